Source: an optimization exercise on an open RTL-to-GDS flow (aim: small area and a short achievable clock period). Production flows keep margins and buffers that such runs may drop.
At most, simulation tests tie the RTL to the original design; equivalence was not proved.
The runs stand in the order in which they began. Some may have run side by side, so a run need not build on the results above it, and the first need not be the original design.
Not every run is shown, and edits may drop behaviour that the tests do not exercise.
For runs 11, 12, 14, 15, 18 to 20 and 27 to 33, only the layout was checked, not whether the RTL still works.
Power is estimated from default activity; no workload was simulated.

==> design/flow/run.sh <==
#!/bin/bash
# synth_recipe.tcl (not shown) runs the flow's synth.tcl, then flattens the netlist and writes it again
# the make line also repeats each setting of config.mk as NAME=value (left out here)
make -C /OpenROAD-flow-scripts/flow DESIGN_CONFIG=/design/flow/config.mk WORK_HOME=/design/flow/orfs CLKGATE_MAP_FILE= SYNTH_SCRIPT=/design/flow/synth_recipe.tcl finish
==> design/flow/config.mk <==
export PLATFORM = sky130hd
export DESIGN_NAME = rc4_memory_bank
export DESIGN_NICKNAME = rc4_memory_bank
export VERILOG_FILES = /design/flow/design.v
export SDC_FILE = /design/flow/constraint.sdc
export NUM_CORES = 4
export LEC_CHECK = 0
export CAP_MARGIN = 20
export CORE_MARGIN = 2
export CORE_UTILIZATION = 40
export SETUP_SLACK_MARGIN = 0.3
export SLEW_MARGIN = 20
==> design/flow/constraint.sdc <==
create_clock -name core_clock -period 6.0 [get_ports {clk}]
set_input_delay 1.2000 -clock core_clock [delete_from_list [all_inputs] [get_ports {clk}]]
set_output_delay 1.2000 -clock core_clock [all_outputs]
set_load 0.01 [all_outputs]
==> design/flow/design.v <==
module rc4_memory_bank #(
  parameter int                          S_DEPTH        = 256,
  parameter int                          MSG_DEPTH      = 32,
  parameter int                          DATA_W         = 8,
  parameter logic [MSG_DEPTH*DATA_W-1:0] ENC_INIT_IMAGE =
    256'hc9dc233605081f6271444b5eadb0878a99ecf3c6d5d82f3201141b6e7d40575a
) (
  input  logic              clk,
  input  logic              rst,
  input  logic [7:0]        s_address,
  input  logic [DATA_W-1:0] s_data,
  input  logic              s_wren,
  output logic [DATA_W-1:0] s_q,
  input  logic [7:0]        enc_address,
  output logic [DATA_W-1:0] enc_q,
  input  logic [7:0]        dec_address,
  input  logic [DATA_W-1:0] dec_data,
  input  logic              dec_wren,
  output logic [DATA_W-1:0] dec_q
);
  localparam int S_AW   = $clog2(S_DEPTH);
  localparam int MSG_AW = $clog2(MSG_DEPTH);
  typedef logic [MSG_DEPTH*DATA_W-1:0] enc_image_t;
  logic [DATA_W-1:0] s_mem   [S_DEPTH];
  logic [DATA_W-1:0] dec_mem [MSG_DEPTH];
  enc_image_t        enc_rom;
  assign enc_rom = ENC_INIT_IMAGE;
  logic [S_AW-1:0]   s_addr_q;
  logic [MSG_AW-1:0] enc_addr_q;
  logic [MSG_AW-1:0] dec_addr_q;
  logic              rd_vld_q;
  logic unused_addr_bits;
  assign unused_addr_bits = ^{enc_address[7:MSG_AW], dec_address[7:MSG_AW]};
  always_ff @(posedge clk or negedge rst) begin
    if (!rst) begin
      s_addr_q   <= '0;
      enc_addr_q <= '0;
      dec_addr_q <= '0;
      rd_vld_q   <= 1'b0;
    end else begin
      s_addr_q   <= s_address[S_AW-1:0];
      enc_addr_q <= enc_address[MSG_AW-1:0];
      dec_addr_q <= dec_address[MSG_AW-1:0];
      rd_vld_q   <= 1'b1;
    end
  end
  always_ff @(posedge clk) begin
    if (rst && s_wren) begin
      s_mem[s_address[S_AW-1:0]] <= s_data;
    end
    if (rst && dec_wren) begin
      dec_mem[dec_address[MSG_AW-1:0]] <= dec_data;
    end
  end
  assign s_q   = rd_vld_q ? s_mem[s_addr_q]                       : '0;
  assign enc_q = rd_vld_q ? enc_rom[enc_addr_q*DATA_W +: DATA_W] : '0;
  assign dec_q = rd_vld_q ? dec_mem[dec_addr_q]                   : '0;
endmodule
==> impl_metrics.env, run 1 <==
export IMPL_status="finished clean"
export IMPL_synthFlopType="edfxtp_1"
export IMPL_finalPower_mw=33.6
export IMPL_period_share_pct=94.1
export IMPL_core_area_sq_um=225000
export IMPL_synth_warnings=1
export IMPL_wl_per_cell_um=29.4
export IMPL_hold_viol_final=0
export IMPL_drtIter0Drc=4929
export IMPL_htreeDepth=4
export IMPL_worstPathRequired_ns=4.80
export IMPL_fin_crit_ns=5.65
export IMPL_rows=174
export IMPL_drc=0
export IMPL_cts_sink_count=2323
export IMPL_critical_path_class="reg2out"
export IMPL_vdd_drop_max_mv=0.302
export IMPL_antenna_found_initial=9
export IMPL_place_hpwl_um=145000
export IMPL_tightest_slew_ns=1.12
export IMPL_place_ws_ns=0.506
export IMPL_setup_slack_ns=0.352
export IMPL_fin_nets=4839
export IMPL_initial_utilization_pct=40.3
export IMPL_netlist_instances=4498
export IMPL_nFillCells=18800
export IMPL_seq_area_frac_synth_pct=76.9
export IMPL_die_w_um=480
export IMPL_routed_via_density=5.71
export IMPL_cts_root_buf="clkbuf_16"
export IMPL_place_gp_congestion=0.836
export IMPL_slew_headroom_pct=25.4
export IMPL_cellPowerDensity_nw_per_um2=324
export IMPL_async_reset_ff_share_pct=0.818
export IMPL_rsz0062_at_grt="true"
export IMPL_layout_drive_gt1_share_pct=22.1
export IMPL_critPathCaptureType="primary output"
export IMPL_netlist_area_sq_um=90500
export IMPL_ctsHoldBuffers=0
export IMPL_setup_tns_ns=0
export IMPL_multi_input_area_sq_um=19700
export IMPL_syn_to_final_growth_pct=14.5
export IMPL_slew_viol_final=0
export IMPL_firstDrtPassIters=6
export IMPL_die_area_sq_um=230000
export IMPL_crit_arrival_ns=4.45
export IMPL_synth_edff_count=2304
export IMPL_drt_wl_total_um=235000
export IMPL_io_buffers=61
export IMPL_synth_distinct_cells=62
export IMPL_path_clk_slew_ns=0.06
export IMPL_overflow=0
export IMPL_timing_fmax_ghz=0.177
export IMPL_cts_inserted_buffers=227
export IMPL_final_seq_area_sq_um=69700
export IMPL_cts_tree="built"
export IMPL_grt_max_degree=174
export IMPL_maxCapViolCount=0
export IMPL_crit_fanout=41
export IMPL_postSynthAreaPerCell_sq_um=20.1
export IMPL_clockBufferDepth=3
export IMPL_grt_pass1_wl_um=333000
export IMPL_die_h_um=480
export IMPL_leakage_nw=32.7
export IMPL_grt_pass1_vias=45700
export IMPL_setup_viol_count_final=0
export IMPL_yosys_register_bits=2323
export IMPL_hold_class="in2async"
export IMPL_antenna_left=0
export IMPL_grt_usage_pct=20.1
export IMPL_vias=45600
export IMPL_synth_nets=4548
export IMPL_cp_start_kind="flop"
export IMPL_ioPinCount=68
==> logic make-up (layout without fill, tap and decap cells) <==
kind of cell             after synthesis  after routing  synth area share [%]
flip-flops                          2323           2323                  76.9
multiplexers                         774            774                  14.7
AND/OR/NAND/NOR                      693            694                  3.33
AO/OA/AOI/OAI                        433            433                  3.31
buffers and inverters                266            757                  1.67
adder cells (fa/ha/maj)                6              6                0.0829
XOR/XNOR                               2              2                0.0194
other                                  1              4               0.00414
==> how the worst max path moves through the flow <==
stage | from | to | slack (ns) | depth (start not counted)
6_report | s_addr_q[4] | s_q[4] | 0.35 | 10
5_1_grt | s_addr_q[0] | s_q[2] | 0.27 | 12
2_1_floorplan | dec_addr_q[0] | dec_q[0] | 2.61 | 6
3_3_place_gp | s_addr_q[0] | s_q[6] | 0.60 | 7
4_1_cts | s_addr_q[1] | s_q[5] | 0.24 | 10
3_5_place_dp | s_addr_q[0] | s_q[6] | 0.51 | 7
==> timing repair <==
action                                  CTS  global route
pin swaps                                 6             8
endpoints found under the setup margin    8             5
setup buffers                            17             2
resized for setup                        48            28
gates cloned                              4             1
==> registers in the layout, summed over array words and instances (netlist names) <==
| register | count |
|---|---|
| s_mem | 2048 |
| dec_addr_q | 5 |
| enc_addr_q | 5 |
| rd_vld_q | 1 |
| dec_mem | 256 |
| s_addr_q | 8 |
==> critical path, cell delays in order (launching register included) <==
cell             delay (ns)
dfrtp_4                0.59
inv_4                  0.42
buf_12                 0.36
o221ai_1               0.26
a21oi_1                0.41
nor3_2                 0.13
and3_1                 0.20
nand4_1                0.32
o41ai_2                0.14
buf_4                  0.20
clkdlybuf4s50_1        0.48
==> cell usage after synthesis (all sizes together), types with 4 or more instances <==
| master | n | area, sq um |
|---|---|---|
| nor3b | 4 | 40.0 |
| edfxtp | 2304 | 69200 |
| a21o | 5 | 37.5 |
| nor2b | 20 | 125 |
| a21oi | 64 | 320 |
| nand2b | 8 | 50.1 |
| a211oi | 48 | 360 |
| o22ai | 109 | 682 |
| nor4 | 23 | 144 |
| o211ai | 6 | 45.0 |
| and2 | 9 | 56.3 |
| inv | 7 | 26.3 |
| a2111oi | 8 | 82.6 |
| or3b | 4 | 35.0 |
| nand4 | 16 | 100 |
| buf | 139 | 1030 |
| o21ai | 44 | 220 |
| o221ai | 77 | 681 |
| a22oi | 44 | 330 |
| nand3 | 35 | 175 |
| nand2 | 150 | 563 |
| mux4 | 441 | 9930 |
| nor3 | 46 | 230 |
| ha | 6 | 75.1 |
| or3 | 8 | 50.1 |
| nand3b | 6 | 45.0 |
| dfrtp | 19 | 475 |
| mux2i | 333 | 3330 |
| a31oi | 7 | 43.8 |
| nor2 | 356 | 1340 |
| clkbuf | 120 | 450 |
==> routing by layer <==
| layer | part of all wire (%) | vias up | track usage [%] |
|---|---|---|---|
| li1 | - | 19200 | - |
| met2 | 49 | 1671 | 32.9 |
| met1 | 41 | 24400 | 27.5 |
| met4 | 3.4 | 2 | 6.51 |
| met3 | 6.5 | 333 | 3.28 |
| met5 | 0.0055 | - | 0 |
==> power breakdown <==
| group | internal [mW] | switching, mW | total (mW) |
|---|---|---|---|
| clock | 7.75 | 6.18 | 13.9 |
| sequential | 17.9 | 0.0408 | 17.9 |
| combinational | 0.615 | 1.12 | 1.73 |
| total | 26.2 | 7.34 | 33.6 |
==> layout by cell type, fill, tap and decap left out, types with 12 or more instances in the layout <==
master	synthesis	layout
o21ai_0	44	43
mux2i_1	333	332
mux4_2	441	441
nand3_1	35	34
edfxtp_1	2304	2304
a21oi_1	64	64
nor2_1	356	354
dfrtp_1	19	12
nand4_1	16	16
clkbuf_8	0	16
bufinv_16	0	15
clkinv_2	0	38
clkbuf_1	120	52
nor4_1	23	21
o221ai_1	76	67
nand2_1	150	141
clkbuf_16	0	228
clkinv_1	0	61
nor3_1	46	44
nor2b_1	20	19
o22ai_1	109	101
buf_4	26	209
a22oi_1	44	43
buf_12	3	28
a211oi_1	48	45
clkdlybuf4s50_1	0	41
==> final cells by class <==
class                   count  share of cell area, %
clock buffers             287                   5.78
flip-flops and latches   2323                   67.2
inverters                   7                 0.0302
repair buffers            320                   3.03
multi-input cells        1910                   19.0
well taps                2992                   3.61
clock inverters           143                   1.30
diodes                      3                0.00724
==> stage by stage <==
stage	area, sq um	hold slack, ns	cells	util, %
after CTS	104000	0.414	7978	46.0
after floorplan	90500	0.904	4498	-
after global routing	104000	0.444	7985	46.1
after detailed placement	95600	1.37	7527	42.5
after global placement	95600	1.36	7527	42.5
final	104000	0.441	7985	46.1
==> inputs of run 2 (changes only) <==
==> design/flow/design.v (replaced) <==
module rc4_memory_bank #(
  parameter int                          S_DEPTH        = 256,
  parameter int                          MSG_DEPTH      = 32,
  parameter int                          DATA_W         = 8,
  parameter logic [MSG_DEPTH*DATA_W-1:0] ENC_INIT_IMAGE =
    256'hc9dc233605081f6271444b5eadb0878a99ecf3c6d5d82f3201141b6e7d40575a
) (
  input  logic              clk,
  input  logic              rst,
  input  logic [7:0]        s_address,
  input  logic [DATA_W-1:0] s_data,
  input  logic              s_wren,
  output logic [DATA_W-1:0] s_q,
  input  logic [7:0]        enc_address,
  output logic [DATA_W-1:0] enc_q,
  input  logic [7:0]        dec_address,
  input  logic [DATA_W-1:0] dec_data,
  input  logic              dec_wren,
  output logic [DATA_W-1:0] dec_q
);
  localparam int S_AW   = $clog2(S_DEPTH);
  localparam int MSG_AW = $clog2(MSG_DEPTH);
  localparam int S_LW   = S_AW / 2;
  localparam int S_HW   = S_AW - S_LW;
  localparam int M_LW   = MSG_AW / 2;
  localparam int M_HW   = MSG_AW - M_LW;
  logic [S_AW-1:0] s_a;
  assign s_a = s_address[S_AW-1:0];
  logic [(1<<S_LW)-1:0] s_lo, s_lo_w;
  logic [(1<<S_HW)-1:0] s_hi;
  logic                 s_we;
  assign s_we = rst & s_wren;
  always_comb begin
    for (int l = 0; l < (1<<S_LW); l++) begin
      s_lo[l]   = (s_a[S_LW-1:0] == l[S_LW-1:0]);
      s_lo_w[l] = s_lo[l] & s_we;
    end
    for (int h = 0; h < (1<<S_HW); h++)
      s_hi[h] = (s_a[S_AW-1:S_LW] == h[S_HW-1:0]);
  end
  logic [DATA_W-1:0] s_mem [S_DEPTH];
  logic [DATA_W-1:0] s_rd;
  always_ff @(posedge clk) begin
    for (int w = 0; w < S_DEPTH; w++)
      if (s_hi[w >> S_LW] & s_lo_w[w % (1<<S_LW)])
        s_mem[w] <= s_data;
  end
  always_comb begin
    s_rd = '0;
    for (int w = 0; w < S_DEPTH; w++)
      s_rd = s_rd | (s_mem[w] & {DATA_W{s_hi[w >> S_LW] & s_lo[w % (1<<S_LW)]}});
  end
  always_ff @(posedge clk or negedge rst) begin
    if (!rst) s_q <= '0;
    else      s_q <= s_wren ? s_data : s_rd;
  end
  logic [MSG_AW-1:0] d_a;
  assign d_a = dec_address[MSG_AW-1:0];
  logic [(1<<M_LW)-1:0] d_lo, d_lo_w;
  logic [(1<<M_HW)-1:0] d_hi;
  logic                 d_we;
  assign d_we = rst & dec_wren;
  always_comb begin
    for (int l = 0; l < (1<<M_LW); l++) begin
      d_lo[l]   = (d_a[M_LW-1:0] == l[M_LW-1:0]);
      d_lo_w[l] = d_lo[l] & d_we;
    end
    for (int h = 0; h < (1<<M_HW); h++)
      d_hi[h] = (d_a[MSG_AW-1:M_LW] == h[M_HW-1:0]);
  end
  logic [DATA_W-1:0] dec_mem [MSG_DEPTH];
  logic [DATA_W-1:0] d_rd;
  always_ff @(posedge clk) begin
    for (int w = 0; w < MSG_DEPTH; w++)
      if (d_hi[w >> M_LW] & d_lo_w[w % (1<<M_LW)])
        dec_mem[w] <= dec_data;
  end
  always_comb begin
    d_rd = '0;
    for (int w = 0; w < MSG_DEPTH; w++)
      d_rd = d_rd | (dec_mem[w] & {DATA_W{d_hi[w >> M_LW] & d_lo[w % (1<<M_LW)]}});
  end
  always_ff @(posedge clk or negedge rst) begin
    if (!rst) dec_q <= '0;
    else      dec_q <= dec_wren ? dec_data : d_rd;
  end
  logic [MSG_DEPTH*DATA_W-1:0] enc_rom;
  assign enc_rom = ENC_INIT_IMAGE;
  always_ff @(posedge clk or negedge rst) begin
    if (!rst) enc_q <= '0;
    else      enc_q <= enc_rom[enc_address[MSG_AW-1:0]*DATA_W +: DATA_W];
  end
  logic unused_addr_bits;
  assign unused_addr_bits = ^{s_address, enc_address[7:MSG_AW], dec_address[7:MSG_AW]};
endmodule
==> impl_metrics.env, run 2 <==
export IMPL_antenna_found_initial=98
export IMPL_grt_util_met1_pct=62.0
export IMPL_layout_common_cells="edfxtp_1 (2304), buf_4 (942), a22oi_1 (471)"
export IMPL_die_h_um=473
export IMPL_synth_nets=5215
export IMPL_path_cells="clkdlybuf4s50_1, buf_12, or4b_2, buf_4, nor2_1, buf_4, a22oi_1, nand4_1, or4_1, nor3_1, buf_4, a41oi_1, buf_4"
export IMPL_worst_r2r_cell_count=8
export IMPL_cellPowerDensity_nw_per_um2=330
export IMPL_place_hpwl_um=416000
export IMPL_period_share_pct=94.5
export IMPL_grt_usage_pct=51.6
export IMPL_wl_per_cell_um=63.2
export IMPL_drt_wl_total_um=588000
export IMPL_yosys_top_cells_area="edfxtp_1 (79%), a22oi_1 (4.0%), a32oi_1 (2.0%), nor2_1 (1.5%), nand3_1 (1.4%)"
export IMPL_crit_fanout=32
export IMPL_layout_drive_gt1_share_pct=25.2
export IMPL_ys_top_cells_by_count="edfxtp_1 (2304), a22oi_1 (471), nor2_1 (355)"
export IMPL_initial_utilization_pct=40.4
export IMPL_grt_busiest_layer="met2"
export IMPL_crit_arrival_ns=6.51
export IMPL_htreeDepth=5
export IMPL_slew_viol_final=0
export IMPL_async_reset_ff_share_pct=1.03
export IMPL_cts_setup_buffers=0
export IMPL_mostFrequentLayoutCell="edfxtp_1"
export IMPL_hold_viol_final=0
export IMPL_drtIter0Drc=19400
export IMPL_crit_buf_inv=6
export IMPL_synthFlopType="edfxtp_1"
export IMPL_clk_latency_ns=0.95
export IMPL_leakage_nw=35.7
export IMPL_cts_sink_count=2328
export IMPL_fin_nets=6243
export IMPL_gr_usage_met3_pct=29.6
export IMPL_timing_fmax_ghz=0.176
export IMPL_path_clk_slew_ns=0.06
export IMPL_place_gp_congestion=1.13
export IMPL_grt_pass1_vias=62300
export IMPL_synth_edff_count=2304
export IMPL_vdd_drop_max_mv=0.255
export IMPL_setup_tns_ns=0
export IMPL_drc=0
export IMPL_cp_common_cell="buf_4"
export IMPL_synth_most_common_cell="edfxtp_1"
export IMPL_die_area_sq_um=223000
export IMPL_synth_warnings=3
export IMPL_yosys_register_bits=2328
export IMPL_status="finished clean"
export IMPL_post_cts_resized=0
export IMPL_slew_headroom_pct=6.09
export IMPL_cp_start_kind="input pin"
export IMPL_yosysTopAreaCell="edfxtp_1"
export IMPL_worstPathRequired_ns=6.84
export IMPL_cts_tree="built"
export IMPL_syn_to_final_growth_pct=24.6
export IMPL_rows=171
export IMPL_overflow=0
export IMPL_fin_crit_ns=5.67
export IMPL_cts_root_buf="clkbuf_16"
export IMPL_vias=72500
export IMPL_critical_path_class="in2reg"
export IMPL_ctsHoldBuffers=0
export IMPL_synth_distinct_cells=69
export IMPL_synth_largest_type_area_fraction_pct=78.8
export IMPL_rsz0062_at_grt="false"
export IMPL_netlist_instances=5164
export IMPL_cts_inserted_buffers=276
export IMPL_critPathTopFamily="simple AND/OR/NAND/NOR gates"
export IMPL_cpPeakStageDelay_ns=0.85
export IMPL_critPathCaptureType="flop"
export IMPL_hold_class="in2async"
export IMPL_r2r_end="s_q[7]"
export IMPL_tightest_slew_ns=1.41
export IMPL_fin_skew_ns=0.0502
export IMPL_maxCapViolCount=0
export IMPL_setup_viol_count_final=0
export IMPL_clockBufferDepth=4
export IMPL_grt_max_degree=143
export IMPL_seq_area_frac_synth_pct=79.5
export IMPL_core_area_sq_um=218000
export IMPL_slowest_stage="nor3_1"
export IMPL_die_w_um=473
export IMPL_antenna_left=0
export IMPL_globalRouteMet2Util_pct=66.1
export IMPL_firstDrtPassIters=19
export IMPL_r2r_start="s_mem[15][7]"
export IMPL_finalPower_mw=36.1
export IMPL_netlist_area_sq_um=87800
export IMPL_rrSetupSlack_ns=1.82
export IMPL_routed_via_density=7.78
export IMPL_postSynthAreaPerCell_sq_um=17.0
export IMPL_ioPinCount=68
export IMPL_io_buffers=61
export IMPL_largest_register_ffs=2048
export IMPL_grt_pass1_wl_um=723000
-- run 2: changes by cell type after synthesis, sizes merged, moves of 75 or more --
| cell | previous run | this run |
|---|---|---|
| mux4 | 441 | 1 |
| a22oi | 44 | 471 |
| mux2i | 333 | 4 |
| nand3 | 35 | 243 |
| a32oi | 0 | 200 |
| nand4 | 16 | 121 |
| and3 | 2 | 105 |
| a22o | 3 | 103 |
| buf | 139 | 224 |
| a221oi | 3 | 81 |
| nand2 | 150 | 75 |
-- run 2: report_power, final --
| part | switching, mW | internal, mW | leakage [nW] | total, mW |
|---|---|---|---|---|
| clock network | 6.89 | 9.53 | 4.16 | 16.4 |
| logic | 1.34 | 0.385 | 10.6 | 1.72 |
| registers | 0.0215 | 17.9 | 21.0 | 17.9 |
-- run 2: how the worst max path moves through the flow --
| stage | slack (ns) | end | cells past startpoint | start |
|---|---|---|---|---|
| floorplan | 2.19 | s_mem[128][0] | 7 | s_address[4] |
| global placement | -0.20 | s_q[7] | 12 | s_address[1] |
| detailed placement | -0.08 | s_q[4] | 13 | s_address[5] |
| CTS | 0.88 | s_q[4] | 13 | s_address[4] |
| global route | 0.75 | s_q[7] | 13 | s_address[2] |
| finish | 0.33 | s_q[4] | 13 | s_address[0] |
-- run 2: cell type report --
| class | count | area, sq um |
|---|---|---|
| clock inverters | 113 | 998 |
| clock buffers | 358 | 7490 |
| repair buffers | 1119 | 9990 |
| flip-flops and latches | 2328 | 69800 |
| multi-input cells | 2457 | 17300 |
| fillers | 18200 | 108000 |
| inverters | 10 | 37.5 |
| diodes | 79 | 198 |
| well taps | 2854 | 3570 |
-- run 2: stage by stage --
| step | std cells | setup WS (ns) | hold WS [ns] | area (sq um) | util [%] |
|---|---|---|---|---|---|
| 2_1_floorplan | 5164 | 2.19 | 0.507 | 87800 | - |
| 3_3_place_gp | 8764 | -0.205 | 0.541 | 101000 | 46.3 |
| 3_5_place_dp | 8767 | -0.0846 | 0.531 | 101000 | 46.3 |
| 4_1_cts | 9238 | 0.878 | 0.409 | 109000 | 50.2 |
| 5_1_grt | 9248 | 0.751 | 0.411 | 109000 | 50.2 |
| 6_report | 9318 | 0.328 | 0.464 | 109000 | 50.3 |
-- run 2: worst reg2reg max path: cells and delay by family, from the launching register on --
family / cells / cell delay, ns
DFF: 1 / 0.37
buffers and inverters: 2 / 0.53
and+or+nand+nor: 2 / 1.37
AOI/OAI and AO/OA: 4 / 1.66
-- run 2: logic make-up after synthesis --
kind of cell | synth area share, %
AO/OA/AOI/OAI | 11.2
XOR/XNOR | 0.00998
adder cells (fa/ha/maj) | 0.0997
buffers and inverters | 1.95
flip-flops | 79.5
multiplexers | 0.0969
AND/OR/NAND/NOR | 7.12
-- run 2: routing by layer --
| metal | up-vias | wire [um] |
|---|---|---|
| li1 | 23900 | - |
| met1 | 37100 | 197000 |
| met2 | 9140 | 222000 |
| met3 | 2320 | 107000 |
| met4 | 64 | 61300 |
| met5 | - | 1270 |
==> inputs of run 3 (changes only) <==
--- a/design/flow/design.v
+++ b/design/flow/design.v
@@ -45,10 +45,26 @@
       if (s_hi[w >> S_LW] & s_lo_w[w % (1<<S_LW)])
         s_mem[w] <= s_data;
   end
+  logic [S_DEPTH-1:0] s_rsel;
+  always_comb
+    for (int w = 0; w < S_DEPTH; w++)
+      s_rsel[w] = s_hi[w >> S_LW] & s_lo[w % (1<<S_LW)];
+  localparam int S_NL = (S_DEPTH + 2) / 3;
+  logic [DATA_W-1:0] s_leaf_n [S_NL];
+  for (genvar g = 0; g < S_NL; g++) begin : g_s_leaf
+    localparam int N = (S_DEPTH - 3*g) < 3 ? (S_DEPTH - 3*g) : 3;
+    logic [N*DATA_W-1:0] words;
+    for (genvar i = 0; i < N; i++) begin : g_w
+      assign words[i*DATA_W +: DATA_W] = s_mem[3*g+i];
+    end
+    rc4mb_aoi #(.N(N), .W(DATA_W)) u_leaf (
+      .sel(s_rsel[3*g +: N]), .words(words), .q_n(s_leaf_n[g])
+    );
+  end
   always_comb begin
-    s_rd = '0;
-    for (int w = 0; w < S_DEPTH; w++)
-      s_rd = s_rd | (s_mem[w] & {DATA_W{s_hi[w >> S_LW] & s_lo[w % (1<<S_LW)]}});
+    s_rd = '1;
+    for (int g = 0; g < S_NL; g++) s_rd = s_rd & s_leaf_n[g];
+    s_rd = ~s_rd;
   end
   always_ff @(posedge clk or negedge rst) begin
     if (!rst) s_q <= '0;
@@ -93,3 +109,18 @@
   logic unused_addr_bits;
   assign unused_addr_bits = ^{s_address, enc_address[7:MSG_AW], dec_address[7:MSG_AW]};
 endmodule
+module rc4mb_aoi #(
+  parameter int N = 3,
+  parameter int W = 8
+) (
+  input  logic [N-1:0]   sel,
+  input  logic [N*W-1:0] words,
+  output logic [W-1:0]   q_n
+);
+  logic [W-1:0] q;
+  always_comb begin
+    q = '0;
+    for (int i = 0; i < N; i++) q = q | (words[i*W +: W] & {W{sel[i]}});
+  end
+  assign q_n = ~q;
+endmodule
--- a/design/flow/config.mk
+++ b/design/flow/config.mk
@@ -10,3 +10,5 @@
 export CORE_UTILIZATION = 40
 export SETUP_SLACK_MARGIN = 0.3
 export SLEW_MARGIN = 20
+export SYNTH_HIERARCHICAL = 1
+export SYNTH_MINIMUM_KEEP_SIZE = 0
==> impl_metrics.env, run 3 <==
export IMPL_period_share_pct=87.5
export IMPL_async_reset_ff_share_pct=1.03
export IMPL_antenna_found_initial=5
export IMPL_seq_area_frac_synth_pct=82.5
export IMPL_core_area_sq_um=210000
export IMPL_cellPowerDensity_nw_per_um2=341
export IMPL_wl_per_cell_um=29.6
export IMPL_ys_top_cells_by_count="edfxtp_1 (2304), a222oi_1 (683), nor2_1 (558)"
export IMPL_ioPinCount=68
export IMPL_htreeDepth=4
export IMPL_die_area_sq_um=215000
export IMPL_timing_fmax_ghz=0.191
export IMPL_die_h_um=464
export IMPL_synth_compound_area_share_pct=9.21
export IMPL_vdd_drop_max_mv=0.320
export IMPL_critical_path_class="in2reg"
export IMPL_layout_drive_gt1_share_pct=11.5
export IMPL_netlist_instances=4538
export IMPL_clockBufferDepth=3
export IMPL_largest_register_ffs=2048
export IMPL_synth_edff_count=2304
export IMPL_crit_arrival_ns=5.94
export IMPL_vias=47700
export IMPL_clk_latency_ns=0.87
export IMPL_fin_skew_ns=0.0555
export IMPL_switching_share_pct=20.6
export IMPL_synth_comb_area_leader="compound AO/OA/AOI/OAI gates"
export IMPL_rsz0062_at_grt="false"
export IMPL_synth_mux_area_share_pct=0.490
export IMPL_fin_crit_ns=5.25
export IMPL_critPathCaptureType="flop"
export IMPL_worst_path_stages=13
export IMPL_path_cells="clkdlybuf4s50_1, nor2_1, nand3_2, buf_4, nor2_1, a222oi_1, nand4_1, nor4_1, buf_4, nand2_1, nor4_1, buf_4, a32oi_1"
export IMPL_crit_fanout=15
export IMPL_place_gp_congestion=0.854
export IMPL_cpPeakStageDelay_ns=0.76
export IMPL_power_share_sequential_pct=54.8
export IMPL_firstDrtPassIters=10
export IMPL_drc=0
export IMPL_antenna_left=0
export IMPL_fin_nets=4743
export IMPL_cts_sink_count=2328
export IMPL_synthSimpleGateAreaFrac_pct=5.85
export IMPL_grt_pass1_vias=46000
export IMPL_crit_buf_inv=4
export IMPL_die_w_um=464
export IMPL_maxCapViolCount=0
export IMPL_synthFlopType="edfxtp_1"
export IMPL_drt_wl_total_um=227000
export IMPL_grt_usage_pct=20.6
export IMPL_critPathTopFamily="simple AND/OR/NAND/NOR gates"
export IMPL_setup_viol_count_final=0
export IMPL_cts_inserted_buffers=225
export IMPL_cp_start_kind="input pin"
export IMPL_layout_common_cells="edfxtp_1 (2304), a222oi_1 (683), nor2_1 (557)"
export IMPL_setup_tns_ns=0
export IMPL_synth_distinct_cells=65
export IMPL_io_buffers=61
export IMPL_rows=168
export IMPL_p_int_mw=26.0
export IMPL_synthXorXnorAreaFrac_pct=0.0104
export IMPL_worst_r2r_cell_count=8
export IMPL_cts_tree="built"
export IMPL_synth_warnings=14
export IMPL_initial_utilization_pct=40.3
export IMPL_slew_viol_final=0
export IMPL_yosysTopAreaCell="edfxtp_1"
export IMPL_grt_pass1_wl_um=327000
export IMPL_slowest_stage="nor4_1"
export IMPL_switchingPower_mw=6.75
export IMPL_routed_via_density=6.20
export IMPL_path_clk_slew_ns=0.06
export IMPL_tightest_slew_ns=1.13
export IMPL_mostFrequentLayoutCell="edfxtp_1"
export IMPL_netlist_area_sq_um=84600
export IMPL_drtIter0Drc=8358
export IMPL_yosys_top_cells_area="edfxtp_1 (82%), a222oi_1 (8.1%), nor2_1 (2.5%), nand4_1 (1.4%), clkbuf_2 (1.0%)"
export IMPL_leakage_nw=29.3
export IMPL_post_cts_resized=0
export IMPL_synth_nets=4589
export IMPL_cp_common_cell="buf_4"
export IMPL_status="finished clean"
export IMPL_synth_fa_ha_area_share_pct=0.104
export IMPL_synth_largest_type_area_fraction_pct=81.8
export IMPL_ctsHoldBuffers=0
export IMPL_overflow=0
export IMPL_grt_max_degree=195
export IMPL_cts_root_buf="clkbuf_16"
export IMPL_hold_class="in2async"
export IMPL_slew_headroom_pct=25.0
export IMPL_finalPower_mw=32.8
export IMPL_yosys_register_bits=2328
export IMPL_hold_viol_final=0
export IMPL_syn_to_final_growth_pct=13.7
export IMPL_cts_setup_buffers=0
export IMPL_synth_most_common_cell="edfxtp_1"
export IMPL_place_hpwl_um=139000
export IMPL_clkPwrFrac_pct=42.5
export IMPL_worstPathRequired_ns=6.69
export IMPL_postSynthAreaPerCell_sq_um=18.6
export IMPL_postLayoutCoreUtil_pct=45.8
export IMPL_pwr_share_comb_pct=2.7
export IMPL_nFillCells=17900
==> run 3: cell count changes in the layout (fill, tap and decap cells not counted), moves of 63 or more <==
cell	previous run	this run
o22ai_1	136	2
nor2_1	325	557
nand3_1	243	69
a221oi_1	81	7
a32oi_1	200	25
nand4_1	121	184
and3_1	105	30
a22o_1	103	10
a22oi_1	471	20
buf_12	113	12
a222oi_1	69	683
buf_4	942	163
diode_2	79	5
==> run 3: logic make-up (layout without fill, tap and decap cells) <==
family                     after synthesis  in the layout
AOI/OAI and AO/OA                      801            801
DFF                                   2328           2328
adders and majority gates                7              7
and+or+nand+nor                       1037           1037
buffers and inverters                  329            675
muxes                                   35             35
other                                    0              5
xor gates and xnor gates                 1              1
==> run 3: worst paths after layout <==
path / start / slack (ns) / to
max: s_address[2] / 0.75 / s_q[6]
min: rst / 0.62 / dec_q[7]
max reg2reg: s_mem[9][6] / 2.71 / s_q[6]
min reg2reg: dec_mem[14][3] / 0.67 / dec_q[3]
max in group asynchronous: rst / 4.76 / s_q[3]
min in group core_clock: dec_mem[14][3] / 0.67 / dec_q[3]
==> run 3: layout make-up <==
type                    instances  area [sq um]  share of cell area, %
inverters                      19          71.3                 0.0742
repair buffers                237          2110                   2.19
multi-input cells            1881         13400                   13.9
flip-flops and latches       2328         69800                   72.6
clock inverters               134          1310                   1.36
clock buffers                 285          5990                   6.23
well taps                    2805          3510                   3.65
diodes                          5          12.5                 0.0130
==> run 3: worst reg2reg max path, stage by stage (launching register included) <==
cell      delay, ns
edfxtp_1       0.36
a222oi_1       0.78
nand4_1        0.18
nor4_1         0.81
buf_4          0.27
nand2_1        0.05
nor4_1         0.42
buf_4          0.19
a32oi_1        0.09
==> run 3: power by group through the flow <==
| stage | Clock [mW] | Sequential (mW) | Combinational, mW |
|---|---|---|---|
| after detailed placement | 0 | 18.3 | 0.882 |
| final | 13.9 | 18.0 | 0.882 |
| after global routing | 14.8 | 17.9 | 0.926 |
| after floorplan | 0 | 18.3 | 0.239 |
| after global placement | 0 | 18.3 | 0.864 |
| after CTS | 14.1 | 18.0 | 0.883 |
==> run 3: per-layer routing <==
metal	up-vias	part of all wire (%)	GRT usage, %
met3	355	9.0	3.81
li1	20000	-	-
met2	2577	48	33.0
met5	-	0	0
met1	24700	40	28.6
met4	0	3.0	6.18
==> run 3: through the flow <==
step / cells / worst slack [ns] / hold WS, ns / area, sq um
after global placement: 7269 / -0.102 / 0.664 / 88800
final: 7694 / 0.751 / 0.618 / 96200
after CTS: 7688 / 0.792 / 0.590 / 96100
after detailed placement: 7269 / -0.109 / 0.656 / 88800
after floorplan: 4538 / 2.32 / 0.562 / 84600
after global routing: 7691 / 0.709 / 0.644 / 96100
==> inputs of run 4 (changes only) <==
--- a/design/flow/config.mk
+++ b/design/flow/config.mk
@@ -8,7 +8,7 @@
 export CAP_MARGIN = 20
 export CORE_MARGIN = 2
 export CORE_UTILIZATION = 40
-export SETUP_SLACK_MARGIN = 0.3
+export SETUP_SLACK_MARGIN = 3.2
 export SLEW_MARGIN = 20
 export SYNTH_HIERARCHICAL = 1
 export SYNTH_MINIMUM_KEEP_SIZE = 0
==> impl_metrics.env, run 4 <==
export IMPL_status="finished clean"
export IMPL_critical_path_class="in2reg"
export IMPL_drt_wl_total_um=231000
export IMPL_multi_input_area_sq_um=15600
export IMPL_cts_inserted_buffers=227
export IMPL_mostFrequentLayoutCell="edfxtp_1"
export IMPL_path_cells="buf_8, buf_12, nand3_4, buf_12, buf_4, nor2_2, a222oi_1, nand4_1, nor4_2, buf_4, nand2_4, nor4_4, buf_4, a32oi_1"
export IMPL_synth_most_common_cell="edfxtp_1"
export IMPL_synth_distinct_cells=65
export IMPL_layout_drive_gt1_share_pct=23.8
export IMPL_die_h_um=464
export IMPL_layout_common_cells="edfxtp_1 (2304), a222oi_1 (683), nor2_2 (301)"
export IMPL_hold_viol_final=0
export IMPL_cellPowerDensity_nw_per_um2=327
export IMPL_rows=168
export IMPL_syn_to_final_growth_pct=18.9
export IMPL_overflow=0
export IMPL_core_area_sq_um=210000
export IMPL_netlist_instances=4538
export IMPL_r2r_start="s_mem[162][6]"
export IMPL_yosys_register_bits=2328
export IMPL_ioPinCount=68
export IMPL_worst_hold_path_num_cells=3
export IMPL_synthXorXnorAreaFrac_pct=0.0104
export IMPL_dp_cells=7252
export IMPL_yosys_top_cells_area="edfxtp_1 (82%), a222oi_1 (8.1%), nor2_1 (2.5%), nand4_1 (1.4%), clkbuf_2 (1.0%)"
export IMPL_grt_max_degree=192
export IMPL_synthSimpleGateAreaFrac_pct=5.85
export IMPL_wl_per_cell_um=29.5
export IMPL_slew_viol_final=0
export IMPL_fin_nets=4916
export IMPL_synth_edff_count=2304
export IMPL_synth_comb_area_leader="compound AO/OA/AOI/OAI gates"
export IMPL_postLayoutCoreUtil_pct=47.9
export IMPL_synth_compound_area_share_pct=9.21
export IMPL_tightest_slew_ns=1.11
export IMPL_die_area_sq_um=215000
export IMPL_largest_register_ffs=2048
export IMPL_cts_tree="built"
export IMPL_worstSetupStartpoint="s_address[1]"
export IMPL_synth_warnings=14
export IMPL_htreeDepth=4
export IMPL_initial_utilization_pct=40.3
export IMPL_hp_start="dec_mem[23][2]"
export IMPL_stdcell_count=7857
export IMPL_routed_via_density=6.18
export IMPL_grt_usage_pct=20.8
export IMPL_cp_start_kind="input pin"
export IMPL_netlist_area_sq_um=84600
export IMPL_synth_mux_area_share_pct=0.490
export IMPL_grt_pass1_wl_um=331000
export IMPL_place_hpwl_um=136000
export IMPL_crit_arrival_ns=4.18
export IMPL_fin_crit_ns=3.46
export IMPL_yosysTopAreaCell="edfxtp_1"
export IMPL_postSynthAreaPerCell_sq_um=18.6
export IMPL_setup_viol_count_final=0
export IMPL_vdd_drop_max_mv=0.327
export IMPL_setup_tns_ns=0
export IMPL_seq_area_frac_synth_pct=82.5
export IMPL_fin_skew_ns=0.0849
export IMPL_crit_fanout=8
export IMPL_drtIter0Drc=8606
export IMPL_hold_class="reg2reg"
export IMPL_nFillCells=17400
export IMPL_cts_root_buf="clkbuf_16"
export IMPL_timing_fmax_ghz=0.289
export IMPL_cts_sink_count=2328
export IMPL_ctsHoldBuffers=0
export IMPL_synth_fa_ha_area_share_pct=0.104
export IMPL_slowest_stage="a222oi_1"
export IMPL_drc=0
export IMPL_synthFlopType="edfxtp_1"
export IMPL_antenna_left=0
export IMPL_firstDrtPassIters=8
export IMPL_synth_nets=4589
export IMPL_clk_latency_ns=0.90
export IMPL_antenna_found_initial=5
export IMPL_io_buffers=61
export IMPL_worstPathRequired_ns=6.71
export IMPL_period_share_pct=57.7
export IMPL_critPathCaptureType="flop"
export IMPL_synth_largest_type_area_fraction_pct=81.8
export IMPL_clockBufferDepth=3
export IMPL_die_w_um=464
export IMPL_vias=48500
export IMPL_maxCapViolCount=0
export IMPL_worst_r2r_cell_count=8
export IMPL_grt_pass1_vias=46700
export IMPL_async_reset_ff_share_pct=1.03
export IMPL_leakage_nw=30.8
export IMPL_final_seq_area_sq_um=69800
export IMPL_rsz0062_at_grt="true"
export IMPL_cp_common_cell="buf_4"
export IMPL_ys_top_cells_by_count="edfxtp_1 (2304), a222oi_1 (683), nor2_1 (558)"
export IMPL_cpPeakStageDelay_ns=0.65
export IMPL_place_gp_congestion=0.850
export IMPL_path_clk_slew_ns=0.06
export IMPL_slew_headroom_pct=24.1
-- run 4: what timing repair did --
| action | CTS | global route |
|---|---|---|
| resized for setup | 478 | 163 |
| gates cloned | 4 | 1 |
| hold endpoints to repair | 0 | 0 |
| pin swaps | 175 | 102 |
| setup endpoints to repair | 2285 | 456 |
| setup buffers | 110 | 73 |
-- run 4: stage by stage --
step           power, mW  setup slack [ns]  area [sq um]  hold WS, ns
2_1_floorplan       18.5              2.57         85300        0.562
3_3_place_gp        19.2            0.0566         89300        0.690
3_5_place_dp        19.2           -0.0740         89300        0.659
4_1_cts             32.9              2.73         99200        0.682
5_1_grt             33.7              2.60        101000        0.701
6_report            32.8              2.54        101000        0.685
-- run 4: kinds of logic after synthesis --
family	Yosys count
buffers and inverters	329
AOI/OAI and AO/OA	801
and+or+nand+nor	1037
adders and majority gates	7
xor gates and xnor gates	1
DFF	2328
muxes	35
-- run 4: power breakdown --
| part | switching [mW] | internal, mW | total, mW |
|---|---|---|---|
| logic | 0.762 | 0.306 | 1.07 |
| registers | 0.0230 | 17.9 | 17.9 |
| clock network | 6.12 | 7.69 | 13.8 |
-- run 4: metal layers --
layer | part of all wire [%] | up-vias | global-route usage (%)
li1 | - | 20400 | -
met5 | 0.0035 | - | 0
met3 | 9.4 | 316 | 3.93
met1 | 40 | 25100 | 29.5
met4 | 2.4 | 2 | 5.46
met2 | 48 | 2709 | 33.0
-- run 4: worst paths after layout --
| path | slack, ns | end |
|---|---|---|
| setup / recovery | 2.54 | s_q[6] |
| hold / removal | 0.69 | dec_q[2] |
| setup reg to reg | 3.26 | s_q[6] |
| hold reg to reg | 0.69 | dec_q[2] |
| max in group asynchronous | 4.74 | s_q[0] |
| min in group asynchronous | 0.81 | enc_q[5] |
-- run 4: final cells by class --
class                           instances  area share, %
Clock buffer                          274           5.83
Timing Repair Buffer                  406           4.35
Multi-Input combinational cell       1883           15.5
Tap cell                             2805           3.49
Antenna cell                            3        0.00747
Sequential cell                      2328           69.4
Inverter                               19         0.0709
Clock inverter                        139           1.36
-- run 4: worst max-delay path: cells and delay by family --
| family | cells | cell delay (ns) |
|---|---|---|
| simple gates | 6 | 1.28 |
| buf+inv | 6 | 0.93 |
| compound gates | 2 | 0.74 |
==> inputs of run 5 (changes only) <==
--- a/design/flow/config.mk
+++ b/design/flow/config.mk
@@ -8,7 +8,7 @@
 export CAP_MARGIN = 20
 export CORE_MARGIN = 2
 export CORE_UTILIZATION = 40
-export SETUP_SLACK_MARGIN = 3.2
+export SETUP_SLACK_MARGIN = 2.5
 export SLEW_MARGIN = 20
 export SYNTH_HIERARCHICAL = 1
 export SYNTH_MINIMUM_KEEP_SIZE = 0
==> impl_metrics.env, run 5 <==
export IMPL_routed_via_density=6.17
export IMPL_grt_usage_pct=20.4
export IMPL_cts_tree="built"
export IMPL_die_area_sq_um=215000
export IMPL_setup_slack_ns=2.39
export IMPL_yosysTopAreaCell="edfxtp_1"
export IMPL_layout_drive_gt1_share_pct=15.0
export IMPL_ioPinCount=68
export IMPL_fin_skew_ns=0.0531
export IMPL_hold_class="in2async"
export IMPL_grt_pass1_vias=46200
export IMPL_period_share_pct=60.2
export IMPL_io_buffers=61
export IMPL_grt_pass1_wl_um=325000
export IMPL_r2r_start="s_mem[162][6]"
export IMPL_synth_edff_count=2304
export IMPL_setup_viol_count_final=0
export IMPL_die_h_um=464
export IMPL_whs_ns=0.585
export IMPL_slew_headroom_pct=22.3
export IMPL_ys_top_cells_by_count="edfxtp_1 (2304), a222oi_1 (683), nor2_1 (558)"
export IMPL_path_clk_slew_ns=0.06
export IMPL_antenna_found_initial=9
export IMPL_place_gp_congestion=0.863
export IMPL_postSynthAreaPerCell_sq_um=18.6
export IMPL_fin_nets=4791
export IMPL_place_hpwl_um=138000
export IMPL_critPathCaptureType="flop"
export IMPL_vdd_drop_max_mv=0.326
export IMPL_initial_utilization_pct=40.3
export IMPL_drtIter0Drc=8313
export IMPL_rsz0062_at_grt="true"
export IMPL_die_w_um=464
export IMPL_grt_max_degree=150
export IMPL_yosys_register_bits=2328
export IMPL_async_reset_ff_share_pct=1.03
export IMPL_synth_most_common_cell="edfxtp_1"
export IMPL_vias=47800
export IMPL_drt_wl_total_um=227000
export IMPL_layout_common_cells="edfxtp_1 (2304), a222oi_1 (683), nor2_1 (493)"
export IMPL_synthFlopType="edfxtp_1"
export IMPL_cellPowerDensity_nw_per_um2=341
export IMPL_cts_sink_count=2328
export IMPL_place_ws_ns=0.296
export IMPL_cts_root_buf="clkbuf_16"
export IMPL_setup_tns_ns=0
export IMPL_maxCapViolCount=0
export IMPL_netlist_instances=4538
export IMPL_tightest_slew_ns=1.17
export IMPL_nFillCells=17600
export IMPL_rows=168
export IMPL_firstDrtPassIters=10
export IMPL_mostFrequentLayoutCell="edfxtp_1"
export IMPL_overflow=0
export IMPL_synth_warnings=14
export IMPL_design_area_sq_um=97900
export IMPL_syn_to_final_growth_pct=15.7
export IMPL_drc=0
export IMPL_wl_per_cell_um=29.3
export IMPL_cts_inserted_buffers=227
export IMPL_seq_area_frac_synth_pct=82.5
export IMPL_synth_distinct_cells=65
export IMPL_core_area_sq_um=210000
export IMPL_synth_nets=4589
export IMPL_place_area_sq_um=88800
export IMPL_rrSetupSlack_ns=3.27
export IMPL_clk_latency_ns=0.87
export IMPL_dp_cells=7256
export IMPL_critical_path_class="in2reg"
export IMPL_status="finished clean"
export IMPL_largest_register_ffs=2048
export IMPL_r2r_end="s_q[6]"
export IMPL_worstPathRequired_ns=6.48
export IMPL_cp_start_kind="input pin"
export IMPL_leakage_nw=30.0
export IMPL_synth_largest_type_area_fraction_pct=81.8
export IMPL_antenna_left=0
export IMPL_fin_crit_ns=3.61
export IMPL_worst_r2r_cell_count=8
export IMPL_stdcell_count=7742
export IMPL_clockBufferDepth=3
export IMPL_slew_viol_final=0
export IMPL_crit_arrival_ns=4.10
export IMPL_crit_fanout=16
export IMPL_netlist_area_sq_um=84600
export IMPL_htreeDepth=4
export IMPL_yosys_top_cells_area="edfxtp_1 (82%), a222oi_1 (8.1%), nor2_1 (2.5%), nand4_1 (1.4%), clkbuf_2 (1.0%)"
export IMPL_timing_fmax_ghz=0.277
export IMPL_hold_viol_final=0
## run 5: cell count changes in the layout (fill, tap and decap cells not counted), moves of 26 or more
cell / previous run / this run
buf_4: 240 / 181
buf_6: 31 / 5
nor2_4: 61 / 3
nor2_2: 301 / 62
buf_12: 67 / 35
nor2_1: 196 / 493
## run 5: worst max path at each step
stage	start	to	slack, ns	depth (start not counted)
final	s_wren	s_mem[27][3]	2.39	4
after global routing	s_wren	s_mem[33][2]	2.31	4
after CTS	s_address[0]	s_q[6]	2.44	11
after detailed placement	s_address[5]	s_q[6]	0.30	12
after global placement	s_address[5]	s_q[7]	-0.07	11
after floorplan	s_address[6]	s_q[0]	2.50	12
## run 5: repair_timing
item | 4_1_cts | 5_1_grt
setup endpoints to repair | 767 | 428
gates resized for setup | 146 | 89
hold buffers | 0 | 0
gates cloned | 1 | 1
setup buffers | 44 | 14
pin swaps | 57 | 58
## run 5: cell families (layout without fill, tap and decap cells)
group | after synthesis | count (layout) | share of synthesized area, %
AO/OA/AOI/OAI | 801 | 801 | 9.21
XOR/XNOR | 1 | 1 | 0.0104
adder cells (fa/ha/maj) | 7 | 7 | 0.104
buffers and inverters | 329 | 725 | 1.80
flip-flops | 2328 | 2328 | 82.5
multiplexers | 35 | 35 | 0.490
other | 0 | 2 | 0
AND/OR/NAND/NOR | 1037 | 1038 | 5.85
## run 5: area by class of cell
type	count	area, sq um	share of cell area, %
Tap cell	2805	3510	3.59
Timing Repair Buffer	282	2790	2.85
Multi-Input combinational cell	1882	14100	14.4
Clock inverter	137	1620	1.66
Antenna cell	2	5.00	0.00511
Sequential cell	2328	69800	71.3
Clock buffer	287	5990	6.12
Inverter	19	71.3	0.0729
## run 5: metrics by stage
| stage | util, % | power [mW] |
|---|---|---|
| detailed placement | 42.3 | 19.2 |
| floorplan | - | 18.5 |
| global placement | 42.3 | 19.1 |
| CTS | 46.4 | 33.5 |
| finish | 46.6 | 33.3 |
| global route | 46.6 | 34.2 |
## run 5: per-layer routing
metal  GRT usage (%)  routed length [um]  vias up
met1            28.3               90900    24700
met3            3.70               20400      342
met2            32.9              109000     2656
li1                -                   -    20100
met4            6.37                6500        6
met5               0                  45        -
## run 5: power breakdown
| group | internal (mW) | switching [mW] |
|---|---|---|
| clock network | 8.34 | 6.11 |
| registers | 17.9 | 0.0258 |
| logic | 0.246 | 0.696 |
## run 5: critical path, cell delays in order
cell,delay [ns]
clkdlybuf4s50_1,0.51
and2_1,0.53
nand3_1,0.89
nor2_1,0.95
==> inputs of run 6 (changes only) <==
--- a/design/flow/design.v
+++ b/design/flow/design.v
@@ -38,34 +38,24 @@
     for (int h = 0; h < (1<<S_HW); h++)
       s_hi[h] = (s_a[S_AW-1:S_LW] == h[S_HW-1:0]);
   end
-  logic [DATA_W-1:0] s_mem [S_DEPTH];
-  logic [DATA_W-1:0] s_rd;
+  logic [DATA_W-1:0]  s_mem [S_DEPTH];
+  logic [S_DEPTH-1:0] s_rsel_n;
+  logic [DATA_W-1:0]  s_rd;
   always_ff @(posedge clk) begin
     for (int w = 0; w < S_DEPTH; w++)
       if (s_hi[w >> S_LW] & s_lo_w[w % (1<<S_LW)])
         s_mem[w] <= s_data;
   end
-  logic [S_DEPTH-1:0] s_rsel;
   always_comb
     for (int w = 0; w < S_DEPTH; w++)
-      s_rsel[w] = s_hi[w >> S_LW] & s_lo[w % (1<<S_LW)];
-  localparam int S_NL = (S_DEPTH + 2) / 3;
-  logic [DATA_W-1:0] s_leaf_n [S_NL];
-  for (genvar g = 0; g < S_NL; g++) begin : g_s_leaf
-    localparam int N = (S_DEPTH - 3*g) < 3 ? (S_DEPTH - 3*g) : 3;
-    logic [N*DATA_W-1:0] words;
-    for (genvar i = 0; i < N; i++) begin : g_w
-      assign words[i*DATA_W +: DATA_W] = s_mem[3*g+i];
-    end
-    rc4mb_aoi #(.N(N), .W(DATA_W)) u_leaf (
-      .sel(s_rsel[3*g +: N]), .words(words), .q_n(s_leaf_n[g])
-    );
+      s_rsel_n[w] = ~(s_hi[w >> S_LW] & s_lo[w % (1<<S_LW)]);
+  logic [S_DEPTH*DATA_W-1:0] s_words;
+  for (genvar w = 0; w < S_DEPTH; w++) begin : g_s_words
+    assign s_words[w*DATA_W +: DATA_W] = s_mem[w];
   end
-  always_comb begin
-    s_rd = '1;
-    for (int g = 0; g < S_NL; g++) s_rd = s_rd & s_leaf_n[g];
-    s_rd = ~s_rd;
-  end
+  rc4mb_rdmux #(.N(S_DEPTH), .W(DATA_W)) u_s_rdmux (
+    .sel_n(s_rsel_n), .words(s_words), .q(s_rd)
+  );
   always_ff @(posedge clk or negedge rst) begin
     if (!rst) s_q <= '0;
     else      s_q <= s_wren ? s_data : s_rd;
@@ -84,18 +74,24 @@
     for (int h = 0; h < (1<<M_HW); h++)
       d_hi[h] = (d_a[MSG_AW-1:M_LW] == h[M_HW-1:0]);
   end
-  logic [DATA_W-1:0] dec_mem [MSG_DEPTH];
-  logic [DATA_W-1:0] d_rd;
+  logic [DATA_W-1:0]    dec_mem [MSG_DEPTH];
+  logic [MSG_DEPTH-1:0] d_rsel_n;
+  logic [DATA_W-1:0]    d_rd;
   always_ff @(posedge clk) begin
     for (int w = 0; w < MSG_DEPTH; w++)
       if (d_hi[w >> M_LW] & d_lo_w[w % (1<<M_LW)])
         dec_mem[w] <= dec_data;
   end
-  always_comb begin
-    d_rd = '0;
+  always_comb
     for (int w = 0; w < MSG_DEPTH; w++)
-      d_rd = d_rd | (dec_mem[w] & {DATA_W{d_hi[w >> M_LW] & d_lo[w % (1<<M_LW)]}});
+      d_rsel_n[w] = ~(d_hi[w >> M_LW] & d_lo[w % (1<<M_LW)]);
+  logic [MSG_DEPTH*DATA_W-1:0] d_words;
+  for (genvar w = 0; w < MSG_DEPTH; w++) begin : g_d_words
+    assign d_words[w*DATA_W +: DATA_W] = dec_mem[w];
   end
+  rc4mb_rdmux #(.N(MSG_DEPTH), .W(DATA_W)) u_d_rdmux (
+    .sel_n(d_rsel_n), .words(d_words), .q(d_rd)
+  );
   always_ff @(posedge clk or negedge rst) begin
     if (!rst) dec_q <= '0;
     else      dec_q <= dec_wren ? dec_data : d_rd;
@@ -107,20 +103,93 @@
     else      enc_q <= enc_rom[enc_address[MSG_AW-1:0]*DATA_W +: DATA_W];
   end
   logic unused_addr_bits;
-  assign unused_addr_bits = ^{s_address, enc_address[7:MSG_AW], dec_address[7:MSG_AW]};
+  assign unused_addr_bits = ^{enc_address[7:MSG_AW], dec_address[7:MSG_AW]};
 endmodule
-module rc4mb_aoi #(
-  parameter int N = 3,
+module rc4mb_rdmux #(
+  parameter int N = 256,
   parameter int W = 8
 ) (
-  input  logic [N-1:0]   sel,
+  input  logic [N-1:0]   sel_n,
   input  logic [N*W-1:0] words,
-  output logic [W-1:0]   q_n
+  output logic [W-1:0]   q
 );
-  logic [W-1:0] q;
+  localparam int N1 = N / 2;                  
+  localparam int N2 = N1 / 2;                 
+  localparam int N3 = N2 / 4;                 
+  localparam int N4 = N3 / 2;                 
+  localparam int N5 = N4 >= 4 ? N4 / 4 : 1;   
+  logic [N1*W-1:0] t1_n;
+  logic [N2*W-1:0] t2;
+  logic [N3*W-1:0] t3_n;
+  logic [N4*W-1:0] t4;
+  logic [N5*W-1:0] t5_n;
+  for (genvar g = 0; g < N1; g++) begin : g_t1
+    for (genvar b = 0; b < W; b++) begin : g_b
+      rc4mb_oai22 u_leaf (
+        .a1(sel_n[2*g]),   .a2(words[(2*g)*W + b]),
+        .b1(sel_n[2*g+1]), .b2(words[(2*g+1)*W + b]),
+        .y(t1_n[g*W + b])
+      );
+    end
+  end
+  for (genvar g = 0; g < N2; g++) begin : g_t2
+    rc4mb_nor #(.N(2), .W(W)) u_nor (.a(t1_n[2*g*W +: 2*W]), .y(t2[g*W +: W]));
+  end
+  for (genvar g = 0; g < N3; g++) begin : g_t3
+    rc4mb_nand #(.N(4), .W(W)) u_nand (.a(t2[4*g*W +: 4*W]), .y(t3_n[g*W +: W]));
+  end
+  for (genvar g = 0; g < N4; g++) begin : g_t4
+    rc4mb_nor #(.N(2), .W(W)) u_nor (.a(t3_n[2*g*W +: 2*W]), .y(t4[g*W +: W]));
+  end
+  if (N4 >= 4) begin : g_t5
+    for (genvar g = 0; g < N5; g++) begin : g_g
+      rc4mb_nand #(.N(4), .W(W)) u_nand (.a(t4[4*g*W +: 4*W]), .y(t5_n[g*W +: W]));
+    end
+  end else begin : g_t5
+    always_comb begin
+      t5_n = '1;
+      for (int i = 0; i < N4; i++) t5_n = t5_n & t4[i*W +: W];
+      t5_n = ~t5_n;
+    end
+  end
   always_comb begin
     q = '0;
-    for (int i = 0; i < N; i++) q = q | (words[i*W +: W] & {W{sel[i]}});
+    for (int i = 0; i < N5; i++) q = q | t5_n[i*W +: W];
+    q = ~q;
   end
-  assign q_n = ~q;
 endmodule
+module rc4mb_oai22 (
+  input  logic a1,
+  input  logic a2,
+  input  logic b1,
+  input  logic b2,
+  output logic y
+);
+  assign y = ~((a1 | a2) & (b1 | b2));
+endmodule
+module rc4mb_nand #(
+  parameter int N = 4,
+  parameter int W = 8
+) (
+  input  logic [N*W-1:0] a,
+  output logic [W-1:0]   y
+);
+  always_comb begin
+    y = '1;
+    for (int i = 0; i < N; i++) y = y & a[i*W +: W];
+    y = ~y;
+  end
+endmodule
+module rc4mb_nor #(
+  parameter int N = 4,
+  parameter int W = 8
+) (
+  input  logic [N*W-1:0] a,
+  output logic [W-1:0]   y
+);
+  always_comb begin
+    y = '0;
+    for (int i = 0; i < N; i++) y = y | a[i*W +: W];
+    y = ~y;
+  end
+endmodule
--- a/design/flow/config.mk
+++ b/design/flow/config.mk
@@ -8,7 +8,7 @@
 export CAP_MARGIN = 20
 export CORE_MARGIN = 2
 export CORE_UTILIZATION = 40
-export SETUP_SLACK_MARGIN = 2.5
+export SETUP_SLACK_MARGIN = 3.2
 export SLEW_MARGIN = 20
 export SYNTH_HIERARCHICAL = 1
 export SYNTH_MINIMUM_KEEP_SIZE = 0
==> impl_metrics.env, run 6 <==
export IMPL_status="finished clean"
export IMPL_period_share_pct=49.3
export IMPL_cts_sink_count=2328
export IMPL_cpPeakStageDelay_ns=0.84
export IMPL_timing_fmax_ghz=0.338
export IMPL_hold_viol_final=0
export IMPL_yosys_register_bits=2328
export IMPL_grt_pass1_wl_um=331000
export IMPL_synth_edff_count=2304
export IMPL_cts_inserted_buffers=222
export IMPL_synth_warnings=13
export IMPL_cts_root_buf="clkbuf_16"
export IMPL_critPathCaptureType="flop"
export IMPL_syn_to_final_growth_pct=20.5
export IMPL_postLayoutCoreUtil_pct=48.5
export IMPL_postSynthAreaPerCell_sq_um=16.4
export IMPL_async_reset_ff_share_pct=1.03
export IMPL_rsz0062_at_grt="true"
export IMPL_critical_path_class="in2reg"
export IMPL_vdd_drop_max_mv=0.300
export IMPL_fin_nets=5582
export IMPL_path_cells="clkdlybuf4s50_1, nand3_1, nor2_2"
export IMPL_netlist_area_sq_um=84300
export IMPL_worstPathRequired_ns=6.49
export IMPL_slew_viol_final=0
export IMPL_overflow=0
export IMPL_r2r_start="s_mem[230][3]"
export IMPL_initial_utilization_pct=40.2
export IMPL_synth_nets=5178
export IMPL_synth_largest_type_area_fraction_pct=82.1
export IMPL_maxCapViolCount=0
export IMPL_tightest_slew_ns=1.11
export IMPL_rrSetupSlack_ns=4.15
export IMPL_worstSetupStartpoint="dec_wren"
export IMPL_path_clk_slew_ns=0.06
export IMPL_antenna_left=0
export IMPL_ys_top_cells_by_count="edfxtp_1 (2304), o22ai_1 (1154), nor2_1 (964)"
export IMPL_clk_latency_ns=0.86
export IMPL_netlist_instances=5127
export IMPL_crit_arrival_ns=3.45
export IMPL_setup_tns_ns=0
export IMPL_die_h_um=463
export IMPL_htreeDepth=4
export IMPL_nFillCells=17300
export IMPL_drt_wl_total_um=238000
export IMPL_routed_via_density=5.90
export IMPL_place_gp_congestion=0.876
export IMPL_slew_headroom_pct=26.0
export IMPL_synthFlopType="edfxtp_1"
export IMPL_cellPowerDensity_nw_per_um2=322
export IMPL_drc=0
export IMPL_synth_distinct_cells=48
export IMPL_synth_most_common_cell="edfxtp_1"
export IMPL_grt_max_degree=184
export IMPL_leakage_nw=31.3
export IMPL_cp_start_kind="input pin"
export IMPL_final_seq_area_sq_um=69800
export IMPL_crit_fanout=12
export IMPL_grt_pass1_vias=47900
export IMPL_layout_drive_gt1_share_pct=23.1
export IMPL_drtIter0Drc=5866
export IMPL_clockBufferDepth=3
export IMPL_grt_usage_pct=21.0
export IMPL_rows=168
export IMPL_multi_input_area_sq_um=17900
export IMPL_antenna_found_initial=10
export IMPL_fin_skew_ns=0.0753
export IMPL_seq_area_frac_synth_pct=82.8
export IMPL_die_w_um=463
export IMPL_cts_tree="built"
export IMPL_wl_per_cell_um=27.9
export IMPL_firstDrtPassIters=5
export IMPL_vias=50300
export IMPL_core_area_sq_um=210000
export IMPL_mostFrequentLayoutCell="edfxtp_1"
export IMPL_yosys_top_cells_area="edfxtp_1 (82%), o22ai_1 (8.6%), nor2_1 (4.3%), nand2_1 (1.4%), nand4_1 (1.2%)"
export IMPL_hold_class="in2async"
export IMPL_place_hpwl_um=139000
export IMPL_ioPinCount=68
export IMPL_io_buffers=61
export IMPL_slowest_stage="clkdlybuf4s50_1"
export IMPL_layout_common_cells="edfxtp_1 (2304), o22ai_1 (1071), nor2_1 (579)"
export IMPL_setup_viol_count_final=0
export IMPL_yosysTopAreaCell="edfxtp_1"
export IMPL_largest_register_ffs=2048
export IMPL_fin_crit_ns=2.96
export IMPL_die_area_sq_um=214000
## run 6: changes by cell type after synthesis, sizes merged, moves of 16 or more
cell / previous run / this run
nand2: 51 / 317
buf: 34 / 50
nand3: 76 / 15
a22oi: 21 / 0
clkbuf: 276 / 32
a32oi: 25 / 0
o22ai: 2 / 1154
and3: 30 / 1
nor4: 46 / 2
nor2: 558 / 973
nand4: 184 / 161
a222oi: 683 / 0
## run 6: stage by stage
step                total power, mW  setup slack, ns  std cells  area, sq um  hold slack (ns)
floorplan                      18.5             3.07       5127        84600            0.754
finish                         32.7             3.04       8522       102000            0.564
CTS                            32.8             2.86       8460        99000            0.471
global route                   33.6             3.01       8520       102000            0.530
global placement               19.1            0.940       7995        89100            0.881
detailed placement             19.1            0.885       7995        89100            0.877
## run 6: cell families (layout without fill, tap and decap cells)
group / count (synthesis) / count (layout) / synth area share [%]
AND/OR/NAND/NOR: 1520 / 1520 / 7.64
other: 0 / 3 / 0
buffers and inverters: 86 / 673 / 0.483
adder cells (fa/ha/maj): 8 / 8 / 0.116
flip-flops: 2328 / 2328 / 82.8
XOR/XNOR: 1 / 1 / 0.0104
AO/OA/AOI/OAI: 1163 / 1163 / 8.65
multiplexers: 21 / 21 / 0.276
## run 6: timing repair
action                                  4_1_cts  5_1_grt
gates cloned                                  1       10
gates resized for setup                     654      470
hold buffers                                  0        0
setup buffers                                57       48
endpoints found under the setup margin     2284     1536
pin swaps                                    53      137
## run 6: critical path: cells and delay by family
family | cells | cell delay (ns)
simple gates | 2 | 1.40
buf+inv | 1 | 0.84
## run 6: final timing paths
path,endpoint,cells after the start
setup reg to reg,s_q[3],7
min in group core_clock,s_mem[65][2],1
hold / removal,s_q[5],2
hold reg to reg,dec_q[0],5
setup / recovery,dec_mem[13][1],3
max in group asynchronous,s_q[7],2
## run 6: power breakdown
group | internal (mW) | total (mW) | switching [mW]
clock network | 7.75 | 13.8 | 6.00
registers | 17.9 | 17.9 | 0.0285
logic | 0.260 | 1.03 | 0.771
## run 6: final cells by class
| cell class | count | share of cell area, % |
|---|---|---|
| antenna | 3 | 0.00739 |
| clock buffer | 269 | 5.69 |
| clock inverter | 138 | 1.34 |
| inverter | 4 | 0.0148 |
| multi-input combinational | 2713 | 17.6 |
| sequential | 2328 | 68.7 |
| tap | 2805 | 3.46 |
| timing repair buffer | 262 | 3.13 |
## run 6: metal layers
metal | global-route usage, % | wire length, um | part of all wire [%] | up-vias
met5 | 0 | 71 | 0.030 | -
met4 | 8.53 | 10900 | 4.6 | 10
met3 | 4.10 | 21500 | 9.0 | 497
met2 | 33.8 | 112000 | 47 | 2468
met1 | 28.0 | 93000 | 39 | 25700
li1 | - | - | - | 21600
## run 6: modules after synthesis (local to each module, per instance), a selection
module           flops+latches  cells  copies in the design  area, sq um
rc4_memory_bank           2328   3159                     1        73600
rc4mb_oai22                  0      1                  1152         6.26
==> inputs of run 7 (changes only) <==
--- a/design/flow/config.mk
+++ b/design/flow/config.mk
@@ -8,7 +8,7 @@
 export CAP_MARGIN = 20
 export CORE_MARGIN = 2
 export CORE_UTILIZATION = 40
-export SETUP_SLACK_MARGIN = 3.2
+export SETUP_SLACK_MARGIN = 3.6
 export SLEW_MARGIN = 20
 export SYNTH_HIERARCHICAL = 1
 export SYNTH_MINIMUM_KEEP_SIZE = 0
==> impl_metrics.env, run 7 <==
export IMPL_status="finished clean"
export IMPL_die_h_um=463
export IMPL_clockBufferDepth=3
export IMPL_synth_warnings=13
export IMPL_worstPathRequired_ns=6.81
export IMPL_yosys_register_bits=2328
export IMPL_ctsHoldBuffers=0
export IMPL_hold_viol_final=0
export IMPL_slew_viol_final=0
export IMPL_nFillCells=17100
export IMPL_cts_sink_count=2328
export IMPL_netlist_area_sq_um=84300
export IMPL_rows=168
export IMPL_crit_fanout=8
export IMPL_io_buffers=61
export IMPL_cp_start_kind="input pin"
export IMPL_grt_pass1_wl_um=335000
export IMPL_timing_fmax_ghz=0.359
export IMPL_crit_arrival_ns=3.60
export IMPL_cts_root_buf="clkbuf_16"
export IMPL_routed_via_density=5.82
export IMPL_cellPowerDensity_nw_per_um2=314
export IMPL_postSynthAreaPerCell_sq_um=16.4
export IMPL_vias=49800
export IMPL_leakage_nw=31.5
export IMPL_htreeDepth=4
export IMPL_cts_inserted_buffers=226
export IMPL_worst_r2r_cell_count=7
export IMPL_synth_edff_count=2304
export IMPL_firstDrtPassIters=5
export IMPL_drc=0
export IMPL_mostFrequentLayoutCell="edfxtp_1"
export IMPL_antenna_found_initial=6
export IMPL_fin_skew_ns=0.0541
export IMPL_synth_largest_type_area_fraction_pct=82.1
export IMPL_drtIter0Drc=5581
export IMPL_syn_to_final_growth_pct=23.1
export IMPL_yosys_top_cells_area="edfxtp_1 (82%), o22ai_1 (8.6%), nor2_1 (4.3%), nand2_1 (1.4%), nand4_1 (1.2%)"
export IMPL_ys_top_cells_by_count="edfxtp_1 (2304), o22ai_1 (1154), nor2_1 (964)"
export IMPL_synthFlopType="edfxtp_1"
export IMPL_seq_area_frac_synth_pct=82.8
export IMPL_grt_max_degree=159
export IMPL_layout_common_cells="edfxtp_1 (2304), o22ai_1 (1021), nor2_1 (549)"
export IMPL_largest_register_ffs=2048
export IMPL_wl_per_cell_um=27.5
export IMPL_rsz0062_at_grt="true"
export IMPL_synth_nets=5178
export IMPL_fin_nets=5610
export IMPL_netlist_instances=5127
export IMPL_layout_drive_gt1_share_pct=25.4
export IMPL_cts_tree="built"
export IMPL_period_share_pct=46.4
export IMPL_antenna_left=0
export IMPL_slew_headroom_pct=23.8
export IMPL_critPathCaptureType="flop"
export IMPL_yosysTopAreaCell="edfxtp_1"
export IMPL_drt_wl_total_um=236000
export IMPL_setup_tns_ns=0
export IMPL_clk_latency_ns=0.88
export IMPL_grt_usage_pct=21.3
export IMPL_vdd_drop_max_mv=0.314
export IMPL_core_area_sq_um=210000
export IMPL_ioPinCount=68
export IMPL_place_hpwl_um=135000
export IMPL_whs_ns=0.235
export IMPL_synth_most_common_cell="edfxtp_1"
export IMPL_final_seq_area_sq_um=69800
export IMPL_async_reset_ff_share_pct=1.03
export IMPL_multi_input_area_sq_um=19600
export IMPL_critical_path_class="in2reg"
export IMPL_place_gp_congestion=0.861
export IMPL_synth_distinct_cells=48
export IMPL_setup_viol_count_final=0
export IMPL_tightest_slew_ns=1.14
export IMPL_fin_crit_ns=2.78
export IMPL_maxCapViolCount=0
export IMPL_path_clk_slew_ns=0.06
export IMPL_hold_class="in2async"
export IMPL_overflow=0
export IMPL_die_w_um=463
export IMPL_initial_utilization_pct=40.2
export IMPL_grt_pass1_vias=48400
export IMPL_die_area_sq_um=214000
==> run 7: final cells by class <==
| type | instances | share of cell area, % |
|---|---|---|
| Sequential cell | 2328 | 67.3 |
| Multi-Input combinational cell | 2714 | 18.9 |
| Clock buffer | 283 | 5.70 |
| Timing Repair Buffer | 285 | 3.61 |
| Tap cell | 2805 | 3.38 |
| Clock inverter | 136 | 1.12 |
| Inverter | 4 | 0.0145 |
| Antenna cell | 3 | 0.00724 |
==> run 7: cell families (layout without fill, tap and decap cells) <==
logic type / count (synthesis) / in the layout / share of synthesized area, %
adder cells (fa/ha/maj): 8 / 8 / 0.116
buffers and inverters: 86 / 708 / 0.483
AO/OA/AOI/OAI: 1163 / 1163 / 8.65
XOR/XNOR: 1 / 1 / 0.0104
multiplexers: 21 / 21 / 0.276
AND/OR/NAND/NOR: 1520 / 1521 / 7.64
flip-flops: 2328 / 2328 / 82.8
other: 0 / 3 / 0
==> run 7: worst paths after layout <==
kind                       slack [ns]           start           to
max reg2reg                      4.21   s_mem[206][1]       s_q[1]
min                              0.23             rst       s_q[7]
min reg2reg                      0.92  dec_mem[29][3]     dec_q[3]
max                              3.22    s_address[1]       s_q[5]
min in group core_clock          0.73       s_data[6]  s_mem[8][6]
max in group asynchronous        5.08             rst     dec_q[1]
==> run 7: per-module statistics from Yosys (local to each module, per instance), excerpt <==
module / flip-flops and latches / times used
rc4mb_oai22: 0 / 1152
rc4_memory_bank: 2328 / 1
==> run 7: metal layers <==
layer / up-vias / wire (um) / GRT usage [%]
met2: 2165 / 113000 / 34.6
met1: 25500 / 95100 / 28.7
li1: 21700 / - / -
met3: 387 / 18600 / 3.66
met5: - / 37 / 0
met4: 4 / 8680 / 8.10
==> run 7: repair_timing <==
item,CTS,global route
pin swaps,166,61
setup buffers,123,13
gates resized for setup,722,173
cloned,10,3
endpoints found under the setup margin,2336,165
==> run 7: where the power goes <==
group,total [mW],switching [mW],internal [mW]
Sequential,18.0,0.0309,17.9
Clock,13.5,6.06,7.47
Combinational,1.08,0.794,0.281
Total,32.6,6.88,25.7
==> run 7: through the flow <==
| stage | cells | instance area [sq um] | utilization [%] | power [mW] | worst slack, ns |
|---|---|---|---|---|---|
| after global placement | 7987 | 91600 | 43.7 | 19.2 | 0.895 |
| after global routing | 8558 | 104000 | 49.5 | 33.4 | 3.25 |
| after floorplan | 5127 | 87800 | - | 18.6 | 3.08 |
| after detailed placement | 7987 | 91600 | 43.7 | 19.2 | 0.858 |
| final | 8558 | 104000 | 49.5 | 32.6 | 3.22 |
| after CTS | 8539 | 103000 | 49.0 | 32.7 | 3.25 |
==> run 7: critical path, stage by stage <==
cell,delay (ns)
buf_6,0.15
nand2b_4,0.18
buf_4,0.13
nor2_4,0.06
buf_12,0.14
clkbuf_16,0.19
nand2_2,0.17
o22ai_1,0.13
nor2_1,0.24
nand4_1,0.19
nor2_4,0.25
nand4_1,0.23
nor2_1,0.16
mux2_4,0.15
==> inputs of run 8 (changes only) <==
--- a/design/flow/config.mk
+++ b/design/flow/config.mk
@@ -8,7 +8,7 @@
 export CAP_MARGIN = 20
 export CORE_MARGIN = 2
 export CORE_UTILIZATION = 40
-export SETUP_SLACK_MARGIN = 3.6
+export SETUP_SLACK_MARGIN = 3.35
 export SLEW_MARGIN = 20
 export SYNTH_HIERARCHICAL = 1
 export SYNTH_MINIMUM_KEEP_SIZE = 0
==> impl_metrics.env, run 8 <==
export IMPL_vias=49800
export IMPL_status="finished clean"
export IMPL_grt_usage_pct=20.9
export IMPL_vdd_drop_max_mv=0.320
export IMPL_layout_drive_gt1_share_pct=22.6
export IMPL_drc=0
export IMPL_synthFlopType="edfxtp_1"
export IMPL_whs_ns=0.548
export IMPL_die_area_sq_um=214000
export IMPL_cts_inserted_buffers=223
export IMPL_path_clk_slew_ns=0.06
export IMPL_clockBufferDepth=3
export IMPL_die_h_um=463
export IMPL_r2r_start="s_mem[47][6]"
export IMPL_core_area_sq_um=210000
export IMPL_synth_nets=5178
export IMPL_fin_skew_ns=0.0774
export IMPL_slowest_stage="nand4_1"
export IMPL_setup_viol_count_final=0
export IMPL_yosys_top_cells_area="edfxtp_1 (82%), o22ai_1 (8.6%), nor2_1 (4.3%), nand2_1 (1.4%), nand4_1 (1.2%)"
export IMPL_largest_register_ffs=2048
export IMPL_rows=168
export IMPL_place_gp_congestion=0.889
export IMPL_cts_root_buf="clkbuf_16"
export IMPL_rsz0062_at_grt="true"
export IMPL_design_area_sq_um=102000
export IMPL_stdcell_count=8557
export IMPL_cts_tree="built"
export IMPL_period_share_pct=50.9
export IMPL_synth_largest_type_area_fraction_pct=82.1
export IMPL_dp_cells=8012
export IMPL_synth_edff_count=2304
export IMPL_setup_tns_ns=0
export IMPL_fin_nets=5622
export IMPL_crit_arrival_ns=3.86
export IMPL_grt_max_degree=149
export IMPL_cellPowerDensity_nw_per_um2=320
export IMPL_async_reset_ff_share_pct=1.03
export IMPL_ys_top_cells_by_count="edfxtp_1 (2304), o22ai_1 (1154), nor2_1 (964)"
export IMPL_grt_pass1_wl_um=329000
export IMPL_postSynthAreaPerCell_sq_um=16.4
export IMPL_wl_per_cell_um=26.9
export IMPL_yosys_register_bits=2328
export IMPL_slew_headroom_pct=27.2
export IMPL_initial_utilization_pct=40.2
export IMPL_worstPathRequired_ns=6.81
export IMPL_overflow=0
export IMPL_r2r_end="s_q[6]"
export IMPL_rrSetupSlack_ns=3.81
export IMPL_place_area_sq_um=90100
export IMPL_cts_sink_count=2328
export IMPL_crit_buf_inv=3
export IMPL_path_cells="buf_12, buf_4, nand2b_4, nor3_4, buf_12, nand2_4, o22ai_1, nor2_1, nand4_1, nor2_4, nand4_1, nor2_1, mux2_2"
export IMPL_syn_to_final_growth_pct=20.6
export IMPL_routed_via_density=5.82
export IMPL_die_w_um=463
export IMPL_grt_pass1_vias=47900
export IMPL_yosysTopAreaCell="edfxtp_1"
export IMPL_hold_viol_final=0
export IMPL_antenna_found_initial=5
export IMPL_firstDrtPassIters=6
export IMPL_crit_fanout=8
export IMPL_leakage_nw=31.0
export IMPL_io_buffers=61
export IMPL_synth_most_common_cell="edfxtp_1"
export IMPL_hold_class="in2async"
export IMPL_worst_r2r_cell_count=7
export IMPL_drt_wl_total_um=230000
export IMPL_htreeDepth=4
export IMPL_critical_path_class="in2reg"
export IMPL_drtIter0Drc=5807
export IMPL_seq_area_frac_synth_pct=82.8
export IMPL_mostFrequentLayoutCell="edfxtp_1"
export IMPL_synth_distinct_cells=48
export IMPL_timing_fmax_ghz=0.328
export IMPL_tightest_slew_ns=1.09
export IMPL_netlist_instances=5127
export IMPL_critPathCaptureType="flop"
export IMPL_cp_start_kind="input pin"
export IMPL_ioPinCount=68
export IMPL_antenna_left=0
export IMPL_cpPeakStageDelay_ns=0.54
export IMPL_finalPower_mw=32.6
export IMPL_fin_crit_ns=3.05
export IMPL_place_hpwl_um=137000
export IMPL_critPathTopFamily="simple AND/OR/NAND/NOR gates"
export IMPL_layout_common_cells="edfxtp_1 (2304), o22ai_1 (1081), nor2_1 (602)"
export IMPL_netlist_area_sq_um=84300
export IMPL_maxCapViolCount=0
export IMPL_slew_viol_final=0
export IMPL_clk_latency_ns=0.87
export IMPL_synth_warnings=13
==> run 8: cell type report <==
class / count / area [sq um]
Antenna cell: 3 / 7.51
Clock buffer: 281 / 5880
Clock inverter: 122 / 1180
Fill cell: 17300 / 108000
Inverter: 4 / 15.0
Multi-Input combinational cell: 2715 / 17900
Sequential cell: 2328 / 69800
Tap cell: 2805 / 3510
Timing Repair Buffer: 299 / 3390
==> run 8: stage by stage <==
step	util, %	setup WS, ns
2_1_floorplan	-	3.07
3_3_place_gp	43.0	0.757
3_5_place_dp	43.0	0.728
4_1_cts	48.1	3.10
5_1_grt	48.5	3.10
6_report	48.5	2.95
==> run 8: what timing repair did <==
action | 4_1_cts | 5_1_grt
cloned | 6 | 0
endpoints found under the hold margin | 0 | 0
gates resized for setup | 772 | 157
setup buffers | 116 | 17
setup endpoints to repair | 2344 | 1175
hold buffers | 0 | 0
pin swaps | 122 | 67
==> run 8: worst register-to-register path: stages, from the launching register on <==
cell and delay, ns:
edfxtp_1 0.33, o22ai_1 0.11, nor2_1 0.17, nand4_1 0.27, nor2_4 0.24, nand4_1 0.54, nor2_1 0.28, mux2_2 0.18
==> run 8: kinds of logic after synthesis <==
group	share of synthesized area, %
AOI/OAI and AO/OA	8.65
buffers and inverters	0.483
and+or+nand+nor	7.64
DFF	82.8
xor gates and xnor gates	0.0104
adders and majority gates	0.116
muxes	0.276
==> run 8: worst max path at each step <==
stage | startpoint | endpoint | slack, ns | depth (start not counted)
floorplan | s_address[0] | s_q[0] | 3.07 | 12
global placement | s_address[0] | s_q[3] | 0.76 | 11
detailed placement | s_address[0] | s_q[6] | 0.73 | 11
CTS | dec_address[1] | dec_mem[10][5] | 3.10 | 5
global route | s_address[5] | s_q[1] | 3.10 | 15
finish | s_address[1] | s_q[6] | 2.95 | 13
==> run 8: layer usage <==
metal	GRT usage, %	wire (um)	vias up
li1	-	-	21700
met1	29.1	94600	25500
met2	33.2	108000	2267
met3	3.93	19800	369
met4	6.58	7300	4
met5	0	62	-
==> run 8: Yosys stat by module (local to each module, per instance), a selection <==
module | cells | copies in the design | area [sq um] | flops+latches
rc4mb_oai22 | 1 | 1152 | 6.26 | 0
rc4_memory_bank | 3159 | 1 | 73600 | 2328
==> run 8: report_power, final <==
group / switching [mW] / internal (mW)
Combinational: 0.760 / 0.257
Clock: 6.00 / 7.59
Sequential: 0.0253 / 17.9
Total: 6.79 / 25.8
==> inputs of run 9 (changes only) <==
--- a/design/flow/config.mk
+++ b/design/flow/config.mk
@@ -7,7 +7,8 @@
 export LEC_CHECK = 0
 export CAP_MARGIN = 20
 export CORE_MARGIN = 2
-export CORE_UTILIZATION = 40
+export CORE_UTILIZATION = 65
+export PLACE_DENSITY = 0.75
 export SETUP_SLACK_MARGIN = 3.35
 export SLEW_MARGIN = 20
 export SYNTH_HIERARCHICAL = 1
==> impl_metrics.env, run 9 <==
export IMPL_cts_tree="built"
export IMPL_setup_tns_ns=0
export IMPL_place_area_sq_um=88700
export IMPL_synth_nets=5178
export IMPL_fin_crit_ns=2.96
export IMPL_drtIter0Drc=7548
export IMPL_io_buffers=61
export IMPL_synth_compound_area_share_pct=8.65
export IMPL_fin_nets=5584
export IMPL_synth_largest_type_area_fraction_pct=82.1
export IMPL_layout_drive_gt1_share_pct=22.0
export IMPL_mostFrequentLayoutCell="edfxtp_1"
export IMPL_clockBufferDepth=3
export IMPL_overflow=0
export IMPL_vias=51500
export IMPL_synth_warnings=13
export IMPL_slew_headroom_pct=28.1
export IMPL_seq_area_frac_synth_pct=82.8
export IMPL_vdd_drop_max_mv=0.325
export IMPL_setup_viol_count_final=0
export IMPL_grt_pass1_wl_um=327000
export IMPL_synthSimpleGateAreaFrac_pct=7.64
export IMPL_die_w_um=364
export IMPL_period_share_pct=49.3
export IMPL_layout_common_cells="edfxtp_1 (2304), o22ai_1 (1081), nor2_1 (582)"
export IMPL_netlist_area_sq_um=84300
export IMPL_initial_utilization_pct=65.2
export IMPL_largest_register_ffs=2048
export IMPL_die_h_um=364
export IMPL_htreeDepth=4
export IMPL_antenna_left=0
export IMPL_routed_via_density=6.91
export IMPL_timing_fmax_ghz=0.338
export IMPL_synth_distinct_cells=48
export IMPL_leakage_nw=30.7
export IMPL_async_reset_ff_share_pct=1.03
export IMPL_clk_latency_ns=0.84
export IMPL_hold_class="in2async"
export IMPL_cp_start_kind="input pin"
export IMPL_worstPathRequired_ns=6.71
export IMPL_synth_most_common_cell="edfxtp_1"
export IMPL_status="finished clean"
export IMPL_postSynthAreaPerCell_sq_um=16.4
export IMPL_place_hpwl_um=130000
export IMPL_rsz0062_at_grt="true"
export IMPL_firstDrtPassIters=8
export IMPL_design_area_sq_um=99800
export IMPL_synth_fa_ha_area_share_pct=0.116
export IMPL_cts_inserted_buffers=216
export IMPL_synth_edff_count=2304
export IMPL_finalPower_mw=32.3
export IMPL_fin_skew_ns=0.0335
export IMPL_crit_arrival_ns=3.67
export IMPL_slew_viol_final=0
export IMPL_place_gp_congestion=0.993
export IMPL_grt_usage_pct=34.4
export IMPL_rows=132
export IMPL_grt_max_degree=147
export IMPL_maxCapViolCount=0
export IMPL_hold_viol_final=0
export IMPL_cts_sink_count=2328
export IMPL_wl_per_cell_um=30.6
export IMPL_die_area_sq_um=133000
export IMPL_antenna_found_initial=3
export IMPL_ioPinCount=68
export IMPL_crit_fanout=8
export IMPL_cts_root_buf="clkbuf_16"
export IMPL_yosys_register_bits=2328
export IMPL_drt_wl_total_um=228000
export IMPL_netlist_instances=5127
export IMPL_ys_top_cells_by_count="edfxtp_1 (2304), o22ai_1 (1154), nor2_1 (964)"
export IMPL_tightest_slew_ns=1.08
export IMPL_ctsHoldBuffers=0
export IMPL_synthXorXnorAreaFrac_pct=0.0104
export IMPL_yosysTopAreaCell="edfxtp_1"
export IMPL_postLayoutCoreUtil_pct=77.3
export IMPL_core_area_sq_um=129000
export IMPL_critical_path_class="in2reg"
export IMPL_critPathCaptureType="flop"
export IMPL_grt_pass1_vias=49400
export IMPL_drc=0
export IMPL_syn_to_final_growth_pct=18.4
export IMPL_cellPowerDensity_nw_per_um2=324
export IMPL_path_clk_slew_ns=0.06
export IMPL_yosys_top_cells_area="edfxtp_1 (82%), o22ai_1 (8.6%), nor2_1 (4.3%), nand2_1 (1.4%), nand4_1 (1.2%)"
export IMPL_synth_mux_area_share_pct=0.276
export IMPL_synth_comb_area_leader="compound AO/OA/AOI/OAI gates"
export IMPL_synthFlopType="edfxtp_1"
-- run 9: cell counts after synthesis --
Identical to the previous run, type by type.
-- run 9: cell families (layout without fill, tap and decap cells) --
kind of cell | Yosys count | count (layout)
adders and majority gates | 8 | 8
xor gates and xnor gates | 1 | 1
AOI/OAI and AO/OA | 1163 | 1163
buffers and inverters | 86 | 673
DFF | 2328 | 2328
other | 0 | 1
and+or+nand+nor | 1520 | 1521
muxes | 21 | 21
-- run 9: worst paths after layout --
check,slack (ns),to,cells after the start,from
max in group asynchronous,4.79,s_q[1],2,rst
setup reg to reg,3.96,s_q[2],7,s_mem[17][2]
setup / recovery,3.04,s_q[4],15,s_address[0]
hold / removal,0.74,s_q[4],2,rst
min in group core_clock,0.79,s_mem[23][0],1,s_data[0]
hold reg to reg,0.92,dec_q[1],5,dec_mem[1][1]
-- run 9: worst max-delay path: stages --
cell,delay [ns]
buf_6,0.09
buf_8,0.13
buf_8,0.14
nor4_4,0.26
buf_6,0.18
buf_12,0.13
buf_16,0.17
nand2_4,0.11
o22ai_1,0.27
nor2_1,0.12
nand4_1,0.19
nor2_4,0.09
nand4_1,0.15
nor2_1,0.08
mux2_4,0.33
-- run 9: repair_timing --
item,CTS,global route
endpoints found under the setup margin,2323,1215
resized for setup,732,163
setup buffers,104,8
pin swaps,140,52
cloned,7,0
-- run 9: cell type report --
class | count | area, sq um
flip-flops and latches | 2328 | 69800
inverters | 4 | 15.0
multi-input cells | 2714 | 17800
fillers | 6838 | 29400
clock buffers | 283 | 5830
repair buffers | 269 | 3100
well taps | 1742 | 2180
diodes | 1 | 2.50
clock inverters | 117 | 1050
-- run 9: per-module statistics from Yosys (local to each module, per instance), a selection --
module / cell area, sq um / cells
rc4mb_oai22: 6.26 / 1
rc4_memory_bank: 73600 / 3159
-- run 9: routing by layer --
metal / wire, um / up-vias / part of all wire [%] / global-route usage (%)
li1: - / 21600 / - / -
met1: 80100 / 25600 / 35 / 46.2
met2: 107000 / 3664 / 47 / 53.7
met3: 26900 / 684 / 12 / 7.27
met4: 14000 / 0 / 6.1 / 18.4
met5: 0 / - / 0 / 0
-- run 9: stage by stage --
step                      worst slack (ns)  cells  hold WS (ns)
after floorplan                       3.07   5127         0.754
after global placement                1.00   6938         0.871
after detailed placement             0.978   6938         0.882
after CTS                             3.12   7449         0.645
after global routing                  3.08   7458         0.722
final                                 3.04   7458         0.739
-- run 9: power by group --
group	leakage (nW)	switching (mW)	total [mW]	internal, mW
Combinational	6.36	0.753	0.997	0.244
Sequential	21.0	0.0247	17.9	17.9
Clock	3.36	5.81	13.4	7.56
Total	30.7	6.59	32.3	25.7
==> inputs of run 10 (changes only) <==
--- a/design/flow/config.mk
+++ b/design/flow/config.mk
@@ -7,9 +7,9 @@
 export LEC_CHECK = 0
 export CAP_MARGIN = 20
 export CORE_MARGIN = 2
-export CORE_UTILIZATION = 65
-export PLACE_DENSITY = 0.75
-export SETUP_SLACK_MARGIN = 3.35
+export CORE_UTILIZATION = 40
+export SETUP_SLACK_MARGIN = 3.6
 export SLEW_MARGIN = 20
 export SYNTH_HIERARCHICAL = 1
 export SYNTH_MINIMUM_KEEP_SIZE = 0
+export TNS_END_PERCENT = 5
==> impl_metrics.env, run 10 <==
export IMPL_status="finished clean"
export IMPL_path_cells="buf_8, bufbuf_16, nand2b_4, nor2_4, buf_12, buf_4, nand2_2, o22ai_1, nor2_1, nand4_1, nor2_1, nand4_1, nor2_1, mux2_4"
export IMPL_htreeDepth=4
export IMPL_yosysTopAreaCell="edfxtp_1"
export IMPL_cts_inserted_buffers=221
export IMPL_overflow=0
export IMPL_place_ws_ns=0.940
export IMPL_cts_root_buf="clkbuf_16"
export IMPL_synth_warnings=13
export IMPL_core_area_sq_um=210000
export IMPL_netlist_instances=5127
export IMPL_yosys_register_bits=2328
export IMPL_synth_largest_type_area_fraction_pct=82.1
export IMPL_grt_pass1_wl_um=331000
export IMPL_async_reset_ff_share_pct=1.03
export IMPL_largest_register_ffs=2048
export IMPL_cpPeakStageDelay_ns=0.35
export IMPL_critical_path_class="in2reg"
export IMPL_seq_area_frac_synth_pct=82.8
export IMPL_ys_top_cells_by_count="edfxtp_1 (2304), o22ai_1 (1154), nor2_1 (964)"
export IMPL_place_hpwl_um=138000
export IMPL_maxCapViolCount=0
export IMPL_setup_viol_count_final=0
export IMPL_ioPinCount=68
export IMPL_layout_common_cells="edfxtp_1 (2304), o22ai_1 (1093), nor2_1 (590)"
export IMPL_critPathTopFamily="simple AND/OR/NAND/NOR gates"
export IMPL_path_clk_slew_ns=0.06
export IMPL_synth_distinct_cells=48
export IMPL_period_share_pct=48.2
export IMPL_slowest_stage="nor2_1"
export IMPL_cellPowerDensity_nw_per_um2=324
export IMPL_firstDrtPassIters=6
export IMPL_antenna_left=0
export IMPL_grt_max_degree=152
export IMPL_postSynthAreaPerCell_sq_um=16.4
export IMPL_drt_wl_total_um=233000
export IMPL_dp_cells=7991
export IMPL_yosys_top_cells_area="edfxtp_1 (82%), o22ai_1 (8.6%), nor2_1 (4.3%), nand2_1 (1.4%), nand4_1 (1.2%)"
export IMPL_setup_tns_ns=0
export IMPL_synth_most_common_cell="edfxtp_1"
export IMPL_cts_sink_count=2328
export IMPL_crit_fanout=8
export IMPL_routed_via_density=5.85
export IMPL_cp_common_cell="nor2_1"
export IMPL_slew_viol_final=0
export IMPL_drc=0
export IMPL_hold_viol_final=0
export IMPL_clk_latency_ns=0.85
export IMPL_synth_nets=5178
export IMPL_stdcell_count=8518
export IMPL_slew_headroom_pct=27.0
export IMPL_design_area_sq_um=101000
export IMPL_cts_tree="built"
export IMPL_whs_ns=0.663
export IMPL_grt_usage_pct=21.0
export IMPL_antenna_found_initial=7
export IMPL_syn_to_final_growth_pct=20.1
export IMPL_die_area_sq_um=214000
export IMPL_mostFrequentLayoutCell="edfxtp_1"
export IMPL_synthFlopType="edfxtp_1"
export IMPL_place_area_sq_um=89200
export IMPL_vdd_drop_max_mv=0.371
export IMPL_synth_edff_count=2304
export IMPL_fin_crit_ns=2.89
export IMPL_critPathCaptureType="flop"
export IMPL_leakage_nw=30.9
export IMPL_fin_skew_ns=0.0603
export IMPL_tightest_slew_ns=1.09
export IMPL_timing_fmax_ghz=0.346
export IMPL_clockBufferDepth=3
export IMPL_rows=168
export IMPL_die_w_um=463
export IMPL_hold_class="in2async"
export IMPL_rsz0062_at_grt="true"
export IMPL_ctsHoldBuffers=0
export IMPL_cp_start_kind="input pin"
export IMPL_place_gp_congestion=0.859
export IMPL_drtIter0Drc=5899
export IMPL_fin_nets=5569
export IMPL_crit_arrival_ns=3.68
export IMPL_initial_utilization_pct=40.2
export IMPL_io_buffers=61
export IMPL_setup_slack_ns=3.11
export IMPL_grt_pass1_vias=48000
export IMPL_netlist_area_sq_um=84300
export IMPL_layout_drive_gt1_share_pct=22.7
export IMPL_wl_per_cell_um=27.4
export IMPL_vias=49800
export IMPL_die_h_um=463
export IMPL_worstPathRequired_ns=6.79
export IMPL_crit_buf_inv=4
-- run 10: cells by family after synthesis --
logic type | after synthesis | synth area share [%]
adder cells (fa/ha/maj) | 8 | 0.116
buffers and inverters | 86 | 0.483
multiplexers | 21 | 0.276
flip-flops | 2328 | 82.8
AO/OA/AOI/OAI | 1163 | 8.65
AND/OR/NAND/NOR | 1520 | 7.64
XOR/XNOR | 1 | 0.0104
-- run 10: metal layers --
metal,track usage (%),share of wire [%],vias up,routed length (um)
li1,-,-,21600,-
met1,28.8,40,25500,94500
met2,33.8,47,2335,111000
met3,3.90,8.4,436,19600
met4,7.43,3.6,6,8510
met5,0,0.016,-,38
-- run 10: final timing paths --
check | slack (ns) | end | startpoint | cells after the start
max reg2reg | 3.97 | s_q[3] | s_mem[76][3] | 7
min | 0.66 | enc_q[3] | rst | 2
max | 3.11 | s_q[6] | s_address[2] | 14
min reg2reg | 0.92 | dec_q[0] | dec_mem[28][0] | 5
max in group asynchronous | 5.01 | s_q[0] | rst | 2
min in group core_clock | 0.76 | s_mem[246][2] | s_data[2] | 1
-- run 10: modules after synthesis, one instance, submodules excluded, excerpt --
module | cell area (sq um) | copies in the design | cells
rc4mb_oai22 | 6.26 | 1152 | 1
rc4_memory_bank | 73600 | 1 | 3159
-- run 10: report_power, final --
part | internal (mW) | switching (mW)
clock network | 7.81 | 5.99
logic | 0.257 | 0.760
registers | 17.9 | 0.0314
-- run 10: repair_timing --
item | in CTS | in global routing
cloned | 6 | 1
setup buffers | 79 | 22
gates resized for setup | 869 | 215
pin swaps | 90 | 53
endpoints found under the setup margin | 2344 | 2009
-- run 10: cell type report --
cell class,count,area [sq um]
inverter,4,15.0
sequential,2328,69800
tap,2805,3510
antenna,5,12.5
fill,17500,108000
clock inverter,140,1300
multi-input combinational,2713,17600
timing repair buffer,250,3100
clock buffer,273,5870
-- run 10: metrics by stage --
stage,power (mW),utilization [%]
2_1_floorplan,18.5,-
3_3_place_gp,19.1,42.6
3_5_place_dp,19.1,42.6
4_1_cts,32.9,47.8
5_1_grt,33.6,48.3
6_report,32.8,48.3
==> inputs of run 11 (changes only) <==
--- a/design/flow/design.v
+++ b/design/flow/design.v
@@ -53,9 +53,16 @@
   for (genvar w = 0; w < S_DEPTH; w++) begin : g_s_words
     assign s_words[w*DATA_W +: DATA_W] = s_mem[w];
   end
-  rc4mb_rdmux #(.N(S_DEPTH), .W(DATA_W)) u_s_rdmux (
-    .sel_n(s_rsel_n), .words(s_words), .q(s_rd)
+  localparam int S_NQ = ((S_DEPTH / 32) >= 4 ? S_DEPTH / 128 : 1);
+  logic [S_NQ*DATA_W-1:0] s_rd_n;
+  rc4mb_rdmux #(.N(S_DEPTH), .W(DATA_W), .NQ(S_NQ)) u_s_rdmux (
+    .sel_n(s_rsel_n), .words(s_words), .q_n(s_rd_n)
   );
+  always_comb begin
+    s_rd = '0;
+    for (int i = 0; i < S_NQ; i++) s_rd = s_rd | s_rd_n[i*DATA_W +: DATA_W];
+    s_rd = ~s_rd;
+  end
   always_ff @(posedge clk or negedge rst) begin
     if (!rst) s_q <= '0;
     else      s_q <= s_wren ? s_data : s_rd;
@@ -89,9 +96,16 @@
   for (genvar w = 0; w < MSG_DEPTH; w++) begin : g_d_words
     assign d_words[w*DATA_W +: DATA_W] = dec_mem[w];
   end
-  rc4mb_rdmux #(.N(MSG_DEPTH), .W(DATA_W)) u_d_rdmux (
-    .sel_n(d_rsel_n), .words(d_words), .q(d_rd)
+  localparam int D_NQ = ((MSG_DEPTH / 32) >= 4 ? MSG_DEPTH / 128 : 1);
+  logic [D_NQ*DATA_W-1:0] d_rd_n;
+  rc4mb_rdmux #(.N(MSG_DEPTH), .W(DATA_W), .NQ(D_NQ)) u_d_rdmux (
+    .sel_n(d_rsel_n), .words(d_words), .q_n(d_rd_n)
   );
+  always_comb begin
+    d_rd = '0;
+    for (int i = 0; i < D_NQ; i++) d_rd = d_rd | d_rd_n[i*DATA_W +: DATA_W];
+    d_rd = ~d_rd;
+  end
   always_ff @(posedge clk or negedge rst) begin
     if (!rst) dec_q <= '0;
     else      dec_q <= dec_wren ? dec_data : d_rd;
@@ -106,12 +120,13 @@
   assign unused_addr_bits = ^{enc_address[7:MSG_AW], dec_address[7:MSG_AW]};
 endmodule
 module rc4mb_rdmux #(
-  parameter int N = 256,
-  parameter int W = 8
-) (
-  input  logic [N-1:0]   sel_n,
-  input  logic [N*W-1:0] words,
-  output logic [W-1:0]   q
+  parameter int N  = 256,
+  parameter int W  = 8,
+  parameter int NQ = 2
+) (
+  input  logic [N-1:0]    sel_n,
+  input  logic [N*W-1:0]  words,
+  output logic [NQ*W-1:0] q_n
 );
   localparam int N1 = N / 2;                  
   localparam int N2 = N1 / 2;                 
@@ -152,11 +167,7 @@
       t5_n = ~t5_n;
     end
   end
-  always_comb begin
-    q = '0;
-    for (int i = 0; i < N5; i++) q = q | t5_n[i*W +: W];
-    q = ~q;
-  end
+  assign q_n = t5_n;
 endmodule
 module rc4mb_oai22 (
   input  logic a1,
--- a/design/flow/config.mk
+++ b/design/flow/config.mk
@@ -8,8 +8,9 @@
 export CAP_MARGIN = 20
 export CORE_MARGIN = 2
 export CORE_UTILIZATION = 40
+export CTS_CLUSTER_DIAMETER = 80
+export CTS_CLUSTER_SIZE = 30
 export SETUP_SLACK_MARGIN = 3.6
 export SLEW_MARGIN = 20
 export SYNTH_HIERARCHICAL = 1
 export SYNTH_MINIMUM_KEEP_SIZE = 0
-export TNS_END_PERCENT = 5
==> impl_metrics.env, run 11 <==
export IMPL_status="finished clean"
export IMPL_netlist_instances=5146
export IMPL_crit_fanout=8
export IMPL_tightest_slew_ns=0.991
export IMPL_period_share_pct=49.5
export IMPL_fin_nets=5531
export IMPL_synth_most_common_cell="edfxtp_1"
export IMPL_antenna_found_initial=3
export IMPL_critPathCaptureType="flop"
export IMPL_layout_common_cells="edfxtp_1 (2304), o22ai_1 (1131), nor2_1 (549)"
export IMPL_vdd_drop_max_mv=0.318
export IMPL_path_clk_slew_ns=0.10
export IMPL_grt_util_met1_pct=29.4
export IMPL_clk_latency_ns=0.80
export IMPL_leakage_nw=29.7
export IMPL_layout_drive_gt1_share_pct=21.5
export IMPL_postSynthAreaPerCell_sq_um=16.4
export IMPL_grt_pass1_wl_um=329000
export IMPL_setup_viol_count_final=0
export IMPL_core_area_sq_um=210000
export IMPL_overflow=0
export IMPL_synth_distinct_cells=46
export IMPL_slew_viol_final=0
export IMPL_die_h_um=463
export IMPL_yosys_top_cells_area="edfxtp_1 (82%), o22ai_1 (8.6%), nor2_1 (4.3%), nand2_1 (1.5%), nand4_1 (1.2%)"
export IMPL_gr_usage_met3_pct=2.79
export IMPL_vias=48900
export IMPL_place_hpwl_um=138000
export IMPL_grt_usage_pct=20.8
export IMPL_synth_warnings=12
export IMPL_rsz0062_at_grt="true"
export IMPL_worstPathRequired_ns=6.70
export IMPL_hold_class="in2async"
export IMPL_fin_skew_ns=0.0381
export IMPL_place_gp_congestion=0.880
export IMPL_cts_tree="built"
export IMPL_synth_nets=5197
export IMPL_setup_tns_ns=0
export IMPL_mostFrequentLayoutCell="edfxtp_1"
export IMPL_routed_via_density=5.84
export IMPL_grt_max_degree=158
export IMPL_synth_edff_count=2304
export IMPL_globalRouteMet2Util_pct=33.1
export IMPL_htreeDepth=3
export IMPL_initial_utilization_pct=40.2
export IMPL_maxCapViolCount=0
export IMPL_syn_to_final_growth_pct=17.4
export IMPL_fin_crit_ns=2.97
export IMPL_r2r_start="s_mem[92][1]"
export IMPL_hold_viol_final=0
export IMPL_grt_busiest_layer="met2"
export IMPL_yosys_register_bits=2328
export IMPL_timing_fmax_ghz=0.336
export IMPL_io_buffers=61
export IMPL_antenna_left=0
export IMPL_firstDrtPassIters=5
export IMPL_die_w_um=463
export IMPL_clockBufferDepth=3
export IMPL_largest_register_ffs=2048
export IMPL_drt_wl_total_um=229000
export IMPL_crit_arrival_ns=3.67
export IMPL_synth_largest_type_area_fraction_pct=82.1
export IMPL_async_reset_ff_share_pct=1.03
export IMPL_die_area_sq_um=214000
export IMPL_cts_sink_count=2328
export IMPL_rows=168
export IMPL_drc=0
export IMPL_grt_pass1_vias=47200
export IMPL_cellPowerDensity_nw_per_um2=284
export IMPL_netlist_area_sq_um=84200
export IMPL_wl_per_cell_um=27.4
export IMPL_ys_top_cells_by_count="edfxtp_1 (2304), o22ai_1 (1154), nor2_1 (958)"
export IMPL_cts_root_buf="clkbuf_16"
export IMPL_synthFlopType="edfxtp_1"
export IMPL_cts_inserted_buffers=105
export IMPL_ioPinCount=68
export IMPL_seq_area_frac_synth_pct=82.8
export IMPL_postLayoutCoreUtil_pct=47.2
export IMPL_drtIter0Drc=5775
export IMPL_slew_headroom_pct=33.9
export IMPL_cp_start_kind="input pin"
export IMPL_critical_path_class="in2reg"
export IMPL_worstSetupStartpoint="s_address[7]"
export IMPL_yosysTopAreaCell="edfxtp_1"
run 11: changes by cell type in the layout (fill, tap and decap cells not counted), sizes merged, moves of 14 or more:
cell	previous run	this run
buf	212	290
clkbuf	276	112
clkinv	104	32
mux2	18	2
inv	10	42
nand2	317	333
clkdlybuf4s15	15	1
run 11: path summary, 6_finish.rpt:
check	slack, ns	end	depth (start not counted)
worst max register to register	3.94	s_q[1]	6
worst min-delay path	0.57	s_q[3]	2
max in group asynchronous	4.92	dec_q[1]	3
worst min register to register	0.86	dec_q[5]	6
min in group core_clock	0.80	s_q[3]	3
worst max-delay path	3.03	s_q[1]	13
run 11: per-stage QoR:
stage / worst slack [ns] / std cells / hold slack (ns) / cell area, sq um / power [mW]
global placement: 0.940 / 8015 / 0.839 / 91300 / 19.2
global route: 3.12 / 8366 / 0.586 / 98900 / 28.8
floorplan: 3.28 / 5146 / 0.731 / 87300 / 18.6
finish: 3.03 / 8368 / 0.573 / 98900 / 28.0
detailed placement: 0.903 / 8015 / 0.845 / 91300 / 19.2
CTS: 3.27 / 8339 / 0.550 / 98300 / 28.2
run 11: Yosys stat by module, one instance, submodules excluded, excerpt:
module / flip-flops and latches / copies in the design / cells inside
rc4mb_oai22: 0 / 1152 / 1
rc4_memory_bank: 2328 / 1 / 3178
run 11: layout make-up:
| cell class | count | area [sq um] |
|---|---|---|
| fillers | 17600 | 111000 |
| flip-flops and latches | 2328 | 69800 |
| multi-input cells | 2725 | 18500 |
| well taps | 2805 | 3510 |
| repair buffers | 308 | 3370 |
| clock buffers | 110 | 2690 |
| clock inverters | 75 | 970 |
| inverters | 12 | 45.0 |
| diodes | 5 | 12.5 |
run 11: critical path: stages:
cell and delay, ns:
buf_6 0.08, buf_12 0.10, nand2b_4 0.24, buf_6 0.14, nor2_4 0.04, buf_12 0.16
nand2_8 0.10, o22ai_1 0.11, nor2_4 0.14, nand4_1 0.27, nor2_4 0.29, nand4_1 0.39
o31ai_1 0.38
run 11: power by group:
part | switching [mW] | internal (mW) | leakage, nW
sequential | 0.0317 | 17.9 | 21.0
combinational | 0.776 | 0.244 | 6.90
clock | 5.27 | 3.83 | 1.78
total | 6.08 | 22.0 | 29.7
run 11: kinds of logic after synthesis:
logic type | synth area share, %
compound gates | 8.78
xor+xnor | 0.0104
fa+ha+maj | 0.104
buf+inv | 0.526
flops | 82.8
mux | 0.0624
simple gates | 7.68
run 11: timing repair:
item / CTS / global route
gates cloned: 5 / 0
setup buffers: 134 / 24
pin swaps: 126 / 79
setup endpoints to repair: 2344 / 1040
resized for setup: 649 / 91
hold buffers: 0 / 0
run 11: metal layers:
metal / part of all wire (%) / up-vias
li1: - / 21400
met1: 41 / 25100
met2: 47 / 2003
met3: 7.9 / 323
met4: 3.8 / 0
met5: 0 / -
==> inputs of run 12 (changes only) <==
--- a/design/flow/config.mk
+++ b/design/flow/config.mk
@@ -8,8 +8,6 @@
 export CAP_MARGIN = 20
 export CORE_MARGIN = 2
 export CORE_UTILIZATION = 40
-export CTS_CLUSTER_DIAMETER = 80
-export CTS_CLUSTER_SIZE = 30
 export SETUP_SLACK_MARGIN = 3.6
 export SLEW_MARGIN = 20
 export SYNTH_HIERARCHICAL = 1
==> impl_metrics.env, run 12 <==
export IMPL_crit_buf_inv=7
export IMPL_synth_distinct_cells=46
export IMPL_ioPinCount=68
export IMPL_vias=49800
export IMPL_place_hpwl_um=138000
export IMPL_rows=168
export IMPL_die_w_um=463
export IMPL_htreeDepth=4
export IMPL_layout_common_cells="edfxtp_1 (2304), o22ai_1 (1124), nor2_1 (563)"
export IMPL_slew_viol_final=0
export IMPL_synthFlopType="edfxtp_1"
export IMPL_yosysTopAreaCell="edfxtp_1"
export IMPL_overflow=0
export IMPL_cp_start_kind="input pin"
export IMPL_slowest_stage="nand4_1"
export IMPL_fin_crit_ns=2.88
export IMPL_leakage_nw=31.0
export IMPL_multi_input_area_sq_um=18500
export IMPL_synth_nets=5197
export IMPL_postSynthAreaPerCell_sq_um=16.4
export IMPL_grt_usage_pct=21.1
export IMPL_synth_largest_type_area_fraction_pct=82.1
export IMPL_layout_drive_gt1_share_pct=22.1
export IMPL_core_area_sq_um=210000
export IMPL_antenna_left=0
export IMPL_io_buffers=61
export IMPL_tightest_slew_ns=1.02
export IMPL_clockBufferDepth=3
export IMPL_yosys_top_cells_area="edfxtp_1 (82%), o22ai_1 (8.6%), nor2_1 (4.3%), nand2_1 (1.5%), nand4_1 (1.2%)"
export IMPL_crit_arrival_ns=3.66
export IMPL_die_area_sq_um=214000
export IMPL_fin_nets=5628
export IMPL_drtIter0Drc=5892
export IMPL_path_cells="buf_8, buf_12, nand2b_4, buf_6, nor2_4, buf_12, buf_8, buf_6, nand2_8, buf_4, o22ai_1, nor2_1, nand4_1, nor2_1, nand4_1, o31ai_1"
export IMPL_period_share_pct=48.1
export IMPL_largest_register_ffs=2048
export IMPL_die_h_um=463
export IMPL_seq_area_frac_synth_pct=82.8
export IMPL_hold_class="in2async"
export IMPL_final_seq_area_sq_um=69800
export IMPL_firstDrtPassIters=5
export IMPL_syn_to_final_growth_pct=21.2
export IMPL_drc=0
export IMPL_status="finished clean"
export IMPL_crit_fanout=7
export IMPL_grt_pass1_wl_um=333000
export IMPL_timing_fmax_ghz=0.347
export IMPL_path_clk_slew_ns=0.06
export IMPL_netlist_instances=5146
export IMPL_netlist_area_sq_um=84200
export IMPL_place_gp_congestion=0.880
export IMPL_wl_per_cell_um=27.1
export IMPL_critPathTopFamily="simple AND/OR/NAND/NOR gates"
export IMPL_finalPower_mw=32.5
export IMPL_grt_max_degree=158
export IMPL_rsz0062_at_grt="true"
export IMPL_setup_tns_ns=0
export IMPL_cts_sink_count=2328
export IMPL_routed_via_density=5.82
export IMPL_maxCapViolCount=0
export IMPL_worstPathRequired_ns=6.78
export IMPL_fin_skew_ns=0.0851
export IMPL_nFillCells=17300
export IMPL_cellPowerDensity_nw_per_um2=318
export IMPL_grt_pass1_vias=48600
export IMPL_synth_edff_count=2304
export IMPL_drt_wl_total_um=232000
export IMPL_async_reset_ff_share_pct=1.03
export IMPL_initial_utilization_pct=40.2
export IMPL_setup_viol_count_final=0
export IMPL_cts_tree="built"
export IMPL_mostFrequentLayoutCell="edfxtp_1"
export IMPL_rrSetupSlack_ns=4.01
export IMPL_critPathCaptureType="flop"
export IMPL_antenna_found_initial=3
export IMPL_hold_viol_final=0
export IMPL_clk_latency_ns=0.88
export IMPL_slew_headroom_pct=32.3
export IMPL_ys_top_cells_by_count="edfxtp_1 (2304), o22ai_1 (1154), nor2_1 (958)"
export IMPL_cts_root_buf="clkbuf_16"
export IMPL_vdd_drop_max_mv=0.308
export IMPL_cpPeakStageDelay_ns=0.36
export IMPL_critical_path_class="in2reg"
export IMPL_synth_most_common_cell="edfxtp_1"
export IMPL_cts_inserted_buffers=226
export IMPL_yosys_register_bits=2328
export IMPL_synth_warnings=12
## run 12: power by group
group | internal [mW] | leakage (nW) | total [mW] | switching [mW]
combinational | 0.249 | 6.64 | 1.03 | 0.777
sequential | 17.9 | 21.0 | 18.0 | 0.0315
clock | 7.51 | 3.40 | 13.5 | 6.04
total | 25.7 | 31.0 | 32.5 | 6.85
## run 12: modules after synthesis, one instance, submodules excluded, a selection
module	cells	cell area, sq um	copies in the design	flops+latches
rc4mb_oai22	1	6.26	1152	0
rc4_memory_bank	3178	73600	1	2328
## run 12: cell type report
cell class              count  area share, %
multi-input cells        2724           18.1
inverters                  12         0.0441
clock inverters           124           1.15
well taps                2805           3.44
repair buffers            285           3.18
flip-flops and latches   2328           68.3
diodes                      2        0.00490
clock buffers             287           5.76
## run 12: stage by stage
| stage | setup WS [ns] | util [%] | area, sq um | hold WS, ns | instances |
|---|---|---|---|---|---|
| 3_5_place_dp | 0.903 | 43.6 | 91300 | 0.845 | 8015 |
| 5_1_grt | 3.23 | 48.7 | 102000 | 0.494 | 8567 |
| 6_report | 3.12 | 48.7 | 102000 | 0.494 | 8567 |
| 3_3_place_gp | 0.940 | 43.6 | 91300 | 0.839 | 8015 |
| 2_1_floorplan | 3.28 | - | 87300 | 0.731 | 5146 |
| 4_1_cts | 3.23 | 48.4 | 101000 | 0.473 | 8539 |
## run 12: metal layers
metal / share of wire (%) / vias to the layer above / GRT usage (%)
li1: - / 21700 / -
met1: 41 / 25400 / 29.5
met2: 47 / 2282 / 33.1
met3: 8.5 / 448 / 3.42
met4: 4.1 / 0 / 8.49
met5: 0 / - / 0
## run 12: cells by family (layout without fill, tap and decap cells)
group / Yosys count / count (layout) / share of synthesized area [%]
compound gates: 1180 / 1180 / 8.78
xor+xnor: 1 / 1 / 0.0104
fa+ha+maj: 7 / 7 / 0.104
buf+inv: 96 / 708 / 0.526
flops: 2328 / 2328 / 82.8
mux: 5 / 5 / 0.0624
other cells: 0 / 2 / 0
simple gates: 1529 / 1531 / 7.68
## run 12: worst paths after layout
path / to / from / cells after the start
max in group asynchronous: dec_q[2] / rst / 3
min in group core_clock: s_q[5] / s_wren / 3
setup / recovery: s_q[7] / s_address[7] / 16
hold / removal: s_q[5] / rst / 2
setup reg to reg: s_q[1] / s_mem[80][1] / 6
hold reg to reg: dec_q[5] / dec_mem[3][5] / 6
## run 12: repair_timing
action	CTS	global route
hold buffers	0	0
gates cloned	3	3
gates resized for setup	589	124
endpoints found under the hold margin	0	0
setup buffers	110	23
setup endpoints to repair	2344	716
pin swaps	104	81
==> inputs of run 13 (changes only) <==
--- a/design/flow/design.v
+++ b/design/flow/design.v
@@ -53,16 +53,9 @@
   for (genvar w = 0; w < S_DEPTH; w++) begin : g_s_words
     assign s_words[w*DATA_W +: DATA_W] = s_mem[w];
   end
-  localparam int S_NQ = ((S_DEPTH / 32) >= 4 ? S_DEPTH / 128 : 1);
-  logic [S_NQ*DATA_W-1:0] s_rd_n;
-  rc4mb_rdmux #(.N(S_DEPTH), .W(DATA_W), .NQ(S_NQ)) u_s_rdmux (
-    .sel_n(s_rsel_n), .words(s_words), .q_n(s_rd_n)
+  rc4mb_rdmux #(.N(S_DEPTH), .W(DATA_W)) u_s_rdmux (
+    .sel_n(s_rsel_n), .words(s_words), .q(s_rd)
   );
-  always_comb begin
-    s_rd = '0;
-    for (int i = 0; i < S_NQ; i++) s_rd = s_rd | s_rd_n[i*DATA_W +: DATA_W];
-    s_rd = ~s_rd;
-  end
   always_ff @(posedge clk or negedge rst) begin
     if (!rst) s_q <= '0;
     else      s_q <= s_wren ? s_data : s_rd;
@@ -96,16 +89,9 @@
   for (genvar w = 0; w < MSG_DEPTH; w++) begin : g_d_words
     assign d_words[w*DATA_W +: DATA_W] = dec_mem[w];
   end
-  localparam int D_NQ = ((MSG_DEPTH / 32) >= 4 ? MSG_DEPTH / 128 : 1);
-  logic [D_NQ*DATA_W-1:0] d_rd_n;
-  rc4mb_rdmux #(.N(MSG_DEPTH), .W(DATA_W), .NQ(D_NQ)) u_d_rdmux (
-    .sel_n(d_rsel_n), .words(d_words), .q_n(d_rd_n)
+  rc4mb_rdmux #(.N(MSG_DEPTH), .W(DATA_W)) u_d_rdmux (
+    .sel_n(d_rsel_n), .words(d_words), .q(d_rd)
   );
-  always_comb begin
-    d_rd = '0;
-    for (int i = 0; i < D_NQ; i++) d_rd = d_rd | d_rd_n[i*DATA_W +: DATA_W];
-    d_rd = ~d_rd;
-  end
   always_ff @(posedge clk or negedge rst) begin
     if (!rst) dec_q <= '0;
     else      dec_q <= dec_wren ? dec_data : d_rd;
@@ -120,13 +106,12 @@
   assign unused_addr_bits = ^{enc_address[7:MSG_AW], dec_address[7:MSG_AW]};
 endmodule
 module rc4mb_rdmux #(
-  parameter int N  = 256,
-  parameter int W  = 8,
-  parameter int NQ = 2
+  parameter int N = 256,
+  parameter int W = 8
 ) (
-  input  logic [N-1:0]    sel_n,
-  input  logic [N*W-1:0]  words,
-  output logic [NQ*W-1:0] q_n
+  input  logic [N-1:0]   sel_n,
+  input  logic [N*W-1:0] words,
+  output logic [W-1:0]   q
 );
   localparam int N1 = N / 2;                  
   localparam int N2 = N1 / 2;                 
@@ -167,7 +152,11 @@
       t5_n = ~t5_n;
     end
   end
-  assign q_n = t5_n;
+  always_comb begin
+    q = '0;
+    for (int i = 0; i < N5; i++) q = q | t5_n[i*W +: W];
+    q = ~q;
+  end
 endmodule
 module rc4mb_oai22 (
   input  logic a1,
--- a/design/flow/config.mk
+++ b/design/flow/config.mk
@@ -8,6 +8,7 @@
 export CAP_MARGIN = 20
 export CORE_MARGIN = 2
 export CORE_UTILIZATION = 40
+export CTS_BUF_LIST = sky130_fd_sc_hd__clkbuf_8
 export SETUP_SLACK_MARGIN = 3.6
 export SLEW_MARGIN = 20
 export SYNTH_HIERARCHICAL = 1
==> impl_metrics.env, run 13 <==
export IMPL_status="finished clean"
export IMPL_netlist_area_sq_um=84300
export IMPL_clockBufferDepth=4
export IMPL_synthFlopType="edfxtp_1"
export IMPL_synth_most_common_cell="edfxtp_1"
export IMPL_r2r_end="s_q[1]"
export IMPL_nFillCells=17400
export IMPL_rsz0062_at_grt="true"
export IMPL_slowest_stage="dfrtp_2"
export IMPL_worstPathRequired_ns=4.80
export IMPL_grt_pass1_wl_um=333000
export IMPL_crit_buf_inv=1
export IMPL_critPathCaptureType="primary output"
export IMPL_crit_fanout=1
export IMPL_yosys_register_bits=2328
export IMPL_antenna_found_initial=8
export IMPL_vdd_drop_max_mv=0.222
export IMPL_critical_path_class="reg2out"
export IMPL_synth_warnings=13
export IMPL_timing_fmax_ghz=0.348
export IMPL_path_clk_slew_ns=0.06
export IMPL_fin_crit_ns=2.87
export IMPL_firstDrtPassIters=5
export IMPL_cts_inserted_buffers=385
export IMPL_ioPinCount=68
export IMPL_fin_nets=5743
export IMPL_cts_sink_count=2328
export IMPL_switching_share_pct=21.9
export IMPL_place_gp_congestion=0.861
export IMPL_io_buffers=61
export IMPL_vias=50400
export IMPL_postSynthAreaPerCell_sq_um=16.4
export IMPL_worst_path_stages=1
export IMPL_die_area_sq_um=214000
export IMPL_worst_r2r_cell_count=7
export IMPL_stdcell_count=8775
export IMPL_cpPeakStageDelay_ns=0.47
export IMPL_overflow=0
export IMPL_path_cells="buf_6"
export IMPL_multi_input_area_sq_um=19900
export IMPL_cellPowerDensity_nw_per_um2=303
export IMPL_synth_edff_count=2304
export IMPL_synth_largest_type_area_fraction_pct=82.1
export IMPL_clkPwrFrac_pct=39.2
export IMPL_async_reset_ff_share_pct=1.03
export IMPL_ctsHoldBuffers=0
export IMPL_clk_latency_ns=1.06
export IMPL_htreeDepth=5
export IMPL_drt_wl_total_um=236000
export IMPL_drtIter0Drc=5462
export IMPL_netlist_instances=5127
export IMPL_setup_viol_count_final=0
export IMPL_leakage_nw=32.0
export IMPL_initial_utilization_pct=40.2
export IMPL_wl_per_cell_um=26.9
export IMPL_r2r_start="s_mem[246][1]"
export IMPL_layout_drive_gt1_share_pct=27.4
export IMPL_die_h_um=463
export IMPL_grt_pass1_vias=48900
export IMPL_antenna_left=0
export IMPL_core_area_sq_um=210000
export IMPL_yosys_top_cells_area="edfxtp_1 (82%), o22ai_1 (8.6%), nor2_1 (4.3%), nand2_1 (1.4%), nand4_1 (1.2%)"
export IMPL_power_share_sequential_pct=57.4
export IMPL_slew_viol_final=0
export IMPL_yosysTopAreaCell="edfxtp_1"
export IMPL_final_seq_area_sq_um=69800
export IMPL_pwr_share_comb_pct=3.4
export IMPL_place_hpwl_um=135000
export IMPL_postLayoutCoreUtil_pct=49.2
export IMPL_rrSetupSlack_ns=4.15
export IMPL_p_int_mw=24.4
export IMPL_fin_skew_ns=0.0959
export IMPL_dp_cells=7987
export IMPL_die_w_um=463
export IMPL_ys_top_cells_by_count="edfxtp_1 (2304), o22ai_1 (1154), nor2_1 (964)"
export IMPL_mostFrequentLayoutCell="edfxtp_1"
export IMPL_syn_to_final_growth_pct=22.4
export IMPL_critPathTopFamily="flip-flops"
export IMPL_cp_start_kind="flop"
export IMPL_layout_common_cells="edfxtp_1 (2304), o22ai_1 (977), nor2_1 (556)"
export IMPL_slew_headroom_pct=25.3
export IMPL_cts_root_buf="clkbuf_8"
export IMPL_grt_max_degree=159
export IMPL_synth_nets=5178
export IMPL_maxCapViolCount=0
export IMPL_period_share_pct=47.9
export IMPL_place_ws_ns=0.858
export IMPL_switchingPower_mw=6.85
export IMPL_routed_via_density=5.75
export IMPL_hold_class="in2async"
export IMPL_grt_usage_pct=21.2
export IMPL_setup_slack_ns=3.13
export IMPL_seq_area_frac_synth_pct=82.8
export IMPL_drc=0
export IMPL_largest_register_ffs=2048
export IMPL_crit_arrival_ns=1.67
export IMPL_synth_distinct_cells=48
export IMPL_rows=168
export IMPL_cts_tree="built"
export IMPL_hold_viol_final=0
export IMPL_setup_tns_ns=0
export IMPL_tightest_slew_ns=1.12
==> run 13: metal layers <==
layer	GRT usage (%)	up-vias	part of all wire (%)	wire length, um
met5	0	-	0.0055	13
met3	3.83	460	8.1	19000
met2	34.2	2349	48	112000
met1	28.4	25600	40	95200
li1	-	22000	-	-
met4	8.78	2	3.9	9290
==> run 13: power groups by stage <==
stage,Combinational [mW],Clock [mW],Sequential (mW)
2_1_floorplan,0.321,0,18.3
3_3_place_gp,0.903,0,18.3
3_5_place_dp,0.918,0,18.3
4_1_cts,1.01,12.5,18.0
5_1_grt,1.11,13.1,18.0
6_report,1.06,12.3,18.0
==> run 13: through the flow <==
step	cell area [sq um]	power (mW)	hold WS [ns]
6_report	103000	31.3	0.102
2_1_floorplan	87800	18.6	0.753
3_3_place_gp	91600	19.2	0.895
4_1_cts	101000	31.5	0.0237
3_5_place_dp	91600	19.2	0.921
5_1_grt	103000	32.2	0.0540
==> run 13: worst max path at each step <==
stage                  from  endpoint  slack (ns)
2_1_floorplan  s_address[7]    s_q[0]        3.08
3_3_place_gp   s_address[5]    s_q[5]        0.90
3_5_place_dp   s_address[7]    s_q[5]        0.86
4_1_cts              s_q[7]    s_q[7]        3.02
5_1_grt              s_q[7]    s_q[7]        3.07
6_report             s_q[7]    s_q[7]        3.13
==> run 13: final cells by class <==
type / count / share of cell area [%]
tap: 2805 / 3.40
clock buffer: 395 / 5.27
clock inverter: 262 / 1.15
multi-input combinational: 2714 / 19.3
inverter: 4 / 0.0146
sequential: 2328 / 67.7
antenna: 8 / 0.0194
timing repair buffer: 259 / 3.15
==> run 13: repair_timing <==
item,in CTS,in global routing
gates cloned,6,4
pin swaps,107,130
setup buffers,85,28
setup endpoints to repair,2115,229
resized for setup,599,368
==> run 13: modules after synthesis (local to each module, per instance), a selection <==
| module | area [sq um] | times used | flops+latches | cells inside |
|---|---|---|---|---|
| rc4_memory_bank | 73600 | 1 | 2328 | 3159 |
| rc4mb_oai22 | 6.26 | 1152 | 0 | 1 |
==> run 13: cells by family after synthesis <==
| logic type | Yosys count | synth area share [%] |
|---|---|---|
| flops | 2328 | 82.8 |
| simple gates | 1520 | 7.64 |
| compound gates | 1163 | 8.65 |
| buf+inv | 86 | 0.483 |
| mux | 21 | 0.276 |
| fa+ha+maj | 8 | 0.116 |
| xor+xnor | 1 | 0.0104 |
==> inputs of run 14 (changes only) <==
--- a/design/flow/design.v
+++ b/design/flow/design.v
@@ -53,9 +53,16 @@
   for (genvar w = 0; w < S_DEPTH; w++) begin : g_s_words
     assign s_words[w*DATA_W +: DATA_W] = s_mem[w];
   end
-  rc4mb_rdmux #(.N(S_DEPTH), .W(DATA_W)) u_s_rdmux (
-    .sel_n(s_rsel_n), .words(s_words), .q(s_rd)
+  localparam int S_NQ = ((S_DEPTH / 32) >= 4 ? S_DEPTH / 128 : 1);
+  logic [S_NQ*DATA_W-1:0] s_rd_n;
+  rc4mb_rdmux #(.N(S_DEPTH), .W(DATA_W), .NQ(S_NQ)) u_s_rdmux (
+    .sel_n(s_rsel_n), .words(s_words), .q_n(s_rd_n)
   );
+  always_comb begin
+    s_rd = '0;
+    for (int i = 0; i < S_NQ; i++) s_rd = s_rd | s_rd_n[i*DATA_W +: DATA_W];
+    s_rd = ~s_rd;
+  end
   always_ff @(posedge clk or negedge rst) begin
     if (!rst) s_q <= '0;
     else      s_q <= s_wren ? s_data : s_rd;
@@ -89,9 +96,16 @@
   for (genvar w = 0; w < MSG_DEPTH; w++) begin : g_d_words
     assign d_words[w*DATA_W +: DATA_W] = dec_mem[w];
   end
-  rc4mb_rdmux #(.N(MSG_DEPTH), .W(DATA_W)) u_d_rdmux (
-    .sel_n(d_rsel_n), .words(d_words), .q(d_rd)
+  localparam int D_NQ = ((MSG_DEPTH / 32) >= 4 ? MSG_DEPTH / 128 : 1);
+  logic [D_NQ*DATA_W-1:0] d_rd_n;
+  rc4mb_rdmux #(.N(MSG_DEPTH), .W(DATA_W), .NQ(D_NQ)) u_d_rdmux (
+    .sel_n(d_rsel_n), .words(d_words), .q_n(d_rd_n)
   );
+  always_comb begin
+    d_rd = '0;
+    for (int i = 0; i < D_NQ; i++) d_rd = d_rd | d_rd_n[i*DATA_W +: DATA_W];
+    d_rd = ~d_rd;
+  end
   always_ff @(posedge clk or negedge rst) begin
     if (!rst) dec_q <= '0;
     else      dec_q <= dec_wren ? dec_data : d_rd;
@@ -106,12 +120,13 @@
   assign unused_addr_bits = ^{enc_address[7:MSG_AW], dec_address[7:MSG_AW]};
 endmodule
 module rc4mb_rdmux #(
-  parameter int N = 256,
-  parameter int W = 8
-) (
-  input  logic [N-1:0]   sel_n,
-  input  logic [N*W-1:0] words,
-  output logic [W-1:0]   q
+  parameter int N  = 256,
+  parameter int W  = 8,
+  parameter int NQ = 2
+) (
+  input  logic [N-1:0]    sel_n,
+  input  logic [N*W-1:0]  words,
+  output logic [NQ*W-1:0] q_n
 );
   localparam int N1 = N / 2;                  
   localparam int N2 = N1 / 2;                 
@@ -152,11 +167,7 @@
       t5_n = ~t5_n;
     end
   end
-  always_comb begin
-    q = '0;
-    for (int i = 0; i < N5; i++) q = q | t5_n[i*W +: W];
-    q = ~q;
-  end
+  assign q_n = t5_n;
 endmodule
 module rc4mb_oai22 (
   input  logic a1,
--- a/design/flow/config.mk
+++ b/design/flow/config.mk
@@ -8,8 +8,10 @@
 export CAP_MARGIN = 20
 export CORE_MARGIN = 2
 export CORE_UTILIZATION = 40
-export CTS_BUF_LIST = sky130_fd_sc_hd__clkbuf_8
+export CTS_CLUSTER_DIAMETER = 80
+export CTS_CLUSTER_SIZE = 30
 export SETUP_SLACK_MARGIN = 3.6
 export SLEW_MARGIN = 20
 export SYNTH_HIERARCHICAL = 1
 export SYNTH_MINIMUM_KEEP_SIZE = 0
+export TNS_END_PERCENT = 20
==> impl_metrics.env, run 14 <==
export IMPL_status="finished clean"
export IMPL_seq_area_frac_synth_pct=82.8
export IMPL_die_h_um=463
export IMPL_gr_usage_met3_pct=3.85
export IMPL_async_reset_ff_share_pct=1.03
export IMPL_cts_sink_count=2328
export IMPL_period_share_pct=48.2
export IMPL_leakage_nw=29.0
export IMPL_slew_viol_final=0
export IMPL_crit_arrival_ns=3.59
export IMPL_ys_top_cells_by_count="edfxtp_1 (2304), o22ai_1 (1154), nor2_1 (958)"
export IMPL_postLayoutCoreUtil_pct=46.7
export IMPL_critPathCaptureType="flop"
export IMPL_nFillCells=17700
export IMPL_path_clk_slew_ns=0.10
export IMPL_grt_usage_pct=20.7
export IMPL_place_gp_congestion=0.882
export IMPL_grt_busiest_layer="met2"
export IMPL_rrSetupSlack_ns=4.12
export IMPL_synth_edff_count=2304
export IMPL_fin_nets=5506
export IMPL_cp_start_kind="input pin"
export IMPL_setup_tns_ns=0
export IMPL_clk_latency_ns=0.78
export IMPL_syn_to_final_growth_pct=16.3
export IMPL_tightest_slew_ns=1.09
export IMPL_hold_viol_final=0
export IMPL_netlist_area_sq_um=84200
export IMPL_place_hpwl_um=136000
export IMPL_fin_skew_ns=0.0351
export IMPL_core_area_sq_um=210000
export IMPL_cellPowerDensity_nw_per_um2=278
export IMPL_setup_slack_ns=3.11
export IMPL_layout_drive_gt1_share_pct=20.4
export IMPL_antenna_found_initial=3
export IMPL_drtIter0Drc=5933
export IMPL_grt_pass1_wl_um=326000
export IMPL_die_w_um=463
export IMPL_rows=168
export IMPL_largest_register_ffs=2048
export IMPL_globalRouteMet2Util_pct=32.8
export IMPL_wl_per_cell_um=27.6
export IMPL_maxCapViolCount=0
export IMPL_multi_input_area_sq_um=18200
export IMPL_synth_nets=5197
export IMPL_antenna_left=0
export IMPL_mostFrequentLayoutCell="edfxtp_1"
export IMPL_timing_fmax_ghz=0.346
export IMPL_dp_cells=8011
export IMPL_htreeDepth=3
export IMPL_yosys_top_cells_area="edfxtp_1 (82%), o22ai_1 (8.6%), nor2_1 (4.3%), nand2_1 (1.5%), nand4_1 (1.2%)"
export IMPL_finalPower_mw=27.2
export IMPL_grt_util_met1_pct=29.1
export IMPL_cts_root_buf="clkbuf_16"
export IMPL_drt_wl_total_um=230000
export IMPL_routed_via_density=5.89
export IMPL_worstPathRequired_ns=6.70
export IMPL_crit_fanout=9
export IMPL_drc=0
export IMPL_hold_class="in2async"
export IMPL_clockBufferDepth=3
export IMPL_synth_most_common_cell="edfxtp_1"
export IMPL_fin_crit_ns=2.89
export IMPL_netlist_instances=5146
export IMPL_vdd_drop_max_mv=0.243
export IMPL_cts_tree="built"
export IMPL_rsz0062_at_grt="true"
export IMPL_setup_viol_count_final=0
export IMPL_slew_headroom_pct=27.7
export IMPL_place_ws_ns=0.724
export IMPL_die_area_sq_um=214000
export IMPL_synthFlopType="edfxtp_1"
export IMPL_grt_pass1_vias=46600
export IMPL_layout_common_cells="edfxtp_1 (2304), o22ai_1 (1115), nor2_1 (570)"
export IMPL_yosysTopAreaCell="edfxtp_1"
export IMPL_final_seq_area_sq_um=69800
export IMPL_critical_path_class="in2reg"
export IMPL_firstDrtPassIters=5
export IMPL_vias=49000
export IMPL_synth_distinct_cells=46
export IMPL_io_buffers=61
export IMPL_ioPinCount=68
export IMPL_synth_warnings=12
export IMPL_stdcell_count=8319
export IMPL_ctsHoldBuffers=0
export IMPL_cts_inserted_buffers=99
export IMPL_yosys_register_bits=2328
export IMPL_synth_largest_type_area_fraction_pct=82.1
export IMPL_grt_max_degree=153
export IMPL_overflow=0
export IMPL_initial_utilization_pct=40.2
export IMPL_postSynthAreaPerCell_sq_um=16.4
-- run 14: cell count changes after synthesis, moves of 2 or more --
| cell | delta |
|---|---|
| mux2_2 | -16 |
| nor2_1 | -6 |
| inv_1 | +8 |
| o21ai_0 | +8 |
| nand2_1 | +15 |
| o31ai_1 | +8 |
| buf_1 | -2 |
| buf_2 | +2 |
| clkbuf_1 | +2 |
-- run 14: Yosys stat by module, one instance, submodules excluded, a selection --
module | flops+latches | area (sq um) | cells | times used
rc4mb_oai22 | 0 | 6.26 | 1 | 1152
rc4_memory_bank | 2328 | 73600 | 3178 | 1
-- run 14: power breakdown --
part,total (mW),switching (mW),internal (mW)
Clock,8.31,5.07,3.24
Combinational,1.01,0.768,0.238
Sequential,17.9,0.0260,17.9
Total,27.2,5.86,21.4
-- run 14: final timing paths --
check	end	cells past startpoint	start
max reg2reg	s_q[3]	6	s_mem[92][3]
min	s_q[2]	2	rst
min in group core_clock	s_q[0]	2	s_wren
min reg2reg	dec_q[2]	6	dec_mem[3][2]
max in group asynchronous	dec_q[2]	2	rst
max	s_q[3]	13	s_address[4]
-- run 14: layout make-up --
cell class | instances | area share (%)
multi-input cells | 2723 | 18.6
repair buffers | 291 | 3.37
well taps | 2805 | 3.58
clock buffers | 108 | 2.61
inverters | 12 | 0.0460
clock inverters | 49 | 0.557
flip-flops and latches | 2328 | 71.2
diodes | 3 | 0.00766
-- run 14: critical path, cell delays in order --
cell,delay (ns)
buf_12,0.13
buf_8,0.13
nand2b_4,0.16
nor3_4,0.11
buf_12,0.17
buf_4,0.15
nand2_4,0.10
o22ai_1,0.08
nor2_1,0.18
nand4_1,0.35
nor2_4,0.26
nand4_1,0.25
o31ai_1,0.29
-- run 14: metrics by stage --
stage,cell area [sq um],hold WS [ns]
2_1_floorplan,86100,0.731
3_3_place_gp,90300,0.837
3_5_place_dp,90300,0.824
4_1_cts,97100,0.459
5_1_grt,98000,0.437
6_report,98000,0.473
-- run 14: logic make-up after synthesis --
family | count (synthesis) | share of synthesized area (%)
xor gates and xnor gates | 1 | 0.0104
adders and majority gates | 7 | 0.104
buffers and inverters | 96 | 0.526
muxes | 5 | 0.0624
DFF | 2328 | 82.8
and+or+nand+nor | 1529 | 7.68
AOI/OAI and AO/OA | 1180 | 8.78
-- run 14: layer usage --
metal / vias to the layer above / wire length [um]
met5: - / 12
met4: 2 / 8620
met3: 350 / 19600
met2: 2128 / 107000
met1: 25200 / 94100
li1: 21300 / -
-- run 14: repair_timing --
item,in CTS,in global routing
endpoints found under the setup margin,2344,1979
pin swaps,149,68
gates cloned,5,0
resized for setup,711,177
setup buffers,103,40
==> inputs of run 15 (changes only) <==
--- a/design/flow/config.mk
+++ b/design/flow/config.mk
@@ -10,8 +10,7 @@
 export CORE_UTILIZATION = 40
 export CTS_CLUSTER_DIAMETER = 80
 export CTS_CLUSTER_SIZE = 30
-export SETUP_SLACK_MARGIN = 3.6
+export SETUP_SLACK_MARGIN = 4.0
 export SLEW_MARGIN = 20
 export SYNTH_HIERARCHICAL = 1
 export SYNTH_MINIMUM_KEEP_SIZE = 0
-export TNS_END_PERCENT = 20
==> impl_metrics.env, run 15 <==
export IMPL_power_share_sequential_pct=62.9
export IMPL_path_clk_slew_ns=0.11
export IMPL_rrSetupSlack_ns=4.03
export IMPL_status="finished clean"
export IMPL_initial_utilization_pct=40.2
export IMPL_antenna_found_initial=4
export IMPL_slew_viol_final=0
export IMPL_slew_headroom_pct=35.7
export IMPL_synth_warnings=12
export IMPL_grt_usage_pct=21.9
export IMPL_htreeDepth=3
export IMPL_clk_latency_ns=0.81
export IMPL_vias=50500
export IMPL_rows=168
export IMPL_maxCapViolCount=0
export IMPL_setup_viol_count_final=0
export IMPL_crit_fanout=8
export IMPL_core_area_sq_um=210000
export IMPL_hold_viol_final=0
export IMPL_hold_class="in2async"
export IMPL_design_area_sq_um=104000
export IMPL_postSynthAreaPerCell_sq_um=16.4
export IMPL_netlist_area_sq_um=84200
export IMPL_syn_to_final_growth_pct=23.6
export IMPL_dp_cells=8012
export IMPL_grt_max_degree=159
export IMPL_whs_ns=0.229
export IMPL_netlist_instances=5146
export IMPL_grt_pass1_wl_um=344000
export IMPL_synth_fa_ha_area_share_pct=0.104
export IMPL_tightest_slew_ns=0.964
export IMPL_synthSimpleGateAreaFrac_pct=7.68
export IMPL_synth_comb_area_leader="compound AO/OA/AOI/OAI gates"
export IMPL_cts_sink_count=2328
export IMPL_critical_path_class="in2reg"
export IMPL_finalPower_mw=28.5
export IMPL_synthXorXnorAreaFrac_pct=0.0104
export IMPL_drt_wl_total_um=244000
export IMPL_synth_compound_area_share_pct=8.78
export IMPL_path_cells="buf_12, buf_12, buf_4, nor3_4, buf_4, nand2_1, o22ai_1, nor2_2, nand4_1, nor2_4, nand4_1, o31ai_1"
export IMPL_fin_skew_ns=0.0584
export IMPL_routed_via_density=5.88
export IMPL_vdd_drop_max_mv=0.273
export IMPL_setup_slack_ns=3.07
export IMPL_synthFlopType="edfxtp_1"
export IMPL_setup_tns_ns=0
export IMPL_stdcell_count=8582
export IMPL_yosysTopAreaCell="edfxtp_1"
export IMPL_synth_edff_count=2304
export IMPL_seq_area_frac_synth_pct=82.8
export IMPL_rsz0062_at_grt="true"
export IMPL_nFillCells=17000
export IMPL_layout_drive_gt1_share_pct=26.5
export IMPL_slowest_stage="o31ai_1"
export IMPL_synth_most_common_cell="edfxtp_1"
export IMPL_ioPinCount=68
export IMPL_period_share_pct=48.8
export IMPL_io_buffers=61
export IMPL_cts_tree="built"
export IMPL_cpPeakStageDelay_ns=0.36
export IMPL_clockBufferDepth=3
export IMPL_drtIter0Drc=6134
export IMPL_pwr_share_comb_pct=4.5
export IMPL_fin_nets=5743
export IMPL_drc=0
export IMPL_die_area_sq_um=214000
export IMPL_antenna_left=0
export IMPL_largest_register_ffs=2048
export IMPL_synth_mux_area_share_pct=0.0624
export IMPL_multi_input_area_sq_um=20100
export IMPL_synth_nets=5197
export IMPL_mostFrequentLayoutCell="edfxtp_1"
export IMPL_switching_share_pct=21.9
export IMPL_grt_pass1_vias=48400
export IMPL_synth_largest_type_area_fraction_pct=82.1
export IMPL_timing_fmax_ghz=0.342
export IMPL_r2r_end="s_q[5]"
export IMPL_place_hpwl_um=140000
export IMPL_worstPathRequired_ns=6.69
export IMPL_cts_inserted_buffers=106
export IMPL_cts_root_buf="clkbuf_16"
export IMPL_place_area_sq_um=91500
export IMPL_yosys_top_cells_area="edfxtp_1 (82%), o22ai_1 (8.6%), nor2_1 (4.3%), nand2_1 (1.5%), nand4_1 (1.2%)"
export IMPL_final_seq_area_sq_um=69800
export IMPL_async_reset_ff_share_pct=1.03
export IMPL_wl_per_cell_um=28.4
export IMPL_critPathCaptureType="flop"
export IMPL_die_w_um=463
export IMPL_place_ws_ns=0.933
export IMPL_firstDrtPassIters=6
export IMPL_r2r_start="s_mem[110][5]"
export IMPL_cp_start_kind="input pin"
export IMPL_clkPwrFrac_pct=32.7
export IMPL_ys_top_cells_by_count="edfxtp_1 (2304), o22ai_1 (1154), nor2_1 (958)"
export IMPL_place_gp_congestion=0.876
export IMPL_layout_common_cells="edfxtp_1 (2304), o22ai_1 (1110), nor2_1 (542)"
export IMPL_crit_arrival_ns=3.62
export IMPL_die_h_um=463
export IMPL_yosys_register_bits=2328
export IMPL_p_int_mw=22.3
export IMPL_postLayoutCoreUtil_pct=49.7
export IMPL_cellPowerDensity_nw_per_um2=274
export IMPL_worst_r2r_cell_count=6
export IMPL_switchingPower_mw=6.25
export IMPL_leakage_nw=32.1
export IMPL_fin_crit_ns=2.93
export IMPL_synth_distinct_cells=46
export IMPL_overflow=0
-- run 15: cell count changes in the layout (fill, tap and decap cells not counted), moves of 11 or more --
cell,before,now
buf_12,62,182
buf_4,128,160
buf_6,36,103
buf_8,15,26
bufinv_16,0,12
clkbuf_2,19,0
nand2_1,133,41
nand2_2,93,107
nand2_4,58,105
nand2_8,49,88
nor2_1,570,542
nor2_2,161,74
nor2_4,236,353
-- run 15: critical path, delay by kind of cell --
family | cells | cell delay, ns
buffers and inverters | 4 | 0.56
AO/OA/AOI/OAI | 2 | 0.49
AND/OR/NAND/NOR | 6 | 1.34
-- run 15: power groups by stage --
stage          registers, mW  logic [mW]  clock network (mW)
6_report                17.9        1.27                9.31
5_1_grt                 17.9        1.31                9.97
4_1_cts                 17.9        1.18                9.41
3_5_place_dp            18.3       0.910                   0
3_3_place_gp            18.3       0.895                   0
2_1_floorplan           18.3       0.317                   0
-- run 15: logic make-up (layout without fill, tap and decap cells) --
logic type / after synthesis / in the layout
flops: 2328 / 2328
simple gates: 1529 / 1541
compound gates: 1180 / 1180
buf+inv: 96 / 711
fa+ha+maj: 7 / 7
mux: 5 / 5
xor+xnor: 1 / 1
other cells: 0 / 4
-- run 15: Yosys stat by module (local to each module, per instance), excerpt --
module	cell area [sq um]	cells inside	copies in the design	flip-flops and latches
rc4_memory_bank	73600	3178	1	2328
rc4mb_oai22	6.26	1	1152	0
-- run 15: per-layer routing --
layer  wire length, um  track usage [%]
met1             96500             29.9
met2            115000             35.1
met3             20500             3.67
met5                 9                0
met4             11900             8.98
-- run 15: repair_timing --
item,CTS,global route
hold buffers,0,0
setup endpoints to repair,2608,2282
gates cloned,23,1
setup buffers,269,84
gates resized for setup,989,267
pin swaps,355,256
-- run 15: layout make-up --
| cell class | count | area share, % |
|---|---|---|
| Clock buffer | 112 | 2.59 |
| Timing Repair Buffer | 510 | 6.65 |
| Inverter | 12 | 0.0468 |
| Tap cell | 2805 | 3.37 |
| Clock inverter | 77 | 1.03 |
| Antenna cell | 4 | 0.00961 |
| Sequential cell | 2328 | 67.0 |
| Multi-Input combinational cell | 2734 | 19.3 |
-- run 15: worst max path at each step --
stage | startpoint | slack [ns] | endpoint | cells past startpoint
4_1_cts | s_q[5] | 3.29 | s_q[5] | 1
6_report | s_address[2] | 3.07 | s_q[5] | 12
3_5_place_dp | s_address[0] | 0.93 | s_q[3] | 11
5_1_grt | s_address[5] | 3.16 | s_q[5] | 14
3_3_place_gp | s_address[0] | 0.98 | s_q[1] | 11
2_1_floorplan | s_address[6] | 3.28 | s_q[4] | 10
==> inputs of run 16 (changes only) <==
--- a/design/flow/design.v
+++ b/design/flow/design.v
@@ -53,16 +53,9 @@
   for (genvar w = 0; w < S_DEPTH; w++) begin : g_s_words
     assign s_words[w*DATA_W +: DATA_W] = s_mem[w];
   end
-  localparam int S_NQ = ((S_DEPTH / 32) >= 4 ? S_DEPTH / 128 : 1);
-  logic [S_NQ*DATA_W-1:0] s_rd_n;
-  rc4mb_rdmux #(.N(S_DEPTH), .W(DATA_W), .NQ(S_NQ)) u_s_rdmux (
-    .sel_n(s_rsel_n), .words(s_words), .q_n(s_rd_n)
+  rc4mb_rdmux #(.N(S_DEPTH), .W(DATA_W)) u_s_rdmux (
+    .sel_n(s_rsel_n), .words(s_words), .q(s_rd)
   );
-  always_comb begin
-    s_rd = '0;
-    for (int i = 0; i < S_NQ; i++) s_rd = s_rd | s_rd_n[i*DATA_W +: DATA_W];
-    s_rd = ~s_rd;
-  end
   always_ff @(posedge clk or negedge rst) begin
     if (!rst) s_q <= '0;
     else      s_q <= s_wren ? s_data : s_rd;
@@ -96,16 +89,9 @@
   for (genvar w = 0; w < MSG_DEPTH; w++) begin : g_d_words
     assign d_words[w*DATA_W +: DATA_W] = dec_mem[w];
   end
-  localparam int D_NQ = ((MSG_DEPTH / 32) >= 4 ? MSG_DEPTH / 128 : 1);
-  logic [D_NQ*DATA_W-1:0] d_rd_n;
-  rc4mb_rdmux #(.N(MSG_DEPTH), .W(DATA_W), .NQ(D_NQ)) u_d_rdmux (
-    .sel_n(d_rsel_n), .words(d_words), .q_n(d_rd_n)
+  rc4mb_rdmux #(.N(MSG_DEPTH), .W(DATA_W)) u_d_rdmux (
+    .sel_n(d_rsel_n), .words(d_words), .q(d_rd)
   );
-  always_comb begin
-    d_rd = '0;
-    for (int i = 0; i < D_NQ; i++) d_rd = d_rd | d_rd_n[i*DATA_W +: DATA_W];
-    d_rd = ~d_rd;
-  end
   always_ff @(posedge clk or negedge rst) begin
     if (!rst) dec_q <= '0;
     else      dec_q <= dec_wren ? dec_data : d_rd;
@@ -120,13 +106,12 @@
   assign unused_addr_bits = ^{enc_address[7:MSG_AW], dec_address[7:MSG_AW]};
 endmodule
 module rc4mb_rdmux #(
-  parameter int N  = 256,
-  parameter int W  = 8,
-  parameter int NQ = 2
+  parameter int N = 256,
+  parameter int W = 8
 ) (
-  input  logic [N-1:0]    sel_n,
-  input  logic [N*W-1:0]  words,
-  output logic [NQ*W-1:0] q_n
+  input  logic [N-1:0]   sel_n,
+  input  logic [N*W-1:0] words,
+  output logic [W-1:0]   q
 );
   localparam int N1 = N / 2;                  
   localparam int N2 = N1 / 2;                 
@@ -167,7 +152,11 @@
       t5_n = ~t5_n;
     end
   end
-  assign q_n = t5_n;
+  always_comb begin
+    q = '0;
+    for (int i = 0; i < N5; i++) q = q | t5_n[i*W +: W];
+    q = ~q;
+  end
 endmodule
 module rc4mb_oai22 (
   input  logic a1,
--- a/design/flow/config.mk
+++ b/design/flow/config.mk
@@ -10,7 +10,7 @@
 export CORE_UTILIZATION = 40
 export CTS_CLUSTER_DIAMETER = 80
 export CTS_CLUSTER_SIZE = 30
-export SETUP_SLACK_MARGIN = 4.0
+export SETUP_SLACK_MARGIN = 3.6
 export SLEW_MARGIN = 20
 export SYNTH_HIERARCHICAL = 1
 export SYNTH_MINIMUM_KEEP_SIZE = 0
==> impl_metrics.env, run 16 <==
export IMPL_critPathCaptureType="flop"
export IMPL_antenna_left=0
export IMPL_multi_input_area_sq_um=19500
export IMPL_place_ws_ns=0.858
export IMPL_layout_drive_gt1_share_pct=24.0
export IMPL_die_area_sq_um=214000
export IMPL_crit_arrival_ns=3.54
export IMPL_ctsHoldBuffers=0
export IMPL_cellPowerDensity_nw_per_um2=280
export IMPL_netlist_instances=5127
export IMPL_setup_slack_ns=3.22
export IMPL_path_clk_slew_ns=0.10
export IMPL_overflow=0
export IMPL_path_cells="buf_12, nand2b_4, buf_12, nor2_4, buf_12, buf_4, nand2_2, o22ai_1, nor2_1, nand4_1, nor2_4, nand4_1, nor2_1, mux2_2"
export IMPL_pwr_share_comb_pct=3.8
export IMPL_antenna_found_initial=8
export IMPL_setup_viol_count_final=0
export IMPL_grt_usage_pct=20.9
export IMPL_fin_skew_ns=0.0653
export IMPL_crit_fanout=11
export IMPL_grt_pass1_wl_um=328000
export IMPL_cts_inserted_buffers=105
export IMPL_layout_common_cells="edfxtp_1 (2304), o22ai_1 (1025), nor2_1 (561)"
export IMPL_globalRouteMet2Util_pct=34.3
export IMPL_seq_area_frac_synth_pct=82.8
export IMPL_hold_class="in2async"
export IMPL_initial_utilization_pct=40.2
export IMPL_wl_per_cell_um=27.7
export IMPL_rows=168
export IMPL_drc=0
export IMPL_postSynthAreaPerCell_sq_um=16.4
export IMPL_whs_ns=0.289
export IMPL_synth_warnings=13
export IMPL_cp_common_cell="buf_12"
export IMPL_switchingPower_mw=6.11
export IMPL_finalPower_mw=28.1
export IMPL_place_gp_congestion=0.861
export IMPL_cts_tree="built"
export IMPL_die_w_um=463
export IMPL_cts_sink_count=2328
export IMPL_place_hpwl_um=135000
export IMPL_worstPathRequired_ns=6.76
export IMPL_power_share_sequential_pct=63.9
export IMPL_clk_latency_ns=0.82
export IMPL_synth_most_common_cell="edfxtp_1"
export IMPL_fin_nets=5486
export IMPL_largest_register_ffs=2048
export IMPL_synth_edff_count=2304
export IMPL_htreeDepth=3
export IMPL_slew_viol_final=0
export IMPL_netlist_area_sq_um=84300
export IMPL_slowest_stage="nand4_1"
export IMPL_yosys_top_cells_area="edfxtp_1 (82%), o22ai_1 (8.6%), nor2_1 (4.3%), nand2_1 (1.4%), nand4_1 (1.2%)"
export IMPL_synth_distinct_cells=48
export IMPL_die_h_um=463
export IMPL_fin_crit_ns=2.78
export IMPL_switching_share_pct=21.8
export IMPL_routed_via_density=5.85
export IMPL_vdd_drop_max_mv=0.329
export IMPL_tightest_slew_ns=1.07
export IMPL_mostFrequentLayoutCell="edfxtp_1"
export IMPL_nFillCells=17500
export IMPL_p_int_mw=22.0
export IMPL_cpPeakStageDelay_ns=0.25
export IMPL_rsz0062_at_grt="true"
export IMPL_grt_pass1_vias=46800
export IMPL_synth_nets=5178
export IMPL_yosysTopAreaCell="edfxtp_1"
export IMPL_grt_busiest_layer="met2"
export IMPL_timing_fmax_ghz=0.360
export IMPL_synthFlopType="edfxtp_1"
export IMPL_io_buffers=61
export IMPL_slew_headroom_pct=28.7
export IMPL_ioPinCount=68
export IMPL_critical_path_class="in2reg"
export IMPL_maxCapViolCount=0
export IMPL_clockBufferDepth=3
export IMPL_drtIter0Drc=5431
export IMPL_async_reset_ff_share_pct=1.03
export IMPL_grt_max_degree=159
export IMPL_setup_tns_ns=0
export IMPL_ys_top_cells_by_count="edfxtp_1 (2304), o22ai_1 (1154), nor2_1 (964)"
export IMPL_leakage_nw=29.9
export IMPL_status="finished clean"
export IMPL_period_share_pct=46.3
export IMPL_vias=48700
export IMPL_yosys_register_bits=2328
export IMPL_hold_viol_final=0
export IMPL_drt_wl_total_um=231000
export IMPL_firstDrtPassIters=5
export IMPL_gr_usage_met3_pct=3.10
export IMPL_grt_util_met1_pct=28.7
export IMPL_cp_start_kind="input pin"
export IMPL_cts_root_buf="clkbuf_16"
export IMPL_clkPwrFrac_pct=32.4
export IMPL_final_seq_area_sq_um=69800
export IMPL_synth_largest_type_area_fraction_pct=82.1
export IMPL_syn_to_final_growth_pct=18.8
export IMPL_core_area_sq_um=210000
## run 16: routing by layer
metal / wire length [um] / vias up
met4: 9030 / 4
met1: 94100 / 25100
met2: 111000 / 1948
met5: 27 / -
li1: - / 21300
met3: 17100 / 351
## run 16: cells by family after synthesis
kind of cell | after synthesis | synth area share (%)
mux | 21 | 0.276
fa+ha+maj | 8 | 0.116
compound gates | 1163 | 8.65
flops | 2328 | 82.8
buf+inv | 86 | 0.483
simple gates | 1520 | 7.64
xor+xnor | 1 | 0.0104
## run 16: worst paths after layout
check	endpoint	cells past startpoint	slack [ns]	from
worst min register to register	dec_q[3]	5	0.95	dec_mem[29][3]
min in group core_clock	s_mem[8][6]	1	0.77	s_data[6]
worst min-delay path	s_q[7]	1	0.29	rst
worst max register to register	s_q[5]	7	4.18	s_mem[36][5]
worst max-delay path	s_q[5]	14	3.22	s_address[0]
max in group asynchronous	enc_q[5]	2	5.12	rst
## run 16: Yosys stat by module (local to each module, per instance), excerpt
module	area [sq um]	copies in the design
rc4_memory_bank	73600	1
rc4mb_oai22	6.26	1152
## run 16: power by group through the flow
stage                     Sequential (mW)  Combinational, mW  Clock (mW)
after floorplan                      18.3              0.321           0
after global placement               18.3              0.903           0
after detailed placement             18.3              0.918           0
after CTS                            17.9               1.04        9.22
after global routing                 17.9               1.11        9.73
final                                17.9               1.06        9.08
## run 16: critical path, delay by kind of cell
family	cells	cell delay (ns)
muxes	1	0.16
AOI/OAI and AO/OA	1	0.14
buffers and inverters	4	0.55
and+or+nand+nor	8	1.46
## run 16: stage by stage
step           util, %  cells  cell area [sq um]
6_report          47.8   8327             100000
5_1_grt           47.8   8325             100000
4_1_cts           47.4   8310              99300
3_5_place_dp      43.7   7987              91600
3_3_place_gp      43.7   7987              91600
2_1_floorplan        -   5127              87800
## run 16: area by class of cell
class,count,share of cell area (%)
inverters,4,0.0150
flip-flops and latches,2328,69.7
well taps,2805,3.51
multi-input cells,2714,19.5
repair buffers,282,3.56
clock inverters,74,0.989
diodes,5,0.0125
clock buffers,115,2.69
## run 16: timing repair
item / 4_1_cts / 5_1_grt
pin swaps: 159 / 53
gates resized for setup: 744 / 155
setup buffers: 124 / 12
endpoints found under the setup margin: 2344 / 158
endpoints found under the hold margin: 0 / 0
gates cloned: 10 / 0
==> inputs of run 17 (changes only) <==
==> design/flow/flow/run.sh (new file) <==
#!/bin/bash
# Standard layout (standard.sh) run stage by stage, with a setup
# repair margin per stage. Before CTS the clock is ideal, so the early
# repairs aim lower: with the propagated clock later the registers' clock
# latency gives the input paths back that time. Each stage's full output
# goes to its own log file in this folder.
set -euo pipefail
M_FLOOR=2.9
M_PLACE=2.9
M_CTS=3.4
M_ROUTE=3.6
bash standard.sh synth > synth.log 2>&1
bash standard.sh SETUP_SLACK_MARGIN=$M_FLOOR floorplan > floorplan.log 2>&1
bash standard.sh SETUP_SLACK_MARGIN=$M_PLACE place > place.log 2>&1
bash standard.sh SETUP_SLACK_MARGIN=$M_CTS cts > cts.log 2>&1
bash standard.sh SETUP_SLACK_MARGIN=$M_ROUTE finish > route_finish.log 2>&1
==> design/flow/standard.sh (new file) <==
#!/bin/bash
# synth_recipe.tcl (not shown) runs the flow's synth.tcl, then flattens the netlist and writes it again
# the make line also repeats each setting of config.mk as NAME=value (left out here)
make -C /OpenROAD-flow-scripts/flow DESIGN_CONFIG=/design/flow/config.mk WORK_HOME=/design/flow/orfs CLKGATE_MAP_FILE= SYNTH_SCRIPT=/design/flow/synth_recipe.tcl "${@:-finish}"
removed: design/flow/run.sh
==> impl_metrics.env, run 17 <==
export IMPL_fin_skew_ns=0.0574
export IMPL_core_area_sq_um=210000
export IMPL_ctsHoldBuffers=0
export IMPL_worst_hold_path_num_cells=1
export IMPL_cp_common_cell="nor2_1"
export IMPL_largest_register_ffs=2048
export IMPL_grt_max_degree=153
export IMPL_die_area_sq_um=214000
export IMPL_fin_nets=5455
export IMPL_cpPeakStageDelay_ns=0.35
export IMPL_htreeDepth=3
export IMPL_vdd_drop_max_mv=0.229
export IMPL_setup_slack_ns=3.08
export IMPL_timing_fmax_ghz=0.342
export IMPL_crit_fanout=10
export IMPL_design_area_sq_um=97800
export IMPL_status="finished clean"
export IMPL_grt_usage_pct=20.7
export IMPL_yosys_register_bits=2328
export IMPL_overflow=0
export IMPL_hold_class="in2reg"
export IMPL_switching_share_pct=21.4
export IMPL_r2r_end="s_q[5]"
export IMPL_drt_wl_total_um=230000
export IMPL_antenna_found_initial=9
export IMPL_synth_compound_area_share_pct=8.65
export IMPL_mostFrequentLayoutCell="edfxtp_1"
export IMPL_dp_cells=8015
export IMPL_rows=168
export IMPL_cellPowerDensity_nw_per_um2=282
export IMPL_synth_warnings=13
export IMPL_layout_drive_gt1_share_pct=21.1
export IMPL_grt_pass1_wl_um=325000
export IMPL_slew_viol_final=0
export IMPL_drc=0
export IMPL_vias=49200
export IMPL_hold_viol_final=0
export IMPL_leakage_nw=29.1
export IMPL_postSynthAreaPerCell_sq_um=16.4
export IMPL_place_ws_ns=0.967
export IMPL_seq_area_frac_synth_pct=82.8
export IMPL_netlist_area_sq_um=84300
export IMPL_cts_sink_count=2328
export IMPL_wl_per_cell_um=27.7
export IMPL_die_w_um=463
export IMPL_clockBufferDepth=3
export IMPL_synthFlopType="edfxtp_1"
export IMPL_ys_top_cells_by_count="edfxtp_1 (2304), o22ai_1 (1154), nor2_1 (964)"
export IMPL_cts_root_buf="clkbuf_16"
export IMPL_whs_ns=0.813
export IMPL_path_clk_slew_ns=0.10
export IMPL_layout_common_cells="edfxtp_1 (2304), o22ai_1 (1086), nor2_1 (588)"
export IMPL_rsz0062_at_grt="true"
export IMPL_power_share_sequential_pct=65.0
export IMPL_routed_via_density=5.94
export IMPL_maxCapViolCount=0
export IMPL_netlist_instances=5127
export IMPL_place_gp_congestion=0.918
export IMPL_cts_tree="built"
export IMPL_yosysTopAreaCell="edfxtp_1"
export IMPL_slew_headroom_pct=25.8
export IMPL_synth_fa_ha_area_share_pct=0.116
export IMPL_stdcell_count=8287
export IMPL_setup_tns_ns=0
export IMPL_synth_mux_area_share_pct=0.276
export IMPL_io_buffers=61
export IMPL_clk_latency_ns=0.81
export IMPL_min_delay_worst_endpoint="s_mem[123][6]"
export IMPL_clkPwrFrac_pct=31.2
export IMPL_synth_distinct_cells=48
export IMPL_synth_comb_area_leader="compound AO/OA/AOI/OAI gates"
export IMPL_synthXorXnorAreaFrac_pct=0.0104
export IMPL_critical_path_class="in2reg"
export IMPL_place_area_sq_um=89000
export IMPL_synthSimpleGateAreaFrac_pct=7.64
export IMPL_drtIter0Drc=6154
export IMPL_yosys_top_cells_area="edfxtp_1 (82%), o22ai_1 (8.6%), nor2_1 (4.3%), nand2_1 (1.4%), nand4_1 (1.2%)"
export IMPL_postLayoutCoreUtil_pct=46.7
export IMPL_switchingPower_mw=5.91
export IMPL_worstPathRequired_ns=6.74
export IMPL_place_hpwl_um=140000
export IMPL_cp_start_kind="input pin"
export IMPL_critPathCaptureType="flop"
export IMPL_fin_crit_ns=2.92
export IMPL_p_int_mw=21.7
export IMPL_path_cells="buf_4, nand2b_4, nor2_1, buf_6, buf_4, nand2_2, o22ai_1, nor2_1, nand4_1, nor2_2, nand4_1, nor2_1, mux2_4"
export IMPL_ioPinCount=68
export IMPL_pwr_share_comb_pct=3.8
export IMPL_grt_pass1_vias=46400
export IMPL_setup_viol_count_final=0
export IMPL_slowest_stage="nor2_2"
export IMPL_antenna_left=0
export IMPL_synth_most_common_cell="edfxtp_1"
export IMPL_worst_r2r_cell_count=7
export IMPL_initial_utilization_pct=40.2
export IMPL_die_h_um=463
export IMPL_firstDrtPassIters=6
export IMPL_tightest_slew_ns=1.11
export IMPL_async_reset_ff_share_pct=1.03
export IMPL_synth_nets=5178
export IMPL_crit_arrival_ns=3.67
export IMPL_rrSetupSlack_ns=4.07
export IMPL_cts_inserted_buffers=100
export IMPL_finalPower_mw=27.6
export IMPL_synth_edff_count=2304
export IMPL_syn_to_final_growth_pct=16.1
export IMPL_nFillCells=17700
export IMPL_hp_start="s_data[6]"
export IMPL_period_share_pct=48.7
export IMPL_synth_largest_type_area_fraction_pct=82.1
export IMPL_r2r_start="s_mem[224][5]"
[run 17: cell counts after synthesis]
No cell type changed its count.
[run 17: per-layer routing]
metal,track usage [%],vias to the layer above,routed length (um)
li1,-,21200,-
met1,29.7,25300,94300
met2,32.0,2316,106000
met3,3.71,345,21000
met4,7.06,4,8290
met5,0,-,31
[run 17: layout make-up]
class                   instances  area (sq um)  share of cell area, %
clock inverters                67           767                  0.784
multi-input cells            2713         18100                   18.5
diodes                          5          12.5                 0.0128
clock buffers                 108          2570                   2.63
inverters                       4          15.0                 0.0153
flip-flops and latches       2328         69800                   71.3
repair buffers                257          3020                   3.09
well taps                    2805          3510                   3.59
[run 17: power groups by stage]
| stage | clock network (mW) | logic (mW) | registers, mW |
|---|---|---|---|
| 4_1_cts | 8.71 | 0.978 | 17.9 |
| 5_1_grt | 9.20 | 1.08 | 17.9 |
| 6_report | 8.60 | 1.04 | 17.9 |
| 2_1_floorplan | 0 | 0.214 | 18.3 |
| 3_5_place_dp | 0 | 0.852 | 18.3 |
| 3_3_place_gp | 0 | 0.837 | 18.3 |
[run 17: how the worst max path moves through the flow]
stage                               from       endpoint  slack, ns  cells past startpoint
after floorplan             s_address[0]         s_q[0]       2.92                     12
after global placement      s_address[3]         s_q[5]       0.97                     12
after detailed placement    s_address[3]         s_q[5]       0.97                     12
after CTS                 dec_address[1]  dec_mem[7][1]       3.05                      5
after global routing        s_address[2]         s_q[5]       3.11                     16
final                       s_address[7]         s_q[0]       3.08                     13
[run 17: logic make-up after synthesis]
group / Yosys count
flops: 2328
buf+inv: 86
compound gates: 1163
mux: 21
xor+xnor: 1
fa+ha+maj: 8
simple gates: 1520
[run 17: worst max-delay path, delay by kind of cell]
kind            cells  cell delay [ns]
buf+inv             3             0.54
mux                 1             0.16
simple gates        8             1.61
compound gates      1             0.13
[run 17: per-module statistics from Yosys (local to each module, per instance), excerpt]
module / times used / cell area [sq um] / flops+latches
rc4_memory_bank: 1 / 73600 / 2328
rc4mb_oai22: 1152 / 6.26 / 0
[run 17: repair_timing]
item,in CTS,in global routing
setup buffers,61,21
resized for setup,1076,272
gates cloned,7,2
pin swaps,123,39
setup endpoints to repair,2344,2219
==> inputs of run 18 (changes only) <==
--- a/design/flow/design.v
+++ b/design/flow/design.v
@@ -20,35 +20,19 @@
 );
   localparam int S_AW   = $clog2(S_DEPTH);
   localparam int MSG_AW = $clog2(MSG_DEPTH);
-  localparam int S_LW   = S_AW / 2;
-  localparam int S_HW   = S_AW - S_LW;
-  localparam int M_LW   = MSG_AW / 2;
-  localparam int M_HW   = MSG_AW - M_LW;
-  logic [S_AW-1:0] s_a;
-  assign s_a = s_address[S_AW-1:0];
-  logic [(1<<S_LW)-1:0] s_lo, s_lo_w;
-  logic [(1<<S_HW)-1:0] s_hi;
-  logic                 s_we;
-  assign s_we = rst & s_wren;
-  always_comb begin
-    for (int l = 0; l < (1<<S_LW); l++) begin
-      s_lo[l]   = (s_a[S_LW-1:0] == l[S_LW-1:0]);
-      s_lo_w[l] = s_lo[l] & s_we;
-    end
-    for (int h = 0; h < (1<<S_HW); h++)
-      s_hi[h] = (s_a[S_AW-1:S_LW] == h[S_HW-1:0]);
-  end
-  logic [DATA_W-1:0]  s_mem [S_DEPTH];
-  logic [S_DEPTH-1:0] s_rsel_n;
-  logic [DATA_W-1:0]  s_rd;
+  logic [S_DEPTH-1:0] s_wsel, s_rsel_n;
+  rc4mb_wdec #(.AW(S_AW)) u_s_wdec (
+    .addr(s_address[S_AW-1:0]), .we(rst & s_wren), .sel(s_wsel)
+  );
+  rc4mb_rdec #(.AW(S_AW)) u_s_rdec (
+    .addr(s_address[S_AW-1:0]), .sel_n(s_rsel_n)
+  );
+  logic [DATA_W-1:0] s_mem [S_DEPTH];
+  logic [DATA_W-1:0] s_rd;
   always_ff @(posedge clk) begin
     for (int w = 0; w < S_DEPTH; w++)
-      if (s_hi[w >> S_LW] & s_lo_w[w % (1<<S_LW)])
-        s_mem[w] <= s_data;
-  end
-  always_comb
-    for (int w = 0; w < S_DEPTH; w++)
-      s_rsel_n[w] = ~(s_hi[w >> S_LW] & s_lo[w % (1<<S_LW)]);
+      if (s_wsel[w]) s_mem[w] <= s_data;
+  end
   logic [S_DEPTH*DATA_W-1:0] s_words;
   for (genvar w = 0; w < S_DEPTH; w++) begin : g_s_words
     assign s_words[w*DATA_W +: DATA_W] = s_mem[w];
@@ -60,31 +44,19 @@
     if (!rst) s_q <= '0;
     else      s_q <= s_wren ? s_data : s_rd;
   end
-  logic [MSG_AW-1:0] d_a;
-  assign d_a = dec_address[MSG_AW-1:0];
-  logic [(1<<M_LW)-1:0] d_lo, d_lo_w;
-  logic [(1<<M_HW)-1:0] d_hi;
-  logic                 d_we;
-  assign d_we = rst & dec_wren;
-  always_comb begin
-    for (int l = 0; l < (1<<M_LW); l++) begin
-      d_lo[l]   = (d_a[M_LW-1:0] == l[M_LW-1:0]);
-      d_lo_w[l] = d_lo[l] & d_we;
-    end
-    for (int h = 0; h < (1<<M_HW); h++)
-      d_hi[h] = (d_a[MSG_AW-1:M_LW] == h[M_HW-1:0]);
-  end
-  logic [DATA_W-1:0]    dec_mem [MSG_DEPTH];
-  logic [MSG_DEPTH-1:0] d_rsel_n;
-  logic [DATA_W-1:0]    d_rd;
+  logic [MSG_DEPTH-1:0] d_wsel, d_rsel_n;
+  rc4mb_wdec #(.AW(MSG_AW)) u_d_wdec (
+    .addr(dec_address[MSG_AW-1:0]), .we(rst & dec_wren), .sel(d_wsel)
+  );
+  rc4mb_rdec #(.AW(MSG_AW)) u_d_rdec (
+    .addr(dec_address[MSG_AW-1:0]), .sel_n(d_rsel_n)
+  );
+  logic [DATA_W-1:0] dec_mem [MSG_DEPTH];
+  logic [DATA_W-1:0] d_rd;
   always_ff @(posedge clk) begin
     for (int w = 0; w < MSG_DEPTH; w++)
-      if (d_hi[w >> M_LW] & d_lo_w[w % (1<<M_LW)])
-        dec_mem[w] <= dec_data;
-  end
-  always_comb
-    for (int w = 0; w < MSG_DEPTH; w++)
-      d_rsel_n[w] = ~(d_hi[w >> M_LW] & d_lo[w % (1<<M_LW)]);
+      if (d_wsel[w]) dec_mem[w] <= dec_data;
+  end
   logic [MSG_DEPTH*DATA_W-1:0] d_words;
   for (genvar w = 0; w < MSG_DEPTH; w++) begin : g_d_words
     assign d_words[w*DATA_W +: DATA_W] = dec_mem[w];
@@ -193,3 +165,38 @@
     y = ~y;
   end
 endmodule
+module rc4mb_wdec #(
+  parameter int AW = 8
+) (
+  input  logic [AW-1:0]      addr,
+  input  logic               we,
+  output logic [(1<<AW)-1:0] sel
+);
+  localparam int LW = AW / 2;
+  localparam int HW = AW - LW;
+  logic [(1<<LW)-1:0] lo_n;
+  logic [(1<<HW)-1:0] hi_n;
+  always_comb begin
+    for (int l = 0; l < (1<<LW); l++) lo_n[l] = ~(we & (addr[LW-1:0] == l[LW-1:0]));
+    for (int h = 0; h < (1<<HW); h++) hi_n[h] = ~(addr[AW-1:LW] == h[HW-1:0]);
+  end
+  for (genvar w = 0; w < (1<<AW); w++) begin : g_w
+    rc4mb_nor #(.N(2), .W(1)) u_sel (.a({hi_n[w >> LW], lo_n[w % (1<<LW)]}), .y(sel[w]));
+  end
+endmodule
+module rc4mb_rdec #(
+  parameter int AW = 8
+) (
+  input  logic [AW-1:0]      addr,
+  output logic [(1<<AW)-1:0] sel_n
+);
+  localparam int LW = AW / 2;
+  localparam int HW = AW - LW;
+  logic [(1<<LW)-1:0] lo;
+  logic [(1<<HW)-1:0] hi;
+  always_comb begin
+    for (int l = 0; l < (1<<LW); l++) lo[l] = (addr[LW-1:0] == l[LW-1:0]);
+    for (int h = 0; h < (1<<HW); h++) hi[h] = (addr[AW-1:LW] == h[HW-1:0]);
+    for (int w = 0; w < (1<<AW); w++) sel_n[w] = ~(hi[w >> LW] & lo[w % (1<<LW)]);
+  end
+endmodule
==> design/flow/run.sh (new file) <==
#!/bin/bash
# synth_recipe.tcl (not shown) runs the flow's synth.tcl, then flattens the netlist and writes it again
# the make line also repeats each setting of config.mk as NAME=value (left out here)
make -C /OpenROAD-flow-scripts/flow DESIGN_CONFIG=/design/flow/config.mk WORK_HOME=/design/flow/orfs CLKGATE_MAP_FILE= SYNTH_SCRIPT=/design/flow/synth_recipe.tcl finish
removed: design/flow/flow/run.sh
removed: design/flow/standard.sh
==> impl_metrics.env, run 18 <==
export IMPL_status="finished clean"
export IMPL_vias=49600
export IMPL_drc=0
export IMPL_netlist_instances=5106
export IMPL_mostFrequentLayoutCell="edfxtp_1"
export IMPL_synthFlopType="edfxtp_1"
export IMPL_synth_edff_count=2304
export IMPL_postSynthAreaPerCell_sq_um=16.6
export IMPL_critPathCaptureType="flop"
export IMPL_whs_ns=0.486
export IMPL_htreeDepth=3
export IMPL_wl_per_cell_um=28.5
export IMPL_seq_area_frac_synth_pct=82.5
export IMPL_stdcell_count=8375
export IMPL_die_area_sq_um=215000
export IMPL_yosysTopAreaCell="edfxtp_1"
export IMPL_netlist_area_sq_um=84600
export IMPL_synth_nets=5157
export IMPL_grt_pass1_vias=47800
export IMPL_crit_arrival_ns=3.57
export IMPL_setup_tns_ns=0
export IMPL_routed_via_density=5.93
export IMPL_ys_top_cells_by_count="edfxtp_1 (2304), o22ai_1 (1152), nor2_1 (953)"
export IMPL_synth_warnings=18
export IMPL_grt_usage_pct=21.3
export IMPL_synth_largest_type_area_fraction_pct=81.8
export IMPL_largest_register_ffs=2048
export IMPL_cp_start_kind="input pin"
export IMPL_vdd_drop_max_mv=0.308
export IMPL_clockBufferDepth=3
export IMPL_initial_utilization_pct=40.3
export IMPL_hold_viol_final=0
export IMPL_antenna_left=0
export IMPL_cellPowerDensity_nw_per_um2=280
export IMPL_slew_headroom_pct=24.1
export IMPL_fin_skew_ns=0.0633
export IMPL_syn_to_final_growth_pct=18.9
export IMPL_switchingPower_mw=6.13
export IMPL_overflow=0
export IMPL_die_w_um=464
export IMPL_layout_drive_gt1_share_pct=24.6
export IMPL_ioPinCount=68
export IMPL_worstPathRequired_ns=6.72
export IMPL_drtIter0Drc=6289
export IMPL_leakage_nw=30.2
export IMPL_clkPwrFrac_pct=32.4
export IMPL_firstDrtPassIters=5
export IMPL_async_reset_ff_share_pct=1.03
export IMPL_path_clk_slew_ns=0.11
export IMPL_synth_most_common_cell="edfxtp_1"
export IMPL_rows=168
export IMPL_clk_latency_ns=0.79
export IMPL_critical_path_class="in2reg"
export IMPL_r2r_end="s_q[0]"
export IMPL_cts_root_buf="clkbuf_16"
export IMPL_fin_nets=5543
export IMPL_worst_r2r_cell_count=7
export IMPL_layout_common_cells="edfxtp_1 (2304), o22ai_1 (1009), nor2_1 (568)"
export IMPL_timing_fmax_ghz=0.351
export IMPL_fin_crit_ns=2.85
export IMPL_worstSetupStartpoint="s_address[1]"
export IMPL_crit_fanout=8
export IMPL_die_h_um=464
export IMPL_power_share_sequential_pct=63.7
export IMPL_yosys_top_cells_area="edfxtp_1 (82%), o22ai_1 (8.5%), nor2_1 (4.2%), nand2_1 (1.3%), nand4_1 (1.2%)"
export IMPL_grt_max_degree=154
export IMPL_setup_viol_count_final=0
export IMPL_place_hpwl_um=138000
export IMPL_core_area_sq_um=210000
export IMPL_maxCapViolCount=0
export IMPL_cts_sink_count=2328
export IMPL_tightest_slew_ns=1.14
export IMPL_antenna_found_initial=1
export IMPL_synth_distinct_cells=45
export IMPL_nFillCells=17400
export IMPL_p_int_mw=22.0
export IMPL_switching_share_pct=21.8
export IMPL_r2r_start="s_mem[85][0]"
export IMPL_slew_viol_final=0
export IMPL_io_buffers=61
export IMPL_pwr_share_comb_pct=3.9
export IMPL_cts_tree="built"
export IMPL_cts_inserted_buffers=107
export IMPL_dp_cells=7991
export IMPL_rrSetupSlack_ns=4.20
export IMPL_cp_endpoint="s_q[0]"
export IMPL_period_share_pct=47.5
export IMPL_place_gp_congestion=0.897
export IMPL_hold_class="in2async"
export IMPL_rsz0062_at_grt="true"
export IMPL_drt_wl_total_um=239000
export IMPL_grt_pass1_wl_um=336000
export IMPL_yosys_register_bits=2328
export IMPL_num_antenna_cells=0
## run 18: cells by family (layout without fill, tap and decap cells)
family	after synthesis	after routing	share of synthesized area (%)
AOI/OAI and AO/OA	1163	1163	8.59
xor gates and xnor gates	1	1	0.0104
adders and majority gates	7	7	0.104
buffers and inverters	78	540	0.673
DFF	2328	2328	82.5
muxes	24	24	0.349
and+or+nand+nor	1505	1507	7.78
## run 18: metal layers
| metal | vias to the layer above | share of wire [%] | track usage, % |
|---|---|---|---|
| li1 | 21500 | - | - |
| met1 | 25600 | 40 | 29.7 |
| met2 | 2214 | 47 | 34.3 |
| met3 | 370 | 8.5 | 3.26 |
| met4 | 0 | 4.2 | 7.34 |
| met5 | - | 0 | 0 |
## run 18: area by class of cell
type	instances	area, sq um	share of cell area, %
Clock buffer	113	2740	2.73
Clock inverter	74	953	0.948
Inverter	6	28.8	0.0286
Multi-Input combinational cell	2702	19300	19.1
Sequential cell	2328	69800	69.4
Tap cell	2805	3510	3.49
Timing Repair Buffer	347	4330	4.30
## run 18: worst min path at each step
| stage | endpoint | slack [ns] | cells past startpoint |
|---|---|---|---|
| floorplan | dec_q[0] | 0.75 | 5 |
| global placement | dec_q[1] | 0.91 | 5 |
| detailed placement | dec_q[1] | 0.89 | 5 |
| CTS | s_q[7] | 0.49 | 2 |
| global route | enc_q[5] | 0.45 | 2 |
| finish | s_q[1] | 0.49 | 2 |
## run 18: power groups by stage
stage	registers, mW	logic, mW	clock network [mW]
floorplan	18.3	0.259	0
global placement	18.3	0.857	0
detailed placement	18.3	0.872	0
CTS	17.9	1.04	9.27
global route	17.9	1.14	9.81
finish	17.9	1.09	9.12
## run 18: metrics by stage
stage / instance area (sq um) / total power [mW] / utilization [%] / setup slack, ns
2_1_floorplan: 85800 / 18.5 / - / 3.00
3_3_place_gp: 90100 / 19.2 / 42.9 / 0.977
3_5_place_dp: 90100 / 19.2 / 42.9 / 0.948
4_1_cts: 99100 / 28.2 / 47.2 / 3.29
5_1_grt: 101000 / 28.9 / 47.9 / 3.19
6_report: 101000 / 28.1 / 47.9 / 3.15
## run 18: worst max-delay path: stages
cell and delay, ns:
buf_12 0.11, buf_12 0.14, buf_4 0.14, and4bb_4 0.24
buf_12 0.15, buf_16 0.17, nand2_2 0.18, o22ai_1 0.10
nor2_1 0.17, nand4_1 0.16, nor2_4 0.27, nand4_1 0.20
nor2_1 0.15, mux2_4 0.15
## run 18: per-module statistics from Yosys, one instance, submodules excluded, a selection
module,cells,times used,flip-flops and latches
rc4_memory_bank,2391,1,2328
rc4mb_oai22,1,1152,0
## run 18: timing repair
action | in CTS | in global routing
cloned | 14 | 4
pin swaps | 135 | 85
hold buffers | 0 | 0
setup buffers | 125 | 54
endpoints found under the setup margin | 2345 | 1019
gates resized for setup | 1057 | 216
==> inputs of run 19 (changes only) <==
--- a/design/flow/config.mk
+++ b/design/flow/config.mk
@@ -7,9 +7,10 @@
 export LEC_CHECK = 0
 export CAP_MARGIN = 20
 export CORE_MARGIN = 2
-export CORE_UTILIZATION = 40
+export CORE_UTILIZATION = 60
 export CTS_CLUSTER_DIAMETER = 80
 export CTS_CLUSTER_SIZE = 30
+export PLACE_DENSITY = 0.7
 export SETUP_SLACK_MARGIN = 3.6
 export SLEW_MARGIN = 20
 export SYNTH_HIERARCHICAL = 1
==> impl_metrics.env, run 19 <==
export IMPL_status="finished clean"
export IMPL_cp_start_kind="input pin"
export IMPL_drc=0
export IMPL_p_int_mw=21.6
export IMPL_timing_fmax_ghz=0.347
export IMPL_worstPathRequired_ns=6.69
export IMPL_grt_usage_pct=30.5
export IMPL_path_clk_slew_ns=0.11
export IMPL_hold_class="in2async"
export IMPL_hold_viol_final=0
export IMPL_setup_viol_count_final=0
export IMPL_clk_latency_ns=0.76
export IMPL_slew_viol_final=0
export IMPL_yosysTopAreaCell="edfxtp_1"
export IMPL_grt_pass1_wl_um=320000
export IMPL_vias=50200
export IMPL_tightest_slew_ns=1.12
export IMPL_wl_per_cell_um=30.5
export IMPL_core_area_sq_um=140000
export IMPL_layout_common_cells="edfxtp_1 (2304), o22ai_1 (1026), nor2_1 (595)"
export IMPL_fin_nets=5465
export IMPL_io_buffers=61
export IMPL_cts_root_buf="clkbuf_16"
export IMPL_largest_register_ffs=2048
export IMPL_maxCapViolCount=0
export IMPL_synthFlopType="edfxtp_1"
export IMPL_crit_arrival_ns=3.57
export IMPL_netlist_area_sq_um=84600
export IMPL_ys_top_cells_by_count="edfxtp_1 (2304), o22ai_1 (1152), nor2_1 (953)"
export IMPL_synth_edff_count=2304
export IMPL_fin_crit_ns=2.88
export IMPL_ioPinCount=68
export IMPL_routed_via_density=6.83
export IMPL_synth_warnings=18
export IMPL_synth_distinct_cells=45
export IMPL_netlist_instances=5106
export IMPL_die_h_um=380
export IMPL_crit_fanout=8
export IMPL_antenna_left=0
export IMPL_switching_share_pct=21.0
export IMPL_period_share_pct=48.0
export IMPL_clkPwrFrac_pct=30.5
export IMPL_grt_pass1_vias=47200
export IMPL_die_w_um=380
export IMPL_synth_nets=5157
export IMPL_place_gp_congestion=0.910
export IMPL_die_area_sq_um=144000
export IMPL_finalPower_mw=27.3
export IMPL_yosys_register_bits=2328
export IMPL_place_hpwl_um=129000
export IMPL_ctsHoldBuffers=0
export IMPL_multi_input_area_sq_um=18700
export IMPL_cellPowerDensity_nw_per_um2=280
export IMPL_rsz0062_at_grt="true"
export IMPL_mostFrequentLayoutCell="edfxtp_1"
export IMPL_place_area_sq_um=89100
export IMPL_initial_utilization_pct=60.6
export IMPL_fin_skew_ns=0.0284
export IMPL_async_reset_ff_share_pct=1.03
export IMPL_setup_tns_ns=0
export IMPL_layout_drive_gt1_share_pct=22.3
export IMPL_clockBufferDepth=3
export IMPL_cts_tree="built"
export IMPL_design_area_sq_um=97600
export IMPL_synth_largest_type_area_fraction_pct=81.8
export IMPL_yosys_top_cells_area="edfxtp_1 (82%), o22ai_1 (8.5%), nor2_1 (4.2%), nand2_1 (1.3%), nand4_1 (1.2%)"
export IMPL_htreeDepth=3
export IMPL_drt_wl_total_um=224000
export IMPL_vdd_drop_max_mv=0.207
export IMPL_grt_max_degree=150
export IMPL_leakage_nw=29.4
export IMPL_nFillCells=8609
export IMPL_seq_area_frac_synth_pct=82.5
export IMPL_overflow=0
export IMPL_postSynthAreaPerCell_sq_um=16.6
export IMPL_syn_to_final_growth_pct=15.4
export IMPL_critPathCaptureType="flop"
export IMPL_pwr_share_comb_pct=3.8
export IMPL_final_seq_area_sq_um=69800
export IMPL_rows=137
export IMPL_firstDrtPassIters=7
export IMPL_switchingPower_mw=5.72
export IMPL_drtIter0Drc=7271
export IMPL_critical_path_class="in2reg"
export IMPL_synth_most_common_cell="edfxtp_1"
export IMPL_antenna_found_initial=4
export IMPL_power_share_sequential_pct=65.7
export IMPL_cts_inserted_buffers=99
export IMPL_slew_headroom_pct=25.5
export IMPL_cts_sink_count=2328
-- run 19: cell counts after synthesis --
No cell type changed its count.
-- run 19: timing repair --
item,CTS,global route
pin swaps,114,39
cloned,15,3
endpoints found under the setup margin,2342,1326
gates resized for setup,947,151
setup buffers,96,10
-- run 19: final timing paths --
check,startpoint,to,slack [ns],depth (start not counted)
setup / recovery,s_address[2],s_q[7],3.12,12
hold / removal,rst,s_q[5],0.43,2
setup reg to reg,s_mem[78][7],s_q[7],4.08,7
hold reg to reg,dec_mem[5][0],dec_q[0],0.87,5
max in group asynchronous,rst,dec_q[6],5.30,2
min in group core_clock,enc_address[0],enc_q[0],0.73,1
-- run 19: final cells by class --
| cell class | count | area share, % |
|---|---|---|
| inverter | 6 | 0.0295 |
| timing repair buffer | 272 | 3.60 |
| sequential | 2328 | 71.5 |
| multi-input combinational | 2707 | 19.2 |
| clock buffer | 110 | 2.60 |
| antenna | 1 | 0.00256 |
| tap | 1876 | 2.40 |
| clock inverter | 51 | 0.656 |
-- run 19: logic make-up after synthesis --
group / count (synthesis) / share of synthesized area (%)
AOI/OAI and AO/OA: 1163 / 8.59
xor gates and xnor gates: 1 / 0.0104
and+or+nand+nor: 1505 / 7.78
muxes: 24 / 0.349
adders and majority gates: 7 / 0.104
buffers and inverters: 78 / 0.673
DFF: 2328 / 82.5
-- run 19: power by group through the flow --
| stage | logic, mW | clock network, mW | registers (mW) |
|---|---|---|---|
| 2_1_floorplan | 0.259 | 0 | 18.3 |
| 3_3_place_gp | 0.832 | 0 | 18.3 |
| 3_5_place_dp | 0.852 | 0 | 18.3 |
| 4_1_cts | 1.00 | 8.38 | 17.9 |
| 5_1_grt | 1.08 | 8.94 | 17.9 |
| 6_report | 1.04 | 8.31 | 17.9 |
-- run 19: per-module statistics from Yosys, one instance, submodules excluded, excerpt --
| module | area, sq um | cells inside |
|---|---|---|
| rc4mb_oai22 | 6.26 | 1 |
| rc4_memory_bank | 70300 | 2391 |
-- run 19: stage by stage --
step                      std cells  hold WS [ns]  utilization [%]  setup WS [ns]
final                          7351         0.433             69.9           3.12
after CTS                      7337         0.457             69.3           3.36
after global placement         7065         0.852             63.8           1.01
after floorplan                5106         0.754                -           3.00
after detailed placement       7065         0.848             63.8          0.929
after global routing           7350         0.428             69.9           3.19
-- run 19: routing by layer --
metal | share of wire, % | wire, um | up-vias | track usage (%)
li1 | - | - | 21300 | -
met1 | 38 | 85500 | 25400 | 45.0
met2 | 46 | 103000 | 3135 | 46.7
met3 | 12 | 27000 | 433 | 5.77
met4 | 3.6 | 8110 | 6 | 10.0
met5 | 0.014 | 32 | - | 0
-- run 19: worst max-delay path, cell delays in order --
cell       delay (ns)
bufbuf_16        0.24
buf_6            0.09
and4bb_4         0.25
buf_12           0.14
nand2_2          0.14
o22ai_1          0.10
nor2_1           0.29
nand4_1          0.29
nor2_1           0.32
nand4_1          0.21
nor2_1           0.15
mux2_4           0.15
==> inputs of run 20 (changes only) <==
--- a/design/flow/config.mk
+++ b/design/flow/config.mk
@@ -7,11 +7,11 @@
 export LEC_CHECK = 0
 export CAP_MARGIN = 20
 export CORE_MARGIN = 2
-export CORE_UTILIZATION = 60
+export CORE_UTILIZATION = 40
 export CTS_CLUSTER_DIAMETER = 80
 export CTS_CLUSTER_SIZE = 30
-export PLACE_DENSITY = 0.7
 export SETUP_SLACK_MARGIN = 3.6
 export SLEW_MARGIN = 20
 export SYNTH_HIERARCHICAL = 1
 export SYNTH_MINIMUM_KEEP_SIZE = 0
+export TNS_END_PERCENT = 5
==> impl_metrics.env, run 20 <==
export IMPL_synth_mux_area_share_pct=0.349
export IMPL_finalPower_mw=27.9
export IMPL_rows=168
export IMPL_vdd_drop_max_mv=0.292
export IMPL_largest_register_ffs=2048
export IMPL_netlist_instances=5106
export IMPL_firstDrtPassIters=6
export IMPL_cp_common_cell="nand4_1"
export IMPL_path_clk_slew_ns=0.11
export IMPL_io_buffers=61
export IMPL_crit_fanout=12
export IMPL_grt_busiest_layer="met2"
export IMPL_core_area_sq_um=210000
export IMPL_synthXorXnorAreaFrac_pct=0.0104
export IMPL_globalRouteMet2Util_pct=33.7
export IMPL_routed_via_density=5.98
export IMPL_synthFlopType="edfxtp_1"
export IMPL_setup_tns_ns=0
export IMPL_grt_pass1_wl_um=340000
export IMPL_pwr_share_comb_pct=4.1
export IMPL_critPathTopFamily="simple AND/OR/NAND/NOR gates"
export IMPL_cellPowerDensity_nw_per_um2=280
export IMPL_die_w_um=464
export IMPL_layout_common_cells="edfxtp_1 (2304), o22ai_1 (1042), nor2_1 (593)"
export IMPL_critical_path_class="in2reg"
export IMPL_yosys_top_cells_area="edfxtp_1 (82%), o22ai_1 (8.5%), nor2_1 (4.2%), nand2_1 (1.3%), nand4_1 (1.2%)"
export IMPL_crit_arrival_ns=3.64
export IMPL_whs_ns=0.635
export IMPL_slew_headroom_pct=28.9
export IMPL_grt_util_met1_pct=30.0
export IMPL_rsz0062_at_grt="true"
export IMPL_grt_max_degree=145
export IMPL_die_area_sq_um=215000
export IMPL_switchingPower_mw=6.03
export IMPL_postSynthAreaPerCell_sq_um=16.6
export IMPL_clockBufferDepth=3
export IMPL_yosysTopAreaCell="edfxtp_1"
export IMPL_synth_warnings=18
export IMPL_slowest_stage="bufbuf_16"
export IMPL_path_cells="buf_6, buf_16, and4b_4, bufbuf_16, nand2_4, o22ai_1, nor2_1, nand4_1, nor2_4, nand4_1, nor2_2, mux2_2"
export IMPL_tightest_slew_ns=1.07
export IMPL_mostFrequentLayoutCell="edfxtp_1"
export IMPL_crit_buf_inv=3
export IMPL_ioPinCount=68
export IMPL_cts_root_buf="clkbuf_16"
export IMPL_status="finished clean"
export IMPL_cpPeakStageDelay_ns=0.32
export IMPL_maxCapViolCount=0
export IMPL_cts_tree="built"
export IMPL_seq_area_frac_synth_pct=82.5
export IMPL_grt_pass1_vias=47800
export IMPL_clk_latency_ns=0.81
export IMPL_grt_usage_pct=21.6
export IMPL_switching_share_pct=21.6
export IMPL_drt_wl_total_um=240000
export IMPL_drtIter0Drc=6581
export IMPL_ys_top_cells_by_count="edfxtp_1 (2304), o22ai_1 (1152), nor2_1 (953)"
export IMPL_leakage_nw=30.5
export IMPL_syn_to_final_growth_pct=17.8
export IMPL_htreeDepth=3
export IMPL_synth_most_common_cell="edfxtp_1"
export IMPL_place_ws_ns=0.744
export IMPL_hold_class="in2async"
export IMPL_place_gp_congestion=0.875
export IMPL_clkPwrFrac_pct=31.7
export IMPL_stdcell_count=8354
export IMPL_netlist_area_sq_um=84600
export IMPL_wl_per_cell_um=28.7
export IMPL_fin_crit_ns=2.90
export IMPL_cts_inserted_buffers=103
export IMPL_cts_sink_count=2328
export IMPL_place_hpwl_um=140000
export IMPL_synthSimpleGateAreaFrac_pct=7.78
export IMPL_slew_viol_final=0
export IMPL_fin_nets=5520
export IMPL_period_share_pct=48.3
export IMPL_overflow=0
export IMPL_initial_utilization_pct=40.3
export IMPL_async_reset_ff_share_pct=1.03
export IMPL_vias=49900
export IMPL_die_h_um=464
export IMPL_dp_cells=8001
export IMPL_antenna_found_initial=8
export IMPL_setup_slack_ns=3.10
export IMPL_worstPathRequired_ns=6.74
export IMPL_power_share_sequential_pct=64.2
export IMPL_synth_largest_type_area_fraction_pct=81.8
export IMPL_synth_comb_area_leader="compound AO/OA/AOI/OAI gates"
export IMPL_gr_usage_met3_pct=4.68
export IMPL_timing_fmax_ghz=0.345
export IMPL_critPathCaptureType="flop"
export IMPL_cp_start_kind="input pin"
export IMPL_synth_edff_count=2304
export IMPL_setup_viol_count_final=0
export IMPL_nFillCells=17500
export IMPL_yosys_register_bits=2328
export IMPL_layout_drive_gt1_share_pct=22.5
export IMPL_synth_compound_area_share_pct=8.59
export IMPL_synth_fa_ha_area_share_pct=0.104
export IMPL_synth_nets=5157
export IMPL_p_int_mw=21.9
export IMPL_synth_distinct_cells=45
export IMPL_drc=0
export IMPL_fin_skew_ns=0.0638
export IMPL_hold_viol_final=0
export IMPL_antenna_left=0
==> run 20: modules after synthesis, one instance, submodules excluded, excerpt <==
module / cell area (sq um) / copies in the design / cells inside
rc4_memory_bank: 70300 / 1 / 2391
rc4mb_oai22: 6.26 / 1152 / 1
==> run 20: metrics by stage <==
stage | util, % | instance area, sq um
detailed placement | 42.5 | 89200
floorplan | - | 84600
global route | 47.5 | 99700
CTS | 47.2 | 99100
global placement | 42.5 | 89200
finish | 47.5 | 99700
==> run 20: final timing paths <==
check	cells after the start	to	slack (ns)	start
worst max-delay path	12	s_q[6]	3.10	s_address[2]
worst min-delay path	2	s_q[2]	0.63	rst
worst max register to register	7	s_q[1]	4.11	s_mem[124][1]
worst min register to register	5	dec_q[3]	0.94	dec_mem[21][3]
max in group asynchronous	2	enc_q[5]	4.91	rst
min in group core_clock	2	s_q[2]	0.78	s_wren
==> run 20: what timing repair did <==
item / in CTS / in global routing
hold buffers: 0 / 0
endpoints found under the setup margin: 2346 / 2205
setup buffers: 121 / 17
gates cloned: 29 / 0
pin swaps: 200 / 30
gates resized for setup: 1211 / 119
==> run 20: kinds of logic (layout without fill, tap and decap cells) <==
logic type | Yosys count | in the layout
buffers and inverters | 78 | 513
multiplexers | 24 | 24
flip-flops | 2328 | 2328
XOR/XNOR | 1 | 1
AO/OA/AOI/OAI | 1163 | 1163
adder cells (fa/ha/maj) | 7 | 7
other | 0 | 2
AND/OR/NAND/NOR | 1505 | 1511
==> run 20: power groups by stage <==
stage | combinational [mW] | sequential, mW | clock (mW)
6_report | 1.13 | 17.9 | 8.84
2_1_floorplan | 0.229 | 18.3 | 0
4_1_cts | 1.10 | 17.9 | 8.96
5_1_grt | 1.18 | 17.9 | 9.49
3_3_place_gp | 0.845 | 18.3 | 0
3_5_place_dp | 0.862 | 18.3 | 0
==> run 20: metal layers <==
layer / vias to the layer above / part of all wire [%]
li1: 21400 / -
met1: 25600 / 40
met2: 2529 / 46
met3: 411 / 10
met4: 8 / 3.7
met5: - / 0.020
==> run 20: layout make-up <==
type | instances | area (sq um) | share of cell area (%)
Clock inverter | 71 | 823 | 0.826
Clock buffer | 112 | 2650 | 2.66
Antenna cell | 2 | 5.00 | 0.00502
Tap cell | 2805 | 3510 | 3.52
Multi-Input combinational cell | 2706 | 18500 | 18.6
Timing Repair Buffer | 324 | 4330 | 4.35
Sequential cell | 2328 | 69800 | 70.0
Inverter | 6 | 25.0 | 0.0251
==> inputs of run 21 (changes only) <==
--- a/design/flow/design.v
+++ b/design/flow/design.v
@@ -37,12 +37,26 @@
   for (genvar w = 0; w < S_DEPTH; w++) begin : g_s_words
     assign s_words[w*DATA_W +: DATA_W] = s_mem[w];
   end
-  rc4mb_rdmux #(.N(S_DEPTH), .W(DATA_W)) u_s_rdmux (
-    .sel_n(s_rsel_n), .words(s_words), .q(s_rd)
-  );
+  localparam int S_NQ = (S_DEPTH >= 128) ? S_DEPTH / 128 : 1;
+  logic [S_NQ*DATA_W-1:0] s_rd_n;
+  rc4mb_rdmux #(.N(S_DEPTH), .W(DATA_W), .NQ(S_NQ)) u_s_rdmux (
+    .sel_n(s_rsel_n), .words(s_words), .q_n(s_rd_n)
+  );
+  logic [DATA_W-1:0] s_part_q [S_NQ];
   always_ff @(posedge clk or negedge rst) begin
-    if (!rst) s_q <= '0;
-    else      s_q <= s_wren ? s_data : s_rd;
+    if (!rst) begin
+      s_part_q[0] <= '1;
+      for (int i = 1; i < S_NQ; i++) s_part_q[i] <= '0;
+    end else begin
+      s_part_q[0] <= s_wren ? ~s_data : s_rd_n[0 +: DATA_W];
+      for (int i = 1; i < S_NQ; i++)
+        s_part_q[i] <= s_wren ? '0 : s_rd_n[i*DATA_W +: DATA_W];
+    end
+  end
+  always_comb begin
+    s_rd = '0;
+    for (int i = 0; i < S_NQ; i++) s_rd = s_rd | s_part_q[i];
+    s_q = ~s_rd;
   end
   logic [MSG_DEPTH-1:0] d_wsel, d_rsel_n;
   rc4mb_wdec #(.AW(MSG_AW)) u_d_wdec (
@@ -61,9 +75,16 @@
   for (genvar w = 0; w < MSG_DEPTH; w++) begin : g_d_words
     assign d_words[w*DATA_W +: DATA_W] = dec_mem[w];
   end
-  rc4mb_rdmux #(.N(MSG_DEPTH), .W(DATA_W)) u_d_rdmux (
-    .sel_n(d_rsel_n), .words(d_words), .q(d_rd)
-  );
+  localparam int D_NQ = (MSG_DEPTH >= 128) ? MSG_DEPTH / 128 : 1;
+  logic [D_NQ*DATA_W-1:0] d_rd_n;
+  rc4mb_rdmux #(.N(MSG_DEPTH), .W(DATA_W), .NQ(D_NQ)) u_d_rdmux (
+    .sel_n(d_rsel_n), .words(d_words), .q_n(d_rd_n)
+  );
+  always_comb begin
+    d_rd = '0;
+    for (int i = 0; i < D_NQ; i++) d_rd = d_rd | d_rd_n[i*DATA_W +: DATA_W];
+    d_rd = ~d_rd;
+  end
   always_ff @(posedge clk or negedge rst) begin
     if (!rst) dec_q <= '0;
     else      dec_q <= dec_wren ? dec_data : d_rd;
@@ -78,12 +99,13 @@
   assign unused_addr_bits = ^{enc_address[7:MSG_AW], dec_address[7:MSG_AW]};
 endmodule
 module rc4mb_rdmux #(
-  parameter int N = 256,
-  parameter int W = 8
-) (
-  input  logic [N-1:0]   sel_n,
-  input  logic [N*W-1:0] words,
-  output logic [W-1:0]   q
+  parameter int N  = 256,
+  parameter int W  = 8,
+  parameter int NQ = 2
+) (
+  input  logic [N-1:0]    sel_n,
+  input  logic [N*W-1:0]  words,
+  output logic [NQ*W-1:0] q_n
 );
   localparam int N1 = N / 2;                  
   localparam int N2 = N1 / 2;                 
@@ -124,11 +146,7 @@
       t5_n = ~t5_n;
     end
   end
-  always_comb begin
-    q = '0;
-    for (int i = 0; i < N5; i++) q = q | t5_n[i*W +: W];
-    q = ~q;
-  end
+  assign q_n = t5_n;
 endmodule
 module rc4mb_oai22 (
   input  logic a1,
--- a/design/flow/config.mk
+++ b/design/flow/config.mk
@@ -14,4 +14,3 @@
 export SLEW_MARGIN = 20
 export SYNTH_HIERARCHICAL = 1
 export SYNTH_MINIMUM_KEEP_SIZE = 0
-export TNS_END_PERCENT = 5
==> impl_metrics.env, run 21 <==
export IMPL_status="finished clean"
export IMPL_grt_max_degree=186
export IMPL_fin_nets=5630
export IMPL_initial_utilization_pct=40.1
export IMPL_multi_input_area_sq_um=19500
export IMPL_slowest_stage="nand4_1"
export IMPL_r2r_start="s_mem[46][4]"
export IMPL_worstSetupStartpoint="s_address[3]"
export IMPL_yosys_top_cells_area="edfxtp_1 (81%), o22ai_1 (8.5%), nor2_1 (4.2%), nand2_1 (1.4%), nand4_1 (1.2%)"
export IMPL_place_hpwl_um=138000
export IMPL_overflow=0
export IMPL_cts_sink_count=2336
export IMPL_postSynthAreaPerCell_sq_um=16.5
export IMPL_crit_buf_inv=5
export IMPL_final_seq_area_sq_um=70000
export IMPL_critical_path_class="in2reg"
export IMPL_rsz0062_at_grt="true"
export IMPL_die_area_sq_um=216000
export IMPL_cellPowerDensity_nw_per_um2=276
export IMPL_slew_viol_final=0
export IMPL_clockBufferDepth=3
export IMPL_fin_crit_ns=2.75
export IMPL_synth_distinct_cells=45
export IMPL_synthFlopType="edfxtp_1"
export IMPL_synth_largest_type_area_fraction_pct=81.5
export IMPL_mostFrequentLayoutCell="edfxtp_1"
export IMPL_wl_per_cell_um=27.7
export IMPL_core_area_sq_um=211000
export IMPL_path_clk_slew_ns=0.11
export IMPL_drt_wl_total_um=235000
export IMPL_vdd_drop_max_mv=0.246
export IMPL_syn_to_final_growth_pct=19.3
export IMPL_cpPeakStageDelay_ns=0.26
export IMPL_largest_register_ffs=2048
export IMPL_switching_share_pct=21.4
export IMPL_drc=0
export IMPL_maxCapViolCount=0
export IMPL_hold_class="in2async"
export IMPL_ys_top_cells_by_count="edfxtp_1 (2304), o22ai_1 (1152), nor2_1 (953)"
export IMPL_leakage_nw=31.1
export IMPL_clk_latency_ns=0.78
export IMPL_synth_nets=5197
export IMPL_tightest_slew_ns=1.17
export IMPL_routed_via_density=5.89
export IMPL_netlist_instances=5146
export IMPL_timing_fmax_ghz=0.363
export IMPL_fin_skew_ns=0.0429
export IMPL_io_buffers=61
export IMPL_cts_root_buf="clkbuf_16"
export IMPL_antenna_found_initial=4
export IMPL_switchingPower_mw=5.99
export IMPL_worst_r2r_cell_count=7
export IMPL_period_share_pct=45.9
export IMPL_die_w_um=465
export IMPL_crit_fanout=16
export IMPL_drtIter0Drc=6601
export IMPL_cts_inserted_buffers=102
export IMPL_hold_viol_final=0
export IMPL_cp_start_kind="input pin"
export IMPL_whs_ns=0.405
export IMPL_worst_path_stages=13
export IMPL_setup_viol_count_final=0
export IMPL_rows=169
export IMPL_synth_most_common_cell="edfxtp_1"
export IMPL_synth_warnings=18
export IMPL_cts_tree="built"
export IMPL_place_gp_congestion=0.867
export IMPL_ioPinCount=68
export IMPL_critPathTopFamily="simple AND/OR/NAND/NOR gates"
export IMPL_power_share_sequential_pct=64.3
export IMPL_layout_common_cells="edfxtp_1 (2304), o22ai_1 (1041), nor2_1 (557)"
export IMPL_yosys_register_bits=2336
export IMPL_layout_drive_gt1_share_pct=25.0
export IMPL_antenna_left=0
export IMPL_nFillCells=17500
export IMPL_synth_edff_count=2304
export IMPL_grt_pass1_wl_um=331000
export IMPL_setup_tns_ns=0
export IMPL_pwr_share_comb_pct=4.1
export IMPL_vias=49900
export IMPL_netlist_area_sq_um=84900
export IMPL_path_cells="buf_12, buf_12, and4bb_4, buf_12, buf_4, nand2_2, o22ai_1, nor2_1, nand4_1, nor2_2, nand4_1, inv_1, mux2i_1"
export IMPL_seq_area_frac_synth_pct=82.5
export IMPL_slew_headroom_pct=21.8
export IMPL_firstDrtPassIters=5
export IMPL_p_int_mw=22.0
export IMPL_rrSetupSlack_ns=4.24
export IMPL_die_h_um=465
export IMPL_worstPathRequired_ns=6.68
export IMPL_htreeDepth=3
export IMPL_async_reset_ff_share_pct=1.37
export IMPL_yosysTopAreaCell="edfxtp_1"
export IMPL_clkPwrFrac_pct=31.6
export IMPL_grt_usage_pct=20.9
export IMPL_crit_arrival_ns=3.43
export IMPL_critPathCaptureType="flop"
export IMPL_r2r_end="s_part_q[0][4]"
export IMPL_cp_endpoint="s_part_q[0][4]"
export IMPL_cp_common_cell="buf_12"
export IMPL_grt_pass1_vias=47600
[run 21: changes by cell type in the layout (fill, tap and decap cells not counted), sizes merged, moves of 8 or more]
cell	delta
dfstp	+8
dlygate4sd2	-12
o21ai	+8
buf	+90
inv	+17
clkinv	-8
nand2	+8
mux2i	+8
nor2b	+8
dlymetal6s2s	-11
mux2	-16
[run 21: stage by stage]
stage	utilization, %	worst slack [ns]	cell area, sq um	power, mW	instances
2_1_floorplan	-	3.01	86200	18.6	5146
3_3_place_gp	42.9	0.857	90800	19.2	8073
3_5_place_dp	43.0	0.886	90800	19.2	8075
4_1_cts	46.9	3.21	99200	28.0	8413
5_1_grt	47.9	3.22	101000	28.7	8473
6_report	47.9	3.25	101000	27.9	8473
[run 21: worst register-to-register path, cell delays in order, from the launching register on]
cell      delay, ns
edfxtp_1       0.34
o22ai_1        0.09
nor2_1         0.24
nand4_1        0.31
nor2_2         0.25
nand4_1        0.26
inv_1          0.14
mux2i_1        0.08
[run 21: worst min-delay path by stage]
stage / endpoint / slack [ns] / cells after the start
floorplan: dec_q[0] / 0.73 / 6
global placement: dec_q[2] / 0.85 / 6
detailed placement: dec_q[2] / 0.86 / 6
CTS: dec_q[7] / 0.38 / 2
global route: dec_q[7] / 0.40 / 2
finish: dec_q[7] / 0.40 / 2
[run 21: logic make-up after synthesis]
family / count (synthesis) / synth area share (%)
AO/OA/AOI/OAI: 1171 / 8.61
AND/OR/NAND/NOR: 1521 / 7.85
adder cells (fa/ha/maj): 7 / 0.103
XOR/XNOR: 1 / 0.0103
multiplexers: 16 / 0.230
buffers and inverters: 94 / 0.743
flip-flops: 2336 / 82.5
[run 21: layout make-up]
class,instances,area share (%)
clock buffer,112,2.60
clock inverter,63,0.835
antenna,2,0.00494
sequential,2336,69.1
timing repair buffer,391,4.56
tap,2821,3.49
inverter,22,0.0877
multi-input combinational,2726,19.3
[run 21: per-layer routing]
layer  track usage (%)  part of all wire [%]
met5                 0                     0
met1              29.6                    41
met2              33.2                    47
met4              6.93                   3.4
met3              3.08                   8.0
[run 21: timing repair]
item	in CTS	in global routing
pin swaps	157	125
endpoints found under the setup margin	2354	688
resized for setup	959	296
setup buffers	150	55
cloned	13	3
hold buffers	0	0
[run 21: per-module statistics from Yosys (local to each module, per instance), excerpt]
module           times used  area [sq um]
rc4mb_oai22            1152          6.26
rc4_memory_bank           1         70600
[run 21: power by group through the flow]
stage | Sequential, mW | Combinational, mW | Clock, mW
global placement | 18.3 | 0.879 | 0
floorplan | 18.3 | 0.269 | 0
global route | 18.0 | 1.19 | 9.50
finish | 18.0 | 1.14 | 8.83
detailed placement | 18.3 | 0.894 | 0
CTS | 18.0 | 1.08 | 8.98
==> inputs of run 22 (changes only) <==
==> design/flow/flow/run.sh (new file) <==
#!/bin/bash
# Standard layout (standard.sh) run stage by stage, with a setup
# repair margin per stage. Before CTS the clock is ideal, so the early
# repairs aim lower: with the propagated clock later the registers' clock
# latency gives the input paths back that time. Each stage's full output
# goes to its own log file in this folder.
set -euo pipefail
M_FLOOR=2.9
M_PLACE=2.9
M_CTS=3.6
M_ROUTE=3.6
bash standard.sh synth > synth.log 2>&1
bash standard.sh SETUP_SLACK_MARGIN=$M_FLOOR floorplan > floorplan.log 2>&1
bash standard.sh SETUP_SLACK_MARGIN=$M_PLACE place > place.log 2>&1
bash standard.sh SETUP_SLACK_MARGIN=$M_CTS cts > cts.log 2>&1
bash standard.sh SETUP_SLACK_MARGIN=$M_ROUTE finish > route_finish.log 2>&1
==> design/flow/standard.sh (new file) <==
#!/bin/bash
# synth_recipe.tcl (not shown) runs the flow's synth.tcl, then flattens the netlist and writes it again
# the make line also repeats each setting of config.mk as NAME=value (left out here)
make -C /OpenROAD-flow-scripts/flow DESIGN_CONFIG=/design/flow/config.mk WORK_HOME=/design/flow/orfs CLKGATE_MAP_FILE= SYNTH_SCRIPT=/design/flow/synth_recipe.tcl "${@:-finish}"
removed: design/flow/run.sh
==> impl_metrics.env, run 22 <==
export IMPL_status="finished clean"
export IMPL_fin_nets=5669
export IMPL_grt_pass1_wl_um=339000
export IMPL_mostFrequentLayoutCell="edfxtp_1"
export IMPL_path_clk_slew_ns=0.11
export IMPL_io_buffers=61
export IMPL_die_h_um=465
export IMPL_netlist_area_sq_um=84900
export IMPL_yosys_register_bits=2336
export IMPL_slew_headroom_pct=28.4
export IMPL_overflow=0
export IMPL_cpPeakStageDelay_ns=0.32
export IMPL_finalPower_mw=28.3
export IMPL_critical_path_class="in2reg"
export IMPL_cts_inserted_buffers=105
export IMPL_critPathTopFamily="simple AND/OR/NAND/NOR gates"
export IMPL_ys_top_cells_by_count="edfxtp_1 (2304), o22ai_1 (1152), nor2_1 (953)"
export IMPL_synth_most_common_cell="edfxtp_1"
export IMPL_wl_per_cell_um=28.0
export IMPL_clkPwrFrac_pct=32.3
export IMPL_vdd_drop_max_mv=0.258
export IMPL_cts_sink_count=2336
export IMPL_antenna_found_initial=6
export IMPL_worstSetupStartpoint="s_address[6]"
export IMPL_rsz0062_at_grt="true"
export IMPL_synth_nets=5197
export IMPL_synth_warnings=18
export IMPL_place_area_sq_um=90100
export IMPL_async_reset_ff_share_pct=1.37
export IMPL_maxCapViolCount=0
export IMPL_drt_wl_total_um=239000
export IMPL_postLayoutCoreUtil_pct=48.2
export IMPL_routed_via_density=5.92
export IMPL_crit_arrival_ns=3.49
export IMPL_cts_root_buf="clkbuf_16"
export IMPL_rows=169
export IMPL_synth_edff_count=2304
export IMPL_vias=50500
export IMPL_grt_pass1_vias=48400
export IMPL_pwr_share_comb_pct=4.1
export IMPL_timing_fmax_ghz=0.361
export IMPL_layout_common_cells="edfxtp_1 (2304), o22ai_1 (1015), nor2_1 (574)"
export IMPL_drtIter0Drc=6654
export IMPL_slew_viol_final=0
export IMPL_ctsHoldBuffers=0
export IMPL_cts_tree="built"
export IMPL_seq_area_frac_synth_pct=82.5
export IMPL_postSynthAreaPerCell_sq_um=16.5
export IMPL_power_share_sequential_pct=63.6
export IMPL_leakage_nw=31.5
export IMPL_yosys_top_cells_area="edfxtp_1 (81%), o22ai_1 (8.5%), nor2_1 (4.2%), nand2_1 (1.4%), nand4_1 (1.2%)"
export IMPL_die_w_um=465
export IMPL_grt_usage_pct=21.4
export IMPL_setup_tns_ns=0
export IMPL_cp_start_kind="input pin"
export IMPL_initial_utilization_pct=40.1
export IMPL_place_gp_congestion=0.880
export IMPL_die_area_sq_um=216000
export IMPL_cellPowerDensity_nw_per_um2=277
export IMPL_htreeDepth=3
export IMPL_crit_fanout=8
export IMPL_critPathCaptureType="flop"
export IMPL_antenna_left=0
export IMPL_place_ws_ns=1.05
export IMPL_fin_crit_ns=2.77
export IMPL_grt_max_degree=141
export IMPL_r2r_start="s_mem[16][2]"
export IMPL_hold_viol_final=0
export IMPL_switching_share_pct=21.6
export IMPL_largest_register_ffs=2048
export IMPL_core_area_sq_um=211000
export IMPL_period_share_pct=46.2
export IMPL_synth_largest_type_area_fraction_pct=81.5
export IMPL_syn_to_final_growth_pct=20.1
export IMPL_firstDrtPassIters=7
export IMPL_slowest_stage="and4b_4"
export IMPL_clockBufferDepth=3
export IMPL_synth_distinct_cells=45
export IMPL_setup_viol_count_final=0
export IMPL_design_area_sq_um=102000
export IMPL_place_hpwl_um=137000
export IMPL_worstPathRequired_ns=6.71
export IMPL_setup_slack_ns=3.23
export IMPL_drc=0
export IMPL_synthFlopType="edfxtp_1"
export IMPL_yosysTopAreaCell="edfxtp_1"
export IMPL_hold_class="in2async"
export IMPL_switchingPower_mw=6.12
export IMPL_clk_latency_ns=0.81
export IMPL_layout_drive_gt1_share_pct=25.8
export IMPL_fin_skew_ns=0.0771
export IMPL_tightest_slew_ns=1.07
export IMPL_p_int_mw=22.2
export IMPL_crit_buf_inv=4
export IMPL_path_cells="buf_16, buf_16, buf_12, and4b_4, nand2_4, o22ai_1, nor2_1, nand4_1, nor2_2, nand4_1, inv_1, mux2i_1"
export IMPL_netlist_instances=5146
export IMPL_ioPinCount=68
-- run 22: worst register-to-register path: stages (launching register included) --
cell	delay (ns)
edfxtp_1	0.39
o22ai_4	0.10
nor2_2	0.20
nand4_1	0.27
nor2_4	0.22
nand4_1	0.30
inv_1	0.17
mux2i_1	0.08
-- run 22: repair_timing --
item / 4_1_cts / 5_1_grt
pin swaps: 268 / 118
setup buffers: 149 / 25
cloned: 26 / 2
setup endpoints to repair: 2353 / 1186
gates resized for setup: 1326 / 295
-- run 22: final timing paths --
kind / end / slack (ns) / depth (start not counted)
setup / recovery: s_part_q[0][2] / 3.23 / 12
hold / removal: dec_q[6] / 0.39 / 2
setup reg to reg: s_part_q[0][2] / 4.19 / 7
hold reg to reg: dec_q[3] / 0.88 / 6
max in group asynchronous: s_part_q[0][5] / 5.25 / 2
min in group core_clock: enc_q[0] / 0.73 / 1
-- run 22: through the flow --
step | std cells | hold WS (ns)
floorplan | 5146 | 0.731
global placement | 8127 | 0.843
detailed placement | 8128 | 0.848
CTS | 8492 | 0.418
global route | 8522 | 0.389
finish | 8523 | 0.392
-- run 22: cells by family after synthesis --
logic type	count (synthesis)	share of synthesized area, %
compound gates	1171	8.61
xor+xnor	1	0.0103
fa+ha+maj	7	0.103
buf+inv	94	0.743
flops	2336	82.5
mux	16	0.230
simple gates	1521	7.85
-- run 22: per-layer routing --
layer | global-route usage (%) | routed length, um | vias to the layer above
met3 | 3.89 | 23400 | 401
met4 | 7.06 | 8530 | 4
met1 | 30.3 | 95700 | 25800
met5 | 0 | 31 | -
li1 | - | - | 21700
met2 | 33.6 | 111000 | 2571
-- run 22: Yosys stat by module, one instance, submodules excluded, excerpt --
module,cells,times used,flip-flops and latches,cell area (sq um)
rc4_memory_bank,2431,1,2336,70600
rc4mb_oai22,1,1152,0,6.26
-- run 22: layout make-up --
| cell class | instances | area (sq um) |
|---|---|---|
| antenna | 2 | 5.00 |
| tap | 2821 | 3530 |
| clock buffer | 113 | 2700 |
| sequential | 2336 | 70000 |
| inverter | 22 | 85.1 |
| fill | 17500 | 109000 |
| clock inverter | 76 | 1020 |
| multi-input combinational | 2726 | 19500 |
| timing repair buffer | 427 | 5100 |
-- run 22: power by group through the flow --
stage	clock network, mW	logic [mW]	registers [mW]
6_report	9.13	1.17	18.0
5_1_grt	9.84	1.22	18.0
4_1_cts	9.30	1.12	18.0
3_5_place_dp	0	0.872	18.3
3_3_place_gp	0	0.857	18.3
2_1_floorplan	0	0.234	18.3
==> inputs of run 23 (changes only) <==
==> design/flow/run.sh (new file) <==
#!/bin/bash
# synth_recipe.tcl (not shown) runs the flow's synth.tcl, then flattens the netlist and writes it again
# the make line also repeats each setting of config.mk as NAME=value (left out here)
make -C /OpenROAD-flow-scripts/flow DESIGN_CONFIG=/design/flow/config.mk WORK_HOME=/design/flow/orfs CLKGATE_MAP_FILE= SYNTH_SCRIPT=/design/flow/synth_recipe.tcl finish
--- a/design/flow/config.mk
+++ b/design/flow/config.mk
@@ -10,7 +10,7 @@
 export CORE_UTILIZATION = 40
 export CTS_CLUSTER_DIAMETER = 80
 export CTS_CLUSTER_SIZE = 30
-export SETUP_SLACK_MARGIN = 3.6
+export SETUP_SLACK_MARGIN = 3.45
 export SLEW_MARGIN = 20
 export SYNTH_HIERARCHICAL = 1
 export SYNTH_MINIMUM_KEEP_SIZE = 0
removed: design/flow/flow/run.sh
removed: design/flow/standard.sh
==> impl_metrics.env, run 23 <==
export IMPL_layout_common_cells="edfxtp_1 (2304), o22ai_1 (1055), nor2_1 (558)"
export IMPL_final_seq_area_sq_um=70000
export IMPL_async_reset_ff_share_pct=1.37
export IMPL_timing_fmax_ghz=0.363
export IMPL_place_ws_ns=0.996
export IMPL_synth_nets=5197
export IMPL_clkPwrFrac_pct=32.2
export IMPL_setup_tns_ns=0
export IMPL_switchingPower_mw=6.09
export IMPL_maxCapViolCount=0
export IMPL_pwr_share_comb_pct=3.9
export IMPL_fin_crit_ns=2.75
export IMPL_die_area_sq_um=216000
export IMPL_grt_util_met1_pct=29.6
export IMPL_tightest_slew_ns=0.948
export IMPL_critical_path_class="reg2out"
export IMPL_synth_most_common_cell="edfxtp_1"
export IMPL_p_int_mw=22.1
export IMPL_nFillCells=17700
export IMPL_critPathCaptureType="primary output"
export IMPL_crit_arrival_ns=1.55
export IMPL_design_area_sq_um=100000
export IMPL_netlist_instances=5146
export IMPL_grt_max_degree=139
export IMPL_gr_usage_met3_pct=2.96
export IMPL_ioPinCount=68
export IMPL_whs_ns=0.505
export IMPL_grt_busiest_layer="met2"
export IMPL_place_gp_congestion=0.878
export IMPL_setup_viol_count_final=0
export IMPL_vias=49800
export IMPL_initial_utilization_pct=40.1
export IMPL_yosysTopAreaCell="edfxtp_1"
export IMPL_drtIter0Drc=6565
export IMPL_rrSetupSlack_ns=4.28
export IMPL_yosys_top_cells_area="edfxtp_1 (81%), o22ai_1 (8.5%), nor2_1 (4.2%), nand2_1 (1.4%), nand4_1 (1.2%)"
export IMPL_postLayoutCoreUtil_pct=47.3
export IMPL_slew_headroom_pct=36.8
export IMPL_grt_pass1_wl_um=331000
export IMPL_wl_per_cell_um=27.9
export IMPL_switching_share_pct=21.6
export IMPL_r2r_start="s_mem[46][6]"
export IMPL_stdcell_count=8412
export IMPL_status="finished clean"
export IMPL_antenna_left=0
export IMPL_place_area_sq_um=90500
export IMPL_setup_slack_ns=3.25
export IMPL_grt_pass1_vias=47600
export IMPL_syn_to_final_growth_pct=17.9
export IMPL_leakage_nw=30.7
export IMPL_cellPowerDensity_nw_per_um2=281
export IMPL_globalRouteMet2Util_pct=32.8
export IMPL_hold_class="in2async"
export IMPL_finalPower_mw=28.1
export IMPL_place_hpwl_um=136000
export IMPL_power_share_sequential_pct=63.9
export IMPL_fin_nets=5555
export IMPL_mostFrequentLayoutCell="edfxtp_1"
export IMPL_synth_largest_type_area_fraction_pct=81.5
export IMPL_cts_sink_count=2336
export IMPL_io_buffers=61
export IMPL_period_share_pct=45.9
export IMPL_firstDrtPassIters=6
export IMPL_core_area_sq_um=211000
export IMPL_path_clk_slew_ns=0.10
export IMPL_cp_start_kind="flop"
export IMPL_largest_register_ffs=2048
export IMPL_vdd_drop_max_mv=0.222
export IMPL_dp_cells=8043
export IMPL_grt_usage_pct=20.9
export IMPL_layout_drive_gt1_share_pct=23.6
export IMPL_cp_endpoint="s_q[5]"
export IMPL_slew_viol_final=0
export IMPL_multi_input_area_sq_um=18900
export IMPL_r2r_end="s_part_q[0][6]"
export IMPL_rsz0062_at_grt="true"
export IMPL_clockBufferDepth=3
export IMPL_crit_fanout=1
export IMPL_drt_wl_total_um=235000
export IMPL_synthFlopType="edfxtp_1"
export IMPL_hold_viol_final=0
export IMPL_worst_r2r_cell_count=7
export IMPL_antenna_found_initial=5
export IMPL_cts_root_buf="clkbuf_16"
export IMPL_synth_distinct_cells=45
export IMPL_ys_top_cells_by_count="edfxtp_1 (2304), o22ai_1 (1152), nor2_1 (953)"
export IMPL_synth_edff_count=2304
export IMPL_worstSetupStartpoint="s_part_q[1][5]"
export IMPL_yosys_register_bits=2336
export IMPL_fin_skew_ns=0.0475
export IMPL_netlist_area_sq_um=84900
export IMPL_die_w_um=465
export IMPL_seq_area_frac_synth_pct=82.5
export IMPL_htreeDepth=3
export IMPL_cts_inserted_buffers=105
export IMPL_routed_via_density=5.92
export IMPL_worstPathRequired_ns=4.80
export IMPL_cts_tree="built"
export IMPL_die_h_um=465
export IMPL_rows=169
export IMPL_drc=0
export IMPL_postSynthAreaPerCell_sq_um=16.5
export IMPL_synth_warnings=18
export IMPL_clk_latency_ns=0.79
export IMPL_overflow=0
## run 23: cell counts after synthesis
Identical to the previous run, type by type.
## run 23: power by group through the flow
stage	registers (mW)	clock network (mW)	logic (mW)
floorplan	18.3	0	0.262
CTS	18.0	9.22	1.05
global route	18.0	9.74	1.15
detailed placement	18.3	0	0.892
global placement	18.3	0	0.878
finish	18.0	9.06	1.11
## run 23: Yosys stat by module (local to each module, per instance), a selection
module	flip-flops and latches	area [sq um]	times used	cells
rc4_memory_bank	2336	70600	1	2431
rc4mb_oai22	0	6.26	1152	1
## run 23: how the worst min path moves through the flow
stage	from	end	slack (ns)	cells past startpoint
after floorplan	dec_mem[5][0]	dec_q[0]	0.73	6
after global placement	dec_mem[13][3]	dec_q[3]	0.82	6
after detailed placement	dec_mem[13][3]	dec_q[3]	0.82	6
after CTS	rst	dec_q[3]	0.48	2
after global routing	rst	dec_q[2]	0.50	2
final	rst	dec_q[2]	0.51	2
## run 23: cell type report
cell class | count | share of cell area [%]
multi-input combinational | 2724 | 18.9
antenna | 6 | 0.0150
inverter | 22 | 0.0850
tap | 2821 | 3.53
timing repair buffer | 315 | 3.94
sequential | 2336 | 69.9
clock buffer | 115 | 2.73
clock inverter | 73 | 0.921
## run 23: logic make-up after synthesis
group | after synthesis | synth area share [%]
fa+ha+maj | 7 | 0.103
flops | 2336 | 82.5
buf+inv | 94 | 0.743
mux | 16 | 0.230
xor+xnor | 1 | 0.0103
compound gates | 1171 | 8.61
simple gates | 1521 | 7.85
## run 23: worst max-delay path, cell delays in order, from the launching register on
cell and delay (ns):
dfrtp_1 0.43, nor2_4 0.20, buf_6 0.14
## run 23: routing by layer
metal,share of wire [%],vias up,routed length (um)
met5,0,-,0
met4,4.0,0,9480
met1,41,25600,96000
met2,47,2247,110000
li1,-,21500,-
met3,8.3,366,19500
## run 23: timing repair
action,in CTS,in global routing
gates cloned,14,4
setup endpoints to repair,2288,463
setup buffers,99,58
endpoints found under the hold margin,0,0
hold buffers,0,0
pin swaps,101,129
resized for setup,848,297
==> inputs of run 24 (changes only) <==
--- a/design/flow/config.mk
+++ b/design/flow/config.mk
@@ -7,9 +7,10 @@
 export LEC_CHECK = 0
 export CAP_MARGIN = 20
 export CORE_MARGIN = 2
-export CORE_UTILIZATION = 40
+export CORE_UTILIZATION = 55
 export CTS_CLUSTER_DIAMETER = 80
 export CTS_CLUSTER_SIZE = 30
+export PLACE_DENSITY = 0.65
 export SETUP_SLACK_MARGIN = 3.45
 export SLEW_MARGIN = 20
 export SYNTH_HIERARCHICAL = 1
==> impl_metrics.env, run 24 <==
export IMPL_status="finished clean"
export IMPL_stdcell_count=7685
export IMPL_slew_headroom_pct=17.2
export IMPL_fin_crit_ns=2.84
export IMPL_synthXorXnorAreaFrac_pct=0.0103
export IMPL_synth_mux_area_share_pct=0.230
export IMPL_syn_to_final_growth_pct=17.6
export IMPL_vdd_drop_max_mv=0.293
export IMPL_nFillCells=10400
export IMPL_wl_met3_um=23300
export IMPL_finalPower_mw=27.9
export IMPL_grt_pass1_vias=47100
export IMPL_rrSetupSlack_ns=4.33
export IMPL_largest_register_ffs=2048
export IMPL_synth_nets=5197
export IMPL_critical_path_class="reg2out"
export IMPL_grt_max_degree=150
export IMPL_synth_comb_area_leader="compound AO/OA/AOI/OAI gates"
export IMPL_seq_area_frac_synth_pct=82.5
export IMPL_fin_nets=5616
export IMPL_htreeDepth=3
export IMPL_maxCapViolCount=0
export IMPL_synth_largest_type_area_fraction_pct=81.5
export IMPL_rsz0062_at_grt="true"
export IMPL_grt_pass1_wl_um=323000
export IMPL_place_gp_congestion=0.877
export IMPL_setup_viol_count_final=0
export IMPL_yosysTopAreaCell="edfxtp_1"
export IMPL_cts_sink_count=2336
export IMPL_crit_fanout=1
export IMPL_top_layer_used="met4"
export IMPL_die_area_sq_um=158000
export IMPL_grt_usage_pct=28.4
export IMPL_path_clk_slew_ns=0.11
export IMPL_async_reset_ff_share_pct=1.37
export IMPL_ctsHoldBuffers=0
export IMPL_worstPathRequired_ns=4.80
export IMPL_critPathTopFamily="flip-flops"
export IMPL_firstDrtPassIters=7
export IMPL_cpPeakStageDelay_ns=0.65
export IMPL_core_area_sq_um=154000
export IMPL_die_w_um=397
export IMPL_design_area_sq_um=99900
export IMPL_drt_wl_total_um=233000
export IMPL_path_cells="nor2_4, buf_6"
export IMPL_crit_buf_inv=1
export IMPL_drc=0
export IMPL_place_hpwl_um=133000
export IMPL_synth_most_common_cell="edfxtp_1"
export IMPL_synth_edff_count=2304
export IMPL_timing_fmax_ghz=0.352
export IMPL_io_buffers=61
export IMPL_met2_length_um=108000
export IMPL_route_layer_met1_wl_um=92100
export IMPL_multi_input_area_sq_um=19200
export IMPL_rows=144
export IMPL_initial_utilization_pct=55.2
export IMPL_cts_root_buf="clkbuf_16"
export IMPL_setup_tns_ns=0
export IMPL_synth_fa_ha_area_share_pct=0.103
export IMPL_drtIter0Drc=7240
export IMPL_postLayoutCoreUtil_pct=65.0
export IMPL_layout_common_cells="edfxtp_1 (2304), o22ai_1 (1021), nor2_1 (566)"
export IMPL_yosys_register_bits=2336
export IMPL_ys_top_cells_by_count="edfxtp_1 (2304), o22ai_1 (1152), nor2_1 (953)"
export IMPL_dp_cells=7262
export IMPL_cellPowerDensity_nw_per_um2=279
export IMPL_layout_drive_gt1_share_pct=24.4
export IMPL_mostFrequentLayoutCell="edfxtp_1"
export IMPL_synthSimpleGateAreaFrac_pct=7.85
export IMPL_period_share_pct=47.4
export IMPL_netlist_area_sq_um=84900
export IMPL_cts_inserted_buffers=103
export IMPL_crit_arrival_ns=1.64
export IMPL_netlist_instances=5146
export IMPL_hold_class="in2async"
export IMPL_slowest_stage="dfstp_2"
export IMPL_place_ws_ns=1.02
export IMPL_ioPinCount=68
export IMPL_tightest_slew_ns=1.24
export IMPL_num_antenna_cells=0
export IMPL_fin_skew_ns=0.0319
export IMPL_routed_via_density=6.62
export IMPL_antenna_left=0
export IMPL_synthFlopType="edfxtp_1"
export IMPL_wl_per_cell_um=30.3
export IMPL_leakage_nw=30.7
export IMPL_whs_ns=0.762
export IMPL_antenna_found_initial=3
export IMPL_overflow=0
export IMPL_synth_compound_area_share_pct=8.61
export IMPL_clk_latency_ns=0.78
export IMPL_die_h_um=397
export IMPL_cts_tree="built"
export IMPL_hold_viol_final=0
export IMPL_synth_warnings=18
export IMPL_setup_slack_ns=3.16
export IMPL_slew_viol_final=0
export IMPL_critPathCaptureType="primary output"
export IMPL_cp_start_kind="flop"
export IMPL_place_area_sq_um=89400
export IMPL_clockBufferDepth=3
export IMPL_postSynthAreaPerCell_sq_um=16.5
export IMPL_vias=50900
export IMPL_final_seq_area_sq_um=70000
export IMPL_synth_distinct_cells=45
export IMPL_yosys_top_cells_area="edfxtp_1 (81%), o22ai_1 (8.5%), nor2_1 (4.2%), nand2_1 (1.4%), nand4_1 (1.2%)"
==> run 24: changes by cell type in the layout (fill, tap and decap cells not counted), sizes merged, moves of 2 or more <==
cell | before | now
buf | 289 | 351
diode | 6 | 0
clkinv | 28 | 22
clkbuf | 124 | 128
bufinv | 7 | 4
and4bb | 15 | 13
==> run 24: worst register-to-register path, cell delays in order (launching register included) <==
cell	delay, ns
edfxtp_1	0.41
o22ai_4	0.10
nor2_2	0.15
nand4_1	0.28
nor2_4	0.29
nand4_1	0.17
inv_1	0.08
mux2i_1	0.08
==> run 24: path summary, 6_finish.rpt <==
kind,endpoint,startpoint,cells after the start
hold reg to reg,dec_q[6],dec_mem[15][6],6
max in group asynchronous,enc_q[0],rst,2
hold / removal,s_part_q[1][5],rst,2
min in group core_clock,enc_q[1],enc_address[1],2
setup / recovery,s_q[1],s_part_q[0][1],2
setup reg to reg,s_part_q[0][0],s_mem[120][0],7
==> run 24: logic make-up (layout without fill, tap and decap cells) <==
logic type | Yosys count | in the layout
XOR/XNOR | 1 | 1
AND/OR/NAND/NOR | 1521 | 1528
buffers and inverters | 94 | 582
adder cells (fa/ha/maj) | 7 | 7
AO/OA/AOI/OAI | 1171 | 1171
multiplexers | 16 | 16
flip-flops | 2336 | 2336
==> run 24: power breakdown <==
| part | switching, mW | internal (mW) | leakage (nW) |
|---|---|---|---|
| Combinational | 0.804 | 0.313 | 7.94 |
| Sequential | 0.0322 | 18.0 | 21.1 |
| Clock | 5.19 | 3.60 | 1.67 |
==> run 24: layout make-up <==
| class | instances | area share, % |
|---|---|---|
| tap | 2044 | 2.56 |
| clock buffer | 116 | 2.67 |
| multi-input combinational | 2723 | 19.3 |
| sequential | 2336 | 70.1 |
| timing repair buffer | 379 | 4.51 |
| clock inverter | 65 | 0.807 |
| inverter | 22 | 0.0852 |
==> run 24: timing repair <==
action,in CTS,in global routing
setup buffers,114,112
cloned,6,10
setup endpoints to repair,2304,548
resized for setup,735,461
pin swaps,83,144
==> run 24: Yosys stat by module, one instance, submodules excluded, excerpt <==
module | cells | copies in the design | area [sq um]
rc4_memory_bank | 2431 | 1 | 70600
rc4mb_oai22 | 1 | 1152 | 6.26
==> run 24: layer usage <==
layer / up-vias / GRT usage [%]
met2: 2822 / 43.8
li1: 21600 / -
met1: 26000 / 41.5
met5: - / 0
met4: 0 / 9.24
met3: 403 / 5.01
==> inputs of run 25 (changes only) <==
--- a/design/flow/config.mk
+++ b/design/flow/config.mk
@@ -7,11 +7,10 @@
 export LEC_CHECK = 0
 export CAP_MARGIN = 20
 export CORE_MARGIN = 2
-export CORE_UTILIZATION = 55
+export CORE_UTILIZATION = 40
 export CTS_CLUSTER_DIAMETER = 80
 export CTS_CLUSTER_SIZE = 30
-export PLACE_DENSITY = 0.65
-export SETUP_SLACK_MARGIN = 3.45
+export SETUP_SLACK_MARGIN = 3.3
 export SLEW_MARGIN = 20
 export SYNTH_HIERARCHICAL = 1
 export SYNTH_MINIMUM_KEEP_SIZE = 0
==> impl_metrics.env, run 25 <==
export IMPL_switchingPower_mw=5.92
export IMPL_vias=48500
export IMPL_ys_top_cells_by_count="edfxtp_1 (2304), o22ai_1 (1152), nor2_1 (953)"
export IMPL_path_clk_slew_ns=0.11
export IMPL_crit_arrival_ns=1.69
export IMPL_die_w_um=465
export IMPL_ctsHoldBuffers=0
export IMPL_synth_warnings=18
export IMPL_synth_largest_type_area_fraction_pct=81.5
export IMPL_io_buffers=61
export IMPL_pwr_share_comb_pct=3.4
export IMPL_clockBufferDepth=3
export IMPL_drt_wl_total_um=227000
export IMPL_vdd_drop_max_mv=0.241
export IMPL_design_area_sq_um=96400
export IMPL_yosys_top_cells_area="edfxtp_1 (81%), o22ai_1 (8.5%), nor2_1 (4.2%), nand2_1 (1.4%), nand4_1 (1.2%)"
export IMPL_leakage_nw=28.2
export IMPL_core_area_sq_um=211000
export IMPL_worstPathRequired_ns=4.80
export IMPL_cts_tree="built"
export IMPL_cts_root_buf="clkbuf_16"
export IMPL_grt_pass1_vias=46200
export IMPL_cts_sink_count=2336
export IMPL_layout_drive_gt1_share_pct=16.4
export IMPL_netlist_instances=5146
export IMPL_grt_usage_pct=20.4
export IMPL_rsz0062_at_grt="true"
export IMPL_hold_viol_final=0
export IMPL_drc=0
export IMPL_async_reset_ff_share_pct=1.37
export IMPL_place_gp_congestion=0.854
export IMPL_synth_edff_count=2304
export IMPL_initial_utilization_pct=40.1
export IMPL_nFillCells=18100
export IMPL_syn_to_final_growth_pct=13.5
export IMPL_slew_viol_final=0
export IMPL_fin_nets=5469
export IMPL_postSynthAreaPerCell_sq_um=16.5
export IMPL_rows=169
export IMPL_postLayoutCoreUtil_pct=45.6
export IMPL_overflow=0
export IMPL_yosysTopAreaCell="edfxtp_1"
export IMPL_drtIter0Drc=5600
export IMPL_cellPowerDensity_nw_per_um2=287
export IMPL_die_area_sq_um=216000
export IMPL_wl_per_cell_um=27.3
export IMPL_place_area_sq_um=90300
export IMPL_synth_most_common_cell="edfxtp_1"
export IMPL_firstDrtPassIters=8
export IMPL_whs_ns=0.694
export IMPL_status="finished clean"
export IMPL_seq_area_frac_synth_pct=82.5
export IMPL_synth_nets=5197
export IMPL_period_share_pct=48.1
export IMPL_cp_start_kind="flop"
export IMPL_mostFrequentLayoutCell="edfxtp_1"
export IMPL_synthFlopType="edfxtp_1"
export IMPL_antenna_left=0
export IMPL_setup_tns_ns=0
export IMPL_netlist_area_sq_um=84900
export IMPL_fin_crit_ns=2.89
export IMPL_clkPwrFrac_pct=31.6
export IMPL_fin_skew_ns=0.0365
export IMPL_layout_common_cells="edfxtp_1 (2304), o22ai_1 (1145), nor2_1 (644)"
export IMPL_antenna_found_initial=10
export IMPL_power_share_sequential_pct=64.9
export IMPL_cts_inserted_buffers=102
export IMPL_routed_via_density=5.84
export IMPL_setup_viol_count_final=0
export IMPL_rrSetupSlack_ns=4.36
export IMPL_grt_pass1_wl_um=321000
export IMPL_grt_max_degree=175
export IMPL_yosys_register_bits=2336
export IMPL_crit_fanout=1
export IMPL_tightest_slew_ns=1.04
export IMPL_die_h_um=465
export IMPL_p_int_mw=21.8
export IMPL_switching_share_pct=21.4
export IMPL_timing_fmax_ghz=0.346
export IMPL_critPathCaptureType="primary output"
export IMPL_synth_distinct_cells=45
export IMPL_place_hpwl_um=136000
export IMPL_ioPinCount=68
export IMPL_slew_headroom_pct=30.4
export IMPL_maxCapViolCount=0
export IMPL_critical_path_class="reg2out"
export IMPL_hold_class="in2async"
export IMPL_clk_latency_ns=0.79
export IMPL_htreeDepth=3
export IMPL_largest_register_ffs=2048
-- run 25: cell counts after synthesis --
No cell type changed its count.
-- run 25: power groups by stage --
stage               Sequential, mW  Clock [mW]  Combinational [mW]
floorplan                     18.3           0               0.255
global placement              18.4           0               0.847
detailed placement            18.4           0               0.861
CTS                           18.0        8.92               0.929
global route                  18.0        9.43               0.999
finish                        18.0        8.77               0.949
-- run 25: final cells by class --
class | instances | area (sq um) | area share (%)
Inverter | 22 | 85.1 | 0.0883
Antenna cell | 4 | 10.0 | 0.0104
Sequential cell | 2336 | 70000 | 72.6
Tap cell | 2821 | 3530 | 3.66
Clock buffer | 113 | 2650 | 2.75
Clock inverter | 61 | 774 | 0.804
Timing Repair Buffer | 238 | 2680 | 2.78
Multi-Input combinational cell | 2718 | 16700 | 17.3
-- run 25: kinds of logic after synthesis --
kind of cell             Yosys count  share of synthesized area (%)
flip-flops                      2336                           82.5
AND/OR/NAND/NOR                 1521                           7.85
AO/OA/AOI/OAI                   1171                           8.61
buffers and inverters             94                          0.743
multiplexers                      16                          0.230
adder cells (fa/ha/maj)            7                          0.103
XOR/XNOR                           1                         0.0103
-- run 25: what timing repair did --
| item | 4_1_cts | 5_1_grt |
|---|---|---|
| endpoints found under the setup margin | 2208 | 531 |
| setup buffers | 55 | 24 |
| pin swaps | 32 | 27 |
| cloned | 2 | 1 |
| gates resized for setup | 414 | 175 |
-- run 25: modules after synthesis, one instance, submodules excluded, excerpt --
module	area, sq um	times used	cells inside	flip-flops and latches
rc4_memory_bank	70600	1	2431	2336
rc4mb_oai22	6.26	1152	1	0
-- run 25: worst paths after layout --
check / from / to / depth (start not counted)
worst max-delay path: s_part_q[0][3] / s_q[3] / 2
worst min-delay path: rst / dec_q[2] / 2
worst max register to register: s_mem[66][1] / s_part_q[0][1] / 7
worst min register to register: dec_mem[5][4] / dec_q[4] / 6
max in group asynchronous: rst / s_part_q[0][6] / 3
min in group core_clock: dec_mem[5][4] / dec_q[4] / 6
-- run 25: stage by stage --
stage               power [mW]  setup slack [ns]  std cells
CTS                       27.8              3.08       8284
detailed placement        19.2              1.03       8053
finish                    27.7              3.11       8313
global route              28.4              3.13       8312
global placement          19.2             0.826       8053
floorplan                 18.6              3.01       5146
-- run 25: routing by layer --
metal	global-route usage (%)	wire length [um]	vias up	part of all wire, %
met5	0	13	-	0.0057
met4	6.74	7390	2	3.2
met3	3.61	19400	299	8.5
met2	32.7	109000	2021	48
met1	28.1	92000	24900	40
li1	-	-	21300	-
-- run 25: critical path: stages, from the launching register on --
cell,delay (ns)
dfstp_2,0.69
nor2_4,0.08
buf_6,0.13
==> inputs of run 26 (changes only) <==
--- a/design/flow/config.mk
+++ b/design/flow/config.mk
@@ -10,7 +10,7 @@
 export CORE_UTILIZATION = 40
 export CTS_CLUSTER_DIAMETER = 80
 export CTS_CLUSTER_SIZE = 30
-export SETUP_SLACK_MARGIN = 3.3
+export SETUP_SLACK_MARGIN = 3.15
 export SLEW_MARGIN = 20
 export SYNTH_HIERARCHICAL = 1
 export SYNTH_MINIMUM_KEEP_SIZE = 0
==> impl_metrics.env, run 26 <==
export IMPL_critPathCaptureType="flop"
export IMPL_synth_distinct_cells=45
export IMPL_cts_inserted_buffers=105
export IMPL_slew_headroom_pct=28.2
export IMPL_ys_top_cells_by_count="edfxtp_1 (2304), o22ai_1 (1152), nor2_1 (953)"
export IMPL_setup_tns_ns=0
export IMPL_postSynthAreaPerCell_sq_um=16.5
export IMPL_synth_largest_type_area_fraction_pct=81.5
export IMPL_io_buffers=61
export IMPL_fin_skew_ns=0.0398
export IMPL_yosys_top_cells_area="edfxtp_1 (81%), o22ai_1 (8.5%), nor2_1 (4.2%), nand2_1 (1.4%), nand4_1 (1.2%)"
export IMPL_cts_tree="built"
export IMPL_antenna_left=0
export IMPL_synth_nets=5197
export IMPL_mostFrequentLayoutCell="edfxtp_1"
export IMPL_syn_to_final_growth_pct=13.4
export IMPL_antenna_found_initial=5
export IMPL_vdd_drop_max_mv=0.303
export IMPL_yosysTopAreaCell="edfxtp_1"
export IMPL_dp_cells=8081
export IMPL_vias=48900
export IMPL_initial_utilization_pct=40.1
export IMPL_place_gp_congestion=0.853
export IMPL_stdcell_count=8341
export IMPL_grt_usage_pct=20.3
export IMPL_worstPathRequired_ns=6.41
export IMPL_path_cells="clkdlybuf4s50_1, and2_4, nor2b_2, nand3_2, buf_4, nor2_1"
export IMPL_htreeDepth=3
export IMPL_setup_viol_count_final=0
export IMPL_cts_sink_count=2336
export IMPL_fin_nets=5488
export IMPL_ioPinCount=68
export IMPL_clk_latency_ns=0.78
export IMPL_nFillCells=18200
export IMPL_slew_viol_final=0
export IMPL_synth_most_common_cell="edfxtp_1"
export IMPL_wl_per_cell_um=27.4
export IMPL_place_hpwl_um=137000
export IMPL_leakage_nw=28.4
export IMPL_die_area_sq_um=216000
export IMPL_drtIter0Drc=6353
export IMPL_layout_common_cells="edfxtp_1 (2304), o22ai_1 (1144), nor2_1 (649)"
export IMPL_path_clk_slew_ns=0.11
export IMPL_grt_pass1_vias=46700
export IMPL_hold_viol_final=0
export IMPL_synthFlopType="edfxtp_1"
export IMPL_cts_root_buf="clkbuf_16"
export IMPL_die_w_um=465
export IMPL_synth_warnings=18
export IMPL_tightest_slew_ns=1.08
export IMPL_cellPowerDensity_nw_per_um2=292
export IMPL_status="finished clean"
export IMPL_fin_crit_ns=2.97
export IMPL_slowest_stage="nor2_1"
export IMPL_rows=169
export IMPL_cpPeakStageDelay_ns=0.59
export IMPL_largest_register_ffs=2048
export IMPL_period_share_pct=49.6
export IMPL_clockBufferDepth=3
export IMPL_async_reset_ff_share_pct=1.37
export IMPL_netlist_instances=5146
export IMPL_netlist_area_sq_um=84900
export IMPL_critical_path_class="in2reg"
export IMPL_core_area_sq_um=211000
export IMPL_maxCapViolCount=0
export IMPL_seq_area_frac_synth_pct=82.5
export IMPL_drc=0
export IMPL_crit_arrival_ns=3.38
export IMPL_routed_via_density=5.86
export IMPL_firstDrtPassIters=6
export IMPL_grt_pass1_wl_um=322000
export IMPL_yosys_register_bits=2336
export IMPL_rsz0062_at_grt="true"
export IMPL_timing_fmax_ghz=0.336
export IMPL_synth_edff_count=2304
export IMPL_drt_wl_total_um=228000
export IMPL_cp_start_kind="input pin"
export IMPL_layout_drive_gt1_share_pct=16.8
export IMPL_crit_fanout=16
export IMPL_grt_max_degree=154
export IMPL_hold_class="in2async"
export IMPL_die_h_um=465
export IMPL_overflow=0
[run 26: cell types whose count changed in the layout (fill, tap and decap cells not counted), sizes merged, moves of 5 or more]
cell,change
clkinv,+13
buf,+11
dlygate4sd2,+9
bufinv,+6
inv,-5
clkdlybuf4s15,-11
[run 26: final cells by class]
class / count / area [sq um] / area share (%)
antenna: 4 / 10.0 / 0.0104
tap: 2821 / 3530 / 3.66
multi-input combinational: 2720 / 16500 / 17.1
clock inverter: 74 / 1050 / 1.09
sequential: 2336 / 70000 / 72.7
clock buffer: 112 / 2650 / 2.76
timing repair buffer: 252 / 2470 / 2.56
inverter: 22 / 85.1 / 0.0883
[run 26: Yosys stat by module (local to each module, per instance), excerpt]
module           area (sq um)  cells inside
rc4mb_oai22              6.26             1
rc4_memory_bank         70600          2431
[run 26: routing by layer]
metal	vias up	track usage, %	share of wire [%]
met5	-	0	0
met4	0	5.94	2.7
met3	283	3.23	8.8
met2	2213	32.8	48
met1	25100	28.6	40
li1	21300	-	-
[run 26: worst paths after layout]
check | slack (ns) | depth (start not counted) | endpoint | start
worst max-delay path | 3.03 | 6 | s_mem[44][2] | s_wren
max in group asynchronous | 4.69 | 3 | s_part_q[0][1] | rst
worst min-delay path | 0.67 | 2 | dec_q[3] | rst
worst min register to register | 0.87 | 6 | dec_q[2] | dec_mem[13][2]
worst max register to register | 4.25 | 7 | s_part_q[0][3] | s_mem[46][3]
min in group core_clock | 0.81 | 1 | s_mem[108][3] | s_data[3]
[run 26: critical path: cells and delay by family]
family	cells	cell delay (ns)
buffers and inverters	2	0.84
and+or+nand+nor	4	1.31
[run 26: cell families (layout without fill, tap and decap cells)]
kind of cell / after synthesis / in the layout / share of synthesized area [%]
buffers and inverters: 94 / 460 / 0.743
adders and majority gates: 7 / 7 / 0.103
and+or+nand+nor: 1521 / 1525 / 7.85
muxes: 16 / 16 / 0.230
AOI/OAI and AO/OA: 1171 / 1171 / 8.61
DFF: 2336 / 2336 / 82.5
other: 0 / 4 / 0
xor gates and xnor gates: 1 / 1 / 0.0103
[run 26: metrics by stage]
step / cell area [sq um] / total power [mW] / worst slack [ns] / utilization, % / hold WS, ns
2_1_floorplan: 85500 / 18.6 / 2.91 / - / 0.731
3_3_place_gp: 90300 / 19.2 / 0.863 / 42.7 / 0.864
3_5_place_dp: 90300 / 19.2 / 0.824 / 42.7 / 0.867
4_1_cts: 95200 / 28.2 / 3.01 / 45.0 / 0.651
5_1_grt: 96300 / 28.9 / 2.96 / 45.5 / 0.644
6_report: 96300 / 28.1 / 3.03 / 45.5 / 0.668
[run 26: what timing repair did]
item,in CTS,in global routing
resized for setup,374,219
setup endpoints to repair,2278,1142
setup buffers,31,31
pin swaps,29,28
cloned,3,5
hold buffers,0,0
[run 26: report_power, final]
group / internal [mW] / total, mW / switching, mW
logic: 0.216 / 0.953 / 0.737
clock network: 3.91 / 9.18 / 5.27
registers: 18.0 / 18.0 / 0.0196
==> inputs of run 27 (changes only) <==
--- a/design/flow/design.v
+++ b/design/flow/design.v
@@ -45,18 +45,17 @@
   logic [DATA_W-1:0] s_part_q [S_NQ];
   always_ff @(posedge clk or negedge rst) begin
     if (!rst) begin
-      s_part_q[0] <= '1;
-      for (int i = 1; i < S_NQ; i++) s_part_q[i] <= '0;
+      for (int i = 0; i < S_NQ; i++) s_part_q[i] <= '0;
     end else begin
-      s_part_q[0] <= s_wren ? ~s_data : s_rd_n[0 +: DATA_W];
+      s_part_q[0] <= s_wren ? s_data : ~s_rd_n[0 +: DATA_W];
       for (int i = 1; i < S_NQ; i++)
-        s_part_q[i] <= s_wren ? '0 : s_rd_n[i*DATA_W +: DATA_W];
-    end
-  end
-  always_comb begin
-    s_rd = '0;
-    for (int i = 0; i < S_NQ; i++) s_rd = s_rd | s_part_q[i];
-    s_q = ~s_rd;
+        s_part_q[i] <= s_wren ? '1 : ~s_rd_n[i*DATA_W +: DATA_W];
+    end
+  end
+  always_comb begin
+    s_rd = '1;
+    for (int i = 0; i < S_NQ; i++) s_rd = s_rd & s_part_q[i];
+    s_q = s_rd;
   end
   logic [MSG_DEPTH-1:0] d_wsel, d_rsel_n;
   rc4mb_wdec #(.AW(MSG_AW)) u_d_wdec (
--- a/design/flow/config.mk
+++ b/design/flow/config.mk
@@ -10,7 +10,7 @@
 export CORE_UTILIZATION = 40
 export CTS_CLUSTER_DIAMETER = 80
 export CTS_CLUSTER_SIZE = 30
-export SETUP_SLACK_MARGIN = 3.15
+export SETUP_SLACK_MARGIN = 3.3
 export SLEW_MARGIN = 20
 export SYNTH_HIERARCHICAL = 1
 export SYNTH_MINIMUM_KEEP_SIZE = 0
==> impl_metrics.env, run 27 <==
export IMPL_grt_usage_pct=20.6
export IMPL_clk_latency_ns=0.80
export IMPL_critPathCaptureType="primary output"
export IMPL_layout_drive_gt1_share_pct=17.2
export IMPL_slew_viol_final=0
export IMPL_clockBufferDepth=3
export IMPL_worstSetupStartpoint="s_part_q[0][0]"
export IMPL_rsz0062_at_grt="true"
export IMPL_r2r_end="s_part_q[0][2]"
export IMPL_drtIter0Drc=6353
export IMPL_cts_sink_count=2336
export IMPL_vdd_drop_max_mv=0.269
export IMPL_rows=169
export IMPL_die_area_sq_um=216000
export IMPL_cp_start_kind="flop"
export IMPL_ioPinCount=68
export IMPL_ctsHoldBuffers=0
export IMPL_yosys_register_bits=2336
export IMPL_drt_wl_total_um=232000
export IMPL_ys_top_cells_by_count="edfxtp_1 (2304), o22ai_1 (1152), nor2_1 (945)"
export IMPL_status="finished clean"
export IMPL_cellPowerDensity_nw_per_um2=287
export IMPL_synth_largest_type_area_fraction_pct=81.5
export IMPL_tightest_slew_ns=1.06
export IMPL_r2r_start="s_mem[114][2]"
export IMPL_htreeDepth=3
export IMPL_mostFrequentLayoutCell="edfxtp_1"
export IMPL_setup_tns_ns=0
export IMPL_period_share_pct=46.3
export IMPL_firstDrtPassIters=5
export IMPL_place_gp_congestion=0.880
export IMPL_nFillCells=18100
export IMPL_postSynthAreaPerCell_sq_um=16.5
export IMPL_leakage_nw=28.6
export IMPL_grt_pass1_vias=46700
export IMPL_die_w_um=465
export IMPL_setup_viol_count_final=0
export IMPL_netlist_instances=5147
export IMPL_initial_utilization_pct=40.1
export IMPL_hold_class="in2async"
export IMPL_maxCapViolCount=0
export IMPL_synth_warnings=18
export IMPL_timing_fmax_ghz=0.360
export IMPL_synth_edff_count=2304
export IMPL_cts_tree="built"
export IMPL_largest_register_ffs=2048
export IMPL_hold_viol_final=0
export IMPL_crit_arrival_ns=1.58
export IMPL_crit_fanout=1
export IMPL_core_area_sq_um=211000
export IMPL_path_clk_slew_ns=0.10
export IMPL_vias=49400
export IMPL_rrSetupSlack_ns=4.29
export IMPL_grt_max_degree=120
export IMPL_num_antenna_cells=0
export IMPL_worst_r2r_cell_count=6
export IMPL_overflow=0
export IMPL_cts_inserted_buffers=104
export IMPL_drc=0
export IMPL_slew_headroom_pct=29.3
export IMPL_layout_common_cells="edfxtp_1 (2304), o22ai_1 (1147), nor2_1 (634)"
export IMPL_synth_nets=5198
export IMPL_worstPathRequired_ns=4.80
export IMPL_yosys_top_cells_area="edfxtp_1 (82%), o22ai_1 (8.5%), nor2_1 (4.2%), nand2_1 (1.4%), nand4_1 (1.2%)"
export IMPL_seq_area_frac_synth_pct=82.5
export IMPL_antenna_found_initial=10
export IMPL_critical_path_class="reg2out"
export IMPL_antenna_left=0
export IMPL_synth_most_common_cell="edfxtp_1"
export IMPL_routed_via_density=5.92
export IMPL_synthFlopType="edfxtp_1"
export IMPL_place_hpwl_um=138000
export IMPL_fin_skew_ns=0.0860
export IMPL_finalPower_mw=27.8
export IMPL_cts_root_buf="clkbuf_16"
export IMPL_die_h_um=465
export IMPL_io_buffers=61
export IMPL_grt_pass1_wl_um=326000
export IMPL_synth_distinct_cells=45
export IMPL_cp_endpoint="s_q[0]"
export IMPL_netlist_area_sq_um=84900
export IMPL_fin_crit_ns=2.78
export IMPL_fin_nets=5485
export IMPL_async_reset_ff_share_pct=1.37
export IMPL_syn_to_final_growth_pct=14.0
export IMPL_wl_per_cell_um=27.9
export IMPL_yosysTopAreaCell="edfxtp_1"
## run 27: per-stage QoR
step	util (%)	instances	worst slack, ns	hold WS (ns)	cell area (sq um)
finish	45.7	8336	3.22	0.300	96700
global route	45.7	8336	3.19	0.265	96700
CTS	45.4	8319	3.07	0.255	96100
detailed placement	42.6	8063	0.934	0.846	90100
global placement	42.6	8063	1.01	0.845	90100
floorplan	-	5147	3.01	0.731	85600
## run 27: kinds of logic after synthesis
group	after synthesis	share of synthesized area, %
xor gates and xnor gates	1	0.0103
and+or+nand+nor	1529	7.91
muxes	8	0.136
DFF	2336	82.5
AOI/OAI and AO/OA	1179	8.66
adders and majority gates	7	0.103
buffers and inverters	87	0.711
## run 27: per-layer routing
metal	share of wire, %	global-route usage (%)	vias up
met5	0.012	0	-
met4	3.2	6.50	4
met3	8.6	3.58	336
met2	48	33.4	2338
met1	41	28.5	25400
li1	-	-	21300
## run 27: worst min path at each step
stage               slack (ns)              to     startpoint
floorplan                 0.73        dec_q[0]  dec_mem[5][0]
CTS                       0.25  s_part_q[0][3]            rst
finish                    0.30  s_part_q[0][3]            rst
detailed placement        0.85  s_part_q[1][4]  s_mem[129][4]
global route              0.26  s_part_q[0][3]            rst
global placement          0.84  s_part_q[1][7]  s_mem[129][7]
## run 27: Yosys stat by module (local to each module, per instance), a selection
module / flops+latches / cell area, sq um / copies in the design
rc4mb_oai22: 0 / 6.26 / 1152
rc4_memory_bank: 2336 / 70600 / 1
## run 27: power by group
part           switching (mW)  internal [mW]
Combinational           0.741          0.234
Clock                    5.26           3.59
Sequential             0.0246           17.9
## run 27: repair_timing
action / CTS / global route
setup buffers: 63 / 15
setup endpoints to repair: 2288 / 417
endpoints found under the hold margin: 0 / 0
resized for setup: 581 / 144
gates cloned: 6 / 2
pin swaps: 54 / 30
## run 27: critical path, stage by stage (launching register included)
cell     delay [ns]
dfrtp_2        0.48
and2_4         0.18
buf_6          0.12
## run 27: area by class of cell
type	instances	area [sq um]	area share, %
Clock inverter	76	912	0.943
Sequential cell	2336	70000	72.4
Multi-Input combinational cell	2729	16800	17.4
Inverter	14	55.1	0.0569
Timing Repair Buffer	249	2760	2.85
Clock buffer	111	2630	2.72
Tap cell	2821	3530	3.65
==> inputs of run 28 (changes only) <==
--- a/design/flow/config.mk
+++ b/design/flow/config.mk
@@ -10,7 +10,7 @@
 export CORE_UTILIZATION = 40
 export CTS_CLUSTER_DIAMETER = 80
 export CTS_CLUSTER_SIZE = 30
-export SETUP_SLACK_MARGIN = 3.3
+export SETUP_SLACK_MARGIN = 3.45
 export SLEW_MARGIN = 20
 export SYNTH_HIERARCHICAL = 1
 export SYNTH_MINIMUM_KEEP_SIZE = 0
==> impl_metrics.env, run 28 <==
export IMPL_largest_register_ffs=2048
export IMPL_r2r_start="s_mem[100][7]"
export IMPL_cp_start_kind="flop"
export IMPL_syn_to_final_growth_pct=16.8
export IMPL_fin_skew_ns=0.0572
export IMPL_place_area_sq_um=90700
export IMPL_yosysTopAreaCell="edfxtp_1"
export IMPL_drt_wl_total_um=234000
export IMPL_tightest_slew_ns=1.15
export IMPL_worstSetupStartpoint="s_part_q[0][1]"
export IMPL_die_h_um=465
export IMPL_path_cells="and2_4, buf_6"
export IMPL_fin_crit_ns=2.82
export IMPL_mostFrequentLayoutCell="edfxtp_1"
export IMPL_grt_pass1_vias=47200
export IMPL_timing_fmax_ghz=0.355
export IMPL_synth_fa_ha_area_share_pct=0.103
export IMPL_antenna_found_initial=3
export IMPL_vias=49700
export IMPL_fin_nets=5546
export IMPL_cts_root_buf="clkbuf_16"
export IMPL_seq_area_frac_synth_pct=82.5
export IMPL_synth_distinct_cells=45
export IMPL_clockBufferDepth=3
export IMPL_synthFlopType="edfxtp_1"
export IMPL_synthSimpleGateAreaFrac_pct=7.91
export IMPL_stdcell_count=8410
export IMPL_synth_edff_count=2304
export IMPL_critPathCaptureType="primary output"
export IMPL_core_area_sq_um=211000
export IMPL_slew_headroom_pct=23.2
export IMPL_layout_drive_gt1_share_pct=21.3
export IMPL_setup_viol_count_final=0
export IMPL_period_share_pct=47.0
export IMPL_setup_tns_ns=0
export IMPL_yosys_top_cells_area="edfxtp_1 (82%), o22ai_1 (8.5%), nor2_1 (4.2%), nand2_1 (1.4%), nand4_1 (1.2%)"
export IMPL_cts_sink_count=2336
export IMPL_place_hpwl_um=139000
export IMPL_whs_ns=0.649
export IMPL_synthXorXnorAreaFrac_pct=0.0103
export IMPL_ioPinCount=68
export IMPL_cpPeakStageDelay_ns=0.46
export IMPL_routed_via_density=5.91
export IMPL_async_reset_ff_share_pct=1.37
export IMPL_worst_r2r_cell_count=6
export IMPL_ys_top_cells_by_count="edfxtp_1 (2304), o22ai_1 (1152), nor2_1 (945)"
export IMPL_overflow=0
export IMPL_drtIter0Drc=6282
export IMPL_synth_comb_area_leader="compound AO/OA/AOI/OAI gates"
export IMPL_rsz0062_at_grt="true"
export IMPL_worstPathRequired_ns=4.80
export IMPL_slew_viol_final=0
export IMPL_rows=169
export IMPL_layout_common_cells="edfxtp_1 (2304), o22ai_1 (1118), nor2_1 (574)"
export IMPL_finalPower_mw=28.3
export IMPL_synth_largest_type_area_fraction_pct=81.5
export IMPL_synth_warnings=18
export IMPL_netlist_instances=5147
export IMPL_cellPowerDensity_nw_per_um2=286
export IMPL_path_clk_slew_ns=0.11
export IMPL_synth_compound_area_share_pct=8.66
export IMPL_crit_fanout=1
export IMPL_maxCapViolCount=0
export IMPL_firstDrtPassIters=5
export IMPL_hold_viol_final=0
export IMPL_die_w_um=465
export IMPL_htreeDepth=3
export IMPL_postSynthAreaPerCell_sq_um=16.5
export IMPL_dp_cells=8062
export IMPL_synth_most_common_cell="edfxtp_1"
export IMPL_synth_nets=5198
export IMPL_place_gp_congestion=0.847
export IMPL_grt_max_degree=176
export IMPL_io_buffers=61
export IMPL_drc=0
export IMPL_die_area_sq_um=216000
export IMPL_critical_path_class="reg2out"
export IMPL_ctsHoldBuffers=0
export IMPL_netlist_area_sq_um=84900
export IMPL_crit_arrival_ns=1.62
export IMPL_grt_usage_pct=20.9
export IMPL_yosys_register_bits=2336
export IMPL_antenna_left=0
export IMPL_design_area_sq_um=99100
export IMPL_synth_mux_area_share_pct=0.136
export IMPL_clk_latency_ns=0.80
export IMPL_wl_per_cell_um=27.8
export IMPL_cts_inserted_buffers=111
export IMPL_status="finished clean"
export IMPL_slowest_stage="dfrtp_1"
export IMPL_hold_class="in2async"
export IMPL_leakage_nw=30.1
export IMPL_vdd_drop_max_mv=0.242
export IMPL_cts_tree="built"
export IMPL_initial_utilization_pct=40.1
export IMPL_grt_pass1_wl_um=331000
==> run 28: cell counts after synthesis <==
Identical to the previous run, type by type.
==> run 28: layer usage <==
metal / track usage (%) / wire (um) / vias to the layer above
met3: 3.71 / 19900 / 324
met5: 0 / 17 / -
met1: 29.4 / 96100 / 25600
met4: 6.06 / 7000 / 2
li1: - / - / 21500
met2: 33.3 / 111000 / 2286
==> run 28: cell families after synthesis <==
family,after synthesis
xor+xnor,1
mux,8
simple gates,1529
compound gates,1179
flops,2336
buf+inv,87
fa+ha+maj,7
==> run 28: worst max-delay path, delay by kind of cell, from the launching register on <==
kind | cells | cell delay, ns
AND/OR/NAND/NOR | 1 | 0.24
flip-flops | 1 | 0.46
buffers and inverters | 1 | 0.11
==> run 28: modules after synthesis (local to each module, per instance), a selection <==
module           times used  flip-flops and latches
rc4mb_oai22            1152                       0
rc4_memory_bank           1                    2336
==> run 28: final cells by class <==
type / instances / area [sq um]
antenna: 1 / 2.50
tap: 2821 / 3530
fill: 17900 / 112000
inverter: 14 / 55.1
clock buffer: 121 / 2860
multi-input combinational: 2730 / 18200
clock inverter: 85 / 1040
timing repair buffer: 302 / 3460
sequential: 2336 / 70000
==> run 28: what timing repair did <==
action | 4_1_cts | 5_1_grt
setup buffers | 112 | 17
gates resized for setup | 617 | 324
gates cloned | 7 | 5
hold endpoints to repair | 0 | 0
setup endpoints to repair | 2288 | 365
pin swaps | 53 | 127
==> run 28: worst paths after layout <==
path	endpoint	slack (ns)
max	s_q[1]	3.18
min	s_part_q[0][1]	0.65
min reg2reg	s_part_q[1][7]	0.84
max reg2reg	s_part_q[0][7]	4.35
max in group asynchronous	enc_q[5]	4.89
min in group core_clock	enc_q[1]	0.82
==> run 28: report_power, final <==
part	total [mW]	internal [mW]	switching [mW]
clock network	9.32	3.87	5.44
registers	18.0	17.9	0.0219
logic	1.04	0.266	0.776
==> run 28: per-stage QoR <==
stage / setup slack [ns] / util (%)
6_report: 3.18 / 46.9
5_1_grt: 3.17 / 46.9
4_1_cts: 3.13 / 46.1
3_5_place_dp: 0.923 / 42.9
3_3_place_gp: 0.980 / 42.9
2_1_floorplan: 3.01 / -
==> inputs of run 29 (changes only) <==
--- a/design/flow/design.v
+++ b/design/flow/design.v
@@ -20,8 +20,9 @@
 );
   localparam int S_AW   = $clog2(S_DEPTH);
   localparam int MSG_AW = $clog2(MSG_DEPTH);
-  logic [S_DEPTH-1:0] s_wsel, s_rsel_n;
-  rc4mb_wdec #(.AW(S_AW)) u_s_wdec (
+  logic [2*S_DEPTH-1:0] s_wsel;
+  logic [S_DEPTH-1:0]   s_rsel_n;
+  rc4mb_wdec #(.AW(S_AW), .NS(2)) u_s_wdec (
     .addr(s_address[S_AW-1:0]), .we(rst & s_wren), .sel(s_wsel)
   );
   rc4mb_rdec #(.AW(S_AW)) u_s_rdec (
@@ -30,8 +31,12 @@
   logic [DATA_W-1:0] s_mem [S_DEPTH];
   logic [DATA_W-1:0] s_rd;
   always_ff @(posedge clk) begin
-    for (int w = 0; w < S_DEPTH; w++)
-      if (s_wsel[w]) s_mem[w] <= s_data;
+    for (int w = 0; w < S_DEPTH; w++) begin
+      if (s_wsel[w])
+        s_mem[w][DATA_W/2-1:0] <= s_data[DATA_W/2-1:0];
+      if (s_wsel[S_DEPTH + w])
+        s_mem[w][DATA_W-1:DATA_W/2] <= s_data[DATA_W-1:DATA_W/2];
+    end
   end
   logic [S_DEPTH*DATA_W-1:0] s_words;
   for (genvar w = 0; w < S_DEPTH; w++) begin : g_s_words
@@ -183,11 +188,12 @@
   end
 endmodule
 module rc4mb_wdec #(
-  parameter int AW = 8
-) (
-  input  logic [AW-1:0]      addr,
-  input  logic               we,
-  output logic [(1<<AW)-1:0] sel
+  parameter int AW = 8,
+  parameter int NS = 1
+) (
+  input  logic [AW-1:0]         addr,
+  input  logic                  we,
+  output logic [NS*(1<<AW)-1:0] sel
 );
   localparam int LW = AW / 2;
   localparam int HW = AW - LW;
@@ -197,8 +203,12 @@
     for (int l = 0; l < (1<<LW); l++) lo_n[l] = ~(we & (addr[LW-1:0] == l[LW-1:0]));
     for (int h = 0; h < (1<<HW); h++) hi_n[h] = ~(addr[AW-1:LW] == h[HW-1:0]);
   end
-  for (genvar w = 0; w < (1<<AW); w++) begin : g_w
-    rc4mb_nor #(.N(2), .W(1)) u_sel (.a({hi_n[w >> LW], lo_n[w % (1<<LW)]}), .y(sel[w]));
+  for (genvar k = 0; k < NS; k++) begin : g_k
+    for (genvar w = 0; w < (1<<AW); w++) begin : g_w
+      rc4mb_nor #(.N(2), .W(1)) u_sel (
+        .a({hi_n[w >> LW], lo_n[w % (1<<LW)]}), .y(sel[k*(1<<AW) + w])
+      );
+    end
   end
 endmodule
 module rc4mb_rdec #(
--- a/design/flow/config.mk
+++ b/design/flow/config.mk
@@ -10,7 +10,7 @@
 export CORE_UTILIZATION = 40
 export CTS_CLUSTER_DIAMETER = 80
 export CTS_CLUSTER_SIZE = 30
-export SETUP_SLACK_MARGIN = 3.45
+export SETUP_SLACK_MARGIN = 3.3
 export SLEW_MARGIN = 20
 export SYNTH_HIERARCHICAL = 1
 export SYNTH_MINIMUM_KEEP_SIZE = 0
==> impl_metrics.env, run 29 <==
export IMPL_status="finished clean"
export IMPL_crit_arrival_ns=1.60
export IMPL_nFillCells=18400
export IMPL_cpPeakStageDelay_ns=0.49
export IMPL_hold_viol_final=0
export IMPL_timing_fmax_ghz=0.357
export IMPL_path_clk_slew_ns=0.10
export IMPL_synth_largest_type_area_fraction_pct=80.6
export IMPL_yosysTopAreaCell="edfxtp_1"
export IMPL_p_int_mw=22.3
export IMPL_fin_crit_ns=2.80
export IMPL_grt_pass1_wl_um=345000
export IMPL_worstPathRequired_ns=4.80
export IMPL_switchingPower_mw=6.14
export IMPL_ioPinCount=68
export IMPL_cts_root_buf="clkbuf_16"
export IMPL_period_share_pct=46.7
export IMPL_netlist_instances=5404
export IMPL_clockBufferDepth=3
export IMPL_rsz0062_at_grt="true"
export IMPL_place_hpwl_um=143000
export IMPL_power_share_sequential_pct=63.2
export IMPL_synth_nets=5455
export IMPL_syn_to_final_growth_pct=14.8
export IMPL_dp_cells=8330
export IMPL_seq_area_frac_synth_pct=81.5
export IMPL_largest_register_ffs=2048
export IMPL_cts_sink_count=2336
export IMPL_cts_tree="built"
export IMPL_pwr_share_comb_pct=3.7
export IMPL_antenna_left=0
export IMPL_ys_top_cells_by_count="edfxtp_1 (2304), nor2_1 (1201), o22ai_1 (1152)"
export IMPL_slowest_stage="dfrtp_2"
export IMPL_wl_per_cell_um=28.3
export IMPL_layout_drive_gt1_share_pct=16.8
export IMPL_postSynthAreaPerCell_sq_um=15.9
export IMPL_crit_buf_inv=1
export IMPL_ctsHoldBuffers=0
export IMPL_die_h_um=467
export IMPL_stdcell_count=8656
export IMPL_cts_inserted_buffers=109
export IMPL_synth_warnings=18
export IMPL_die_area_sq_um=218000
export IMPL_overflow=0
export IMPL_synth_distinct_cells=44
export IMPL_grt_usage_pct=21.7
export IMPL_slew_headroom_pct=28.2
export IMPL_fin_nets=5775
export IMPL_finalPower_mw=28.5
export IMPL_io_buffers=61
export IMPL_routed_via_density=5.99
export IMPL_whs_ns=0.321
export IMPL_clk_latency_ns=0.80
export IMPL_drtIter0Drc=6913
export IMPL_core_area_sq_um=214000
export IMPL_netlist_area_sq_um=85800
export IMPL_drc=0
export IMPL_place_gp_congestion=0.874
export IMPL_clkPwrFrac_pct=33.1
export IMPL_synth_most_common_cell="edfxtp_1"
export IMPL_synth_edff_count=2304
export IMPL_vdd_drop_max_mv=0.243
export IMPL_leakage_nw=29.4
export IMPL_grt_max_degree=167
export IMPL_tightest_slew_ns=1.08
export IMPL_critical_path_class="reg2out"
export IMPL_cp_start_kind="flop"
export IMPL_synthFlopType="edfxtp_1"
export IMPL_initial_utilization_pct=40.1
export IMPL_cellPowerDensity_nw_per_um2=289
export IMPL_async_reset_ff_share_pct=1.37
export IMPL_die_w_um=467
export IMPL_antenna_found_initial=7
export IMPL_critPathTopFamily="flip-flops"
export IMPL_crit_fanout=1
export IMPL_switching_share_pct=21.6
export IMPL_htreeDepth=3
export IMPL_vias=51900
export IMPL_hold_class="in2async"
export IMPL_mostFrequentLayoutCell="edfxtp_1"
export IMPL_critPathCaptureType="primary output"
export IMPL_layout_common_cells="edfxtp_1 (2304), o22ai_1 (1141), nor2_1 (965)"
export IMPL_path_cells="and2_4, buf_6"
export IMPL_maxCapViolCount=0
export IMPL_setup_tns_ns=0
export IMPL_drt_wl_total_um=245000
export IMPL_rows=170
export IMPL_firstDrtPassIters=5
export IMPL_setup_viol_count_final=0
export IMPL_fin_skew_ns=0.0533
export IMPL_yosys_top_cells_area="edfxtp_1 (81%), o22ai_1 (8.4%), nor2_1 (5.3%), nand2_1 (1.4%), nand4_1 (1.2%)"
export IMPL_grt_pass1_vias=49800
export IMPL_slew_viol_final=0
export IMPL_yosys_register_bits=2336
-- run 29: power by group through the flow --
stage               Combinational (mW)  Sequential (mW)  Clock, mW
finish                            1.06             18.0       9.43
global route                      1.11             18.0       10.2
CTS                               1.02             18.0       9.58
detailed placement               0.900             18.3          0
global placement                 0.886             18.3          0
floorplan                        0.260             18.3          0
-- run 29: routing by layer --
layer	up-vias	track usage [%]	part of all wire, %
met3	383	3.21	8.4
met5	-	0	0.0053
met2	2555	34.7	47
met1	26700	30.2	41
li1	22300	-	-
met4	2	7.76	3.6
-- run 29: cell type report --
| type | instances | area [sq um] | area share (%) |
|---|---|---|---|
| multi-input cells | 2993 | 17600 | 17.9 |
| clock buffers | 115 | 2790 | 2.84 |
| well taps | 2838 | 3550 | 3.60 |
| diodes | 5 | 12.5 | 0.0127 |
| repair buffers | 270 | 3360 | 3.42 |
| clock inverters | 85 | 1090 | 1.10 |
| flip-flops and latches | 2336 | 70000 | 71.1 |
| inverters | 14 | 55.1 | 0.0559 |
-- run 29: path summary, 6_finish.rpt --
path                                   to  cells after the start           start  slack, ns
setup / recovery                   s_q[1]                      2  s_part_q[1][1]       3.20
hold / removal                   enc_q[1]                      1             rst       0.32
setup reg to reg           s_part_q[0][5]                      6    s_mem[72][5]       4.34
hold reg to reg                  dec_q[3]                      6  dec_mem[15][3]       0.85
max in group asynchronous  s_part_q[1][1]                      2             rst       5.11
min in group core_clock     s_mem[106][6]                      1       s_data[6]       0.71
-- run 29: logic make-up after synthesis --
kind of cell | share of synthesized area (%)
flip-flops | 81.5
AND/OR/NAND/NOR | 8.94
AO/OA/AOI/OAI | 8.56
buffers and inverters | 0.711
multiplexers | 0.134
adder cells (fa/ha/maj) | 0.102
XOR/XNOR | 0.0102
-- run 29: timing repair --
action	CTS	global route
gates resized for setup	494	220
setup endpoints to repair	2353	383
setup buffers	83	16
gates cloned	16	6
pin swaps	71	63
-- run 29: stage by stage --
stage	worst slack, ns	util (%)	area [sq um]
final	3.20	46.0	98500
after CTS	3.14	45.6	97500
after global routing	3.19	46.0	98500
after floorplan	2.84	-	86500
after detailed placement	1.03	42.5	91000
after global placement	0.850	42.5	91000
-- run 29: worst reg2reg max path, delay by kind of cell, from the launching register on --
family / cells / cell delay [ns]
AND/OR/NAND/NOR: 4 / 0.97
flip-flops: 1 / 0.35
AO/OA/AOI/OAI: 2 / 0.29
-- run 29: per-module statistics from Yosys (local to each module, per instance), excerpt --
module	cell area (sq um)	cells
rc4_memory_bank	70600	2433
rc4mb_oai22	6.26	1
==> inputs of run 30 (changes only) <==
--- a/design/flow/design.v
+++ b/design/flow/design.v
@@ -20,9 +20,8 @@
 );
   localparam int S_AW   = $clog2(S_DEPTH);
   localparam int MSG_AW = $clog2(MSG_DEPTH);
-  logic [2*S_DEPTH-1:0] s_wsel;
-  logic [S_DEPTH-1:0]   s_rsel_n;
-  rc4mb_wdec #(.AW(S_AW), .NS(2)) u_s_wdec (
+  logic [S_DEPTH-1:0] s_wsel, s_rsel_n;
+  rc4mb_wdec #(.AW(S_AW)) u_s_wdec (
     .addr(s_address[S_AW-1:0]), .we(rst & s_wren), .sel(s_wsel)
   );
   rc4mb_rdec #(.AW(S_AW)) u_s_rdec (
@@ -31,12 +30,8 @@
   logic [DATA_W-1:0] s_mem [S_DEPTH];
   logic [DATA_W-1:0] s_rd;
   always_ff @(posedge clk) begin
-    for (int w = 0; w < S_DEPTH; w++) begin
-      if (s_wsel[w])
-        s_mem[w][DATA_W/2-1:0] <= s_data[DATA_W/2-1:0];
-      if (s_wsel[S_DEPTH + w])
-        s_mem[w][DATA_W-1:DATA_W/2] <= s_data[DATA_W-1:DATA_W/2];
-    end
+    for (int w = 0; w < S_DEPTH; w++)
+      if (s_wsel[w]) s_mem[w] <= s_data;
   end
   logic [S_DEPTH*DATA_W-1:0] s_words;
   for (genvar w = 0; w < S_DEPTH; w++) begin : g_s_words
@@ -188,12 +183,11 @@
   end
 endmodule
 module rc4mb_wdec #(
-  parameter int AW = 8,
-  parameter int NS = 1
-) (
-  input  logic [AW-1:0]         addr,
-  input  logic                  we,
-  output logic [NS*(1<<AW)-1:0] sel
+  parameter int AW = 8
+) (
+  input  logic [AW-1:0]      addr,
+  input  logic               we,
+  output logic [(1<<AW)-1:0] sel
 );
   localparam int LW = AW / 2;
   localparam int HW = AW - LW;
@@ -203,12 +197,8 @@
     for (int l = 0; l < (1<<LW); l++) lo_n[l] = ~(we & (addr[LW-1:0] == l[LW-1:0]));
     for (int h = 0; h < (1<<HW); h++) hi_n[h] = ~(addr[AW-1:LW] == h[HW-1:0]);
   end
-  for (genvar k = 0; k < NS; k++) begin : g_k
-    for (genvar w = 0; w < (1<<AW); w++) begin : g_w
-      rc4mb_nor #(.N(2), .W(1)) u_sel (
-        .a({hi_n[w >> LW], lo_n[w % (1<<LW)]}), .y(sel[k*(1<<AW) + w])
-      );
-    end
+  for (genvar w = 0; w < (1<<AW); w++) begin : g_w
+    rc4mb_nor #(.N(2), .W(1)) u_sel (.a({hi_n[w >> LW], lo_n[w % (1<<LW)]}), .y(sel[w]));
   end
 endmodule
 module rc4mb_rdec #(
--- a/design/flow/config.mk
+++ b/design/flow/config.mk
@@ -7,9 +7,10 @@
 export LEC_CHECK = 0
 export CAP_MARGIN = 20
 export CORE_MARGIN = 2
-export CORE_UTILIZATION = 40
+export CORE_UTILIZATION = 55
 export CTS_CLUSTER_DIAMETER = 80
 export CTS_CLUSTER_SIZE = 30
+export PLACE_DENSITY = 0.65
 export SETUP_SLACK_MARGIN = 3.3
 export SLEW_MARGIN = 20
 export SYNTH_HIERARCHICAL = 1
==> impl_metrics.env, run 30 <==
export IMPL_yosys_register_bits=2336
export IMPL_status="finished clean"
export IMPL_maxCapViolCount=0
export IMPL_drt_wl_total_um=221000
export IMPL_slew_viol_final=0
export IMPL_ys_top_cells_by_count="edfxtp_1 (2304), o22ai_1 (1152), nor2_1 (945)"
export IMPL_cts_sink_count=2336
export IMPL_worstPathRequired_ns=6.71
export IMPL_clkPwrFrac_pct=31.2
export IMPL_layout_drive_gt1_share_pct=16.6
export IMPL_seq_area_frac_synth_pct=82.5
export IMPL_leakage_nw=28.3
export IMPL_synth_distinct_cells=45
export IMPL_routed_via_density=6.49
export IMPL_worst_r2r_cell_count=6
export IMPL_grt_pass1_wl_um=316000
export IMPL_tightest_slew_ns=1.12
export IMPL_postLayoutCoreUtil_pct=62.1
export IMPL_slowest_stage="nor2_2"
export IMPL_power_share_sequential_pct=65.3
export IMPL_drtIter0Drc=6691
export IMPL_netlist_area_sq_um=84900
export IMPL_finalPower_mw=27.5
export IMPL_yosysTopAreaCell="edfxtp_1"
export IMPL_rows=144
export IMPL_setup_tns_ns=0
export IMPL_vdd_drop_max_mv=0.392
export IMPL_nFillCells=11000
export IMPL_firstDrtPassIters=5
export IMPL_drc=0
export IMPL_worst_path_stages=12
export IMPL_fin_nets=5468
export IMPL_period_share_pct=46.7
export IMPL_synth_edff_count=2304
export IMPL_fin_skew_ns=0.0431
export IMPL_synth_nets=5198
export IMPL_synth_most_common_cell="edfxtp_1"
export IMPL_grt_usage_pct=27.7
export IMPL_ctsHoldBuffers=0
export IMPL_crit_arrival_ns=3.51
export IMPL_crit_buf_inv=4
export IMPL_grt_max_degree=148
export IMPL_timing_fmax_ghz=0.357
export IMPL_htreeDepth=3
export IMPL_place_gp_congestion=0.903
export IMPL_overflow=0
export IMPL_setup_slack_ns=3.20
export IMPL_clockBufferDepth=3
export IMPL_hold_class="in2async"
export IMPL_netlist_instances=5147
export IMPL_hold_viol_final=0
export IMPL_synth_largest_type_area_fraction_pct=81.5
export IMPL_die_h_um=397
export IMPL_cellPowerDensity_nw_per_um2=288
export IMPL_crit_fanout=16
export IMPL_place_ws_ns=0.964
export IMPL_grt_pass1_vias=46300
export IMPL_dp_cells=7265
export IMPL_io_buffers=61
export IMPL_switchingPower_mw=5.86
export IMPL_antenna_left=0
export IMPL_synthFlopType="edfxtp_1"
export IMPL_layout_common_cells="edfxtp_1 (2304), o22ai_1 (1139), nor2_1 (628)"
export IMPL_p_int_mw=21.6
export IMPL_ioPinCount=68
export IMPL_cpPeakStageDelay_ns=0.27
export IMPL_stdcell_count=7538
export IMPL_mostFrequentLayoutCell="edfxtp_1"
export IMPL_vias=49000
export IMPL_cts_tree="built"
export IMPL_slew_headroom_pct=25.0
export IMPL_setup_viol_count_final=0
export IMPL_syn_to_final_growth_pct=12.4
export IMPL_cts_inserted_buffers=103
export IMPL_fin_crit_ns=2.80
export IMPL_pwr_share_comb_pct=3.5
export IMPL_die_w_um=397
export IMPL_cp_start_kind="input pin"
export IMPL_yosys_top_cells_area="edfxtp_1 (82%), o22ai_1 (8.5%), nor2_1 (4.2%), nand2_1 (1.4%), nand4_1 (1.2%)"
export IMPL_rsz0062_at_grt="true"
export IMPL_wl_per_cell_um=29.3
export IMPL_path_cells="buf_4, buf_8, nor4b_4, buf_12, buf_8, nand2_2, o22ai_1, nor2_1, nand4_1, nor2_2, nand4_1, o21ai_1"
export IMPL_die_area_sq_um=157000
export IMPL_critical_path_class="in2reg"
export IMPL_critPathCaptureType="flop"
export IMPL_async_reset_ff_share_pct=1.37
export IMPL_initial_utilization_pct=55.2
export IMPL_postSynthAreaPerCell_sq_um=16.5
export IMPL_antenna_found_initial=6
export IMPL_path_clk_slew_ns=0.11
export IMPL_largest_register_ffs=2048
export IMPL_cts_root_buf="clkbuf_16"
export IMPL_critPathTopFamily="simple AND/OR/NAND/NOR gates"
export IMPL_synth_warnings=18
export IMPL_core_area_sq_um=154000
export IMPL_place_hpwl_um=133000
export IMPL_clk_latency_ns=0.78
export IMPL_switching_share_pct=21.3
## run 30: changes by cell type in the layout (fill, tap and decap cells not counted), moves of 11 or more
| cell | change |
|---|---|
| nand2_2 | -37 |
| nand2_4 | -17 |
| nor2_1 | -337 |
| nor2_2 | -11 |
| bufinv_16 | -11 |
| nand2_1 | +64 |
| buf_12 | -28 |
| nor2_4 | +92 |
## run 30: power groups by stage
stage	registers (mW)	logic, mW	clock network, mW
final	18.0	0.951	8.58
after global routing	18.0	0.997	9.24
after CTS	18.0	0.924	8.70
after detailed placement	18.3	0.839	0
after global placement	18.3	0.823	0
after floorplan	18.3	0.247	0
## run 30: cell families after synthesis
logic type / count (synthesis) / share of synthesized area (%)
buf+inv: 87 / 0.711
fa+ha+maj: 7 / 0.103
flops: 2336 / 82.5
xor+xnor: 1 / 0.0103
simple gates: 1529 / 7.91
mux: 8 / 0.136
compound gates: 1179 / 8.66
## run 30: layer usage
| layer | share of wire, % | wire length (um) | up-vias | GRT usage (%) |
|---|---|---|---|---|
| li1 | - | - | 21300 | - |
| met5 | 0.026 | 58 | - | 0 |
| met3 | 9.4 | 20700 | 330 | 4.57 |
| met1 | 40 | 89300 | 24900 | 40.8 |
| met2 | 47 | 103000 | 2386 | 42.8 |
| met4 | 3.3 | 7350 | 8 | 8.79 |
## run 30: per-stage QoR
stage	area (sq um)	hold WS (ns)
6_report	95400	0.797
5_1_grt	95400	0.812
4_1_cts	94800	0.797
3_5_place_dp	89000	0.805
3_3_place_gp	89000	0.791
2_1_floorplan	85600	0.731
## run 30: Yosys stat by module, one instance, submodules excluded, excerpt
| module | cells inside | cell area (sq um) | copies in the design | flops+latches |
|---|---|---|---|---|
| rc4mb_oai22 | 1 | 6.26 | 1152 | 0 |
| rc4_memory_bank | 2432 | 70600 | 1 | 2336 |
## run 30: final timing paths
check	startpoint	to	slack, ns
setup / recovery	s_address[2]	s_part_q[0][7]	3.20
hold / removal	rst	s_part_q[0][4]	0.80
setup reg to reg	s_mem[74][7]	s_part_q[0][7]	4.32
hold reg to reg	dec_mem[23][3]	dec_q[3]	0.83
max in group asynchronous	rst	dec_q[3]	4.76
min in group core_clock	dec_mem[23][3]	dec_q[3]	0.83
## run 30: layout make-up
cell class | instances | area [sq um] | share of cell area [%]
multi-input combinational | 2728 | 16800 | 17.6
inverter | 14 | 55.1 | 0.0577
clock buffer | 118 | 2670 | 2.79
antenna | 2 | 5.00 | 0.00525
tap | 2044 | 2560 | 2.68
timing repair buffer | 234 | 2590 | 2.71
clock inverter | 62 | 713 | 0.748
sequential | 2336 | 70000 | 73.4
## run 30: what timing repair did
action	4_1_cts	5_1_grt
setup buffers	76	8
gates resized for setup	543	147
pin swaps	38	34
cloned	6	1
endpoints found under the setup margin	2297	523
==> inputs of run 31 (changes only) <==
==> design/flow/config.mk (replaced) <==
export PLATFORM = sky130hd
export DESIGN_NAME = rc4_memory_bank
export DESIGN_NICKNAME = rc4_memory_bank
export VERILOG_FILES = /design/flow/design.v
export SDC_FILE = /design/flow/constraint.sdc
export NUM_CORES = 4
export LEC_CHECK = 0
export CAP_MARGIN = 5
export CORE_MARGIN = 2
export CORE_UTILIZATION = 40
export CTS_CLUSTER_DIAMETER = 80
export CTS_CLUSTER_SIZE = 30
export SETUP_SLACK_MARGIN = 3.3
export SLEW_MARGIN = 5
export SYNTH_HIERARCHICAL = 1
export SYNTH_MINIMUM_KEEP_SIZE = 0
==> impl_metrics.env, run 31 <==
export IMPL_vdd_drop_max_mv=0.269
export IMPL_critical_path_class="reg2out"
export IMPL_die_area_sq_um=216000
export IMPL_ctsHoldBuffers=0
export IMPL_top_layer_used="met5"
export IMPL_fin_skew_ns=0.0860
export IMPL_nFillCells=18100
export IMPL_cts_inserted_buffers=104
export IMPL_worstPathRequired_ns=4.80
export IMPL_cellPowerDensity_nw_per_um2=287
export IMPL_hold_class="in2async"
export IMPL_setup_slack_ns=3.22
export IMPL_synth_most_common_cell="edfxtp_1"
export IMPL_async_reset_ff_share_pct=1.37
export IMPL_ioPinCount=68
export IMPL_mostFrequentLayoutCell="edfxtp_1"
export IMPL_path_cells="and2_4, buf_6"
export IMPL_route_layer_met1_wl_um=94100
export IMPL_slew_headroom_pct=29.3
export IMPL_setup_viol_count_final=0
export IMPL_synth_warnings=18
export IMPL_die_w_um=465
export IMPL_place_area_sq_um=90100
export IMPL_leakage_nw=28.6
export IMPL_yosysTopAreaCell="edfxtp_1"
export IMPL_clk_latency_ns=0.80
export IMPL_maxCapViolCount=0
export IMPL_place_gp_congestion=0.880
export IMPL_core_area_sq_um=211000
export IMPL_cts_root_buf="clkbuf_16"
export IMPL_wl_met3_um=19900
export IMPL_timing_fmax_ghz=0.360
export IMPL_syn_to_final_growth_pct=14.0
export IMPL_io_buffers=61
export IMPL_drc=0
export IMPL_postSynthAreaPerCell_sq_um=16.5
export IMPL_slew_viol_final=0
export IMPL_slowest_stage="dfrtp_2"
export IMPL_synth_distinct_cells=45
export IMPL_synth_edff_count=2304
export IMPL_finalPower_mw=27.8
export IMPL_firstDrtPassIters=5
export IMPL_synthFlopType="edfxtp_1"
export IMPL_overflow=0
export IMPL_design_area_sq_um=96700
export IMPL_initial_utilization_pct=40.1
export IMPL_period_share_pct=46.3
export IMPL_synth_nets=5198
export IMPL_drt_wl_total_um=232000
export IMPL_layout_drive_gt1_share_pct=17.2
export IMPL_grt_max_degree=120
export IMPL_antenna_left=0
export IMPL_setup_tns_ns=0
export IMPL_largest_register_ffs=2048
export IMPL_grt_pass1_wl_um=326000
export IMPL_yosys_top_cells_area="edfxtp_1 (82%), o22ai_1 (8.5%), nor2_1 (4.2%), nand2_1 (1.4%), nand4_1 (1.2%)"
export IMPL_place_ws_ns=0.934
export IMPL_crit_arrival_ns=1.58
export IMPL_place_hpwl_um=138000
export IMPL_antenna_found_initial=10
export IMPL_netlist_area_sq_um=84900
export IMPL_cpPeakStageDelay_ns=0.48
export IMPL_yosys_register_bits=2336
export IMPL_rsz0062_at_grt="true"
export IMPL_cts_tree="built"
export IMPL_grt_usage_pct=20.6
export IMPL_critPathCaptureType="primary output"
export IMPL_drtIter0Drc=6353
export IMPL_rows=169
export IMPL_ys_top_cells_by_count="edfxtp_1 (2304), o22ai_1 (1152), nor2_1 (945)"
export IMPL_critPathTopFamily="flip-flops"
export IMPL_status="finished clean"
export IMPL_netlist_instances=5147
export IMPL_fin_nets=5485
export IMPL_crit_fanout=1
export IMPL_die_h_um=465
export IMPL_cp_start_kind="flop"
export IMPL_layout_common_cells="edfxtp_1 (2304), o22ai_1 (1147), nor2_1 (634)"
export IMPL_vias=49400
export IMPL_htreeDepth=3
export IMPL_synth_largest_type_area_fraction_pct=81.5
export IMPL_wl_per_cell_um=27.9
export IMPL_fin_crit_ns=2.78
export IMPL_tightest_slew_ns=1.06
export IMPL_num_antenna_cells=0
export IMPL_path_clk_slew_ns=0.10
export IMPL_routed_via_density=5.92
export IMPL_rrSetupSlack_ns=4.29
export IMPL_met2_length_um=111000
export IMPL_grt_pass1_vias=46700
export IMPL_hold_viol_final=0
export IMPL_clockBufferDepth=3
export IMPL_cts_sink_count=2336
export IMPL_crit_buf_inv=1
export IMPL_seq_area_frac_synth_pct=82.5
run 31: cell counts after synthesis:
Identical to the previous run, type by type.
run 31: metal layers:
| layer | GRT usage (%) | up-vias |
|---|---|---|
| li1 | - | 21300 |
| met1 | 28.5 | 25400 |
| met2 | 33.4 | 2338 |
| met3 | 3.58 | 336 |
| met4 | 6.50 | 4 |
| met5 | 0 | - |
run 31: worst reg2reg max path: cells and delay by family, from the launching register on:
kind / cells / cell delay (ns)
compound gates: 2 / 0.29
flops: 1 / 0.35
simple gates: 4 / 0.99
run 31: per-stage QoR:
step | instances | hold slack, ns | utilization [%]
final | 8336 | 0.300 | 45.7
after global routing | 8336 | 0.265 | 45.7
after CTS | 8319 | 0.255 | 45.4
after detailed placement | 8063 | 0.846 | 42.6
after global placement | 8063 | 0.845 | 42.6
after floorplan | 5147 | 0.731 | -
run 31: cells by family (layout without fill, tap and decap cells):
logic type                 Yosys count  in the layout  share of synthesized area [%]
DFF                               2336           2336                           82.5
and+or+nand+nor                   1529           1534                           7.91
AOI/OAI and AO/OA                 1179           1179                           8.66
buffers and inverters               87            450                          0.711
muxes                                8              8                          0.136
adders and majority gates            7              7                          0.103
xor gates and xnor gates             1              1                         0.0103
run 31: layout make-up:
class,instances,area (sq um),area share [%]
Sequential cell,2336,70000,72.4
Multi-Input combinational cell,2729,16800,17.4
Tap cell,2821,3530,3.65
Timing Repair Buffer,249,2760,2.85
Clock buffer,111,2630,2.72
Clock inverter,76,912,0.943
Inverter,14,55.1,0.0569
run 31: final timing paths:
kind / from / endpoint / depth (start not counted)
setup / recovery: s_part_q[0][0] / s_q[0] / 2
hold / removal: rst / s_part_q[0][3] / 1
setup reg to reg: s_mem[114][2] / s_part_q[0][2] / 6
hold reg to reg: s_mem[161][7] / s_part_q[1][7] / 6
max in group asynchronous: rst / enc_q[0] / 2
min in group core_clock: s_data[7] / s_mem[235][7] / 1
run 31: Yosys stat by module (local to each module, per instance), excerpt:
| module | flip-flops and latches | times used | cells | area, sq um |
|---|---|---|---|---|
| rc4_memory_bank | 2336 | 1 | 2432 | 70600 |
| rc4mb_oai22 | 0 | 1152 | 1 | 6.26 |
run 31: repair_timing:
action	in CTS	in global routing
setup buffers	63	15
resized for setup	581	144
pin swaps	54	30
gates cloned	6	2
setup endpoints to repair	2288	417
run 31: power by group:
| group | switching, mW | total, mW | internal, mW |
|---|---|---|---|
| Clock | 5.26 | 8.85 | 3.59 |
| Combinational | 0.741 | 0.976 | 0.234 |
| Sequential | 0.0246 | 18.0 | 17.9 |
| Total | 6.03 | 27.8 | 21.8 |
==> inputs of run 32 (changes only) <==
==> design/flow/config.mk (replaced) <==
export PLATFORM = sky130hd
export DESIGN_NAME = rc4_memory_bank
export DESIGN_NICKNAME = rc4_memory_bank
export VERILOG_FILES = /design/flow/design.v
export SDC_FILE = /design/flow/constraint.sdc
export NUM_CORES = 4
export LEC_CHECK = 0
export CAP_MARGIN = 20
export CORE_MARGIN = 2
export CORE_UTILIZATION = 40
export CTS_CLUSTER_DIAMETER = 80
export CTS_CLUSTER_SIZE = 30
export SETUP_SLACK_MARGIN = 3.25
export SLEW_MARGIN = 20
export SYNTH_HIERARCHICAL = 1
export SYNTH_MINIMUM_KEEP_SIZE = 0
==> impl_metrics.env, run 32 <==
export IMPL_status="finished clean"
export IMPL_slew_headroom_pct=25.8
export IMPL_firstDrtPassIters=5
export IMPL_seq_area_frac_synth_pct=82.5
export IMPL_final_seq_area_sq_um=70000
export IMPL_critPathTopFamily="simple AND/OR/NAND/NOR gates"
export IMPL_vdd_drop_max_mv=0.256
export IMPL_grt_pass1_wl_um=322000
export IMPL_place_area_sq_um=90100
export IMPL_drtIter0Drc=5674
export IMPL_drc=0
export IMPL_grt_pass1_vias=46600
export IMPL_leakage_nw=27.9
export IMPL_p_int_mw=21.8
export IMPL_ys_top_cells_by_count="edfxtp_1 (2304), o22ai_1 (1152), nor2_1 (945)"
export IMPL_nFillCells=18200
export IMPL_fin_nets=5453
export IMPL_design_area_sq_um=95700
export IMPL_layout_common_cells="edfxtp_1 (2304), o22ai_1 (1152), nor2_1 (665)"
export IMPL_cts_root_buf="clkbuf_16"
export IMPL_cellPowerDensity_nw_per_um2=290
export IMPL_routed_via_density=5.81
export IMPL_maxCapViolCount=0
export IMPL_place_hpwl_um=136000
export IMPL_vias=48200
export IMPL_crit_arrival_ns=3.29
export IMPL_setup_tns_ns=0
export IMPL_synth_most_common_cell="edfxtp_1"
export IMPL_rsz0062_at_grt="true"
export IMPL_crit_buf_inv=1
export IMPL_antenna_found_initial=5
export IMPL_yosysTopAreaCell="edfxtp_1"
export IMPL_switchingPower_mw=5.99
export IMPL_whs_ns=0.731
export IMPL_hold_viol_final=0
export IMPL_timing_fmax_ghz=0.353
export IMPL_synth_largest_type_area_fraction_pct=81.5
export IMPL_cpPeakStageDelay_ns=0.75
export IMPL_synth_edff_count=2304
export IMPL_fin_crit_ns=2.83
export IMPL_syn_to_final_growth_pct=12.8
export IMPL_yosys_register_bits=2336
export IMPL_rrSetupSlack_ns=4.35
export IMPL_place_ws_ns=0.948
export IMPL_netlist_area_sq_um=84900
export IMPL_yosys_top_cells_area="edfxtp_1 (82%), o22ai_1 (8.5%), nor2_1 (4.2%), nand2_1 (1.4%), nand4_1 (1.2%)"
export IMPL_crit_fanout=16
export IMPL_overflow=0
export IMPL_clk_latency_ns=0.80
export IMPL_cts_sink_count=2336
export IMPL_clkPwrFrac_pct=32.0
export IMPL_path_cells="dlygate4sd2_1, and2_4, nand2_1, or3_4, nor2_2"
export IMPL_critPathCaptureType="flop"
export IMPL_ctsHoldBuffers=0
export IMPL_die_w_um=465
export IMPL_worstPathRequired_ns=6.46
export IMPL_cp_start_kind="input pin"
export IMPL_core_area_sq_um=211000
export IMPL_io_buffers=61
export IMPL_wl_per_cell_um=27.0
export IMPL_synthFlopType="edfxtp_1"
export IMPL_ioPinCount=68
export IMPL_power_share_sequential_pct=64.7
export IMPL_cts_inserted_buffers=105
export IMPL_grt_max_degree=153
export IMPL_synth_nets=5198
export IMPL_fin_skew_ns=0.0528
export IMPL_stdcell_count=8301
export IMPL_initial_utilization_pct=40.1
export IMPL_hold_class="in2async"
export IMPL_critical_path_class="in2reg"
export IMPL_switching_share_pct=21.5
export IMPL_antenna_left=0
export IMPL_rows=169
export IMPL_tightest_slew_ns=1.11
export IMPL_grt_usage_pct=20.2
export IMPL_pwr_share_comb_pct=3.3
export IMPL_drt_wl_total_um=224000
export IMPL_slew_viol_final=0
export IMPL_slowest_stage="or3_4"
export IMPL_mostFrequentLayoutCell="edfxtp_1"
export IMPL_clockBufferDepth=3
export IMPL_htreeDepth=3
export IMPL_synth_warnings=18
export IMPL_setup_slack_ns=3.17
export IMPL_layout_drive_gt1_share_pct=14.6
export IMPL_die_h_um=465
export IMPL_netlist_instances=5147
export IMPL_setup_viol_count_final=0
export IMPL_place_gp_congestion=0.886
export IMPL_period_share_pct=47.2
export IMPL_async_reset_ff_share_pct=1.37
export IMPL_cts_tree="built"
export IMPL_largest_register_ffs=2048
export IMPL_postSynthAreaPerCell_sq_um=16.5
export IMPL_dp_cells=8053
export IMPL_multi_input_area_sq_um=16300
export IMPL_synth_distinct_cells=45
export IMPL_die_area_sq_um=216000
export IMPL_path_clk_slew_ns=0.10
run 32: layout make-up:
class | count | share of cell area [%]
sequential | 2336 | 73.1
clock inverter | 70 | 0.863
timing repair buffer | 221 | 2.35
multi-input combinational | 2724 | 17.0
tap | 2821 | 3.69
clock buffer | 114 | 2.85
antenna | 1 | 0.00262
inverter | 14 | 0.0575
run 32: Yosys stat by module, one instance, submodules excluded, a selection:
module / cells / cell area, sq um / flip-flops and latches / times used
rc4_memory_bank: 2432 / 70600 / 2336 / 1
rc4mb_oai22: 1 / 6.26 / 0 / 1152
run 32: logic make-up after synthesis:
| logic type | Yosys count | share of synthesized area [%] |
|---|---|---|
| xor gates and xnor gates | 1 | 0.0103 |
| AOI/OAI and AO/OA | 1179 | 8.66 |
| and+or+nand+nor | 1529 | 7.91 |
| muxes | 8 | 0.136 |
| buffers and inverters | 87 | 0.711 |
| adders and majority gates | 7 | 0.103 |
| DFF | 2336 | 82.5 |
run 32: timing repair:
action                                  in CTS  in global routing
pin swaps                                   22                 15
endpoints found under the setup margin    2288                826
setup buffers                               51                 12
gates resized for setup                    356                167
run 32: through the flow:
| stage | utilization [%] | total power, mW |
|---|---|---|
| 6_report | 45.3 | 27.8 |
| 5_1_grt | 45.3 | 28.6 |
| 4_1_cts | 44.9 | 28.0 |
| 3_5_place_dp | 42.6 | 19.2 |
| 3_3_place_gp | 42.6 | 19.2 |
| 2_1_floorplan | - | 18.6 |
run 32: final timing paths:
kind | startpoint | to | depth (start not counted)
setup reg to reg | s_mem[110][4] | s_part_q[0][4] | 6
min in group core_clock | dec_mem[13][4] | dec_q[4] | 6
hold / removal | rst | s_part_q[1][5] | 2
hold reg to reg | dec_mem[13][4] | dec_q[4] | 6
max in group asynchronous | rst | enc_q[6] | 2
setup / recovery | s_wren | s_mem[247][0] | 5
run 32: routing by layer:
| layer | GRT usage, % | vias up | share of wire [%] |
|---|---|---|---|
| met4 | 6.26 | 2 | 3.1 |
| met3 | 3.56 | 290 | 8.3 |
| li1 | - | 21200 | - |
| met2 | 32.4 | 2007 | 48 |
| met5 | 0 | - | 0.0058 |
| met1 | 28.1 | 24700 | 41 |
run 32: power groups by stage:
stage	Combinational [mW]	Clock, mW	Sequential [mW]
after floorplan	0.245	0	18.3
after global placement	0.839	0	18.3
after detailed placement	0.856	0	18.3
after CTS	0.896	9.10	18.0
after global routing	0.966	9.63	18.0
final	0.910	8.90	18.0
==> inputs of run 33 (changes only) <==
--- a/design/flow/config.mk
+++ b/design/flow/config.mk
@@ -8,9 +8,10 @@
 export CAP_MARGIN = 20
 export CORE_MARGIN = 2
 export CORE_UTILIZATION = 40
+export CTS_BUF_LIST = sky130_fd_sc_hd__clkbuf_16 sky130_fd_sc_hd__clkbuf_8 sky130_fd_sc_hd__clkbuf_4
 export CTS_CLUSTER_DIAMETER = 80
 export CTS_CLUSTER_SIZE = 30
-export SETUP_SLACK_MARGIN = 3.25
+export SETUP_SLACK_MARGIN = 3.3
 export SLEW_MARGIN = 20
 export SYNTH_HIERARCHICAL = 1
 export SYNTH_MINIMUM_KEEP_SIZE = 0
==> impl_metrics.env, run 33 <==
export IMPL_rsz0062_at_grt="true"
export IMPL_nFillCells=18100
export IMPL_fin_nets=5485
export IMPL_timing_fmax_ghz=0.360
export IMPL_rows=169
export IMPL_r2r_end="s_part_q[0][2]"
export IMPL_yosysTopAreaCell="edfxtp_1"
export IMPL_htreeDepth=3
export IMPL_tightest_slew_ns=1.04
export IMPL_syn_to_final_growth_pct=14.0
export IMPL_slew_headroom_pct=30.9
export IMPL_ys_top_cells_by_count="edfxtp_1 (2304), o22ai_1 (1152), nor2_1 (945)"
export IMPL_vias=49200
export IMPL_grt_max_degree=120
export IMPL_antenna_left=0
export IMPL_rrSetupSlack_ns=4.28
export IMPL_netlist_instances=5147
export IMPL_drtIter0Drc=6467
export IMPL_drt_wl_total_um=232000
export IMPL_grt_pass1_vias=46700
export IMPL_cp_start_kind="input pin"
export IMPL_crit_arrival_ns=3.51
export IMPL_cts_tree="built"
export IMPL_overflow=0
export IMPL_slew_viol_final=0
export IMPL_stdcell_count=8336
export IMPL_place_gp_congestion=0.880
export IMPL_path_clk_slew_ns=0.10
export IMPL_multi_input_area_sq_um=16800
export IMPL_async_reset_ff_share_pct=1.37
export IMPL_drc=0
export IMPL_vdd_drop_max_mv=0.268
export IMPL_place_hpwl_um=138000
export IMPL_yosys_register_bits=2336
export IMPL_synthFlopType="edfxtp_1"
export IMPL_num_antenna_cells=0
export IMPL_setup_slack_ns=3.23
export IMPL_maxCapViolCount=0
export IMPL_initial_utilization_pct=40.1
export IMPL_die_h_um=465
export IMPL_hold_class="in2async"
export IMPL_clk_latency_ns=0.80
export IMPL_grt_usage_pct=20.6
export IMPL_ioPinCount=68
export IMPL_synth_warnings=18
export IMPL_largest_register_ffs=2048
export IMPL_netlist_area_sq_um=84900
export IMPL_clockBufferDepth=3
export IMPL_crit_fanout=24
export IMPL_final_seq_area_sq_um=70000
export IMPL_fin_skew_ns=0.0879
export IMPL_worst_r2r_cell_count=6
export IMPL_synth_edff_count=2304
export IMPL_setup_viol_count_final=0
export IMPL_routed_via_density=5.90
export IMPL_cpPeakStageDelay_ns=0.32
export IMPL_dp_cells=8063
export IMPL_critical_path_class="in2reg"
export IMPL_critPathCaptureType="flop"
export IMPL_cellPowerDensity_nw_per_um2=288
export IMPL_grt_pass1_wl_um=326000
export IMPL_synth_nets=5198
export IMPL_wl_per_cell_um=27.8
export IMPL_core_area_sq_um=211000
export IMPL_ctsHoldBuffers=0
export IMPL_hold_viol_final=0
export IMPL_layout_drive_gt1_share_pct=17.3
export IMPL_r2r_start="s_mem[114][2]"
export IMPL_seq_area_frac_synth_pct=82.5
export IMPL_cts_root_buf="clkbuf_16"
export IMPL_setup_tns_ns=0
export IMPL_period_share_pct=46.2
export IMPL_synth_most_common_cell="edfxtp_1"
export IMPL_die_area_sq_um=216000
export IMPL_slowest_stage="nor2_1"
export IMPL_die_w_um=465
export IMPL_synth_distinct_cells=45
export IMPL_mostFrequentLayoutCell="edfxtp_1"
export IMPL_worstPathRequired_ns=6.74
export IMPL_firstDrtPassIters=6
export IMPL_fin_crit_ns=2.77
export IMPL_leakage_nw=28.6
export IMPL_layout_common_cells="edfxtp_1 (2304), o22ai_1 (1148), nor2_1 (633)"
export IMPL_antenna_found_initial=10
export IMPL_cts_sink_count=2336
export IMPL_place_ws_ns=0.934
export IMPL_yosys_top_cells_area="edfxtp_1 (82%), o22ai_1 (8.5%), nor2_1 (4.2%), nand2_1 (1.4%), nand4_1 (1.2%)"
export IMPL_postSynthAreaPerCell_sq_um=16.5
export IMPL_whs_ns=0.299
export IMPL_status="finished clean"
export IMPL_path_cells="buf_8, buf_6, nor4b_4, buf_4, buf_12, buf_12, nand2_2, o22ai_1, nor2_1, nand4_1, nor2_1, nand4_1, nand2b_1"
export IMPL_io_buffers=61
export IMPL_cts_inserted_buffers=104
export IMPL_synth_largest_type_area_fraction_pct=81.5
run 33: cell counts after synthesis:
Identical to the previous run, type by type.
run 33: per-stage QoR:
| step | util, % | instance area, sq um | total power [mW] |
|---|---|---|---|
| after floorplan | - | 85600 | 18.6 |
| after detailed placement | 42.6 | 90100 | 19.2 |
| after CTS | 45.5 | 96100 | 28.0 |
| after global placement | 42.6 | 90100 | 19.2 |
| final | 45.8 | 96700 | 27.8 |
| after global routing | 45.8 | 96700 | 28.6 |
run 33: per-module statistics from Yosys, one instance, submodules excluded, excerpt:
| module | cell area [sq um] | times used |
|---|---|---|
| rc4mb_oai22 | 6.26 | 1152 |
| rc4_memory_bank | 70600 | 1 |
run 33: cells by family (layout without fill, tap and decap cells):
kind of cell,after synthesis,count (layout),share of synthesized area (%)
flops,2336,2336,82.5
compound gates,1179,1179,8.66
mux,8,8,0.136
xor+xnor,1,1,0.0103
simple gates,1529,1534,7.91
buf+inv,87,450,0.711
fa+ha+maj,7,7,0.103
run 33: critical path: cells and delay by family:
| family | cells | cell delay (ns) |
|---|---|---|
| compound gates | 1 | 0.10 |
| buf+inv | 5 | 0.86 |
| simple gates | 7 | 1.29 |
run 33: area by class of cell:
cell class                 instances  share of cell area (%)
sequential                      2336                    72.4
multi-input combinational       2729                    17.4
tap                             2821                    3.65
timing repair buffer             249                    2.85
clock buffer                     111                    2.74
clock inverter                    76                   0.943
inverter                          14                  0.0569
run 33: routing by layer:
| layer | up-vias | part of all wire [%] | global-route usage [%] |
|---|---|---|---|
| li1 | 21300 | - | - |
| met1 | 25200 | 40 | 28.5 |
| met2 | 2292 | 48 | 33.4 |
| met3 | 324 | 8.6 | 3.58 |
| met4 | 2 | 3.2 | 6.50 |
| met5 | - | 0.0056 | 0 |
run 33: worst max-delay path by stage:
| stage | slack (ns) | startpoint | to |
|---|---|---|---|
| finish | 3.23 | s_address[3] | s_part_q[1][5] |
| floorplan | 3.01 | s_wren | s_mem[66][0] |
| detailed placement | 0.93 | s_address[0] | s_mem[185][5] |
| global placement | 1.01 | s_address[0] | s_mem[185][0] |
| global route | 3.19 | s_part_q[0][0] | s_q[0] |
| CTS | 3.07 | dec_wren | dec_mem[30][4] |
run 33: power breakdown:
group,total [mW],switching (mW),internal (mW)
sequential,18.0,0.0246,17.9
combinational,0.974,0.740,0.234
clock,8.88,5.26,3.62
total,27.8,6.02,21.8
run 33: timing repair:
| item | in CTS | in global routing |
|---|---|---|
| cloned | 6 | 2 |
| setup buffers | 63 | 15 |
| pin swaps | 54 | 30 |
| setup endpoints to repair | 2288 | 417 |
| hold endpoints to repair | 0 | 0 |
| gates resized for setup | 581 | 141 |

-- separate check: timing with driven ports --
No port has a modelled driver above. Below, the same layouts with a new extraction and two added sets of constraints. Step 1, drivers: a clkbuf_16 drives clk and a buf_2 each remaining input, both assumed. Step 2 times the ports against the registers' clock, not the clock port: input delays grow and output delays shrink by t, the midpoint of the rising clock arrivals with the driver on. Three values: ideal, step 1, step 2; two values: the first two.
| run | t (ns) | setup slack, ns | worst setup path after step 2 | clock arrival spread, ns | worst slew at a driven data input, ns |
|---|---|---|---|---|---|
| run 1 | 0.938 | 0.352 / 0.269 / 0.906 | input to register | 0.077 / 0.077 | 0.24 |
| run 2 | 1.041 | 0.328 / 0.410 / -0.631 | input to register | 0.055 / 0.056 | 0.06 |
| run 3 | 0.924 | 0.751 / 0.757 / -0.168 | input to register | 0.061 / 0.061 | 0.17 |
| run 4 | 0.928 | 2.536 / 2.511 / 1.583 | input to register | 0.108 / 0.108 | 0.16 |
| run 5 | 0.942 | 2.385 / 2.294 / 1.352 | input to register | 0.056 / 0.056 | 0.18 |
| run 6 | 0.905 | 3.043 / 3.035 / 2.130 | input to register | 0.081 / 0.082 | 0.22 |
| run 7 | 0.933 | 3.215 / 3.143 / 2.209 | input to register | 0.055 / 0.055 | 0.18 |
| run 8 | 0.921 | 2.948 / 2.865 / 1.944 | input to register | 0.087 / 0.087 | 0.18 |
| run 9 | 0.900 | 3.042 / 3.009 / 2.109 | input to register | 0.040 / 0.040 | 0.16 |
| run 10 | 0.921 | 3.109 / 3.037 / 2.116 | input to register | 0.085 / 0.085 | 0.20 |
| run 11 | 0.877 | 3.028 / 2.983 / 2.107 | input to register | 0.050 / 0.051 | 0.14 |
| run 12 | 0.932 | 3.116 / 3.063 / 2.131 | input to register | 0.090 / 0.091 | 0.15 |
| run 13 | 1.097 | 3.125 / 3.043 / 2.246 | input to register | 0.102 / 0.102 | 0.20 |
| run 14 | 0.865 | 3.110 / 3.019 / 2.153 | input to register | 0.055 / 0.055 | 0.28 |
| run 15 | 0.862 | 3.073 / 3.038 / 2.176 | input to register | 0.065 / 0.066 | 0.16 |
| run 16 | 0.873 | 3.222 / 3.104 / 2.232 | input to register | 0.073 / 0.073 | 0.20 |
| run 17 | 0.867 | 3.079 / 3.054 / 2.187 | input to register | 0.064 / 0.063 | 0.11 |
| run 18 | 0.856 | 3.152 / 3.172 / 2.316 | input to register | 0.090 / 0.090 | 0.17 |
| run 19 | 0.829 | 3.120 / 3.017 / 2.188 | input to register | 0.043 / 0.042 | 0.33 |
| run 20 | 0.871 | 3.101 / 3.107 / 2.235 | input to register | 0.093 / 0.093 | 0.10 |
| run 21 | 0.847 | 3.248 / 3.166 / 2.319 | input to register | 0.056 / 0.056 | 0.26 |
| run 22 | 0.860 | 3.226 / 3.153 / 2.339 | input to register | 0.092 / 0.092 | 0.20 |
| run 23 | 0.869 | 3.249 / 3.161 / 2.378 | input to register | 0.070 / 0.071 | 0.28 |
| run 24 | 0.853 | 3.157 / 3.076 / 2.432 | input to register | 0.051 / 0.051 | 0.13 |
| run 25 | 0.859 | 3.113 / 3.029 / 2.364 | input to register | 0.041 / 0.042 | 0.16 |
| run 26 | 0.850 | 3.025 / 2.972 / 2.122 | input to register | 0.063 / 0.064 | 0.13 |
| run 27 | 0.855 | 3.225 / 3.137 / 2.376 | input to register | 0.115 / 0.116 | 0.11 |
| run 28 | 0.866 | 3.183 / 3.090 / 2.456 | input to register | 0.068 / 0.068 | 0.17 |
| run 29 | 0.863 | 3.199 / 3.110 / 2.327 | input to register | 0.063 / 0.063 | 0.17 |
| run 30 | 0.837 | 3.200 / 3.126 / 2.289 | input to register | 0.048 / 0.048 | 0.15 |
| run 31 | 0.855 | 3.225 / 3.137 / 2.376 | input to register | 0.115 / 0.116 | 0.11 |
| run 32 | 0.865 | 3.170 / 3.131 / 2.337 | input to register | 0.063 / 0.063 | 0.12 |
| run 33 | 0.853 | 3.225 / 3.139 / 2.381 | input to register | 0.114 / 0.114 | 0.11 |
With both steps, setup timing fails in run 2 and run 3, where it was met with ideal ports. For run 5, which loses most, drivers alone change the setup slack by -0.091 ns; drivers and shift together by -1.033 ns.
